Background: an optimization exercise with open tools, aiming at small area, a short achievable clock period and few clock cycles. Do not read the settings as production practice. Where RTL was checked, it was by simulation tests only, not by an equivalence proof against the original. Runs are listed by start time; runs that overlapped did not see each other's results, and the first one shown may already differ from the original design. The series may have gaps, and a smaller design here may also do less where the tests do not look. No functional check of the RTL was part of runs 4 to 18, 21, 22, 25, 36 and 43.

<file path="flow/design.v">
`timescale 1ns / 1ps
package tsf_pkg;
  localparam logic [15:0] HEADER_BYTES  = 16'd20;
  localparam logic [7:0]  TS_KIND       = 8'd8;
  localparam int          MIN_REMAIN    = 10;
  localparam logic [3:0]  TS_LAST_INDEX = 4'd9;
  localparam logic [3:0]  TS_VALUE_END  = 4'd5;
  localparam logic [15:0] POS_MAX       = 16'hFFFF;
  localparam logic [16:0] KIND_GAP = 17'(1 + MIN_REMAIN);
  localparam logic [16:0] LEN_GAP  = 17'(MIN_REMAIN - 1);
  localparam int QUEUE_DEPTH = 4;
  localparam int QUEUE_AW    = $clog2(QUEUE_DEPTH);
  typedef enum logic [1:0] {
    PH_WAIT,
    PH_LEN,
    PH_CAPTURE
  } phase_t;
  typedef enum logic [1:0] {
    OUT_NONE,
    OUT_MISS,
    OUT_HIT
  } outcome_t;
  typedef struct packed {
    logic [7:0]  data;
    logic        first;
    logic        last;
    logic [15:0] total_length;
    logic [15:0] pos;
    logic [16:0] pos_len;
    logic        kind_fail;
  } beat_t;
  typedef struct packed {
    logic        found;
    logic [7:0]  option_kind;
    logic [7:0]  option_length;
    logic [31:0] ts_value;
    logic [31:0] ts_echo;
  } result_t;
endpackage
`timescale 1ns / 1ps
module tsf_front
(
  input  logic        clk,
  input  logic        rst,
  input  logic        in_valid,
  output logic        in_ready,
  input  logic [7:0]  data_byte,
  input  logic        first_byte,
  input  logic        last_byte,
  input  logic [15:0] total_length,
  output logic        beat_valid,
  input  logic        beat_ready,
  output tsf_pkg::beat_t       beat
);
  logic [15:0] pos_cnt;
  logic [15:0] pos;
  logic        take;
  assign in_ready = !beat_valid || beat_ready;
  assign take     = in_valid && in_ready;
  assign pos      = first_byte ? 16'd0 : pos_cnt;
  always_ff @(posedge clk) begin
    if (rst) begin
      pos_cnt    <= 16'd0;
      beat_valid <= 1'b0;
    end else begin
      if (take) begin
        pos_cnt    <= (pos == tsf_pkg::POS_MAX) ? tsf_pkg::POS_MAX : pos + 16'd1;
        beat_valid <= 1'b1;
      end else if (beat_ready) begin
        beat_valid <= 1'b0;
      end
    end
  end
  always_ff @(posedge clk) begin
    if (take) begin
      beat.data         <= data_byte;
      beat.first        <= first_byte;
      beat.last         <= last_byte;
      beat.total_length <= total_length;
      beat.pos          <= pos;
      beat.pos_len      <= {1'b0, pos} + tsf_pkg::LEN_GAP;
      beat.kind_fail    <= ({1'b0, pos} + tsf_pkg::KIND_GAP) > {1'b0, total_length};
    end
  end
endmodule
`timescale 1ns / 1ps
module tsf_queue
(
  input  logic  clk,
  input  logic  rst,
  input  logic  push_valid,
  output logic  push_ready,
  input  tsf_pkg::beat_t push_beat,
  output logic  pop_valid,
  input  logic  pop_ready,
  output tsf_pkg::beat_t pop_beat
);
  localparam int DEPTH = 4;
  localparam int AW    = 2;
  localparam int BW    = 60;   
  logic [BW-1:0]  slots [DEPTH];
  logic [AW-1:0]  wr_ptr;
  logic [AW-1:0]  rd_ptr;
  logic [AW:0]    count;
  logic           push;
  logic           pop;
  assign push_ready = count != 3'd4;
  assign pop_valid  = count != 3'd0;
  assign push       = push_valid && push_ready;
  assign pop        = pop_valid && pop_ready;
  assign pop_beat   = slots[rd_ptr];
  always_ff @(posedge clk) begin
    if (rst) begin
      wr_ptr <= 2'd0;
      rd_ptr <= 2'd0;
      count  <= 3'd0;
    end else begin
      if (push) wr_ptr <= wr_ptr + 2'd1;
      if (pop)  rd_ptr <= rd_ptr + 2'd1;
      if (push && !pop)      count <= count + 3'd1;
      else if (pop && !push) count <= count - 3'd1;
    end
  end
  always_ff @(posedge clk) begin
    if (push) slots[wr_ptr] <= push_beat;
  end
endmodule
`timescale 1ns / 1ps
module tsf_back
(
  input  logic    clk,
  input  logic    rst,
  input  logic    beat_valid,
  output logic    beat_ready,
  input  tsf_pkg::beat_t   beat,
  output logic    out_valid,
  input  logic    out_ready,
  output tsf_pkg::result_t result
);
  logic [15:0] next_option_start, next_option_start_next;
  tsf_pkg::phase_t      parse_phase, parse_phase_next;
  logic [3:0]  capture_count, capture_count_next;
  logic [7:0]  held_length, held_length_next;
  logic [31:0] value_shift, value_shift_next;
  logic [31:0] echo_shift, echo_shift_next;
  logic        resolved, resolved_next;
  tsf_pkg::outcome_t    outcome;
  logic        step;
  logic        len_fail;
  logic [15:0] len_target;
  assign beat_ready = !out_valid || out_ready;
  assign step       = beat_valid && beat_ready;
  assign len_fail   = ({1'b0, beat.pos_len} + {10'd0, beat.data}) > {2'b0, beat.total_length};
  assign len_target = beat.pos + {8'd0, beat.data} - 16'd1;
  always_comb begin
    next_option_start_next = next_option_start;
    parse_phase_next       = parse_phase;
    capture_count_next     = capture_count;
    held_length_next       = held_length;
    value_shift_next       = value_shift;
    echo_shift_next        = echo_shift;
    resolved_next          = resolved;
    outcome                = tsf_pkg::OUT_NONE;
    if (beat.first) begin
      next_option_start_next = tsf_pkg::HEADER_BYTES;
      parse_phase_next       = tsf_pkg::PH_WAIT;
      capture_count_next     = 4'd0;
      held_length_next       = 8'd0;
      value_shift_next       = 32'd0;
      echo_shift_next        = 32'd0;
      resolved_next          = 1'b0;
    end
    if (!resolved_next) begin
      unique case (parse_phase_next)
        tsf_pkg::PH_WAIT: begin
          if (beat.pos == next_option_start_next) begin
            if (beat.data <= 8'd1) begin
              if (beat.kind_fail) outcome = tsf_pkg::OUT_MISS;
              else next_option_start_next = beat.pos + 16'd1;
            end else if (beat.data == tsf_pkg::TS_KIND) begin
              parse_phase_next   = tsf_pkg::PH_CAPTURE;
              capture_count_next = 4'd0;
              held_length_next   = 8'd0;
              value_shift_next   = 32'd0;
              echo_shift_next    = 32'd0;
            end else begin
              parse_phase_next = tsf_pkg::PH_LEN;
            end
          end
        end
        tsf_pkg::PH_LEN: begin
          if (beat.data == 8'd0 || len_fail) begin
            outcome = tsf_pkg::OUT_MISS;
          end else if (beat.data == 8'd1) begin
            if (beat.kind_fail) begin
              outcome = tsf_pkg::OUT_MISS;
            end else begin
              next_option_start_next = beat.pos + 16'd1;
              parse_phase_next       = tsf_pkg::PH_WAIT;
            end
          end else begin
            next_option_start_next = len_target;
            parse_phase_next       = tsf_pkg::PH_WAIT;
          end
        end
        tsf_pkg::PH_CAPTURE: begin
          capture_count_next = capture_count_next + 4'd1;
          if (capture_count_next == 4'd1)
            held_length_next = beat.data;
          else if (capture_count_next <= tsf_pkg::TS_VALUE_END)
            value_shift_next = {value_shift_next[23:0], beat.data};
          else
            echo_shift_next = {echo_shift_next[23:0], beat.data};
          if (capture_count_next == tsf_pkg::TS_LAST_INDEX) outcome = tsf_pkg::OUT_HIT;
        end
        default: begin
          parse_phase_next = tsf_pkg::PH_WAIT;
        end
      endcase
      if (outcome == tsf_pkg::OUT_NONE && beat.last) outcome = tsf_pkg::OUT_MISS;
      if (outcome != tsf_pkg::OUT_NONE) resolved_next = 1'b1;
    end
  end
  always_ff @(posedge clk) begin
    if (rst) begin
      next_option_start <= tsf_pkg::HEADER_BYTES;
      parse_phase       <= tsf_pkg::PH_WAIT;
      capture_count     <= 4'd0;
      held_length       <= 8'd0;
      value_shift       <= 32'd0;
      echo_shift        <= 32'd0;
      resolved          <= 1'b0;
      out_valid         <= 1'b0;
    end else begin
      if (step) begin
        next_option_start <= next_option_start_next;
        parse_phase       <= parse_phase_next;
        capture_count     <= capture_count_next;
        held_length       <= held_length_next;
        value_shift       <= value_shift_next;
        echo_shift        <= echo_shift_next;
        resolved          <= resolved_next;
      end
      if (step && outcome != tsf_pkg::OUT_NONE) out_valid <= 1'b1;
      else if (out_ready)              out_valid <= 1'b0;
    end
  end
  always_ff @(posedge clk) begin
    if (step && outcome != tsf_pkg::OUT_NONE) begin
      if (outcome == tsf_pkg::OUT_HIT) begin
        result.found         <= 1'b1;
        result.option_kind   <= tsf_pkg::TS_KIND;
        result.option_length <= held_length_next;
        result.ts_value      <= value_shift_next;
        result.ts_echo       <= echo_shift_next;
      end else begin
        result <= '0;
      end
    end
  end
endmodule
`timescale 1ns / 1ps
module tcp_timestamp_option_finder
(
  input  logic        clk,
  input  logic        rst,
  input  logic        in_valid,
  output logic        in_ready,
  input  logic [7:0]  data_byte,
  input  logic        first_byte,
  input  logic        last_byte,
  input  logic [15:0] total_length,
  output logic        out_valid,
  input  logic        out_ready,
  output logic        found,
  output logic [7:0]  option_kind,
  output logic [7:0]  option_length,
  output logic [31:0] ts_value,
  output logic [31:0] ts_echo
);
  logic    front_valid;
  logic    front_ready;
  tsf_pkg::beat_t   front_beat;
  logic    queue_valid;
  logic    queue_ready;
  tsf_pkg::beat_t   queue_beat;
  tsf_pkg::result_t result;
  tsf_front u_front (
    .clk          (clk),
    .rst          (rst),
    .in_valid     (in_valid),
    .in_ready     (in_ready),
    .data_byte    (data_byte),
    .first_byte   (first_byte),
    .last_byte    (last_byte),
    .total_length (total_length),
    .beat_valid   (front_valid),
    .beat_ready   (front_ready),
    .beat         (front_beat)
  );
  tsf_queue u_queue (
    .clk        (clk),
    .rst        (rst),
    .push_valid (front_valid),
    .push_ready (front_ready),
    .push_beat  (front_beat),
    .pop_valid  (queue_valid),
    .pop_ready  (queue_ready),
    .pop_beat   (queue_beat)
  );
  tsf_back u_back (
    .clk        (clk),
    .rst        (rst),
    .beat_valid (queue_valid),
    .beat_ready (queue_ready),
    .beat       (queue_beat),
    .out_valid  (out_valid),
    .out_ready  (out_ready),
    .result     (result)
  );
  assign found         = result.found;
  assign option_kind   = result.option_kind;
  assign option_length = result.option_length;
  assign ts_value      = result.ts_value;
  assign ts_echo       = result.ts_echo;
endmodule
</file>
<file path="flow/run.sh">
#!/bin/bash
# synth_recipe.tcl (not shown) runs the flow's synth.tcl, then flattens the netlist and writes it again
# the make line also repeats each setting of config.mk as NAME=value (left out here)
make -C /OpenROAD-flow-scripts/flow DESIGN_CONFIG=/design/flow/config.mk WORK_HOME=/design/flow/orfs CLKGATE_MAP_FILE= SYNTH_SCRIPT=/design/flow/synth_recipe.tcl finish
</file>
<file path="flow/config.mk">
export PLATFORM = sky130hd
export DESIGN_NAME = tcp_timestamp_option_finder
export DESIGN_NICKNAME = tcp_timestamp_option_finder
export VERILOG_FILES = /design/flow/design.v
export SDC_FILE = /design/flow/constraint.sdc
export NUM_CORES = 4
export LEC_CHECK = 0
export CAP_MARGIN = 20
export CORE_MARGIN = 2
export CORE_UTILIZATION = 40
export PLACE_DENSITY = 0.6
export SLEW_MARGIN = 20
</file>
<file path="flow/constraint.sdc">
create_clock -name core_clock -period 6.0 [get_ports {clk}]
set_input_delay 1.2000 -clock core_clock [delete_from_list [all_inputs] [get_ports {clk}]]
set_output_delay 1.2000 -clock core_clock [all_outputs]
set_load 0.01 [all_outputs]
</file>
==> flow_summary.ini, run 1 <==
[outcome]
outcome = finished clean

[cells_and_area]
utilization_pct = 46.47
area_delta_synth_final_pct = 15.28
layout.nets = 2019
nFillCells = 5063
regArea_mm2 = 0.01349
drive_gt1_share_pct = 10.52
multi_input_area_mm2 = 0.008393
antennaDiodeCount = 0

[grt]
antenna_found_initial = 0
grt_max_degree = 61
track_usage_pct = 18.79
grt_pass1_wl_mm = 86.42
grt_pass1_vias = 14610
grt_overflow = 0

[die]
io_pins = 113
die_x_um = 242.1
core-area_mm2 = 0.05628
die_area_mm2 = 0.05863
start_util_pct = 40.31
rows = 87
die_h_um = 242.1

[sta]
rsz0062_at_grt = no
finalMaxSlewViolations = 0
period_share_pct = 91.73
skew_ns = 0.03188
layout_setup_ws_ns = 0.4963
worstMarginPinSlew_ns = 1.007
layout_min_cycle_time_ns = 5.504
setup_viol = 0
setup_tns_ns = 0
hold_viol = 0
fmax_mhz = 181.7
max-slew-margin-rel_pct = 32.36

[placed_design]
hpwl_mm = 38.32
routabilityCongestion = 0.8894
pre_cts_slack_ns = 0.4663
port_buffers = 105

[drt]
vias = 14940
drtIter0Drc = 1269
drtPass1Iterations = 9
drtAntennaViolNets = 0
vias_per_cell = 5.523
drc = 0
drt_wl_total_mm = 55.45
wl_per_cell_um = 20.51

[synth]
synth_edf_count = 373
async_flop_share_pct = 0
ys.flop_type = edfxtp_1
synthDistinctLibCells = 85
yosysSeqAreaShare_pct = 59.44
ys_ff_latch = 487
yosysWarnings = 3
synth_top_cells_by_count = edfxtp_1, nor2_1, dfxtp_1, inv_1, nand2_1
syn_inst = 1809
ys_top_cells_by_area = edfxtp_1, dfxtp_1, mux4_2
yosysTopAreaCell = edfxtp_1
synth_most_common_cell = edfxtp_1
netlist_area_mm2 = 0.02268
syn_avg_cell_area_um2 = 12.54
netlist.area_leader.share_pct = 49.38

[cts]
cts_tree = built
insertion_delay_ns = 0.62
cts_buffers = 49
root_buffer = clkbuf_16
cts_buffer_depth = 3
cts_sinks = 487
hold_buffers = 0
ctsResizeCount = 0
cts_setup_buffers = 0
cts_max_level = 2
cts.clk_slew.worst_paths_ns = 0.06

[worst_setup_path]
cp.arrival_ns = 5.78
path_class = reg -> reg
path_max_fanout = 49
cp-end-kind = flop
cpMaxStageDelayCell = mux4_2
cp.required_ns = 6.28
worstPathCellList = mux4_2 > ha_1 > nand2_1 > a2bb2oi_1 > a21boi_0 > nor2_1 > o21bai_1 > a21oi_1 > xnor2_1 > ha_1 > nand4_1 > a211oi_1 > a2111o_1 > a221o_1 > a21oi_1 > buf_4 > nand3_1 > a21oi_1 > buf_4 > nor2_4 > buf_12
r2r_cells = 21
max_stage_delay_ns = 0.68
cp-start-kind = flop
path_common_cell = a21oi_1

[job]
cap_violations = 0

[hold_path]
hold_depth = 1
holdCritPathClass = reg -> reg
min-delay-start = u_back.held_length[0]
## sequential cells by signal (all words and copies together) (netlist names), 3 cells and up, named ones only
name                      flops
u_queue.slots               240
u_back.result                73
u_front.beat                 60
u_back.value_shift           32
u_back.echo_shift            24
u_back.next_option_start     16
u_front.pos_cnt              16
u_back.held_length            8
u_back.capture_count          4
u_queue.count                 3
## cell usage in the layout (no fill, tap or decap), drive strengths merged, types with 45 or more instances in the layout
| cell | netlist | final |
|---|---|---|
| a21oi | 81 | 81 |
| a22o | 45 | 45 |
| clkbuf | 62 | 67 |
| clkdlybuf4s50 | 0 | 104 |
| dfxtp | 114 | 114 |
| edfxtp | 373 | 373 |
| ha | 78 | 78 |
| inv | 97 | 98 |
| mux4 | 59 | 59 |
| nand2 | 94 | 94 |
| nand3 | 54 | 54 |
| nor2 | 181 | 181 |
| o21ai | 55 | 55 |
| xnor2 | 61 | 61 |
## worst max-delay path: cells and delay by family (launching register included)
family          cells  cell delay [ns]
buf+inv             3             0.65
mux                 1             0.68
xor+xnor            1             0.12
compound gates      9             1.34
simple gates        5             1.05
flops               1             0.59
fa+ha+maj           2             0.69
## kinds of logic after synthesis
group	after synthesis	synth area share, %
mux	75	6.580
fa+ha+maj	81	4.567
simple gates	509	10.89
compound gates	368	11.42
buf+inv	202	3.767
other cells	1	0.01653
xor+xnor	86	3.320
flops	487	59.44
## per-layer routing
| layer | vias up | global-route usage (%) | part of all wire, % |
|---|---|---|---|
| li1 | 7000 | - | - |
| met1 | 7420 | 25.59 | 45 |
| met2 | 434 | 31.52 | 48 |
| met3 | 81 | 2.714 | 4.6 |
| met4 | 0 | 5.084 | 2.4 |
| met5 | - | 0 | 0 |
## per-stage QoR
stage               area (um2)  hold slack (ns)  cells
floorplan                22720           0.4408   1815
global placement         24570           0.4615   2613
detailed placement       24570           0.4640   2613
CTS                      26150           0.4828   2704
global route             26150           0.5062   2704
finish                   26150           0.4835   2704
## layout make-up
type                       count  share of cell area, %
sequential                   487                  51.58
multi-input combinational   1126                  32.09
timing repair buffer         146                  5.272
clock buffer                  67                  5.182
tap                          756                  3.617
inverter                      98                  1.411
clock inverter                24                 0.8468
## worst paths after layout
check | end | slack, ns
setup / recovery | u_back.result[55] | 0.50
hold / removal | u_back.held_length[0] | 0.48
setup reg to reg | u_back.result[55] | 0.50
hold reg to reg | u_back.held_length[0] | 0.48
Testbench counts, summed over its fixed seeds: cycles 24,217.
Power of run 1 is not shown: the default activity estimate is doubtful for this run.
==> inputs of run 2 (changes only) <==
==> flow/design.v (replaced) <==
`timescale 1ns / 1ps
package tsf_pkg;
  localparam logic [15:0] HEADER_BYTES  = 16'd20;
  localparam logic [7:0]  TS_KIND       = 8'd8;
  localparam int          MIN_REMAIN    = 10;
  localparam logic [3:0]  TS_LAST_INDEX = 4'd9;
  localparam logic [3:0]  TS_VALUE_END  = 4'd5;
  localparam logic [15:0] POS_MAX       = 16'hFFFF;
  localparam logic [16:0] KIND_GAP = 17'(1 + MIN_REMAIN);
  localparam logic [16:0] LEN_GAP  = 17'(MIN_REMAIN - 1);
  localparam int QUEUE_DEPTH = 4;
  localparam int QUEUE_AW    = $clog2(QUEUE_DEPTH);
  typedef enum logic [1:0] {
    PH_WAIT,
    PH_LEN,
    PH_CAPTURE
  } phase_t;
  typedef enum logic [1:0] {
    OUT_NONE,
    OUT_MISS,
    OUT_HIT
  } outcome_t;
  typedef struct packed {
    logic [7:0]  data;
    logic        first;
    logic        last;
    logic [15:0] total_length;
    logic [15:0] pos;
    logic [16:0] pos_len;
    logic        kind_fail;
  } beat_t;
  typedef struct packed {
    logic        found;
    logic [7:0]  option_kind;
    logic [7:0]  option_length;
    logic [31:0] ts_value;
    logic [31:0] ts_echo;
  } result_t;
endpackage
`timescale 1ns / 1ps
module tcp_timestamp_option_finder
(
  input  logic        clk,
  input  logic        rst,
  input  logic        in_valid,
  output logic        in_ready,
  input  logic [7:0]  data_byte,
  input  logic        first_byte,
  input  logic        last_byte,
  input  logic [15:0] total_length,
  output logic        out_valid,
  input  logic        out_ready,
  output logic        found,
  output logic [7:0]  option_kind,
  output logic [7:0]  option_length,
  output logic [31:0] ts_value,
  output logic [31:0] ts_echo
);
  localparam logic [1:0] PH_WAIT = 2'd0;
  localparam logic [1:0] PH_LEN  = 2'd1;
  localparam logic [1:0] PH_CAP  = 2'd2;
  localparam logic [1:0] PH_DONE = 2'd3;
  logic [15:0] pos9;       
  logic        pos_ovf;    
  logic [7:0]  cnt;        
  logic [1:0]  phase;
  logic [71:0] res;        
  logic        take;
  logic [15:0] q;
  logic        q_ovf;
  logic [1:0]  ph;
  logic [7:0]  c;
  logic [7:0]  x;
  logic        fail;
  logic        d_le1;
  logic        hit, miss;
  logic [1:0]  phase_n;
  logic [7:0]  cnt_n;
  logic        cap_step;
  logic [16:0] q_inc;
  assign in_ready = !out_valid || out_ready;
  assign take     = in_valid && in_ready;
  assign q     = first_byte ? 16'd9 : pos9;
  assign q_ovf = first_byte ? 1'b0  : pos_ovf;
  assign ph    = first_byte ? PH_WAIT : phase;
  assign c     = first_byte ? 8'd20 : cnt;
  assign d_le1 = data_byte[7:1] == 7'd0;
  assign x     = (ph == PH_LEN && !d_le1) ? data_byte : 8'd2;
  assign fail  = q_ovf || (({1'b0, q} + {9'd0, x}) > {1'b0, total_length});
  assign q_inc = {1'b0, q} + 17'd1;
  always_comb begin
    hit     = 1'b0;
    miss    = 1'b0;
    phase_n = ph;
    cnt_n   = c - 8'd1;
    unique case (ph)
      PH_WAIT: begin
        if (c == 8'd0) begin
          cnt_n = 8'd0;
          if (d_le1) begin
            if (fail) miss = 1'b1;
          end else if (data_byte == 8'd8) begin
            phase_n = PH_CAP;
            cnt_n   = 8'd8;
          end else begin
            phase_n = PH_LEN;
          end
        end
      end
      PH_LEN: begin
        phase_n = PH_WAIT;
        cnt_n   = data_byte - 8'd2;
        if (data_byte == 8'd0 || fail) miss = 1'b1;
        else if (data_byte == 8'd1) cnt_n = 8'd0;
      end
      PH_CAP: begin
        if (c == 8'd0) hit = 1'b1;
      end
      default: begin
      end
    endcase
    if (ph != PH_DONE && !hit && last_byte) miss = 1'b1;
    if (hit || miss) phase_n = PH_DONE;
  end
  assign cap_step = (ph == PH_CAP) && (!last_byte || c == 8'd0);
  always_ff @(posedge clk) begin
    if (rst) begin
      pos9      <= 16'd9;
      pos_ovf   <= 1'b0;
      cnt       <= 8'd20;
      phase     <= PH_WAIT;
      out_valid <= 1'b0;
    end else begin
      if (take) begin
        pos9    <= q_inc[15:0];
        pos_ovf <= q_ovf || q_inc[16];
        cnt     <= cnt_n;
        phase   <= phase_n;
      end
      if (take && (hit || miss)) out_valid <= 1'b1;
      else if (out_ready)        out_valid <= 1'b0;
    end
  end
  always_ff @(posedge clk) begin
    if (take) begin
      res <= cap_step ? {res[63:0], data_byte} : 72'd0;
      if (hit || miss) found <= hit;
    end
  end
  assign option_kind   = {4'd0, found, 3'd0};
  assign option_length = res[71:64];
  assign ts_value      = res[63:32];
  assign ts_echo       = res[31:0];
endmodule
==> flow_summary.ini, run 2 <==
[outcome]
outcome = finished clean

[grt]
grt_max_degree = 90
grt_pass1_vias = 4219
grt_overflow = 0
antenna_found_initial = 0
grt_pass1_wl_mm = 21.21
track_usage_pct = 18.30

[hold_path]
holdCritPathClass = reg -> reg

[worst_setup_path]
path_max_fanout = 7
cpMaxStageDelayCell = clkdlybuf4s50_1
cp-start-kind = primary input
cp.required_ns = 6.22
max_stage_delay_ns = 0.53
cp-end-kind = flop
path_class = in -> reg
worstPathCellList = clkdlybuf4s50_1 > inv_1 > ha_1 > nand2b_1 > nand2b_1 > and3_1 > ha_1 > inv_1 > fa_1 > nor2b_1 > o31ai_1 > a31o_2 > or3_2 > a21oi_1 > ha_1 > nand4_1 > nor2_1 > a221o_1 > o21ai_2 > nand3_2 > a311oi_1 > nor3_1
cp.arrival_ns = 5.81
path_common_cell = ha_1

[die]
rows = 43
core-area_mm2 = 0.01383
die_area_mm2 = 0.01503
die_h_um = 122.6
start_util_pct = 40.69
die_x_um = 122.6
io_pins = 113

[cells_and_area]
antennaDiodeCount = 0
final_cells = 849
layout_common_cells = clkdlybuf4s50_1, and2_1, edfxtp_1, nor2_1, nand2_1
drive_gt1_share_pct = 7.324
largest_reg_flops = 72
top_regs = res x72, pos9 x16, cnt x8
layout.nets = 725
area_delta_synth_final_pct = 28.37
layout_commonest_cell = clkdlybuf4s50_1
top_register = res

[sta]
hold_viol = 0
worstMarginPinSlew_ns = 0.6634
period_share_pct = 93.16
max-slew-margin-rel_pct = 55.67
rsz0062_at_grt = no
setup_viol = 0
finalMaxSlewViolations = 0
hold_slack_ns = 0.4883
setup_tns_ns = 0
layout_min_cycle_time_ns = 5.589
skew_ns = 0.007270
fmax_mhz = 178.9

[synth]
yosysTopAreaCell = edfxtp_1
ys_ff_latch = 101
netlist_area_mm2 = 0.005627
synth_comb_area_leader = simple AND/OR/NAND/NOR gates
yosys.area_share.adder_pct = 6.805
ys.flop_type = edfxtp_1
ys_top_cells_by_area = edfxtp_1, dfxtp_1, and2_1
async_flop_share_pct = 0
synthDistinctLibCells = 66
syn_avg_cell_area_um2 = 10.16
synth_edf_count = 73
synth_simple_gate_area_share_pct = 23.66
syn_inst = 554
synth_most_common_cell = and2_1
synth_compound_area_share_pct = 11.90
synth.area.mux_share_pct = 0.1779
yosysWarnings = 1
netlist.area_leader.share_pct = 38.96
synth_top_cells_by_count = and2_1, edfxtp_1, nor2_1, nand2_1, inv_1
yosysSeqAreaShare_pct = 48.92
synthXorXnorAreaFrac_pct = 3.891

[cts]
cts_sinks = 101
cts.clk_slew.worst_paths_ns = 0.06
hold_buffers = 0
insertion_delay_ns = 0.35
ctsResizeCount = 0
cts_buffers = 9
cts_buffer_depth = 2
cts_tree = built
cts_max_level = 3
cts_setup_buffers = 0
root_buffer = clkbuf_16

[drt]
drtIter0Drc = 278
drtPass1Iterations = 4
wl_per_cell_um = 15.61
vias = 4332
drt_wl_total_mm = 13.25
drc = 0
vias_per_cell = 5.102
drtAntennaViolNets = 0

[placed_design]
routabilityCongestion = 0.9014
place_inst = 834
port_buffers = 105
hpwl_mm = 9.902

[job]
cap_violations = 0
[run 2: changes by cell type after synthesis, sizes merged, moves of 44 or more]
cell and change:
dfxtp -86, edfxtp -300, a21oi -55, mux4 -59
and2 +56, nand2 -60, nor2 -128, a22o -45
inv -67, ha -49, clkbuf -46, nand3 -45
xnor2 -44
[run 2: final cells by class]
cell class              instances  area, um2
inverters                      30      113.9
fillers                      1243       6604
flip-flops and latches        101       2753
clock buffers                  10      229.0
repair buffers                122       1204
well taps                     180      225.2
multi-input cells             401       2639
clock inverters                 5      60.06
[run 2: metal layers]
metal,wire length (um),global-route usage (%),vias to the layer above
li1,-,-,2148
met1,5746,22.52,2057
met2,6777,32.05,106
met3,420,2.370,21
met4,306,8.046,0
met5,0,0,-
[run 2: path summary, 6_finish.rpt]
| path | endpoint | startpoint | cells past startpoint | slack (ns) |
|---|---|---|---|---|
| hold / removal | pos9[4] | pos9[4] | 2 | 0.49 |
| hold reg to reg | pos9[4] | pos9[4] | 2 | 0.49 |
| setup / recovery | cnt[7] | data_byte[2] | 22 | 0.41 |
| setup reg to reg | cnt[7] | phase[0] | 19 | 1.55 |
[run 2: kinds of logic (layout without fill, tap and decap cells)]
logic type | Yosys count | after routing
buffers and inverters | 58 | 167
adders and majority gates | 30 | 30
other | 1 | 7
AOI/OAI and AO/OA | 95 | 95
DFF | 101 | 101
muxes | 1 | 1
xor gates and xnor gates | 25 | 25
and+or+nand+nor | 243 | 243
[run 2: through the flow]
step	setup WS [ns]	cell area, um2	util [%]
after floorplan	0.5437	5649	-
after detailed placement	0.06014	6934	50.15
after global routing	0.02204	7223	52.24
final	0.4106	7223	52.24
after global placement	0.2162	6934	50.15
after CTS	0.4165	7223	52.24
[run 2: critical path: cells and delay by family]
family                     cells  cell delay (ns)
adders and majority gates      4             1.01
AOI/OAI and AO/OA              6             1.39
and+or+nand+nor                9             1.51
buffers and inverters          3             0.68
Testbench counts for the RTL of run 2, summed over its fixed seeds: cycles 24,217.
Power of run 2 is not shown: the default activity estimate is doubtful for this run.
==> inputs of run 3 (changes only) <==
--- a/flow/design.v
+++ b/flow/design.v
@@ -60,12 +60,19 @@
   localparam logic [1:0] PH_LEN  = 2'd1;
   localparam logic [1:0] PH_CAP  = 2'd2;
   localparam logic [1:0] PH_DONE = 2'd3;
+  logic        fv;
+  logic [7:0]  fd;
+  logic        ff;
+  logic        fl;
+  logic [15:0] fL;
   logic [15:0] pos9;       
   logic        pos_ovf;    
   logic [7:0]  cnt;        
   logic [1:0]  phase;
   logic [71:0] res;        
   logic        take;
+  logic        go;
+  logic        harmless;
   logic [15:0] q;
   logic        q_ovf;
   logic [1:0]  ph;
@@ -73,20 +80,27 @@
   logic [7:0]  x;
   logic        fail;
   logic        d_le1;
-  logic        hit, miss;
+  logic        hit, miss, settle;
   logic [1:0]  phase_n;
   logic [7:0]  cnt_n;
   logic        cap_step;
   logic [16:0] q_inc;
-  assign in_ready = !out_valid || out_ready;
+  logic        fv_n;
+  logic        out_valid_n;
+  logic        settled_n;
+  logic        harmless_n;
+  logic        res_shift;
+  logic        res_hold;
   assign take     = in_valid && in_ready;
-  assign q     = first_byte ? 16'd9 : pos9;
-  assign q_ovf = first_byte ? 1'b0  : pos_ovf;
-  assign ph    = first_byte ? PH_WAIT : phase;
-  assign c     = first_byte ? 8'd20 : cnt;
-  assign d_le1 = data_byte[7:1] == 7'd0;
-  assign x     = (ph == PH_LEN && !d_le1) ? data_byte : 8'd2;
-  assign fail  = q_ovf || (({1'b0, q} + {9'd0, x}) > {1'b0, total_length});
+  assign harmless = (phase == PH_DONE && !ff) || (ff && !fl);
+  assign go       = fv && (!out_valid || harmless);
+  assign q     = ff ? 16'd9 : pos9;
+  assign q_ovf = ff ? 1'b0  : pos_ovf;
+  assign ph    = ff ? PH_WAIT : phase;
+  assign c     = ff ? 8'd20 : cnt;
+  assign d_le1 = fd[7:1] == 7'd0;
+  assign x     = (ph == PH_LEN && !d_le1) ? fd : 8'd2;
+  assign fail  = q_ovf || (({1'b0, q} + {9'd0, x}) > {1'b0, fL});
   assign q_inc = {1'b0, q} + 17'd1;
   always_comb begin
     hit     = 1'b0;
@@ -99,7 +113,7 @@
           cnt_n = 8'd0;
           if (d_le1) begin
             if (fail) miss = 1'b1;
-          end else if (data_byte == 8'd8) begin
+          end else if (fd == 8'd8) begin
             phase_n = PH_CAP;
             cnt_n   = 8'd8;
           end else begin
@@ -109,9 +123,9 @@
       end
       PH_LEN: begin
         phase_n = PH_WAIT;
-        cnt_n   = data_byte - 8'd2;
-        if (data_byte == 8'd0 || fail) miss = 1'b1;
-        else if (data_byte == 8'd1) cnt_n = 8'd0;
+        cnt_n   = fd - 8'd2;
+        if (fd == 8'd0 || fail) miss = 1'b1;
+        else if (fd == 8'd1) cnt_n = 8'd0;
       end
       PH_CAP: begin
         if (c == 8'd0) hit = 1'b1;
@@ -119,33 +133,48 @@
       default: begin
       end
     endcase
-    if (ph != PH_DONE && !hit && last_byte) miss = 1'b1;
+    if (ph != PH_DONE && !hit && fl) miss = 1'b1;
     if (hit || miss) phase_n = PH_DONE;
   end
-  assign cap_step = (ph == PH_CAP) && (!last_byte || c == 8'd0);
+  assign settle   = hit || miss;
+  assign cap_step = (ph == PH_CAP) && (!fl || c == 8'd0);
+  assign res_shift = fv && !out_valid && cap_step;
+  assign res_hold  = !(fv && !out_valid);
+  assign fv_n        = take || (fv && !go);
+  assign out_valid_n = (go && settle) || (out_valid && !out_ready);
+  assign settled_n   = go ? (phase_n == PH_DONE) : (phase == PH_DONE);
+  assign harmless_n  = take ? ((settled_n && !first_byte) || (first_byte && !last_byte))
+                            : ((settled_n && !ff) || (ff && !fl));
   always_ff @(posedge clk) begin
     if (rst) begin
+      fv        <= 1'b0;
+      in_ready  <= 1'b1;
       pos9      <= 16'd9;
       pos_ovf   <= 1'b0;
       cnt       <= 8'd20;
       phase     <= PH_WAIT;
       out_valid <= 1'b0;
     end else begin
-      if (take) begin
+      fv        <= fv_n;
+      in_ready  <= !fv_n || !out_valid_n || harmless_n;
+      out_valid <= out_valid_n;
+      if (go) begin
         pos9    <= q_inc[15:0];
         pos_ovf <= q_ovf || q_inc[16];
         cnt     <= cnt_n;
         phase   <= phase_n;
       end
-      if (take && (hit || miss)) out_valid <= 1'b1;
-      else if (out_ready)        out_valid <= 1'b0;
     end
   end
   always_ff @(posedge clk) begin
     if (take) begin
-      res <= cap_step ? {res[63:0], data_byte} : 72'd0;
-      if (hit || miss) found <= hit;
+      fd <= data_byte;
+      ff <= first_byte;
+      fl <= last_byte;
+      fL <= total_length;
     end
+    res <= ({72{res_shift}} & {res[63:0], fd}) | ({72{res_hold}} & res);
+    if (go && settle) found <= hit;
   end
   assign option_kind   = {4'd0, found, 3'd0};
   assign option_length = res[71:64];
==> flow_summary.ini, run 3 <==
[outcome]
outcome = finished clean

[synth]
yosysTopAreaCell = dfxtp_1
ys_top_cells_by_area = dfxtp_1, edfxtp_1, a22o_1
ys_ff_latch = 129
synth_edf_count = 27
syn_avg_cell_area_um2 = 10.01
syn_inst = 609
yosysWarnings = 1
netlist.area_leader.share_pct = 33.50
async_flop_share_pct = 0
ys.flop_type = dfxtp_1
synth_most_common_cell = dfxtp_1
netlist_area_mm2 = 0.006096
synth_top_cells_by_count = dfxtp_1, a22o_1, nand2_1, nor2_1, a21oi_1
synthDistinctLibCells = 65
yosysSeqAreaShare_pct = 46.80

[cts]
cts_buffer_depth = 2
ctsResizeCount = 0
hold_buffers = 0
root_buffer = clkbuf_16
cts_tree = built
cts_buffers = 17
cts.clk_slew.worst_paths_ns = 0.06
cts_setup_buffers = 0
cts_max_level = 4
insertion_delay_ns = 0.42
cts_sinks = 129

[placed_design]
port_buffers = 105
routabilityCongestion = 0.8658
hpwl_mm = 10.61

[sta]
hold_viol = 0
setup_viol = 0
layout_min_cycle_time_ns = 5.049
fmax_mhz = 198.0
worstMarginPinSlew_ns = 0.9663
finalMaxSlewViolations = 0
skew_ns = 0.01076
rsz0062_at_grt = no
setup_tns_ns = 0
period_share_pct = 84.16
max-slew-margin-rel_pct = 35.18

[cells_and_area]
largest_reg_flops = 72
area_delta_synth_final_pct = 28.49
antennaDiodeCount = 0
layout_commonest_cell = clkdlybuf4s50_1
layout.nets = 767
top_register = res
top_regs = res x72, fL x16, pos9 x16
layout_common_cells = clkdlybuf4s50_1, dfxtp_1, a22o_1, nand2_1, nor2_1
drive_gt1_share_pct = 7.361

[grt]
track_usage_pct = 18.54
grt_overflow = 0
grt_max_degree = 74
grt_pass1_vias = 4715
antenna_found_initial = 0
grt_pass1_wl_mm = 23.87

[job]
cap_violations = 0

[worst_setup_path]
path_max_fanout = 14
timing.rr.start = ff
setup.worst_path.end = cnt[5]
path_class = reg -> reg
r2r_cells = 20
cp.arrival_ns = 5.33
worstPathCellList = inv_1 > nand2_1 > nor2_1 > buf_4 > and3_1 > ha_1 > inv_1 > fa_1 > nand2b_1 > a21oi_1 > o41ai_4 > or3_1 > a21oi_1 > ha_1 > nand4_1 > nor4_1 > a21o_1 > o21ai_2 > nor3_2 > o21ai_0
rr_endpoint = cnt[5]
cp-end-kind = flop
cp-start-kind = flop
cp.required_ns = 6.28
startpoint = ff
max_stage_delay_ns = 0.45
cpMaxStageDelayCell = nor4_1
regToRegSetupSlack_ns = 0.95

[drt]
vias_per_cell = 5.456
drc = 0
wl_per_cell_um = 16.22
drtIter0Drc = 360
drtAntennaViolNets = 0
drtPass1Iterations = 4
vias = 4954
drt_wl_total_mm = 14.73

[die]
die_area_mm2 = 0.01624
io_pins = 113
rows = 45
core-area_mm2 = 0.01503
die_x_um = 127.5
die_h_um = 127.5
start_util_pct = 40.55

[hold_path]
holdCritPathClass = reg -> reg
[run 3: cell types whose count changed after synthesis, moves of 8 or more]
| cell | change |
|---|---|
| dfxtp_1 | +74 |
| a22o_1 | +72 |
| and2_1 | -72 |
| edfxtp_1 | -46 |
| nor2_1 | -16 |
| a31oi_1 | -8 |
[run 3: cell type report]
cell class / count / area, um2
Fill cell: 1374 / 7201
Multi-Input combinational cell: 416 / 2963
Sequential cell: 129 / 2853
Timing Repair Buffer: 111 / 1096
Clock buffer: 21 / 471.7
Tap cell: 188 / 235.2
Inverter: 32 / 120.1
Clock inverter: 11 / 93.84
[run 3: kinds of logic after synthesis]
family,synth area share (%)
flip-flops,46.80
AO/OA/AOI/OAI,22.35
XOR/XNOR,3.448
other,0.06152
adder cells (fa/ha/maj),6.281
buffers and inverters,5.131
AND/OR/NAND/NOR,15.60
multiplexers,0.3284
[run 3: through the flow]
| stage | cells | utilization (%) | setup slack [ns] | cell area [um2] | hold slack, ns |
|---|---|---|---|---|---|
| 2_1_floorplan | 615 | - | 1.660 | 6118 | 0.4468 |
| 3_5_place_dp | 876 | 48.34 | 1.039 | 7267 | 0.4636 |
| 6_report | 908 | 52.10 | 0.9506 | 7833 | 0.4750 |
| 3_3_place_gp | 876 | 48.34 | 1.238 | 7267 | 0.4621 |
| 4_1_cts | 908 | 52.10 | 0.9785 | 7833 | 0.4812 |
| 5_1_grt | 908 | 52.10 | 0.5204 | 7833 | 0.4869 |
[run 3: worst max-delay path, delay by kind of cell, from the launching register on]
family	cells	cell delay, ns
flip-flops	1	0.38
AND/OR/NAND/NOR	8	2.06
adder cells (fa/ha/maj)	3	0.74
AO/OA/AOI/OAI	6	1.14
buffers and inverters	3	0.59
[run 3: worst min path at each step]
stage,depth (start not counted),to,from,slack (ns)
3_3_place_gp,1,res[67],res[67],0.46
3_5_place_dp,1,res[68],res[68],0.46
4_1_cts,1,res[68],res[68],0.48
5_1_grt,1,res[70],res[70],0.49
6_report,1,res[70],res[70],0.48
2_1_floorplan,2,pos_ovf,pos_ovf,0.45
[run 3: metal layers]
metal	wire length (um)	track usage (%)	vias to the layer above
met1	6643	23.52	2365
met2	7129	30.04	130
met5	0	0	-
met4	399	7.886	0
li1	-	-	2435
met3	557	4.732	24
Testbench counts for the RTL of run 3, summed over its fixed seeds: cycles 24,217.
Power of run 3 is not shown: the default activity estimate is doubtful for this run.
==> inputs of run 4 (changes only) <==
--- a/flow/design.v
+++ b/flow/design.v
@@ -64,7 +64,7 @@
   logic [7:0]  fd;
   logic        ff;
   logic        fl;
-  logic [15:0] fL;
+  logic        ffail;      
   logic [15:0] pos9;       
   logic        pos_ovf;    
   logic [7:0]  cnt;        
@@ -77,9 +77,10 @@
   logic        q_ovf;
   logic [1:0]  ph;
   logic [7:0]  c;
-  logic [7:0]  x;
   logic        fail;
   logic        d_le1;
+  logic        in_le1;
+  logic [7:0]  in_x;
   logic        hit, miss, settle;
   logic [1:0]  phase_n;
   logic [7:0]  cnt_n;
@@ -94,14 +95,15 @@
   assign take     = in_valid && in_ready;
   assign harmless = (phase == PH_DONE && !ff) || (ff && !fl);
   assign go       = fv && (!out_valid || harmless);
-  assign q     = ff ? 16'd9 : pos9;
-  assign q_ovf = ff ? 1'b0  : pos_ovf;
+  assign q     = first_byte ? 16'd9 : pos9;
+  assign q_ovf = first_byte ? 1'b0  : pos_ovf;
+  assign q_inc = {1'b0, q} + 17'd1;
   assign ph    = ff ? PH_WAIT : phase;
   assign c     = ff ? 8'd20 : cnt;
   assign d_le1 = fd[7:1] == 7'd0;
-  assign x     = (ph == PH_LEN && !d_le1) ? fd : 8'd2;
-  assign fail  = q_ovf || (({1'b0, q} + {9'd0, x}) > {1'b0, fL});
-  assign q_inc = {1'b0, q} + 17'd1;
+  assign in_le1 = data_byte[7:1] == 7'd0;
+  assign in_x   = in_le1 ? 8'd2 : data_byte;
+  assign fail  = ffail;
   always_comb begin
     hit     = 1'b0;
     miss    = 1'b0;
@@ -158,9 +160,11 @@
       fv        <= fv_n;
       in_ready  <= !fv_n || !out_valid_n || harmless_n;
       out_valid <= out_valid_n;
-      if (go) begin
+      if (take) begin
         pos9    <= q_inc[15:0];
         pos_ovf <= q_ovf || q_inc[16];
+      end
+      if (go) begin
         cnt     <= cnt_n;
         phase   <= phase_n;
       end
@@ -171,7 +175,7 @@
       fd <= data_byte;
       ff <= first_byte;
       fl <= last_byte;
-      fL <= total_length;
+      ffail <= q_ovf || (({1'b0, q} + {9'd0, in_x}) > {1'b0, total_length});
     end
     res <= ({72{res_shift}} & {res[63:0], fd}) | ({72{res_hold}} & res);
     if (go && settle) found <= hit;
==> flow_summary.ini, run 4 <==
[grt]
antenna_found_initial = 0
grt_pass1_wl_mm = 21.29
grt_max_degree = 74
grt_pass1_vias = 4169
track_usage_pct = 18.44
grt_overflow = 0

[drt]
drc = 0
vias_per_cell = 5.282
drt_wl_total_mm = 13.20
drtIter0Drc = 306
vias = 4484
wl_per_cell_um = 15.55
drtPass1Iterations = 4
drtAntennaViolNets = 0

[sta]
setup_viol = 0
skew_ns = 0.01157
layout_min_cycle_time_ns = 4.908
worstMarginPinSlew_ns = 1.021
setup_tns_ns = 0
hold_slack_ns = 0.4751
hold_viol = 0
rsz0062_at_grt = no
period_share_pct = 81.80
finalMaxSlewViolations = 0
fmax_mhz = 203.7
max-slew-margin-rel_pct = 31.29

[cts]
cts_tree = built
root_buffer = clkbuf_16
cts_buffers = 17
cts_setup_buffers = 0
insertion_delay_ns = 0.41
ctsResizeCount = 0
hold_buffers = 0
cts_buffer_depth = 2
cts_sinks = 114
cts.clk_slew.worst_paths_ns = 0.06
cts_max_level = 4

[synth]
netlist.area_leader.share_pct = 37.69
netlist_area_mm2 = 0.005418
ys_top_cells_by_area = dfxtp_1, a22o_1, edfxtp_1
synth_edf_count = 12
synth_most_common_cell = dfxtp_1
ys_ff_latch = 114
synthDistinctLibCells = 53
yosysSeqAreaShare_pct = 44.34
synth_top_cells_by_count = dfxtp_1, a22o_1, nor2_1, nand2_1
async_flop_share_pct = 0
yosysWarnings = 1
ys.flop_type = dfxtp_1
syn_inst = 565
yosysTopAreaCell = dfxtp_1
syn_avg_cell_area_um2 = 9.589

[worst_setup_path]
cp-end-kind = flop
cp-start-kind = primary input
path_class = in -> reg
path_max_fanout = 4
cp.required_ns = 6.15
cp.arrival_ns = 5.06

[cells_and_area]
largest_reg_flops = 72
layout_common_cells = clkdlybuf4s50_1, dfxtp_1, a22o_1, nor2_1, nand2_1
antennaDiodeCount = 0
area_delta_synth_final_pct = 31.06
layout_commonest_cell = clkdlybuf4s50_1
drive_gt1_share_pct = 6.092
final_cell_area_mm2 = 0.007101
layout.nets = 719
top_regs = res x72, pos9 x16
top_register = res
final_cells = 849

[job]
cap_violations = 0

[placed_design]
place_inst = 817
hpwl_mm = 9.449
port_buffers = 105
routabilityCongestion = 0.9006
place_area_mm2 = 0.006507

[die]
core-area_mm2 = 0.01324
die_area_mm2 = 0.01449
die_x_um = 120.4
start_util_pct = 40.91
io_pins = 113
rows = 42
die_h_um = 120.4

[outcome]
outcome = finished clean

[hold_path]
holdCritPathClass = reg -> reg
[run 4: final cells by class]
class                   instances  area, um2
clock buffers                  18      429.2
clock inverters                14      163.9
fillers                      1179       6142
inverters                      28      105.1
multi-input cells             390       2699
flip-flops and latches        114       2402
well taps                     176      220.2
repair buffers                109       1081
[run 4: final timing paths]
kind | endpoint | from | cells after the start | slack (ns)
worst max-delay path | ffail | data_byte[5] | 20 | 1.09
worst max register to register | ffail | pos9[3] | 15 | 2.19
worst min register to register | res[67] | res[67] | 1 | 0.48
worst min-delay path | res[67] | res[67] | 1 | 0.48
[run 4: cells by family after synthesis]
family,synth area share [%]
AOI/OAI and AO/OA,21.36
and+or+nand+nor,15.84
adders and majority gates,6.836
xor gates and xnor gates,4.850
buffers and inverters,6.305
other,0.06922
DFF,44.34
muxes,0.3926
[run 4: per-stage QoR]
stage          setup slack, ns  util [%]
3_5_place_dp            0.6902     49.14
4_1_cts                  1.107     53.62
3_3_place_gp            0.7838     49.14
5_1_grt                 0.6812     53.62
2_1_floorplan            1.352         -
6_report                 1.092     53.62
[run 4: routing by layer]
metal	track usage, %	wire, um
met1	26.07	6588
met5	0	0
met3	4.151	555
met4	7.195	187
met2	27.26	5873
[run 4: worst max-delay path, cell delays in order]
cell and delay [ns]:
clkdlybuf4s50_1 0.47, nor4_1 0.28, nand2_1 0.11, o21a_1 0.18, ha_1 0.19, inv_1 0.07, fa_1 0.19, nand3b_1 0.14
a21oi_1 0.09, o41ai_1 0.45, nor2_1 0.19, nand3_1 0.14, xnor2_1 0.13, ha_1 0.27, a21oi_1 0.15, o21ai_0 0.10
a21oi_1 0.15, nor2b_1 0.06, a2111oi_0 0.38, o211ai_1 0.12
Power of run 4 is not shown: the default activity estimate is doubtful for this run.
==> inputs of run 5 (changes only) <==
--- a/flow/config.mk
+++ b/flow/config.mk
@@ -5,8 +5,10 @@
 export SDC_FILE = /design/flow/constraint.sdc
 export NUM_CORES = 4
 export LEC_CHECK = 0
+export ABC_CLOCK_PERIOD_IN_PS = 2000
 export CAP_MARGIN = 20
 export CORE_MARGIN = 2
 export CORE_UTILIZATION = 40
 export PLACE_DENSITY = 0.6
+export SETUP_SLACK_MARGIN = 3.8
 export SLEW_MARGIN = 20
==> flow_summary.ini, run 5 <==
[placed_design]
hpwl_mm = 9.536
port_buffers = 105
routabilityCongestion = 0.8406

[cts]
root_buffer = clkbuf_16
cts_buffers = 17
cts_buffer_depth = 2
cts_sinks = 114
insertion_delay_ns = 0.42
cts_tree = built
hold_buffers = 0
cts.clk_slew.worst_paths_ns = 0.06
cts_max_level = 4

[worst_setup_path]
crit_buf_inv = 2
path_class = in -> reg
path_max_fanout = 4
cp-end-kind = flop
path_delay_family = simple AND/OR/NAND/NOR gates
worstPathCellList = buf_8 > nor4_4 > nand2_1 > nand2b_1 > inv_1 > fa_2 > nand3b_1 > a21oi_2 > o41ai_4 > nor2_2 > nand3_1 > xnor2_1 > ha_1 > a21oi_2 > o21ai_1 > a21oi_1 > nor2b_1 > a2111oi_2 > o211ai_1
cp.required_ns = 6.16
cp-start-kind = primary input
max_stage_delay_ns = 0.36
path_common_cell = a21oi_2
cpMaxStageDelayCell = fa_2
regToRegSetupSlack_ns = 2.65
cp.arrival_ns = 4.18

[grt]
grt_pass1_vias = 4609
antenna_found_initial = 0
grt_pass1_wl_mm = 24.32
grt_max_degree = 74
grt_overflow = 0
track_usage_pct = 21.48

[sta]
worstMarginPinSlew_ns = 0.7783
skew_ns = 0.01419
setup_viol = 0
layout_min_cycle_time_ns = 4.024
rsz0062_at_grt = yes
setup_tns_ns = 0
fmax_mhz = 248.5
finalMaxSlewViolations = 0
max-slew-margin-rel_pct = 48.11
period_share_pct = 67.07
hold_viol = 0

[drt]
vias = 4770
vias_per_cell = 5.196
drtPass1Iterations = 4
wl_per_cell_um = 16.38
drc = 0
drtAntennaViolNets = 0
drt_wl_total_mm = 15.04
drtIter0Drc = 290

[job]
cap_violations = 0

[synth]
synth_most_common_cell = dfxtp_1
synthDistinctLibCells = 53
async_flop_share_pct = 0
netlist.area_leader.share_pct = 37.69
syn_avg_cell_area_um2 = 9.589
yosysTopAreaCell = dfxtp_1
ys_top_cells_by_area = dfxtp_1, a22o_1, edfxtp_1
yosysSeqAreaShare_pct = 44.34
ys.flop_type = dfxtp_1
ys_ff_latch = 114
synth_edf_count = 12
syn_inst = 565
synth_top_cells_by_count = dfxtp_1, a22o_1, nor2_1, nand2_1
yosysWarnings = 1
netlist_area_mm2 = 0.005418

[die]
die_x_um = 120.4
start_util_pct = 40.91
die_h_um = 120.4
die_area_mm2 = 0.01449
core-area_mm2 = 0.01324
io_pins = 113
rows = 42

[cells_and_area]
top_regs = res x72, pos9 x16
layout_commonest_cell = a22o_1
area_delta_synth_final_pct = 46.47
utilization_pct = 59.92
top_register = res
layout_common_cells = a22o_1, buf_2, dfxtp_1, dfxtp_2, nor2_1
layout.nets = 788
largest_reg_flops = 72
antennaDiodeCount = 0
drive_gt1_share_pct = 39.89

[outcome]
outcome = finished clean

[hold_path]
holdCritPathClass = reg -> reg
[run 5: cell counts after synthesis]
Identical to the previous run, type by type.
[run 5: path summary, 6_finish.rpt]
kind / start / to / cells after the start
worst min-delay path: res[24] / res[32] / 1
worst max register to register: pos9[0] / ffail / 17
worst max-delay path: data_byte[7] / ffail / 19
worst min register to register: res[24] / res[32] / 1
[run 5: worst reg2reg max path, cell delays in order (launching register included)]
cell	delay, ns
dfxtp_1	0.36
or2_4	0.18
ha_2	0.19
inv_2	0.04
fa_2	0.33
nand3b_1	0.20
a21oi_2	0.23
o41ai_4	0.10
nor2_2	0.17
nand3_1	0.11
xnor2_1	0.14
ha_1	0.31
a21oi_2	0.14
o21ai_1	0.08
a21oi_1	0.14
nor2b_1	0.07
a2111oi_2	0.20
o211ai_1	0.11
[run 5: what timing repair did]
action                     4_1_cts  5_1_grt
setup endpoints to repair      192      132
cloned                           8        0
pin swaps                       25       16
setup buffers                   45       16
gates resized for setup        401       39
[run 5: routing by layer]
metal / wire, um / global-route usage (%) / vias up / part of all wire, %
li1: - / - / 2364 / -
met3: 587 / 4.245 / 6 / 3.9
met4: 100 / 7.485 / 0 / 0.67
met1: 7188 / 29.30 / 2284 / 48
met5: 0 / 0 / - / 0
met2: 7160 / 33.93 / 116 / 48
[run 5: final cells by class]
| class | count | area, um2 |
|---|---|---|
| repair buffers | 178 | 1529 |
| multi-input cells | 390 | 2990 |
| well taps | 176 | 220.2 |
| fillers | 1167 | 5308 |
| clock inverters | 14 | 178.9 |
| inverters | 28 | 108.9 |
| flip-flops and latches | 114 | 2469 |
| clock buffers | 18 | 439.2 |
[run 5: kinds of logic (layout without fill, tap and decap cells)]
| family | count (synthesis) | in the layout | synth area share, % |
|---|---|---|---|
| XOR/XNOR | 30 | 30 | 4.850 |
| AO/OA/AOI/OAI | 152 | 152 | 21.36 |
| adder cells (fa/ha/maj) | 29 | 29 | 6.836 |
| flip-flops | 114 | 114 | 44.34 |
| multiplexers | 2 | 2 | 0.3926 |
| buffers and inverters | 67 | 238 | 6.305 |
| AND/OR/NAND/NOR | 170 | 170 | 15.84 |
| other | 1 | 7 | 0.06922 |
[run 5: per-stage QoR]
stage	hold slack, ns	area (um2)	std cells	setup WS, ns
after detailed placement	0.4679	6641	817	0.8426
after CTS	0.4722	7973	902	1.956
final	0.4655	7935	918	1.976
after global placement	0.4604	6641	817	0.9840
after global routing	0.4904	7935	918	1.720
after floorplan	0.4584	5599	571	1.711
Power of run 5 is not shown: the default activity estimate is doubtful for this run.
==> inputs of run 6 (changes only) <==
--- a/flow/config.mk
+++ b/flow/config.mk
@@ -10,5 +10,4 @@
 export CORE_MARGIN = 2
 export CORE_UTILIZATION = 40
 export PLACE_DENSITY = 0.6
-export SETUP_SLACK_MARGIN = 3.8
 export SLEW_MARGIN = 20
==> flow_summary.ini, run 6 <==
[drt]
vias = 4484
drc = 0
drt_wl_total_mm = 13.20
drtAntennaViolNets = 0
drtPass1Iterations = 4
drtIter0Drc = 306
vias_per_cell = 5.282
wl_per_cell_um = 15.55

[worst_setup_path]
max_stage_delay_ns = 0.47
cpMaxStageDelayCell = clkdlybuf4s50_1
path_delay_family = compound AO/OA/AOI/OAI gates
cp-start-kind = primary input
crit_buf_inv = 2
cp-end-kind = flop
cp.arrival_ns = 5.06
worstPathCellList = clkdlybuf4s50_1 > nor4_1 > nand2_1 > o21a_1 > ha_1 > inv_1 > fa_1 > nand3b_1 > a21oi_1 > o41ai_1 > nor2_1 > nand3_1 > xnor2_1 > ha_1 > a21oi_1 > o21ai_0 > a21oi_1 > nor2b_1 > a2111oi_0 > o211ai_1
path_max_fanout = 4
path_class = in -> reg
cp.required_ns = 6.15
path_common_cell = a21oi_1

[synth]
yosysTopAreaCell = dfxtp_1
synth_most_common_cell = dfxtp_1
synth_simple_gate_area_share_pct = 15.84
ys_ff_latch = 114
synthXorXnorAreaFrac_pct = 4.850
synth_comb_area_leader = compound AO/OA/AOI/OAI gates
syn_inst = 565
netlist.area_leader.share_pct = 37.69
yosysSeqAreaShare_pct = 44.34
async_flop_share_pct = 0
synth_top_cells_by_count = dfxtp_1, a22o_1, nor2_1, nand2_1
ys_top_cells_by_area = dfxtp_1, a22o_1, edfxtp_1
ys.flop_type = dfxtp_1
netlist_area_mm2 = 0.005418
synthDistinctLibCells = 53
synth.area.mux_share_pct = 0.3926
yosys.area_share.adder_pct = 6.836
yosysWarnings = 1
synth_compound_area_share_pct = 21.36
synth_edf_count = 12
syn_avg_cell_area_um2 = 9.589

[cts]
cts_buffer_depth = 2
ctsResizeCount = 0
root_buffer = clkbuf_16
cts.clk_slew.worst_paths_ns = 0.06
hold_buffers = 0
cts_setup_buffers = 0
insertion_delay_ns = 0.41
cts_buffers = 17
cts_sinks = 114
cts_max_level = 4
cts_tree = built

[grt]
grt_pass1_vias = 4169
antenna_found_initial = 0
grt_pass1_wl_mm = 21.29
track_usage_pct = 18.44
grt_overflow = 0
grt_max_degree = 74

[hold_path]
holdCritPathClass = reg -> reg

[cells_and_area]
regArea_mm2 = 0.002402
layout.nets = 719
drive_gt1_share_pct = 6.092
area_delta_synth_final_pct = 31.06
top_register = res
top_regs = res x72, pos9 x16
final_cell_area_mm2 = 0.007101
largest_reg_flops = 72
utilization_pct = 53.62
nFillCells = 1179
layout_commonest_cell = clkdlybuf4s50_1
layout_common_cells = clkdlybuf4s50_1, dfxtp_1, a22o_1, nor2_1, nand2_1
antennaDiodeCount = 0
multi_input_area_mm2 = 0.002699

[sta]
period_share_pct = 81.80
setup_tns_ns = 0
finalMaxSlewViolations = 0
layout_setup_ws_ns = 1.092
setup_viol = 0
rsz0062_at_grt = no
max-slew-margin-rel_pct = 31.29
skew_ns = 0.01157
hold_viol = 0
fmax_mhz = 203.7
worstMarginPinSlew_ns = 1.021
layout_min_cycle_time_ns = 4.908

[die]
start_util_pct = 40.91
rows = 42
core-area_mm2 = 0.01324
die_area_mm2 = 0.01449
die_x_um = 120.4
io_pins = 113
die_h_um = 120.4

[job]
cap_violations = 0

[outcome]
outcome = finished clean

[placed_design]
routabilityCongestion = 0.9006
hpwl_mm = 9.449
pre_cts_slack_ns = 0.6902
port_buffers = 105
place_area_mm2 = 0.006507
run 6: per-layer routing:
layer  GRT usage [%]  wire (um)
met1           26.07       6588
met2           27.26       5873
met4           7.195        187
met3           4.151        555
met5               0          0
run 6: final timing paths:
check	start	depth (start not counted)	endpoint	slack, ns
max	data_byte[5]	20	ffail	1.09
min	res[67]	1	res[67]	0.48
max reg2reg	pos9[3]	15	ffail	2.19
min reg2reg	res[67]	1	res[67]	0.48
run 6: cells by family after synthesis:
family / count (synthesis)
buffers and inverters: 67
other: 1
AOI/OAI and AO/OA: 152
DFF: 114
xor gates and xnor gates: 30
adders and majority gates: 29
and+or+nand+nor: 170
muxes: 2
run 6: final cells by class:
| class | instances | share of cell area, % |
|---|---|---|
| clock buffer | 18 | 6.044 |
| clock inverter | 14 | 2.308 |
| timing repair buffer | 109 | 15.22 |
| tap | 176 | 3.101 |
| sequential | 114 | 33.83 |
| multi-input combinational | 390 | 38.01 |
| inverter | 28 | 1.480 |
run 6: per-stage QoR:
| stage | hold WS [ns] | instances |
|---|---|---|
| 3_3_place_gp | 0.4614 | 817 |
| 3_5_place_dp | 0.4652 | 817 |
| 5_1_grt | 0.4896 | 849 |
| 2_1_floorplan | 0.4535 | 571 |
| 6_report | 0.4751 | 849 |
| 4_1_cts | 0.4820 | 849 |
Power of run 6 is not shown: the default activity estimate is doubtful for this run.
==> inputs of run 7 (changes only) <==
--- a/flow/design.v
+++ b/flow/design.v
@@ -85,7 +85,8 @@
   logic [1:0]  phase_n;
   logic [7:0]  cnt_n;
   logic        cap_step;
-  logic [16:0] q_inc;
+  logic [16:0] p_inc;
+  logic        in_fail;
   logic        fv_n;
   logic        out_valid_n;
   logic        settled_n;
@@ -96,13 +97,40 @@
   assign harmless = (phase == PH_DONE && !ff) || (ff && !fl);
   assign go       = fv && (!out_valid || harmless);
   assign q     = first_byte ? 16'd9 : pos9;
-  assign q_ovf = first_byte ? 1'b0  : pos_ovf;
-  assign q_inc = {1'b0, q} + 17'd1;
+  assign q_ovf = !first_byte && pos_ovf;
+  assign p_inc = {1'b0, pos9} + 17'd1;
   assign ph    = ff ? PH_WAIT : phase;
   assign c     = ff ? 8'd20 : cnt;
   assign d_le1 = fd[7:1] == 7'd0;
   assign in_le1 = data_byte[7:1] == 7'd0;
-  assign in_x   = in_le1 ? 8'd2 : data_byte;
+  assign in_x   = {data_byte[7:2], data_byte[1] | in_le1, data_byte[0] && !in_le1};
+  always_comb begin
+    logic [15:0] cs_s;
+    logic [15:0] cs_k;
+    logic [15:0] row_b;
+    logic [15:0] g, pr;
+    int          w;
+    for (int i = 0; i < 16; i++) begin
+      cs_s[i] = q[i] ^ (i < 8 ? in_x[i % 8] : 1'b0) ^ !total_length[i];
+      cs_k[i] = (q[i] && (i < 8 ? in_x[i % 8] : 1'b0)) ||
+                (q[i] && !total_length[i]) ||
+                ((i < 8 ? in_x[i % 8] : 1'b0) && !total_length[i]);
+    end
+    row_b = {cs_k[14:0], 1'b0};
+    for (int i = 0; i < 16; i++) begin
+      g[i]  = cs_s[i] && row_b[i];
+      pr[i] = cs_s[i] || row_b[i];
+    end
+    for (w = 1; w < 16; w = w * 2) begin
+      for (int i = 15; i >= 0; i--) begin
+        if (i % (2 * w) == 2 * w - 1) begin
+          g[i]  = g[i] || (pr[i] && g[i - w]);
+          pr[i] = pr[i] && pr[i - w];
+        end
+      end
+    end
+    in_fail = q_ovf || cs_k[15] || g[15];
+  end
   assign fail  = ffail;
   always_comb begin
     hit     = 1'b0;
@@ -161,8 +189,8 @@
       in_ready  <= !fv_n || !out_valid_n || harmless_n;
       out_valid <= out_valid_n;
       if (take) begin
-        pos9    <= q_inc[15:0];
-        pos_ovf <= q_ovf || q_inc[16];
+        pos9    <= first_byte ? 16'd10 : p_inc[15:0];
+        pos_ovf <= q_ovf || p_inc[16];
       end
       if (go) begin
         cnt     <= cnt_n;
@@ -175,7 +203,7 @@
       fd <= data_byte;
       ff <= first_byte;
       fl <= last_byte;
-      ffail <= q_ovf || (({1'b0, q} + {9'd0, in_x}) > {1'b0, total_length});
+      ffail <= in_fail;
     end
     res <= ({72{res_shift}} & {res[63:0], fd}) | ({72{res_hold}} & res);
     if (go && settle) found <= hit;
==> flow/flow/run.sh (new file) <==
#!/bin/bash
# Layout flow: the standard ORFS flow, with the port buffers that placement inserts
# made as plain sky130_fd_sc_hd__buf_1 cells (ORFS otherwise picks a delay buffer).
# Every ORFS step keeps its own log under orfs/logs/; make's output goes to standard.log.
set -euo pipefail
cd "$(dirname "$0")/.."
export BUFFER_PORTS_ARGS="-buffer_cell sky130_fd_sc_hd__buf_1"
bash standard.sh > standard.log 2>&1
==> flow/standard.sh (new file) <==
#!/bin/bash
# synth_recipe.tcl (not shown) runs the flow's synth.tcl, then flattens the netlist and writes it again
# the make line also repeats each setting of config.mk as NAME=value (left out here)
make -C /OpenROAD-flow-scripts/flow DESIGN_CONFIG=/design/flow/config.mk WORK_HOME=/design/flow/orfs CLKGATE_MAP_FILE= SYNTH_SCRIPT=/design/flow/synth_recipe.tcl "${@:-finish}"
--- a/flow/config.mk
+++ b/flow/config.mk
@@ -5,7 +5,6 @@
 export SDC_FILE = /design/flow/constraint.sdc
 export NUM_CORES = 4
 export LEC_CHECK = 0
-export ABC_CLOCK_PERIOD_IN_PS = 2000
 export CAP_MARGIN = 20
 export CORE_MARGIN = 2
 export CORE_UTILIZATION = 40
removed: flow/run.sh
==> flow_summary.ini, run 7 <==
[outcome]
outcome = finished clean

[synth]
synth_edf_count = 12
yosysWarnings = 1
netlist_area_mm2 = 0.005104
synth_most_common_cell = dfxtp_1
syn_avg_cell_area_um2 = 10.42
netlist.area_leader.share_pct = 40.01
ys.flop_type = dfxtp_1
synth_top_cells_by_count = dfxtp_1, a22o_2, nor2_1, inv_1, nand2_1
syn_inst = 490
async_flop_share_pct = 0
yosysSeqAreaShare_pct = 47.07
ys_top_cells_by_area = dfxtp_1, a22o_2, edfxtp_1
synthDistinctLibCells = 57
ys_ff_latch = 114
yosysTopAreaCell = dfxtp_1

[cells_and_area]
largest_reg_flops = 72
layout.nets = 642
drive_gt1_share_pct = 16.53
antennaDiodeCount = 0
final_cells = 777
layout_common_cells = buf_1, dfxtp_1, a22o_2, nor2_1, inv_1
top_register = res
top_regs = res x72, pos9 x16
area_delta_synth_final_pct = 20.76
layout_commonest_cell = buf_1

[worst_setup_path]
crit_buf_inv = 2
worstPathCellList = buf_1 > inv_1 > nand2_1 > fa_1 > nor2_1 > maj3_1 > maj3_1 > o21ai_0 > nand4_1
max_stage_delay_ns = 0.51
cp.required_ns = 6.15
path_common_cell = maj3_1
cpMaxStageDelayCell = fa_1
cp-start-kind = primary input
cp-end-kind = flop
cp.arrival_ns = 3.40
path_max_fanout = 17
path_class = in -> reg
path_delay_family = adder cells

[grt]
grt_max_degree = 74
antenna_found_initial = 0
grt_pass1_vias = 3873
grt_overflow = 0
grt_pass1_wl_mm = 19.41
track_usage_pct = 18.36

[die]
die_x_um = 117.0
core-area_mm2 = 0.01252
start_util_pct = 40.77
die_h_um = 117.0
io_pins = 113
rows = 41
die_area_mm2 = 0.01368

[cts]
cts.clk_slew.worst_paths_ns = 0.06
cts_setup_buffers = 0
cts_max_level = 4
cts_buffer_depth = 2
root_buffer = clkbuf_16
cts_tree = built
hold_buffers = 0
ctsResizeCount = 0
cts_buffers = 17
insertion_delay_ns = 0.42
cts_sinks = 114

[sta]
fmax_mhz = 307.7
skew_ns = 0.007749
setup_viol = 0
rsz0062_at_grt = no
finalMaxSlewViolations = 0
setup_tns_ns = 0
max-slew-margin-rel_pct = 47.23
layout_setup_ws_ns = 2.751
layout_min_cycle_time_ns = 3.249
worstMarginPinSlew_ns = 0.7879
hold_viol = 0
period_share_pct = 54.16

[drt]
drtIter0Drc = 259
drtAntennaViolNets = 0
drtPass1Iterations = 4
drt_wl_total_mm = 12.11
drc = 0
vias_per_cell = 5.282
vias = 4104
wl_per_cell_um = 15.59

[hold_path]
holdCritPathClass = reg -> reg

[placed_design]
hpwl_mm = 8.466
routabilityCongestion = 0.8449
port_buffers = 105
place_inst = 745
pre_cts_slack_ns = 2.323

[job]
cap_violations = 0
-- run 7: cell types whose count changed after synthesis, moves of 11 or more --
cell      before  now
a22o_1        72   16
ha_1          28   13
nand2b_1      16    5
nor2_1        50   35
a22o_2         0   57
-- run 7: logic make-up after synthesis --
family,count (synthesis),share of synthesized area (%)
flops,114,47.07
simple gates,131,13.53
other cells,1,0.07348
xor+xnor,18,3.089
compound gates,144,23.76
fa+ha+maj,23,6.521
buf+inv,59,5.957
-- run 7: worst reg2reg max path: stages, from the launching register on --
cell and delay (ns):
edfxtp_1 0.66, inv_1 0.25, nand2_1 0.17, ha_1 0.28, nand3_4 0.13, a2111oi_4 0.37
buf_4 0.64, a22o_2 0.31
-- run 7: area by class of cell --
cell class	instances	area (um2)
clock inverter	13	145.1
clock buffer	19	454.2
sequential	114	2402
inverter	29	108.9
multi-input combinational	323	2429
fill	1189	6354
timing repair buffer	107	409.1
tap	172	215.2
-- run 7: metal layers --
layer	routed length, um	vias up	GRT usage (%)	share of wire (%)
li1	-	2025	-	-
met1	5493	1932	22.91	45
met2	5662	122	29.56	47
met3	626	25	4.737	5.2
met4	329	0	9.176	2.7
met5	0	-	0	0
-- run 7: metrics by stage --
step	hold WS, ns	area (um2)	utilization (%)
finish	0.4730	6163	49.24
global placement	0.4596	5558	44.40
detailed placement	0.4618	5564	44.45
floorplan	0.4491	5126	-
CTS	0.4802	6163	49.24
global route	0.4909	6163	49.24
-- run 7: final timing paths --
| kind | startpoint | endpoint | slack, ns | cells after the start |
|---|---|---|---|---|
| setup reg to reg | ff | res[20] | 3.13 | 7 |
| setup / recovery | first_byte | ffail | 2.75 | 9 |
| hold / removal | res[66] | res[66] | 0.47 | 1 |
| hold reg to reg | res[66] | res[66] | 0.47 | 1 |
Power of run 7 is not shown: the default activity estimate is doubtful for this run.
==> inputs of run 8 (changes only) <==
--- a/flow/config.mk
+++ b/flow/config.mk
@@ -9,4 +9,5 @@
 export CORE_MARGIN = 2
 export CORE_UTILIZATION = 40
 export PLACE_DENSITY = 0.6
+export SETUP_SLACK_MARGIN = 3.9
 export SLEW_MARGIN = 20
==> flow_summary.ini, run 8 <==
[die]
die_area_mm2 = 0.01368
rows = 41
core-area_mm2 = 0.01252
io_pins = 113
start_util_pct = 40.77
die_x_um = 117.0
die_h_um = 117.0

[drt]
drtIter0Drc = 213
wl_met3_um = 631
drtPass1Iterations = 7
drc = 0
vias_per_cell = 5.341
top_layer = met4
wl_met1_mm = 5.638
dr_wl_met2_mm = 6.822
drt_wl_total_mm = 13.41
vias = 4374
drtAntennaViolNets = 0
wl_per_cell_um = 16.37

[grt]
antenna_found_initial = 0
grt_overflow = 0
grt_pass1_vias = 4044
track_usage_pct = 19.00
grt_max_degree = 74
grt_pass1_wl_mm = 20.09

[cells_and_area]
antennaDiodeCount = 0
layout_common_cells = dfxtp_2, buf_6, a22o_2, buf_4, nor2_1
area_delta_synth_final_pct = 43.81
top_regs = res x72, pos9 x16
utilization_pct = 58.64
multi_input_area_mm2 = 0.002574
drive_gt1_share_pct = 49.92
final_cells = 819
layout_commonest_cell = dfxtp_2
layout.nets = 684
largest_reg_flops = 72
regArea_mm2 = 0.002505
nFillCells = 1072
top_register = res

[sta]
setup_viol = 0
hold_viol = 0
skew_ns = 0.01336
setup_tns_ns = 0
fmax_mhz = 366.9
layout_min_cycle_time_ns = 2.726
hold_slack_ns = 0.4605
finalMaxSlewViolations = 0
period_share_pct = 45.43
worstMarginPinSlew_ns = 0.7776
rsz0062_at_grt = yes
max-slew-margin-rel_pct = 48.16

[synth]
netlist.area_leader.share_pct = 40.01
ys_top_cells_by_area = dfxtp_1, a22o_2, edfxtp_1
synth_most_common_cell = dfxtp_1
synth_edf_count = 12
ys_ff_latch = 114
async_flop_share_pct = 0
syn_inst = 490
ys.flop_type = dfxtp_1
netlist_area_mm2 = 0.005104
yosysTopAreaCell = dfxtp_1
yosysSeqAreaShare_pct = 47.07
syn_avg_cell_area_um2 = 10.42
synthDistinctLibCells = 57
yosysWarnings = 1
synth_top_cells_by_count = dfxtp_1, a22o_2, nor2_1, inv_1, nand2_1

[worst_setup_path]
crit_buf_inv = 2
max_stage_delay_ns = 0.57
cp-end-kind = flop
timing.rr.start = pos9[6]
path_max_fanout = 8
cp-start-kind = primary input
path_common_cell = maj3_2
cpMaxStageDelayCell = fa_1
cp.required_ns = 6.13
worstPathCellList = buf_16 > clkinv_8 > nand2_4 > fa_1 > nor2_2 > maj3_2 > maj3_2 > o21ai_2 > nand4_1
path_class = in -> reg
regToRegSetupSlack_ns = 3.73
path_delay_family = adder cells
startpoint = first_byte
cp.arrival_ns = 2.86

[hold_path]
min-delay-start = res[65]
holdCritPathClass = reg -> reg

[cts]
cts_buffer_depth = 2
insertion_delay_ns = 0.41
cts_max_level = 4
cts_buffers = 17
cts_tree = built
cts_sinks = 114
hold_buffers = 0
root_buffer = clkbuf_16
cts.clk_slew.worst_paths_ns = 0.06

[placed_design]
routabilityCongestion = 0.8486
port_buffers = 105
hpwl_mm = 8.462
place_inst = 746

[job]
cap_violations = 0

[outcome]
outcome = finished clean
-- run 8: changes by cell type in the layout (fill, tap and decap cells not counted), sizes merged --
cell,previous run,this run
buf,107,144
clkbuf,19,25
inv,34,30
clkinv,5,8
-- run 8: stage by stage --
step	setup slack, ns	cell area (um2)
after floorplan	3.069	5221
after global placement	2.452	5639
after detailed placement	2.371	5639
after CTS	3.251	6728
after global routing	3.231	7340
final	3.274	7340
-- run 8: final cells by class --
type	count	share of cell area, %
Multi-Input combinational cell	323	35.07
Sequential cell	114	34.13
Clock buffer	20	6.376
Timing Repair Buffer	149	17.68
Tap cell	172	2.932
Clock inverter	12	1.995
Inverter	29	1.824
-- run 8: cell families (layout without fill, tap and decap cells) --
group           Yosys count  after routing  synth area share (%)
other cells               1              7               0.07348
buf+inv                  59            210                 5.957
xor+xnor                 18             18                 3.089
simple gates            131            131                 13.53
flops                   114            114                 47.07
compound gates          144            144                 23.76
fa+ha+maj                23             23                 6.521
-- run 8: worst paths after layout --
kind,end,cells after the start
worst max-delay path,ffail,9
worst min-delay path,res[65],1
worst max register to register,ffail,7
worst min register to register,res[65],1
-- run 8: timing repair --
action                     in CTS  in global routing
gates cloned                    2                  0
setup buffers                  14                 25
resized for setup             174                 91
hold endpoints to repair        0                  0
pin swaps                       7                 14
setup endpoints to repair     176                142
-- run 8: layer usage --
layer	vias to the layer above	global-route usage (%)
met5	-	0
met4	0	8.706
met3	26	6.076
met2	135	31.83
met1	2105	22.27
li1	2108	-
Power of run 8 is not shown: the default activity estimate is doubtful for this run.
==> inputs of run 9 (changes only) <==
--- a/flow/config.mk
+++ b/flow/config.mk
@@ -8,6 +8,6 @@
 export CAP_MARGIN = 20
 export CORE_MARGIN = 2
 export CORE_UTILIZATION = 40
+export CTS_BUF_LIST = sky130_fd_sc_hd__clkbuf_8
 export PLACE_DENSITY = 0.6
-export SETUP_SLACK_MARGIN = 3.9
 export SLEW_MARGIN = 20
==> flow_summary.ini, run 9 <==
[synth]
yosysSeqAreaShare_pct = 47.07
synth_top_cells_by_count = dfxtp_1, a22o_2, nor2_1, inv_1, nand2_1
syn_avg_cell_area_um2 = 10.42
yosysWarnings = 1
ys.flop_type = dfxtp_1
ys_top_cells_by_area = dfxtp_1, a22o_2, edfxtp_1
netlist.area_leader.share_pct = 40.01
synthDistinctLibCells = 57
syn_inst = 490
synth_edf_count = 12
async_flop_share_pct = 0
netlist_area_mm2 = 0.005104
yosysTopAreaCell = dfxtp_1
ys_ff_latch = 114
synth_most_common_cell = dfxtp_1

[worst_setup_path]
worstPathCellList = buf_1 > inv_1 > nand2_1 > fa_1 > nor2_1 > maj3_1 > maj3_1 > o21ai_0 > nand4_1
path_common_cell = maj3_1
crit_buf_inv = 2
path_delay_family = adder cells
cpMaxStageDelayCell = fa_1
max_stage_delay_ns = 0.51
path_class = in -> reg
path_max_fanout = 17
cp.required_ns = 6.18
cp-end-kind = flop
cp-start-kind = primary input
cp.arrival_ns = 3.40

[sta]
worstMarginPinSlew_ns = 0.7710
skew_ns = 0.01338
max-slew-margin-rel_pct = 48.13
layout_min_cycle_time_ns = 3.222
period_share_pct = 53.71
setup_tns_ns = 0
setup_viol = 0
rsz0062_at_grt = no
finalMaxSlewViolations = 0
fmax_mhz = 310.3
hold_viol = 0

[drt]
drt_wl_total_mm = 12.09
drtAntennaViolNets = 0
drtIter0Drc = 220
vias_per_cell = 5.297
drc = 0
wl_per_cell_um = 15.56
vias = 4116
drtPass1Iterations = 6

[outcome]
outcome = finished clean

[placed_design]
routabilityCongestion = 0.8449
port_buffers = 105
hpwl_mm = 8.466

[die]
die_area_mm2 = 0.01368
io_pins = 113
die_h_um = 117.0
core-area_mm2 = 0.01252
start_util_pct = 40.77
die_x_um = 117.0
rows = 41

[grt]
antenna_found_initial = 0
grt.busiest_layer = met2
use_met2_pct = 29.36
grt_pass1_wl_mm = 19.30
grt_max_degree = 74
track_usage_pct = 18.28
grt_pass1_vias = 3845
grt_overflow = 0
met1_usage_pct = 22.58
globalRouteMet3Util_pct = 5.870

[cts]
cts.clk_slew.worst_paths_ns = 0.07
cts_tree = built
root_buffer = clkbuf_8
ctsResizeCount = 0
cts_setup_buffers = 0
cts_buffer_depth = 2
insertion_delay_ns = 0.44
cts_sinks = 114
cts_max_level = 4
hold_buffers = 0
cts_buffers = 17

[cells_and_area]
multi_input_area_mm2 = 0.002429
nFillCells = 1215
layout_common_cells = buf_1, dfxtp_1, a22o_2, nor2_1, inv_1
regArea_mm2 = 0.002402
layout_commonest_cell = buf_1
largest_reg_flops = 72
top_regs = res x72, pos9 x16
layout.nets = 642
drive_gt1_share_pct = 16.53
antennaDiodeCount = 0
top_register = res
area_delta_synth_final_pct = 17.11

[job]
cap_violations = 0

[hold_path]
holdCritPathClass = reg -> reg
==> run 9: worst reg2reg max path: cells and delay by family, from the launching register on <==
family	cells	cell delay (ns)
AOI/OAI and AO/OA	2	0.68
adders and majority gates	1	0.27
buffers and inverters	2	0.87
DFF	1	0.66
and+or+nand+nor	2	0.30
==> run 9: per-layer routing <==
layer  routed length [um]  vias up
li1                     -     2017
met1                 5473     1946
met2                 5660      130
met3                  670       23
met4                  282        0
met5                    0        -
==> run 9: logic make-up (layout without fill, tap and decap cells) <==
family / Yosys count / in the layout / share of synthesized area, %
buffers and inverters: 59 / 168 / 5.957
other: 1 / 7 / 0.07348
DFF: 114 / 114 / 47.07
adders and majority gates: 23 / 23 / 6.521
and+or+nand+nor: 131 / 131 / 13.53
AOI/OAI and AO/OA: 144 / 144 / 23.76
xor gates and xnor gates: 18 / 18 / 3.089
==> run 9: worst paths after layout <==
check / slack [ns] / start / to / cells past startpoint
worst min register to register: 0.48 / res[66] / res[66] / 1
worst min-delay path: 0.48 / res[66] / res[66] / 1
worst max-delay path: 2.78 / first_byte / ffail / 9
worst max register to register: 3.16 / ff / res[14] / 7
==> run 9: stage by stage <==
step                hold slack [ns]  util (%)  worst slack (ns)  instance area, um2  instances
floorplan                    0.4491         -             2.840                5126        496
global placement             0.4596     44.40             2.369                5558        745
detailed placement           0.4618     44.45             2.323                5564        745
CTS                          0.4852     47.75             2.795                5977        777
global route                 0.4969     47.75             2.586                5977        777
finish                       0.4780     47.75             2.778                5977        777
==> run 9: final cells by class <==
class | count | share of cell area (%)
multi-input cells | 323 | 40.63
flip-flops and latches | 114 | 40.19
repair buffers | 107 | 6.845
clock buffers | 17 | 3.915
well taps | 172 | 3.601
clock inverters | 15 | 2.994
inverters | 29 | 1.821
Power of run 9 is not shown: the default activity estimate is doubtful for this run.
==> inputs of run 10 (changes only) <==
--- a/flow/config.mk
+++ b/flow/config.mk
@@ -8,6 +8,6 @@
 export CAP_MARGIN = 20
 export CORE_MARGIN = 2
 export CORE_UTILIZATION = 40
-export CTS_BUF_LIST = sky130_fd_sc_hd__clkbuf_8
+export CTS_BUF_LIST = sky130_fd_sc_hd__clkbuf_4
 export PLACE_DENSITY = 0.6
 export SLEW_MARGIN = 20
==> flow_summary.ini, run 10 <==
[worst_setup_path]
timing.rr.start = ff
startpoint = first_byte
cp-start-kind = primary input
cp-end-kind = flop
crit_buf_inv = 2
cpMaxStageDelayCell = fa_1
worstPathCellList = buf_1 > inv_1 > nand2_1 > fa_1 > nor2_1 > maj3_1 > maj3_1 > o21ai_0 > nand4_1
path_common_cell = maj3_1
cp.arrival_ns = 3.39
path_class = in -> reg
cp.required_ns = 6.29
path_delay_family = adder cells
max_stage_delay_ns = 0.51
path_max_fanout = 17

[cells_and_area]
top_regs = res x72, pos9 x16
top_register = res
area_delta_synth_final_pct = 15.10
antennaDiodeCount = 0
layout_common_cells = buf_1, dfxtp_1, a22o_2, nor2_1, inv_1
layout.nets = 642
drive_gt1_share_pct = 16.69
layout_commonest_cell = buf_1
largest_reg_flops = 72

[sta]
skew_ns = 0.02103
worstMarginPinSlew_ns = 0.8014
hold_viol = 0
fmax_mhz = 322.2
max-slew-margin-rel_pct = 46.58
layout_min_cycle_time_ns = 3.104
period_share_pct = 51.74
rsz0062_at_grt = no
finalMaxSlewViolations = 0
setup_tns_ns = 0
setup_viol = 0

[synth]
ys_top_cells_by_area = dfxtp_1, a22o_2, edfxtp_1
syn_avg_cell_area_um2 = 10.42
ys.flop_type = dfxtp_1
yosysTopAreaCell = dfxtp_1
synthDistinctLibCells = 57
synth_top_cells_by_count = dfxtp_1, a22o_2, nor2_1, inv_1, nand2_1
netlist_area_mm2 = 0.005104
synth_most_common_cell = dfxtp_1
yosysSeqAreaShare_pct = 47.07
yosysWarnings = 1
syn_inst = 490
synth_edf_count = 12
ys_ff_latch = 114
async_flop_share_pct = 0
netlist.area_leader.share_pct = 40.01

[drt]
vias = 4080
wl_per_cell_um = 15.37
drt_wl_total_mm = 11.95
drc = 0
vias_per_cell = 5.251
drtAntennaViolNets = 0
drtPass1Iterations = 4
drtIter0Drc = 246

[die]
die_h_um = 117.0
core-area_mm2 = 0.01252
die_x_um = 117.0
io_pins = 113
rows = 41
die_area_mm2 = 0.01368
start_util_pct = 40.77

[cts]
root_buffer = clkbuf_4
cts.clk_slew.worst_paths_ns = 0.12
ctsResizeCount = 0
cts_max_level = 4
cts_buffer_depth = 2
cts_tree = built
cts_sinks = 114
cts_setup_buffers = 0
insertion_delay_ns = 0.54
hold_buffers = 0
cts_buffers = 17

[placed_design]
routabilityCongestion = 0.8449
hpwl_mm = 8.466
port_buffers = 105

[grt]
track_usage_pct = 18.17
grt_overflow = 0
grt_max_degree = 74
grt_pass1_wl_mm = 19.20
grt_pass1_vias = 3833
antenna_found_initial = 0

[hold_path]
holdCritPathClass = reg -> reg
min-delay-start = res[66]

[outcome]
outcome = finished clean

[job]
cap_violations = 0
## run 10: cell types whose count changed in the layout (fill, tap and decap cells not counted), sizes merged
cell / previous run / this run
inv: 35 / 34
clkbuf: 17 / 18
## run 10: routing by layer
layer  track usage [%]  vias to the layer above  wire length, um
li1                  -                     2026                -
met1             22.42                     1916             5336
met2             29.44                      117             5727
met3             4.995                       21              634
met4             8.784                        0              246
met5                 0                        -                0
## run 10: logic make-up (layout without fill, tap and decap cells)
kind of cell	after synthesis	after routing	share of synthesized area, %
buf+inv	59	168	5.957
fa+ha+maj	23	23	6.521
flops	114	114	47.07
xor+xnor	18	18	3.089
other cells	1	7	0.07348
simple gates	131	131	13.53
compound gates	144	144	23.76
## run 10: final timing paths
kind | endpoint | slack, ns | cells after the start
max | ffail | 2.90 | 9
min | res[66] | 0.49 | 1
max reg2reg | res[14] | 3.16 | 7
min reg2reg | res[66] | 0.49 | 1
## run 10: layout make-up
| type | instances | area (um2) |
|---|---|---|
| Clock buffer | 18 | 135.1 |
| Clock inverter | 14 | 175.2 |
| Fill cell | 1233 | 6643 |
| Inverter | 29 | 108.9 |
| Multi-Input combinational cell | 323 | 2429 |
| Sequential cell | 114 | 2402 |
| Tap cell | 172 | 215.2 |
| Timing Repair Buffer | 107 | 409.1 |
## run 10: stage by stage
step | area (um2) | setup WS [ns] | cells | utilization [%] | hold slack (ns)
global placement | 5558 | 2.369 | 745 | 44.40 | 0.4596
detailed placement | 5564 | 2.323 | 745 | 44.45 | 0.4618
CTS | 5874 | 2.929 | 777 | 46.93 | 0.4959
floorplan | 5126 | 2.840 | 496 | - | 0.4491
finish | 5874 | 2.896 | 777 | 46.93 | 0.4872
global route | 5874 | 2.712 | 777 | 46.93 | 0.5037
Power of run 10 is not shown: the default activity estimate is doubtful for this run.
==> inputs of run 11 (changes only) <==
==> flow/design.v (replaced) <==
`timescale 1ns / 1ps
package tsf_pkg;
  localparam logic [15:0] HEADER_BYTES  = 16'd20;
  localparam logic [7:0]  TS_KIND       = 8'd8;
  localparam int          MIN_REMAIN    = 10;
  localparam logic [3:0]  TS_LAST_INDEX = 4'd9;
  localparam logic [3:0]  TS_VALUE_END  = 4'd5;
  localparam logic [15:0] POS_MAX       = 16'hFFFF;
  localparam logic [16:0] KIND_GAP = 17'(1 + MIN_REMAIN);
  localparam logic [16:0] LEN_GAP  = 17'(MIN_REMAIN - 1);
  localparam int QUEUE_DEPTH = 4;
  localparam int QUEUE_AW    = $clog2(QUEUE_DEPTH);
  typedef enum logic [1:0] {
    PH_WAIT,
    PH_LEN,
    PH_CAPTURE
  } phase_t;
  typedef enum logic [1:0] {
    OUT_NONE,
    OUT_MISS,
    OUT_HIT
  } outcome_t;
  typedef struct packed {
    logic [7:0]  data;
    logic        first;
    logic        last;
    logic [15:0] total_length;
    logic [15:0] pos;
    logic [16:0] pos_len;
    logic        kind_fail;
  } beat_t;
  typedef struct packed {
    logic        found;
    logic [7:0]  option_kind;
    logic [7:0]  option_length;
    logic [31:0] ts_value;
    logic [31:0] ts_echo;
  } result_t;
endpackage
`timescale 1ns / 1ps
module tcp_timestamp_option_finder
(
  input  logic        clk,
  input  logic        rst,
  input  logic        in_valid,
  output logic        in_ready,
  input  logic [7:0]  data_byte,
  input  logic        first_byte,
  input  logic        last_byte,
  input  logic [15:0] total_length,
  output logic        out_valid,
  input  logic        out_ready,
  output logic        found,
  output logic [7:0]  option_kind,
  output logic [7:0]  option_length,
  output logic [31:0] ts_value,
  output logic [31:0] ts_echo
);
  function automatic logic sum_gt(input logic [15:0] a, input logic [7:0] x,
                                  input logic [15:0] l);
    logic [15:0] xs;
    logic [15:0] s;
    logic [15:0] k;
    logic [15:0] b;
    logic [15:0] g;
    logic [15:0] pr;
    xs = {8'd0, x};
    s  = a ^ xs ^ ~l;
    k  = (a & xs) | (a & ~l) | (xs & ~l);
    b  = {k[14:0], 1'b0};
    g  = s & b;
    pr = s | b;
    for (int w = 1; w < 16; w = w * 2) begin
      for (int i = 0; i < 16; i++) begin
        if (i % (2 * w) == 2 * w - 1) begin
          g[i]  = g[i] | (pr[i] & g[i - w]);
          pr[i] = pr[i] & pr[i - w];
        end
      end
    end
    sum_gt = k[15] | g[15];
  endfunction
  logic        fv;
  logic [7:0]  fd;
  logic        ff;
  logic        fl;
  logic        ffail;      
  logic [15:0] pos9;       
  logic        pos_ovf;    
  logic [7:0]  cnt;
  logic        czero;      
  logic        st_len;     
  logic        st_cap;     
  logic        st_done;    
  logic [71:0] res;        
  logic        take;
  logic        in_le1;
  logic [7:0]  in_x;
  logic        in_fail;
  logic [16:0] p_inc;
  logic        go;
  logic        harmless;
  logic        e_len, e_cap, e_done, e_wait, e_czero;
  logic        d_le1, d_is8, d_is0;
  logic [7:0]  c;
  logic [7:0]  fx;
  logic        at_start;
  logic        hit, miss, settle;
  logic        len_n, cap_n, done_n, czero_n;
  logic [7:0]  cnt_n;
  logic        res_shift, res_hold;
  logic        fv_n, out_valid_n, settled_n, harmless_n;
  assign take   = in_valid && in_ready;
  assign in_le1 = data_byte[7:1] == 7'd0;
  assign in_x   = {data_byte[7:2], data_byte[1] | in_le1, data_byte[0] && !in_le1};
  assign in_fail = first_byte ? sum_gt(16'd9, in_x, total_length)
                              : (pos_ovf || sum_gt(pos9, in_x, total_length));
  assign p_inc  = {1'b0, pos9} + 17'd1;
  assign harmless = (st_done && !ff) || (ff && !fl);
  assign go       = fv && (!out_valid || harmless);
  assign e_len   = !ff && st_len;
  assign e_cap   = !ff && st_cap;
  assign e_done  = !ff && st_done;
  assign e_wait  = ff || !(st_len || st_cap || st_done);
  assign e_czero = !ff && czero;
  assign c       = ff ? 8'd20 : cnt;
  assign d_le1   = fd[7:1] == 7'd0;
  assign d_is8   = fd == 8'd8;
  assign d_is0   = fd == 8'd0;
  assign fx      = {fd[7:2], fd[1] | d_le1, fd[0] && !d_le1};
  assign at_start = e_wait && e_czero;
  always_comb begin
    hit     = e_cap && e_czero;
    miss    = (at_start && d_le1 && ffail) || (e_len && (d_is0 || ffail));
    len_n   = at_start && !d_le1 && !d_is8;
    cap_n   = (at_start && d_is8) || (e_cap && !e_czero);
    if (e_len)                  cnt_n = fx - 8'd2;
    else if (at_start && d_is8) cnt_n = 8'd8;
    else if (at_start)          cnt_n = 8'd0;
    else                        cnt_n = c - 8'd1;
    if (e_len)                  czero_n = fd[7:2] == 6'd0 && !(fd[1] && fd[0]);   
    else if (at_start)          czero_n = !d_is8;
    else                        czero_n = !ff && cnt == 8'd1;
    if (!e_done && !hit && fl) miss = 1'b1;
  end
  assign settle = (hit || miss) && !e_done;
  assign done_n = e_done || settle;
  assign res_shift = fv && !out_valid && e_cap && (!fl || czero);
  assign res_hold  = !(fv && !out_valid);
  assign fv_n        = take || (fv && !go);
  assign out_valid_n = (go && settle) || (out_valid && !out_ready);
  assign settled_n   = go ? done_n : st_done;
  assign harmless_n  = take ? ((settled_n && !first_byte) || (first_byte && !last_byte))
                            : ((settled_n && !ff) || (ff && !fl));
  always_ff @(posedge clk) begin
    if (rst) begin
      fv        <= 1'b0;
      in_ready  <= 1'b1;
      pos9      <= 16'd9;
      pos_ovf   <= 1'b0;
      cnt       <= 8'd20;
      czero     <= 1'b0;
      st_len    <= 1'b0;
      st_cap    <= 1'b0;
      st_done   <= 1'b0;
      out_valid <= 1'b0;
    end else begin
      fv        <= fv_n;
      in_ready  <= !fv_n || !out_valid_n || harmless_n;
      out_valid <= out_valid_n;
      if (take) begin
        pos9    <= first_byte ? 16'd10 : p_inc[15:0];
        pos_ovf <= !first_byte && (pos_ovf || p_inc[16]);
      end
      if (go) begin
        cnt     <= cnt_n;
        czero   <= czero_n;
        st_len  <= len_n && !done_n;
        st_cap  <= cap_n && !done_n;
        st_done <= done_n;
      end
    end
  end
  always_ff @(posedge clk) begin
    if (take) begin
      fd    <= data_byte;
      ff    <= first_byte;
      fl    <= last_byte;
      ffail <= in_fail;
    end
    res <= ({72{res_shift}} & {res[63:0], fd}) | ({72{res_hold}} & res);
    if (go && settle) found <= hit;
  end
  assign option_kind   = {4'd0, found, 3'd0};
  assign option_length = res[71:64];
  assign ts_value      = res[63:32];
  assign ts_echo       = res[31:0];
endmodule
--- a/flow/config.mk
+++ b/flow/config.mk
@@ -8,6 +8,6 @@
 export CAP_MARGIN = 20
 export CORE_MARGIN = 2
 export CORE_UTILIZATION = 40
-export CTS_BUF_LIST = sky130_fd_sc_hd__clkbuf_4
+export CTS_BUF_LIST = sky130_fd_sc_hd__clkbuf_8
 export PLACE_DENSITY = 0.6
 export SLEW_MARGIN = 20
==> flow_summary.ini, run 11 <==
[outcome]
outcome = finished clean

[worst_setup_path]
path_class = in -> reg
cp.required_ns = 6.28
cp.arrival_ns = 3.50
path_max_fanout = 4
cp-start-kind = primary input
cp-end-kind = flop

[synth]
synth_edf_count = 12
syn_inst = 517
yosysTopAreaCell = dfxtp_1
netlist_area_mm2 = 0.005228
ys_top_cells_by_area = dfxtp_1, a22o_1, edfxtp_1
ys_ff_latch = 116
yosysWarnings = 1
async_flop_share_pct = 0
synthDistinctLibCells = 67
ys.flop_type = dfxtp_1
yosysSeqAreaShare_pct = 46.72
synth_most_common_cell = dfxtp_1
netlist.area_leader.share_pct = 39.83
syn_avg_cell_area_um2 = 10.11
synth_top_cells_by_count = dfxtp_1, a22o_1, nor2_1, inv_1, nand2_1

[drt]
wl_per_cell_um = 14.69
wl_met3_um = 465
dr_wl_met2_mm = 5.284
vias_per_cell = 5.218
drtIter0Drc = 237
drc = 0
top_layer = met4
drtAntennaViolNets = 0
drt_wl_total_mm = 11.79
vias = 4185
drtPass1Iterations = 4
wl_met1_mm = 5.938

[cells_and_area]
layout_common_cells = buf_1, dfxtp_1, a22o_1, inv_1, nor2_1
antennaDiodeCount = 0
layout.nets = 672
drive_gt1_share_pct = 6.825
largest_reg_flops = 72
layout_commonest_cell = buf_1
top_register = res
final_cell_area_mm2 = 0.006161
top_regs = res x72, pos9 x16
area_delta_synth_final_pct = 17.86

[sta]
worstMarginPinSlew_ns = 0.8835
setup_tns_ns = 0
finalMaxSlewViolations = 0
fmax_mhz = 310.7
rsz0062_at_grt = no
setup_viol = 0
layout_min_cycle_time_ns = 3.219
layout_setup_ws_ns = 2.781
hold_viol = 0
period_share_pct = 53.64
skew_ns = 0.01025
max-slew-margin-rel_pct = 41.10
hold_slack_ns = 0.4762

[grt]
grt_max_degree = 74
grt_overflow = 0
antenna_found_initial = 0
grt_pass1_vias = 3859
grt_pass1_wl_mm = 19.14
track_usage_pct = 16.89

[cts]
cts_setup_buffers = 0
cts_tree = built
root_buffer = clkbuf_8
cts_buffer_depth = 2
cts_buffers = 17
cts_max_level = 4
hold_buffers = 0
cts.clk_slew.worst_paths_ns = 0.07
insertion_delay_ns = 0.43
ctsResizeCount = 0
cts_sinks = 116

[die]
die_area_mm2 = 0.01400
io_pins = 113
rows = 41
die_x_um = 118.3
die_h_um = 118.3
start_util_pct = 41.26
core-area_mm2 = 0.01267

[placed_design]
routabilityCongestion = 0.8750
pre_cts_slack_ns = 2.381
place_area_mm2 = 0.005718
hpwl_mm = 8.522
port_buffers = 105

[hold_path]
holdCritPathClass = reg -> reg

[job]
cap_violations = 0
-- run 11: path summary, 6_finish.rpt --
| path | startpoint | end | slack (ns) | depth (start not counted) |
|---|---|---|---|---|
| worst max-delay path | data_byte[2] | ffail | 2.78 | 10 |
| worst min register to register | res[67] | res[67] | 0.48 | 1 |
| worst min-delay path | res[67] | res[67] | 0.48 | 1 |
| worst max register to register | ff | cnt[3] | 3.65 | 5 |
-- run 11: final cells by class --
| type | instances | area [um2] |
|---|---|---|
| Clock buffer | 17 | 234.0 |
| Timing Repair Buffer | 107 | 409.1 |
| Tap cell | 172 | 215.2 |
| Inverter | 39 | 146.4 |
| Multi-Input combinational cell | 336 | 2505 |
| Fill cell | 1220 | 6510 |
| Sequential cell | 116 | 2442 |
| Clock inverter | 15 | 209.0 |
-- run 11: layer usage --
metal	track usage (%)	up-vias
li1	-	2110
met1	23.00	1979
met2	25.18	88
met3	5.502	8
met4	5.572	0
met5	0	-
-- run 11: cells by family (layout without fill, tap and decap cells) --
group                      after synthesis  count (layout)  share of synthesized area, %
and+or+nand+nor                        124             124                         12.02
other                                    1               7                       0.07174
xor gates and xnor gates                19              19                         3.183
DFF                                    116             116                         46.72
adders and majority gates               26              26                         7.180
buffers and inverters                   71             178                         5.960
AOI/OAI and AO/OA                      160             160                         24.87
-- run 11: critical path, stage by stage --
cell      delay (ns)
buf_1           0.14
or4_4           0.56
nor4_1          0.16
or2_2           0.16
inv_1           0.05
fa_1            0.38
a221o_1         0.36
a211oi_1        0.25
a211oi_1        0.10
o21ai_1         0.14
-- run 11: per-stage QoR --
step                      std cells  utilization [%]
after floorplan                 523                -
after global placement          770            45.13
after detailed placement        770            45.13
after CTS                       802            48.62
after global routing            802            48.62
final                           802            48.62
Power of run 11 is not shown: the default activity estimate is doubtful for this run.
==> inputs of run 12 (changes only) <==
==> flow/flow/run.sh (replaced) <==
#!/bin/bash
# Layout flow: the standard ORFS flow with two changes.
# - Synthesis leaves adders to abc (no ADDER_MAP_FILE): the design's only arithmetic is a
#   bound check written as a carry tree and two counters, which abc maps faster than the
#   full-adder cells. Registers are mapped exactly as in the standard synthesis.
# - The port buffers that placement inserts are plain sky130_fd_sc_hd__buf_1 cells (ORFS
#   otherwise picks a delay buffer).
# Every ORFS step keeps its own log under orfs/logs/; make's output goes to standard.log.
set -euo pipefail
cd "$(dirname "$0")/.."
export ADDER_MAP_FILE=
export BUFFER_PORTS_ARGS="-buffer_cell sky130_fd_sc_hd__buf_1"
bash standard.sh > standard.log 2>&1
==> flow_summary.ini, run 12 <==
[drt]
vias_per_cell = 5.339
drc = 0
drt_wl_total_mm = 11.98
drtIter0Drc = 260
wl_per_cell_um = 14.76
vias = 4335
drtPass1Iterations = 4
drtAntennaViolNets = 0

[synth]
netlist_area_mm2 = 0.005086
yosysSeqAreaShare_pct = 48.02
ys_ff_latch = 116
syn_inst = 532
netlist.area_leader.share_pct = 40.93
synth_edf_count = 12
ys_top_cells_by_area = dfxtp_1, a22o_1, edfxtp_1
synth_comb_area_leader = compound AO/OA/AOI/OAI gates
syn_avg_cell_area_um2 = 9.560
synth.area.mux_share_pct = 0.1968
async_flop_share_pct = 0
synth_most_common_cell = dfxtp_1
synth_compound_area_share_pct = 24.75
synth_top_cells_by_count = dfxtp_1, a22o_1, nor2_1, clkbuf_1, a21oi_1
yosys.area_share.adder_pct = 1.181
yosysTopAreaCell = dfxtp_1
synth_simple_gate_area_share_pct = 15.52
synthDistinctLibCells = 54
ys.flop_type = dfxtp_1
synthXorXnorAreaFrac_pct = 5.683
yosysWarnings = 1

[sta]
setup_viol = 0
max-slew-margin-rel_pct = 45.59
worstMarginPinSlew_ns = 0.8162
setup_tns_ns = 0
period_share_pct = 46.22
finalMaxSlewViolations = 0
hold_slack_ns = 0.4811
fmax_mhz = 360.6
hold_viol = 0
rsz0062_at_grt = no
skew_ns = 0.01353
layout_min_cycle_time_ns = 2.773

[cts]
ctsResizeCount = 0
cts_tree = built
cts_buffers = 17
cts.clk_slew.worst_paths_ns = 0.07
hold_buffers = 0
cts_setup_buffers = 0
insertion_delay_ns = 0.44
cts_sinks = 116
root_buffer = clkbuf_8
cts_max_level = 4
cts_buffer_depth = 2

[outcome]
outcome = finished clean

[cells_and_area]
top_regs = res x72, pos9 x16
layout_common_cells = buf_1, dfxtp_1, a22o_1, nor2_1, a21oi_1
layout.nets = 657
final_cell_area_mm2 = 0.005969
area_delta_synth_final_pct = 17.37
regArea_mm2 = 0.002442
largest_reg_flops = 72
drive_gt1_share_pct = 6.250
utilization_pct = 47.69
layout_commonest_cell = buf_1
multi_input_area_mm2 = 0.002441
antennaDiodeCount = 0
top_register = res
nFillCells = 1229

[grt]
track_usage_pct = 18.00
grt_pass1_wl_mm = 19.19
grt_overflow = 0
grt_pass1_vias = 3925
antenna_found_initial = 0
grt_max_degree = 74

[worst_setup_path]
cp.arrival_ns = 3.08
path_max_fanout = 7
cp.required_ns = 6.30
path_class = in -> reg
cp-start-kind = primary input
cp-end-kind = flop

[die]
io_pins = 113
core-area_mm2 = 0.01252
rows = 41
die_h_um = 116.8
die_area_mm2 = 0.01363
start_util_pct = 40.63
die_x_um = 116.8

[job]
cap_violations = 0

[placed_design]
port_buffers = 105
hpwl_mm = 8.476
place_area_mm2 = 0.005572
routabilityCongestion = 0.8073

[hold_path]
holdCritPathClass = reg -> reg
run 12: cell types whose count changed in the layout (fill, tap and decap cells not counted), moves of 7 or more:
cell / delta
nor2b_1: +14
xnor2_1: +10
or3_1: +7
ha_1: -18
a21oi_1: +15
fa_1: -7
o21ai_0: +10
inv_1: -24
run 12: final timing paths:
check,start,endpoint,slack (ns),depth (start not counted)
setup reg to reg,fd[4],in_ready,3.51,7
hold reg to reg,res[68],res[68],0.48,1
hold / removal,res[68],res[68],0.48,1
setup / recovery,data_byte[6],ffail,3.23,8
run 12: worst max-delay path, cell delays in order:
cell and delay, ns:
buf_1 0.15, nor4_1 0.56, a21oi_1 0.22, xnor2_1 0.16, or3_1 0.35, a311oi_1 0.26, o21ai_1 0.10, nand2_1 0.08
run 12: cell families (layout without fill, tap and decap cells):
logic type,after synthesis,count (layout)
AND/OR/NAND/NOR,152,152
buffers and inverters,54,156
multiplexers,1,1
flip-flops,116,116
other,1,7
AO/OA/AOI/OAI,169,169
adder cells (fa/ha/maj),6,6
XOR/XNOR,33,33
run 12: cell type report:
cell class | count | share of cell area, %
multi-input combinational | 368 | 40.89
sequential | 116 | 40.91
timing repair buffer | 107 | 6.854
clock inverter | 14 | 2.515
tap | 172 | 3.605
clock buffer | 18 | 4.150
inverter | 17 | 1.069
run 12: through the flow:
step | std cells | setup slack [ns]
global route | 812 | 2.996
finish | 812 | 3.227
global placement | 780 | 2.872
detailed placement | 780 | 2.815
CTS | 812 | 3.278
floorplan | 538 | 3.256
run 12: metal layers:
layer	GRT usage (%)	routed length (um)
met1	23.90	5505
met2	27.90	5655
met3	5.034	665
met4	6.902	157
met5	0	0
Power of run 12 is not shown: the default activity estimate is doubtful for this run.
==> inputs of run 13 (changes only) <==
--- a/flow/design.v
+++ b/flow/design.v
@@ -95,7 +95,6 @@
   logic [71:0] res;        
   logic        take;
   logic        in_le1;
-  logic [7:0]  in_x;
   logic        in_fail;
   logic [16:0] p_inc;
   logic        go;
@@ -112,9 +111,10 @@
   logic        fv_n, out_valid_n, settled_n, harmless_n;
   assign take   = in_valid && in_ready;
   assign in_le1 = data_byte[7:1] == 7'd0;
-  assign in_x   = {data_byte[7:2], data_byte[1] | in_le1, data_byte[0] && !in_le1};
-  assign in_fail = first_byte ? sum_gt(16'd9, in_x, total_length)
-                              : (pos_ovf || sum_gt(pos9, in_x, total_length));
+  assign in_fail = first_byte ? (in_le1 ? sum_gt(16'd9, 8'd2, total_length)
+                                        : sum_gt(16'd9, data_byte, total_length))
+                              : (pos_ovf || (in_le1 ? sum_gt(pos9, 8'd2, total_length)
+                                                    : sum_gt(pos9, data_byte, total_length)));
   assign p_inc  = {1'b0, pos9} + 17'd1;
   assign harmless = (st_done && !ff) || (ff && !fl);
   assign go       = fv && (!out_valid || harmless);
==> flow_summary.ini, run 13 <==
[cts]
cts_buffer_depth = 2
cts_setup_buffers = 0
root_buffer = clkbuf_8
cts_tree = built
ctsResizeCount = 0
cts.clk_slew.worst_paths_ns = 0.07
hold_buffers = 0
insertion_delay_ns = 0.44
cts_buffers = 17
cts_max_level = 4
cts_sinks = 116

[worst_setup_path]
cp-end-kind = flop
cp-start-kind = primary input
r2r_cells = 7
startpoint = total_length[4]
cp.arrival_ns = 3.10
timing.rr.start = pos9[4]
regToRegSetupSlack_ns = 3.57
path_max_fanout = 5
rr_endpoint = ffail
setup.worst_path.end = ffail
path_class = in -> reg
cp.required_ns = 6.24

[drt]
wl_per_cell_um = 15.55
vias_per_cell = 5.390
drtIter0Drc = 246
drc = 0
drtAntennaViolNets = 0
drtPass1Iterations = 4
vias = 4560
drt_wl_total_mm = 13.15

[cells_and_area]
regArea_mm2 = 0.002442
largest_reg_flops = 72
nFillCells = 1285
top_register = res
antennaDiodeCount = 0
area_delta_synth_final_pct = 16.18
layout_commonest_cell = buf_1
layout.nets = 687
top_regs = res x72, pos9 x16
multi_input_area_mm2 = 0.002691
drive_gt1_share_pct = 7.015
layout_common_cells = buf_1, dfxtp_1, a22o_1, nor2_1, nand2_1

[sta]
worstMarginPinSlew_ns = 0.9375
rsz0062_at_grt = no
setup_tns_ns = 0
finalMaxSlewViolations = 0
period_share_pct = 47.67
hold_viol = 0
setup_viol = 0
max-slew-margin-rel_pct = 37.50
skew_ns = 0.01452
layout_min_cycle_time_ns = 2.860
fmax_mhz = 349.6

[die]
io_pins = 113
start_util_pct = 40.68
core-area_mm2 = 0.01314
rows = 42
die_h_um = 119.6
die_x_um = 119.6
die_area_mm2 = 0.01430

[synth]
ys.flop_type = dfxtp_1
yosysWarnings = 1
synth_most_common_cell = dfxtp_1
synthDistinctLibCells = 63
yosysTopAreaCell = dfxtp_1
yosysSeqAreaShare_pct = 45.70
netlist_area_mm2 = 0.005344
ys_ff_latch = 116
syn_inst = 564
ys_top_cells_by_area = dfxtp_1, a22o_1, edfxtp_1
synth_edf_count = 12
async_flop_share_pct = 0
netlist.area_leader.share_pct = 38.96
syn_avg_cell_area_um2 = 9.475
synth_top_cells_by_count = dfxtp_1, a22o_1, nor2_1, nand2_1, clkbuf_1

[grt]
grt_max_degree = 74
antenna_found_initial = 0
grt_pass1_vias = 4289
grt_pass1_wl_mm = 21.37
track_usage_pct = 18.68
grt_overflow = 0

[hold_path]
holdCritPathClass = reg -> reg

[outcome]
outcome = finished clean

[placed_design]
hpwl_mm = 9.427
routabilityCongestion = 0.9030
port_buffers = 105

[job]
cap_violations = 0
## run 13: cell types whose count changed after synthesis, moves of 4 or more
cell      previous run  this run
nand2_1             26        33
nor2_1              41        48
xnor2_1             21        15
nand2b_1            12        18
a22oi_1              3         8
o211ai_1             0         4
or3_1                8         4
a211oi_1             3         7
a21oi_1             28        20
nor4_1               3         7
## run 13: routing by layer
layer / track usage (%) / wire length [um] / up-vias
li1: - / - / 2265
met1: 23.42 / 5969 / 2169
met2: 31.43 / 6452 / 111
met3: 4.800 / 584 / 15
met4: 5.956 / 146 / 0
met5: 0 / 0 / -
## run 13: stage by stage
step	hold slack (ns)	utilization (%)	std cells	setup WS, ns	cell area (um2)
floorplan	0.4608	-	570	3.132	5366
global placement	0.4590	44.33	814	2.836	5824
detailed placement	0.4657	44.38	814	2.763	5831
CTS	0.4855	47.26	846	3.232	6208
global route	0.5120	47.26	846	3.064	6208
finish	0.4810	47.26	846	3.140	6208
## run 13: layout make-up
class	instances	share of cell area, %
Tap cell	176	3.547
Clock inverter	15	2.318
Inverter	18	1.088
Clock buffer	17	3.769
Timing Repair Buffer	107	6.590
Multi-Input combinational cell	397	43.35
Sequential cell	116	39.34
## run 13: critical path, cell delays in order
cell       delay (ns)
buf_1            0.14
xnor2_1          0.28
and3_1           0.21
o21ai_0          0.08
a2111oi_1        0.50
o221ai_1         0.21
a22o_1           0.26
a311oi_1         0.23
## run 13: how the worst min path moves through the flow
stage,depth (start not counted),slack (ns),from,endpoint
final,1,0.48,res[70],res[70]
after global routing,1,0.51,res[64],res[64]
after CTS,1,0.49,res[64],res[64]
after detailed placement,1,0.47,res[67],res[67]
after global placement,1,0.46,res[67],res[67]
after floorplan,2,0.46,pos_ovf,pos_ovf
## run 13: cell families after synthesis
| kind of cell | synth area share [%] |
|---|---|
| DFF | 45.70 |
| and+or+nand+nor | 17.14 |
| xor gates and xnor gates | 6.041 |
| adders and majority gates | 1.311 |
| buffers and inverters | 4.612 |
| AOI/OAI and AO/OA | 25.12 |
| other | 0.07017 |
Power of run 13 is not shown: the default activity estimate is doubtful for this run.
==> inputs of run 14 (changes only) <==
--- a/flow/design.v
+++ b/flow/design.v
@@ -95,6 +95,7 @@
   logic [71:0] res;        
   logic        take;
   logic        in_le1;
+  logic [7:0]  in_x;
   logic        in_fail;
   logic [16:0] p_inc;
   logic        go;
@@ -111,10 +112,9 @@
   logic        fv_n, out_valid_n, settled_n, harmless_n;
   assign take   = in_valid && in_ready;
   assign in_le1 = data_byte[7:1] == 7'd0;
-  assign in_fail = first_byte ? (in_le1 ? sum_gt(16'd9, 8'd2, total_length)
-                                        : sum_gt(16'd9, data_byte, total_length))
-                              : (pos_ovf || (in_le1 ? sum_gt(pos9, 8'd2, total_length)
-                                                    : sum_gt(pos9, data_byte, total_length)));
+  assign in_x   = {data_byte[7:2], data_byte[1] | in_le1, data_byte[0] && !in_le1};
+  assign in_fail = first_byte ? sum_gt(16'd9, in_x, total_length)
+                              : (pos_ovf || sum_gt(pos9, in_x, total_length));
   assign p_inc  = {1'b0, pos9} + 17'd1;
   assign harmless = (st_done && !ff) || (ff && !fl);
   assign go       = fv && (!out_valid || harmless);
--- a/flow/config.mk
+++ b/flow/config.mk
@@ -10,4 +10,5 @@
 export CORE_UTILIZATION = 40
 export CTS_BUF_LIST = sky130_fd_sc_hd__clkbuf_8
 export PLACE_DENSITY = 0.6
+export SETUP_SLACK_MARGIN = 3.6
 export SLEW_MARGIN = 20
==> flow_summary.ini, run 14 <==
[placed_design]
routabilityCongestion = 0.8785
hpwl_mm = 8.494
port_buffers = 105
pre_cts_slack_ns = 3.006

[cts]
root_buffer = clkbuf_8
cts_tree = built
cts_buffers = 17
cts_max_level = 4
insertion_delay_ns = 0.43
cts.clk_slew.worst_paths_ns = 0.07
cts_buffer_depth = 2
hold_buffers = 0
cts_sinks = 116

[drt]
wl_per_cell_um = 14.75
drtPass1Iterations = 5
drtIter0Drc = 247
vias_per_cell = 5.295
drtAntennaViolNets = 0
drc = 0
drt_wl_total_mm = 12.16
vias = 4363

[grt]
grt_overflow = 0
track_usage_pct = 18.09
antenna_found_initial = 0
grt_pass1_wl_mm = 19.15
grt_pass1_vias = 3772
grt_max_degree = 74

[sta]
max-slew-margin-rel_pct = 44.60
skew_ns = 0.01280
layout_min_cycle_time_ns = 2.470
setup_viol = 0
rsz0062_at_grt = yes
fmax_mhz = 404.8
layout_setup_ws_ns = 3.530
hold_viol = 0
period_share_pct = 41.17
worstMarginPinSlew_ns = 0.8310
finalMaxSlewViolations = 0
setup_tns_ns = 0

[synth]
netlist.area_leader.share_pct = 40.93
yosysWarnings = 1
ys_top_cells_by_area = dfxtp_1, a22o_1, edfxtp_1
syn_inst = 532
synth_edf_count = 12
async_flop_share_pct = 0
synthDistinctLibCells = 54
ys_ff_latch = 116
syn_avg_cell_area_um2 = 9.560
yosysTopAreaCell = dfxtp_1
ys.flop_type = dfxtp_1
netlist_area_mm2 = 0.005086
yosysSeqAreaShare_pct = 48.02
synth_top_cells_by_count = dfxtp_1, a22o_1, nor2_1, clkbuf_1, a21oi_1
synth_most_common_cell = dfxtp_1

[die]
start_util_pct = 40.63
core-area_mm2 = 0.01252
die_h_um = 116.8
die_x_um = 116.8
rows = 41
die_area_mm2 = 0.01363
io_pins = 113

[cells_and_area]
top_regs = res x72, pos9 x16
layout.nets = 669
layout_commonest_cell = dfxtp_1
largest_reg_flops = 72
top_register = res
area_delta_synth_final_pct = 19.04
layout_common_cells = dfxtp_1, buf_1, a22o_1, nor2_1, a21oi_1
antennaDiodeCount = 0
drive_gt1_share_pct = 8.896

[job]
cap_violations = 0

[worst_setup_path]
cp-end-kind = flop
cpMaxStageDelayCell = o311ai_0
max_stage_delay_ns = 0.35
cp.arrival_ns = 2.67
crit_buf_inv = 1
cp-start-kind = primary input
worstPathCellList = buf_1 > nor4_4 > o2bb2ai_1 > o311ai_0 > o21ai_0 > a21oi_1 > o211a_1 > nand2_1
path_max_fanout = 7
path_class = in -> reg
cp.required_ns = 6.20
path_delay_family = compound AO/OA/AOI/OAI gates
regToRegSetupSlack_ns = 3.63

[outcome]
outcome = finished clean

[hold_path]
holdCritPathClass = reg -> reg
## run 14: cell count changes after synthesis, sizes merged, moves of 5 or more
| cell | previous run | this run |
|---|---|---|
| nor4 | 9 | 3 |
| a22oi | 8 | 3 |
| nand2b | 18 | 13 |
| xnor2 | 15 | 21 |
| nand2 | 33 | 26 |
| nor2 | 49 | 41 |
| a21oi | 21 | 28 |
## run 14: layout make-up
cell class	instances	area [um2]
clock buffer	19	261.5
multi-input combinational	368	2485
tap	172	215.2
fill	1255	6462
clock inverter	13	85.08
timing repair buffer	119	501.7
sequential	116	2442
inverter	17	63.81
## run 14: stage by stage
step	instance area [um2]	util (%)	instances	hold WS, ns
final	6055	48.37	824	0.4750
after global routing	6055	48.37	824	0.4959
after floorplan	5150	-	538	0.4368
after detailed placement	5610	44.82	780	0.4632
after global placement	5610	44.82	780	0.4594
after CTS	5981	47.78	815	0.4834
## run 14: worst reg2reg max path, cell delays in order (launching register included)
cell	delay, ns
edfxtp_1	0.42
or4_4	0.55
or4_4	0.46
o31ai_2	0.23
a21oi_1	0.08
nand2b_4	0.16
or3_1	0.32
nand4_1	0.09
## run 14: cells by family after synthesis
logic type                 after synthesis  synth area share, %
AOI/OAI and AO/OA                      169                24.75
xor gates and xnor gates                33                5.683
adders and majority gates                6                1.181
buffers and inverters                   54                4.576
DFF                                    116                48.02
muxes                                    1               0.1968
other                                    1              0.07373
and+or+nand+nor                        152                15.52
## run 14: metal layers
metal | wire length (um) | track usage (%) | share of wire, %
met5 | 0 | 0 | 0
met2 | 5675 | 27.67 | 47
met1 | 5702 | 24.43 | 47
met3 | 636 | 5.812 | 5.2
met4 | 141 | 5.569 | 1.2
## run 14: final timing paths
kind                              startpoint       end  cells past startpoint
worst min-delay path                 res[69]   res[69]                      1
worst min register to register       res[69]   res[69]                      1
worst max-delay path            data_byte[6]     ffail                      8
worst max register to register         fd[4]  in_ready                      7
## run 14: what timing repair did
action,4_1_cts,5_1_grt
endpoints found under the setup margin,4,11
endpoints found under the hold margin,0,0
resized for setup,1,3
setup buffers,3,9
Power of run 14 is not shown: the default activity estimate is doubtful for this run.
==> inputs of run 15 (changes only) <==
--- a/flow/config.mk
+++ b/flow/config.mk
@@ -10,5 +10,5 @@
 export CORE_UTILIZATION = 40
 export CTS_BUF_LIST = sky130_fd_sc_hd__clkbuf_8
 export PLACE_DENSITY = 0.6
-export SETUP_SLACK_MARGIN = 3.6
+export SETUP_SLACK_MARGIN = 4.0
 export SLEW_MARGIN = 20
==> flow_summary.ini, run 15 <==
[outcome]
outcome = finished clean

[drt]
drc = 0
vias = 4851
wl_per_cell_um = 15.67
drtAntennaViolNets = 0
drtIter0Drc = 263
drtPass1Iterations = 5
drt_wl_total_mm = 14.37
vias_per_cell = 5.290

[die]
io_pins = 113
die_x_um = 116.8
core-area_mm2 = 0.01252
die_area_mm2 = 0.01363
die_h_um = 116.8
rows = 41
start_util_pct = 40.63

[grt]
antenna_found_initial = 0
grt_pass1_wl_mm = 22.25
grt_pass1_vias = 4615
grt_max_degree = 74
grt_overflow = 0
track_usage_pct = 20.97

[placed_design]
port_buffers = 105
hpwl_mm = 8.554
routabilityCongestion = 0.8639

[synth]
ys_ff_latch = 116
syn_avg_cell_area_um2 = 9.560
synth_top_cells_by_count = dfxtp_1, a22o_1, nor2_1, clkbuf_1, a21oi_1
synth_most_common_cell = dfxtp_1
yosysSeqAreaShare_pct = 48.02
ys_top_cells_by_area = dfxtp_1, a22o_1, edfxtp_1
yosysTopAreaCell = dfxtp_1
synth_simple_gate_area_share_pct = 15.52
syn_inst = 532
synth_comb_area_leader = compound AO/OA/AOI/OAI gates
ys.flop_type = dfxtp_1
synth_edf_count = 12
async_flop_share_pct = 0
synth_compound_area_share_pct = 24.75
netlist_area_mm2 = 0.005086
synth.area.mux_share_pct = 0.1968
netlist.area_leader.share_pct = 40.93
synthXorXnorAreaFrac_pct = 5.683
yosysWarnings = 1
synthDistinctLibCells = 54
yosys.area_share.adder_pct = 1.181

[cts]
cts_tree = built
cts.clk_slew.worst_paths_ns = 0.07
cts_buffers = 17
insertion_delay_ns = 0.44
hold_buffers = 0
cts_sinks = 116
cts_max_level = 4
cts_buffer_depth = 2
root_buffer = clkbuf_8

[sta]
layout_min_cycle_time_ns = 2.410
setup_viol = 0
worstMarginPinSlew_ns = 0.5556
setup_tns_ns = 0
finalMaxSlewViolations = 0
period_share_pct = 40.16
skew_ns = 0.01043
hold_viol = 0
fmax_mhz = 415.0
rsz0062_at_grt = yes
max-slew-margin-rel_pct = 62.96

[worst_setup_path]
rr_endpoint = in_ready
cpMaxStageDelayCell = or4_4
path_delay_family = simple AND/OR/NAND/NOR gates
crit_buf_inv = 0
path_max_fanout = 4
worstPathCellList = or4_4 > or4_4 > o31ai_4 > a21oi_2 > nand2b_4 > or3_1 > nand4_1
max_stage_delay_ns = 0.57
regToRegSetupSlack_ns = 3.59
path_class = reg -> reg
timing.rr.start = fd[4]
path_common_cell = or4_4
r2r_cells = 7
cp.arrival_ns = 2.77
cp-start-kind = flop
cp-end-kind = flop
cp.required_ns = 6.37

[cells_and_area]
layout_commonest_cell = buf_4
area_delta_synth_final_pct = 51.83
layout.nets = 762
top_regs = res x72, pos9 x16
top_register = res
layout_common_cells = buf_4, buf_6, dfxtp_2, a22o_1, nor2_1
drive_gt1_share_pct = 47.11
largest_reg_flops = 72
antennaDiodeCount = 0

[job]
cap_violations = 0

[hold_path]
min-delay-start = res[68]
min_to = res[68]
holdCritPathClass = reg -> reg
hold_depth = 1
==> run 15: cell types whose count changed in the layout (fill, tap and decap cells not counted), moves of 77 or more <==
cell / before / now
dfxtp_1: 104 / 25
dfxtp_2: 0 / 77
buf_6: 0 / 86
buf_4: 14 / 94
buf_1: 103 / 21
==> run 15: worst max path at each step <==
stage | from | endpoint | depth (start not counted)
finish | fd[4] | in_ready | 7
global route | data_byte[6] | ffail | 8
CTS | data_byte[2] | ffail | 8
detailed placement | data_byte[7] | ffail | 8
global placement | data_byte[7] | ffail | 8
floorplan | in_valid | pos9[15] | 7
==> run 15: what timing repair did <==
action | in CTS | in global routing
gates resized for setup | 261 | 44
pin swaps | 17 | 18
setup buffers | 90 | 15
setup endpoints to repair | 175 | 166
==> run 15: routing by layer <==
layer	wire, um	share of wire [%]	GRT usage [%]	vias up
met4	153	1.1	7.216	0
met2	7282	51	34.57	126
met3	566	3.9	5.812	13
li1	-	-	-	2344
met5	0	0	0	-
met1	6371	44	26.51	2368
==> run 15: cell families after synthesis <==
| kind of cell | Yosys count |
|---|---|
| AOI/OAI and AO/OA | 169 |
| and+or+nand+nor | 152 |
| DFF | 116 |
| buffers and inverters | 54 |
| xor gates and xnor gates | 33 |
| adders and majority gates | 6 |
| other | 1 |
| muxes | 1 |
==> run 15: through the flow <==
step                worst slack [ns]  cells  utilization [%]  hold slack, ns  instance area [um2]
floorplan                      3.498    538                -          0.4368                 5169
global placement               3.119    780            44.92          0.4599                 5623
detailed placement             3.045    780            44.92          0.4653                 5623
CTS                            3.643    902            59.57          0.4850                 7456
global route                   3.514    917            61.70          0.5038                 7722
finish                         3.590    917            61.70          0.4832                 7722
==> run 15: cell type report <==
class / instances / area (um2)
Tap cell: 172 / 215.2
Inverter: 17 / 66.31
Timing Repair Buffer: 212 / 1832
Fill cell: 1006 / 4795
Sequential cell: 116 / 2546
Clock buffer: 17 / 234.0
Multi-Input combinational cell: 368 / 2714
Clock inverter: 15 / 115.1
==> run 15: worst reg2reg max path, stage by stage (launching register included) <==
cell	delay, ns
edfxtp_1	0.44
or4_4	0.57
or4_4	0.47
o31ai_4	0.20
a21oi_2	0.06
nand2b_4	0.18
or3_1	0.31
nand4_1	0.10
Power of run 15 is not shown: the default activity estimate is doubtful for this run.
==> inputs of run 16 (changes only) <==
--- a/flow/design.v
+++ b/flow/design.v
@@ -85,6 +85,10 @@
   logic        ff;
   logic        fl;
   logic        ffail;      
+  logic        fle1;       
+  logic        fle2;       
+  logic        fis8;       
+  logic        fis0;       
   logic [15:0] pos9;       
   logic        pos_ovf;    
   logic [7:0]  cnt;
@@ -95,7 +99,6 @@
   logic [71:0] res;        
   logic        take;
   logic        in_le1;
-  logic [7:0]  in_x;
   logic        in_fail;
   logic [16:0] p_inc;
   logic        go;
@@ -112,9 +115,10 @@
   logic        fv_n, out_valid_n, settled_n, harmless_n;
   assign take   = in_valid && in_ready;
   assign in_le1 = data_byte[7:1] == 7'd0;
-  assign in_x   = {data_byte[7:2], data_byte[1] | in_le1, data_byte[0] && !in_le1};
-  assign in_fail = first_byte ? sum_gt(16'd9, in_x, total_length)
-                              : (pos_ovf || sum_gt(pos9, in_x, total_length));
+  assign in_fail = first_byte ? (in_le1 ? sum_gt(16'd9, 8'd2, total_length)
+                                        : sum_gt(16'd9, data_byte, total_length))
+                              : (pos_ovf || (in_le1 ? sum_gt(pos9, 8'd2, total_length)
+                                                    : sum_gt(pos9, data_byte, total_length)));
   assign p_inc  = {1'b0, pos9} + 17'd1;
   assign harmless = (st_done && !ff) || (ff && !fl);
   assign go       = fv && (!out_valid || harmless);
@@ -124,9 +128,9 @@
   assign e_wait  = ff || !(st_len || st_cap || st_done);
   assign e_czero = !ff && czero;
   assign c       = ff ? 8'd20 : cnt;
-  assign d_le1   = fd[7:1] == 7'd0;
-  assign d_is8   = fd == 8'd8;
-  assign d_is0   = fd == 8'd0;
+  assign d_le1   = fle1;
+  assign d_is8   = fis8;
+  assign d_is0   = fis0;
   assign fx      = {fd[7:2], fd[1] | d_le1, fd[0] && !d_le1};
   assign at_start = e_wait && e_czero;
   always_comb begin
@@ -138,7 +142,7 @@
     else if (at_start && d_is8) cnt_n = 8'd8;
     else if (at_start)          cnt_n = 8'd0;
     else                        cnt_n = c - 8'd1;
-    if (e_len)                  czero_n = fd[7:2] == 6'd0 && !(fd[1] && fd[0]);   
+    if (e_len)                  czero_n = fle2;
     else if (at_start)          czero_n = !d_is8;
     else                        czero_n = !ff && cnt == 8'd1;
     if (!e_done && !hit && fl) miss = 1'b1;
@@ -187,6 +191,10 @@
       ff    <= first_byte;
       fl    <= last_byte;
       ffail <= in_fail;
+      fle1  <= in_le1;
+      fle2  <= data_byte[7:2] == 6'd0 && !(data_byte[1] && data_byte[0]);
+      fis8  <= data_byte == 8'd8;
+      fis0  <= data_byte == 8'd0;
     end
     res <= ({72{res_shift}} & {res[63:0], fd}) | ({72{res_hold}} & res);
     if (go && settle) found <= hit;
--- a/flow/config.mk
+++ b/flow/config.mk
@@ -10,5 +10,5 @@
 export CORE_UTILIZATION = 40
 export CTS_BUF_LIST = sky130_fd_sc_hd__clkbuf_8
 export PLACE_DENSITY = 0.6
-export SETUP_SLACK_MARGIN = 4.0
+export SETUP_SLACK_MARGIN = 3.6
 export SLEW_MARGIN = 20
==> flow_summary.ini, run 16 <==
[sta]
finalMaxSlewViolations = 0
fmax_mhz = 405.5
hold_viol = 0
setup_tns_ns = 0
rsz0062_at_grt = yes
skew_ns = 0.009106
period_share_pct = 41.10
setup_viol = 0
worstMarginPinSlew_ns = 0.8273
max-slew-margin-rel_pct = 44.85
layout_min_cycle_time_ns = 2.466

[drt]
drt_wl_total_mm = 13.76
wl_per_cell_um = 15.95
drtAntennaViolNets = 0
vias = 4687
drc = 0
drtPass1Iterations = 5
drtIter0Drc = 320
vias_per_cell = 5.431

[synth]
ys_ff_latch = 120
netlist.area_leader.share_pct = 38.20
yosysWarnings = 1
ys.flop_type = dfxtp_1
synth_most_common_cell = dfxtp_1
yosysTopAreaCell = dfxtp_1
syn_avg_cell_area_um2 = 9.512
synthDistinctLibCells = 62
yosysSeqAreaShare_pct = 47.02
synth_edf_count = 16
netlist_area_mm2 = 0.005450
syn_inst = 573
async_flop_share_pct = 0
ys_top_cells_by_area = dfxtp_1, a22o_1, edfxtp_1
synth_top_cells_by_count = dfxtp_1, a22o_1, nor2_1, nand2_1, a21oi_1

[cells_and_area]
layout_commonest_cell = dfxtp_1
top_regs = res x72, pos9 x16
largest_reg_flops = 72
layout.nets = 704
layout_common_cells = dfxtp_1, buf_1, a22o_1, nor2_1, nand2_1
drive_gt1_share_pct = 15.28
area_delta_synth_final_pct = 21.17
top_register = res
antennaDiodeCount = 0

[worst_setup_path]
crit_buf_inv = 1
path_max_fanout = 7
worstPathCellList = clkbuf_4 > nor3_4 > nand3_2 > or3_4 > a2111oi_4 > a21oi_1 > a311o_1 > o221ai_1
path_delay_family = simple AND/OR/NAND/NOR gates
cp.arrival_ns = 2.74
path_class = in -> reg
cp-end-kind = flop
cpMaxStageDelayCell = or3_4
cp-start-kind = primary input
max_stage_delay_ns = 0.46
cp.required_ns = 6.27

[grt]
grt_overflow = 0
grt_pass1_vias = 4275
grt_pass1_wl_mm = 21.72
track_usage_pct = 18.85
grt_max_degree = 74
antenna_found_initial = 0

[cts]
cts_max_level = 4
cts_tree = built
hold_buffers = 0
cts_sinks = 120
root_buffer = clkbuf_8
cts_buffer_depth = 2
cts_buffers = 17
cts.clk_slew.worst_paths_ns = 0.07
insertion_delay_ns = 0.43

[placed_design]
hpwl_mm = 9.739
port_buffers = 105
routabilityCongestion = 0.8901

[outcome]
outcome = finished clean

[die]
core-area_mm2 = 0.01330
start_util_pct = 40.99
rows = 42
die_x_um = 120.7
die_area_mm2 = 0.01458
die_h_um = 120.7
io_pins = 113

[hold_path]
holdCritPathClass = reg -> reg

[job]
cap_violations = 0
-- run 16: cell count changes after synthesis, sizes merged, moves of 4 or more --
cell and delta:
buf +6, nand3 -4, a21oi +4, nand2 +9, edfxtp +4, nor2b -6
o221ai +4, inv +9
-- run 16: path summary, 6_finish.rpt --
kind                 from  endpoint  slack, ns  depth (start not counted)
max reg2reg            ff    st_len       3.69                          7
max          data_byte[2]     ffail       3.53                          8
min               res[67]   res[67]       0.48                          1
min reg2reg       res[67]   res[67]       0.48                          1
-- run 16: repair_timing --
item | CTS | global route
pin swaps | 2 | 15
setup buffers | 0 | 10
resized for setup | 15 | 47
endpoints found under the hold margin | 0 | 0
setup endpoints to repair | 2 | 19
cloned | 0 | 0
-- run 16: cell type report --
cell class / instances / area [um2]
clock buffers: 17 / 234.0
clock inverters: 15 / 143.9
fillers: 1251 / 6691
inverters: 26 / 101.3
multi-input cells: 392 / 2810
flip-flops and latches: 120 / 2562
well taps: 176 / 220.2
repair buffers: 117 / 531.8
-- run 16: cells by family (layout without fill, tap and decap cells) --
kind of cell               Yosys count  in the layout  synth area share, %
and+or+nand+nor                    159            159                15.45
other                                1              7              0.06880
muxes                                1              1               0.1837
AOI/OAI and AO/OA                  186            186                25.30
DFF                                120            120                47.02
xor gates and xnor gates            35             35                5.625
buffers and inverters               67            175                5.624
adders and majority gates            4              4               0.7346
-- run 16: layer usage --
layer  global-route usage (%)  share of wire [%]  vias up
li1                         -                  -     2297
met1                    24.33                 45     2247
met2                    30.19                 49      126
met3                    4.717                4.6       17
met4                    7.558                1.2        0
met5                        0                  0        -
-- run 16: per-stage QoR --
stage          cell area, um2  worst slack (ns)  hold slack [ns]  utilization (%)  instances
2_1_floorplan            5520             3.296           0.4484                -        579
3_3_place_gp             5937             3.018           0.4598            44.65        821
3_5_place_dp             5937             2.933           0.4674            44.65        821
4_1_cts                  6360             3.582           0.4839            47.84        853
5_1_grt                  6604             3.486           0.4938            49.67        863
6_report                 6604             3.534           0.4790            49.67        863
Power of run 16 is not shown: the default activity estimate is doubtful for this run.
==> inputs of run 17 (changes only) <==
==> flow/design.v: back to that of run 11 <==
--- a/flow/config.mk
+++ b/flow/config.mk
@@ -10,5 +10,5 @@
 export CORE_UTILIZATION = 40
 export CTS_BUF_LIST = sky130_fd_sc_hd__clkbuf_8
 export PLACE_DENSITY = 0.6
-export SETUP_SLACK_MARGIN = 3.6
+export SETUP_SLACK_MARGIN = 3.4
 export SLEW_MARGIN = 20
==> flow_summary.ini, run 17 <==
[outcome]
outcome = finished clean

[sta]
hold_slack_ns = 0.4786
skew_ns = 0.009961
period_share_pct = 41.77
worstMarginPinSlew_ns = 0.7874
layout_min_cycle_time_ns = 2.506
hold_viol = 0
setup_viol = 0
fmax_mhz = 399.0
finalMaxSlewViolations = 0
max-slew-margin-rel_pct = 47.51
setup_tns_ns = 0
rsz0062_at_grt = no

[cells_and_area]
layout.nets = 657
top_regs = res x72, pos9 x16
layout_commonest_cell = buf_1
drive_gt1_share_pct = 6.719
largest_reg_flops = 72
regArea_mm2 = 0.002442
multi_input_area_mm2 = 0.002474
antennaDiodeCount = 0
nFillCells = 1245
layout_common_cells = buf_1, dfxtp_1, a22o_1, nor2_1, a21oi_1
utilization_pct = 48.11
top_register = res
area_delta_synth_final_pct = 18.40

[cts]
cts_max_level = 4
cts.clk_slew.worst_paths_ns = 0.07
hold_buffers = 0
cts_buffer_depth = 2
cts_tree = built
cts_sinks = 116
cts_buffers = 17
insertion_delay_ns = 0.43
root_buffer = clkbuf_8

[grt]
grt_overflow = 0
track_usage_pct = 18.07
grt_pass1_wl_mm = 19.13
grt_pass1_vias = 3818
grt_max_degree = 74
antenna_found_initial = 0

[die]
start_util_pct = 40.63
core-area_mm2 = 0.01252
die_x_um = 116.8
io_pins = 113
die_h_um = 116.8
rows = 41
die_area_mm2 = 0.01363

[worst_setup_path]
cp.required_ns = 6.19
cp-end-kind = flop
path_class = in -> reg
path_max_fanout = 5
cp.arrival_ns = 2.69
regToRegSetupSlack_ns = 3.53
cp-start-kind = primary input

[synth]
synth_compound_area_share_pct = 24.75
yosys.area_share.adder_pct = 1.181
yosysWarnings = 1
yosysTopAreaCell = dfxtp_1
yosysSeqAreaShare_pct = 48.02
synth_comb_area_leader = compound AO/OA/AOI/OAI gates
syn_avg_cell_area_um2 = 9.560
synth_edf_count = 12
netlist_area_mm2 = 0.005086
ys_ff_latch = 116
synth_most_common_cell = dfxtp_1
synth_simple_gate_area_share_pct = 15.52
ys_top_cells_by_area = dfxtp_1, a22o_1, edfxtp_1
synthXorXnorAreaFrac_pct = 5.683
async_flop_share_pct = 0
netlist.area_leader.share_pct = 40.93
ys.flop_type = dfxtp_1
synth_top_cells_by_count = dfxtp_1, a22o_1, nor2_1, clkbuf_1, a21oi_1
syn_inst = 532
synthDistinctLibCells = 54
synth.area.mux_share_pct = 0.1968

[drt]
vias_per_cell = 5.288
drtIter0Drc = 310
drtAntennaViolNets = 0
drc = 0
vias = 4294
drtPass1Iterations = 5
wl_per_cell_um = 14.89
drt_wl_total_mm = 12.09

[placed_design]
port_buffers = 105
routabilityCongestion = 0.8332
hpwl_mm = 8.593

[hold_path]
holdCritPathClass = reg -> reg

[job]
cap_violations = 0
-- run 17: metrics by stage --
step           std cells  setup slack (ns)  instance area, um2
5_1_grt              812             3.399                6022
4_1_cts              812             3.445                6005
3_5_place_dp         780             2.982                5587
2_1_floorplan        538             3.355                5124
3_3_place_gp         780             3.047                5587
6_report             812             3.494                6022
-- run 17: layout make-up --
cell class,instances,area share (%)
clock buffer,19,4.342
inverter,17,1.060
multi-input combinational,368,41.08
clock inverter,13,2.597
tap,172,3.574
sequential,116,40.56
timing repair buffer,107,6.794
-- run 17: final timing paths --
| path | startpoint | to | cells past startpoint |
|---|---|---|---|
| max | data_byte[7] | ffail | 8 |
| min | res[67] | res[67] | 1 |
| max reg2reg | fd[4] | in_ready | 7 |
| min reg2reg | res[67] | res[67] | 1 |
-- run 17: kinds of logic (layout without fill, tap and decap cells) --
group,count (synthesis),count (layout)
AO/OA/AOI/OAI,169,169
XOR/XNOR,33,33
adder cells (fa/ha/maj),6,6
buffers and inverters,54,156
flip-flops,116,116
multiplexers,1,1
other,1,7
AND/OR/NAND/NOR,152,152
-- run 17: worst max-delay path: stages --
cell and delay [ns]:
buf_1 0.23, xnor2_1 0.16, xnor2_1 0.30, o21ai_0 0.13
and3_1 0.20, a211oi_1 0.26, o211a_1 0.17, nand2_1 0.05
-- run 17: per-layer routing --
layer / GRT usage [%] / vias up / share of wire, %
li1: - / 2131 / -
met1: 24.35 / 2033 / 47
met2: 27.40 / 114 / 47
met3: 4.930 / 16 / 4.5
met4: 7.529 / 0 / 1.3
met5: 0 / - / 0
-- run 17: repair_timing --
item                       in CTS  in global routing
gates resized for setup         0                  3
setup endpoints to repair       0                  1
setup buffers                   0                  0
Power of run 17 is not shown: the default activity estimate is doubtful for this run.
==> inputs of run 18 (changes only) <==
--- a/flow/config.mk
+++ b/flow/config.mk
@@ -9,6 +9,8 @@
 export CORE_MARGIN = 2
 export CORE_UTILIZATION = 40
 export CTS_BUF_LIST = sky130_fd_sc_hd__clkbuf_8
+export CTS_CLUSTER_DIAMETER = 80
+export CTS_CLUSTER_SIZE = 30
 export PLACE_DENSITY = 0.6
-export SETUP_SLACK_MARGIN = 3.4
+export SETUP_SLACK_MARGIN = 3.6
 export SLEW_MARGIN = 20
==> flow_summary.ini, run 18 <==
[cells_and_area]
top_regs = res x72, pos9 x16
layout.nets = 669
layout_commonest_cell = dfxtp_1
top_register = res
layout_common_cells = dfxtp_1, buf_1, a22o_1, nor2_1, a21oi_1
final_cells = 824
antennaDiodeCount = 0
drive_gt1_share_pct = 8.896
largest_reg_flops = 72
utilization_pct = 48.37
area_delta_synth_final_pct = 19.04

[cts]
cts_sinks = 116
cts.clk_slew.worst_paths_ns = 0.07
insertion_delay_ns = 0.43
cts_max_level = 4
cts_tree = built
cts_buffer_depth = 2
cts_buffers = 17
root_buffer = clkbuf_8

[die]
die_h_um = 116.8
die_area_mm2 = 0.01363
core-area_mm2 = 0.01252
start_util_pct = 40.63
die_x_um = 116.8
rows = 41
io_pins = 113

[grt]
track_usage_pct = 18.09
grt_pass1_vias = 3772
grt_max_degree = 74
grt_overflow = 0
antenna_found_initial = 0
grt_pass1_wl_mm = 19.15

[drt]
drtPass1Iterations = 5
drtIter0Drc = 247
drt_wl_total_mm = 12.16
vias_per_cell = 5.295
vias = 4363
drtAntennaViolNets = 0
drc = 0
wl_per_cell_um = 14.75

[synth]
ys.flop_type = dfxtp_1
synth_most_common_cell = dfxtp_1
ys_ff_latch = 116
async_flop_share_pct = 0
netlist_area_mm2 = 0.005086
synthDistinctLibCells = 54
synth_edf_count = 12
synth_top_cells_by_count = dfxtp_1, a22o_1, nor2_1, clkbuf_1, a21oi_1
syn_inst = 532
syn_avg_cell_area_um2 = 9.560
netlist.area_leader.share_pct = 40.93
yosysTopAreaCell = dfxtp_1
yosysSeqAreaShare_pct = 48.02
yosysWarnings = 1
ys_top_cells_by_area = dfxtp_1, a22o_1, edfxtp_1

[worst_setup_path]
cp.arrival_ns = 2.67
path_max_fanout = 7
cp.required_ns = 6.20
cp-end-kind = flop
path_class = in -> reg
cp-start-kind = primary input

[placed_design]
pre_cts_slack_ns = 3.006
port_buffers = 105
routabilityCongestion = 0.8785
hpwl_mm = 8.494
place_inst = 780

[sta]
fmax_mhz = 404.8
skew_ns = 0.01280
period_share_pct = 41.17
finalMaxSlewViolations = 0
layout_setup_ws_ns = 3.530
setup_viol = 0
rsz0062_at_grt = yes
worstMarginPinSlew_ns = 0.8310
setup_tns_ns = 0
layout_min_cycle_time_ns = 2.470
hold_viol = 0
max-slew-margin-rel_pct = 44.60

[hold_path]
holdCritPathClass = reg -> reg

[job]
cap_violations = 0

[outcome]
outcome = finished clean
==> run 18: cell counts after synthesis <==
No cell type changed its count.
==> run 18: kinds of logic (layout without fill, tap and decap cells) <==
kind of cell,after synthesis,after routing,synth area share (%)
buffers and inverters,54,168,4.576
other,1,7,0.07373
XOR/XNOR,33,33,5.683
AND/OR/NAND/NOR,152,152,15.52
flip-flops,116,116,48.02
AO/OA/AOI/OAI,169,169,24.75
adder cells (fa/ha/maj),6,6,1.181
multiplexers,1,1,0.1968
==> run 18: area by class of cell <==
class	instances	area, um2
flip-flops and latches	116	2442
multi-input cells	368	2485
clock buffers	19	261.5
inverters	17	63.81
fillers	1255	6462
clock inverters	13	85.08
well taps	172	215.2
repair buffers	119	501.7
==> run 18: timing repair <==
| action | in CTS | in global routing |
|---|---|---|
| hold buffers | 0 | 0 |
| endpoints found under the setup margin | 4 | 11 |
| cloned | 0 | 0 |
| resized for setup | 1 | 3 |
| setup buffers | 3 | 9 |
==> run 18: metal layers <==
layer | track usage [%] | share of wire [%]
met1 | 24.43 | 47
met2 | 27.67 | 47
met3 | 5.812 | 5.2
met4 | 5.569 | 1.2
met5 | 0 | 0
==> run 18: final timing paths <==
check	slack (ns)	start	end	cells past startpoint
setup / recovery	3.53	data_byte[6]	ffail	8
hold reg to reg	0.47	res[69]	res[69]	1
setup reg to reg	3.63	fd[4]	in_ready	7
hold / removal	0.47	res[69]	res[69]	1
==> run 18: critical path, stage by stage <==
cell       delay, ns
buf_1           0.30
nor4_4          0.11
o2bb2ai_1       0.16
o311ai_0        0.35
o21ai_0         0.18
a21oi_1         0.16
o211a_1         0.16
nand2_1         0.04
==> run 18: per-stage QoR <==
step / hold slack [ns] / area (um2)
floorplan: 0.4368 / 5150
global placement: 0.4594 / 5610
detailed placement: 0.4632 / 5610
CTS: 0.4834 / 5981
global route: 0.4959 / 6055
finish: 0.4750 / 6055
Power of run 18 is not shown: the default activity estimate is doubtful for this run.
==> inputs of run 19 (changes only) <==
--- a/flow/design.v
+++ b/flow/design.v
@@ -113,8 +113,7 @@
   assign take   = in_valid && in_ready;
   assign in_le1 = data_byte[7:1] == 7'd0;
   assign in_x   = {data_byte[7:2], data_byte[1] | in_le1, data_byte[0] && !in_le1};
-  assign in_fail = first_byte ? sum_gt(16'd9, in_x, total_length)
-                              : (pos_ovf || sum_gt(pos9, in_x, total_length));
+  assign in_fail = pos_ovf || sum_gt(pos9, in_x, total_length);
   assign p_inc  = {1'b0, pos9} + 17'd1;
   assign harmless = (st_done && !ff) || (ff && !fl);
   assign go       = fv && (!out_valid || harmless);
--- a/flow/flow/run.sh
+++ b/flow/flow/run.sh
@@ -10,4 +10,5 @@
 cd "$(dirname "$0")/.."
 export ADDER_MAP_FILE=
 export BUFFER_PORTS_ARGS="-buffer_cell sky130_fd_sc_hd__buf_1"
+export CTS_ARGS="-repair_clock_nets -buf_list sky130_fd_sc_hd__clkbuf_8"
 bash standard.sh > standard.log 2>&1
--- a/flow/config.mk
+++ b/flow/config.mk
@@ -9,8 +9,6 @@
 export CORE_MARGIN = 2
 export CORE_UTILIZATION = 40
 export CTS_BUF_LIST = sky130_fd_sc_hd__clkbuf_8
-export CTS_CLUSTER_DIAMETER = 80
-export CTS_CLUSTER_SIZE = 30
 export PLACE_DENSITY = 0.6
 export SETUP_SLACK_MARGIN = 3.6
 export SLEW_MARGIN = 20
==> flow_summary.ini, run 19 <==
[drt]
drtPass1Iterations = 5
vias = 4187
vias_per_cell = 5.341
drc = 0
drtIter0Drc = 222
drtAntennaViolNets = 0
wl_per_cell_um = 15.09
drt_wl_total_mm = 11.83

[worst_setup_path]
cp.arrival_ns = 2.68
max_stage_delay_ns = 0.56
cpMaxStageDelayCell = or4_4
path_common_cell = nand4_1
cp-end-kind = flop
path_class = in -> reg
cp.required_ns = 6.15
worstPathCellList = buf_6 > or4_4 > o41ai_4 > and3_4 > o311ai_2 > nand4_1 > nand4_1
path_max_fanout = 3
cp-start-kind = primary input

[synth]
synthDistinctLibCells = 59
synth.area.mux_share_pct = 0.4022
netlist.area_leader.share_pct = 41.83
yosys.area_share.adder_pct = 2.011
synth_edf_count = 12
synthXorXnorAreaFrac_pct = 5.380
synth_simple_gate_area_share_pct = 13.37
yosysWarnings = 1
synth_most_common_cell = dfxtp_1
syn_inst = 501
netlist_area_mm2 = 0.004977
async_flop_share_pct = 0
yosysTopAreaCell = dfxtp_1
ys_ff_latch = 116
yosysSeqAreaShare_pct = 49.07
synth_compound_area_share_pct = 24.74
ys_top_cells_by_area = dfxtp_1, a22o_1, edfxtp_1
ys.flop_type = dfxtp_1
synth_comb_area_leader = compound AO/OA/AOI/OAI gates
synth_top_cells_by_count = dfxtp_1, a22o_1, nor2_1, inv_1, nand2_1
syn_avg_cell_area_um2 = 9.935

[sta]
rsz0062_at_grt = yes
max-slew-margin-rel_pct = 49.63
fmax_mhz = 395.5
period_share_pct = 42.14
skew_ns = 0.01559
hold_viol = 0
hold_slack_ns = 0.4767
setup_viol = 0
layout_min_cycle_time_ns = 2.528
worstMarginPinSlew_ns = 0.7556
setup_tns_ns = 0
finalMaxSlewViolations = 0

[grt]
grt_max_degree = 74
grt_pass1_wl_mm = 18.48
track_usage_pct = 17.54
grt_pass1_vias = 3709
grt_overflow = 0
antenna_found_initial = 0

[cells_and_area]
layout_common_cells = dfxtp_1, buf_1, a22o_1, nor2_1, inv_1
utilization_pct = 49.60
regArea_mm2 = 0.002442
top_regs = res x72, pos9 x16
largest_reg_flops = 72
drive_gt1_share_pct = 9.903
antennaDiodeCount = 0
nFillCells = 1133
top_register = res
layout.nets = 634
layout_commonest_cell = dfxtp_1
area_delta_synth_final_pct = 20.19
multi_input_area_mm2 = 0.002381

[cts]
insertion_delay_ns = 0.42
cts_tree = built
cts_max_level = 4
hold_buffers = 0
root_buffer = clkbuf_8
cts_buffer_depth = 2
cts_sinks = 116
cts_buffers = 17
cts.clk_slew.worst_paths_ns = 0.07

[hold_path]
holdCritPathClass = reg -> reg

[die]
die_x_um = 115.6
start_util_pct = 41.27
rows = 40
io_pins = 113
die_area_mm2 = 0.01335
die_h_um = 115.6
core-area_mm2 = 0.01206

[placed_design]
routabilityCongestion = 0.9365
hpwl_mm = 8.315
port_buffers = 105

[job]
cap_violations = 0

[outcome]
outcome = finished clean
## run 19: logic make-up after synthesis
family | count (synthesis)
AOI/OAI and AO/OA | 159
xor gates and xnor gates | 29
adders and majority gates | 10
buffers and inverters | 56
and+or+nand+nor | 128
muxes | 2
other | 1
DFF | 116
## run 19: worst paths after layout
kind	start	endpoint	slack, ns	cells past startpoint
worst min register to register	res[70]	res[70]	0.48	1
worst max register to register	fd[4]	found	3.74	5
worst max-delay path	data_byte[1]	ffail	3.47	7
worst min-delay path	res[70]	res[70]	0.48	1
## run 19: final cells by class
type,count,area share [%]
Multi-Input combinational cell,335,39.80
Clock buffer,20,4.602
Sequential cell,116,40.83
Timing Repair Buffer,111,7.760
Clock inverter,11,2.050
Inverter,23,1.443
Tap cell,168,3.514
## run 19: what timing repair did
item,in CTS,in global routing
endpoints found under the setup margin,1,6
setup buffers,1,3
resized for setup,10,8
pin swaps,6,7
endpoints found under the hold margin,0,0
## run 19: critical path, delay by kind of cell
kind | cells | cell delay [ns]
buffers and inverters | 1 | 0.09
AO/OA/AOI/OAI | 2 | 0.38
AND/OR/NAND/NOR | 4 | 1.01
## run 19: stage by stage
| stage | setup WS (ns) | std cells | instance area, um2 |
|---|---|---|---|
| 2_1_floorplan | 3.258 | 507 | 5024 |
| 3_3_place_gp | 2.978 | 749 | 5490 |
| 3_5_place_dp | 2.928 | 749 | 5490 |
| 4_1_cts | 3.481 | 781 | 5926 |
| 5_1_grt | 3.441 | 784 | 5982 |
| 6_report | 3.472 | 784 | 5982 |
## run 19: metal layers
metal,wire length [um],global-route usage (%),vias up
met5,0,0,-
met1,5633,23.18,2006
met4,104,6.185,0
li1,-,-,2059
met2,5534,27.37,109
met3,561,5.230,13
Testbench counts for the RTL of run 19, summed over its fixed seeds: cycles 24,217.
Power of run 19 is not shown: the default activity estimate is doubtful for this run.
==> inputs of run 20 (changes only) <==
--- a/flow/flow/run.sh
+++ b/flow/flow/run.sh
@@ -10,5 +10,4 @@
 cd "$(dirname "$0")/.."
 export ADDER_MAP_FILE=
 export BUFFER_PORTS_ARGS="-buffer_cell sky130_fd_sc_hd__buf_1"
-export CTS_ARGS="-repair_clock_nets -buf_list sky130_fd_sc_hd__clkbuf_8"
 bash standard.sh > standard.log 2>&1
==> flow_summary.ini, run 20 <==
[outcome]
outcome = finished clean

[sta]
finalMaxSlewViolations = 0
fmax_mhz = 395.5
skew_ns = 0.01559
period_share_pct = 42.14
worstMarginPinSlew_ns = 0.7556
hold_viol = 0
max-slew-margin-rel_pct = 49.63
rsz0062_at_grt = yes
setup_tns_ns = 0
layout_min_cycle_time_ns = 2.528
setup_viol = 0

[cells_and_area]
drive_gt1_share_pct = 9.903
top_register = res
largest_reg_flops = 72
layout.nets = 634
area_delta_synth_final_pct = 20.19
antennaDiodeCount = 0
final_cells = 784
layout_commonest_cell = dfxtp_1
multi_input_area_mm2 = 0.002381
regArea_mm2 = 0.002442
layout_common_cells = dfxtp_1, buf_1, a22o_1, nor2_1, inv_1
top_regs = res x72, pos9 x16
nFillCells = 1133

[synth]
synth_compound_area_share_pct = 24.74
synthDistinctLibCells = 59
synth_most_common_cell = dfxtp_1
synth_comb_area_leader = compound AO/OA/AOI/OAI gates
netlist_area_mm2 = 0.004977
synth_simple_gate_area_share_pct = 13.37
ys.flop_type = dfxtp_1
synth_top_cells_by_count = dfxtp_1, a22o_1, nor2_1, inv_1, nand2_1
yosys.area_share.adder_pct = 2.011
yosysTopAreaCell = dfxtp_1
syn_inst = 501
synthXorXnorAreaFrac_pct = 5.380
netlist.area_leader.share_pct = 41.83
yosysWarnings = 1
ys_ff_latch = 116
syn_avg_cell_area_um2 = 9.935
synth.area.mux_share_pct = 0.4022
synth_edf_count = 12
async_flop_share_pct = 0
ys_top_cells_by_area = dfxtp_1, a22o_1, edfxtp_1
yosysSeqAreaShare_pct = 49.07

[job]
cap_violations = 0

[cts]
cts_buffers = 17
cts_buffer_depth = 2
cts_tree = built
cts_sinks = 116
root_buffer = clkbuf_8
insertion_delay_ns = 0.42
cts_max_level = 4
hold_buffers = 0
cts.clk_slew.worst_paths_ns = 0.07

[worst_setup_path]
path_class = in -> reg
cp-end-kind = flop
path_max_fanout = 3
cp.required_ns = 6.15
r2r_cells = 5
path_common_cell = nand4_1
cpMaxStageDelayCell = or4_4
cp.arrival_ns = 2.68
cp-start-kind = primary input
max_stage_delay_ns = 0.56
worstPathCellList = buf_6 > or4_4 > o41ai_4 > and3_4 > o311ai_2 > nand4_1 > nand4_1

[drt]
vias = 4187
drtAntennaViolNets = 0
wl_per_cell_um = 15.09
vias_per_cell = 5.341
drtIter0Drc = 222
drc = 0
drt_wl_total_mm = 11.83
drtPass1Iterations = 5

[die]
core-area_mm2 = 0.01206
io_pins = 113
die_x_um = 115.6
start_util_pct = 41.27
rows = 40
die_area_mm2 = 0.01335
die_h_um = 115.6

[grt]
track_usage_pct = 17.54
grt_max_degree = 74
grt_pass1_wl_mm = 18.48
antenna_found_initial = 0
grt_pass1_vias = 3709
grt_overflow = 0

[placed_design]
port_buffers = 105
place_inst = 749
hpwl_mm = 8.315
routabilityCongestion = 0.9365

[hold_path]
hold_depth = 1
holdCritPathClass = reg -> reg
## run 20: path summary, 6_finish.rpt
check                from  slack [ns]      end
max          data_byte[1]        3.47    ffail
min               res[70]        0.48  res[70]
max reg2reg         fd[4]        3.74    found
min reg2reg       res[70]        0.48  res[70]
## run 20: metal layers
layer | vias to the layer above | share of wire [%] | track usage (%)
met3 | 13 | 4.7 | 5.230
met1 | 2006 | 48 | 23.18
met5 | - | 0 | 0
met2 | 109 | 47 | 27.37
li1 | 2059 | - | -
met4 | 0 | 0.88 | 6.185
## run 20: layout make-up
type / instances / area share (%)
clock inverter: 11 / 2.050
clock buffer: 20 / 4.602
timing repair buffer: 111 / 7.760
sequential: 116 / 40.83
inverter: 23 / 1.443
multi-input combinational: 335 / 39.80
tap: 168 / 3.514
## run 20: cells by family (layout without fill, tap and decap cells)
group / Yosys count / after routing
compound gates: 159 / 159
simple gates: 128 / 128
flops: 116 / 116
buf+inv: 56 / 165
xor+xnor: 29 / 29
fa+ha+maj: 10 / 10
mux: 2 / 2
other cells: 1 / 7
## run 20: through the flow
| step | hold slack, ns | worst slack [ns] | area [um2] | util, % |
|---|---|---|---|---|
| after global routing | 0.4927 | 3.441 | 5982 | 49.60 |
| after detailed placement | 0.4654 | 2.928 | 5490 | 45.52 |
| after floorplan | 0.4374 | 3.258 | 5024 | - |
| after global placement | 0.4560 | 2.978 | 5490 | 45.52 |
| final | 0.4767 | 3.472 | 5982 | 49.60 |
| after CTS | 0.4831 | 3.481 | 5926 | 49.13 |
## run 20: worst max-delay path: cells and delay by family
family                 cells  cell delay (ns)
AO/OA/AOI/OAI              2             0.38
AND/OR/NAND/NOR            4             1.01
buffers and inverters      1             0.09
## run 20: repair_timing
| item | 4_1_cts | 5_1_grt |
|---|---|---|
| endpoints found under the setup margin | 1 | 6 |
| endpoints found under the hold margin | 0 | 0 |
| setup buffers | 1 | 3 |
| pin swaps | 6 | 7 |
| gates resized for setup | 10 | 8 |
Power of run 20 is not shown: the default activity estimate is doubtful for this run.
==> inputs of run 21 (changes only) <==
--- a/flow/design.v
+++ b/flow/design.v
@@ -56,29 +56,56 @@
   output logic [31:0] ts_value,
   output logic [31:0] ts_echo
 );
-  function automatic logic sum_gt(input logic [15:0] a, input logic [7:0] x,
-                                  input logic [15:0] l);
+  function automatic logic len_gt(input logic [15:0] a, input logic [7:0] d,
+                                  input logic [15:0] l, input logic le1);
     logic [15:0] xs;
     logic [15:0] s;
     logic [15:0] k;
     logic [15:0] b;
     logic [15:0] g;
     logic [15:0] pr;
-    xs = {8'd0, x};
+    logic [6:0]  g1, p1;
+    logic [3:0]  g2, p2;
+    logic [1:0]  g3, p3;
+    logic        ghi, phi;
+    logic [2:0]  xa, xb;
+    logic [2:0]  sa, sb, ka, kb, ba, bb;
+    logic        loa, lob;
+    xs = {8'd0, d};
     s  = a ^ xs ^ ~l;
     k  = (a & xs) | (a & ~l) | (xs & ~l);
     b  = {k[14:0], 1'b0};
     g  = s & b;
     pr = s | b;
-    for (int w = 1; w < 16; w = w * 2) begin
-      for (int i = 0; i < 16; i++) begin
-        if (i % (2 * w) == 2 * w - 1) begin
-          g[i]  = g[i] | (pr[i] & g[i - w]);
-          pr[i] = pr[i] & pr[i - w];
-        end
-      end
-    end
-    sum_gt = k[15] | g[15];
+    for (int m = 0; m < 6; m++) begin
+      g1[m] = g[2*m + 4] | (pr[2*m + 4] & g[2*m + 3]);
+      p1[m] = pr[2*m + 4] & pr[2*m + 3];
+    end
+    g1[6] = g[15];
+    p1[6] = pr[15];
+    for (int m = 0; m < 3; m++) begin
+      g2[m] = g1[2*m + 1] | (p1[2*m + 1] & g1[2*m]);
+      p2[m] = p1[2*m + 1] & p1[2*m];
+    end
+    g2[3] = g1[6];
+    p2[3] = p1[6];
+    for (int m = 0; m < 2; m++) begin
+      g3[m] = g2[2*m + 1] | (p2[2*m + 1] & g2[2*m]);
+      p3[m] = p2[2*m + 1] & p2[2*m];
+    end
+    ghi = g3[1] | (p3[1] & g3[0]);
+    phi = p3[1] & p3[0];
+    xa  = d[2:0];
+    xb  = {d[2], 2'b10};
+    sa  = a[2:0] ^ xa ^ ~l[2:0];
+    sb  = a[2:0] ^ xb ^ ~l[2:0];
+    ka  = (a[2:0] & xa) | (a[2:0] & ~l[2:0]) | (xa & ~l[2:0]);
+    kb  = (a[2:0] & xb) | (a[2:0] & ~l[2:0]) | (xb & ~l[2:0]);
+    ba  = {ka[1:0], 1'b0};
+    bb  = {kb[1:0], 1'b0};
+    loa = (sa[2] & ba[2]) | ((sa[2] | ba[2]) & ((sa[1] & ba[1]) | ((sa[1] | ba[1]) & sa[0] & ba[0])));
+    lob = (sb[2] & bb[2]) | ((sb[2] | bb[2]) & ((sb[1] & bb[1]) | ((sb[1] | bb[1]) & sb[0] & bb[0])));
+    len_gt = k[15] | ghi | (phi & (le1 ? lob : loa));
   endfunction
   logic        fv;
   logic [7:0]  fd;
@@ -95,7 +122,6 @@
   logic [71:0] res;        
   logic        take;
   logic        in_le1;
-  logic [7:0]  in_x;
   logic        in_fail;
   logic [16:0] p_inc;
   logic        go;
@@ -112,8 +138,7 @@
   logic        fv_n, out_valid_n, settled_n, harmless_n;
   assign take   = in_valid && in_ready;
   assign in_le1 = data_byte[7:1] == 7'd0;
-  assign in_x   = {data_byte[7:2], data_byte[1] | in_le1, data_byte[0] && !in_le1};
-  assign in_fail = pos_ovf || sum_gt(pos9, in_x, total_length);
+  assign in_fail = pos_ovf || len_gt(pos9, data_byte, total_length, in_le1);
   assign p_inc  = {1'b0, pos9} + 17'd1;
   assign harmless = (st_done && !ff) || (ff && !fl);
   assign go       = fv && (!out_valid || harmless);
==> flow_summary.ini, run 21 <==
[placed_design]
place_inst = 752
port_buffers = 105
routabilityCongestion = 0.8482
hpwl_mm = 8.319

[cells_and_area]
layout_common_cells = dfxtp_1, buf_1, a22o_1, nor2_1, nand2_1
layout_commonest_cell = dfxtp_1
top_register = res
largest_reg_flops = 72
antennaDiodeCount = 0
layout.nets = 629
top_regs = res x72, pos9 x16
drive_gt1_share_pct = 10.62
final_cells = 784
area_delta_synth_final_pct = 19.46

[sta]
finalMaxSlewViolations = 0
hold_slack_ns = 0.4803
hold_viol = 0
max-slew-margin-rel_pct = 43.40
skew_ns = 0.01136
fmax_mhz = 405.2
rsz0062_at_grt = no
setup_viol = 0
layout_min_cycle_time_ns = 2.468
setup_tns_ns = 0
worstMarginPinSlew_ns = 0.8490
period_share_pct = 41.13

[die]
die_x_um = 116.6
core-area_mm2 = 0.01252
die_h_um = 116.6
die_area_mm2 = 0.01359
start_util_pct = 40.48
io_pins = 113
rows = 41

[cts]
cts_buffer_depth = 2
cts_buffers = 17
cts_sinks = 116
hold_buffers = 0
root_buffer = clkbuf_8
cts_tree = built
cts_setup_buffers = 0
cts.clk_slew.worst_paths_ns = 0.07
cts_max_level = 4
insertion_delay_ns = 0.43

[synth]
ys_top_cells_by_area = dfxtp_1, a22o_1, edfxtp_1
async_flop_share_pct = 0
ys_ff_latch = 116
yosysSeqAreaShare_pct = 48.20
ys.flop_type = dfxtp_1
synthDistinctLibCells = 69
synth_edf_count = 12
yosysTopAreaCell = dfxtp_1
netlist_area_mm2 = 0.005067
synth_most_common_cell = dfxtp_1
yosysWarnings = 1
netlist.area_leader.share_pct = 41.09
synth_top_cells_by_count = dfxtp_1, a22o_1, nor2_1, nand2_1, o21ai_0
syn_avg_cell_area_um2 = 10.11
syn_inst = 501

[drt]
drtPass1Iterations = 5
drc = 0
drt_wl_total_mm = 11.95
drtAntennaViolNets = 0
vias_per_cell = 5.375
drtIter0Drc = 398
wl_per_cell_um = 15.24
vias = 4214

[hold_path]
hold_depth = 1
holdCritPathClass = reg -> reg
min-delay-start = res[67]
min_to = res[67]

[grt]
track_usage_pct = 17.43
grt_max_degree = 74
grt_pass1_wl_mm = 18.55
grt_overflow = 0
grt_pass1_vias = 3796
antenna_found_initial = 0

[worst_setup_path]
cp-start-kind = primary input
cp.arrival_ns = 2.61
timing.rr.start = fd[4]
rr_endpoint = in_ready
path_max_fanout = 4
r2r_cells = 6
path_class = in -> reg
cp-end-kind = flop
cp.required_ns = 6.14
regToRegSetupSlack_ns = 3.85

[outcome]
outcome = finished clean

[job]
cap_violations = 0
-- run 21: cell types whose count changed after synthesis, moves of 4 or more --
| cell | change |
|---|---|
| xnor2_1 | -9 |
| nor2_1 | -8 |
| inv_1 | -7 |
| nor2b_1 | +10 |
| nand4_1 | -4 |
| nor3_1 | +4 |
| o21ai_0 | +4 |
| nand2b_1 | +8 |
| maj3_1 | -7 |
| xor2_1 | +7 |
| nor4_1 | -6 |
-- run 21: logic make-up (layout without fill, tap and decap cells) --
logic type,count (synthesis),count (layout),share of synthesized area [%]
adder cells (fa/ha/maj),3,3,0.5926
AO/OA/AOI/OAI,161,161,24.67
flip-flops,116,116,48.20
multiplexers,3,3,0.6173
XOR/XNOR,28,28,5.407
AND/OR/NAND/NOR,138,138,15.16
buffers and inverters,51,156,5.284
other,1,7,0.07400
-- run 21: cell type report --
| type | instances | area [um2] |
|---|---|---|
| flip-flops and latches | 116 | 2442 |
| repair buffers | 108 | 425.4 |
| clock buffers | 19 | 261.5 |
| inverters | 16 | 60.06 |
| multi-input cells | 340 | 2502 |
| clock inverters | 13 | 146.4 |
| well taps | 172 | 215.2 |
| fillers | 1212 | 6464 |
-- run 21: worst max-delay path by stage --
stage               startpoint       end  slack [ns]  cells after the start
2_1_floorplan         in_valid  pos9[14]        3.54                      7
4_1_cts           data_byte[4]     ffail        3.61                      7
6_report       total_length[4]     ffail        3.53                      7
5_1_grt        total_length[4]     ffail        3.49                      7
3_3_place_gp      data_byte[6]     ffail        3.22                      7
3_5_place_dp      data_byte[6]     ffail        3.14                      7
-- run 21: metrics by stage --
stage	worst slack, ns	cell area, um2	utilization (%)
after floorplan	3.537	5114	-
after global placement	3.219	5547	44.31
after detailed placement	3.141	5547	44.31
after CTS	3.612	5962	47.63
after global routing	3.488	6053	48.36
final	3.532	6053	48.36
-- run 21: metal layers --
layer  up-vias  wire (um)  track usage, %  part of all wire (%)
li1       2063          -               -                     -
met1      2002       5407           21.36                    45
met2       134       5595           29.26                    47
met3        15        758           5.501                   6.3
met4         0        186           5.647                   1.6
met5         -          0               0                     0
-- run 21: worst max-delay path: stages --
cell	delay, ns
buf_1	0.14
inv_1	0.11
maj3_1	0.41
a21oi_1	0.19
nor3_1	0.06
o311ai_1	0.31
o2111ai_1	0.19
-- run 21: repair_timing --
| item | in CTS | in global routing |
|---|---|---|
| endpoints found under the hold margin | 0 | 0 |
| pin swaps | 0 | 7 |
| resized for setup | 1 | 18 |
| endpoints found under the setup margin | 1 | 1 |
Power of run 21 is not shown: the default activity estimate is doubtful for this run.
==> inputs of run 22 (changes only) <==
--- a/flow/design.v
+++ b/flow/design.v
@@ -38,6 +38,80 @@
   } result_t;
 endpackage
 `timescale 1ns / 1ps
+module tsf_len_rows
+(
+  input  logic [15:0] a,
+  input  logic [7:0]  d,
+  input  logic [15:0] l,
+  output logic        k15,
+  output logic        ghi,
+  output logic        phi,
+  output logic        loa,
+  output logic        lob
+);
+  always_comb begin
+    logic [15:0] xs;
+    logic [15:0] s;
+    logic [15:0] k;
+    logic [15:0] b;
+    logic [15:0] g;
+    logic [15:0] pr;
+    logic [6:0]  g1, p1;
+    logic [3:0]  g2, p2;
+    logic [1:0]  g3, p3;
+    logic [2:0]  xa, xb;
+    logic [2:0]  sa, sb, ka, kb, ba, bb;
+    xs = {8'd0, d};
+    s  = a ^ xs ^ ~l;
+    k  = (a & xs) | (a & ~l) | (xs & ~l);
+    b  = {k[14:0], 1'b0};
+    g  = s & b;
+    pr = s | b;
+    for (int m = 0; m < 6; m++) begin
+      g1[m] = g[2*m + 4] | (pr[2*m + 4] & g[2*m + 3]);
+      p1[m] = pr[2*m + 4] & pr[2*m + 3];
+    end
+    g1[6] = g[15];
+    p1[6] = pr[15];
+    for (int m = 0; m < 3; m++) begin
+      g2[m] = g1[2*m + 1] | (p1[2*m + 1] & g1[2*m]);
+      p2[m] = p1[2*m + 1] & p1[2*m];
+    end
+    g2[3] = g1[6];
+    p2[3] = p1[6];
+    for (int m = 0; m < 2; m++) begin
+      g3[m] = g2[2*m + 1] | (p2[2*m + 1] & g2[2*m]);
+      p3[m] = p2[2*m + 1] & p2[2*m];
+    end
+    k15 = k[15];
+    ghi = g3[1] | (p3[1] & g3[0]);
+    phi = p3[1] & p3[0];
+    xa  = d[2:0];
+    xb  = {d[2], 2'b10};
+    sa  = a[2:0] ^ xa ^ ~l[2:0];
+    sb  = a[2:0] ^ xb ^ ~l[2:0];
+    ka  = (a[2:0] & xa) | (a[2:0] & ~l[2:0]) | (xa & ~l[2:0]);
+    kb  = (a[2:0] & xb) | (a[2:0] & ~l[2:0]) | (xb & ~l[2:0]);
+    ba  = {ka[1:0], 1'b0};
+    bb  = {kb[1:0], 1'b0};
+    loa = (sa[2] & ba[2]) | ((sa[2] | ba[2]) & ((sa[1] & ba[1]) | ((sa[1] | ba[1]) & sa[0] & ba[0])));
+    lob = (sb[2] & bb[2]) | ((sb[2] | bb[2]) & ((sb[1] & bb[1]) | ((sb[1] | bb[1]) & sb[0] & bb[0])));
+  end
+endmodule
+module tsf_pos_next
+(
+  input  logic        take,
+  input  logic        first,
+  input  logic [15:0] pos9,
+  input  logic        pos_ovf,
+  input  logic [16:0] inc,
+  output logic [15:0] pos9_n,
+  output logic        pos_ovf_n
+);
+  assign pos9_n    = !take ? pos9    : first ? 16'd10 : inc[15:0];
+  assign pos_ovf_n = !take ? pos_ovf : !first && (pos_ovf || inc[16]);
+endmodule
+`timescale 1ns / 1ps
 module tcp_timestamp_option_finder
 (
   input  logic        clk,
@@ -56,57 +130,6 @@
   output logic [31:0] ts_value,
   output logic [31:0] ts_echo
 );
-  function automatic logic len_gt(input logic [15:0] a, input logic [7:0] d,
-                                  input logic [15:0] l, input logic le1);
-    logic [15:0] xs;
-    logic [15:0] s;
-    logic [15:0] k;
-    logic [15:0] b;
-    logic [15:0] g;
-    logic [15:0] pr;
-    logic [6:0]  g1, p1;
-    logic [3:0]  g2, p2;
-    logic [1:0]  g3, p3;
-    logic        ghi, phi;
-    logic [2:0]  xa, xb;
-    logic [2:0]  sa, sb, ka, kb, ba, bb;
-    logic        loa, lob;
-    xs = {8'd0, d};
-    s  = a ^ xs ^ ~l;
-    k  = (a & xs) | (a & ~l) | (xs & ~l);
-    b  = {k[14:0], 1'b0};
-    g  = s & b;
-    pr = s | b;
-    for (int m = 0; m < 6; m++) begin
-      g1[m] = g[2*m + 4] | (pr[2*m + 4] & g[2*m + 3]);
-      p1[m] = pr[2*m + 4] & pr[2*m + 3];
-    end
-    g1[6] = g[15];
-    p1[6] = pr[15];
-    for (int m = 0; m < 3; m++) begin
-      g2[m] = g1[2*m + 1] | (p1[2*m + 1] & g1[2*m]);
-      p2[m] = p1[2*m + 1] & p1[2*m];
-    end
-    g2[3] = g1[6];
-    p2[3] = p1[6];
-    for (int m = 0; m < 2; m++) begin
-      g3[m] = g2[2*m + 1] | (p2[2*m + 1] & g2[2*m]);
-      p3[m] = p2[2*m + 1] & p2[2*m];
-    end
-    ghi = g3[1] | (p3[1] & g3[0]);
-    phi = p3[1] & p3[0];
-    xa  = d[2:0];
-    xb  = {d[2], 2'b10};
-    sa  = a[2:0] ^ xa ^ ~l[2:0];
-    sb  = a[2:0] ^ xb ^ ~l[2:0];
-    ka  = (a[2:0] & xa) | (a[2:0] & ~l[2:0]) | (xa & ~l[2:0]);
-    kb  = (a[2:0] & xb) | (a[2:0] & ~l[2:0]) | (xb & ~l[2:0]);
-    ba  = {ka[1:0], 1'b0};
-    bb  = {kb[1:0], 1'b0};
-    loa = (sa[2] & ba[2]) | ((sa[2] | ba[2]) & ((sa[1] & ba[1]) | ((sa[1] | ba[1]) & sa[0] & ba[0])));
-    lob = (sb[2] & bb[2]) | ((sb[2] | bb[2]) & ((sb[1] & bb[1]) | ((sb[1] | bb[1]) & sb[0] & bb[0])));
-    len_gt = k[15] | ghi | (phi & (le1 ? lob : loa));
-  endfunction
   logic        fv;
   logic [7:0]  fd;
   logic        ff;
@@ -124,6 +147,9 @@
   logic        in_le1;
   logic        in_fail;
   logic [16:0] p_inc;
+  logic        len_k15, len_ghi, len_phi, len_loa, len_lob;
+  logic [15:0] pos9_n;
+  logic        pos_ovf_n;
   logic        go;
   logic        harmless;
   logic        e_len, e_cap, e_done, e_wait, e_czero;
@@ -138,7 +164,26 @@
   logic        fv_n, out_valid_n, settled_n, harmless_n;
   assign take   = in_valid && in_ready;
   assign in_le1 = data_byte[7:1] == 7'd0;
-  assign in_fail = pos_ovf || len_gt(pos9, data_byte, total_length, in_le1);
+  tsf_len_rows u_len_rows (
+    .a   (pos9),
+    .d   (data_byte),
+    .l   (total_length),
+    .k15 (len_k15),
+    .ghi (len_ghi),
+    .phi (len_phi),
+    .loa (len_loa),
+    .lob (len_lob)
+  );
+  assign in_fail = pos_ovf || len_k15 || len_ghi || (len_phi && (in_le1 ? len_lob : len_loa));
+  tsf_pos_next u_pos_next (
+    .take      (take),
+    .first     (first_byte),
+    .pos9      (pos9),
+    .pos_ovf   (pos_ovf),
+    .inc       (p_inc),
+    .pos9_n    (pos9_n),
+    .pos_ovf_n (pos_ovf_n)
+  );
   assign p_inc  = {1'b0, pos9} + 17'd1;
   assign harmless = (st_done && !ff) || (ff && !fl);
   assign go       = fv && (!out_valid || harmless);
@@ -192,10 +237,8 @@
       fv        <= fv_n;
       in_ready  <= !fv_n || !out_valid_n || harmless_n;
       out_valid <= out_valid_n;
-      if (take) begin
-        pos9    <= first_byte ? 16'd10 : p_inc[15:0];
-        pos_ovf <= !first_byte && (pos_ovf || p_inc[16]);
-      end
+      pos9      <= pos9_n;
+      pos_ovf   <= pos_ovf_n;
       if (go) begin
         cnt     <= cnt_n;
         czero   <= czero_n;
--- a/flow/config.mk
+++ b/flow/config.mk
@@ -12,3 +12,4 @@
 export PLACE_DENSITY = 0.6
 export SETUP_SLACK_MARGIN = 3.6
 export SLEW_MARGIN = 20
+export SYNTH_HIERARCHICAL = 1
==> flow_summary.ini, run 22 <==
[drt]
drt_wl_total_mm = 12.59
drtAntennaViolNets = 0
drc = 0
drtPass1Iterations = 5
vias = 4456
wl_per_cell_um = 15.22
drtIter0Drc = 272
vias_per_cell = 5.388

[grt]
grt_max_degree = 74
grt_pass1_vias = 3996
grt_pass1_wl_mm = 20.20
grt_overflow = 0
track_usage_pct = 17.38
antenna_found_initial = 0

[cts]
cts_buffer_depth = 2
cts_max_level = 4
cts_buffers = 17
cts_sinks = 116
root_buffer = clkbuf_8
cts.clk_slew.worst_paths_ns = 0.08
cts_setup_buffers = 0
insertion_delay_ns = 0.43
cts_tree = built

[cells_and_area]
top_regs = res x72, pos9 x16
layout_common_cells = dfxtp_1, buf_1, a22o_1, a21oi_1, nor2b_1
top_register = res
layout.nets = 668
layout_commonest_cell = dfxtp_1
largest_reg_flops = 72
drive_gt1_share_pct = 10.75
final_cell_area_mm2 = 0.006282
area_delta_synth_final_pct = 17.89
antennaDiodeCount = 0

[synth]
synth_most_common_cell = dfxtp_1
synth_edf_count = 12
synth_compound_area_share_pct = 26.27
ys_top_cells_by_area = dfxtp_1, a22o_1, edfxtp_1
yosysWarnings = 8
ys.flop_type = dfxtp_1
yosysTopAreaCell = dfxtp_1
synth_comb_area_leader = compound AO/OA/AOI/OAI gates
synth_simple_gate_area_share_pct = 15.17
async_flop_share_pct = 0
synth_top_cells_by_count = dfxtp_1, a22o_1, a21oi_1, nor2b_1, nand2_1
synthDistinctLibCells = 72
syn_inst = 537
synthXorXnorAreaFrac_pct = 5.846
synth.area.mux_share_pct = 0.3992
ys_ff_latch = 116
yosys.area_share.adder_pct = 1.174
syn_avg_cell_area_um2 = 9.923
yosysSeqAreaShare_pct = 45.83
netlist_area_mm2 = 0.005329
netlist.area_leader.share_pct = 39.07

[sta]
skew_ns = 0.01193
setup_tns_ns = 0
max-slew-margin-rel_pct = 50.25
worstMarginPinSlew_ns = 0.7463
rsz0062_at_grt = yes
hold_viol = 0
layout_min_cycle_time_ns = 2.584
setup_viol = 0
fmax_mhz = 387.0
period_share_pct = 43.07
finalMaxSlewViolations = 0

[placed_design]
hpwl_mm = 8.685
place_area_mm2 = 0.005812
port_buffers = 105
routabilityCongestion = 0.8690

[die]
io_pins = 113
die_x_um = 119.4
core-area_mm2 = 0.01314
rows = 42
die_h_um = 119.4
die_area_mm2 = 0.01426
start_util_pct = 40.56

[worst_setup_path]
path_class = in -> reg
r2r_cells = 4
regToRegSetupSlack_ns = 3.83
cp.required_ns = 6.16
cp-end-kind = flop
cp.arrival_ns = 2.75
path_max_fanout = 2
cp-start-kind = primary input

[hold_path]
holdCritPathClass = reg -> reg
hold_depth = 1

[job]
cap_violations = 0

[outcome]
outcome = finished clean
run 22: cell count changes after synthesis, sizes merged, moves of 4 or more:
| cell | before | now |
|---|---|---|
| xnor2 | 9 | 19 |
| a21oi | 17 | 25 |
| a22o | 73 | 85 |
| nor2 | 30 | 20 |
| a21boi | 0 | 4 |
| inv | 16 | 23 |
| nor2b | 16 | 24 |
| nor3 | 16 | 10 |
| a22oi | 6 | 1 |
| o22a | 0 | 4 |
run 22: per-layer routing:
| layer | track usage (%) | vias to the layer above | routed length [um] |
|---|---|---|---|
| li1 | - | 2196 | - |
| met1 | 22.14 | 2117 | 5640 |
| met2 | 29.24 | 128 | 6231 |
| met3 | 4.310 | 15 | 587 |
| met4 | 5.000 | 0 | 130 |
| met5 | 0 | - | 0 |
run 22: per-module statistics from Yosys, one instance, submodules excluded:
module                       area (um2)  flip-flops and latches
tcp_timestamp_option_finder        4432                     116
tsf_len_rows                      683.2                       0
tsf_pos_next                      214.0                       0
run 22: worst paths after layout:
kind | from | endpoint
worst max-delay path | total_length[4] | ffail
worst min-delay path | res[70] | res[70]
worst max register to register | ff | st_len
worst min register to register | res[70] | res[70]
run 22: critical path, stage by stage:
cell and delay, ns:
buf_1 0.12, xnor3_1 0.45, a211oi_1 0.34, a221oi_2 0.09
nand2_1 0.09, nor3_1 0.04, a2111o_1 0.42
run 22: kinds of logic after synthesis:
group	count (synthesis)
AO/OA/AOI/OAI	179
flip-flops	116
adder cells (fa/ha/maj)	6
other	1
buffers and inverters	57
AND/OR/NAND/NOR	142
multiplexers	2
XOR/XNOR	34
run 22: final cells by class:
class,count,area [um2]
flip-flops and latches,116,2442
well taps,176,220.2
inverters,23,90.09
multi-input cells,370,2704
clock inverters,15,142.6
clock buffers,17,234.0
repair inverters,1,5.005
fillers,1276,6855
repair buffers,109,444.2
run 22: metrics by stage:
| stage | std cells | setup WS [ns] | hold slack (ns) | util [%] |
|---|---|---|---|---|
| after floorplan | 543 | 3.107 | 0.4407 | - |
| after global placement | 794 | 2.845 | 0.4565 | 44.24 |
| after detailed placement | 794 | 2.789 | 0.4650 | 44.24 |
| after CTS | 826 | 3.364 | 0.4830 | 47.42 |
| after global routing | 827 | 3.362 | 0.5131 | 47.82 |
| final | 827 | 3.416 | 0.4816 | 47.82 |
run 22: what timing repair did:
action / CTS / global route
setup endpoints to repair: 13 / 12
cloned: 0 / 1
hold buffers: 0 / 0
resized for setup: 13 / 7
pin swaps: 3 / 3
Power of run 22 is not shown: the default activity estimate is doubtful for this run.
==> inputs of run 23 (changes only) <==
--- a/flow/design.v
+++ b/flow/design.v
@@ -134,7 +134,8 @@
   logic [7:0]  fd;
   logic        ff;
   logic        fl;
-  logic        ffail;      
+  logic        ffaild;     
+  logic        ffail2;     
   logic [15:0] pos9;       
   logic        pos_ovf;    
   logic [7:0]  cnt;
@@ -144,8 +145,7 @@
   logic        st_done;    
   logic [71:0] res;        
   logic        take;
-  logic        in_le1;
-  logic        in_fail;
+  logic        in_faild, in_fail2;
   logic [16:0] p_inc;
   logic        len_k15, len_ghi, len_phi, len_loa, len_lob;
   logic [15:0] pos9_n;
@@ -163,7 +163,6 @@
   logic        res_shift, res_hold;
   logic        fv_n, out_valid_n, settled_n, harmless_n;
   assign take   = in_valid && in_ready;
-  assign in_le1 = data_byte[7:1] == 7'd0;
   tsf_len_rows u_len_rows (
     .a   (pos9),
     .d   (data_byte),
@@ -174,7 +173,8 @@
     .loa (len_loa),
     .lob (len_lob)
   );
-  assign in_fail = pos_ovf || len_k15 || len_ghi || (len_phi && (in_le1 ? len_lob : len_loa));
+  assign in_faild = pos_ovf || len_k15 || len_ghi || (len_phi && len_loa);
+  assign in_fail2 = pos_ovf || len_k15 || len_ghi || (len_phi && len_lob);
   tsf_pos_next u_pos_next (
     .take      (take),
     .first     (first_byte),
@@ -200,7 +200,8 @@
   assign at_start = e_wait && e_czero;
   always_comb begin
     hit     = e_cap && e_czero;
-    miss    = (at_start && d_le1 && ffail) || (e_len && (d_is0 || ffail));
+    miss    = (at_start && d_le1 && ffail2) ||
+              (e_len && (d_is0 || (d_le1 ? ffail2 : ffaild)));
     len_n   = at_start && !d_le1 && !d_is8;
     cap_n   = (at_start && d_is8) || (e_cap && !e_czero);
     if (e_len)                  cnt_n = fx - 8'd2;
@@ -253,7 +254,8 @@
       fd    <= data_byte;
       ff    <= first_byte;
       fl    <= last_byte;
-      ffail <= in_fail;
+      ffaild <= in_faild;
+      ffail2 <= in_fail2;
     end
     res <= ({72{res_shift}} & {res[63:0], fd}) | ({72{res_hold}} & res);
     if (go && settle) found <= hit;
==> flow_summary.ini, run 23 <==
[cells_and_area]
largest_reg_flops = 72
layout.nets = 664
top_register = res
layout_common_cells = dfxtp_1, buf_1, a22o_1, nand2_1, nor2b_1
drive_gt1_share_pct = 12.06
nFillCells = 1278
antennaDiodeCount = 0
top_regs = res x72, pos9 x16
layout_commonest_cell = dfxtp_1
area_delta_synth_final_pct = 18.22

[cts]
root_buffer = clkbuf_8
insertion_delay_ns = 0.43
hold_buffers = 0
cts_max_level = 4
cts_sinks = 117
cts_buffer_depth = 2
cts_tree = built
cts_buffers = 17
cts.clk_slew.worst_paths_ns = 0.07

[worst_setup_path]
regToRegSetupSlack_ns = 3.80
r2r_cells = 5
rr_endpoint = found
path_class = in -> reg
timing.rr.start = fd[4]
cp.required_ns = 6.18
cp-end-kind = flop
path_max_fanout = 2
cp.arrival_ns = 2.53
cp-start-kind = primary input

[synth]
ys_top_cells_by_area = dfxtp_1, a22o_1, edfxtp_1
ys.flop_type = dfxtp_1
yosysWarnings = 8
synthDistinctLibCells = 74
synth_most_common_cell = dfxtp_1
ys_ff_latch = 117
netlist.area_leader.share_pct = 38.77
syn_avg_cell_area_um2 = 10.08
synth_top_cells_by_count = dfxtp_1, a22o_1, nand2_1, nor2b_1
async_flop_share_pct = 0
syn_inst = 533
yosysSeqAreaShare_pct = 46.04
yosysTopAreaCell = dfxtp_1
netlist_area_mm2 = 0.005370
synth_edf_count = 13

[placed_design]
port_buffers = 105
hpwl_mm = 8.885
routabilityCongestion = 0.8039

[hold_path]
hold_depth = 1
min-delay-start = res[66]
min_to = res[66]
holdCritPathClass = reg -> reg

[grt]
grt_pass1_vias = 4101
track_usage_pct = 18.08
grt_pass1_wl_mm = 20.70
grt_max_degree = 74
antenna_found_initial = 0
grt_overflow = 0

[die]
rows = 42
die_area_mm2 = 0.01437
io_pins = 113
die_x_um = 119.9
start_util_pct = 40.71
core-area_mm2 = 0.01319
die_h_um = 119.9

[drt]
drtIter0Drc = 241
drt_wl_total_mm = 12.57
wl_per_cell_um = 15.27
vias_per_cell = 5.322
drtPass1Iterations = 4
drc = 0
vias = 4380
drtAntennaViolNets = 0

[sta]
hold_viol = 0
setup_tns_ns = 0
period_share_pct = 39.26
layout_min_cycle_time_ns = 2.356
setup_viol = 0
finalMaxSlewViolations = 0
max-slew-margin-rel_pct = 50.80
worstMarginPinSlew_ns = 0.7379
rsz0062_at_grt = no
skew_ns = 0.005275
fmax_mhz = 424.5

[job]
cap_violations = 0

[outcome]
outcome = finished clean
## run 23: routing by layer
| metal | track usage [%] | routed length, um | up-vias |
|---|---|---|---|
| met1 | 23.84 | 5877 | 2091 |
| li1 | - | - | 2173 |
| met3 | 5.656 | 675 | 11 |
| met2 | 28.04 | 5867 | 105 |
| met4 | 6.250 | 146 | 0 |
| met5 | 0 | 0 | - |
## run 23: layout make-up
class,count,area (um2),share of cell area [%]
well taps,176,220.2,3.469
clock inverters,14,177.7,2.799
flip-flops and latches,117,2472,38.94
repair buffers,112,455.4,7.174
inverters,23,90.09,1.419
repair inverters,1,5.005,0.07883
multi-input cells,362,2680,42.22
clock buffers,18,247.7,3.902
## run 23: per-module statistics from Yosys (local to each module, per instance)
| module | flip-flops and latches | area [um2] |
|---|---|---|
| tcp_timestamp_option_finder | 117 | 4473 |
| tsf_len_rows | 0 | 683.2 |
| tsf_pos_next | 0 | 214.0 |
## run 23: how the worst max path moves through the flow
stage	cells after the start	slack, ns	endpoint	startpoint
floorplan	7	3.49	ffail2	total_length[4]
global placement	6	3.12	pos9[2]	in_valid
detailed placement	6	3.06	pos9[12]	in_valid
CTS	8	3.61	ffaild	data_byte[4]
global route	8	3.59	ffaild	total_length[4]
finish	8	3.64	ffaild	total_length[4]
## run 23: through the flow
step	area (um2)	std cells	util [%]	hold WS (ns)	setup slack [ns]
2_1_floorplan	5404	539	-	0.4706	3.494
3_3_place_gp	5842	787	44.29	0.4627	3.119
3_5_place_dp	5842	787	44.29	0.4623	3.057
4_1_cts	6287	820	47.67	0.4845	3.605
5_1_grt	6349	823	48.13	0.4997	3.593
6_report	6349	823	48.13	0.4809	3.644
## run 23: timing repair
action / in CTS / in global routing
gates resized for setup: 4 / 9
setup buffers: 1 / 2
gates cloned: 0 / 1
setup endpoints to repair: 16 / 53
pin swaps: 1 / 7
## run 23: critical path: stages
cell and delay (ns):
clkbuf_2 0.09, xnor3_1 0.44, buf_4 0.16, a22oi_2 0.11, nand3b_1 0.16, a41oi_2 0.14, nor3_2 0.15, nand2_1 0.08
## run 23: logic make-up (layout without fill, tap and decap cells)
logic type / count (synthesis) / after routing / share of synthesized area [%]
muxes: 1 / 1 / 0.1864
DFF: 117 / 117 / 46.04
adders and majority gates: 6 / 6 / 1.165
xor gates and xnor gates: 36 / 36 / 6.128
other: 1 / 7 / 0.06983
AOI/OAI and AO/OA: 169 / 169 / 25.98
buffers and inverters: 60 / 168 / 5.498
and+or+nand+nor: 143 / 143 / 14.93
Testbench counts for the RTL of run 23, summed over its fixed seeds: cycles 24,217.
Power of run 23 is not shown: the default activity estimate is doubtful for this run.
==> inputs of run 24 (changes only) <==
--- a/flow/config.mk
+++ b/flow/config.mk
@@ -12,4 +12,3 @@
 export PLACE_DENSITY = 0.6
 export SETUP_SLACK_MARGIN = 3.6
 export SLEW_MARGIN = 20
-export SYNTH_HIERARCHICAL = 1
==> flow_summary.ini, run 24 <==
[outcome]
outcome = finished clean

[cts]
cts_buffers = 17
cts_buffer_depth = 2
cts_max_level = 4
insertion_delay_ns = 0.42
cts.clk_slew.worst_paths_ns = 0.07
cts_tree = built
root_buffer = clkbuf_8
cts_sinks = 117

[placed_design]
port_buffers = 105
hpwl_mm = 8.231
place_area_mm2 = 0.005415
place_inst = 728
routabilityCongestion = 0.8371

[synth]
syn_inst = 502
synthDistinctLibCells = 53
synth_most_common_cell = dfxtp_1
netlist_area_mm2 = 0.004921
ys.flop_type = dfxtp_1
async_flop_share_pct = 0
syn_avg_cell_area_um2 = 9.803
synth_edf_count = 13
netlist.area_leader.share_pct = 42.31
synth_top_cells_by_count = dfxtp_1, a22o_1, nor2_1, nand2_1
yosysSeqAreaShare_pct = 50.24
ys_ff_latch = 117
yosysTopAreaCell = dfxtp_1
ys_top_cells_by_area = dfxtp_1, a22o_1, edfxtp_1
yosysWarnings = 2

[hold_path]
hold_depth = 1
holdCritPathClass = reg -> reg

[worst_setup_path]
regToRegSetupSlack_ns = 3.68
cp.required_ns = 6.17
setup.worst_path.end = ffaild
path_max_fanout = 5
r2r_cells = 5
cp.arrival_ns = 2.56
rr_endpoint = czero
cp-end-kind = flop
cpMaxStageDelayCell = o31ai_1
startpoint = data_byte[4]
path_class = in -> reg
cp-start-kind = primary input
max_stage_delay_ns = 0.31
timing.rr.start = fd[5]
worstPathCellList = clkbuf_2 > nor2b_2 > a211oi_2 > o32ai_1 > o31ai_1 > o211ai_1 > a21oi_1 > o21ai_1

[sta]
rsz0062_at_grt = yes
max-slew-margin-rel_pct = 46.91
layout_min_cycle_time_ns = 2.394
period_share_pct = 39.90
fmax_mhz = 417.7
skew_ns = 0.009611
worstMarginPinSlew_ns = 0.7963
setup_viol = 0
setup_tns_ns = 0
finalMaxSlewViolations = 0
hold_viol = 0

[grt]
track_usage_pct = 18.42
grt_max_degree = 74
grt_pass1_vias = 4002
antenna_found_initial = 0
grt_overflow = 0
grt_pass1_wl_mm = 19.38

[drt]
vias = 4084
drtPass1Iterations = 4
vias_per_cell = 5.374
wl_per_cell_um = 15.36
drtIter0Drc = 275
drtAntennaViolNets = 0
drc = 0
drt_wl_total_mm = 11.68

[cells_and_area]
drive_gt1_share_pct = 11.26
top_register = res
top_regs = res x72, pos9 x16
antennaDiodeCount = 0
largest_reg_flops = 72
area_delta_synth_final_pct = 20.47
nFillCells = 1165
final_cell_area_mm2 = 0.005928
utilization_pct = 49.35
final_cells = 760
layout_commonest_cell = dfxtp_1
layout.nets = 631
layout_common_cells = dfxtp_1, buf_1, a22o_1, nor2_1, nand2_1

[die]
io_pins = 113
start_util_pct = 40.97
rows = 40
die_area_mm2 = 0.01321
core-area_mm2 = 0.01201
die_x_um = 114.9
die_h_um = 114.9

[job]
cap_violations = 0
-- run 24: cell types whose count changed after synthesis, moves of 5 or more --
cell,previous run,this run
clkbuf_1,12,24
buf_2,8,2
nor2_1,20,42
xnor2_1,19,24
nor2b_1,23,13
a22o_1,84,73
nand2b_1,17,5
a21oi_1,16,21
o21ai_0,14,20
xor2_1,16,9
-- run 24: logic make-up (layout without fill, tap and decap cells) --
kind of cell / Yosys count / after routing / share of synthesized area [%]
fa+ha+maj: 8 / 8 / 1.627
xor+xnor: 33 / 33 / 5.873
compound gates: 157 / 157 / 24.33
mux: 2 / 2 / 0.4068
other cells: 1 / 7 / 0.07620
simple gates: 130 / 130 / 12.66
flops: 117 / 117 / 50.24
buf+inv: 54 / 159 / 4.780
-- run 24: worst min-delay path by stage --
stage                         end  slack (ns)    start
after floorplan            cnt[4]        0.44   cnt[4]
after global placement    res[71]        0.46  res[71]
after detailed placement  res[69]        0.46  res[69]
after CTS                  cnt[4]        0.48   cnt[4]
after global routing      res[69]        0.49  res[69]
final                     res[67]        0.48  res[67]
-- run 24: final cells by class --
class | count | area (um2) | area share (%)
Inverter | 20 | 82.58 | 1.393
Timing Repair Buffer | 108 | 454.2 | 7.661
Multi-Input combinational cell | 337 | 2349 | 39.62
Sequential cell | 117 | 2472 | 41.71
Clock buffer | 17 | 234.0 | 3.947
Tap cell | 147 | 183.9 | 3.103
Clock inverter | 14 | 152.6 | 2.575
-- run 24: routing by layer --
layer	vias to the layer above	track usage, %	routed length (um)
met1	1926	22.85	5271
li1	2024	-	-
met3	12	5.377	615
met4	0	7.068	158
met2	122	30.35	5633
met5	-	0	0
-- run 24: what timing repair did --
item	CTS	global route
hold endpoints to repair	0	0
setup endpoints to repair	2	4
resized for setup	4	29
hold buffers	0	0
setup buffers	0	1
pin swaps	1	9
-- run 24: per-stage QoR --
step           setup WS [ns]  hold WS (ns)
3_5_place_dp           2.961        0.4635
2_1_floorplan          3.556        0.4399
5_1_grt                3.566        0.4945
3_3_place_gp           3.136        0.4600
4_1_cts                3.602        0.4849
6_report               3.606        0.4767
-- run 24: worst max-delay path, delay by kind of cell --
family	cells	cell delay [ns]
AOI/OAI and AO/OA	6	1.05
buffers and inverters	1	0.13
and+or+nand+nor	1	0.18
Power of run 24 is not shown: the default activity estimate is doubtful for this run.
==> inputs of run 25 (changes only) <==
--- a/flow/design.v
+++ b/flow/design.v
@@ -98,19 +98,6 @@
     lob = (sb[2] & bb[2]) | ((sb[2] | bb[2]) & ((sb[1] & bb[1]) | ((sb[1] | bb[1]) & sb[0] & bb[0])));
   end
 endmodule
-module tsf_pos_next
-(
-  input  logic        take,
-  input  logic        first,
-  input  logic [15:0] pos9,
-  input  logic        pos_ovf,
-  input  logic [16:0] inc,
-  output logic [15:0] pos9_n,
-  output logic        pos_ovf_n
-);
-  assign pos9_n    = !take ? pos9    : first ? 16'd10 : inc[15:0];
-  assign pos_ovf_n = !take ? pos_ovf : !first && (pos_ovf || inc[16]);
-endmodule
 `timescale 1ns / 1ps
 module tcp_timestamp_option_finder
 (
@@ -148,8 +135,6 @@
   logic        in_faild, in_fail2;
   logic [16:0] p_inc;
   logic        len_k15, len_ghi, len_phi, len_loa, len_lob;
-  logic [15:0] pos9_n;
-  logic        pos_ovf_n;
   logic        go;
   logic        harmless;
   logic        e_len, e_cap, e_done, e_wait, e_czero;
@@ -175,15 +160,6 @@
   );
   assign in_faild = pos_ovf || len_k15 || len_ghi || (len_phi && len_loa);
   assign in_fail2 = pos_ovf || len_k15 || len_ghi || (len_phi && len_lob);
-  tsf_pos_next u_pos_next (
-    .take      (take),
-    .first     (first_byte),
-    .pos9      (pos9),
-    .pos_ovf   (pos_ovf),
-    .inc       (p_inc),
-    .pos9_n    (pos9_n),
-    .pos_ovf_n (pos_ovf_n)
-  );
   assign p_inc  = {1'b0, pos9} + 17'd1;
   assign harmless = (st_done && !ff) || (ff && !fl);
   assign go       = fv && (!out_valid || harmless);
@@ -238,8 +214,10 @@
       fv        <= fv_n;
       in_ready  <= !fv_n || !out_valid_n || harmless_n;
       out_valid <= out_valid_n;
-      pos9      <= pos9_n;
-      pos_ovf   <= pos_ovf_n;
+      if (take) begin
+        pos9    <= first_byte ? 16'd10 : p_inc[15:0];
+        pos_ovf <= !first_byte && (pos_ovf || p_inc[16]);
+      end
       if (go) begin
         cnt     <= cnt_n;
         czero   <= czero_n;
--- a/flow/config.mk
+++ b/flow/config.mk
@@ -12,3 +12,4 @@
 export PLACE_DENSITY = 0.6
 export SETUP_SLACK_MARGIN = 3.6
 export SLEW_MARGIN = 20
+export SYNTH_HIERARCHICAL = 1
==> flow_summary.ini, run 25 <==
[outcome]
outcome = finished clean

[die]
rows = 41
die_area_mm2 = 0.01360
die_h_um = 116.6
core-area_mm2 = 0.01252
io_pins = 113
start_util_pct = 40.52
die_x_um = 116.6

[synth]
ys_ff_latch = 117
synth_top_cells_by_count = dfxtp_1, a22o_1, nor2_1, nand2_1, a21oi_1
syn_avg_cell_area_um2 = 10.02
async_flop_share_pct = 0
syn_inst = 506
yosysWarnings = 8
ys_top_cells_by_area = dfxtp_1, a22o_1, edfxtp_1
synthXorXnorAreaFrac_pct = 5.624
netlist_area_mm2 = 0.005072
yosysSeqAreaShare_pct = 48.74
yosys.area_share.adder_pct = 1.233
synth_simple_gate_area_share_pct = 13.64
synth_most_common_cell = dfxtp_1
netlist.area_leader.share_pct = 41.05
synth_compound_area_share_pct = 25.85
synth_edf_count = 13
synth.area.mux_share_pct = 0.5920
yosysTopAreaCell = dfxtp_1
synth_comb_area_leader = compound AO/OA/AOI/OAI gates
synthDistinctLibCells = 74
ys.flop_type = dfxtp_1

[cts]
cts_buffers = 17
insertion_delay_ns = 0.43
hold_buffers = 0
cts.clk_slew.worst_paths_ns = 0.06
root_buffer = clkbuf_8
cts_buffer_depth = 2
cts_max_level = 4
cts_tree = built
cts_sinks = 117

[cells_and_area]
final_cell_area_mm2 = 0.006082
multi_input_area_mm2 = 0.002470
antennaDiodeCount = 0
largest_reg_flops = 72
drive_gt1_share_pct = 11.29
top_regs = res x72, pos9 x16
layout_commonest_cell = dfxtp_1
area_delta_synth_final_pct = 19.91
top_register = res
regArea_mm2 = 0.002472
layout_common_cells = dfxtp_1, buf_1, a22o_1, nor2_1, nand2_1
layout.nets = 646
nFillCells = 1211

[placed_design]
hpwl_mm = 8.463
routabilityCongestion = 0.8884
place_area_mm2 = 0.005603
port_buffers = 105
pre_cts_slack_ns = 3.155

[worst_setup_path]
max_stage_delay_ns = 0.42
path_max_fanout = 2
path_delay_family = XOR/XNOR gates
worstPathCellList = clkbuf_2 > xnor3_1 > a211oi_2 > a221oi_2 > nand3b_1 > a41oi_2 > nor3_2 > nand2_1
timing.rr.start = fd[4]
cp-end-kind = flop
setup.worst_path.end = ffail2
regToRegSetupSlack_ns = 3.81
path_class = in -> reg
cp_num_cells = 8
crit_buf_inv = 1
cpMaxStageDelayCell = xnor3_1
cp.arrival_ns = 2.52
cp-start-kind = primary input
r2r_cells = 4
cp.required_ns = 6.18
startpoint = total_length[4]
rr_endpoint = found

[grt]
grt_overflow = 0
track_usage_pct = 17.53
grt_pass1_vias = 3751
antenna_found_initial = 0
grt_pass1_wl_mm = 18.49
grt_max_degree = 74

[sta]
finalMaxSlewViolations = 0
skew_ns = 0.01034
hold_slack_ns = 0.4772
hold_viol = 0
worstMarginPinSlew_ns = 0.7995
max-slew-margin-rel_pct = 46.59
period_share_pct = 39.10
setup_viol = 0
layout_min_cycle_time_ns = 2.346
layout_setup_ws_ns = 3.654
fmax_mhz = 426.2
setup_tns_ns = 0
rsz0062_at_grt = yes

[drt]
vias_per_cell = 5.248
drtIter0Drc = 276
wl_per_cell_um = 14.95
drtPass1Iterations = 4
drc = 0
drt_wl_total_mm = 11.98
vias = 4204
drtAntennaViolNets = 0

[hold_path]
hold_depth = 1
holdCritPathClass = reg -> reg

[job]
cap_violations = 0
-- run 25: cell types whose count changed after synthesis, moves of 4 or more --
cell / previous run / this run
xor2_1: 9 / 16
nor2_1: 42 / 33
a211oi_1: 6 / 1
o22ai_1: 6 / 2
xnor2_1: 24 / 14
clkbuf_1: 24 / 18
a22oi_1: 7 / 1
nand2b_1: 5 / 14
maj3_1: 8 / 4
-- run 25: worst min-delay path by stage --
stage / start / endpoint
after floorplan: cnt[5] / cnt[5]
after global placement: res[70] / res[70]
after global routing: cnt[5] / cnt[5]
final: res[71] / res[71]
after detailed placement: res[65] / res[65]
after CTS: res[71] / res[71]
-- run 25: cells by family (layout without fill, tap and decap cells) --
group | after synthesis | after routing
buffers and inverters | 49 | 166
flip-flops | 117 | 117
adder cells (fa/ha/maj) | 6 | 6
other | 1 | 7
XOR/XNOR | 31 | 31
AND/OR/NAND/NOR | 134 | 134
AO/OA/AOI/OAI | 165 | 165
multiplexers | 3 | 3
-- run 25: modules after synthesis, one instance, submodules excluded --
module                       cells inside  times used
tcp_timestamp_option_finder           411           1
tsf_len_rows                           95           1
-- run 25: layout make-up --
| type | count | area share, % |
|---|---|---|
| repair buffers | 113 | 7.509 |
| clock inverters | 13 | 2.037 |
| clock buffers | 19 | 4.300 |
| flip-flops and latches | 117 | 40.65 |
| multi-input cells | 346 | 40.61 |
| inverters | 21 | 1.358 |
| well taps | 172 | 3.538 |
-- run 25: repair_timing --
item | CTS | global route
resized for setup | 0 | 9
setup buffers | 0 | 6
setup endpoints to repair | 0 | 15
-- run 25: per-layer routing --
layer / wire length (um) / global-route usage [%] / part of all wire, % / up-vias
met5: 0 / 0 / 0 / -
met4: 179 / 6.824 / 1.5 / 0
met3: 691 / 6.020 / 5.8 / 18
met2: 5633 / 28.02 / 47 / 115
met1: 5471 / 21.88 / 46 / 1987
li1: - / - / - / 2084
-- run 25: worst register-to-register path: cells and delay by family, from the launching register on --
family	cells	cell delay (ns)
compound gates	3	0.78
flops	1	0.51
simple gates	1	0.62
-- run 25: stage by stage --
step,utilization (%),std cells
2_1_floorplan,-,512
3_3_place_gp,44.76,763
3_5_place_dp,44.76,763
4_1_cts,47.84,795
5_1_grt,48.59,801
6_report,48.59,801
Power of run 25 is not shown: the default activity estimate is doubtful for this run.
==> inputs of run 26 (changes only) <==
--- a/flow/design.v
+++ b/flow/design.v
@@ -98,6 +98,19 @@
     lob = (sb[2] & bb[2]) | ((sb[2] | bb[2]) & ((sb[1] & bb[1]) | ((sb[1] | bb[1]) & sb[0] & bb[0])));
   end
 endmodule
+module tsf_pos_next
+(
+  input  logic        take,
+  input  logic        first,
+  input  logic [15:0] pos9,
+  input  logic        pos_ovf,
+  input  logic [16:0] inc,
+  output logic [15:0] pos9_n,
+  output logic        pos_ovf_n
+);
+  assign pos9_n    = !take ? pos9    : first ? 16'd10 : inc[15:0];
+  assign pos_ovf_n = !take ? pos_ovf : !first && (pos_ovf || inc[16]);
+endmodule
 `timescale 1ns / 1ps
 module tcp_timestamp_option_finder
 (
@@ -135,6 +148,8 @@
   logic        in_faild, in_fail2;
   logic [16:0] p_inc;
   logic        len_k15, len_ghi, len_phi, len_loa, len_lob;
+  logic [15:0] pos9_n;
+  logic        pos_ovf_n;
   logic        go;
   logic        harmless;
   logic        e_len, e_cap, e_done, e_wait, e_czero;
@@ -160,6 +175,15 @@
   );
   assign in_faild = pos_ovf || len_k15 || len_ghi || (len_phi && len_loa);
   assign in_fail2 = pos_ovf || len_k15 || len_ghi || (len_phi && len_lob);
+  tsf_pos_next u_pos_next (
+    .take      (take),
+    .first     (first_byte),
+    .pos9      (pos9),
+    .pos_ovf   (pos_ovf),
+    .inc       (p_inc),
+    .pos9_n    (pos9_n),
+    .pos_ovf_n (pos_ovf_n)
+  );
   assign p_inc  = {1'b0, pos9} + 17'd1;
   assign harmless = (st_done && !ff) || (ff && !fl);
   assign go       = fv && (!out_valid || harmless);
@@ -214,10 +238,8 @@
       fv        <= fv_n;
       in_ready  <= !fv_n || !out_valid_n || harmless_n;
       out_valid <= out_valid_n;
-      if (take) begin
-        pos9    <= first_byte ? 16'd10 : p_inc[15:0];
-        pos_ovf <= !first_byte && (pos_ovf || p_inc[16]);
-      end
+      pos9      <= pos9_n;
+      pos_ovf   <= pos_ovf_n;
       if (go) begin
         cnt     <= cnt_n;
         czero   <= czero_n;
--- a/flow/config.mk
+++ b/flow/config.mk
@@ -10,6 +10,5 @@
 export CORE_UTILIZATION = 40
 export CTS_BUF_LIST = sky130_fd_sc_hd__clkbuf_8
 export PLACE_DENSITY = 0.6
-export SETUP_SLACK_MARGIN = 3.6
+export SETUP_SLACK_MARGIN = 3.8
 export SLEW_MARGIN = 20
-export SYNTH_HIERARCHICAL = 1
==> flow_summary.ini, run 26 <==
[die]
die_area_mm2 = 0.01321
die_h_um = 114.9
die_x_um = 114.9
core-area_mm2 = 0.01201
io_pins = 113
start_util_pct = 40.97
rows = 40

[drt]
drtAntennaViolNets = 0
vias = 4245
drt_wl_total_mm = 12.19
wl_per_cell_um = 15.75
drtPass1Iterations = 5
vias_per_cell = 5.484
drc = 0
drtIter0Drc = 339

[job]
cap_violations = 0

[synth]
ys_ff_latch = 117
netlist.area_leader.share_pct = 42.31
yosysTopAreaCell = dfxtp_1
synthDistinctLibCells = 53
async_flop_share_pct = 0
synth_top_cells_by_count = dfxtp_1, a22o_1, nor2_1, nand2_1
synth_most_common_cell = dfxtp_1
yosysSeqAreaShare_pct = 50.24
netlist_area_mm2 = 0.004921
syn_inst = 502
ys.flop_type = dfxtp_1
synth_edf_count = 13
syn_avg_cell_area_um2 = 9.803
ys_top_cells_by_area = dfxtp_1, a22o_1, edfxtp_1
yosysWarnings = 2

[placed_design]
port_buffers = 105
routabilityCongestion = 0.8706
place_area_mm2 = 0.005449
place_inst = 729
hpwl_mm = 8.320

[cts]
cts_sinks = 117
root_buffer = clkbuf_8
insertion_delay_ns = 0.42
cts_max_level = 4
cts_tree = built
cts.clk_slew.worst_paths_ns = 0.07
cts_buffers = 17
cts_buffer_depth = 2

[grt]
grt_pass1_vias = 3876
antenna_found_initial = 0
grt_pass1_wl_mm = 19.13
grt_overflow = 0
track_usage_pct = 18.19
grt_max_degree = 74

[worst_setup_path]
cp.required_ns = 6.28
worstPathCellList = buf_4 > inv_1 > maj3_2 > a221oi_4 > o2111ai_2 > o211ai_1 > a21oi_1 > o21ai_1
path_max_fanout = 3
crit_buf_inv = 2
cp-end-kind = flop
path_delay_family = compound AO/OA/AOI/OAI gates
max_stage_delay_ns = 0.33
cp-start-kind = primary input
cp.arrival_ns = 2.64
path_class = in -> reg
cpMaxStageDelayCell = maj3_2

[cells_and_area]
drive_gt1_share_pct = 28.71
top_register = res
antennaDiodeCount = 0
final_cell_area_mm2 = 0.006291
final_cells = 774
layout_commonest_cell = dfxtp_1
largest_reg_flops = 72
top_regs = res x72, pos9 x16
layout.nets = 644
layout_common_cells = dfxtp_1, a22o_1, clkbuf_2, nor2_1, buf_1
area_delta_synth_final_pct = 27.84
utilization_pct = 52.38

[sta]
finalMaxSlewViolations = 0
skew_ns = 0.01002
fmax_mhz = 422.9
rsz0062_at_grt = yes
setup_viol = 0
hold_viol = 0
setup_tns_ns = 0
layout_min_cycle_time_ns = 2.365
period_share_pct = 39.41
worstMarginPinSlew_ns = 0.8145
max-slew-margin-rel_pct = 45.70

[hold_path]
holdCritPathClass = reg -> reg

[outcome]
outcome = finished clean
run 26: cell count changes in the layout (fill, tap and decap cells not counted), sizes merged, moves of 5 or more:
cell and change:
buf -48, o22ai +5, xnor2 +10, nor2 +10
a22oi +6, clkbuf +56, nand2b -9, xor2 -7
run 26: cells by family after synthesis:
family                     synth area share, %
buffers and inverters                    4.780
and+or+nand+nor                          12.66
DFF                                      50.24
AOI/OAI and AO/OA                        24.33
adders and majority gates                1.627
xor gates and xnor gates                 5.873
other                                  0.07620
muxes                                   0.4068
run 26: metal layers:
layer  share of wire, %  GRT usage (%)  wire, um  vias up
li1                   -              -         -     2057
met1                 44          22.50      5410     2022
met2                 47          29.84      5770      152
met3                7.1          6.326       860       14
met4                1.3          5.863       153        0
met5                  0              0         0        -
run 26: layout make-up:
type	count	area [um2]
well taps	147	183.9
multi-input cells	337	2436
clock inverters	13	178.9
clock buffers	19	261.5
inverters	20	86.33
fillers	1133	5720
flip-flops and latches	117	2507
repair buffers	121	636.9
run 26: worst paths after layout:
kind | cells after the start | to | slack [ns] | start
min | 1 | res[36] | 0.48 | res[28]
max reg2reg | 6 | found | 3.89 | fd[5]
min reg2reg | 1 | res[36] | 0.48 | res[28]
max | 8 | ffail2 | 3.64 | data_byte[7]
run 26: through the flow:
stage,hold slack [ns],setup slack (ns)
floorplan,0.4399,3.556
finish,0.4799,3.635
detailed placement,0.4617,3.063
global placement,0.4628,3.122
global route,0.5005,3.613
CTS,0.4830,3.715
run 26: what timing repair did:
action                                 in CTS  in global routing
hold buffers                                0                  0
gates resized for setup                    31                100
setup endpoints to repair                  16                 68
pin swaps                                  11                 13
setup buffers                               7                  6
endpoints found under the hold margin       0                  0
Testbench counts for the RTL of run 26, summed over its fixed seeds: cycles 24,217.
Power of run 26 is not shown: the default activity estimate is doubtful for this run.
==> inputs of run 27 (changes only) <==
--- a/flow/config.mk
+++ b/flow/config.mk
@@ -10,5 +10,5 @@
 export CORE_UTILIZATION = 40
 export CTS_BUF_LIST = sky130_fd_sc_hd__clkbuf_8
 export PLACE_DENSITY = 0.6
-export SETUP_SLACK_MARGIN = 3.8
+export SETUP_SLACK_MARGIN = 3.45
 export SLEW_MARGIN = 20
==> flow_summary.ini, run 27 <==
[synth]
syn_avg_cell_area_um2 = 9.803
synth_most_common_cell = dfxtp_1
synth_edf_count = 13
synth_top_cells_by_count = dfxtp_1, a22o_1, nor2_1, nand2_1
ys_top_cells_by_area = dfxtp_1, a22o_1, edfxtp_1
netlist_area_mm2 = 0.004921
ys_ff_latch = 117
ys.flop_type = dfxtp_1
async_flop_share_pct = 0
syn_inst = 502
yosysWarnings = 2
yosysTopAreaCell = dfxtp_1
yosysSeqAreaShare_pct = 50.24
synthDistinctLibCells = 53
netlist.area_leader.share_pct = 42.31

[cts]
insertion_delay_ns = 0.43
cts_max_level = 4
root_buffer = clkbuf_8
cts.clk_slew.worst_paths_ns = 0.06
cts_buffer_depth = 2
cts_buffers = 17
cts_sinks = 117
cts_tree = built
hold_buffers = 0

[drt]
wl_per_cell_um = 15.04
drtIter0Drc = 348
vias_per_cell = 5.338
drtAntennaViolNets = 0
drtPass1Iterations = 4
drt_wl_total_mm = 11.40
vias = 4046
drc = 0

[cells_and_area]
layout.nets = 630
antennaDiodeCount = 0
top_regs = res x72, pos9 x16
layout_commonest_cell = buf_1
area_delta_synth_final_pct = 16.98
top_register = res
largest_reg_flops = 72
drive_gt1_share_pct = 7.201
layout_common_cells = buf_1, dfxtp_1, a22o_1, nor2_1, nand2_1

[sta]
setup_tns_ns = 0
finalMaxSlewViolations = 0
fmax_mhz = 414.1
rsz0062_at_grt = yes
period_share_pct = 40.25
layout_min_cycle_time_ns = 2.415
worstMarginPinSlew_ns = 0.8457
hold_viol = 0
skew_ns = 0.007539
setup_viol = 0
max-slew-margin-rel_pct = 43.62

[worst_setup_path]
cp-end-kind = flop
cp-start-kind = primary input
cp.required_ns = 6.27
r2r_cells = 6
path_class = in -> reg
worstPathCellList = buf_1 > inv_1 > maj3_1 > a221oi_2 > o2111ai_2 > o211ai_1 > a21oi_1 > o21ai_0
rr_endpoint = in_ready
startpoint = data_byte[6]
setup.worst_path.end = ffail2
timing.rr.start = fd[5]
max_stage_delay_ns = 0.37
regToRegSetupSlack_ns = 3.67
path_max_fanout = 3
cp.arrival_ns = 2.69
cpMaxStageDelayCell = maj3_1

[hold_path]
holdCritPathClass = reg -> reg

[grt]
grt_overflow = 0
grt_pass1_vias = 3771
antenna_found_initial = 0
grt_max_degree = 74
grt_pass1_wl_mm = 18.21
track_usage_pct = 17.56

[outcome]
outcome = finished clean

[die]
start_util_pct = 40.97
die_x_um = 114.9
io_pins = 113
die_h_um = 114.9
die_area_mm2 = 0.01321
core-area_mm2 = 0.01201
rows = 40

[placed_design]
hpwl_mm = 8.038
port_buffers = 105
routabilityCongestion = 0.8915

[job]
cap_violations = 0
-- run 27: cell counts after synthesis --
Identical to the previous run, type by type.
-- run 27: stage by stage --
step	area (um2)	hold WS [ns]	instances	worst slack, ns	util (%)
after floorplan	4949	0.4399	508	3.471	-
after global placement	5389	0.4606	728	3.212	44.86
after detailed placement	5389	0.4637	728	3.158	44.86
after CTS	5744	0.4810	758	3.644	47.82
after global routing	5757	0.5100	758	3.445	47.93
final	5757	0.4735	758	3.585	47.93
-- run 27: how the worst min path moves through the flow --
stage                     startpoint       to  slack [ns]  cells after the start
after floorplan               cnt[4]   cnt[4]        0.44                      2
after global placement       res[65]  res[65]        0.46                      1
after detailed placement      cnt[4]   cnt[4]        0.46                      2
after CTS                     cnt[4]   cnt[4]        0.48                      2
after global routing         res[66]  res[66]        0.51                      1
final                        res[64]  res[64]        0.47                      1
-- run 27: critical path, delay by kind of cell --
family,cells,cell delay [ns]
AO/OA/AOI/OAI,5,0.92
adder cells (fa/ha/maj),1,0.37
buffers and inverters,2,0.19
-- run 27: repair_timing --
action,4_1_cts,5_1_grt
gates resized for setup,0,2
endpoints found under the setup margin,0,2
setup buffers,0,0
-- run 27: layer usage --
layer  vias to the layer above  global-route usage (%)  wire [um]
li1                       2014                       -          -
met1                      1902                   22.01       5217
met2                       124                   27.88       5331
met3                         6                   6.747        788
met4                         0                   5.863         60
met5                         -                       0          0
-- run 27: cell families (layout without fill, tap and decap cells) --
group	count (synthesis)	in the layout	share of synthesized area, %
muxes	2	2	0.4068
adders and majority gates	8	8	1.627
DFF	117	117	50.24
buffers and inverters	54	157	4.780
other	1	7	0.07620
xor gates and xnor gates	33	33	5.873
and+or+nand+nor	130	130	12.66
AOI/OAI and AO/OA	157	157	24.33
-- run 27: layout make-up --
| class | instances | area [um2] |
|---|---|---|
| clock buffer | 20 | 275.3 |
| clock inverter | 10 | 80.08 |
| fill | 1132 | 6255 |
| inverter | 20 | 75.07 |
| multi-input combinational | 337 | 2261 |
| sequential | 117 | 2472 |
| tap | 147 | 183.9 |
| timing repair buffer | 107 | 409.1 |
Power of run 27 is not shown: the default activity estimate is doubtful for this run.
==> inputs of run 28 (changes only) <==
--- a/flow/config.mk
+++ b/flow/config.mk
@@ -7,8 +7,8 @@
 export LEC_CHECK = 0
 export CAP_MARGIN = 20
 export CORE_MARGIN = 2
-export CORE_UTILIZATION = 40
+export CORE_UTILIZATION = 75
 export CTS_BUF_LIST = sky130_fd_sc_hd__clkbuf_8
-export PLACE_DENSITY = 0.6
-export SETUP_SLACK_MARGIN = 3.45
+export PLACE_DENSITY = 0.85
+export SETUP_SLACK_MARGIN = 3.6
 export SLEW_MARGIN = 20
==> flow_summary.ini, run 28 <==
[drt]
vias = 5019
drt_wl_total_mm = 16.41
drtPass1Iterations = 9
drtIter0Drc = 864
wl_per_cell_um = 23.68
drc = 0
vias_per_cell = 7.242
drtAntennaViolNets = 0

[cells_and_area]
layout_common_cells = dfxtp_1, buf_1, a22o_1, nor2_1, nand2_1
top_register = res
layout.nets = 632
layout_commonest_cell = dfxtp_1
largest_reg_flops = 72
top_regs = res x72, pos9 x16
nFillCells = 189
drive_gt1_share_pct = 11.87
area_delta_synth_final_pct = 21.71

[worst_setup_path]
cpMaxStageDelayCell = o31ai_1
cp.arrival_ns = 2.67
cp-start-kind = primary input
timing.rr.start = fd[1]
worstPathCellList = clkbuf_2 > nor2b_2 > o21ai_1 > a311oi_1 > o31ai_1 > o211ai_1 > a21oi_1 > o21ai_1
max_stage_delay_ns = 0.26
r2r_cells = 6
regToRegSetupSlack_ns = 3.59
cp-end-kind = flop
crit_buf_inv = 1
rr_endpoint = in_ready
path_common_cell = o21ai_1
path_delay_family = compound AO/OA/AOI/OAI gates
path_class = in -> reg
path_max_fanout = 5
cp.required_ns = 6.17

[sta]
setup_viol = 0
rsz0062_at_grt = yes
period_share_pct = 41.74
setup_tns_ns = 0
skew_ns = 0.01233
hold_viol = 0
max-slew-margin-rel_pct = 38.83
worstMarginPinSlew_ns = 0.9175
finalMaxSlewViolations = 0
layout_min_cycle_time_ns = 2.505
fmax_mhz = 399.3

[grt]
grt_max_degree = 74
track_usage_pct = 36.23
grt_overflow = 0
grt_pass1_vias = 4139
grt_pass1_wl_mm = 20.55
antenna_found_initial = 1

[synth]
ys_ff_latch = 117
synth.area.mux_share_pct = 0.4068
yosysWarnings = 2
yosysSeqAreaShare_pct = 50.24
synth_compound_area_share_pct = 24.33
synth_comb_area_leader = compound AO/OA/AOI/OAI gates
yosysTopAreaCell = dfxtp_1
synth_most_common_cell = dfxtp_1
netlist.area_leader.share_pct = 42.31
netlist_area_mm2 = 0.004921
ys_top_cells_by_area = dfxtp_1, a22o_1, edfxtp_1
async_flop_share_pct = 0
synth_edf_count = 13
synth_top_cells_by_count = dfxtp_1, a22o_1, nor2_1, nand2_1
synth_simple_gate_area_share_pct = 12.66
synthXorXnorAreaFrac_pct = 5.873
syn_inst = 502
yosys.area_share.adder_pct = 1.627
ys.flop_type = dfxtp_1
syn_avg_cell_area_um2 = 9.803
synthDistinctLibCells = 53

[placed_design]
routabilityCongestion = 0.9164
hpwl_mm = 7.993
port_buffers = 105

[die]
rows = 29
die_area_mm2 = 0.007225
start_util_pct = 77.50
io_pins = 113
die_h_um = 85
die_x_um = 85
core-area_mm2 = 0.006350

[cts]
root_buffer = clkbuf_8
insertion_delay_ns = 0.44
cts_tree = built
cts_buffers = 17
cts_sinks = 117
cts.clk_slew.worst_paths_ns = 0.07
cts_max_level = 4
cts_buffer_depth = 2

[outcome]
outcome = finished clean

[hold_path]
min_to = res[66]
hold_depth = 1
holdCritPathClass = reg -> reg
min-delay-start = res[66]

[job]
cap_violations = 0
[run 28: cell counts after synthesis]
Identical to the previous run, type by type.
[run 28: worst max-delay path by stage]
stage / start / to / slack, ns / depth (start not counted)
6_report: data_byte[4] / ffaild / 3.50 / 8
5_1_grt: data_byte[4] / ffaild / 3.38 / 8
4_1_cts: ff / in_ready / 3.61 / 6
3_5_place_dp: data_byte[6] / ffail2 / 3.04 / 8
3_3_place_gp: data_byte[6] / ffail2 / 3.20 / 8
2_1_floorplan: data_byte[6] / ffail2 / 3.56 / 7
[run 28: final cells by class]
type	instances	area (um2)	area share (%)
clock buffer	19	261.5	4.366
multi-input combinational	337	2387	39.86
clock inverter	13	226.5	3.781
inverter	20	82.58	1.379
antenna	1	2.502	0.04178
sequential	117	2472	41.28
tap	77	96.34	1.609
timing repair buffer	109	460.4	7.687
[run 28: through the flow]
step | hold slack, ns | cells | utilization, % | area (um2) | setup WS, ns
2_1_floorplan | 0.4399 | 508 | - | 4975 | 3.556
3_3_place_gp | 0.4590 | 658 | 83.90 | 5328 | 3.200
3_5_place_dp | 0.4617 | 658 | 83.90 | 5328 | 3.040
4_1_cts | 0.4829 | 690 | 91.88 | 5834 | 3.607
5_1_grt | 0.5001 | 693 | 94.33 | 5989 | 3.378
6_report | 0.4760 | 693 | 94.33 | 5989 | 3.495
[run 28: cell families after synthesis]
| group | after synthesis |
|---|---|
| adders and majority gates | 8 |
| DFF | 117 |
| other | 1 |
| and+or+nand+nor | 130 |
| muxes | 2 |
| AOI/OAI and AO/OA | 157 |
| buffers and inverters | 54 |
| xor gates and xnor gates | 33 |
[run 28: layer usage]
layer  track usage [%]  vias up  part of all wire, %
met5                 0        -                    0
met4             17.60        0                  9.1
met3             8.755      190                   11
met2             63.07      515                   47
met1             41.66     2288                   33
li1                  -     2026                    -
[run 28: what timing repair did]
action	CTS	global route
pin swaps	2	12
hold buffers	0	0
resized for setup	4	31
setup buffers	0	2
setup endpoints to repair	2	10
[run 28: worst reg2reg max path, cell delays in order (launching register included)]
cell,delay [ns]
edfxtp_1,0.55
or3_1,0.58
or2_4,0.32
a21oi_2,0.21
o211ai_1,0.16
a211oi_1,0.31
o211ai_1,0.15
Power of run 28 is not shown: the default activity estimate is doubtful for this run.
==> inputs of run 29 (changes only) <==
--- a/flow/config.mk
+++ b/flow/config.mk
@@ -7,8 +7,8 @@
 export LEC_CHECK = 0
 export CAP_MARGIN = 20
 export CORE_MARGIN = 2
-export CORE_UTILIZATION = 75
+export CORE_UTILIZATION = 60
 export CTS_BUF_LIST = sky130_fd_sc_hd__clkbuf_8
-export PLACE_DENSITY = 0.85
-export SETUP_SLACK_MARGIN = 3.6
+export PLACE_DENSITY = 0.75
+export SETUP_SLACK_MARGIN = 3.45
 export SLEW_MARGIN = 20
==> flow_summary.ini, run 29 <==
[drt]
drtAntennaViolNets = 0
vias = 4093
wl_per_cell_um = 15.15
vias_per_cell = 5.701
drc = 0
drt_wl_total_mm = 10.88
drtIter0Drc = 191
drtPass1Iterations = 7

[die]
die_x_um = 94.56
io_pins = 113
rows = 33
die_area_mm2 = 0.008942
core-area_mm2 = 0.008093
start_util_pct = 60.81
die_h_um = 94.56

[synth]
synth_top_cells_by_count = dfxtp_1, a22o_1, nor2_1, nand2_1
yosysWarnings = 2
yosysSeqAreaShare_pct = 50.24
netlist.area_leader.share_pct = 42.31
syn_inst = 502
syn_avg_cell_area_um2 = 9.803
netlist_area_mm2 = 0.004921
ys_ff_latch = 117
synth_edf_count = 13
synthDistinctLibCells = 53
yosysTopAreaCell = dfxtp_1
ys.flop_type = dfxtp_1
ys_top_cells_by_area = dfxtp_1, a22o_1, edfxtp_1
synth_most_common_cell = dfxtp_1
async_flop_share_pct = 0

[cells_and_area]
drive_gt1_share_pct = 7.667
area_delta_synth_final_pct = 16.96
layout.nets = 630
largest_reg_flops = 72
top_regs = res x72, pos9 x16
final_cell_area_mm2 = 0.005756
nFillCells = 643
top_register = res
final_cells = 718
antennaDiodeCount = 0
layout_common_cells = dfxtp_1, buf_1, a22o_1, nor2_1, nand2_1

[cts]
cts.clk_slew.worst_paths_ns = 0.07
insertion_delay_ns = 0.43
cts_tree = built
cts_buffer_depth = 2
hold_buffers = 0
root_buffer = clkbuf_8
cts_max_level = 4
cts_buffers = 17
ctsResizeCount = 0
cts_sinks = 117
cts_setup_buffers = 0

[grt]
grt_pass1_wl_mm = 17.30
grt_pass1_vias = 3644
grt_overflow = 0
grt_max_degree = 74
track_usage_pct = 24.79
antenna_found_initial = 0

[hold_path]
holdCritPathClass = reg -> reg

[sta]
max-slew-margin-rel_pct = 45.64
layout_min_cycle_time_ns = 2.404
skew_ns = 0.009921
fmax_mhz = 416.0
setup_tns_ns = 0
hold_viol = 0
finalMaxSlewViolations = 0
setup_viol = 0
worstMarginPinSlew_ns = 0.8153
rsz0062_at_grt = no
period_share_pct = 40.07

[placed_design]
routabilityCongestion = 0.8547
place_area_mm2 = 0.005336
port_buffers = 105
place_inst = 686
hpwl_mm = 7.726

[worst_setup_path]
cp.arrival_ns = 2.68
path_class = in -> reg
regToRegSetupSlack_ns = 3.68
cp.required_ns = 6.27
path_max_fanout = 3
cp-end-kind = flop
cp-start-kind = primary input

[job]
cap_violations = 0

[outcome]
outcome = finished clean
[run 29: layout make-up]
type                       instances  area (um2)  share of cell area, %
timing repair buffer             107       410.4                  7.130
sequential                       117        2472                  42.96
multi-input combinational        337        2262                  39.30
tap                              105       131.4                  2.283
clock buffer                      17       234.0                  4.065
clock inverter                    15       170.2                  2.957
inverter                          20       75.07                  1.304
[run 29: per-layer routing]
metal | routed length [um] | share of wire, % | vias to the layer above | GRT usage [%]
li1 | - | - | 2029 | -
met1 | 4670 | 43 | 1933 | 30.59
met2 | 5441 | 50 | 121 | 41.55
met3 | 663 | 6.1 | 10 | 7.263
met4 | 103 | 0.95 | 0 | 8.575
met5 | 0 | 0 | - | 0
[run 29: final timing paths]
kind / from / end / cells past startpoint
hold / removal: res[70] / res[70] / 1
setup / recovery: data_byte[6] / ffail2 / 8
setup reg to reg: ff / st_len / 7
hold reg to reg: res[70] / res[70] / 1
[run 29: cells by family (layout without fill, tap and decap cells)]
family / count (synthesis) / after routing / synth area share, %
mux: 2 / 2 / 0.4068
other cells: 1 / 7 / 0.07620
compound gates: 157 / 157 / 24.33
simple gates: 130 / 130 / 12.66
xor+xnor: 33 / 33 / 5.873
buf+inv: 54 / 159 / 4.780
flops: 117 / 117 / 50.24
fa+ha+maj: 8 / 8 / 1.627
[run 29: worst max-delay path, cell delays in order]
cell and delay (ns):
clkbuf_2 0.11, inv_1 0.04, maj3_1 0.36, a221oi_2 0.34, o2111ai_2 0.18, o211ai_1 0.24
a21oi_1 0.07, o21ai_1 0.14
[run 29: metrics by stage]
stage	setup WS [ns]	hold WS, ns	utilization (%)
floorplan	3.471	0.4399	-
global placement	3.212	0.4589	65.94
detailed placement	3.083	0.4666	65.94
CTS	3.530	0.4897	70.93
global route	3.452	0.5029	71.12
finish	3.596	0.4836	71.12
Power of run 29 is not shown: the default activity estimate is doubtful for this run.
==> inputs of run 30 (changes only) <==
--- a/flow/config.mk
+++ b/flow/config.mk
@@ -10,5 +10,5 @@
 export CORE_UTILIZATION = 60
 export CTS_BUF_LIST = sky130_fd_sc_hd__clkbuf_8
 export PLACE_DENSITY = 0.75
-export SETUP_SLACK_MARGIN = 3.45
+export SETUP_SLACK_MARGIN = 3.6
 export SLEW_MARGIN = 20
==> flow_summary.ini, run 30 <==
[synth]
synth_comb_area_leader = compound AO/OA/AOI/OAI gates
synthDistinctLibCells = 53
synth_most_common_cell = dfxtp_1
synth_top_cells_by_count = dfxtp_1, a22o_1, nor2_1, nand2_1
netlist_area_mm2 = 0.004921
synth.area.mux_share_pct = 0.4068
yosys.area_share.adder_pct = 1.627
netlist.area_leader.share_pct = 42.31
ys.flop_type = dfxtp_1
async_flop_share_pct = 0
ys_ff_latch = 117
yosysSeqAreaShare_pct = 50.24
synthXorXnorAreaFrac_pct = 5.873
yosysTopAreaCell = dfxtp_1
synth_edf_count = 13
synth_compound_area_share_pct = 24.33
syn_avg_cell_area_um2 = 9.803
ys_top_cells_by_area = dfxtp_1, a22o_1, edfxtp_1
yosysWarnings = 2
syn_inst = 502
synth_simple_gate_area_share_pct = 12.66

[die]
die_area_mm2 = 0.008942
core-area_mm2 = 0.008093
die_x_um = 94.56
io_pins = 113
start_util_pct = 60.81
die_h_um = 94.56
rows = 33

[cts]
cts_buffers = 17
cts_setup_buffers = 0
cts_max_level = 4
cts_tree = built
cts_sinks = 117
cts_buffer_depth = 2
root_buffer = clkbuf_8
cts.clk_slew.worst_paths_ns = 0.08
insertion_delay_ns = 0.43

[drt]
drt_wl_total_mm = 11.15
wl_per_cell_um = 15.53
vias_per_cell = 5.776
vias = 4147
drtAntennaViolNets = 0
drtPass1Iterations = 4
drc = 0
drtIter0Drc = 202

[sta]
setup_viol = 0
worstMarginPinSlew_ns = 0.8126
fmax_mhz = 425.7
rsz0062_at_grt = yes
layout_min_cycle_time_ns = 2.349
hold_slack_ns = 0.4832
hold_viol = 0
setup_tns_ns = 0
skew_ns = 0.01188
period_share_pct = 39.16
max-slew-margin-rel_pct = 45.82
finalMaxSlewViolations = 0

[worst_setup_path]
cp.required_ns = 6.27
cp-start-kind = primary input
timing.rr.start = fd[5]
cp.arrival_ns = 2.62
path_class = in -> reg
path_max_fanout = 3
cp-end-kind = flop
startpoint = data_byte[6]

[grt]
grt_max_degree = 74
antenna_found_initial = 0
grt_overflow = 0
grt_pass1_wl_mm = 17.69
grt_pass1_vias = 3684
track_usage_pct = 25.49

[cells_and_area]
layout.nets = 630
top_register = res
antennaDiodeCount = 0
area_delta_synth_final_pct = 18.41
top_regs = res x72, pos9 x16
largest_reg_flops = 72
layout_commonest_cell = dfxtp_1
drive_gt1_share_pct = 10.28
layout_common_cells = dfxtp_1, buf_1, a22o_1, nor2_1, nand2_1

[outcome]
outcome = finished clean

[placed_design]
port_buffers = 105
routabilityCongestion = 0.8926
hpwl_mm = 7.688

[job]
cap_violations = 0

[hold_path]
min-delay-start = res[66]
holdCritPathClass = reg -> reg
run 30: cell count changes in the layout (fill, tap and decap cells not counted), sizes merged:
cell	change
clkinv	+2
buf	-1
inv	+1
clkinvlp	-2
bufinv	-1
clkbuf	+1
run 30: repair_timing:
action | CTS | global route
hold buffers | 0 | 0
endpoints found under the setup margin | 2 | 5
pin swaps | 0 | 3
resized for setup | 1 | 15
run 30: metrics by stage:
| stage | setup WS (ns) | instances | util [%] | instance area [um2] |
|---|---|---|---|---|
| 6_report | 3.651 | 718 | 72.00 | 5827 |
| 3_3_place_gp | 3.179 | 686 | 66.26 | 5363 |
| 5_1_grt | 3.553 | 718 | 72.00 | 5827 |
| 3_5_place_dp | 3.133 | 686 | 66.26 | 5363 |
| 2_1_floorplan | 3.556 | 508 | - | 4975 |
| 4_1_cts | 3.675 | 718 | 71.15 | 5758 |
run 30: worst paths after layout:
kind               to  slack (ns)  cells past startpoint
max            ffaild        3.65                      8
min           res[66]        0.48                      1
max reg2reg  in_ready        3.74                      6
min reg2reg   res[66]        0.48                      1
run 30: area by class of cell:
class | instances | area, um2
fillers | 647 | 2266
clock buffers | 17 | 234.0
repair buffers | 107 | 415.4
multi-input cells | 337 | 2331
flip-flops and latches | 117 | 2472
clock inverters | 15 | 160.2
well taps | 105 | 131.4
inverters | 20 | 82.58
run 30: routing by layer:
layer | global-route usage, % | routed length, um
met5 | 0 | 0
met2 | 42.14 | 5602
met3 | 7.502 | 699
met4 | 9.179 | 174
met1 | 31.77 | 4675
run 30: worst max-delay path: stages:
cell	delay [ns]
buf_4	0.14
inv_8	0.03
maj3_2	0.33
a221oi_4	0.34
o2111ai_2	0.16
o211ai_1	0.24
a21oi_1	0.07
o21ai_1	0.12
run 30: cells by family after synthesis:
kind of cell	Yosys count
adders and majority gates	8
and+or+nand+nor	130
other	1
buffers and inverters	54
DFF	117
xor gates and xnor gates	33
muxes	2
AOI/OAI and AO/OA	157
Power of run 30 is not shown: the default activity estimate is doubtful for this run.
==> inputs of run 31 (changes only) <==
--- a/flow/config.mk
+++ b/flow/config.mk
@@ -7,8 +7,8 @@
 export LEC_CHECK = 0
 export CAP_MARGIN = 20
 export CORE_MARGIN = 2
-export CORE_UTILIZATION = 60
+export CORE_UTILIZATION = 50
 export CTS_BUF_LIST = sky130_fd_sc_hd__clkbuf_8
-export PLACE_DENSITY = 0.75
+export PLACE_DENSITY = 0.7
 export SETUP_SLACK_MARGIN = 3.6
 export SLEW_MARGIN = 20
==> flow_summary.ini, run 31 <==
[outcome]
outcome = finished clean

[cells_and_area]
top_regs = res x72, pos9 x16
layout.nets = 632
antennaDiodeCount = 0
drive_gt1_share_pct = 10.73
largest_reg_flops = 72
top_register = res
area_delta_synth_final_pct = 19.40
layout_commonest_cell = dfxtp_1
layout_common_cells = dfxtp_1, buf_1, a22o_1, nor2_1, nand2_1

[die]
start_util_pct = 50.81
core-area_mm2 = 0.009684
die_h_um = 103.2
rows = 36
die_x_um = 103.2
io_pins = 113
die_area_mm2 = 0.01065

[drt]
vias_per_cell = 5.531
drc = 0
drtPass1Iterations = 4
vias = 4137
drtIter0Drc = 194
drt_wl_total_mm = 10.95
wl_per_cell_um = 14.64
drtAntennaViolNets = 0

[synth]
synth_edf_count = 13
syn_inst = 502
synth_top_cells_by_count = dfxtp_1, a22o_1, nor2_1, nand2_1
ys.flop_type = dfxtp_1
ys_top_cells_by_area = dfxtp_1, a22o_1, edfxtp_1
synth_most_common_cell = dfxtp_1
netlist.area_leader.share_pct = 42.31
yosysSeqAreaShare_pct = 50.24
ys_ff_latch = 117
yosysTopAreaCell = dfxtp_1
async_flop_share_pct = 0
netlist_area_mm2 = 0.004921
syn_avg_cell_area_um2 = 9.803
synthDistinctLibCells = 53
yosysWarnings = 2

[cts]
cts_buffer_depth = 2
cts_sinks = 117
cts_max_level = 4
cts_buffers = 17
cts.clk_slew.worst_paths_ns = 0.08
cts_tree = built
insertion_delay_ns = 0.42
hold_buffers = 0
root_buffer = clkbuf_8

[sta]
period_share_pct = 38.69
finalMaxSlewViolations = 0
layout_setup_ws_ns = 3.679
setup_viol = 0
rsz0062_at_grt = no
worstMarginPinSlew_ns = 0.8377
max-slew-margin-rel_pct = 44.16
setup_tns_ns = 0
fmax_mhz = 430.8
skew_ns = 0.01083
layout_min_cycle_time_ns = 2.321
hold_viol = 0

[worst_setup_path]
path_class = in -> reg
r2r_cells = 6
cp-end-kind = flop
cp.arrival_ns = 2.59
cp.required_ns = 6.27
cp-start-kind = primary input
path_max_fanout = 3

[grt]
grt_overflow = 0
globalRouteMet3Util_pct = 6.855
grt_max_degree = 74
grt_pass1_wl_mm = 17.73
track_usage_pct = 21.06
antenna_found_initial = 0
use_met2_pct = 35.71
grt.busiest_layer = met2
met1_usage_pct = 24.53
grt_pass1_vias = 3902

[job]
cap_violations = 0

[placed_design]
routabilityCongestion = 0.9132
hpwl_mm = 7.827
pre_cts_slack_ns = 3.089
port_buffers = 105

[hold_path]
holdCritPathClass = reg -> reg
hold_depth = 1
-- run 31: cell counts after synthesis --
Identical to the previous run, type by type.
-- run 31: final timing paths --
| kind | endpoint | slack, ns | startpoint |
|---|---|---|---|
| worst min register to register | res[70] | 0.48 | res[70] |
| worst max register to register | found | 3.79 | fd[5] |
| worst max-delay path | ffaild | 3.68 | data_byte[6] |
| worst min-delay path | res[70] | 0.48 | res[70] |
-- run 31: cell families (layout without fill, tap and decap cells) --
| logic type | after synthesis | after routing | share of synthesized area (%) |
|---|---|---|---|
| flops | 117 | 117 | 50.24 |
| xor+xnor | 33 | 33 | 5.873 |
| other cells | 1 | 7 | 0.07620 |
| compound gates | 157 | 157 | 24.33 |
| simple gates | 130 | 130 | 12.66 |
| buf+inv | 54 | 161 | 4.780 |
| fa+ha+maj | 8 | 8 | 1.627 |
| mux | 2 | 2 | 0.4068 |
-- run 31: per-layer routing --
metal	part of all wire, %	routed length (um)
met1	44	4854
met2	47	5172
met3	6.4	700
met4	2.1	226
met5	0	0
-- run 31: through the flow --
stage                     std cells  utilization [%]  hold slack, ns  area, um2
final                           748            60.67          0.4789       5876
after global placement          714            55.74          0.4624       5398
after global routing            748            60.67          0.5060       5876
after detailed placement        714            55.74          0.4618       5398
after CTS                       746            59.65          0.4813       5777
after floorplan                 508                -          0.4399       4975
-- run 31: critical path: stages --
cell       delay [ns]
buf_4            0.13
inv_8            0.03
maj3_2           0.33
a221oi_4         0.33
o2111ai_2        0.16
o211ai_1         0.22
a21oi_1          0.07
o21ai_1          0.13
-- run 31: layout make-up --
type / instances / area, um2
Clock buffer: 17 / 234.0
Multi-Input combinational cell: 337 / 2345
Timing Repair Buffer: 109 / 431.7
Inverter: 20 / 82.58
Fill cell: 887 / 3809
Sequential cell: 117 / 2472
Clock inverter: 15 / 143.9
Tap cell: 133 / 166.4
-- run 31: what timing repair did --
item                                    CTS  global route
endpoints found under the setup margin    2             5
resized for setup                         1            18
pin swaps                                 0             6
setup buffers                             0             2
Power of run 31 is not shown: the default activity estimate is doubtful for this run.
==> inputs of run 32 (changes only) <==
==> flow/config.mk (replaced) <==
export PLATFORM = sky130hd
export DESIGN_NAME = tcp_timestamp_option_finder
export DESIGN_NICKNAME = tcp_timestamp_option_finder
export VERILOG_FILES = /design/flow/design.v
export SDC_FILE = /design/flow/constraint.sdc
export NUM_CORES = 4
export LEC_CHECK = 0
export CAP_MARGIN = 5
export CORE_MARGIN = 2
export CORE_UTILIZATION = 60
export CTS_BUF_LIST = sky130_fd_sc_hd__clkbuf_8
export PLACE_DENSITY = 0.75
export SETUP_SLACK_MARGIN = 3.6
export SLEW_MARGIN = 5
==> flow_summary.ini, run 32 <==
[die]
die_x_um = 94.56
io_pins = 113
rows = 33
die_h_um = 94.56
core-area_mm2 = 0.008093
die_area_mm2 = 0.008942
start_util_pct = 60.81

[cts]
cts.clk_slew.worst_paths_ns = 0.08
root_buffer = clkbuf_8
hold_buffers = 0
cts_sinks = 117
cts_max_level = 4
cts_tree = built
insertion_delay_ns = 0.43
cts_buffer_depth = 2
cts_buffers = 17

[synth]
syn_avg_cell_area_um2 = 9.803
yosysWarnings = 2
synthDistinctLibCells = 53
synth.area.mux_share_pct = 0.4068
ys_top_cells_by_area = dfxtp_1, a22o_1, edfxtp_1
yosysTopAreaCell = dfxtp_1
synth_top_cells_by_count = dfxtp_1, a22o_1, nor2_1, nand2_1
yosysSeqAreaShare_pct = 50.24
async_flop_share_pct = 0
synthXorXnorAreaFrac_pct = 5.873
syn_inst = 502
synth_compound_area_share_pct = 24.33
synth_edf_count = 13
netlist_area_mm2 = 0.004921
netlist.area_leader.share_pct = 42.31
ys.flop_type = dfxtp_1
ys_ff_latch = 117
synth_simple_gate_area_share_pct = 12.66
yosys.area_share.adder_pct = 1.627
synth_comb_area_leader = compound AO/OA/AOI/OAI gates
synth_most_common_cell = dfxtp_1

[drt]
vias = 4147
wl_met3_um = 699
drc = 0
wl_met1_mm = 4.675
wl_per_cell_um = 15.53
drtAntennaViolNets = 0
drt_wl_total_mm = 11.15
top_layer = met4
dr_wl_met2_mm = 5.602
vias_per_cell = 5.776
drtPass1Iterations = 4
drtIter0Drc = 202

[placed_design]
hpwl_mm = 7.688
place_inst = 686
routabilityCongestion = 0.8926
port_buffers = 105
pre_cts_slack_ns = 3.133

[grt]
grt_overflow = 0
antenna_found_initial = 0
grt_pass1_wl_mm = 17.69
track_usage_pct = 25.49
grt_max_degree = 74
grt_pass1_vias = 3684

[sta]
hold_viol = 0
fmax_mhz = 425.7
layout_min_cycle_time_ns = 2.349
skew_ns = 0.01188
setup_viol = 0
period_share_pct = 39.16
rsz0062_at_grt = yes
finalMaxSlewViolations = 0
layout_setup_ws_ns = 3.651
setup_tns_ns = 0
worstMarginPinSlew_ns = 0.8126
max-slew-margin-rel_pct = 45.82

[cells_and_area]
final_cells = 718
drive_gt1_share_pct = 10.28
layout.nets = 630
multi_input_area_mm2 = 0.002331
top_register = res
layout_common_cells = dfxtp_1, buf_1, a22o_1, nor2_1, nand2_1
layout_commonest_cell = dfxtp_1
nFillCells = 647
area_delta_synth_final_pct = 18.41
regArea_mm2 = 0.002472
top_regs = res x72, pos9 x16
utilization_pct = 72.00
largest_reg_flops = 72
antennaDiodeCount = 0

[worst_setup_path]
timing.rr.start = fd[5]
path_class = in -> reg
startpoint = data_byte[6]
cp.arrival_ns = 2.62
path_max_fanout = 3
cp-start-kind = primary input
cp.required_ns = 6.27
r2r_cells = 6
cp-end-kind = flop

[job]
cap_violations = 0

[hold_path]
holdCritPathClass = reg -> reg
min-delay-start = res[66]
hold_depth = 1

[outcome]
outcome = finished clean
## run 32: worst max-delay path, stage by stage
cell and delay [ns]:
buf_4 0.14, inv_8 0.03, maj3_2 0.33, a221oi_4 0.34, o2111ai_2 0.16, o211ai_1 0.24, a21oi_1 0.07, o21ai_1 0.12
## run 32: metal layers
layer | track usage, % | vias to the layer above
li1 | - | 2017
met1 | 31.77 | 1984
met2 | 42.14 | 130
met3 | 7.502 | 16
met4 | 9.179 | 0
met5 | 0 | -
## run 32: cell families after synthesis
family | Yosys count
compound gates | 157
xor+xnor | 33
fa+ha+maj | 8
buf+inv | 54
flops | 117
mux | 2
other cells | 1
simple gates | 130
## run 32: path summary, 6_finish.rpt
path / slack (ns) / endpoint
setup / recovery: 3.65 / ffaild
hold / removal: 0.48 / res[66]
setup reg to reg: 3.74 / in_ready
hold reg to reg: 0.48 / res[66]
## run 32: repair_timing
action / in CTS / in global routing
cloned: 0 / 0
pin swaps: 0 / 3
endpoints found under the setup margin: 2 / 5
resized for setup: 1 / 15
setup buffers: 0 / 0
## run 32: through the flow
stage               hold slack [ns]  instance area [um2]
floorplan                    0.4399                 4975
global placement             0.4601                 5363
detailed placement           0.4705                 5363
CTS                          0.4872                 5758
global route                 0.5072                 5827
finish                       0.4832                 5827
## run 32: cell type report
cell class,count,share of cell area [%]
sequential,117,42.43
multi-input combinational,337,40.00
timing repair buffer,107,7.129
clock buffer,17,4.015
clock inverter,15,2.749
tap,105,2.255
inverter,20,1.417
Power of run 32 is not shown: the default activity estimate is doubtful for this run.
==> inputs of run 33 (changes only) <==
--- a/flow/design.v
+++ b/flow/design.v
@@ -134,8 +134,10 @@
   logic [7:0]  fd;
   logic        ff;
   logic        fl;
-  logic        ffaild;     
-  logic        ffail2;     
+  logic        fk;
+  logic        fphi;
+  logic        floa;
+  logic        flob;
   logic [15:0] pos9;       
   logic        pos_ovf;    
   logic [7:0]  cnt;
@@ -145,7 +147,7 @@
   logic        st_done;    
   logic [71:0] res;        
   logic        take;
-  logic        in_faild, in_fail2;
+  logic        ffaild, ffail2;
   logic [16:0] p_inc;
   logic        len_k15, len_ghi, len_phi, len_loa, len_lob;
   logic [15:0] pos9_n;
@@ -161,7 +163,7 @@
   logic        len_n, cap_n, done_n, czero_n;
   logic [7:0]  cnt_n;
   logic        res_shift, res_hold;
-  logic        fv_n, out_valid_n, settled_n, harmless_n;
+  logic        fv_n, out_valid_n, settled0, ready_take;
   assign take   = in_valid && in_ready;
   tsf_len_rows u_len_rows (
     .a   (pos9),
@@ -173,8 +175,8 @@
     .loa (len_loa),
     .lob (len_lob)
   );
-  assign in_faild = pos_ovf || len_k15 || len_ghi || (len_phi && len_loa);
-  assign in_fail2 = pos_ovf || len_k15 || len_ghi || (len_phi && len_lob);
+  assign ffaild = fk || (fphi && floa);
+  assign ffail2 = fk || (fphi && flob);
   tsf_pos_next u_pos_next (
     .take      (take),
     .first     (first_byte),
@@ -219,9 +221,9 @@
   assign res_hold  = !(fv && !out_valid);
   assign fv_n        = take || (fv && !go);
   assign out_valid_n = (go && settle) || (out_valid && !out_ready);
-  assign settled_n   = go ? done_n : st_done;
-  assign harmless_n  = take ? ((settled_n && !first_byte) || (first_byte && !last_byte))
-                            : ((settled_n && !ff) || (ff && !fl));
+  assign settled0    = st_done && !(go && ff);
+  assign ready_take  = (!(out_valid && !out_ready) || (settled0 && !first_byte) ||
+                        (first_byte && !last_byte)) && !(first_byte && last_byte);
   always_ff @(posedge clk) begin
     if (rst) begin
       fv        <= 1'b0;
@@ -236,7 +238,7 @@
       out_valid <= 1'b0;
     end else begin
       fv        <= fv_n;
-      in_ready  <= !fv_n || !out_valid_n || harmless_n;
+      in_ready  <= take ? ready_take : (!(fv && !go) || out_ready);
       out_valid <= out_valid_n;
       pos9      <= pos9_n;
       pos_ovf   <= pos_ovf_n;
@@ -254,8 +256,10 @@
       fd    <= data_byte;
       ff    <= first_byte;
       fl    <= last_byte;
-      ffaild <= in_faild;
-      ffail2 <= in_fail2;
+      fk    <= pos_ovf || len_k15 || len_ghi;
+      fphi  <= len_phi;
+      floa  <= len_loa;
+      flob  <= len_lob;
     end
     res <= ({72{res_shift}} & {res[63:0], fd}) | ({72{res_hold}} & res);
     if (go && settle) found <= hit;
--- a/flow/config.mk
+++ b/flow/config.mk
@@ -5,10 +5,10 @@
 export SDC_FILE = /design/flow/constraint.sdc
 export NUM_CORES = 4
 export LEC_CHECK = 0
-export CAP_MARGIN = 5
+export CAP_MARGIN = 20
 export CORE_MARGIN = 2
 export CORE_UTILIZATION = 60
 export CTS_BUF_LIST = sky130_fd_sc_hd__clkbuf_8
 export PLACE_DENSITY = 0.75
 export SETUP_SLACK_MARGIN = 3.6
-export SLEW_MARGIN = 5
+export SLEW_MARGIN = 20
==> flow_summary.ini, run 33 <==
[outcome]
outcome = finished clean

[sta]
setup_tns_ns = 0
finalMaxSlewViolations = 0
max-slew-margin-rel_pct = 44.70
skew_ns = 0.01403
rsz0062_at_grt = no
hold_viol = 0
layout_min_cycle_time_ns = 2.278
fmax_mhz = 439.0
worstMarginPinSlew_ns = 0.8295
setup_viol = 0
period_share_pct = 37.97

[grt]
grt_pass1_wl_mm = 17.41
grt_pass1_vias = 3680
grt_max_degree = 74
track_usage_pct = 24.52
antenna_found_initial = 0
grt_overflow = 0

[die]
core-area_mm2 = 0.008175
io_pins = 113
die_area_mm2 = 0.009123
die_h_um = 95.52
die_x_um = 95.52
rows = 33
start_util_pct = 61.46

[hold_path]
holdCritPathClass = reg -> reg

[cts]
cts_sinks = 119
cts_buffers = 17
cts.clk_slew.worst_paths_ns = 0.07
insertion_delay_ns = 0.43
cts_buffer_depth = 2
cts_tree = built
root_buffer = clkbuf_8
hold_buffers = 0
cts_max_level = 4

[worst_setup_path]
path_class = reg -> out
cp.required_ns = 4.80
cp-end-kind = primary output
path_max_fanout = 8
cp-start-kind = flop
crit_buf_inv = 1
cp.arrival_ns = 1.08
worstPathCellList = buf_1
cpMaxStageDelayCell = dfxtp_1
max_stage_delay_ns = 0.47
path_delay_family = flip-flops

[cells_and_area]
area_delta_synth_final_pct = 17.18
top_regs = res x72, pos9 x16
largest_reg_flops = 72
layout.nets = 640
nFillCells = 620
drive_gt1_share_pct = 8.842
layout_common_cells = buf_1, dfxtp_1, a22o_1, nor2_1, inv_1
layout_commonest_cell = buf_1
antennaDiodeCount = 0
top_register = res

[synth]
synth_edf_count = 15
yosysTopAreaCell = dfxtp_1
synthDistinctLibCells = 57
netlist_area_mm2 = 0.005025
netlist.area_leader.share_pct = 41.43
synth_top_cells_by_count = dfxtp_1, a22o_1, nor2_1, inv_1, clkbuf_1
synth_most_common_cell = dfxtp_1
ys.flop_type = dfxtp_1
ys_ff_latch = 119
async_flop_share_pct = 0
yosysWarnings = 2
yosysSeqAreaShare_pct = 50.40
syn_inst = 506
ys_top_cells_by_area = dfxtp_1, a22o_1, edfxtp_1
syn_avg_cell_area_um2 = 9.930

[drt]
vias_per_cell = 5.798
drtAntennaViolNets = 0
drtPass1Iterations = 5
drt_wl_total_mm = 10.93
drtIter0Drc = 207
wl_per_cell_um = 15.03
vias = 4215
drc = 0

[placed_design]
hpwl_mm = 7.485
port_buffers = 105
routabilityCongestion = 0.8741

[job]
cap_violations = 0
[run 33: worst reg2reg max path: cells and delay by family (launching register included)]
family / cells / cell delay (ns)
buf+inv: 1 / 0.18
mux: 1 / 0.27
simple gates: 3 / 0.95
compound gates: 1 / 0.08
flops: 1 / 0.48
[run 33: through the flow]
step / cell area, um2 / util [%] / instances / hold WS, ns / setup slack, ns
4_1_cts: 5839 / 71.43 / 722 / 0.4866 / 3.611
3_5_place_dp: 5455 / 66.73 / 689 / 0.4654 / 3.152
6_report: 5888 / 72.02 / 727 / 0.4787 / 3.722
3_3_place_gp: 5455 / 66.73 / 689 / 0.4559 / 3.237
5_1_grt: 5888 / 72.02 / 727 / 0.5104 / 3.604
2_1_floorplan: 5065 / - / 512 / 0.4375 / 3.497
[run 33: layout make-up]
class                           count  area, um2  area share, %
Timing Repair Buffer              114      461.7          7.841
Sequential cell                   119       2532          43.01
Clock inverter                     14      125.1          2.125
Clock buffer                       17      234.0          3.974
Inverter                           28      105.1          1.785
Tap cell                          105      131.4          2.231
Multi-Input combinational cell    330       2298          39.04
[run 33: layer usage]
layer / wire length (um) / track usage [%]
met5: 0 / 0
met4: 180 / 10.12
met3: 674 / 6.719
met2: 5265 / 38.91
met1: 4807 / 31.67
[run 33: logic make-up after synthesis]
kind of cell    synth area share, %
other cells                 0.07463
flops                         50.40
xor+xnor                      5.926
buf+inv                       5.354
mux                          0.1992
compound gates                24.23
fa+ha+maj                     1.793
simple gates                  12.03
[run 33: final timing paths]
path | startpoint | end | slack (ns) | cells past startpoint
worst max-delay path | out_valid | out_valid | 3.72 | 1
worst max register to register | fd[1] | found | 3.75 | 6
worst min-delay path | res[71] | res[71] | 0.48 | 1
worst min register to register | res[71] | res[71] | 0.48 | 1
[run 33: repair_timing]
action / CTS / global route
endpoints found under the setup margin: 10 / 14
setup buffers: 2 / 5
gates resized for setup: 2 / 2
pin swaps: 2 / 2
Testbench counts for the RTL of run 33, summed over its fixed seeds: cycles 24,217.
Power of run 33 is not shown: the default activity estimate is doubtful for this run.
==> inputs of run 34 (changes only) <==
--- a/flow/config.mk
+++ b/flow/config.mk
@@ -7,8 +7,8 @@
 export LEC_CHECK = 0
 export CAP_MARGIN = 20
 export CORE_MARGIN = 2
-export CORE_UTILIZATION = 60
+export CORE_UTILIZATION = 50
 export CTS_BUF_LIST = sky130_fd_sc_hd__clkbuf_8
-export PLACE_DENSITY = 0.75
+export PLACE_DENSITY = 0.7
 export SETUP_SLACK_MARGIN = 3.6
 export SLEW_MARGIN = 20
==> flow_summary.ini, run 34 <==
[synth]
yosysSeqAreaShare_pct = 50.40
ys_top_cells_by_area = dfxtp_1, a22o_1, edfxtp_1
async_flop_share_pct = 0
synth_simple_gate_area_share_pct = 12.03
ys_ff_latch = 119
syn_inst = 506
yosysWarnings = 2
synthXorXnorAreaFrac_pct = 5.926
synth.area.mux_share_pct = 0.1992
ys.flop_type = dfxtp_1
synth_edf_count = 15
synth_most_common_cell = dfxtp_1
yosysTopAreaCell = dfxtp_1
netlist.area_leader.share_pct = 41.43
syn_avg_cell_area_um2 = 9.930
synthDistinctLibCells = 57
yosys.area_share.adder_pct = 1.793
synth_comb_area_leader = compound AO/OA/AOI/OAI gates
synth_top_cells_by_count = dfxtp_1, a22o_1, nor2_1, inv_1, clkbuf_1
synth_compound_area_share_pct = 24.23
netlist_area_mm2 = 0.005025

[sta]
max-slew-margin-rel_pct = 36.71
skew_ns = 0.01480
worstMarginPinSlew_ns = 0.9477
period_share_pct = 38.20
setup_viol = 0
fmax_mhz = 436.3
setup_tns_ns = 0
finalMaxSlewViolations = 0
hold_viol = 0
layout_setup_ws_ns = 3.708
rsz0062_at_grt = no
layout_min_cycle_time_ns = 2.292

[job]
cap_violations = 0

[cells_and_area]
multi_input_area_mm2 = 0.002313
top_regs = res x72, pos9 x16
largest_reg_flops = 72
regArea_mm2 = 0.002532
nFillCells = 839
area_delta_synth_final_pct = 19.27
layout.nets = 643
top_register = res
layout_commonest_cell = buf_1
layout_common_cells = buf_1, dfxtp_1, a22o_1, nor2_1, inv_1
drive_gt1_share_pct = 9.744
antennaDiodeCount = 0

[cts]
cts_buffers = 17
cts_sinks = 119
root_buffer = clkbuf_8
cts.clk_slew.worst_paths_ns = 0.08
cts_max_level = 4
insertion_delay_ns = 0.43
cts_buffer_depth = 2
hold_buffers = 0
cts_tree = built

[grt]
track_usage_pct = 20.89
antenna_found_initial = 0
grt_max_degree = 75
grt_overflow = 0
grt_pass1_vias = 3845
grt_pass1_wl_mm = 18.53

[drt]
wl_per_cell_um = 14.94
drtAntennaViolNets = 0
vias = 4204
drtIter0Drc = 276
wl_met3_um = 631
top_layer = met4
dr_wl_met2_mm = 5.296
vias_per_cell = 5.539
drc = 0
wl_met1_mm = 5.306
drtPass1Iterations = 5
drt_wl_total_mm = 11.34

[worst_setup_path]
r2r_cells = 7
startpoint = out_valid
regToRegSetupSlack_ns = 3.76
setup.worst_path.end = out_valid
path_class = reg -> out
timing.rr.start = fd[2]
max_stage_delay_ns = 0.48
path_delay_family = flip-flops
worstPathCellList = buf_1
cp-start-kind = flop
cpMaxStageDelayCell = dfxtp_1
path_max_fanout = 8
cp.arrival_ns = 1.09
rr_endpoint = out_valid
cp-end-kind = primary output
crit_buf_inv = 1
cp.required_ns = 4.80
cp_num_cells = 1

[placed_design]
routabilityCongestion = 0.8523
hpwl_mm = 7.686
pre_cts_slack_ns = 3.175
port_buffers = 105

[die]
start_util_pct = 51.41
die_h_um = 104.2
die_area_mm2 = 0.01087
die_x_um = 104.2
rows = 36
core-area_mm2 = 0.009774
io_pins = 113

[hold_path]
holdCritPathClass = reg -> reg

[outcome]
outcome = finished clean
run 34: stage by stage:
stage | std cells | hold WS, ns | utilization [%] | cell area, um2
4_1_cts | 752 | 0.4871 | 60.51 | 5914
3_5_place_dp | 717 | 0.4646 | 56.17 | 5490
3_3_place_gp | 717 | 0.4578 | 56.17 | 5490
5_1_grt | 759 | 0.5061 | 61.32 | 5993
2_1_floorplan | 512 | 0.4375 | - | 5065
6_report | 759 | 0.4868 | 61.32 | 5993
run 34: per-layer routing:
layer	vias to the layer above	GRT usage [%]
met5	-	0
met2	148	32.57
met4	0	6.757
li1	2057	-
met1	1987	27.78
met3	12	6.454
run 34: area by class of cell:
type                            count  area share [%]
Timing Repair Buffer              116           8.163
Multi-Input combinational cell    331           38.60
Clock inverter                     14           2.317
Inverter                           28           1.754
Tap cell                          133           2.777
Clock buffer                       18           4.134
Sequential cell                   119           42.25
run 34: logic make-up after synthesis:
kind of cell    after synthesis
compound gates              160
flops                       119
simple gates                119
buf+inv                      63
xor+xnor                     34
fa+ha+maj                     9
other cells                   1
mux                           1
run 34: worst reg2reg max path, cell delays in order (launching register included):
cell and delay [ns]:
edfxtp_1 0.44, or4_4 0.59, nor4_4 0.29, mux2i_1 0.14, a221oi_2 0.25, buf_4 0.18
o22ai_1 0.06, nor2b_1 0.15
run 34: worst min path at each step:
stage / startpoint / to / slack [ns] / cells past startpoint
6_report: pos_ovf / pos_ovf / 0.49 / 2
5_1_grt: res[71] / res[71] / 0.51 / 1
4_1_cts: res[66] / res[66] / 0.49 / 1
3_5_place_dp: res[66] / res[66] / 0.46 / 1
3_3_place_gp: pos_ovf / pos_ovf / 0.46 / 2
2_1_floorplan: pos_ovf / pos_ovf / 0.44 / 2
run 34: repair_timing:
item | in CTS | in global routing
resized for setup | 2 | 4
setup buffers | 2 | 7
pin swaps | 3 | 2
cloned | 1 | 0
setup endpoints to repair | 54 | 55
Power of run 34 is not shown: the default activity estimate is doubtful for this run.
==> inputs of run 35 (changes only) <==
--- a/flow/config.mk
+++ b/flow/config.mk
@@ -7,8 +7,8 @@
 export LEC_CHECK = 0
 export CAP_MARGIN = 20
 export CORE_MARGIN = 2
-export CORE_UTILIZATION = 50
+export CORE_UTILIZATION = 60
 export CTS_BUF_LIST = sky130_fd_sc_hd__clkbuf_8
-export PLACE_DENSITY = 0.7
-export SETUP_SLACK_MARGIN = 3.6
+export PLACE_DENSITY = 0.75
+export SETUP_SLACK_MARGIN = 3.75
 export SLEW_MARGIN = 20
==> flow_summary.ini, run 35 <==
[cells_and_area]
top_register = res
layout_common_cells = dfxtp_1, buf_1, a22o_1, nor2_1, inv_1
top_regs = res x72, pos9 x16
layout.nets = 643
drive_gt1_share_pct = 11.34
layout_commonest_cell = dfxtp_1
area_delta_synth_final_pct = 18.35
largest_reg_flops = 72
antennaDiodeCount = 0

[die]
core-area_mm2 = 0.008175
start_util_pct = 61.46
rows = 33
io_pins = 113
die_x_um = 95.52
die_h_um = 95.52
die_area_mm2 = 0.009123

[cts]
hold_buffers = 0
cts.clk_slew.worst_paths_ns = 0.08
insertion_delay_ns = 0.41
cts_buffer_depth = 2
cts_max_level = 4
root_buffer = clkbuf_8
cts_buffers = 17
cts_sinks = 119
cts_tree = built

[worst_setup_path]
crit_buf_inv = 1
cpMaxStageDelayCell = a2111oi_0
worstPathCellList = buf_1 > xnor2_2 > xnor2_1 > nor2_1 > a2111oi_0 > o31ai_1 > nand4b_1
cp-end-kind = flop
path_class = in -> reg
cp-start-kind = primary input
cp.required_ns = 6.28
path_max_fanout = 3
max_stage_delay_ns = 0.43
path_delay_family = compound AO/OA/AOI/OAI gates
cp.arrival_ns = 2.48

[synth]
synthXorXnorAreaFrac_pct = 5.926
yosys.area_share.adder_pct = 1.793
synth_edf_count = 15
synth_compound_area_share_pct = 24.23
synth_comb_area_leader = compound AO/OA/AOI/OAI gates
synthDistinctLibCells = 57
syn_avg_cell_area_um2 = 9.930
ys.flop_type = dfxtp_1
netlist.area_leader.share_pct = 41.43
ys_top_cells_by_area = dfxtp_1, a22o_1, edfxtp_1
synth.area.mux_share_pct = 0.1992
yosysSeqAreaShare_pct = 50.40
synth_simple_gate_area_share_pct = 12.03
yosysWarnings = 2
yosysTopAreaCell = dfxtp_1
synth_top_cells_by_count = dfxtp_1, a22o_1, nor2_1, inv_1, clkbuf_1
ys_ff_latch = 119
syn_inst = 506
netlist_area_mm2 = 0.005025
synth_most_common_cell = dfxtp_1
async_flop_share_pct = 0

[job]
cap_violations = 0

[outcome]
outcome = finished clean

[placed_design]
port_buffers = 105
hpwl_mm = 7.755
routabilityCongestion = 0.8234

[drt]
vias = 4158
drtPass1Iterations = 5
top_layer = met4
wl_per_cell_um = 15.16
drtAntennaViolNets = 0
drtIter0Drc = 222
vias_per_cell = 5.688
wl_met3_um = 711
drt_wl_total_mm = 11.08
drc = 0
dr_wl_met2_mm = 5.235
wl_met1_mm = 5.007

[sta]
layout_min_cycle_time_ns = 2.201
fmax_mhz = 454.4
max-slew-margin-rel_pct = 48.78
skew_ns = 0.008524
setup_viol = 0
finalMaxSlewViolations = 0
rsz0062_at_grt = yes
worstMarginPinSlew_ns = 0.7683
hold_viol = 0
setup_tns_ns = 0
period_share_pct = 36.68

[grt]
grt_pass1_wl_mm = 17.74
grt_pass1_vias = 3755
grt_overflow = 0
grt_max_degree = 74
track_usage_pct = 25.14
antenna_found_initial = 0

[hold_path]
holdCritPathClass = reg -> reg
run 35: path summary, 6_finish.rpt:
path | startpoint | end | slack [ns] | depth (start not counted)
hold / removal | res[65] | res[65] | 0.48 | 1
setup reg to reg | fd[1] | st_cap | 3.87 | 7
setup / recovery | data_byte[6] | fk | 3.80 | 7
hold reg to reg | res[65] | res[65] | 0.48 | 1
run 35: area by class of cell:
type | count | area, um2
Clock buffer | 17 | 234.0
Timing Repair Buffer | 117 | 491.7
Multi-Input combinational cell | 330 | 2303
Fill cell | 651 | 2228
Clock inverter | 15 | 140.1
Inverter | 28 | 108.9
Tap cell | 105 | 131.4
Sequential cell | 119 | 2537
run 35: logic make-up after synthesis:
logic type	after synthesis
muxes	1
other	1
adders and majority gates	9
buffers and inverters	63
and+or+nand+nor	119
DFF	119
xor gates and xnor gates	34
AOI/OAI and AO/OA	160
run 35: repair_timing:
item / 4_1_cts / 5_1_grt
gates resized for setup: 3 / 10
setup buffers: 5 / 5
pin swaps: 4 / 3
endpoints found under the setup margin: 17 / 24
run 35: through the flow:
stage / util [%] / area, um2 / hold slack [ns] / worst slack, ns / std cells
5_1_grt: 72.74 / 5947 / 0.5021 / 3.750 / 731
3_5_place_dp: 66.85 / 5465 / 0.4660 / 3.182 / 689
3_3_place_gp: 66.85 / 5465 / 0.4563 / 3.228 / 689
4_1_cts: 72.02 / 5888 / 0.4854 / 3.760 / 726
2_1_floorplan: - / 5076 / 0.4375 / 3.507 / 512
6_report: 72.74 / 5947 / 0.4783 / 3.799 / 731
run 35: worst reg2reg max path: stages, from the launching register on:
cell      delay (ns)
edfxtp_1        0.42
or4_4           0.60
nor4_4          0.20
mux2i_1         0.25
a221oi_2        0.08
buf_4           0.18
a32oi_1         0.19
nor2_1          0.06
run 35: per-layer routing:
layer | global-route usage (%) | vias up
li1 | - | 2056
met1 | 32.25 | 1969
met2 | 39.79 | 123
met3 | 8.538 | 10
met4 | 8.571 | 0
met5 | 0 | -
Power of run 35 is not shown: the default activity estimate is doubtful for this run.
==> inputs of run 36 (changes only) <==
--- a/flow/design.v
+++ b/flow/design.v
@@ -164,6 +164,8 @@
   logic [7:0]  cnt_n;
   logic        res_shift, res_hold;
   logic        fv_n, out_valid_n, settled0, ready_take;
+  logic        pend;       
+  logic        pend_n;
   assign take   = in_valid && in_ready;
   tsf_len_rows u_len_rows (
     .a   (pos9),
@@ -188,7 +190,7 @@
   );
   assign p_inc  = {1'b0, pos9} + 17'd1;
   assign harmless = (st_done && !ff) || (ff && !fl);
-  assign go       = fv && (!out_valid || harmless);
+  assign go       = fv && (!pend || harmless);
   assign e_len   = !ff && st_len;
   assign e_cap   = !ff && st_cap;
   assign e_done  = !ff && st_done;
@@ -217,12 +219,13 @@
   end
   assign settle = (hit || miss) && !e_done;
   assign done_n = e_done || settle;
-  assign res_shift = fv && !out_valid && e_cap && (!fl || czero);
-  assign res_hold  = !(fv && !out_valid);
+  assign res_shift = fv && !pend && e_cap && (!fl || czero);
+  assign res_hold  = !(fv && !pend);
   assign fv_n        = take || (fv && !go);
   assign out_valid_n = (go && settle) || (out_valid && !out_ready);
+  assign pend_n      = (go && settle) || (pend && !out_ready);
   assign settled0    = st_done && !(go && ff);
-  assign ready_take  = (!(out_valid && !out_ready) || (settled0 && !first_byte) ||
+  assign ready_take  = (!(pend && !out_ready) || (settled0 && !first_byte) ||
                         (first_byte && !last_byte)) && !(first_byte && last_byte);
   always_ff @(posedge clk) begin
     if (rst) begin
@@ -236,10 +239,12 @@
       st_cap    <= 1'b0;
       st_done   <= 1'b0;
       out_valid <= 1'b0;
+      pend      <= 1'b0;
     end else begin
       fv        <= fv_n;
       in_ready  <= take ? ready_take : (!(fv && !go) || out_ready);
       out_valid <= out_valid_n;
+      pend      <= pend_n;
       pos9      <= pos9_n;
       pos_ovf   <= pos_ovf_n;
       if (go) begin
@@ -262,7 +267,7 @@
       flob  <= len_lob;
     end
     res <= ({72{res_shift}} & {res[63:0], fd}) | ({72{res_hold}} & res);
-    if (go && settle) found <= hit;
+    found <= (!res_hold && hit) || (res_hold && found);
   end
   assign option_kind   = {4'd0, found, 3'd0};
   assign option_length = res[71:64];
--- a/flow/config.mk
+++ b/flow/config.mk
@@ -7,8 +7,8 @@
 export LEC_CHECK = 0
 export CAP_MARGIN = 20
 export CORE_MARGIN = 2
-export CORE_UTILIZATION = 60
+export CORE_UTILIZATION = 55
 export CTS_BUF_LIST = sky130_fd_sc_hd__clkbuf_8
-export PLACE_DENSITY = 0.75
+export PLACE_DENSITY = 0.72
 export SETUP_SLACK_MARGIN = 3.75
 export SLEW_MARGIN = 20
==> flow_summary.ini, run 36 <==
[outcome]
outcome = finished clean

[synth]
yosysWarnings = 2
yosysSeqAreaShare_pct = 50.09
synthDistinctLibCells = 61
ys.flop_type = dfxtp_1
ys_ff_latch = 120
synth_edf_count = 15
netlist.area_leader.share_pct = 41.25
syn_avg_cell_area_um2 = 10.05
async_flop_share_pct = 0
synth_top_cells_by_count = dfxtp_1, a22o_1, nor2_1, a21oi_1, nand2_1
syn_inst = 507
netlist_area_mm2 = 0.005096
ys_top_cells_by_area = dfxtp_1, a22o_1, edfxtp_1
synth_most_common_cell = dfxtp_1
yosysTopAreaCell = dfxtp_1

[die]
start_util_pct = 55.95
rows = 35
core-area_mm2 = 0.009109
io_pins = 113
die_x_um = 100.3
die_h_um = 100.3
die_area_mm2 = 0.01005

[cells_and_area]
antennaDiodeCount = 0
layout.nets = 651
layout_commonest_cell = dfxtp_1
largest_reg_flops = 72
top_regs = res x72, pos9 x16
layout_common_cells = dfxtp_1, buf_1, a22o_1, nor2_1, a21oi_1
drive_gt1_share_pct = 15.93
area_delta_synth_final_pct = 21.48
top_register = res

[job]
cap_violations = 0

[sta]
layout_min_cycle_time_ns = 2.379
worstMarginPinSlew_ns = 0.7488
setup_tns_ns = 0
finalMaxSlewViolations = 0
hold_viol = 0
period_share_pct = 39.64
max-slew-margin-rel_pct = 50.08
setup_viol = 0
fmax_mhz = 420.4
rsz0062_at_grt = yes
skew_ns = 0.01080

[hold_path]
holdCritPathClass = reg -> reg
min-delay-start = out_valid

[placed_design]
routabilityCongestion = 0.8634
port_buffers = 105
hpwl_mm = 7.798

[grt]
grt_pass1_vias = 3962
track_usage_pct = 24.05
grt_pass1_wl_mm = 19.11
grt_overflow = 0
grt_max_degree = 75
antenna_found_initial = 0

[cts]
cts_buffer_depth = 2
cts_tree = built
cts.clk_slew.worst_paths_ns = 0.08
root_buffer = clkbuf_8
cts_buffers = 17
cts_max_level = 4
insertion_delay_ns = 0.41
hold_buffers = 0
cts_sinks = 120

[worst_setup_path]
cp.required_ns = 6.16
cp.arrival_ns = 2.54
path_class = in -> reg
path_max_fanout = 3
cp-end-kind = flop
cp-start-kind = primary input
startpoint = total_length[6]
timing.rr.start = fd[5]

[drt]
wl_per_cell_um = 16.06
vias_per_cell = 5.719
drtIter0Drc = 181
drc = 0
drtPass1Iterations = 4
vias = 4261
drt_wl_total_mm = 11.97
drtAntennaViolNets = 0
## run 36: worst paths after layout
path                     to  slack (ns)  depth (start not counted)
setup / recovery         fk        3.62                          7
hold / removal    out_valid        0.48                          2
setup reg to reg     cnt[3]        3.84                          7
hold reg to reg   out_valid        0.48                          2
## run 36: through the flow
stage          hold slack [ns]  std cells  setup slack, ns  area (um2)  utilization (%)
2_1_floorplan           0.4259        513            3.333        5144                -
3_3_place_gp            0.4509        695            3.126        5495            60.33
3_5_place_dp            0.4663        695            3.044        5495            60.33
4_1_cts                 0.4783        740            3.681        6065            66.58
5_1_grt                 0.5063        745            3.546        6191            67.97
6_report                0.4800        745            3.621        6191            67.97
## run 36: area by class of cell
type / instances / area [um2]
repair buffers: 125 / 561.8
multi-input cells: 334 / 2444
flip-flops and latches: 120 / 2559
clock inverters: 15 / 163.9
well taps: 111 / 138.9
inverters: 23 / 90.09
fillers: 726 / 2918
clock buffers: 17 / 234.0
## run 36: logic make-up after synthesis
family / Yosys count / synth area share [%]
other cells: 1 / 0.07359
buf+inv: 59 / 5.696
xor+xnor: 33 / 5.671
simple gates: 124 / 12.42
mux: 1 / 0.1964
compound gates: 160 / 24.09
flops: 120 / 50.09
fa+ha+maj: 9 / 1.768
## run 36: layer usage
metal | global-route usage [%] | up-vias | share of wire (%) | routed length (um)
met5 | 0 | - | 0 | 0
met4 | 9.589 | 0 | 1.4 | 173
met3 | 5.850 | 15 | 5.1 | 605
met2 | 39.75 | 124 | 50 | 5971
met1 | 30.33 | 2038 | 44 | 5215
li1 | - | 2084 | - | -
## run 36: repair_timing
item | in CTS | in global routing
pin swaps | 14 | 8
setup endpoints to repair | 17 | 94
setup buffers | 13 | 5
gates resized for setup | 21 | 21
cloned | 0 | 0
## run 36: worst max-delay path, cell delays in order
cell      delay (ns)
buf_1           0.16
maj3_2          0.26
a221oi_2        0.07
or3_1           0.36
a32o_1          0.21
o31ai_1         0.19
nand3_1         0.09
Power of run 36 is not shown: the default activity estimate is doubtful for this run.
==> inputs of run 37 (changes only) <==
--- a/flow/design.v
+++ b/flow/design.v
@@ -164,8 +164,6 @@
   logic [7:0]  cnt_n;
   logic        res_shift, res_hold;
   logic        fv_n, out_valid_n, settled0, ready_take;
-  logic        pend;       
-  logic        pend_n;
   assign take   = in_valid && in_ready;
   tsf_len_rows u_len_rows (
     .a   (pos9),
@@ -190,7 +188,7 @@
   );
   assign p_inc  = {1'b0, pos9} + 17'd1;
   assign harmless = (st_done && !ff) || (ff && !fl);
-  assign go       = fv && (!pend || harmless);
+  assign go       = fv && (!out_valid || harmless);
   assign e_len   = !ff && st_len;
   assign e_cap   = !ff && st_cap;
   assign e_done  = !ff && st_done;
@@ -219,13 +217,12 @@
   end
   assign settle = (hit || miss) && !e_done;
   assign done_n = e_done || settle;
-  assign res_shift = fv && !pend && e_cap && (!fl || czero);
-  assign res_hold  = !(fv && !pend);
+  assign res_shift = fv && !out_valid && e_cap && (!fl || czero);
+  assign res_hold  = !(fv && !out_valid);
   assign fv_n        = take || (fv && !go);
   assign out_valid_n = (go && settle) || (out_valid && !out_ready);
-  assign pend_n      = (go && settle) || (pend && !out_ready);
   assign settled0    = st_done && !(go && ff);
-  assign ready_take  = (!(pend && !out_ready) || (settled0 && !first_byte) ||
+  assign ready_take  = (!(out_valid && !out_ready) || (settled0 && !first_byte) ||
                         (first_byte && !last_byte)) && !(first_byte && last_byte);
   always_ff @(posedge clk) begin
     if (rst) begin
@@ -239,12 +236,10 @@
       st_cap    <= 1'b0;
       st_done   <= 1'b0;
       out_valid <= 1'b0;
-      pend      <= 1'b0;
     end else begin
       fv        <= fv_n;
       in_ready  <= take ? ready_take : (!(fv && !go) || out_ready);
       out_valid <= out_valid_n;
-      pend      <= pend_n;
       pos9      <= pos9_n;
       pos_ovf   <= pos_ovf_n;
       if (go) begin
@@ -267,7 +262,7 @@
       flob  <= len_lob;
     end
     res <= ({72{res_shift}} & {res[63:0], fd}) | ({72{res_hold}} & res);
-    found <= (!res_hold && hit) || (res_hold && found);
+    if (go && settle) found <= hit;
   end
   assign option_kind   = {4'd0, found, 3'd0};
   assign option_length = res[71:64];
--- a/flow/config.mk
+++ b/flow/config.mk
@@ -7,8 +7,8 @@
 export LEC_CHECK = 0
 export CAP_MARGIN = 20
 export CORE_MARGIN = 2
-export CORE_UTILIZATION = 55
+export CORE_UTILIZATION = 60
 export CTS_BUF_LIST = sky130_fd_sc_hd__clkbuf_8
-export PLACE_DENSITY = 0.72
-export SETUP_SLACK_MARGIN = 3.75
+export PLACE_DENSITY = 0.75
+export SETUP_SLACK_MARGIN = 3.85
 export SLEW_MARGIN = 20
==> flow_summary.ini, run 37 <==
[outcome]
outcome = finished clean

[cts]
cts_buffer_depth = 2
insertion_delay_ns = 0.42
root_buffer = clkbuf_8
cts_tree = built
cts.clk_slew.worst_paths_ns = 0.08
cts_max_level = 4
hold_buffers = 0
cts_sinks = 119
cts_buffers = 17

[grt]
grt_pass1_vias = 3913
globalRouteMet3Util_pct = 6.957
antenna_found_initial = 0
use_met2_pct = 41.78
track_usage_pct = 25.49
met1_usage_pct = 31.19
grt_pass1_wl_mm = 18.17
grt.busiest_layer = met2
grt_max_degree = 74
grt_overflow = 0

[die]
die_x_um = 95.52
core-area_mm2 = 0.008175
die_h_um = 95.52
rows = 33
io_pins = 113
die_area_mm2 = 0.009123
start_util_pct = 61.46

[worst_setup_path]
cpMaxStageDelayCell = or3_4
max_stage_delay_ns = 0.32
timing.rr.start = fd[3]
rr_endpoint = st_cap
r2r_cells = 7
cp.arrival_ns = 2.56
cp-start-kind = primary input
cp-end-kind = flop
cp.required_ns = 6.35
path_max_fanout = 3
path_common_cell = buf_6
path_class = in -> reg
regToRegSetupSlack_ns = 3.86
worstPathCellList = buf_1 > and4_4 > nand4_1 > buf_6 > buf_6 > or3_4 > a21oi_2
startpoint = in_valid

[sta]
setup_tns_ns = 0
skew_ns = 0.01222
finalMaxSlewViolations = 0
max-slew-margin-rel_pct = 43.15
fmax_mhz = 452.5
rsz0062_at_grt = yes
worstMarginPinSlew_ns = 0.8527
hold_viol = 0
layout_min_cycle_time_ns = 2.210
period_share_pct = 36.83
setup_viol = 0

[cells_and_area]
top_regs = res x72, pos9 x16
largest_reg_flops = 72
top_register = res
layout_commonest_cell = a22o_1
antennaDiodeCount = 0
drive_gt1_share_pct = 38.26
layout.nets = 660
layout_common_cells = a22o_1, dfxtp_2, buf_2, dfxtp_1, nor2_1
area_delta_synth_final_pct = 27.39

[hold_path]
min-delay-start = res[38]
holdCritPathClass = reg -> reg
hold_depth = 1
min_to = res[46]

[synth]
synth_edf_count = 15
syn_inst = 506
yosysWarnings = 2
async_flop_share_pct = 0
ys_top_cells_by_area = dfxtp_1, a22o_1, edfxtp_1
netlist.area_leader.share_pct = 41.43
netlist_area_mm2 = 0.005025
synth_top_cells_by_count = dfxtp_1, a22o_1, nor2_1, inv_1, clkbuf_1
yosysTopAreaCell = dfxtp_1
ys_ff_latch = 119
ys.flop_type = dfxtp_1
synth_most_common_cell = dfxtp_1
yosysSeqAreaShare_pct = 50.40
synthDistinctLibCells = 57
syn_avg_cell_area_um2 = 9.930

[drt]
wl_per_cell_um = 15.76
drtAntennaViolNets = 0
drtIter0Drc = 228
drtPass1Iterations = 5
vias = 4331
drc = 0
vias_per_cell = 5.790
drt_wl_total_mm = 11.79

[placed_design]
port_buffers = 105
routabilityCongestion = 0.8615
hpwl_mm = 7.793

[job]
cap_violations = 0
-- run 37: metrics by stage --
| stage | instance area [um2] | worst slack (ns) | util (%) | instances | hold WS, ns |
|---|---|---|---|---|---|
| 6_report | 6401 | 3.790 | 78.30 | 748 | 0.4691 |
| 5_1_grt | 6401 | 3.758 | 78.30 | 748 | 0.4850 |
| 4_1_cts | 6166 | 3.823 | 75.42 | 737 | 0.4839 |
| 3_5_place_dp | 5509 | 3.135 | 67.39 | 690 | 0.4663 |
| 3_3_place_gp | 5509 | 3.226 | 67.39 | 690 | 0.4556 |
| 2_1_floorplan | 5112 | 3.507 | - | 512 | 0.4375 |
-- run 37: layout make-up --
| class | count | area (um2) |
|---|---|---|
| clock buffer | 17 | 234.0 |
| inverter | 28 | 113.9 |
| sequential | 119 | 2619 |
| timing repair buffer | 134 | 730.7 |
| multi-input combinational | 330 | 2406 |
| fill | 542 | 1774 |
| tap | 105 | 131.4 |
| clock inverter | 15 | 166.4 |
-- run 37: how the worst max path moves through the flow --
stage / to / slack [ns] / cells past startpoint
floorplan: pos9[15] / 3.51 / 7
global placement: pos9[15] / 3.23 / 7
detailed placement: pos9[15] / 3.13 / 7
CTS: pos9[15] / 3.82 / 7
global route: fk / 3.76 / 7
finish: pos9[6] / 3.79 / 7
-- run 37: critical path: cells and delay by family --
kind	cells	cell delay, ns
buffers and inverters	3	0.45
AND/OR/NAND/NOR	3	0.80
AO/OA/AOI/OAI	1	0.11
-- run 37: metal layers --
| layer | wire length [um] | up-vias |
|---|---|---|
| li1 | - | 2093 |
| met1 | 4990 | 2042 |
| met2 | 5801 | 169 |
| met3 | 726 | 27 |
| met4 | 268 | 0 |
| met5 | 0 | - |
-- run 37: cell families after synthesis --
logic type / after synthesis / synth area share [%]
compound gates: 160 / 24.23
fa+ha+maj: 9 / 1.793
simple gates: 119 / 12.03
mux: 1 / 0.1992
other cells: 1 / 0.07463
buf+inv: 63 / 5.354
xor+xnor: 34 / 5.926
flops: 119 / 50.40
-- run 37: repair_timing --
item	4_1_cts	5_1_grt
gates resized for setup	93	82
pin swaps	10	16
endpoints found under the setup margin	134	128
setup buffers	15	11
Testbench counts for the RTL of run 37, summed over its fixed seeds: cycles 24,217.
Power of run 37 is not shown: the default activity estimate is doubtful for this run.
==> inputs of run 38 (changes only) <==
--- a/flow/config.mk
+++ b/flow/config.mk
@@ -9,6 +9,7 @@
 export CORE_MARGIN = 2
 export CORE_UTILIZATION = 60
 export CTS_BUF_LIST = sky130_fd_sc_hd__clkbuf_8
+export GPL_ROUTABILITY_DRIVEN = 0
 export PLACE_DENSITY = 0.75
-export SETUP_SLACK_MARGIN = 3.85
+export SETUP_SLACK_MARGIN = 3.75
 export SLEW_MARGIN = 20
==> flow_summary.ini, run 38 <==
[grt]
grt_overflow = 0
grt_pass1_vias = 3755
grt_pass1_wl_mm = 17.74
grt_max_degree = 74
track_usage_pct = 25.14
antenna_found_initial = 0

[cells_and_area]
layout_common_cells = dfxtp_1, buf_1, a22o_1, nor2_1, inv_1
area_delta_synth_final_pct = 18.35
top_register = res
drive_gt1_share_pct = 11.34
largest_reg_flops = 72
layout_commonest_cell = dfxtp_1
antennaDiodeCount = 0
top_regs = res x72, pos9 x16
layout.nets = 643
final_cell_area_mm2 = 0.005947
nFillCells = 651

[synth]
yosysSeqAreaShare_pct = 50.40
netlist.area_leader.share_pct = 41.43
synthXorXnorAreaFrac_pct = 5.926
ys_ff_latch = 119
netlist_area_mm2 = 0.005025
yosysWarnings = 2
syn_avg_cell_area_um2 = 9.930
ys.flop_type = dfxtp_1
yosysTopAreaCell = dfxtp_1
synth_most_common_cell = dfxtp_1
synth_compound_area_share_pct = 24.23
synth_top_cells_by_count = dfxtp_1, a22o_1, nor2_1, inv_1, clkbuf_1
syn_inst = 506
ys_top_cells_by_area = dfxtp_1, a22o_1, edfxtp_1
synth_comb_area_leader = compound AO/OA/AOI/OAI gates
synth.area.mux_share_pct = 0.1992
yosys.area_share.adder_pct = 1.793
synth_edf_count = 15
synthDistinctLibCells = 57
async_flop_share_pct = 0
synth_simple_gate_area_share_pct = 12.03

[die]
rows = 33
start_util_pct = 61.46
die_x_um = 95.52
io_pins = 113
die_h_um = 95.52
die_area_mm2 = 0.009123
core-area_mm2 = 0.008175

[sta]
hold_viol = 0
worstMarginPinSlew_ns = 0.7683
skew_ns = 0.008524
setup_viol = 0
max-slew-margin-rel_pct = 48.78
layout_min_cycle_time_ns = 2.201
setup_tns_ns = 0
rsz0062_at_grt = yes
finalMaxSlewViolations = 0
period_share_pct = 36.68
fmax_mhz = 454.4

[drt]
drtPass1Iterations = 5
vias_per_cell = 5.688
drt_wl_total_mm = 11.08
drtAntennaViolNets = 0
drc = 0
vias = 4158
drtIter0Drc = 222
wl_per_cell_um = 15.16

[cts]
cts.clk_slew.worst_paths_ns = 0.08
cts_sinks = 119
cts_tree = built
cts_buffer_depth = 2
root_buffer = clkbuf_8
cts_max_level = 4
insertion_delay_ns = 0.41
cts_buffers = 17

[worst_setup_path]
path_max_fanout = 3
path_class = in -> reg
cp-end-kind = flop
cpMaxStageDelayCell = a2111oi_0
max_stage_delay_ns = 0.43
cp.arrival_ns = 2.48
cp-start-kind = primary input
crit_buf_inv = 1
worstPathCellList = buf_1 > xnor2_2 > xnor2_1 > nor2_1 > a2111oi_0 > o31ai_1 > nand4b_1
cp.required_ns = 6.28
path_delay_family = compound AO/OA/AOI/OAI gates

[placed_design]
place_area_mm2 = 0.005465
port_buffers = 105
hpwl_mm = 7.755

[outcome]
outcome = finished clean

[hold_path]
holdCritPathClass = reg -> reg

[job]
cap_violations = 0
run 38: cell counts after synthesis:
Identical to the previous run, type by type.
run 38: layout make-up:
class | instances | area, um2 | area share [%]
Clock buffer | 17 | 234.0 | 3.934
Timing Repair Buffer | 117 | 491.7 | 8.268
Tap cell | 105 | 131.4 | 2.209
Multi-Input combinational cell | 330 | 2303 | 38.73
Clock inverter | 15 | 140.1 | 2.356
Inverter | 28 | 108.9 | 1.830
Sequential cell | 119 | 2537 | 42.67
run 38: routing by layer:
metal	wire length [um]	part of all wire [%]	global-route usage (%)
met4	125	1.1	8.571
met3	711	6.4	8.538
met5	0	0	0
met2	5235	47	39.79
met1	5007	45	32.25
run 38: repair_timing:
action                     in CTS  in global routing
pin swaps                       4                  3
cloned                          0                  0
setup endpoints to repair      17                 24
resized for setup               3                 10
setup buffers                   5                  5
hold buffers                    0                  0
run 38: cell families (layout without fill, tap and decap cells):
group | count (synthesis) | in the layout
buffers and inverters | 63 | 177
and+or+nand+nor | 119 | 119
muxes | 1 | 1
adders and majority gates | 9 | 9
other | 1 | 7
DFF | 119 | 119
AOI/OAI and AO/OA | 160 | 160
xor gates and xnor gates | 34 | 34
run 38: through the flow:
| stage | cells | utilization (%) | setup slack [ns] | hold WS [ns] |
|---|---|---|---|---|
| floorplan | 512 | - | 3.507 | 0.4375 |
| global placement | 689 | 66.85 | 3.228 | 0.4563 |
| detailed placement | 689 | 66.85 | 3.182 | 0.4660 |
| CTS | 726 | 72.02 | 3.760 | 0.4854 |
| global route | 731 | 72.74 | 3.750 | 0.5021 |
| finish | 731 | 72.74 | 3.799 | 0.4783 |
run 38: final timing paths:
| path | slack [ns] | endpoint | cells past startpoint | startpoint |
|---|---|---|---|---|
| setup / recovery | 3.80 | fk | 7 | data_byte[6] |
| hold / removal | 0.48 | res[65] | 1 | res[65] |
| setup reg to reg | 3.87 | st_cap | 7 | fd[1] |
| hold reg to reg | 0.48 | res[65] | 1 | res[65] |
Power of run 38 is not shown: the default activity estimate is doubtful for this run.
==> inputs of run 39 (changes only) <==
--- a/flow/config.mk
+++ b/flow/config.mk
@@ -9,7 +9,6 @@
 export CORE_MARGIN = 2
 export CORE_UTILIZATION = 60
 export CTS_BUF_LIST = sky130_fd_sc_hd__clkbuf_8
-export GPL_ROUTABILITY_DRIVEN = 0
 export PLACE_DENSITY = 0.75
-export SETUP_SLACK_MARGIN = 3.75
+export SETUP_SLACK_MARGIN = 3.7
 export SLEW_MARGIN = 20
==> flow_summary.ini, run 39 <==
[hold_path]
min-delay-start = res[65]
hold_depth = 1
min_to = res[65]
holdCritPathClass = reg -> reg

[cts]
insertion_delay_ns = 0.43
cts_sinks = 119
hold_buffers = 0
cts_max_level = 4
cts_tree = built
root_buffer = clkbuf_8
cts.clk_slew.worst_paths_ns = 0.08
cts_buffers = 17
cts_buffer_depth = 2

[sta]
skew_ns = 0.01002
worstMarginPinSlew_ns = 0.9057
rsz0062_at_grt = no
fmax_mhz = 444.0
period_share_pct = 37.54
hold_viol = 0
max-slew-margin-rel_pct = 39.62
setup_viol = 0
hold_slack_ns = 0.4787
finalMaxSlewViolations = 0
layout_min_cycle_time_ns = 2.252
setup_tns_ns = 0

[worst_setup_path]
cp-end-kind = flop
path_class = in -> reg
cpMaxStageDelayCell = a2111oi_2
path_max_fanout = 3
regToRegSetupSlack_ns = 3.77
cp.arrival_ns = 2.54
max_stage_delay_ns = 0.45
cp-start-kind = primary input
worstPathCellList = buf_1 > inv_1 > maj3_1 > a2111oi_2 > o31ai_1 > nand4b_1
timing.rr.start = fd[3]
rr_endpoint = found
r2r_cells = 6
cp.required_ns = 6.29
crit_buf_inv = 2
path_delay_family = compound AO/OA/AOI/OAI gates

[cells_and_area]
layout_common_cells = buf_1, dfxtp_1, a22o_1, nor2_1, inv_1
nFillCells = 637
drive_gt1_share_pct = 10.42
top_register = res
final_cells = 729
antennaDiodeCount = 0
largest_reg_flops = 72
layout_commonest_cell = buf_1
regArea_mm2 = 0.002534
multi_input_area_mm2 = 0.002328
top_regs = res x72, pos9 x16
area_delta_synth_final_pct = 18.08
layout.nets = 641

[placed_design]
routabilityCongestion = 0.8850
place_inst = 689
port_buffers = 105
hpwl_mm = 8.017

[synth]
synthDistinctLibCells = 57
ys_top_cells_by_area = dfxtp_1, a22o_1, edfxtp_1
synth_edf_count = 15
synth_simple_gate_area_share_pct = 12.03
yosysWarnings = 2
synth.area.mux_share_pct = 0.1992
syn_inst = 506
yosysSeqAreaShare_pct = 50.40
yosys.area_share.adder_pct = 1.793
yosysTopAreaCell = dfxtp_1
ys_ff_latch = 119
ys.flop_type = dfxtp_1
netlist.area_leader.share_pct = 41.43
syn_avg_cell_area_um2 = 9.930
synthXorXnorAreaFrac_pct = 5.926
synth_compound_area_share_pct = 24.23
async_flop_share_pct = 0
synth_comb_area_leader = compound AO/OA/AOI/OAI gates
synth_top_cells_by_count = dfxtp_1, a22o_1, nor2_1, inv_1, clkbuf_1
synth_most_common_cell = dfxtp_1
netlist_area_mm2 = 0.005025

[grt]
track_usage_pct = 26.38
antenna_found_initial = 0
grt_overflow = 0
grt_pass1_vias = 4004
grt_max_degree = 74
grt_pass1_wl_mm = 18.66

[outcome]
outcome = finished clean

[die]
rows = 33
die_h_um = 95.52
start_util_pct = 61.46
die_area_mm2 = 0.009123
die_x_um = 95.52
core-area_mm2 = 0.008175
io_pins = 113

[drt]
drt_wl_total_mm = 11.77
wl_per_cell_um = 16.14
drc = 0
vias_per_cell = 5.923
drtAntennaViolNets = 0
drtPass1Iterations = 5
vias = 4318
drtIter0Drc = 266

[job]
cap_violations = 0
[run 39: cell counts after synthesis]
Identical to the previous run, type by type.
[run 39: worst max path at each step]
stage	endpoint	startpoint	depth (start not counted)	slack [ns]
after floorplan	pos9[15]	in_valid	7	3.50
after global placement	pos9[15]	in_valid	7	3.23
after detailed placement	pos9[15]	in_valid	7	3.17
after CTS	found	fd[3]	6	3.72
after global routing	st_cap	fd[3]	7	3.69
final	fk	data_byte[6]	6	3.75
[run 39: logic make-up after synthesis]
family	after synthesis
compound gates	160
flops	119
simple gates	119
buf+inv	63
xor+xnor	34
fa+ha+maj	9
other cells	1
mux	1
[run 39: cell type report]
cell class / instances / area share (%)
inverter: 28 / 1.835
timing repair buffer: 115 / 7.971
clock buffer: 18 / 4.175
sequential: 119 / 42.70
tap: 105 / 2.214
clock inverter: 14 / 1.856
multi-input combinational: 330 / 39.24
[run 39: per-stage QoR]
step	worst slack, ns	instance area (um2)	util, %
after floorplan	3.497	5075	-
after global placement	3.226	5465	66.85
after detailed placement	3.167	5465	66.85
after CTS	3.719	5887	72.01
after global routing	3.691	5933	72.57
final	3.748	5933	72.57
[run 39: repair_timing]
item | 4_1_cts | 5_1_grt
setup buffers | 6 | 2
endpoints found under the setup margin | 15 | 77
pin swaps | 3 | 2
resized for setup | 5 | 6
[run 39: routing by layer]
metal | vias to the layer above | global-route usage [%] | routed length [um]
met4 | 0 | 12.02 | 248
met5 | - | 0 | 0
li1 | 2050 | - | -
met2 | 170 | 43.72 | 5712
met3 | 23 | 7.510 | 793
met1 | 2075 | 31.84 | 5014
Power of run 39 is not shown: the default activity estimate is doubtful for this run.
==> inputs of run 40 (changes only) <==
--- a/flow/config.mk
+++ b/flow/config.mk
@@ -5,10 +5,11 @@
 export SDC_FILE = /design/flow/constraint.sdc
 export NUM_CORES = 4
 export LEC_CHECK = 0
+export ABC_AREA = 1
 export CAP_MARGIN = 20
 export CORE_MARGIN = 2
 export CORE_UTILIZATION = 60
 export CTS_BUF_LIST = sky130_fd_sc_hd__clkbuf_8
 export PLACE_DENSITY = 0.75
-export SETUP_SLACK_MARGIN = 3.7
+export SETUP_SLACK_MARGIN = 3.75
 export SLEW_MARGIN = 20
==> flow_summary.ini, run 40 <==
[synth]
synth_comb_area_leader = simple AND/OR/NAND/NOR gates
synthXorXnorAreaFrac_pct = 0.8121
syn_avg_cell_area_um2 = 7.511
async_flop_share_pct = 0
synthDistinctLibCells = 44
yosysTopAreaCell = dfxtp_1
yosysSeqAreaShare_pct = 46.96
syn_inst = 718
ys_ff_latch = 119
netlist_area_mm2 = 0.005393
synth.area.mux_share_pct = 0
synth_edf_count = 15
ys_top_cells_by_area = dfxtp_1, nand2_1, inv_1
netlist.area_leader.share_pct = 38.61
synth_compound_area_share_pct = 16.40
yosysWarnings = 2
synth_most_common_cell = nand2_1
synth_top_cells_by_count = nand2_1, inv_1, dfxtp_1, o22ai_1, nand3_1
yosys.area_share.adder_pct = 0
ys.flop_type = dfxtp_1
synth_simple_gate_area_share_pct = 23.29

[worst_setup_path]
cpMaxStageDelayCell = dfxtp_1
setup.worst_path.end = ts_echo[11]
regToRegSetupSlack_ns = 4.05
cp_num_cells = 1
crit_buf_inv = 1
rr_endpoint = found
cp-start-kind = flop
path_class = reg -> out
max_stage_delay_ns = 0.34
startpoint = res[11]
r2r_cells = 7
cp-end-kind = primary output
worstPathCellList = buf_1
timing.rr.start = ff
path_max_fanout = 2
cp.arrival_ns = 0.96
cp.required_ns = 4.80
path_delay_family = flip-flops

[grt]
grt_pass1_vias = 4808
grt_overflow = 0
antenna_found_initial = 0
grt_max_degree = 73
track_usage_pct = 27.39
grt_pass1_wl_mm = 21.67

[cells_and_area]
multi_input_area_mm2 = 0.002221
antennaDiodeCount = 0
final_cell_area_mm2 = 0.006233
drive_gt1_share_pct = 8.722
top_register = res
nFillCells = 756
layout_commonest_cell = nand2_1
layout_common_cells = nand2_1, inv_1, buf_1, dfxtp_1, o22ai_1
layout.nets = 854
regArea_mm2 = 0.002536
area_delta_synth_final_pct = 15.59
utilization_pct = 71.48
top_regs = res x72, pos9 x16
largest_reg_flops = 72

[drt]
drt_wl_total_mm = 12.89
drc = 0
vias_per_cell = 5.315
vias = 5023
wl_per_cell_um = 13.64
drtPass1Iterations = 6
drtIter0Drc = 244
drtAntennaViolNets = 0

[cts]
cts_buffers = 17
insertion_delay_ns = 0.43
cts.clk_slew.worst_paths_ns = 0.09
cts_buffer_depth = 2
cts_sinks = 119
cts_max_level = 4
hold_buffers = 0
cts_tree = built
root_buffer = clkbuf_8

[placed_design]
place_area_mm2 = 0.005829
routabilityCongestion = 0.9264
hpwl_mm = 9.686
port_buffers = 105

[sta]
fmax_mhz = 462.5
max-slew-margin-rel_pct = 53.81
skew_ns = 0.01378
period_share_pct = 36.03
finalMaxSlewViolations = 0
layout_min_cycle_time_ns = 2.162
worstMarginPinSlew_ns = 0.6929
setup_tns_ns = 0
hold_slack_ns = 0.4812
setup_viol = 0
hold_viol = 0
rsz0062_at_grt = no

[die]
io_pins = 113
rows = 34
die_x_um = 98.81
core-area_mm2 = 0.008721
die_area_mm2 = 0.009762
start_util_pct = 61.84
die_h_um = 98.81

[job]
cap_violations = 0

[hold_path]
holdCritPathClass = reg -> reg

[outcome]
outcome = finished clean
-- run 40: cell type report --
| class | instances | share of cell area [%] |
|---|---|---|
| repair buffers | 108 | 6.704 |
| multi-input cells | 437 | 35.63 |
| well taps | 108 | 2.168 |
| clock inverters | 15 | 2.429 |
| flip-flops and latches | 119 | 40.69 |
| inverters | 141 | 8.631 |
| clock buffers | 17 | 3.754 |
-- run 40: worst register-to-register path, delay by kind of cell, from the launching register on --
family | cells | cell delay [ns]
simple gates | 4 | 0.67
buf+inv | 3 | 0.53
flops | 1 | 0.52
-- run 40: metal layers --
metal,GRT usage [%],share of wire [%],vias to the layer above
met1,34.75,44,2296
li1,-,-,2557
met5,0,0,-
met2,45.43,48,148
met4,7.798,1.5,0
met3,8.227,6.3,22
-- run 40: what timing repair did --
action	CTS	global route
resized for setup	2	3
hold endpoints to repair	0	0
setup buffers	0	1
endpoints found under the setup margin	1	6
-- run 40: kinds of logic (layout without fill, tap and decap cells) --
| group | after synthesis | count (layout) |
|---|---|---|
| AOI/OAI and AO/OA | 152 | 152 |
| xor gates and xnor gates | 5 | 5 |
| buffers and inverters | 168 | 281 |
| DFF | 119 | 119 |
| other | 1 | 7 |
| and+or+nand+nor | 273 | 273 |
-- run 40: how the worst min path moves through the flow --
stage,startpoint,end,slack (ns),cells after the start
6_report,res[19],res[27],0.48,2
5_1_grt,res[16],res[24],0.51,2
4_1_cts,res[19],res[27],0.48,2
3_5_place_dp,res[67],res[67],0.48,2
3_3_place_gp,res[67],res[67],0.46,2
2_1_floorplan,pos_ovf,pos_ovf,0.46,2
-- run 40: through the flow --
step                instances  worst slack, ns
global placement          912            3.456
floorplan                 724            3.771
finish                    945            3.838
global route              945            3.775
CTS                       944            3.758
detailed placement        912            3.396
Power of run 40 is not shown: the default activity estimate is doubtful for this run.
==> inputs of run 41 (changes only) <==
--- a/flow/config.mk
+++ b/flow/config.mk
@@ -11,5 +11,5 @@
 export CORE_UTILIZATION = 60
 export CTS_BUF_LIST = sky130_fd_sc_hd__clkbuf_8
 export PLACE_DENSITY = 0.75
-export SETUP_SLACK_MARGIN = 3.75
+export SETUP_SLACK_MARGIN = 3.5
 export SLEW_MARGIN = 20
==> flow_summary.ini, run 41 <==
[outcome]
outcome = finished clean

[cells_and_area]
nFillCells = 714
largest_reg_flops = 72
top_regs = res x72, pos9 x16
layout_common_cells = nand2_1, inv_1, buf_1, dfxtp_1, o22ai_1
layout.nets = 853
layout_commonest_cell = nand2_1
drive_gt1_share_pct = 8.134
top_register = res
antennaDiodeCount = 0
area_delta_synth_final_pct = 15.45

[die]
die_area_mm2 = 0.009762
start_util_pct = 61.84
io_pins = 113
core-area_mm2 = 0.008721
die_h_um = 98.81
die_x_um = 98.81
rows = 34

[sta]
period_share_pct = 38.05
max-slew-margin-rel_pct = 54.26
worstMarginPinSlew_ns = 0.6862
layout_setup_ws_ns = 3.717
finalMaxSlewViolations = 0
skew_ns = 0.01308
layout_min_cycle_time_ns = 2.283
hold_slack_ns = 0.4841
hold_viol = 0
rsz0062_at_grt = no
fmax_mhz = 438.0
setup_viol = 0
setup_tns_ns = 0

[cts]
hold_buffers = 0
cts_setup_buffers = 0
cts_sinks = 119
cts_tree = built
insertion_delay_ns = 0.43
cts_buffer_depth = 2
cts_max_level = 4
root_buffer = clkbuf_8
cts_buffers = 17
cts.clk_slew.worst_paths_ns = 0.08

[synth]
ys_top_cells_by_area = dfxtp_1, nand2_1, inv_1
netlist_area_mm2 = 0.005393
ys_ff_latch = 119
synth_compound_area_share_pct = 16.40
yosysTopAreaCell = dfxtp_1
synthXorXnorAreaFrac_pct = 0.8121
synth_most_common_cell = nand2_1
synth_comb_area_leader = simple AND/OR/NAND/NOR gates
netlist.area_leader.share_pct = 38.61
syn_avg_cell_area_um2 = 7.511
yosys.area_share.adder_pct = 0
yosysSeqAreaShare_pct = 46.96
ys.flop_type = dfxtp_1
yosysWarnings = 2
syn_inst = 718
synth_top_cells_by_count = nand2_1, inv_1, dfxtp_1, o22ai_1, nand3_1
async_flop_share_pct = 0
synth_simple_gate_area_share_pct = 23.29
synth_edf_count = 15
synthDistinctLibCells = 44
synth.area.mux_share_pct = 0

[placed_design]
pre_cts_slack_ns = 3.319
port_buffers = 105
hpwl_mm = 9.862
routabilityCongestion = 0.9547

[drt]
drtAntennaViolNets = 0
drtIter0Drc = 263
drt_wl_total_mm = 13.41
vias = 5132
drtPass1Iterations = 6
vias_per_cell = 5.436
wl_per_cell_um = 14.21
drc = 0

[worst_setup_path]
cp-start-kind = flop
crit_buf_inv = 1
path_class = reg -> out
cp.required_ns = 4.80
cp.arrival_ns = 1.08
max_stage_delay_ns = 0.48
cpMaxStageDelayCell = dfxtp_2
path_delay_family = flip-flops
path_max_fanout = 13
cp-end-kind = primary output
worstPathCellList = buf_1

[grt]
grt_pass1_wl_mm = 22.06
grt_max_degree = 73
grt_overflow = 0
track_usage_pct = 27.98
antenna_found_initial = 0
grt_pass1_vias = 4748

[job]
cap_violations = 0

[hold_path]
holdCritPathClass = reg -> reg
==> run 41: cell counts after synthesis <==
Identical to the previous run, type by type.
==> run 41: layer usage <==
layer  share of wire, %  global-route usage, %  up-vias
li1                   -                      -     2547
met5                  0                      0        -
met3                7.4                  7.589       12
met4               0.92                  8.008        0
met1                 42                  36.51     2376
met2                 49                  45.84      197
==> run 41: worst paths after layout <==
path                                 from         to  slack (ns)  cells after the start
worst max-delay path            out_valid  out_valid        3.72                      1
worst min register to register    res[65]    res[65]        0.48                      2
worst max register to register         ff      found        3.76                      7
worst min-delay path              res[65]    res[65]        0.48                      2
==> run 41: cell families after synthesis <==
family	count (synthesis)
xor gates and xnor gates	5
and+or+nand+nor	273
buffers and inverters	168
other	1
AOI/OAI and AO/OA	152
DFF	119
==> run 41: area by class of cell <==
cell class | count | area (um2) | area share (%)
clock inverters | 15 | 166.4 | 2.673
repair buffers | 107 | 409.1 | 6.572
multi-input cells | 437 | 2218 | 35.63
inverters | 141 | 529.3 | 8.501
flip-flops and latches | 119 | 2534 | 40.70
clock buffers | 17 | 234.0 | 3.758
well taps | 108 | 135.1 | 2.170
==> run 41: timing repair <==
| item | in CTS | in global routing |
|---|---|---|
| hold endpoints to repair | 0 | 0 |
| gates resized for setup | 0 | 1 |
| setup endpoints to repair | 0 | 1 |
==> run 41: worst min-delay path: stages (launching register included) <==
cell and delay (ns):
dfxtp_1 0.31, o21ai_0 0.06, o21ai_0 0.07
==> run 41: through the flow <==
stage | instances | cell area (um2) | utilization, %
after floorplan | 724 | 5415 | -
after global placement | 912 | 5824 | 66.79
after detailed placement | 912 | 5824 | 66.79
after CTS | 944 | 6225 | 71.38
after global routing | 944 | 6226 | 71.39
final | 944 | 6226 | 71.39
Power of run 41 is not shown: the default activity estimate is doubtful for this run.
==> inputs of run 42 (changes only) <==
==> flow/config.mk (replaced) <==
export PLATFORM = sky130hd
export DESIGN_NAME = tcp_timestamp_option_finder
export DESIGN_NICKNAME = tcp_timestamp_option_finder
export VERILOG_FILES = /design/flow/design.v
export SDC_FILE = /design/flow/constraint.sdc
export NUM_CORES = 4
export LEC_CHECK = 0
export CAP_MARGIN = 20
export CORE_MARGIN = 2
export CORE_UTILIZATION = 65
export CTS_BUF_LIST = sky130_fd_sc_hd__clkbuf_8
export PLACE_DENSITY = 0.78
export SETUP_SLACK_MARGIN = 3.75
export SLEW_MARGIN = 20
==> flow_summary.ini, run 42 <==
[synth]
ys_ff_latch = 119
yosys.area_share.adder_pct = 1.793
synthDistinctLibCells = 57
ys_top_cells_by_area = dfxtp_1, a22o_1, edfxtp_1
ys.flop_type = dfxtp_1
synth_edf_count = 15
synth_simple_gate_area_share_pct = 12.03
netlist.area_leader.share_pct = 41.43
yosysTopAreaCell = dfxtp_1
yosysWarnings = 2
syn_avg_cell_area_um2 = 9.930
async_flop_share_pct = 0
synth_compound_area_share_pct = 24.23
synthXorXnorAreaFrac_pct = 5.926
synth_comb_area_leader = compound AO/OA/AOI/OAI gates
synth.area.mux_share_pct = 0.1992
synth_top_cells_by_count = dfxtp_1, a22o_1, nor2_1, inv_1, clkbuf_1
synth_most_common_cell = dfxtp_1
netlist_area_mm2 = 0.005025
yosysSeqAreaShare_pct = 50.40
syn_inst = 506

[sta]
skew_ns = 0.01136
hold_viol = 0
fmax_mhz = 446.2
setup_viol = 0
hold_slack_ns = 0.4806
layout_min_cycle_time_ns = 2.241
rsz0062_at_grt = yes
finalMaxSlewViolations = 0
setup_tns_ns = 0
worstMarginPinSlew_ns = 0.8493
period_share_pct = 37.35
max-slew-margin-rel_pct = 43.38

[drt]
wl_met3_um = 615
drc = 0
drtAntennaViolNets = 0
top_layer = met4
drtIter0Drc = 204
vias_per_cell = 5.796
wl_met1_mm = 4.955
drtPass1Iterations = 5
drt_wl_total_mm = 11.41
dr_wl_met2_mm = 5.608
wl_per_cell_um = 15.52
vias = 4260

[placed_design]
place_inst = 686
hpwl_mm = 7.703
routabilityCongestion = 0.8356
port_buffers = 105

[cells_and_area]
layout_common_cells = dfxtp_1, buf_1, a22o_1, nor2_1, inv_1
layout_commonest_cell = dfxtp_1
drive_gt1_share_pct = 12.95
antennaDiodeCount = 0
largest_reg_flops = 72
top_register = res
final_cells = 735
layout.nets = 650
area_delta_synth_final_pct = 20.99
nFillCells = 513
top_regs = res x72, pos9 x16

[cts]
root_buffer = clkbuf_8
cts_buffers = 17
cts_sinks = 119
cts_buffer_depth = 2
cts_max_level = 4
insertion_delay_ns = 0.42
cts.clk_slew.worst_paths_ns = 0.08
hold_buffers = 0
cts_tree = built

[worst_setup_path]
path_class = in -> reg
cp-end-kind = flop
cp.arrival_ns = 2.61
cp-start-kind = primary input
cp.required_ns = 6.37
path_max_fanout = 6

[die]
rows = 32
die_x_um = 91.93
io_pins = 113
die_area_mm2 = 0.008450
core-area_mm2 = 0.007607
die_h_um = 91.93
start_util_pct = 66.05

[grt]
antenna_found_initial = 0
grt_overflow = 0
grt_max_degree = 74
track_usage_pct = 26.62
grt_pass1_wl_mm = 17.95
grt_pass1_vias = 3893

[hold_path]
holdCritPathClass = reg -> reg

[job]
cap_violations = 0

[outcome]
outcome = finished clean
[run 42: logic make-up after synthesis]
| kind of cell | after synthesis |
|---|---|
| other | 1 |
| buffers and inverters | 63 |
| XOR/XNOR | 34 |
| multiplexers | 1 |
| AO/OA/AOI/OAI | 160 |
| flip-flops | 119 |
| adder cells (fa/ha/maj) | 9 |
| AND/OR/NAND/NOR | 119 |
[run 42: final cells by class]
class	instances	area, um2	share of cell area [%]
sequential	119	2536	41.72
multi-input combinational	330	2346	38.59
timing repair buffer	124	548.0	9.014
clock buffer	17	234.0	3.849
clock inverter	15	178.9	2.943
tap	102	127.6	2.099
inverter	28	108.9	1.790
[run 42: path summary, 6_finish.rpt]
kind / slack [ns] / startpoint / endpoint / cells after the start
worst max-delay path: 3.76 / in_valid / pos_ovf / 9
worst min-delay path: 0.48 / res[68] / res[68] / 1
worst max register to register: 3.80 / fd[3] / out_valid / 7
worst min register to register: 0.48 / res[68] / res[68] / 1
[run 42: per-stage QoR]
stage / setup WS, ns / area, um2 / utilization [%]
global route: 3.716 / 6080 / 79.92
detailed placement: 3.145 / 5461 / 71.79
finish: 3.759 / 6080 / 79.92
floorplan: 3.507 / 5076 / -
global placement: 3.230 / 5461 / 71.79
CTS: 3.755 / 5944 / 78.14
[run 42: per-layer routing]
layer / GRT usage [%] / up-vias
li1: - / 2065
met1: 32.85 / 2043
met2: 44.98 / 134
met3: 6.820 / 18
met4: 9.950 / 0
met5: 0 / -
[run 42: worst max-delay path, cell delays in order]
cell,delay (ns)
clkbuf_2,0.09
and4_4,0.25
nand4_1,0.13
buf_6,0.17
nor3_4,0.22
and4_4,0.27
buf_4,0.10
a21oi_1,0.06
nor2_1,0.09
[run 42: repair_timing]
action / CTS / global route
cloned: 0 / 0
pin swaps: 3 / 7
endpoints found under the setup margin: 15 / 20
setup buffers: 7 / 10
gates resized for setup: 4 / 17
Power of run 42 is not shown: the default activity estimate is doubtful for this run.
==> inputs of run 43 (changes only) <==
--- a/flow/design.v
+++ b/flow/design.v
@@ -194,7 +194,7 @@
   assign e_done  = !ff && st_done;
   assign e_wait  = ff || !(st_len || st_cap || st_done);
   assign e_czero = !ff && czero;
-  assign c       = ff ? 8'd20 : cnt;
+  assign c       = ff ? 8'd22 : cnt;
   assign d_le1   = fd[7:1] == 7'd0;
   assign d_is8   = fd == 8'd8;
   assign d_is0   = fd == 8'd0;
@@ -206,13 +206,13 @@
               (e_len && (d_is0 || (d_le1 ? ffail2 : ffaild)));
     len_n   = at_start && !d_le1 && !d_is8;
     cap_n   = (at_start && d_is8) || (e_cap && !e_czero);
-    if (e_len)                  cnt_n = fx - 8'd2;
-    else if (at_start && d_is8) cnt_n = 8'd8;
-    else if (at_start)          cnt_n = 8'd0;
+    if (e_len)                  cnt_n = fx;
+    else if (at_start && d_is8) cnt_n = 8'd10;
+    else if (at_start)          cnt_n = 8'd2;
     else                        cnt_n = c - 8'd1;
     if (e_len)                  czero_n = fd[7:2] == 6'd0 && !(fd[1] && fd[0]);   
     else if (at_start)          czero_n = !d_is8;
-    else                        czero_n = !ff && cnt == 8'd1;
+    else                        czero_n = !ff && cnt == 8'd3;
     if (!e_done && !hit && fl) miss = 1'b1;
   end
   assign settle = (hit || miss) && !e_done;
@@ -230,7 +230,7 @@
       in_ready  <= 1'b1;
       pos9      <= 16'd9;
       pos_ovf   <= 1'b0;
-      cnt       <= 8'd20;
+      cnt       <= 8'd22;
       czero     <= 1'b0;
       st_len    <= 1'b0;
       st_cap    <= 1'b0;
--- a/flow/config.mk
+++ b/flow/config.mk
@@ -7,8 +7,8 @@
 export LEC_CHECK = 0
 export CAP_MARGIN = 20
 export CORE_MARGIN = 2
-export CORE_UTILIZATION = 65
+export CORE_UTILIZATION = 60
 export CTS_BUF_LIST = sky130_fd_sc_hd__clkbuf_8
-export PLACE_DENSITY = 0.78
+export PLACE_DENSITY = 0.75
 export SETUP_SLACK_MARGIN = 3.75
 export SLEW_MARGIN = 20
==> flow_summary.ini, run 43 <==
[outcome]
outcome = finished clean

[grt]
grt_pass1_wl_mm = 17.70
grt_overflow = 0
grt_pass1_vias = 3730
antenna_found_initial = 0
track_usage_pct = 25.01
grt_max_degree = 74

[synth]
syn_inst = 502
ys.flop_type = dfxtp_1
netlist.area_leader.share_pct = 41.38
synth_most_common_cell = dfxtp_1
synth_top_cells_by_count = dfxtp_1, a22o_1, nor2_1, nand2_1, xnor2_1
ys_top_cells_by_area = dfxtp_1, a22o_1, edfxtp_1
syn_avg_cell_area_um2 = 10.02
ys_ff_latch = 119
netlist_area_mm2 = 0.005031
async_flop_share_pct = 0
synthDistinctLibCells = 62
yosysTopAreaCell = dfxtp_1
synth_edf_count = 15
yosysSeqAreaShare_pct = 50.34
yosysWarnings = 2

[drt]
vias_per_cell = 5.733
vias = 4191
drt_wl_total_mm = 11.18
wl_per_cell_um = 15.30
drtAntennaViolNets = 0
drtPass1Iterations = 5
drtIter0Drc = 195
drc = 0

[die]
die_area_mm2 = 0.009134
die_h_um = 95.57
rows = 33
core-area_mm2 = 0.008175
die_x_um = 95.57
start_util_pct = 61.54
io_pins = 113

[sta]
layout_min_cycle_time_ns = 2.315
finalMaxSlewViolations = 0
worstMarginPinSlew_ns = 0.9282
skew_ns = 0.01054
period_share_pct = 38.58
rsz0062_at_grt = yes
fmax_mhz = 432.0
setup_viol = 0
hold_viol = 0
setup_tns_ns = 0
hold_slack_ns = 0.4787
max-slew-margin-rel_pct = 38.12

[cells_and_area]
drive_gt1_share_pct = 13.10
final_cell_area_mm2 = 0.006095
nFillCells = 634
layout.nets = 643
multi_input_area_mm2 = 0.002389
top_regs = res x72, pos9 x16
top_register = res
area_delta_synth_final_pct = 21.14
layout_common_cells = dfxtp_1, buf_1, a22o_1, nor2_1, nand2_1
regArea_mm2 = 0.002535
layout_commonest_cell = dfxtp_1
antennaDiodeCount = 0
largest_reg_flops = 72

[worst_setup_path]
cp.required_ns = 6.18
cp-start-kind = primary input
path_max_fanout = 4
cpMaxStageDelayCell = maj3_2
crit_buf_inv = 1
max_stage_delay_ns = 0.30
path_delay_family = compound AO/OA/AOI/OAI gates
path_class = in -> reg
worstPathCellList = buf_1 > nor2b_1 > a21o_1 > maj3_2 > a22oi_1 > a41oi_1 > a211o_1
cp.arrival_ns = 2.50
cp-end-kind = flop

[cts]
cts_tree = built
cts_buffers = 17
insertion_delay_ns = 0.43
cts_max_level = 4
hold_buffers = 0
root_buffer = clkbuf_8
cts_buffer_depth = 2
cts_sinks = 119
cts.clk_slew.worst_paths_ns = 0.08

[placed_design]
port_buffers = 105
place_area_mm2 = 0.005489
routabilityCongestion = 0.8518
hpwl_mm = 7.761

[job]
cap_violations = 0

[hold_path]
holdCritPathClass = reg -> reg
## run 43: cell types whose count changed in the layout (fill, tap and decap cells not counted), sizes merged, moves of 3 or more
cell | before | now
a22oi | 7 | 3
clkbuf | 23 | 19
clkinvlp | 3 | 0
inv | 37 | 32
nand2 | 21 | 30
nor2b | 6 | 13
o21ai | 19 | 15
## run 43: final cells by class
| class | instances | share of cell area (%) |
|---|---|---|
| flip-flops and latches | 119 | 41.59 |
| multi-input cells | 333 | 39.19 |
| repair buffers | 120 | 8.540 |
| clock buffers | 17 | 3.839 |
| clock inverters | 15 | 3.326 |
| well taps | 105 | 2.156 |
| inverters | 22 | 1.355 |
## run 43: metal layers
| layer | up-vias | track usage [%] | part of all wire, % |
|---|---|---|---|
| li1 | 2058 | - | - |
| met1 | 1980 | 31.00 | 43 |
| met2 | 132 | 41.20 | 50 |
| met3 | 21 | 5.613 | 5.3 |
| met4 | 0 | 12.02 | 2.3 |
| met5 | - | 0 | 0 |
## run 43: metrics by stage
stage | util (%) | setup slack, ns | instances
5_1_grt | 74.55 | 3.613 | 731
3_5_place_dp | 67.14 | 3.143 | 686
4_1_cts | 73.37 | 3.706 | 722
2_1_floorplan | - | 3.476 | 508
6_report | 74.55 | 3.685 | 731
3_3_place_gp | 67.14 | 3.195 | 686
## run 43: repair_timing
item	4_1_cts	5_1_grt
pin swaps	3	5
setup endpoints to repair	14	17
gates resized for setup	9	9
setup buffers	4	9
## run 43: cell families (layout without fill, tap and decap cells)
| kind of cell | count (synthesis) | after routing | share of synthesized area (%) |
|---|---|---|---|
| AO/OA/AOI/OAI | 156 | 156 | 24.02 |
| XOR/XNOR | 33 | 33 | 6.043 |
| adder cells (fa/ha/maj) | 8 | 8 | 1.592 |
| buffers and inverters | 56 | 174 | 4.874 |
| flip-flops | 119 | 119 | 50.34 |
| other | 1 | 7 | 0.07454 |
| AND/OR/NAND/NOR | 129 | 129 | 13.06 |
## run 43: path summary, 6_finish.rpt
path | from | end | slack, ns | depth (start not counted)
setup / recovery | data_byte[6] | fk | 3.69 | 7
hold / removal | res[69] | res[69] | 0.48 | 1
setup reg to reg | fd[4] | found | 3.80 | 5
hold reg to reg | res[69] | res[69] | 0.48 | 1
Power of run 43 is not shown: the default activity estimate is doubtful for this run.
==> inputs of run 44 (changes only) <==
--- a/flow/design.v
+++ b/flow/design.v
@@ -194,7 +194,7 @@
   assign e_done  = !ff && st_done;
   assign e_wait  = ff || !(st_len || st_cap || st_done);
   assign e_czero = !ff && czero;
-  assign c       = ff ? 8'd22 : cnt;
+  assign c       = ff ? 8'd20 : cnt;
   assign d_le1   = fd[7:1] == 7'd0;
   assign d_is8   = fd == 8'd8;
   assign d_is0   = fd == 8'd0;
@@ -206,13 +206,13 @@
               (e_len && (d_is0 || (d_le1 ? ffail2 : ffaild)));
     len_n   = at_start && !d_le1 && !d_is8;
     cap_n   = (at_start && d_is8) || (e_cap && !e_czero);
-    if (e_len)                  cnt_n = fx;
-    else if (at_start && d_is8) cnt_n = 8'd10;
-    else if (at_start)          cnt_n = 8'd2;
+    if (e_len)                  cnt_n = fx - 8'd2;
+    else if (at_start && d_is8) cnt_n = 8'd8;
+    else if (at_start)          cnt_n = 8'd0;
     else                        cnt_n = c - 8'd1;
     if (e_len)                  czero_n = fd[7:2] == 6'd0 && !(fd[1] && fd[0]);   
     else if (at_start)          czero_n = !d_is8;
-    else                        czero_n = !ff && cnt == 8'd3;
+    else                        czero_n = !ff && cnt == 8'd1;
     if (!e_done && !hit && fl) miss = 1'b1;
   end
   assign settle = (hit || miss) && !e_done;
@@ -230,7 +230,7 @@
       in_ready  <= 1'b1;
       pos9      <= 16'd9;
       pos_ovf   <= 1'b0;
-      cnt       <= 8'd22;
+      cnt       <= 8'd20;
       czero     <= 1'b0;
       st_len    <= 1'b0;
       st_cap    <= 1'b0;
--- a/flow/flow/run.sh
+++ b/flow/flow/run.sh
@@ -5,9 +5,11 @@
 #   full-adder cells. Registers are mapped exactly as in the standard synthesis.
 # - The port buffers that placement inserts are plain sky130_fd_sc_hd__buf_1 cells (ORFS
 #   otherwise picks a delay buffer).
+# - Clock tree synthesis uses a sky130_fd_sc_hd__clkbuf_16 root buffer.
 # Every ORFS step keeps its own log under orfs/logs/; make's output goes to standard.log.
 set -euo pipefail
 cd "$(dirname "$0")/.."
 export ADDER_MAP_FILE=
 export BUFFER_PORTS_ARGS="-buffer_cell sky130_fd_sc_hd__buf_1"
+export CTS_ARGS="-sink_clustering_enable -repair_clock_nets -buf_list sky130_fd_sc_hd__clkbuf_8 -root_buf sky130_fd_sc_hd__clkbuf_16"
 bash standard.sh > standard.log 2>&1
--- a/flow/config.mk
+++ b/flow/config.mk
@@ -10,5 +10,5 @@
 export CORE_UTILIZATION = 60
 export CTS_BUF_LIST = sky130_fd_sc_hd__clkbuf_8
 export PLACE_DENSITY = 0.75
-export SETUP_SLACK_MARGIN = 3.75
+export SETUP_SLACK_MARGIN = 3.8
 export SLEW_MARGIN = 20
==> flow_summary.ini, run 44 <==
[outcome]
outcome = finished clean

[drt]
vias = 4308
drtAntennaViolNets = 0
drtPass1Iterations = 4
vias_per_cell = 5.877
drtIter0Drc = 216
drc = 0
wl_per_cell_um = 15.58
drt_wl_total_mm = 11.42

[die]
rows = 33
start_util_pct = 61.46
io_pins = 113
core-area_mm2 = 0.008175
die_area_mm2 = 0.009123
die_x_um = 95.52
die_h_um = 95.52

[cells_and_area]
drive_gt1_share_pct = 11.94
multi_input_area_mm2 = 0.002356
largest_reg_flops = 72
area_delta_synth_final_pct = 19.90
layout.nets = 645
antennaDiodeCount = 0
layout_common_cells = dfxtp_1, buf_1, a22o_1, nor2_1, inv_1
top_regs = res x72, pos9 x16
regArea_mm2 = 0.002534
nFillCells = 627
top_register = res

[cts]
cts_sinks = 119
cts_tree = built
cts.clk_slew.worst_paths_ns = 0.07
cts_buffers = 17
hold_buffers = 0
insertion_delay_ns = 0.36
cts_buffer_depth = 2
root_buffer = clkbuf_16
cts_max_level = 4

[worst_setup_path]
cp-start-kind = primary input
cp-end-kind = flop
path_class = in -> reg
cp.arrival_ns = 2.34
path_delay_family = compound AO/OA/AOI/OAI gates
cp.required_ns = 6.10
max_stage_delay_ns = 0.34
path_max_fanout = 2
cpMaxStageDelayCell = maj3_2
crit_buf_inv = 2
worstPathCellList = buf_1 > inv_1 > maj3_2 > a22oi_2 > a2111oi_1 > o31ai_1 > nand4b_1

[job]
cap_violations = 0

[synth]
syn_inst = 506
netlist.area_leader.share_pct = 41.43
async_flop_share_pct = 0
yosysWarnings = 2
synth_most_common_cell = dfxtp_1
ys.flop_type = dfxtp_1
yosysTopAreaCell = dfxtp_1
ys_top_cells_by_area = dfxtp_1, a22o_1, edfxtp_1
yosysSeqAreaShare_pct = 50.40
syn_avg_cell_area_um2 = 9.930
netlist_area_mm2 = 0.005025
synthDistinctLibCells = 57
synth_top_cells_by_count = dfxtp_1, a22o_1, nor2_1, inv_1, clkbuf_1
synth_edf_count = 15
ys_ff_latch = 119

[sta]
rsz0062_at_grt = yes
skew_ns = 0.01253
fmax_mhz = 445.7
setup_tns_ns = 0
max-slew-margin-rel_pct = 45.06
period_share_pct = 37.39
hold_viol = 0
worstMarginPinSlew_ns = 0.8241
layout_min_cycle_time_ns = 2.243
setup_viol = 0
finalMaxSlewViolations = 0

[grt]
grt_max_degree = 74
antenna_found_initial = 0
track_usage_pct = 25.32
grt_overflow = 0
grt_pass1_vias = 3703
grt_pass1_wl_mm = 17.71

[placed_design]
routabilityCongestion = 0.8416
hpwl_mm = 7.824
port_buffers = 105

[hold_path]
holdCritPathClass = reg -> reg
[run 44: layout make-up]
cell class / count / share of cell area, %
repair buffers: 119 / 8.390
well taps: 105 / 2.181
multi-input cells: 330 / 39.11
clock buffers: 17 / 4.071
inverters: 28 / 1.807
clock inverters: 15 / 2.388
flip-flops and latches: 119 / 42.06
[run 44: layer usage]
metal | GRT usage (%) | vias up | wire length (um)
met1 | 30.50 | 2048 | 4787
li1 | - | 2067 | -
met5 | 0 | - | 0
met2 | 41.61 | 167 | 5547
met3 | 9.881 | 26 | 867
met4 | 8.333 | 0 | 217
[run 44: repair_timing]
action                                  in CTS  in global routing
pin swaps                                    9                  4
setup buffers                                8                  4
gates resized for setup                     13                  5
endpoints found under the setup margin      25                 15
[run 44: worst paths after layout]
kind / slack, ns / to / startpoint / depth (start not counted)
max reg2reg: 3.86 / out_valid / ff / 7
min reg2reg: 0.48 / res[70] / res[70] / 1
max: 3.76 / fk / total_length[3] / 7
min: 0.48 / res[70] / res[70] / 1
[run 44: stage by stage]
step,std cells,setup slack [ns],utilization [%],hold slack [ns],cell area [um2]
after global routing,733,3.671,73.69,0.5042,6025
after CTS,729,3.803,72.87,0.4831,5957
after floorplan,512,3.507,-,0.4375,5077
after detailed placement,689,3.166,66.87,0.4630,5466
final,733,3.757,73.69,0.4776,6025
after global placement,689,3.225,66.87,0.4549,5466
[run 44: logic make-up after synthesis]
logic type | Yosys count | synth area share, %
and+or+nand+nor | 119 | 12.03
DFF | 119 | 50.40
adders and majority gates | 9 | 1.793
muxes | 1 | 0.1992
other | 1 | 0.07463
buffers and inverters | 63 | 5.354
AOI/OAI and AO/OA | 160 | 24.23
xor gates and xnor gates | 34 | 5.926
Testbench counts for the RTL of run 44, summed over its fixed seeds: cycles 24,217.
Power of run 44 is not shown: the default activity estimate is doubtful for this run.
==> inputs of run 45 (changes only) <==
==> flow/flow/run.sh (replaced) <==
#!/bin/bash
# Layout flow: the standard ORFS flow with two changes.
# - Synthesis leaves adders to abc (no ADDER_MAP_FILE): the design's only arithmetic is a
#   bound check written as a carry tree and two counters, which abc maps faster than the
#   full-adder cells. Registers are mapped exactly as in the standard synthesis.
# - The port buffers that placement inserts are plain sky130_fd_sc_hd__buf_1 cells (ORFS
#   otherwise picks a delay buffer).
# Every ORFS step keeps its own log under orfs/logs/; make's output goes to standard.log.
set -euo pipefail
cd "$(dirname "$0")/.."
export ADDER_MAP_FILE=
export BUFFER_PORTS_ARGS="-buffer_cell sky130_fd_sc_hd__buf_1"
bash standard.sh > standard.log 2>&1
--- a/flow/config.mk
+++ b/flow/config.mk
@@ -10,5 +10,6 @@
 export CORE_UTILIZATION = 60
 export CTS_BUF_LIST = sky130_fd_sc_hd__clkbuf_8
 export PLACE_DENSITY = 0.75
-export SETUP_SLACK_MARGIN = 3.8
+export SETUP_SLACK_MARGIN = 3.75
 export SLEW_MARGIN = 20
+export TNS_END_PERCENT = 20
==> flow_summary.ini, run 45 <==
[cells_and_area]
final_cell_area_mm2 = 0.005954
nFillCells = 634
top_register = res
layout.nets = 641
antennaDiodeCount = 0
largest_reg_flops = 72
drive_gt1_share_pct = 9.615
layout_commonest_cell = buf_1
area_delta_synth_final_pct = 18.50
utilization_pct = 72.83
top_regs = res x72, pos9 x16
layout_common_cells = buf_1, dfxtp_1, a22o_1, nor2_1, inv_1

[cts]
hold_buffers = 0
cts_sinks = 119
cts_max_level = 4
cts_tree = built
cts.clk_slew.worst_paths_ns = 0.09
cts_buffer_depth = 2
root_buffer = clkbuf_8
cts_buffers = 17
insertion_delay_ns = 0.42

[synth]
ys_top_cells_by_area = dfxtp_1, a22o_1, edfxtp_1
netlist_area_mm2 = 0.005025
netlist.area_leader.share_pct = 41.43
synth_edf_count = 15
yosysWarnings = 2
synth_simple_gate_area_share_pct = 12.03
syn_avg_cell_area_um2 = 9.930
syn_inst = 506
synthDistinctLibCells = 57
yosys.area_share.adder_pct = 1.793
synth_most_common_cell = dfxtp_1
synth_compound_area_share_pct = 24.23
ys_ff_latch = 119
synthXorXnorAreaFrac_pct = 5.926
synth_top_cells_by_count = dfxtp_1, a22o_1, nor2_1, inv_1, clkbuf_1
yosysTopAreaCell = dfxtp_1
synth.area.mux_share_pct = 0.1992
yosysSeqAreaShare_pct = 50.40
async_flop_share_pct = 0
synth_comb_area_leader = compound AO/OA/AOI/OAI gates
ys.flop_type = dfxtp_1

[sta]
skew_ns = 0.01078
hold_viol = 0
worstMarginPinSlew_ns = 0.8435
layout_min_cycle_time_ns = 2.207
max-slew-margin-rel_pct = 43.77
fmax_mhz = 453.0
finalMaxSlewViolations = 0
setup_viol = 0
rsz0062_at_grt = yes
period_share_pct = 36.79
setup_tns_ns = 0

[drt]
drc = 0
drtPass1Iterations = 4
vias = 4199
wl_per_cell_um = 15.20
drtIter0Drc = 261
drtAntennaViolNets = 0
vias_per_cell = 5.760
drt_wl_total_mm = 11.08

[placed_design]
place_area_mm2 = 0.005450
hpwl_mm = 7.760
routabilityCongestion = 0.8681
port_buffers = 105

[outcome]
outcome = finished clean

[grt]
grt_pass1_vias = 3636
antenna_found_initial = 0
track_usage_pct = 24.63
grt_max_degree = 74
grt_overflow = 0
grt_pass1_wl_mm = 17.26

[worst_setup_path]
crit_buf_inv = 1
regToRegSetupSlack_ns = 3.79
worstPathCellList = or4_4 > nor4_4 > mux2i_1 > a221oi_2 > buf_4 > a32oi_1 > nor2_1
cp.arrival_ns = 2.49
cp.required_ns = 6.28
cpMaxStageDelayCell = or4_4
cp-end-kind = flop
path_max_fanout = 5
max_stage_delay_ns = 0.59
path_delay_family = simple AND/OR/NAND/NOR gates
cp-start-kind = flop
path_class = reg -> reg

[die]
core-area_mm2 = 0.008175
io_pins = 113
die_x_um = 95.52
rows = 33
die_h_um = 95.52
die_area_mm2 = 0.009123
start_util_pct = 61.46

[job]
cap_violations = 0

[hold_path]
holdCritPathClass = reg -> reg
[run 45: cell counts after synthesis]
Identical to the previous run, type by type.
[run 45: layer usage]
layer  up-vias  global-route usage [%]  share of wire [%]
li1       2056                       -                  -
met1      1983                   31.00                 44
met2       147                   40.20                 49
met3        13                   7.431                6.1
met4         0                   8.810                1.2
met5         -                       0                  0
[run 45: layout make-up]
class	instances	area [um2]	share of cell area [%]
Clock inverter	15	157.7	2.648
Inverter	28	105.1	1.765
Clock buffer	17	234.0	3.929
Timing Repair Buffer	115	469.2	7.880
Tap cell	105	131.4	2.206
Sequential cell	119	2536	42.59
Multi-Input combinational cell	330	2321	38.98
[run 45: through the flow]
step / hold slack, ns / cells / setup WS, ns
4_1_cts: 0.4867 / 724 / 3.677
3_3_place_gp: 0.4580 / 689 / 3.238
5_1_grt: 0.5049 / 729 / 3.684
2_1_floorplan: 0.4375 / 512 / 3.497
6_report: 0.4827 / 729 / 3.793
3_5_place_dp: 0.4645 / 689 / 3.084
[run 45: worst paths after layout]
path	startpoint	end	depth (start not counted)
setup / recovery	fd[2]	st_cap	7
hold / removal	res[68]	res[68]	1
setup reg to reg	fd[2]	st_cap	7
hold reg to reg	res[68]	res[68]	1
[run 45: cells by family (layout without fill, tap and decap cells)]
group / count (synthesis) / in the layout
AOI/OAI and AO/OA: 160 / 160
DFF: 119 / 119
muxes: 1 / 1
and+or+nand+nor: 119 / 119
xor gates and xnor gates: 34 / 34
buffers and inverters: 63 / 175
adders and majority gates: 9 / 9
other: 1 / 7
[run 45: what timing repair did]
item / CTS / global route
gates resized for setup: 3 / 9
setup endpoints to repair: 13 / 100
setup buffers: 3 / 5
pin swaps: 2 / 3
endpoints found under the hold margin: 0 / 0
Power of run 45 is not shown: the default activity estimate is doubtful for this run.
==> inputs of run 46 (changes only) <==
--- a/flow/config.mk
+++ b/flow/config.mk
@@ -9,7 +9,6 @@
 export CORE_MARGIN = 2
 export CORE_UTILIZATION = 60
 export CTS_BUF_LIST = sky130_fd_sc_hd__clkbuf_8
-export PLACE_DENSITY = 0.75
+export PLACE_DENSITY = 0.68
 export SETUP_SLACK_MARGIN = 3.75
 export SLEW_MARGIN = 20
-export TNS_END_PERCENT = 20
==> flow_summary.ini, run 46 <==
[outcome]
outcome = finished clean

[cells_and_area]
nFillCells = 612
antennaDiodeCount = 0
regArea_mm2 = 0.002536
top_register = res
top_regs = res x72, pos9 x16
layout.nets = 641
utilization_pct = 74.27
drive_gt1_share_pct = 12.66
layout_common_cells = dfxtp_1, buf_1, a22o_1, nor2_1, inv_1
area_delta_synth_final_pct = 20.84
multi_input_area_mm2 = 0.002362
layout_commonest_cell = dfxtp_1
largest_reg_flops = 72

[synth]
ys.flop_type = dfxtp_1
synth_top_cells_by_count = dfxtp_1, a22o_1, nor2_1, inv_1, clkbuf_1
async_flop_share_pct = 0
yosysWarnings = 2
synthDistinctLibCells = 57
netlist.area_leader.share_pct = 41.43
syn_inst = 506
netlist_area_mm2 = 0.005025
ys_ff_latch = 119
ys_top_cells_by_area = dfxtp_1, a22o_1, edfxtp_1
yosysSeqAreaShare_pct = 50.40
synth_most_common_cell = dfxtp_1
synth_edf_count = 15
syn_avg_cell_area_um2 = 9.930
yosysTopAreaCell = dfxtp_1

[grt]
antenna_found_initial = 0
track_usage_pct = 25.26
grt_max_degree = 74
grt_overflow = 0
grt_pass1_vias = 3677
grt_pass1_wl_mm = 17.62

[cts]
cts_buffers = 17
cts_sinks = 119
cts.clk_slew.worst_paths_ns = 0.08
cts_max_level = 4
root_buffer = clkbuf_8
insertion_delay_ns = 0.42
hold_buffers = 0
cts_buffer_depth = 2
cts_tree = built

[drt]
vias_per_cell = 5.723
drtPass1Iterations = 5
wl_per_cell_um = 15.98
drtAntennaViolNets = 0
drtIter0Drc = 263
vias = 4172
drt_wl_total_mm = 11.65
drc = 0

[sta]
period_share_pct = 36.98
max-slew-margin-rel_pct = 43.91
setup_viol = 0
worstMarginPinSlew_ns = 0.8414
layout_min_cycle_time_ns = 2.219
fmax_mhz = 450.7
setup_tns_ns = 0
finalMaxSlewViolations = 0
skew_ns = 0.01189
hold_viol = 0
rsz0062_at_grt = yes

[worst_setup_path]
r2r_cells = 7
setup.worst_path.end = out_valid
path_class = reg -> reg
rr_endpoint = out_valid
regToRegSetupSlack_ns = 3.78
cp-end-kind = flop
cp-start-kind = flop
cp.arrival_ns = 2.49
path_max_fanout = 5
timing.rr.start = fd[3]
cp.required_ns = 6.28
startpoint = fd[3]

[hold_path]
holdCritPathClass = reg -> reg
min-delay-start = res[71]
hold_depth = 1

[die]
io_pins = 113
start_util_pct = 61.46
die_x_um = 95.52
die_h_um = 95.52
rows = 33
die_area_mm2 = 0.009123
core-area_mm2 = 0.008175

[job]
cap_violations = 0

[placed_design]
port_buffers = 105
hpwl_mm = 7.884
routabilityCongestion = 0.8338
-- run 46: cell count changes in the layout (fill, tap and decap cells not counted), sizes merged --
cell      change
inv           -4
buf          -10
bufinv        +4
clkbuf       +10
clkinv        +1
clkinvlp      -1
-- run 46: worst max-delay path: stages (launching register included) --
cell and delay [ns]:
edfxtp_1 0.47, or4_4 0.59, nor4_4 0.20, mux2i_1 0.13
a221oi_2 0.23, buf_4 0.20, o22ai_1 0.08, nor2b_1 0.17
-- run 46: worst min path at each step --
stage	to	slack [ns]
5_1_grt	res[69]	0.50
6_report	res[71]	0.48
3_3_place_gp	pos_ovf	0.45
2_1_floorplan	pos_ovf	0.44
3_5_place_dp	res[71]	0.47
4_1_cts	res[69]	0.48
-- run 46: kinds of logic after synthesis --
family / after synthesis / share of synthesized area (%)
flops: 119 / 50.40
simple gates: 119 / 12.03
xor+xnor: 34 / 5.926
buf+inv: 63 / 5.354
fa+ha+maj: 9 / 1.793
mux: 1 / 0.1992
compound gates: 160 / 24.23
other cells: 1 / 0.07463
-- run 46: stage by stage --
step	instance area [um2]	hold WS, ns	worst slack [ns]	std cells
finish	6072	0.4787	3.781	729
global placement	5465	0.4544	3.220	689
floorplan	5076	0.4375	3.507	512
detailed placement	5465	0.4663	3.192	689
global route	6072	0.5025	3.656	729
CTS	5966	0.4840	3.748	726
-- run 46: timing repair --
action | CTS | global route
setup endpoints to repair | 17 | 22
gates resized for setup | 3 | 25
pin swaps | 3 | 5
hold endpoints to repair | 0 | 0
setup buffers | 5 | 3
-- run 46: layer usage --
layer  wire length [um]  global-route usage [%]
met1               4926                   31.17
met2               5750                   40.67
met3                840                   10.04
met4                130                   7.976
met5                  0                       0
-- run 46: area by class of cell --
cell class                      count  area share, %
Tap cell                          105          2.164
Inverter                           28          1.793
Clock buffer                       17          3.853
Multi-Input combinational cell    330          38.90
Sequential cell                   119          41.77
Clock inverter                     15          3.585
Timing Repair Buffer              115          7.933
Power of run 46 is not shown: the default activity estimate is doubtful for this run.

## re-timing with driven ports
In the flow no input, the clock included, has a driving cell. The finished layouts below were timed again as built, in two steps.
Step 1 sets driving cells, clkbuf_16 on the clock port and buf_2 on the other inputs (assumed; they add their load-dependent delay and slew).
Step 2 times the ports against the registers' clock, not the clock port: input delays grow and output delays shrink by t, the midpoint of the rising clock arrivals with the driver on.
Three values: ideal, step 1, step 2; two values: the first two.
run	t (ns)	setup slack, ns	worst setup path at the end	latest minus earliest clock arrival (ns)	worst data-port slew with drivers (ns)
run 1	0.659	0.496 / 0.496 / 0.496	register to register	0.033 / 0.033	0.05
run 2	0.386	0.411 / 0.402 / 0.016	input to register	0.008 / 0.008	0.05
run 3	0.455	0.951 / 0.951 / 0.951	register to register	0.011 / 0.011	0.04
run 4	0.446	1.092 / 1.111 / 0.665	input to register	0.012 / 0.011	0.04
run 5	0.450	1.976 / 1.974 / 1.524	input to register	0.015 / 0.014	0.05
run 6	0.446	1.092 / 1.111 / 0.665	input to register	0.012 / 0.011	0.04
run 7	0.452	2.751 / 2.762 / 2.310	input to register	0.008 / 0.008	0.04
run 8	0.441	3.274 / 3.250 / 2.809	input to register	0.013 / 0.014	0.08
run 9	0.470	2.778 / 2.787 / 2.317	input to register	0.014 / 0.013	0.04
run 10	0.565	2.896 / 2.905 / 2.341	input to register	0.021 / 0.021	0.04
run 11	0.459	2.781 / 2.798 / 2.339	input to register	0.011 / 0.011	0.05
run 12	0.464	3.227 / 3.242 / 2.779	input to register	0.014 / 0.013	0.03
run 13	0.463	3.140 / 3.151 / 2.688	input to register	0.018 / 0.018	0.05
run 14	0.464	3.530 / 3.543 / 3.079	input to register	0.013 / 0.012	0.03
run 15	0.468	3.590 / 3.590 / 3.172	input to register	0.011 / 0.010	0.04
run 16	0.466	3.534 / 3.528 / 3.063	input to register	0.009 / 0.009	0.06
run 17	0.467	3.494 / 3.509 / 3.042	input to register	0.010 / 0.010	0.06
run 18	0.464	3.530 / 3.543 / 3.079	input to register	0.013 / 0.012	0.03
run 19	0.445	3.472 / 3.472 / 3.027	input to register	0.018 / 0.018	0.04
run 20	0.445	3.472 / 3.472 / 3.027	input to register	0.018 / 0.018	0.04
run 21	0.454	3.532 / 3.543 / 3.089	input to register	0.012 / 0.011	0.03
run 22	0.454	3.416 / 3.421 / 2.967	input to register	0.013 / 0.013	0.05
run 23	0.461	3.644 / 3.656 / 3.195	input to register	0.005 / 0.006	0.03
run 24	0.454	3.606 / 3.612 / 3.159	input to register	0.011 / 0.011	0.06
run 25	0.459	3.654 / 3.660 / 3.202	input to register	0.012 / 0.013	0.04
run 26	0.451	3.635 / 3.610 / 3.160	input to register	0.011 / 0.011	0.06
run 27	0.459	3.585 / 3.595 / 3.137	input to register	0.007 / 0.007	0.04
run 28	0.463	3.495 / 3.462 / 2.999	input to register	0.013 / 0.012	0.07
run 29	0.455	3.596 / 3.605 / 3.151	input to register	0.011 / 0.011	0.03
run 30	0.457	3.651 / 3.654 / 3.197	input to register	0.017 / 0.017	0.03
run 31	0.449	3.679 / 3.690 / 3.241	input to register	0.011 / 0.012	0.03
run 32	0.457	3.651 / 3.654 / 3.197	input to register	0.017 / 0.017	0.03
run 33	0.453	3.722 / 3.689 / 3.307	input to register	0.014 / 0.014	0.03
run 34	0.454	3.708 / 3.675 / 3.306	input to register	0.014 / 0.015	0.04
run 35	0.442	3.799 / 3.782 / 3.368	input to register	0.009 / 0.009	0.03
run 36	0.444	3.621 / 3.625 / 3.182	input to register	0.014 / 0.015	0.04
run 37	0.442	3.790 / 3.801 / 3.359	input to register	0.012 / 0.012	0.03
run 38	0.442	3.799 / 3.782 / 3.368	input to register	0.009 / 0.009	0.03
run 39	0.453	3.748 / 3.726 / 3.302	input to register	0.013 / 0.012	0.03
run 40	0.458	3.838 / 3.805 / 3.409	input to register	0.018 / 0.017	0.05
run 41	0.455	3.717 / 3.682 / 3.273	input to register	0.016 / 0.016	0.05
run 42	0.451	3.759 / 3.767 / 3.317	input to register	0.013 / 0.012	0.04
run 43	0.456	3.685 / 3.698 / 3.242	input to register	0.013 / 0.012	0.04
run 44	0.391	3.757 / 3.768 / 3.377	input to register	0.013 / 0.012	0.03
run 45	0.456	3.793 / 3.764 / 3.375	input to register	0.012 / 0.013	0.04
run 46	0.451	3.781 / 3.769 / 3.366	input to register	0.014 / 0.014	0.03
After both steps setup and hold are still met in every run listed. The setup slack of run 10, which loses most, moves by +0.009 ns with the drivers and by -0.555 ns with both steps.
